This design comes from an exercise in tuning for small area, a short achievable clock period and few clock cycles on the open sky130 flow, not from production work. RTL that was checked went through simulation tests only; none was proved equivalent to the original. Order is by start time. A run may have started before the one above it ended, and the first run may already hold edits. Not every run is shown, and edits may drop behaviour that the tests do not exercise. For runs 2, 5 to 8, 13 to 17, 21, 26 to 28 and 32, only the layout was checked, not whether the RTL still works.

==> flow/design.v <==
package search_pkg;
  typedef logic [15:0] coord_t;
  typedef logic [15:0] vertex_id_t;
  typedef logic [39:0] dist_t;
  typedef logic [7:0] k_t;
  typedef logic [1:0] op_t;
  localparam op_t op_query = 2'd0;
  localparam op_t op_vertex = 2'd1;
  localparam op_t op_end = 2'd2;
endpackage
`timescale 1ns/1ps
module query_decode
#(
  parameter int DIM = 4,
  parameter int PQ_LENGTH = 5,
  parameter int IN_DEPTH = 4
) (
  input  logic                      clk_100mhz,
  input  logic                      sys_rst,
  input  logic                      in_valid,
  input  search_pkg::op_t                       in_op,
  input  logic [$clog2(DIM)-1:0]    in_index,
  input  search_pkg::coord_t                    in_data,
  input  search_pkg::vertex_id_t                in_id,
  input  logic                      drain_busy,
  output logic                      in_credit,
  output logic                      cand_valid,
  output search_pkg::vertex_id_t                cand_id,
  output search_pkg::coord_t [DIM-1:0]          cand_coords,
  output search_pkg::coord_t [DIM-1:0]          query_coords,
  output logic                      cand_end,
  output search_pkg::k_t                        cand_k
);
  localparam int PTR_W = (IN_DEPTH > 1) ? $clog2(IN_DEPTH) : 1;
  localparam int CNT_W = $clog2(IN_DEPTH + 1);
  localparam int IDX_W = $clog2(DIM);
  search_pkg::op_t              buf_op    [IN_DEPTH];
  logic [IDX_W-1:0] buf_index [IN_DEPTH];
  search_pkg::coord_t           buf_data  [IN_DEPTH];
  search_pkg::vertex_id_t       buf_id    [IN_DEPTH];
  logic [PTR_W-1:0] wr_ptr;
  logic [PTR_W-1:0] rd_ptr;
  logic [CNT_W-1:0] buf_count;
  search_pkg::op_t              head_op;
  logic [IDX_W-1:0] head_index;
  search_pkg::coord_t           head_data;
  search_pkg::vertex_id_t       head_id;
  logic pop;
  search_pkg::k_t   raw_k;
  search_pkg::k_t   req_k;
  assign head_op    = buf_op[rd_ptr];
  assign head_index = buf_index[rd_ptr];
  assign head_data  = buf_data[rd_ptr];
  assign head_id    = buf_id[rd_ptr];
  assign pop = (buf_count != '0) && !drain_busy;
  always_comb begin
    raw_k = head_data[8-1:0];
    req_k = raw_k;
    if (raw_k == '0) begin
      req_k = 8'(1);
    end else if (raw_k > 8'(PQ_LENGTH)) begin
      req_k = 8'(PQ_LENGTH);
    end
  end
  always_ff @(posedge clk_100mhz) begin
    if (in_valid) begin
      buf_op[wr_ptr]    <= in_op;
      buf_index[wr_ptr] <= in_index;
      buf_data[wr_ptr]  <= in_data;
      buf_id[wr_ptr]    <= in_id;
    end
  end
  always_ff @(posedge clk_100mhz) begin
    if (sys_rst) begin
      wr_ptr    <= '0;
      rd_ptr    <= '0;
      buf_count <= '0;
      in_credit <= 1'b0;
    end else begin
      if (in_valid) begin
        wr_ptr <= (wr_ptr == PTR_W'(IN_DEPTH - 1)) ? '0 : wr_ptr + 1'b1;
      end
      if (pop) begin
        rd_ptr <= (rd_ptr == PTR_W'(IN_DEPTH - 1)) ? '0 : rd_ptr + 1'b1;
      end
      buf_count <= buf_count + CNT_W'(in_valid) - CNT_W'(pop);
      in_credit <= pop;
    end
  end
  always_ff @(posedge clk_100mhz) begin
    if (sys_rst) begin
      query_coords <= '0;
      cand_valid   <= 1'b0;
      cand_end     <= 1'b0;
    end else begin
      cand_valid <= 1'b0;
      cand_end   <= 1'b0;
      if (pop) begin
        case (head_op)
          search_pkg::op_query:  query_coords[head_index] <= head_data;
          search_pkg::op_vertex: cand_valid <= (head_index == IDX_W'(DIM - 1));
          search_pkg::op_end: begin
            cand_valid <= 1'b1;
            cand_end   <= 1'b1;
          end
          default: ;
        endcase
      end
    end
  end
  always_ff @(posedge clk_100mhz) begin
    if (pop && head_op == search_pkg::op_vertex) begin
      cand_coords[head_index] <= head_data;
      cand_id                 <= head_id;
    end
    if (pop && head_op == search_pkg::op_end) begin
      cand_k <= req_k;
    end
  end
endmodule
`timescale 1ns/1ps
module distance_unit
#(
  parameter int DIM = 4
) (
  input  logic             clk_100mhz,
  input  logic             sys_rst,
  input  logic             cand_valid,
  input  search_pkg::vertex_id_t       cand_id,
  input  search_pkg::coord_t [DIM-1:0] cand_coords,
  input  search_pkg::coord_t [DIM-1:0] query_coords,
  input  logic             cand_end,
  input  search_pkg::k_t               cand_k,
  output logic             dist_valid,
  output search_pkg::vertex_id_t       dist_id,
  output search_pkg::dist_t            dist_value,
  output logic             dist_end,
  output search_pkg::k_t               dist_k
);
  search_pkg::coord_t [DIM-1:0] s1_diff;
  search_pkg::vertex_id_t       s1_id;
  search_pkg::k_t               s1_k;
  logic             s1_valid;
  logic             s1_end;
  search_pkg::dist_t sum_sq;
  always_ff @(posedge clk_100mhz) begin
    for (int i = 0; i < DIM; i++) begin
      if (cand_coords[i] >= query_coords[i]) begin
        s1_diff[i] <= cand_coords[i] - query_coords[i];
      end else begin
        s1_diff[i] <= query_coords[i] - cand_coords[i];
      end
    end
    s1_id <= cand_id;
    s1_k  <= cand_k;
  end
  always_comb begin
    logic [2*16-1:0] sq;
    sum_sq = '0;
    for (int i = 0; i < DIM; i++) begin
      sq     = s1_diff[i] * s1_diff[i];
      sum_sq = sum_sq + 40'(sq);
    end
  end
  always_ff @(posedge clk_100mhz) begin
    dist_value <= sum_sq;
    dist_id    <= s1_id;
    dist_k     <= s1_k;
  end
  always_ff @(posedge clk_100mhz) begin
    if (sys_rst) begin
      s1_valid   <= 1'b0;
      s1_end     <= 1'b0;
      dist_valid <= 1'b0;
      dist_end   <= 1'b0;
    end else begin
      s1_valid   <= cand_valid;
      s1_end     <= cand_valid && cand_end;
      dist_valid <= s1_valid;
      dist_end   <= s1_end;
    end
  end
endmodule
`timescale 1ns/1ps
module topk_queue
#(
  parameter int PQ_LENGTH = 5
) (
  input  logic                             clk_100mhz,
  input  logic                             sys_rst,
  input  logic                             ins_valid,
  input  search_pkg::vertex_id_t                       ins_id,
  input  search_pkg::dist_t                            ins_dist,
  input  logic                             q_clear,
  output search_pkg::vertex_id_t [PQ_LENGTH-1:0]       q_ids,
  output search_pkg::dist_t [PQ_LENGTH-1:0]            q_dists,
  output logic [$clog2(PQ_LENGTH+1)-1:0]   q_count
);
  localparam int CNT_W = $clog2(PQ_LENGTH + 1);
  logic [CNT_W-1:0] ins_pos;
  logic             ins_take;
  always_comb begin
    ins_pos = '0;
    for (int i = 0; i < PQ_LENGTH; i++) begin
      if (CNT_W'(i) < q_count && q_dists[i] <= ins_dist) begin
        ins_pos = ins_pos + 1'b1;
      end
    end
  end
  assign ins_take = ins_valid && (ins_pos != CNT_W'(PQ_LENGTH));
  always_ff @(posedge clk_100mhz) begin
    if (ins_take) begin
      for (int i = PQ_LENGTH - 1; i > 0; i--) begin
        if (CNT_W'(i) > ins_pos) begin
          q_ids[i]   <= q_ids[i-1];
          q_dists[i] <= q_dists[i-1];
        end
      end
      q_ids[ins_pos]   <= ins_id;
      q_dists[ins_pos] <= ins_dist;
    end
  end
  always_ff @(posedge clk_100mhz) begin
    if (sys_rst) begin
      q_count <= '0;
    end else if (q_clear) begin
      q_count <= '0;
    end else if (ins_take && q_count != CNT_W'(PQ_LENGTH)) begin
      q_count <= q_count + 1'b1;
    end
  end
endmodule
`timescale 1ns/1ps
module result_drain
#(
  parameter int PQ_LENGTH = 5,
  parameter int OUT_CREDITS = 2
) (
  input  logic                             clk_100mhz,
  input  logic                             sys_rst,
  input  logic                             dist_valid,
  input  logic                             dist_end,
  input  search_pkg::k_t                               dist_k,
  input  search_pkg::vertex_id_t [PQ_LENGTH-1:0]       q_ids,
  input  search_pkg::dist_t [PQ_LENGTH-1:0]            q_dists,
  input  logic [$clog2(PQ_LENGTH+1)-1:0]   q_count,
  input  logic                             out_credit,
  output logic                             res_valid,
  output search_pkg::vertex_id_t                       res_id,
  output search_pkg::dist_t                            res_dist,
  output logic                             res_last,
  output logic                             drain_busy,
  output logic                             q_clear
);
  localparam int CRED_W = $clog2(OUT_CREDITS + 1);
  localparam int IDX_W = $clog2(PQ_LENGTH);
  typedef enum logic [1:0] {
    idle,
    emit,
    done
  } drain_state_t;
  drain_state_t      state;
  search_pkg::k_t                beats_left;
  logic [IDX_W-1:0]  rd_idx;
  logic [CRED_W-1:0] credits;
  search_pkg::k_t fill_k;
  search_pkg::k_t take_k;
  assign fill_k = 8'(q_count);
  assign take_k = (dist_k < fill_k) ? dist_k : fill_k;
  assign res_valid = (state == emit) && (beats_left != '0) && (credits != '0);
  assign res_last  = res_valid && (beats_left == 8'(1));
  assign res_id    = q_ids[rd_idx];
  assign res_dist  = q_dists[rd_idx];
  assign drain_busy = (state != idle);
  assign q_clear    = (state == done);
  always_ff @(posedge clk_100mhz) begin
    if (sys_rst) begin
      state      <= idle;
      beats_left <= '0;
      rd_idx     <= '0;
      credits    <= CRED_W'(OUT_CREDITS);
    end else begin
      credits <= credits - CRED_W'(res_valid) + CRED_W'(out_credit);
      case (state)
        idle: begin
          rd_idx <= '0;
          if (dist_valid && dist_end) begin
            beats_left <= take_k;
            state      <= emit;
          end
        end
        emit: begin
          if (res_valid) begin
            beats_left <= beats_left - 1'b1;
            if (!res_last) begin
              rd_idx <= rd_idx + 1'b1;
            end
          end
          if (beats_left == '0 || res_last) begin
            state <= done;
          end
        end
        done: begin
          state <= idle;
        end
        default: state <= idle;
      endcase
    end
  end
endmodule
`timescale 1ns/1ps
module search_top
#(
  parameter int DIM = 4,
  parameter int PQ_LENGTH = 5,
  parameter int IN_DEPTH = 4,
  parameter int OUT_CREDITS = 2
) (
  input  logic                   clk_100mhz,
  input  logic                   sys_rst,
  input  logic                   in_valid,
  input  search_pkg::op_t                    in_op,
  input  logic [$clog2(DIM)-1:0] in_index,
  input  search_pkg::coord_t                 in_data,
  input  search_pkg::vertex_id_t             in_id,
  output logic                   in_credit,
  output logic                   res_valid,
  output search_pkg::vertex_id_t             res_id,
  output search_pkg::dist_t                  res_dist,
  output logic                   res_last,
  input  logic                   out_credit
);
  localparam int CNT_W = $clog2(PQ_LENGTH + 1);
  logic             cand_valid;
  search_pkg::vertex_id_t       cand_id;
  search_pkg::coord_t [DIM-1:0] cand_coords;
  search_pkg::coord_t [DIM-1:0] query_coords;
  logic             cand_end;
  search_pkg::k_t               cand_k;
  logic       dist_valid;
  search_pkg::vertex_id_t dist_id;
  search_pkg::dist_t      dist_value;
  logic       dist_end;
  search_pkg::k_t         dist_k;
  search_pkg::vertex_id_t [PQ_LENGTH-1:0] q_ids;
  search_pkg::dist_t [PQ_LENGTH-1:0]      q_dists;
  logic [CNT_W-1:0]           q_count;
  logic drain_busy;
  logic q_clear;
  query_decode #(
    .DIM(DIM),
    .PQ_LENGTH(PQ_LENGTH),
    .IN_DEPTH(IN_DEPTH)
  ) decode0 (
    .clk_100mhz(clk_100mhz),
    .sys_rst(sys_rst),
    .in_valid(in_valid),
    .in_op(in_op),
    .in_index(in_index),
    .in_data(in_data),
    .in_id(in_id),
    .drain_busy(drain_busy),
    .in_credit(in_credit),
    .cand_valid(cand_valid),
    .cand_id(cand_id),
    .cand_coords(cand_coords),
    .query_coords(query_coords),
    .cand_end(cand_end),
    .cand_k(cand_k)
  );
  distance_unit #(
    .DIM(DIM)
  ) exec0 (
    .clk_100mhz(clk_100mhz),
    .sys_rst(sys_rst),
    .cand_valid(cand_valid),
    .cand_id(cand_id),
    .cand_coords(cand_coords),
    .query_coords(query_coords),
    .cand_end(cand_end),
    .cand_k(cand_k),
    .dist_valid(dist_valid),
    .dist_id(dist_id),
    .dist_value(dist_value),
    .dist_end(dist_end),
    .dist_k(dist_k)
  );
  topk_queue #(
    .PQ_LENGTH(PQ_LENGTH)
  ) queue0 (
    .clk_100mhz(clk_100mhz),
    .sys_rst(sys_rst),
    .ins_valid(dist_valid && !dist_end),
    .ins_id(dist_id),
    .ins_dist(dist_value),
    .q_clear(q_clear),
    .q_ids(q_ids),
    .q_dists(q_dists),
    .q_count(q_count)
  );
  result_drain #(
    .PQ_LENGTH(PQ_LENGTH),
    .OUT_CREDITS(OUT_CREDITS)
  ) drain0 (
    .clk_100mhz(clk_100mhz),
    .sys_rst(sys_rst),
    .dist_valid(dist_valid),
    .dist_end(dist_end),
    .dist_k(dist_k),
    .q_ids(q_ids),
    .q_dists(q_dists),
    .q_count(q_count),
    .out_credit(out_credit),
    .res_valid(res_valid),
    .res_id(res_id),
    .res_dist(res_dist),
    .res_last(res_last),
    .drain_busy(drain_busy),
    .q_clear(q_clear)
  );
endmodule
==> flow/run.sh <==
#!/bin/bash
# synth_recipe.tcl (not shown) runs the flow's synth.tcl, then flattens the netlist and writes it again
# the make line also repeats each setting of config.mk as NAME=value (left out here)
make -C /OpenROAD-flow-scripts/flow DESIGN_CONFIG=/design/flow/config.mk WORK_HOME=/design/flow/orfs CLKGATE_MAP_FILE= SYNTH_SCRIPT=/design/flow/synth_recipe.tcl finish
==> flow/config.mk <==
export PLATFORM = sky130hd
export DESIGN_NAME = search_top
export DESIGN_NICKNAME = search_top
export VERILOG_FILES = /design/flow/design.v
export SDC_FILE = /design/flow/constraint.sdc
export NUM_CORES = 4
export LEC_CHECK = 0
export CAP_MARGIN = 20
export CORE_MARGIN = 2
export CORE_UTILIZATION = 40
export SLEW_MARGIN = 20
==> flow/constraint.sdc <==
create_clock -name core_clock -period 14.0 [get_ports {clk_100mhz}]
set_input_delay 2.8000 -clock core_clock [delete_from_list [all_inputs] [get_ports {clk_100mhz}]]
set_output_delay 2.8000 -clock core_clock [all_outputs]
set_load 0.01 [all_outputs]
==> impl_metrics.py, run 1 <==
metrics = {
    "synthesis": {
        "seq_area_frac_synth": 0.273,
        "yosys_warnings": 4,
        "synth.most_common_cell": "inv_1",
        "syn_inst": 7229,
        "ys_types": 93,
        "synthArstFlopShare": 0,
        "synth_common_cells": "1359 x inv_1, 820 x fa_1, 730 x ha_1, 512 x edfxtp_1, 460 x nand2_1",
        "syn_area_um2": 74300,
        "avgSynthCellArea_um2": 10.3,
        "ys.flop_type": "edfxtp_1",
        "synth-seq-cells": 758,
        "synthTopCellsByArea": "fa_1 22%, edfxtp_1 21%, ha_1 12%",
        "synth_top_area_share": 0.221,
        "synth_top_area_cell": "fa_1",
        "synth-edff-count": 512,
    },
    "clock_network": {
        "clk_pin_slew_ps": 70,
        "clockRootBuffer": "clkbuf_16",
        "cts_max_path_buffers": 3,
        "cts.htree.levels": 3,
        "cts_sinks": 758,
        "cts_buffers": 83,
        "cts_tree": "done",
        "clk_latency_ps": 720,
        "hold_buffers": 0,
    },
    "final_layout": {
        "n_fill_cell": 17700,
        "syn_to_final_growth_pct": 9.08,
        "multiInputGateArea_um2": 47900,
        "layout.nets": 8820,
        "layout-drive-gt1-share": 0.0597,
        "regArea_um2": 20300,
    },
    "grt": {
        "gr-total-overflow": 0,
        "grt_first_pass_wirelength_um": 349000,
        "grt_max_degree": 167,
        "grt_usage": 0.240,
        "antenna_found_initial": 5,
        "grt_pass1_vias": 56000,
    },
    "floorplan": {
        "dieArea_um2": 189000,
        "initial_core_util": 0.401,
        "coreArea_um2": 185000,
        "placementRows": 158,
        "die_x_um": 435,
        "ioPinCount": 99,
        "die_y_um": 435,
    },
    "timing": {
        "finalSetupTns_ps": 0,
        "finalHoldViolCount": 0,
        "period_minus_slack_ps": 13250,
        "post-route-period-util": 0.946,
        "rsz0062_at_grt": "false",
        "fin_worst_hold_slack_ps": 320,
        "relSlewSlack": 0.152,
        "slew_viol_final": 0,
        "fmax_mhz": 75.5,
        "tightest_slew_ps": 1270,
        "setup_violations": 0,
        "finClkSkew_ps": 46.8,
    },
    "route": {
        "wl_met3_um": 16400,
        "drtAntennaViolNets": 0,
        "routed_wl_um": 229000,
        "wire_per_inst_um": 23.4,
        "wirelength_met1_um": 97400,
        "drc": 0,
        "first_pass_iters": 7,
        "viasPerCell": 5.54,
        "met2_length_um": 104000,
        "vias": 54200,
        "drtIter0Drc": 5116,
        "topRoutingLayerUsed": "met5",
    },
    "worst_setup_path": {
        "cp.arrival_ps": 13810,
        "cpPeakStageDelay_ps": 670,
        "start_kind": "register",
        "crit_path_top_delay_cell": "dfxtp_1",
        "crit_required_ps": 14560,
        "crit_path_frequent_cell": "fa_1",
        "path_max_fanout": 14,
        "cp_top_family": "adder cells",
        "path_class": "register to register",
        "cp-end-kind": "register",
        "cp_num_buf_inv": 10,
    },
    "status": {
        "status": "finished clean",
    },
    "place": {
        "port_buffers": 98,
        "routabilityCongestion": 0.981,
        "hpwl_um": 179000,
    },
    "worst_hold_path": {
        "hold_path.class": "register to register",
    },
    "run": {
        "drv_cap": 0,
    },
}
-- worst paths after layout --
kind	startpoint	to	slack [ps]	depth (start not counted)
worst max-delay path	exec0.s1_diff[9]	exec0.dist_value[34]	750	44
worst min-delay path	exec0.s1_id[8]	exec0.dist_id[8]	320	0
worst max register to register	exec0.s1_diff[9]	exec0.dist_value[34]	750	44
worst min register to register	exec0.s1_id[8]	exec0.dist_id[8]	320	0
-- logic make-up after synthesis --
family                     after synthesis  synth area share
AOI/OAI and AO/OA                     1281             0.115
xor gates and xnor gates               153            0.0186
other                                    1         0.0000505
adders and majority gates             1550             0.344
and+or+nand+nor                       1433            0.0966
buffers and inverters                 1644            0.0838
DFF                                    758             0.273
muxes                                  409            0.0691
-- state kept, by name (all words and copies together) (netlist names), 36 cells and up, named ones only --
register / cells
decode0.buf_data: 64
decode0.query_coords: 64
queue0.q_dists: 200
decode0.buf_id: 64
decode0.cand_coords: 64
exec0.dist_value: 36
exec0.s1_diff: 64
queue0.q_ids: 80
-- routing by layer --
metal / GRT usage / vias up
li1: - / 24500
met1: 0.324 / 27100
met2: 0.380 / 2071
met3: 0.0418 / 472
met4: 0.0996 / 10
met5: 0 / -
-- layout make-up --
class,count,area share
diodes,3,0.0000927
clock buffers,104,0.0279
clock inverters,50,0.00743
inverters,1361,0.0631
multi-input cells,4831,0.591
flip-flops and latches,758,0.251
well taps,2480,0.0383
repair buffers,195,0.0212
-- through the flow --
step / cell area, um^2 / utilization / setup slack, ps / cells
after floorplan: 74300 / - / 608 / 7233
after global placement: 78100 / 0.422 / 806 / 9623
after detailed placement: 78100 / 0.422 / 526 / 9625
after CTS: 81000 / 0.438 / 513 / 9779
after global routing: 81000 / 0.438 / 24.0 / 9780
final: 81000 / 0.438 / 755 / 9782
-- layout by cell type, fill, tap and decap left out, drive strengths merged, types with 20 or more instances in the layout --
cell and count:
fa 820, dfxtp 246, mux4 80, ha 730
o221ai 22, and3 28, nand3 58, a31oi 22
o21a 47, mux2i 300, a22oi 103, a221o 22
nor4 30, clkdlybuf4s50 97, a21o 121, o32ai 38
nor2 261, mux2 29, nand2 462, nand2b 52
clkinv 30, buf 98, o22ai 227, o21bai 20
edfxtp 512, and2 248, nor3 71, a211oi 26
o21ai 235, xor2 48, xnor2 105, nor2b 70
nand4 79, a21oi 239, inv 1367, clkbuf 104
-- what timing repair did --
item,4_1_cts,5_1_grt
endpoints found under the setup margin,0,3
setup buffers,0,0
resized for setup,0,6
Testbench counts, summed over its fixed seeds: cycles 19,543.
Power of run 1 is left out: the tool's default activity adds up to more than one toggle a clock period on the data nets, which glitch-free logic cannot reach.
==> inputs of run 2 (changes only) <==
==> flow/design.v (replaced) <==
package search_pkg;
  typedef logic [15:0] coord_t;
  typedef logic [15:0] vertex_id_t;
  typedef logic [39:0] dist_t;
  typedef logic [7:0] k_t;
  typedef logic [1:0] op_t;
  localparam op_t op_query = 2'd0;
  localparam op_t op_vertex = 2'd1;
  localparam op_t op_end = 2'd2;
endpackage
module sq_tree (
  input  logic [15:0] y,
  input  logic        neg,
  output logic [31:0] s,
  output logic [31:0] c
);
  logic pp_0_1;
  logic pp_0_2;
  logic pp_0_3;
  logic pp_0_4;
  logic pp_0_5;
  logic pp_0_6;
  logic pp_0_7;
  logic pp_0_8;
  logic pp_0_9;
  logic pp_0_10;
  logic pp_0_11;
  logic pp_0_12;
  logic pp_0_13;
  logic pp_0_14;
  logic pp_0_15;
  logic pp_1_2;
  logic pp_1_3;
  logic pp_1_4;
  logic pp_1_5;
  logic pp_1_6;
  logic pp_1_7;
  logic pp_1_8;
  logic pp_1_9;
  logic pp_1_10;
  logic pp_1_11;
  logic pp_1_12;
  logic pp_1_13;
  logic pp_1_14;
  logic pp_1_15;
  logic pp_2_3;
  logic pp_2_4;
  logic pp_2_5;
  logic pp_2_6;
  logic pp_2_7;
  logic pp_2_8;
  logic pp_2_9;
  logic pp_2_10;
  logic pp_2_11;
  logic pp_2_12;
  logic pp_2_13;
  logic pp_2_14;
  logic pp_2_15;
  logic pp_3_4;
  logic pp_3_5;
  logic pp_3_6;
  logic pp_3_7;
  logic pp_3_8;
  logic pp_3_9;
  logic pp_3_10;
  logic pp_3_11;
  logic pp_3_12;
  logic pp_3_13;
  logic pp_3_14;
  logic pp_3_15;
  logic pp_4_5;
  logic pp_4_6;
  logic pp_4_7;
  logic pp_4_8;
  logic pp_4_9;
  logic pp_4_10;
  logic pp_4_11;
  logic pp_4_12;
  logic pp_4_13;
  logic pp_4_14;
  logic pp_4_15;
  logic pp_5_6;
  logic pp_5_7;
  logic pp_5_8;
  logic pp_5_9;
  logic pp_5_10;
  logic pp_5_11;
  logic pp_5_12;
  logic pp_5_13;
  logic pp_5_14;
  logic pp_5_15;
  logic pp_6_7;
  logic pp_6_8;
  logic pp_6_9;
  logic pp_6_10;
  logic pp_6_11;
  logic pp_6_12;
  logic pp_6_13;
  logic pp_6_14;
  logic pp_6_15;
  logic pp_7_8;
  logic pp_7_9;
  logic pp_7_10;
  logic pp_7_11;
  logic pp_7_12;
  logic pp_7_13;
  logic pp_7_14;
  logic pp_7_15;
  logic pp_8_9;
  logic pp_8_10;
  logic pp_8_11;
  logic pp_8_12;
  logic pp_8_13;
  logic pp_8_14;
  logic pp_8_15;
  logic pp_9_10;
  logic pp_9_11;
  logic pp_9_12;
  logic pp_9_13;
  logic pp_9_14;
  logic pp_9_15;
  logic pp_10_11;
  logic pp_10_12;
  logic pp_10_13;
  logic pp_10_14;
  logic pp_10_15;
  logic pp_11_12;
  logic pp_11_13;
  logic pp_11_14;
  logic pp_11_15;
  logic pp_12_13;
  logic pp_12_14;
  logic pp_12_15;
  logic pp_13_14;
  logic pp_13_15;
  logic pp_14_15;
  logic ny_0;
  logic ny_1;
  logic ny_2;
  logic ny_3;
  logic ny_4;
  logic ny_5;
  logic ny_6;
  logic ny_7;
  logic ny_8;
  logic ny_9;
  logic ny_10;
  logic ny_11;
  logic ny_12;
  logic ny_13;
  logic ny_14;
  logic ny_15;
  logic hs0;
  logic hc0;
  logic hs1;
  logic hc1;
  logic hs2;
  logic hc2;
  logic fs3;
  logic fc3;
  logic hs4;
  logic hc4;
  logic fs5;
  logic fc5;
  logic hs6;
  logic hc6;
  logic fs7;
  logic fc7;
  logic fs8;
  logic fc8;
  logic hs9;
  logic hc9;
  logic fs10;
  logic fc10;
  logic fs11;
  logic fc11;
  logic hs12;
  logic hc12;
  logic fs13;
  logic fc13;
  logic fs14;
  logic fc14;
  logic fs15;
  logic fc15;
  logic fs16;
  logic fc16;
  logic fs17;
  logic fc17;
  logic hs18;
  logic hc18;
  logic fs19;
  logic fc19;
  logic fs20;
  logic fc20;
  logic hs21;
  logic hc21;
  logic fs22;
  logic fc22;
  logic hs23;
  logic hc23;
  logic fs24;
  logic fc24;
  logic hs25;
  logic hc25;
  logic hs26;
  logic hc26;
  logic hs27;
  logic hc27;
  logic hs28;
  logic hc28;
  logic hs29;
  logic hc29;
  logic fs30;
  logic fc30;
  logic hs31;
  logic hc31;
  logic fs32;
  logic fc32;
  logic hs33;
  logic hc33;
  logic fs34;
  logic fc34;
  logic fs35;
  logic fc35;
  logic fs36;
  logic fc36;
  logic fs37;
  logic fc37;
  logic fs38;
  logic fc38;
  logic fs39;
  logic fc39;
  logic fs40;
  logic fc40;
  logic fs41;
  logic fc41;
  logic fs42;
  logic fc42;
  logic fs43;
  logic fc43;
  logic fs44;
  logic fc44;
  logic fs45;
  logic fc45;
  logic fs46;
  logic fc46;
  logic fs47;
  logic fc47;
  logic fs48;
  logic fc48;
  logic fs49;
  logic fc49;
  logic fs50;
  logic fc50;
  logic fs51;
  logic fc51;
  logic fs52;
  logic fc52;
  logic fs53;
  logic fc53;
  logic fs54;
  logic fc54;
  logic fs55;
  logic fc55;
  logic fs56;
  logic fc56;
  logic fs57;
  logic fc57;
  logic fs58;
  logic fc58;
  logic fs59;
  logic fc59;
  logic fs60;
  logic fc60;
  logic hs61;
  logic hc61;
  logic fs62;
  logic fc62;
  logic hs63;
  logic hc63;
  logic hs64;
  logic hc64;
  logic hs65;
  logic hc65;
  logic hs66;
  logic hc66;
  logic hs67;
  logic hc67;
  logic fs68;
  logic fc68;
  logic fs69;
  logic fc69;
  logic fs70;
  logic fc70;
  logic fs71;
  logic fc71;
  logic fs72;
  logic fc72;
  logic fs73;
  logic fc73;
  logic fs74;
  logic fc74;
  logic fs75;
  logic fc75;
  logic fs76;
  logic fc76;
  logic fs77;
  logic fc77;
  logic fs78;
  logic fc78;
  logic fs79;
  logic fc79;
  logic fs80;
  logic fc80;
  logic fs81;
  logic fc81;
  logic fs82;
  logic fc82;
  logic fs83;
  logic fc83;
  logic fs84;
  logic fc84;
  logic fs85;
  logic fc85;
  logic fs86;
  logic fc86;
  logic fs87;
  logic fc87;
  logic fs88;
  logic fc88;
  logic hs89;
  logic hc89;
  logic hs90;
  logic hc90;
  logic hs91;
  logic hc91;
  logic hs92;
  logic hc92;
  logic fs93;
  logic fc93;
  logic fs94;
  logic fc94;
  logic fs95;
  logic fc95;
  logic fs96;
  logic fc96;
  logic fs97;
  logic fc97;
  logic fs98;
  logic fc98;
  logic fs99;
  logic fc99;
  logic fs100;
  logic fc100;
  logic fs101;
  logic fc101;
  logic fs102;
  logic fc102;
  logic fs103;
  logic fc103;
  logic fs104;
  logic fc104;
  logic fs105;
  logic fc105;
  logic fs106;
  logic fc106;
  logic fs107;
  logic fc107;
  logic fs108;
  logic fc108;
  logic fs109;
  logic fc109;
  logic fs110;
  logic fc110;
  logic fs111;
  logic fc111;
  logic fs112;
  logic fc112;
  logic fs113;
  logic fc113;
  logic fs114;
  logic fc114;
  logic fs115;
  logic fc115;
  logic fs116;
  logic fc116;
  logic fs117;
  logic fc117;
  logic hs118;
  logic hc118;
  logic hs119;
  logic hc119;
  assign pp_0_1 = y[0] & y[1];
  assign pp_0_2 = y[0] & y[2];
  assign pp_0_3 = y[0] & y[3];
  assign pp_0_4 = y[0] & y[4];
  assign pp_0_5 = y[0] & y[5];
  assign pp_0_6 = y[0] & y[6];
  assign pp_0_7 = y[0] & y[7];
  assign pp_0_8 = y[0] & y[8];
  assign pp_0_9 = y[0] & y[9];
  assign pp_0_10 = y[0] & y[10];
  assign pp_0_11 = y[0] & y[11];
  assign pp_0_12 = y[0] & y[12];
  assign pp_0_13 = y[0] & y[13];
  assign pp_0_14 = y[0] & y[14];
  assign pp_0_15 = y[0] & y[15];
  assign pp_1_2 = y[1] & y[2];
  assign pp_1_3 = y[1] & y[3];
  assign pp_1_4 = y[1] & y[4];
  assign pp_1_5 = y[1] & y[5];
  assign pp_1_6 = y[1] & y[6];
  assign pp_1_7 = y[1] & y[7];
  assign pp_1_8 = y[1] & y[8];
  assign pp_1_9 = y[1] & y[9];
  assign pp_1_10 = y[1] & y[10];
  assign pp_1_11 = y[1] & y[11];
  assign pp_1_12 = y[1] & y[12];
  assign pp_1_13 = y[1] & y[13];
  assign pp_1_14 = y[1] & y[14];
  assign pp_1_15 = y[1] & y[15];
  assign pp_2_3 = y[2] & y[3];
  assign pp_2_4 = y[2] & y[4];
  assign pp_2_5 = y[2] & y[5];
  assign pp_2_6 = y[2] & y[6];
  assign pp_2_7 = y[2] & y[7];
  assign pp_2_8 = y[2] & y[8];
  assign pp_2_9 = y[2] & y[9];
  assign pp_2_10 = y[2] & y[10];
  assign pp_2_11 = y[2] & y[11];
  assign pp_2_12 = y[2] & y[12];
  assign pp_2_13 = y[2] & y[13];
  assign pp_2_14 = y[2] & y[14];
  assign pp_2_15 = y[2] & y[15];
  assign pp_3_4 = y[3] & y[4];
  assign pp_3_5 = y[3] & y[5];
  assign pp_3_6 = y[3] & y[6];
  assign pp_3_7 = y[3] & y[7];
  assign pp_3_8 = y[3] & y[8];
  assign pp_3_9 = y[3] & y[9];
  assign pp_3_10 = y[3] & y[10];
  assign pp_3_11 = y[3] & y[11];
  assign pp_3_12 = y[3] & y[12];
  assign pp_3_13 = y[3] & y[13];
  assign pp_3_14 = y[3] & y[14];
  assign pp_3_15 = y[3] & y[15];
  assign pp_4_5 = y[4] & y[5];
  assign pp_4_6 = y[4] & y[6];
  assign pp_4_7 = y[4] & y[7];
  assign pp_4_8 = y[4] & y[8];
  assign pp_4_9 = y[4] & y[9];
  assign pp_4_10 = y[4] & y[10];
  assign pp_4_11 = y[4] & y[11];
  assign pp_4_12 = y[4] & y[12];
  assign pp_4_13 = y[4] & y[13];
  assign pp_4_14 = y[4] & y[14];
  assign pp_4_15 = y[4] & y[15];
  assign pp_5_6 = y[5] & y[6];
  assign pp_5_7 = y[5] & y[7];
  assign pp_5_8 = y[5] & y[8];
  assign pp_5_9 = y[5] & y[9];
  assign pp_5_10 = y[5] & y[10];
  assign pp_5_11 = y[5] & y[11];
  assign pp_5_12 = y[5] & y[12];
  assign pp_5_13 = y[5] & y[13];
  assign pp_5_14 = y[5] & y[14];
  assign pp_5_15 = y[5] & y[15];
  assign pp_6_7 = y[6] & y[7];
  assign pp_6_8 = y[6] & y[8];
  assign pp_6_9 = y[6] & y[9];
  assign pp_6_10 = y[6] & y[10];
  assign pp_6_11 = y[6] & y[11];
  assign pp_6_12 = y[6] & y[12];
  assign pp_6_13 = y[6] & y[13];
  assign pp_6_14 = y[6] & y[14];
  assign pp_6_15 = y[6] & y[15];
  assign pp_7_8 = y[7] & y[8];
  assign pp_7_9 = y[7] & y[9];
  assign pp_7_10 = y[7] & y[10];
  assign pp_7_11 = y[7] & y[11];
  assign pp_7_12 = y[7] & y[12];
  assign pp_7_13 = y[7] & y[13];
  assign pp_7_14 = y[7] & y[14];
  assign pp_7_15 = y[7] & y[15];
  assign pp_8_9 = y[8] & y[9];
  assign pp_8_10 = y[8] & y[10];
  assign pp_8_11 = y[8] & y[11];
  assign pp_8_12 = y[8] & y[12];
  assign pp_8_13 = y[8] & y[13];
  assign pp_8_14 = y[8] & y[14];
  assign pp_8_15 = y[8] & y[15];
  assign pp_9_10 = y[9] & y[10];
  assign pp_9_11 = y[9] & y[11];
  assign pp_9_12 = y[9] & y[12];
  assign pp_9_13 = y[9] & y[13];
  assign pp_9_14 = y[9] & y[14];
  assign pp_9_15 = y[9] & y[15];
  assign pp_10_11 = y[10] & y[11];
  assign pp_10_12 = y[10] & y[12];
  assign pp_10_13 = y[10] & y[13];
  assign pp_10_14 = y[10] & y[14];
  assign pp_10_15 = y[10] & y[15];
  assign pp_11_12 = y[11] & y[12];
  assign pp_11_13 = y[11] & y[13];
  assign pp_11_14 = y[11] & y[14];
  assign pp_11_15 = y[11] & y[15];
  assign pp_12_13 = y[12] & y[13];
  assign pp_12_14 = y[12] & y[14];
  assign pp_12_15 = y[12] & y[15];
  assign pp_13_14 = y[13] & y[14];
  assign pp_13_15 = y[13] & y[15];
  assign pp_14_15 = y[14] & y[15];
  assign ny_0 = y[0] & neg;
  assign ny_1 = y[1] & neg;
  assign ny_2 = y[2] & neg;
  assign ny_3 = y[3] & neg;
  assign ny_4 = y[4] & neg;
  assign ny_5 = y[5] & neg;
  assign ny_6 = y[6] & neg;
  assign ny_7 = y[7] & neg;
  assign ny_8 = y[8] & neg;
  assign ny_9 = y[9] & neg;
  assign ny_10 = y[10] & neg;
  assign ny_11 = y[11] & neg;
  assign ny_12 = y[12] & neg;
  assign ny_13 = y[13] & neg;
  assign ny_14 = y[14] & neg;
  assign ny_15 = y[15] & neg;
  assign hs0 = pp_0_15 ^ pp_1_14;
  assign hc0 = pp_0_15 & pp_1_14;
  assign hs1 = pp_0_9 ^ pp_1_8;
  assign hc1 = pp_0_9 & pp_1_8;
  assign hs2 = pp_0_10 ^ pp_1_9;
  assign hc2 = pp_0_10 & pp_1_9;
  assign fs3 = pp_0_11 ^ pp_1_10 ^ pp_2_9;
  assign fc3 = (pp_0_11 & pp_1_10) | (pp_0_11 & pp_2_9) | (pp_1_10 & pp_2_9);
  assign hs4 = pp_3_8 ^ pp_4_7;
  assign hc4 = pp_3_8 & pp_4_7;
  assign fs5 = pp_0_12 ^ pp_1_11 ^ pp_2_10;
  assign fc5 = (pp_0_12 & pp_1_11) | (pp_0_12 & pp_2_10) | (pp_1_11 & pp_2_10);
  assign hs6 = pp_3_9 ^ pp_4_8;
  assign hc6 = pp_3_9 & pp_4_8;
  assign fs7 = pp_0_13 ^ pp_1_12 ^ pp_2_11;
  assign fc7 = (pp_0_13 & pp_1_12) | (pp_0_13 & pp_2_11) | (pp_1_12 & pp_2_11);
  assign fs8 = pp_3_10 ^ pp_4_9 ^ pp_5_8;
  assign fc8 = (pp_3_10 & pp_4_9) | (pp_3_10 & pp_5_8) | (pp_4_9 & pp_5_8);
  assign hs9 = pp_6_7 ^ y[7];
  assign hc9 = pp_6_7 & y[7];
  assign fs10 = pp_0_14 ^ pp_1_13 ^ pp_2_12;
  assign fc10 = (pp_0_14 & pp_1_13) | (pp_0_14 & pp_2_12) | (pp_1_13 & pp_2_12);
  assign fs11 = pp_3_11 ^ pp_4_10 ^ pp_5_9;
  assign fc11 = (pp_3_11 & pp_4_10) | (pp_3_11 & pp_5_9) | (pp_4_10 & pp_5_9);
  assign hs12 = pp_6_8 ^ ny_14;
  assign hc12 = pp_6_8 & ny_14;
  assign fs13 = hs0 ^ pp_2_13 ^ pp_3_12;
  assign fc13 = (hs0 & pp_2_13) | (hs0 & pp_3_12) | (pp_2_13 & pp_3_12);
  assign fs14 = pp_4_11 ^ pp_5_10 ^ pp_6_9;
  assign fc14 = (pp_4_11 & pp_5_10) | (pp_4_11 & pp_6_9) | (pp_5_10 & pp_6_9);
  assign fs15 = pp_7_8 ^ y[8] ^ ny_15;
  assign fc15 = (pp_7_8 & y[8]) | (pp_7_8 & ny_15) | (y[8] & ny_15);
  assign fs16 = pp_1_15 ^ pp_2_14 ^ pp_3_13;
  assign fc16 = (pp_1_15 & pp_2_14) | (pp_1_15 & pp_3_13) | (pp_2_14 & pp_3_13);
  assign fs17 = pp_4_12 ^ pp_5_11 ^ pp_6_10;
  assign fc17 = (pp_4_12 & pp_5_11) | (pp_4_12 & pp_6_10) | (pp_5_11 & pp_6_10);
  assign hs18 = pp_7_9 ^ hc0;
  assign hc18 = pp_7_9 & hc0;
  assign fs19 = pp_2_15 ^ pp_3_14 ^ pp_4_13;
  assign fc19 = (pp_2_15 & pp_3_14) | (pp_2_15 & pp_4_13) | (pp_3_14 & pp_4_13);
  assign fs20 = pp_5_12 ^ pp_6_11 ^ pp_7_10;
  assign fc20 = (pp_5_12 & pp_6_11) | (pp_5_12 & pp_7_10) | (pp_6_11 & pp_7_10);
  assign hs21 = pp_8_9 ^ y[9];
  assign hc21 = pp_8_9 & y[9];
  assign fs22 = pp_3_15 ^ pp_4_14 ^ pp_5_13;
  assign fc22 = (pp_3_15 & pp_4_14) | (pp_3_15 & pp_5_13) | (pp_4_14 & pp_5_13);
  assign hs23 = pp_6_12 ^ pp_7_11;
  assign hc23 = pp_6_12 & pp_7_11;
  assign fs24 = pp_4_15 ^ pp_5_14 ^ pp_6_13;
  assign fc24 = (pp_4_15 & pp_5_14) | (pp_4_15 & pp_6_13) | (pp_5_14 & pp_6_13);
  assign hs25 = pp_7_12 ^ pp_8_11;
  assign hc25 = pp_7_12 & pp_8_11;
  assign hs26 = pp_5_15 ^ pp_6_14;
  assign hc26 = pp_5_15 & pp_6_14;
  assign hs27 = pp_6_15 ^ pp_7_14;
  assign hc27 = pp_6_15 & pp_7_14;
  assign hs28 = pp_0_5 ^ pp_1_4;
  assign hc28 = pp_0_5 & pp_1_4;
  assign hs29 = pp_0_6 ^ pp_1_5;
  assign hc29 = pp_0_6 & pp_1_5;
  assign fs30 = pp_0_7 ^ pp_1_6 ^ pp_2_5;
  assign fc30 = (pp_0_7 & pp_1_6) | (pp_0_7 & pp_2_5) | (pp_1_6 & pp_2_5);
  assign hs31 = pp_3_4 ^ y[4];
  assign hc31 = pp_3_4 & y[4];
  assign fs32 = pp_0_8 ^ pp_1_7 ^ pp_2_6;
  assign fc32 = (pp_0_8 & pp_1_7) | (pp_0_8 & pp_2_6) | (pp_1_7 & pp_2_6);
  assign hs33 = pp_3_5 ^ ny_8;
  assign hc33 = pp_3_5 & ny_8;
  assign fs34 = hs1 ^ pp_2_7 ^ pp_3_6;
  assign fc34 = (hs1 & pp_2_7) | (hs1 & pp_3_6) | (pp_2_7 & pp_3_6);
  assign fs35 = pp_4_5 ^ y[5] ^ ny_9;
  assign fc35 = (pp_4_5 & y[5]) | (pp_4_5 & ny_9) | (y[5] & ny_9);
  assign fs36 = hs2 ^ pp_2_8 ^ pp_3_7;
  assign fc36 = (hs2 & pp_2_8) | (hs2 & pp_3_7) | (pp_2_8 & pp_3_7);
  assign fs37 = pp_4_6 ^ ny_10 ^ hc1;
  assign fc37 = (pp_4_6 & ny_10) | (pp_4_6 & hc1) | (ny_10 & hc1);
  assign fs38 = fs3 ^ hs4 ^ pp_5_6;
  assign fc38 = (fs3 & hs4) | (fs3 & pp_5_6) | (hs4 & pp_5_6);
  assign fs39 = y[6] ^ ny_11 ^ hc2;
  assign fc39 = (y[6] & ny_11) | (y[6] & hc2) | (ny_11 & hc2);
  assign fs40 = fs5 ^ hs6 ^ pp_5_7;
  assign fc40 = (fs5 & hs6) | (fs5 & pp_5_7) | (hs6 & pp_5_7);
  assign fs41 = ny_12 ^ fc3 ^ hc4;
  assign fc41 = (ny_12 & fc3) | (ny_12 & hc4) | (fc3 & hc4);
  assign fs42 = fs7 ^ fs8 ^ hs9;
  assign fc42 = (fs7 & fs8) | (fs7 & hs9) | (fs8 & hs9);
  assign fs43 = ny_13 ^ fc5 ^ hc6;
  assign fc43 = (ny_13 & fc5) | (ny_13 & hc6) | (fc5 & hc6);
  assign fs44 = fs10 ^ fs11 ^ hs12;
  assign fc44 = (fs10 & fs11) | (fs10 & hs12) | (fs11 & hs12);
  assign fs45 = fc7 ^ fc8 ^ hc9;
  assign fc45 = (fc7 & fc8) | (fc7 & hc9) | (fc8 & hc9);
  assign fs46 = fs13 ^ fs14 ^ fs15;
  assign fc46 = (fs13 & fs14) | (fs13 & fs15) | (fs14 & fs15);
  assign fs47 = fc10 ^ fc11 ^ hc12;
  assign fc47 = (fc10 & fc11) | (fc10 & hc12) | (fc11 & hc12);
  assign fs48 = fs16 ^ fs17 ^ hs18;
  assign fc48 = (fs16 & fs17) | (fs16 & hs18) | (fs17 & hs18);
  assign fs49 = fc13 ^ fc14 ^ fc15;
  assign fc49 = (fc13 & fc14) | (fc13 & fc15) | (fc14 & fc15);
  assign fs50 = fs19 ^ fs20 ^ hs21;
  assign fc50 = (fs19 & fs20) | (fs19 & hs21) | (fs20 & hs21);
  assign fs51 = fc16 ^ fc17 ^ hc18;
  assign fc51 = (fc16 & fc17) | (fc16 & hc18) | (fc17 & hc18);
  assign fs52 = fs22 ^ hs23 ^ pp_8_10;
  assign fc52 = (fs22 & hs23) | (fs22 & pp_8_10) | (hs23 & pp_8_10);
  assign fs53 = fc19 ^ fc20 ^ hc21;
  assign fc53 = (fc19 & fc20) | (fc19 & hc21) | (fc20 & hc21);
  assign fs54 = fs24 ^ hs25 ^ pp_9_10;
  assign fc54 = (fs24 & hs25) | (fs24 & pp_9_10) | (hs25 & pp_9_10);
  assign fs55 = y[10] ^ fc22 ^ hc23;
  assign fc55 = (y[10] & fc22) | (y[10] & hc23) | (fc22 & hc23);
  assign fs56 = hs26 ^ pp_7_13 ^ pp_8_12;
  assign fc56 = (hs26 & pp_7_13) | (hs26 & pp_8_12) | (pp_7_13 & pp_8_12);
  assign fs57 = pp_9_11 ^ fc24 ^ hc25;
  assign fc57 = (pp_9_11 & fc24) | (pp_9_11 & hc25) | (fc24 & hc25);
  assign fs58 = hs27 ^ pp_8_13 ^ pp_9_12;
  assign fc58 = (hs27 & pp_8_13) | (hs27 & pp_9_12) | (pp_8_13 & pp_9_12);
  assign fs59 = pp_10_11 ^ y[11] ^ hc26;
  assign fc59 = (pp_10_11 & y[11]) | (pp_10_11 & hc26) | (y[11] & hc26);
  assign fs60 = pp_7_15 ^ pp_8_14 ^ pp_9_13;
  assign fc60 = (pp_7_15 & pp_8_14) | (pp_7_15 & pp_9_13) | (pp_8_14 & pp_9_13);
  assign hs61 = pp_10_12 ^ hc27;
  assign hc61 = pp_10_12 & hc27;
  assign fs62 = pp_8_15 ^ pp_9_14 ^ pp_10_13;
  assign fc62 = (pp_8_15 & pp_9_14) | (pp_8_15 & pp_10_13) | (pp_9_14 & pp_10_13);
  assign hs63 = pp_11_12 ^ y[12];
  assign hc63 = pp_11_12 & y[12];
  assign hs64 = pp_9_15 ^ pp_10_14;
  assign hc64 = pp_9_15 & pp_10_14;
  assign hs65 = pp_10_15 ^ pp_11_14;
  assign hc65 = pp_10_15 & pp_11_14;
  assign hs66 = pp_0_3 ^ pp_1_2;
  assign hc66 = pp_0_3 & pp_1_2;
  assign hs67 = pp_0_4 ^ pp_1_3;
  assign hc67 = pp_0_4 & pp_1_3;
  assign fs68 = hs28 ^ pp_2_3 ^ y[3];
  assign fc68 = (hs28 & pp_2_3) | (hs28 & y[3]) | (pp_2_3 & y[3]);
  assign fs69 = hs29 ^ pp_2_4 ^ ny_6;
  assign fc69 = (hs29 & pp_2_4) | (hs29 & ny_6) | (pp_2_4 & ny_6);
  assign fs70 = fs30 ^ hs31 ^ ny_7;
  assign fc70 = (fs30 & hs31) | (fs30 & ny_7) | (hs31 & ny_7);
  assign fs71 = fs32 ^ hs33 ^ fc30;
  assign fc71 = (fs32 & hs33) | (fs32 & fc30) | (hs33 & fc30);
  assign fs72 = fs34 ^ fs35 ^ fc32;
  assign fc72 = (fs34 & fs35) | (fs34 & fc32) | (fs35 & fc32);
  assign fs73 = fs36 ^ fs37 ^ fc34;
  assign fc73 = (fs36 & fs37) | (fs36 & fc34) | (fs37 & fc34);
  assign fs74 = fs38 ^ fs39 ^ fc36;
  assign fc74 = (fs38 & fs39) | (fs38 & fc36) | (fs39 & fc36);
  assign fs75 = fs40 ^ fs41 ^ fc38;
  assign fc75 = (fs40 & fs41) | (fs40 & fc38) | (fs41 & fc38);
  assign fs76 = fs42 ^ fs43 ^ fc40;
  assign fc76 = (fs42 & fs43) | (fs42 & fc40) | (fs43 & fc40);
  assign fs77 = fs44 ^ fs45 ^ fc42;
  assign fc77 = (fs44 & fs45) | (fs44 & fc42) | (fs45 & fc42);
  assign fs78 = fs46 ^ fs47 ^ fc44;
  assign fc78 = (fs46 & fs47) | (fs46 & fc44) | (fs47 & fc44);
  assign fs79 = fs48 ^ fs49 ^ fc46;
  assign fc79 = (fs48 & fs49) | (fs48 & fc46) | (fs49 & fc46);
  assign fs80 = fs50 ^ fs51 ^ fc48;
  assign fc80 = (fs50 & fs51) | (fs50 & fc48) | (fs51 & fc48);
  assign fs81 = fs52 ^ fs53 ^ fc50;
  assign fc81 = (fs52 & fs53) | (fs52 & fc50) | (fs53 & fc50);
  assign fs82 = fs54 ^ fs55 ^ fc52;
  assign fc82 = (fs54 & fs55) | (fs54 & fc52) | (fs55 & fc52);
  assign fs83 = fs56 ^ fs57 ^ fc54;
  assign fc83 = (fs56 & fs57) | (fs56 & fc54) | (fs57 & fc54);
  assign fs84 = fs58 ^ fs59 ^ fc56;
  assign fc84 = (fs58 & fs59) | (fs58 & fc56) | (fs59 & fc56);
  assign fs85 = fs60 ^ hs61 ^ fc58;
  assign fc85 = (fs60 & hs61) | (fs60 & fc58) | (hs61 & fc58);
  assign fs86 = fs62 ^ hs63 ^ fc60;
  assign fc86 = (fs62 & hs63) | (fs62 & fc60) | (hs63 & fc60);
  assign fs87 = hs64 ^ pp_11_13 ^ fc62;
  assign fc87 = (hs64 & pp_11_13) | (hs64 & fc62) | (pp_11_13 & fc62);
  assign fs88 = hs65 ^ pp_12_13 ^ y[13];
  assign fc88 = (hs65 & pp_12_13) | (hs65 & y[13]) | (pp_12_13 & y[13]);
  assign hs89 = pp_11_15 ^ pp_12_14;
  assign hc89 = pp_11_15 & pp_12_14;
  assign hs90 = pp_12_15 ^ pp_13_14;
  assign hc90 = pp_12_15 & pp_13_14;
  assign hs91 = pp_0_1 ^ y[1];
  assign hc91 = pp_0_1 & y[1];
  assign hs92 = pp_0_2 ^ ny_2;
  assign hc92 = pp_0_2 & ny_2;
  assign fs93 = hs66 ^ y[2] ^ ny_3;
  assign fc93 = (hs66 & y[2]) | (hs66 & ny_3) | (y[2] & ny_3);
  assign fs94 = hs67 ^ ny_4 ^ hc66;
  assign fc94 = (hs67 & ny_4) | (hs67 & hc66) | (ny_4 & hc66);
  assign fs95 = fs68 ^ ny_5 ^ hc67;
  assign fc95 = (fs68 & ny_5) | (fs68 & hc67) | (ny_5 & hc67);
  assign fs96 = fs69 ^ hc28 ^ fc68;
  assign fc96 = (fs69 & hc28) | (fs69 & fc68) | (hc28 & fc68);
  assign fs97 = fs70 ^ hc29 ^ fc69;
  assign fc97 = (fs70 & hc29) | (fs70 & fc69) | (hc29 & fc69);
  assign fs98 = fs71 ^ hc31 ^ fc70;
  assign fc98 = (fs71 & hc31) | (fs71 & fc70) | (hc31 & fc70);
  assign fs99 = fs72 ^ hc33 ^ fc71;
  assign fc99 = (fs72 & hc33) | (fs72 & fc71) | (hc33 & fc71);
  assign fs100 = fs73 ^ fc35 ^ fc72;
  assign fc100 = (fs73 & fc35) | (fs73 & fc72) | (fc35 & fc72);
  assign fs101 = fs74 ^ fc37 ^ fc73;
  assign fc101 = (fs74 & fc37) | (fs74 & fc73) | (fc37 & fc73);
  assign fs102 = fs75 ^ fc39 ^ fc74;
  assign fc102 = (fs75 & fc39) | (fs75 & fc74) | (fc39 & fc74);
  assign fs103 = fs76 ^ fc41 ^ fc75;
  assign fc103 = (fs76 & fc41) | (fs76 & fc75) | (fc41 & fc75);
  assign fs104 = fs77 ^ fc43 ^ fc76;
  assign fc104 = (fs77 & fc43) | (fs77 & fc76) | (fc43 & fc76);
  assign fs105 = fs78 ^ fc45 ^ fc77;
  assign fc105 = (fs78 & fc45) | (fs78 & fc77) | (fc45 & fc77);
  assign fs106 = fs79 ^ fc47 ^ fc78;
  assign fc106 = (fs79 & fc47) | (fs79 & fc78) | (fc47 & fc78);
  assign fs107 = fs80 ^ fc49 ^ fc79;
  assign fc107 = (fs80 & fc49) | (fs80 & fc79) | (fc49 & fc79);
  assign fs108 = fs81 ^ fc51 ^ fc80;
  assign fc108 = (fs81 & fc51) | (fs81 & fc80) | (fc51 & fc80);
  assign fs109 = fs82 ^ fc53 ^ fc81;
  assign fc109 = (fs82 & fc53) | (fs82 & fc81) | (fc53 & fc81);
  assign fs110 = fs83 ^ fc55 ^ fc82;
  assign fc110 = (fs83 & fc55) | (fs83 & fc82) | (fc55 & fc82);
  assign fs111 = fs84 ^ fc57 ^ fc83;
  assign fc111 = (fs84 & fc57) | (fs84 & fc83) | (fc57 & fc83);
  assign fs112 = fs85 ^ fc59 ^ fc84;
  assign fc112 = (fs85 & fc59) | (fs85 & fc84) | (fc59 & fc84);
  assign fs113 = fs86 ^ hc61 ^ fc85;
  assign fc113 = (fs86 & hc61) | (fs86 & fc85) | (hc61 & fc85);
  assign fs114 = fs87 ^ hc63 ^ fc86;
  assign fc114 = (fs87 & hc63) | (fs87 & fc86) | (hc63 & fc86);
  assign fs115 = fs88 ^ hc64 ^ fc87;
  assign fc115 = (fs88 & hc64) | (fs88 & fc87) | (hc64 & fc87);
  assign fs116 = hs89 ^ hc65 ^ fc88;
  assign fc116 = (hs89 & hc65) | (hs89 & fc88) | (hc65 & fc88);
  assign fs117 = hs90 ^ y[14] ^ hc89;
  assign fc117 = (hs90 & y[14]) | (hs90 & hc89) | (y[14] & hc89);
  assign hs118 = pp_13_15 ^ hc90;
  assign hc118 = pp_13_15 & hc90;
  assign hs119 = pp_14_15 ^ y[15];
  assign hc119 = pp_14_15 & y[15];
  assign s = {hc119, hs119, hs118, fs117, fs116, fs115, fs114, fs113, fs112, fs111, fs110, fs109, fs108, fs107, fs106, fs105, fs104, fs103, fs102, fs101, fs100, fs99, fs98, fs97, fs96, fs95, fs94, fs93, hs92, hs91, ny_0, y[0]};
  assign c = {1'b0, hc118, fc117, fc116, fc115, fc114, fc113, fc112, fc111, fc110, fc109, fc108, fc107, fc106, fc105, fc104, fc103, fc102, fc101, fc100, fc99, fc98, fc97, fc96, fc95, fc94, fc93, hc92, hc91, ny_1, 1'b0, neg};
endmodule
`timescale 1ns/1ps
module search_top
#(
  parameter int DIM = 4,
  parameter int PQ_LENGTH = 5,
  parameter int IN_DEPTH = 4,
  parameter int OUT_CREDITS = 2
) (
  input  logic                   clk_100mhz,
  input  logic                   sys_rst,
  input  logic                   in_valid,
  input  logic [1:0]             in_op,
  input  logic [$clog2(DIM)-1:0] in_index,
  input  logic [15:0]            in_data,
  input  logic [15:0]            in_id,
  output logic                   in_credit,
  output logic                   res_valid,
  output logic [15:0]            res_id,
  output logic [39:0]            res_dist,
  output logic                   res_last,
  input  logic                   out_credit
);
  localparam int DW = 35;    
  localparam int NQ = PQ_LENGTH;
  logic in_q, in_c, in_e;
  assign in_q = in_valid && (in_op == 2'd0);
  assign in_c = in_valid && (in_op == 2'd1);
  assign in_e = in_valid && (in_op == 2'd2);
  logic       busy;       
  logic       cq;         
  logic [2:0] owed;       
  logic [2:0] nfree;      
  logic       withhold;
  logic       credit_d;
  logic       r_e, d_e, s_e, pe, drain_on;
  assign busy     = r_e || d_e || s_e || pe || drain_on;
  assign withhold = busy && (nfree == 3'd4) && (in_c || in_e);
  assign credit_d = (in_valid && !withhold) || (!busy && (owed != 3'd0));
  always_ff @(posedge clk_100mhz) begin
    if (sys_rst) begin
      in_credit <= 1'b0;
      owed      <= 3'd0;
      nfree     <= 3'd0;
      cq        <= 1'b0;
    end else begin
      in_credit <= credit_d;
      owed      <= owed + 3'(in_valid) - 3'(credit_d);
      if (!busy) begin
        nfree <= 3'd0;
      end else if ((in_c || in_e) && nfree != 3'd4) begin
        nfree <= nfree + 3'd1;
      end
      if (in_e) begin
        cq <= 1'b0;
      end else if (in_c && in_index == 2'(DIM - 1)) begin
        cq <= 1'b1;
      end
    end
  end
  logic [15:0] cand_id;
  always_ff @(posedge clk_100mhz) begin
    if (in_c && in_index == 2'(DIM - 1)) begin
      cand_id <= in_id;
    end
  end
  logic        r_q, r_c;
  logic [1:0]  r_idx;
  logic [15:0] r_data;
  always_ff @(posedge clk_100mhz) begin
    if (sys_rst) begin
      r_q <= 1'b0;
      r_c <= 1'b0;
      r_e <= 1'b0;
    end else begin
      r_q <= in_q;
      r_c <= in_c;
      r_e <= in_e && cq;
    end
    r_idx  <= in_index;
    r_data <= in_data;
  end
  logic [15:0] qry [DIM];
  always_ff @(posedge clk_100mhz) begin
    if (r_q) begin
      qry[r_idx] <= r_data;
    end
  end
  logic        d_c, d_first, d_last;
  logic [2:0]  d_k;
  logic [15:0] d_y;       
  logic        d_neg;     
  logic [16:0] sub;
  logic [15:0] qsel;
  logic [2:0]  k_clamp;
  assign qsel = qry[r_idx];
  assign sub  = {1'b0, r_data} - {1'b0, qsel};
  always_comb begin
    if (r_data[7:0] == 8'd0) begin
      k_clamp = 3'd1;
    end else if (r_data[7:0] > 8'(PQ_LENGTH)) begin
      k_clamp = 3'(PQ_LENGTH);
    end else begin
      k_clamp = r_data[2:0];
    end
  end
  always_ff @(posedge clk_100mhz) begin
    if (sys_rst) begin
      d_c <= 1'b0;
      d_e <= 1'b0;
    end else begin
      d_c <= r_c;
      d_e <= r_e;
    end
    d_first <= (r_idx == 2'd0);
    d_last  <= (r_idx == 2'(DIM - 1));
    d_k     <= k_clamp;
    d_y     <= sub[15:0] ^ {16{sub[16]}};
    d_neg   <= sub[16];
  end
  logic [31:0] sq_s, sq_c;
  logic [31:0] s_s, s_cy;
  logic        s_c, s_first, s_last;
  logic [2:0]  s_k;
  sq_tree sq0 (
    .y(d_y),
    .neg(d_neg),
    .s(sq_s),
    .c(sq_c)
  );
  always_ff @(posedge clk_100mhz) begin
    if (sys_rst) begin
      s_c <= 1'b0;
      s_e <= 1'b0;
    end else begin
      s_c <= d_c;
      s_e <= d_e;
    end
    s_first <= d_first;
    s_last  <= d_last;
    s_k     <= d_k;
    s_s     <= sq_s;
    s_cy    <= sq_c;
  end
  logic [DW-1:0] acc;
  logic          a_done;    
  logic          take;      
  logic [DW-1:0] acc_in, csa_x, csa_y;
  assign acc_in = s_first ? DW'(0) : acc;
  assign csa_x  = acc_in ^ DW'(s_s) ^ DW'(s_cy);
  assign csa_y  = ((acc_in & DW'(s_s)) | (acc_in & DW'(s_cy)) | (DW'(s_s) & DW'(s_cy))) << 1;
  always_ff @(posedge clk_100mhz) begin
    if (s_c) begin
      acc <= csa_x + csa_y;
    end
  end
  always_ff @(posedge clk_100mhz) begin
    if (sys_rst) begin
      a_done <= 1'b0;
    end else begin
      a_done <= (s_c && s_last) || (a_done && !take);
    end
  end
  logic [DW-1:0] n_d;
  logic [15:0]   n_id;
  logic          n_valid;
  logic [NQ-1:0] n_le;      
  logic          ins;
  logic          beat;
  logic          last_beat;
  logic [DW-1:0] e_d  [NQ];
  logic [15:0]   e_id [NQ];
  logic [NQ-1:0] e_v;
  logic [NQ-1:0] le;
  assign take = a_done && !n_valid && !pe;
  assign ins  = n_valid && !drain_on;
  always_comb begin
    for (int i = 0; i < NQ; i++) begin
      le[i] = e_v[i] && (e_d[i] <= acc);
    end
  end
  always_ff @(posedge clk_100mhz) begin
    if (take) begin
      n_d  <= acc;
      n_id <= cand_id;
    end
  end
  always_ff @(posedge clk_100mhz) begin
    if (sys_rst) begin
      n_valid <= 1'b0;
      n_le    <= '0;
    end else begin
      n_valid <= take || (n_valid && !ins);
      if (last_beat) begin
        n_le <= '0;
      end else if (take) begin
        n_le <= le;
      end
    end
  end
  logic [NQ-1:0] v_nxt;
  always_comb begin
    v_nxt = e_v;
    if (last_beat) begin
      v_nxt = '0;
    end else if (beat) begin
      v_nxt = {1'b0, e_v[NQ-1:1]};
    end else if (ins) begin
      v_nxt = {e_v[NQ-2:0], 1'b1};
    end
  end
  always_ff @(posedge clk_100mhz) begin
    if (sys_rst) begin
      e_v <= '0;
    end else begin
      e_v <= v_nxt;
    end
  end
  always_ff @(posedge clk_100mhz) begin
    if (beat) begin
      for (int i = 0; i < NQ - 1; i++) begin
        e_d[i]  <= e_d[i+1];
        e_id[i] <= e_id[i+1];
      end
    end else if (ins) begin
      for (int i = 0; i < NQ; i++) begin
        if (!n_le[i]) begin
          if (i == 0 || n_le[i-1]) begin
            e_d[i]  <= n_d;
            e_id[i] <= n_id;
          end else begin
            e_d[i]  <= e_d[i-1];
            e_id[i] <= e_id[i-1];
          end
        end
      end
    end
  end
  logic [2:0] pe_k;
  logic [2:0] dr_left;    
  logic [1:0] cred;       
  logic [2:0] dr_nxt;
  logic [1:0] cred_nxt;
  logic       start;
  assign drain_on  = (dr_left != 3'd0);
  assign beat      = res_valid;
  assign last_beat = res_valid && res_last;
  assign start     = pe && !drain_on;
  always_ff @(posedge clk_100mhz) begin
    if (sys_rst) begin
      pe <= 1'b0;
    end else begin
      pe <= s_e || (pe && !start);
    end
    if (s_e) begin
      pe_k <= s_k;
    end
  end
  always_comb begin
    cred_nxt = cred - 2'(beat) + 2'(out_credit);
    dr_nxt   = dr_left;
    if (last_beat) begin
      dr_nxt = 3'd0;
    end else if (beat) begin
      dr_nxt = dr_left - 3'd1;
    end else if (start) begin
      dr_nxt = pe_k;
    end
  end
  always_ff @(posedge clk_100mhz) begin
    if (sys_rst) begin
      dr_left   <= 3'd0;
      cred      <= 2'(OUT_CREDITS);
      res_valid <= 1'b0;
    end else begin
      dr_left   <= dr_nxt;
      cred      <= cred_nxt;
      res_valid <= (dr_nxt != 3'd0) && (cred_nxt != 2'd0);
    end
    res_last <= (dr_nxt == 3'd1) || !v_nxt[1];
  end
  assign res_id   = e_id[0];
  assign res_dist = {5'd0, e_d[0]};
endmodule
==> flow/flow/run.sh (new file) <==
#!/bin/bash
# Standard layout, with repair_timing aiming for extra setup slack.
set -euo pipefail
bash standard.sh SETUP_SLACK_MARGIN=10 finish > standard.log 2>&1
==> flow/standard.sh (new file) <==
#!/bin/bash
# synth_recipe.tcl (not shown) runs the flow's synth.tcl, then flattens the netlist and writes it again
# the make line also repeats each setting of config.mk as NAME=value (left out here)
make -C /OpenROAD-flow-scripts/flow DESIGN_CONFIG=/design/flow/config.mk WORK_HOME=/design/flow/orfs CLKGATE_MAP_FILE= SYNTH_SCRIPT=/design/flow/synth_recipe.tcl "${@:-finish}"
removed: flow/run.sh
==> run 2 against run 1 <==
Net effect: synthesized cell count shrank 61%; die area shrank 56%; clock-buffer cell count is 17 lower; non-clock buffer count decreased by 27; still clean on timing, DRC and antenna; critical endpoint is now res_dist[26]; sequential share of layout area grew 17 points; flip-flop and latch count shrank 192; worst hold slack gained 5.5 ps; clock skew fell by 10 ps.
==> impl_metrics.py, run 2 <==
metrics = {
    "synthesis": {
        "seq_area_frac_synth": 0.478,
        "synth_common_cells": "424 x edfxtp_1, 277 x inv_1, 258 x ha_1, 247 x nand2_1, 200 x o21ai_0",
        "synthTopCellsByArea": "edfxtp_1 39%, ha_1 9.9%, dfxtp_1 8.7%",
        "avgSynthCellArea_um2": 11.6,
        "ys_types": 74,
        "synth-seq-cells": 566,
        "synth.most_common_cell": "edfxtp_1",
        "synth_top_area_share": 0.390,
        "synth-edff-count": 424,
        "yosys_warnings": 4,
        "syn_inst": 2817,
        "synthArstFlopShare": 0,
        "syn_area_um2": 32600,
        "ys.flop_type": "edfxtp_1",
        "synth_top_area_cell": "edfxtp_1",
    },
    "worst_setup_path": {
        "path_max_fanout": 2,
        "cp-end-kind": "primary output",
        "cp_top_family": "flip-flops",
        "r2r-end": "acc[28]",
        "cpPeakStageDelay_ps": 510,
        "r2r-start": "s_first",
        "start_kind": "register",
        "crit_path_top_delay_cell": "edfxtp_1",
        "r2r_slack_ps": 10210,
        "path_class": "register to primary output",
        "crit_required_ps": 11200,
        "cp_num_buf_inv": 1,
        "path_cells": "buf_2",
        "cp.arrival_ps": 1300,
        "reg2regPathDepth": 12,
    },
    "final_layout": {
        "syn_to_final_growth_pct": 14.0,
        "diodes": 0,
        "layout-drive-gt1-share": 0.134,
        "top_register": "e_d",
        "largest_register_ffs": 175,
        "layout_commonest_cell": "edfxtp_1",
        "final_cell_mix": "424 x edfxtp_1, 275 x inv_1, 257 x ha_1",
        "reg.largest.list": "e_d (175), e_id (80), qry (64)",
        "layout.nets": 3359,
    },
    "worst_hold_path": {
        "hold-path-cell-count": 0,
        "hold_path.class": "register to register",
        "holdPathEnd": "s_k[1]",
        "worstHoldStart": "d_k[1]",
    },
    "floorplan": {
        "ioPinCount": 99,
        "dieArea_um2": 83800,
        "die_x_um": 290,
        "placementRows": 104,
        "initial_core_util": 0.404,
        "die_y_um": 290,
        "coreArea_um2": 80700,
    },
    "grt": {
        "grt_max_degree": 104,
        "gr-total-overflow": 0,
        "grt_usage": 0.188,
        "antenna_found_initial": 1,
        "grt_first_pass_wirelength_um": 123000,
        "grt_pass1_vias": 22300,
    },
    "clock_network": {
        "cts_buffers": 68,
        "cts_max_path_buffers": 3,
        "cts_sinks": 566,
        "hold_buffers": 0,
        "clockRootBuffer": "clkbuf_16",
        "cts.htree.levels": 3,
        "clk_pin_slew_ps": 60,
        "cts_tree": "done",
        "clk_latency_ps": 610,
    },
    "place": {
        "hpwl_um": 55400,
        "routabilityCongestion": 0.905,
        "port_buffers": 93,
    },
    "timing": {
        "rsz0062_at_grt": "true",
        "finalSetupTns_ps": 0,
        "period_minus_slack_ps": 4100,
        "setup_violations": 0,
        "post-route-period-util": 0.293,
        "finalHoldViolCount": 0,
        "slew_viol_final": 0,
        "fmax_mhz": 244,
        "tightest_slew_ps": 1080,
        "finClkSkew_ps": 36.9,
        "relSlewSlack": 0.281,
    },
    "route": {
        "drtIter0Drc": 1628,
        "viasPerCell": 5.30,
        "wire_per_inst_um": 19.5,
        "drc": 0,
        "vias": 21500,
        "first_pass_iters": 5,
        "drtAntennaViolNets": 0,
        "routed_wl_um": 78900,
    },
    "run": {
        "drv_cap": 0,
    },
    "status": {
        "status": "finished clean",
    },
}
-- run 2: stage by stage --
stage	instance area, um^2	hold slack [ps]	cells	setup slack, ps	utilization
4_1_cts	37000	326	4048	9850	0.459
3_5_place_dp	34600	312	3877	8760	0.429
5_1_grt	37200	340	4056	9840	0.461
6_report	37200	326	4056	9900	0.461
2_1_floorplan	32700	310	2821	9560	-
3_3_place_gp	34600	318	3877	8830	0.429
-- run 2: how the worst max path moves through the flow --
stage	slack [ps]	cells after the start	from	to
after floorplan	9560	11	in_op[0]	owed[2]
after global placement	8830	12	in_op[0]	owed[2]
after detailed placement	8760	7	sys_rst	n_le[4]
after CTS	9850	1	e_d[0][26]	res_dist[26]
after global routing	9840	1	e_d[0][26]	res_dist[26]
final	9900	1	e_d[0][26]	res_dist[26]
-- run 2: area by class of cell --
type | count | area [um^2]
multi-input cells | 1861 | 15600
clock buffers | 87 | 1820
well taps | 1060 | 1330
repair buffers | 168 | 1300
inverters | 277 | 1040
clock inverters | 37 | 448
flip-flops and latches | 566 | 15600
fillers | 7341 | 43500
-- run 2: routing by layer --
metal / part of all wire / GRT usage / wire length (um)
met4: 0.030 / 0.0665 / 2340
met2: 0.49 / 0.323 / 38400
met5: 0 / 0 / 0
met1: 0.44 / 0.244 / 34700
met3: 0.044 / 0.0263 / 3480
-- run 2: what timing repair did --
item | CTS | global route
pin swaps | 8 | 7
cloned | 0 | 0
resized for setup | 250 | 18
setup endpoints to repair | 78 | 37
setup buffers | 47 | 8
-- run 2: cells by family after synthesis --
group	synth area share
flip-flops	0.478
XOR/XNOR	0.0180
other	0.000115
buffers and inverters	0.0473
AND/OR/NAND/NOR	0.100
adder cells (fa/ha/maj)	0.172
multiplexers	0.0952
AO/OA/AOI/OAI	0.0898
Power of run 2 is not shown: the default activity estimate is doubtful for this run.
==> inputs of run 3 (changes only) <==
--- a/flow/design.v
+++ b/flow/design.v
@@ -800,27 +800,23 @@
   logic       busy;       
   logic       cq;         
   logic [2:0] owed;       
-  logic [2:0] nfree;      
+  logic       last_beat;  
   logic       withhold;
+  logic       want_ret;
+  logic       can_rel;
   logic       credit_d;
-  logic       r_e, d_e, s_e, pe, drain_on;
-  assign busy     = r_e || d_e || s_e || pe || drain_on;
-  assign withhold = busy && (nfree == 3'd4) && (in_c || in_e);
-  assign credit_d = (in_valid && !withhold) || (!busy && (owed != 3'd0));
+  assign withhold = busy && !last_beat && (in_c || in_e);
+  assign want_ret = in_valid && !withhold;
+  assign can_rel  = !(busy && !last_beat) && (owed != 3'd0);
+  assign credit_d = want_ret || can_rel;
   always_ff @(posedge clk_100mhz) begin
     if (sys_rst) begin
       in_credit <= 1'b0;
       owed      <= 3'd0;
-      nfree     <= 3'd0;
       cq        <= 1'b0;
     end else begin
       in_credit <= credit_d;
       owed      <= owed + 3'(in_valid) - 3'(credit_d);
-      if (!busy) begin
-        nfree <= 3'd0;
-      end else if ((in_c || in_e) && nfree != 3'd4) begin
-        nfree <= nfree + 3'd1;
-      end
       if (in_e) begin
         cq <= 1'b0;
       end else if (in_c && in_index == 2'(DIM - 1)) begin
@@ -834,7 +830,7 @@
       cand_id <= in_id;
     end
   end
-  logic        r_q, r_c;
+  logic        r_q, r_c, r_e;
   logic [1:0]  r_idx;
   logic [15:0] r_data;
   always_ff @(posedge clk_100mhz) begin
@@ -856,7 +852,7 @@
       qry[r_idx] <= r_data;
     end
   end
-  logic        d_c, d_first, d_last;
+  logic        d_c, d_first, d_last, d_e;
   logic [2:0]  d_k;
   logic [15:0] d_y;       
   logic        d_neg;     
@@ -888,9 +884,13 @@
     d_y     <= sub[15:0] ^ {16{sub[16]}};
     d_neg   <= sub[16];
   end
+  logic [DW-1:0] acc;
+  logic          a_done;
+  logic          drain_on;
+  logic          ins;
   logic [31:0] sq_s, sq_c;
   logic [31:0] s_s, s_cy;
-  logic        s_c, s_first, s_last;
+  logic        s_c, s_first, s_last, s_e;
   logic [2:0]  s_k;
   sq_tree sq0 (
     .y(d_y),
@@ -912,9 +912,6 @@
     s_s     <= sq_s;
     s_cy    <= sq_c;
   end
-  logic [DW-1:0] acc;
-  logic          a_done;    
-  logic          take;      
   logic [DW-1:0] acc_in, csa_x, csa_y;
   assign acc_in = s_first ? DW'(0) : acc;
   assign csa_x  = acc_in ^ DW'(s_s) ^ DW'(s_cy);
@@ -928,47 +925,26 @@
     if (sys_rst) begin
       a_done <= 1'b0;
     end else begin
-      a_done <= (s_c && s_last) || (a_done && !take);
+      a_done <= (s_c && s_last) || (a_done && drain_on);
     end
   end
-  logic [DW-1:0] n_d;
-  logic [15:0]   n_id;
-  logic          n_valid;
-  logic [NQ-1:0] n_le;      
-  logic          ins;
-  logic          beat;
-  logic          last_beat;
   logic [DW-1:0] e_d  [NQ];
   logic [15:0]   e_id [NQ];
   logic [NQ-1:0] e_v;
-  logic [NQ-1:0] le;
-  assign take = a_done && !n_valid && !pe;
-  assign ins  = n_valid && !drain_on;
+  logic [NQ-1:0] le;      
+  logic [NQ-1:0] v_nxt;
+  logic          beat;
+  logic [2:0] dr_left;    
+  logic [1:0] cred;       
+  assign drain_on = (dr_left != 3'd0);
+  assign ins      = a_done && !drain_on;
+  assign beat     = res_valid;
+  assign last_beat = res_valid && res_last;
   always_comb begin
     for (int i = 0; i < NQ; i++) begin
       le[i] = e_v[i] && (e_d[i] <= acc);
     end
   end
-  always_ff @(posedge clk_100mhz) begin
-    if (take) begin
-      n_d  <= acc;
-      n_id <= cand_id;
-    end
-  end
-  always_ff @(posedge clk_100mhz) begin
-    if (sys_rst) begin
-      n_valid <= 1'b0;
-      n_le    <= '0;
-    end else begin
-      n_valid <= take || (n_valid && !ins);
-      if (last_beat) begin
-        n_le <= '0;
-      end else if (take) begin
-        n_le <= le;
-      end
-    end
-  end
-  logic [NQ-1:0] v_nxt;
   always_comb begin
     v_nxt = e_v;
     if (last_beat) begin
@@ -994,10 +970,10 @@
       end
     end else if (ins) begin
       for (int i = 0; i < NQ; i++) begin
-        if (!n_le[i]) begin
-          if (i == 0 || n_le[i-1]) begin
-            e_d[i]  <= n_d;
-            e_id[i] <= n_id;
+        if (!le[i]) begin
+          if (i == 0 || le[i-1]) begin
+            e_d[i]  <= acc;
+            e_id[i] <= cand_id;
           end else begin
             e_d[i]  <= e_d[i-1];
             e_id[i] <= e_id[i-1];
@@ -1006,26 +982,8 @@
       end
     end
   end
-  logic [2:0] pe_k;
-  logic [2:0] dr_left;    
-  logic [1:0] cred;       
   logic [2:0] dr_nxt;
   logic [1:0] cred_nxt;
-  logic       start;
-  assign drain_on  = (dr_left != 3'd0);
-  assign beat      = res_valid;
-  assign last_beat = res_valid && res_last;
-  assign start     = pe && !drain_on;
-  always_ff @(posedge clk_100mhz) begin
-    if (sys_rst) begin
-      pe <= 1'b0;
-    end else begin
-      pe <= s_e || (pe && !start);
-    end
-    if (s_e) begin
-      pe_k <= s_k;
-    end
-  end
   always_comb begin
     cred_nxt = cred - 2'(beat) + 2'(out_credit);
     dr_nxt   = dr_left;
@@ -1033,8 +991,8 @@
       dr_nxt = 3'd0;
     end else if (beat) begin
       dr_nxt = dr_left - 3'd1;
-    end else if (start) begin
-      dr_nxt = pe_k;
+    end else if (s_e) begin
+      dr_nxt = s_k;
     end
   end
   always_ff @(posedge clk_100mhz) begin
@@ -1042,10 +1000,16 @@
       dr_left   <= 3'd0;
       cred      <= 2'(OUT_CREDITS);
       res_valid <= 1'b0;
+      busy      <= 1'b0;
     end else begin
       dr_left   <= dr_nxt;
       cred      <= cred_nxt;
       res_valid <= (dr_nxt != 3'd0) && (cred_nxt != 2'd0);
+      if (in_e && cq) begin
+        busy <= 1'b1;
+      end else if (last_beat) begin
+        busy <= 1'b0;
+      end
     end
     res_last <= (dr_nxt == 3'd1) || !v_nxt[1];
   end
==> flow/run.sh (new file) <==
#!/bin/bash
# synth_recipe.tcl (not shown) runs the flow's synth.tcl, then flattens the netlist and writes it again
# the make line also repeats each setting of config.mk as NAME=value (left out here)
make -C /OpenROAD-flow-scripts/flow DESIGN_CONFIG=/design/flow/config.mk WORK_HOME=/design/flow/orfs CLKGATE_MAP_FILE= SYNTH_SCRIPT=/design/flow/synth_recipe.tcl finish
removed: flow/flow/run.sh
removed: flow/standard.sh
==> run 3 against run 2 <==
Net effect: still clean; worst hold slack is essentially flat; first-iteration DRC count is 4.6% lower; global-route usage grew 0.41 points; sequential share of layout area decreased by 2.8 points; register-to-register slack got worse by 550 ps; clock-buffer cell count fell by 20; fmax shrank 17%; synthesized area is 4.2% lower; cell area decreased by 5.4%; non-clock buffer count decreased by 53; wire length decreased by 1.0%; cell count fell by 1.8%.
==> impl_metrics.py, run 3 <==
metrics = {
    "route": {
        "drtAntennaViolNets": 0,
        "first_pass_iters": 6,
        "vias": 21300,
        "wire_per_inst_um": 19.6,
        "drc": 0,
        "viasPerCell": 5.34,
        "drtIter0Drc": 1553,
        "routed_wl_um": 78100,
    },
    "synthesis": {
        "synthTopCellsByArea": "edfxtp_1 36%, ha_1 10%, dfxtp_1 8.5%",
        "yosys_warnings": 4,
        "synth_top_area_share": 0.355,
        "ys_types": 77,
        "syn_inst": 2850,
        "synth-edff-count": 370,
        "ys.flop_type": "edfxtp_1",
        "synthArstFlopShare": 0,
        "seq_area_frac_synth": 0.441,
        "syn_area_um2": 31300,
        "synth.most_common_cell": "edfxtp_1",
        "synth-seq-cells": 503,
        "avgSynthCellArea_um2": 11.0,
        "synth_common_cells": "370 x edfxtp_1, 268 x inv_1, 256 x ha_1, 230 x nand2_1, 136 x a21o_1",
        "synth_top_area_cell": "edfxtp_1",
    },
    "clock_network": {
        "cts_resized": 0,
        "hold_buffers": 0,
        "cts_max_path_buffers": 3,
        "cts_buffers": 58,
        "clockRootBuffer": "clkbuf_16",
        "postCtsSetupBuffers": 0,
        "clk_latency_ps": 630,
        "cts_sinks": 503,
        "cts_tree": "done",
        "clk_pin_slew_ps": 60,
        "cts.htree.levels": 2,
    },
    "timing": {
        "rsz0062_at_grt": "false",
        "fmax_mhz": 203,
        "finalHoldViolCount": 0,
        "tightest_slew_ps": 1020,
        "relSlewSlack": 0.316,
        "slew_viol_final": 0,
        "setup_violations": 0,
        "period_minus_slack_ps": 4930,
        "finalSetupTns_ps": 0,
        "post-route-period-util": 0.352,
        "finClkSkew_ps": 25.7,
    },
    "grt": {
        "grt_pass1_vias": 21700,
        "grt_max_degree": 106,
        "grt_first_pass_wirelength_um": 123000,
        "gr-total-overflow": 0,
        "grt_usage": 0.192,
        "antenna_found_initial": 2,
    },
    "floorplan": {
        "coreArea_um2": 77500,
        "placementRows": 102,
        "dieArea_um2": 80400,
        "die_y_um": 284,
        "die_x_um": 284,
        "ioPinCount": 99,
        "initial_core_util": 0.403,
    },
    "final_layout": {
        "final_cell_mix": "370 x edfxtp_1, 268 x inv_1, 256 x ha_1",
        "top_register": "e_d",
        "diodes": 0,
        "largest_register_ffs": 175,
        "n_fill_cell": 7121,
        "layout_commonest_cell": "edfxtp_1",
        "reg.largest.list": "e_d (175), e_id (80), qry (64)",
        "layout-drive-gt1-share": 0.0656,
        "layout.nets": 3311,
        "syn_to_final_growth_pct": 12.5,
    },
    "worst_setup_path": {
        "path_class": "register to primary output",
        "r2r_slack_ps": 9660,
        "crit_required_ps": 11200,
        "crit_path_top_delay_cell": "dfxtp_4",
        "path_cells": "clkdlybuf4s50_1",
        "cpPeakStageDelay_ps": 810,
        "cp.arrival_ps": 2130,
        "cp_top_family": "flip-flops",
        "cp_num_buf_inv": 1,
        "path_max_fanout": 64,
        "start_kind": "register",
        "cp-end-kind": "primary output",
    },
    "run": {
        "drv_cap": 0,
    },
    "place": {
        "hpwl_um": 54100,
        "routabilityCongestion": 0.881,
        "port_buffers": 93,
    },
    "status": {
        "status": "finished clean",
    },
    "worst_hold_path": {
        "hold_path.class": "register to register",
    },
}
==> run 3: cell count changes after synthesis, moves of 30 or more <==
cell      delta
a21o_1      +71
a22oi_1     +68
and3_1      +30
edfxtp_1    -54
mux2_2      -83
mux2i_1     -38
nand2b_1    +31
nor3b_1     +64
o21ai_0     -66
o31a_1      +34
==> run 3: cell families after synthesis <==
kind of cell / synth area share
buffers and inverters: 0.0505
XOR/XNOR: 0.0189
multiplexers: 0.0568
flip-flops: 0.441
adder cells (fa/ha/maj): 0.179
other: 0.000120
AO/OA/AOI/OAI: 0.121
AND/OR/NAND/NOR: 0.133
==> run 3: metrics by stage <==
stage	instance area, um^2	worst slack (ps)	util	hold slack (ps)	cells
after global placement	33200	8710	0.428	311	3875
after CTS	35100	9050	0.454	324	3983
after global routing	35200	8990	0.454	336	3984
after floorplan	31300	9270	-	310	2854
final	35200	9070	0.454	326	3984
after detailed placement	33200	8700	0.428	312	3875
==> run 3: routing by layer <==
| layer | global-route usage | wire [um] |
|---|---|---|
| met1 | 0.256 | 34400 |
| met3 | 0.0262 | 4000 |
| met4 | 0.0578 | 2000 |
| met5 | 0 | 0 |
| met2 | 0.326 | 37700 |
==> run 3: area by class of cell <==
type,count,area [um^2],area share
Timing Repair Buffer,115,1120,0.0317
Clock inverter,41,429,0.0122
Sequential cell,503,13800,0.392
Inverter,269,1010,0.0287
Tap cell,1040,1300,0.0370
Clock buffer,67,1530,0.0434
Multi-Input combinational cell,1949,16000,0.455
==> run 3: final timing paths <==
check / start / to / depth (start not counted)
max: res_valid / res_valid / 1
min: d_first / s_first / 0
max reg2reg: acc[20] / e_d[1][12] / 11
min reg2reg: d_first / s_first / 0
Testbench counts for the RTL of run 3, summed over its fixed seeds: cycles 19,006.
Power of run 3 is not shown: the default activity estimate is doubtful for this run.
==> inputs of run 4 (changes only) <==
==> flow/flow/run.sh (new file) <==
#!/bin/bash
# Standard layout, with repair_timing aiming for extra setup slack.
set -euo pipefail
bash standard.sh SETUP_SLACK_MARGIN=10 finish > standard.log 2>&1
==> flow/standard.sh (new file) <==
#!/bin/bash
# synth_recipe.tcl (not shown) runs the flow's synth.tcl, then flattens the netlist and writes it again
# the make line also repeats each setting of config.mk as NAME=value (left out here)
make -C /OpenROAD-flow-scripts/flow DESIGN_CONFIG=/design/flow/config.mk WORK_HOME=/design/flow/orfs CLKGATE_MAP_FILE= SYNTH_SCRIPT=/design/flow/synth_recipe.tcl "${@:-finish}"
removed: flow/run.sh
==> run 4 against run 3 <==
Net effect: synthesized cell count unchanged; non-clock buffer count is 70 higher; global-route usage rose by 0.45 points; clock-buffer cell count is 15 higher; wire length grew 2.4%; largest cell class unchanged; highest routed layer unchanged.
==> impl_metrics.py, run 4 <==
metrics = {
    "final_layout": {
        "top_register": "e_d",
        "largest_register_ffs": 175,
        "layout-drive-gt1-share": 0.109,
        "layout_commonest_cell": "edfxtp_1",
        "layout.nets": 3382,
        "regArea_um2": 13800,
        "multiInputGateArea_um2": 16200,
        "final_cell_mix": "370 x edfxtp_1, 264 x inv_1, 254 x ha_1",
        "syn_to_final_growth_pct": 14.2,
        "diodes": 0,
        "reg.largest.list": "e_d (175), e_id (80), qry (64)",
        "n_fill_cell": 7148,
    },
    "grt": {
        "antenna_found_initial": 0,
        "grt_max_degree": 102,
        "gr-total-overflow": 0,
        "grt_usage": 0.197,
        "grt_pass1_vias": 22300,
        "grt_first_pass_wirelength_um": 126000,
    },
    "timing": {
        "setup_violations": 0,
        "rsz0062_at_grt": "true",
        "period_minus_slack_ps": 4150,
        "tightest_slew_ps": 1050,
        "finalHoldViolCount": 0,
        "finClkSkew_ps": 36.6,
        "finalSetupTns_ps": 0,
        "fmax_mhz": 241,
        "post-route-period-util": 0.296,
        "relSlewSlack": 0.299,
        "slew_viol_final": 0,
    },
    "route": {
        "drtAntennaViolNets": 0,
        "topRoutingLayerUsed": "met4",
        "viasPerCell": 5.37,
        "drtIter0Drc": 1535,
        "wirelength_met1_um": 35100,
        "vias": 21800,
        "wire_per_inst_um": 19.7,
        "first_pass_iters": 6,
        "routed_wl_um": 80000,
        "wl_met3_um": 3990,
        "drc": 0,
        "met2_length_um": 38300,
    },
    "clock_network": {
        "clockRootBuffer": "clkbuf_16",
        "clk_pin_slew_ps": 60,
        "cts_tree": "done",
        "cts.htree.levels": 2,
        "cts_buffers": 57,
        "hold_buffers": 0,
        "cts_max_path_buffers": 3,
        "clk_latency_ps": 630,
        "cts_sinks": 503,
    },
    "synthesis": {
        "seq_area_frac_synth": 0.441,
        "synth_common_cells": "370 x edfxtp_1, 268 x inv_1, 256 x ha_1, 230 x nand2_1, 136 x a21o_1",
        "synth_top_area_cell": "edfxtp_1",
        "ys_types": 77,
        "ys.flop_type": "edfxtp_1",
        "synthTopCellsByArea": "edfxtp_1 36%, ha_1 10%, dfxtp_1 8.5%",
        "synth.most_common_cell": "edfxtp_1",
        "yosys_warnings": 4,
        "synth-seq-cells": 503,
        "synth_top_area_share": 0.355,
        "synth-edff-count": 370,
        "syn_inst": 2850,
        "avgSynthCellArea_um2": 11.0,
        "syn_area_um2": 31300,
        "synthArstFlopShare": 0,
    },
    "worst_setup_path": {
        "cp.arrival_ps": 1350,
        "cp_num_buf_inv": 1,
        "crit_required_ps": 11200,
        "path_cells": "buf_2",
        "path_class": "register to primary output",
        "cp_top_family": "flip-flops",
        "cp-end-kind": "primary output",
        "crit_path_top_delay_cell": "edfxtp_1",
        "path_max_fanout": 2,
        "start_kind": "register",
        "cpPeakStageDelay_ps": 520,
    },
    "status": {
        "status": "finished clean",
    },
    "floorplan": {
        "placementRows": 102,
        "die_x_um": 284,
        "initial_core_util": 0.403,
        "dieArea_um2": 80400,
        "ioPinCount": 99,
        "coreArea_um2": 77500,
        "die_y_um": 284,
    },
    "place": {
        "hpwl_um": 54300,
        "routabilityCongestion": 0.889,
        "port_buffers": 93,
    },
    "run": {
        "drv_cap": 0,
    },
    "worst_hold_path": {
        "hold_path.class": "register to register",
    },
}
-- run 4: changes by cell type in the layout (fill, tap and decap cells not counted), sizes merged, moves of 5 or more --
cell,before,now
buf,22,147
clkbuf,67,84
clkdlybuf4s50,93,36
clkinv,25,17
clkinvlp,8,3
-- run 4: worst paths after layout --
path / slack (ps) / end / cells after the start / start
setup / recovery: 9850 / res_dist[26] / 1 / e_d[0][26]
hold / removal: 330 / s_last / 0 / d_last
setup reg to reg: 10140 / e_d[2][34] / 12 / acc[12]
hold reg to reg: 330 / s_last / 0 / d_last
-- run 4: what timing repair did --
| action | in CTS | in global routing |
|---|---|---|
| setup endpoints to repair | 235 | 258 |
| pin swaps | 6 | 7 |
| gates resized for setup | 263 | 37 |
| cloned | 2 | 0 |
| setup buffers | 52 | 19 |
-- run 4: through the flow --
step / instances / util / instance area, um^2 / hold WS (ps) / setup WS (ps)
global placement: 3875 / 0.429 / 33200 / 310 / 8710
floorplan: 2854 / - / 31300 / 310 / 9490
CTS: 4035 / 0.457 / 35400 / 331 / 9810
global route: 4054 / 0.461 / 35700 / 334 / 9800
finish: 4054 / 0.461 / 35700 / 329 / 9850
detailed placement: 3875 / 0.429 / 33200 / 316 / 8700
-- run 4: layout make-up --
class,instances,share of cell area
clock inverter,24,0.00778
inverter,269,0.0285
clock buffer,82,0.0456
sequential,503,0.386
tap,1040,0.0364
timing repair buffer,185,0.0426
multi-input combinational,1951,0.453
-- run 4: logic make-up after synthesis --
family,after synthesis,share of synthesized area
flops,503,0.441
xor+xnor,66,0.0189
fa+ha+maj,375,0.179
simple gates,780,0.133
buf+inv,402,0.0505
other cells,1,0.000120
mux,155,0.0568
compound gates,568,0.121
-- run 4: metal layers --
metal,vias up,track usage
met3,162,0.0292
met1,10700,0.256
met5,-,0
met4,0,0.0643
met2,576,0.336
li1,10300,-
Power of run 4 is not shown: the default activity estimate is doubtful for this run.
==> inputs of run 5 (changes only) <==
==> flow/design.v: back to that of run 2 <==
--- a/flow/config.mk
+++ b/flow/config.mk
@@ -8,4 +8,5 @@
 export CAP_MARGIN = 20
 export CORE_MARGIN = 2
 export CORE_UTILIZATION = 40
+export CTS_BUF_LIST = sky130_fd_sc_hd__clkbuf_8
 export SLEW_MARGIN = 20
==> run 5 against run 4 <==
Net effect: worst setup slack worse by 59 ps; cell area increased by 3.4%; wire length is 0.54% lower; clock-buffer cell count is 33 higher; first-iteration DRC count grew 8.7%; critical endpoint unchanged.
==> impl_metrics.py, run 5 <==
metrics = {
    "worst_setup_path": {
        "start_kind": "register",
        "cpPeakStageDelay_ps": 520,
        "cp-end-kind": "primary output",
        "cp_num_buf_inv": 1,
        "crit_path_top_delay_cell": "edfxtp_1",
        "path_class": "register to primary output",
        "cp_top_family": "flip-flops",
        "path_cells": "buf_2",
        "crit_required_ps": 11200,
        "path_max_fanout": 2,
        "cp.arrival_ps": 1410,
    },
    "synthesis": {
        "ys.flop_type": "edfxtp_1",
        "synth_top_area_share": 0.390,
        "synth-edff-count": 424,
        "synthTopCellsByArea": "edfxtp_1 39%, ha_1 9.9%, dfxtp_1 8.7%",
        "synth_common_cells": "424 x edfxtp_1, 277 x inv_1, 258 x ha_1, 247 x nand2_1, 200 x o21ai_0",
        "syn_area_um2": 32600,
        "ys_types": 74,
        "synth-seq-cells": 566,
        "synthArstFlopShare": 0,
        "avgSynthCellArea_um2": 11.6,
        "synth_top_area_cell": "edfxtp_1",
        "seq_area_frac_synth": 0.478,
        "syn_inst": 2817,
        "synth.most_common_cell": "edfxtp_1",
        "yosys_warnings": 4,
    },
    "place": {
        "hpwl_um": 55400,
        "routabilityCongestion": 0.905,
        "dp.cells": 3877,
        "dpl-instance-area_um2": 34600,
        "port_buffers": 93,
    },
    "route": {
        "viasPerCell": 5.27,
        "drc": 0,
        "vias": 21700,
        "drtAntennaViolNets": 0,
        "drtIter0Drc": 1668,
        "routed_wl_um": 79500,
        "first_pass_iters": 5,
        "wire_per_inst_um": 19.3,
    },
    "clock_network": {
        "cts_max_path_buffers": 3,
        "hold_buffers": 0,
        "cts.htree.levels": 3,
        "cts_tree": "done",
        "cts_sinks": 566,
        "clk_latency_ps": 710,
        "cts_buffers": 99,
        "clk_pin_slew_ps": 60,
        "clockRootBuffer": "clkbuf_8",
    },
    "final_layout": {
        "layout.nets": 3397,
        "reg.largest.list": "e_d (175), e_id (80), qry (64)",
        "layout_commonest_cell": "edfxtp_1",
        "syn_to_final_growth_pct": 13.2,
        "layout-drive-gt1-share": 0.143,
        "layout.cells.non_filler": 4122,
        "largest_register_ffs": 175,
        "n_fill_cell": 7427,
        "top_register": "e_d",
        "final_cell_mix": "424 x edfxtp_1, 317 x inv_1, 257 x ha_1",
        "finalInstanceArea_um2": 36900,
    },
    "grt": {
        "grt_usage": 0.189,
        "grt_max_degree": 104,
        "grt_pass1_vias": 22600,
        "gr-total-overflow": 0,
        "grt_first_pass_wirelength_um": 124000,
        "antenna_found_initial": 1,
    },
    "floorplan": {
        "ioPinCount": 99,
        "die_x_um": 290,
        "dieArea_um2": 83800,
        "placementRows": 104,
        "coreArea_um2": 80700,
        "initial_core_util": 0.404,
        "die_y_um": 290,
    },
    "timing": {
        "slew_viol_final": 0,
        "relSlewSlack": 0.296,
        "finalSetupTns_ps": 0,
        "tightest_slew_ps": 1060,
        "post-route-period-util": 0.300,
        "finClkSkew_ps": 39.0,
        "setup_violations": 0,
        "rsz0062_at_grt": "true",
        "period_minus_slack_ps": 4210,
        "fmax_mhz": 238,
        "finalHoldViolCount": 0,
    },
    "worst_hold_path": {
        "hold_path.class": "register to register",
    },
    "status": {
        "status": "finished clean",
    },
    "run": {
        "drv_cap": 0,
    },
}
[run 5: cell types whose count changed after synthesis, sizes merged, moves of 30 or more]
cell    previous run  this run
and3              38         8
nor3b             68         3
o31a              36         5
mux2              18       102
a22oi             69         1
o21ai            137       207
mux2i            121       159
nand2b            83        52
a21o             136        66
edfxtp           370       424
[run 5: through the flow]
stage	setup WS [ps]	hold WS, ps	utilization
2_1_floorplan	9560	310	-
5_1_grt	9730	317	0.457
4_1_cts	9740	314	0.455
3_5_place_dp	8760	312	0.429
6_report	9790	308	0.457
3_3_place_gp	8830	318	0.429
[run 5: final timing paths]
kind | from | end | slack [ps] | cells past startpoint
setup reg to reg | s_first | acc[34] | 10270 | 12
hold reg to reg | d_first | s_first | 310 | 0
setup / recovery | e_d[0][26] | res_dist[26] | 9790 | 1
hold / removal | d_first | s_first | 310 | 0
[run 5: area by class of cell]
| type | count | area (um^2) | share of cell area |
|---|---|---|---|
| well taps | 1060 | 1330 | 0.0359 |
| inverters | 277 | 1040 | 0.0282 |
| clock buffers | 115 | 1580 | 0.0429 |
| clock inverters | 67 | 355 | 0.00963 |
| diodes | 1 | 2.50 | 0.0000678 |
| repair buffers | 175 | 1370 | 0.0372 |
| multi-input cells | 1861 | 15600 | 0.424 |
| flip-flops and latches | 566 | 15600 | 0.423 |
[run 5: cell families after synthesis]
kind of cell / count (synthesis) / synth area share
simple gates: 655 / 0.100
buf+inv: 394 / 0.0473
other cells: 1 / 0.000115
mux: 277 / 0.0952
compound gates: 480 / 0.0898
xor+xnor: 67 / 0.0180
fa+ha+maj: 377 / 0.172
flops: 566 / 0.478
[run 5: repair_timing]
| action | 4_1_cts | 5_1_grt |
|---|---|---|
| resized for setup | 250 | 21 |
| setup buffers | 49 | 13 |
| pin swaps | 4 | 8 |
| setup endpoints to repair | 75 | 57 |
[run 5: routing by layer]
layer | vias up | wire length, um | GRT usage
met4 | 0 | 2320 | 0.0650
met3 | 156 | 3500 | 0.0305
met5 | - | 0 | 0
met1 | 10800 | 34700 | 0.242
li1 | 10300 | - | -
met2 | 510 | 39000 | 0.326
Power of run 5 is not shown: the default activity estimate is doubtful for this run.
==> inputs of run 6 (changes only) <==
--- a/flow/design.v
+++ b/flow/design.v
@@ -800,26 +800,26 @@
   logic       busy;       
   logic       cq;         
   logic [2:0] owed;       
-  logic [2:0] nfree;      
+  logic [3:0] nfree;      
   logic       withhold;
   logic       credit_d;
   logic       r_e, d_e, s_e, pe, drain_on;
   assign busy     = r_e || d_e || s_e || pe || drain_on;
-  assign withhold = busy && (nfree == 3'd4) && (in_c || in_e);
+  assign withhold = busy && (nfree > 4'd3 + 4'(owed)) && (in_c || in_e);
   assign credit_d = (in_valid && !withhold) || (!busy && (owed != 3'd0));
   always_ff @(posedge clk_100mhz) begin
     if (sys_rst) begin
       in_credit <= 1'b0;
       owed      <= 3'd0;
-      nfree     <= 3'd0;
+      nfree     <= 4'd0;
       cq        <= 1'b0;
     end else begin
       in_credit <= credit_d;
       owed      <= owed + 3'(in_valid) - 3'(credit_d);
       if (!busy) begin
-        nfree <= 3'd0;
-      end else if ((in_c || in_e) && nfree != 3'd4) begin
-        nfree <= nfree + 3'd1;
+        nfree <= 4'd0;
+      end else if (in_c || in_e) begin
+        nfree <= nfree + 4'd1;
       end
       if (in_e) begin
         cq <= 1'b0;
@@ -934,19 +934,44 @@
   logic [DW-1:0] n_d;
   logic [15:0]   n_id;
   logic          n_valid;
+  logic          n_st;      
+  logic          n_c1, n_c3;
   logic [NQ-1:0] n_le;      
   logic          ins;
+  logic          step;
   logic          beat;
   logic          last_beat;
   logic [DW-1:0] e_d  [NQ];
   logic [15:0]   e_id [NQ];
   logic [NQ-1:0] e_v;
-  logic [NQ-1:0] le;
+  logic          c1, c3;
+  logic [DW-1:0] e_sel;
+  logic          v_sel;
+  logic          r_le;
+  logic [NQ-1:0] le_fin;
   assign take = a_done && !n_valid && !pe;
-  assign ins  = n_valid && !drain_on;
+  assign step = n_valid && !n_st && !drain_on;
+  assign ins  = n_valid && n_st && !drain_on;
+  assign c1 = e_v[1] && (e_d[1] <= acc);
+  assign c3 = e_v[3] && (e_d[3] <= acc);
   always_comb begin
-    for (int i = 0; i < NQ; i++) begin
-      le[i] = e_v[i] && (e_d[i] <= acc);
+    if (!n_c1) begin
+      e_sel = e_d[0];
+      v_sel = e_v[0];
+    end else if (!n_c3) begin
+      e_sel = e_d[2];
+      v_sel = e_v[2];
+    end else begin
+      e_sel = e_d[4];
+      v_sel = e_v[4];
+    end
+    r_le = v_sel && (e_sel <= n_d);
+    if (!n_c1) begin
+      le_fin = {4'b0000, r_le};
+    end else if (!n_c3) begin
+      le_fin = {2'b00, r_le, 2'b11};
+    end else begin
+      le_fin = {r_le, 4'b1111};
     end
   end
   always_ff @(posedge clk_100mhz) begin
@@ -958,13 +983,29 @@
   always_ff @(posedge clk_100mhz) begin
     if (sys_rst) begin
       n_valid <= 1'b0;
+      n_st    <= 1'b0;
+      n_c1    <= 1'b0;
+      n_c3    <= 1'b0;
       n_le    <= '0;
     end else begin
       n_valid <= take || (n_valid && !ins);
+      if (take || ins) begin
+        n_st <= 1'b0;
+      end else if (step) begin
+        n_st <= 1'b1;
+      end
       if (last_beat) begin
+        n_c1 <= 1'b0;
+        n_c3 <= 1'b0;
         n_le <= '0;
-      end else if (take) begin
-        n_le <= le;
+      end else begin
+        if (take) begin
+          n_c1 <= c1;
+          n_c3 <= c3;
+        end
+        if (step) begin
+          n_le <= le_fin;
+        end
       end
     end
   end
@@ -1015,7 +1056,7 @@
   assign drain_on  = (dr_left != 3'd0);
   assign beat      = res_valid;
   assign last_beat = res_valid && res_last;
-  assign start     = pe && !drain_on;
+  assign start     = pe && !drain_on && (!n_valid || ins);
   always_ff @(posedge clk_100mhz) begin
     if (sys_rst) begin
       pe <= 1'b0;
--- a/flow/config.mk
+++ b/flow/config.mk
@@ -8,5 +8,4 @@
 export CAP_MARGIN = 20
 export CORE_MARGIN = 2
 export CORE_UTILIZATION = 40
-export CTS_BUF_LIST = sky130_fd_sc_hd__clkbuf_8
 export SLEW_MARGIN = 20
==> run 6 against run 5 <==
Net effect: still clean on timing, DRC and antenna; first-iteration DRC count shrank 29%; worst setup slack gained 140 ps; cell count shrank 2.2%; synthesized area shrank 2.4%; sequential share of layout area grew 0.59 points; via count shrank 3.4%; global-route usage shrank 0.49 points; synthesized cell count shrank 0.64%; wire length shrank 4.5%; fmax grew 3.3%; non-clock buffer count grew 4; critical path type unchanged; critical endpoint is now res_dist[31].
==> impl_metrics.py, run 6 <==
metrics = {
    "status": {
        "status": "finished clean",
    },
    "synthesis": {
        "synthMuxAreaShare": 0.0967,
        "synthTopCellsByArea": "edfxtp_1 40%, dfxtp_1 9.2%, ha_1 7.7%",
        "synth-compound-area-share": 0.0878,
        "ys.flop_type": "edfxtp_1",
        "syn_area_um2": 31800,
        "synth-adder-area-share": 0.151,
        "synth-edff-count": 424,
        "synthXorXnorAreaFrac": 0.0195,
        "yosys_warnings": 4,
        "syn_inst": 2799,
        "synth-seq-cells": 570,
        "synth_top_area_cell": "edfxtp_1",
        "synthArstFlopShare": 0,
        "synth_comb_area_leader": "adder cells",
        "synth_common_cells": "424 x edfxtp_1, 307 x inv_1, 261 x nand2_1, 244 x o21ai_0",
        "yosys.area_share.simple": 0.100,
        "avgSynthCellArea_um2": 11.4,
        "synth_top_area_share": 0.400,
        "ys_types": 81,
        "seq_area_frac_synth": 0.492,
        "synth.most_common_cell": "edfxtp_1",
    },
    "worst_setup_path": {
        "path_cells": "buf_6",
        "cpPeakStageDelay_ps": 480,
        "crit_required_ps": 11200,
        "cp_top_family": "flip-flops",
        "cp.arrival_ps": 1270,
        "path_max_fanout": 2,
        "crit_path_top_delay_cell": "edfxtp_1",
        "start_kind": "register",
        "r2r-end": "n_le[4]",
        "cp-end-kind": "primary output",
        "r2r_slack_ps": 10180,
        "reg2regPathDepth": 11,
        "path_class": "register to primary output",
        "r2r-start": "n_c3",
        "cp_num_buf_inv": 1,
    },
    "floorplan": {
        "ioPinCount": 99,
        "dieArea_um2": 81900,
        "placementRows": 103,
        "die_x_um": 286,
        "initial_core_util": 0.404,
        "coreArea_um2": 78900,
        "die_y_um": 286,
    },
    "final_layout": {
        "layout_commonest_cell": "edfxtp_1",
        "top_register": "e_d",
        "largest_register_ffs": 175,
        "layout.nets": 3279,
        "reg.largest.list": "e_d (175), e_id (80), qry (64)",
        "final_cell_mix": "424 x edfxtp_1, 306 x inv_1, 261 x nand2_1",
        "diodes": 0,
        "syn_to_final_growth_pct": 14.9,
        "layout-drive-gt1-share": 0.129,
    },
    "route": {
        "drc": 0,
        "wire_per_inst_um": 18.9,
        "vias": 21000,
        "viasPerCell": 5.21,
        "drtIter0Drc": 1188,
        "drtAntennaViolNets": 0,
        "first_pass_iters": 5,
        "routed_wl_um": 76000,
    },
    "place": {
        "routabilityCongestion": 0.841,
        "port_buffers": 93,
        "hpwl_um": 49900,
    },
    "timing": {
        "relSlewSlack": 0.288,
        "rsz0062_at_grt": "true",
        "setup_violations": 0,
        "fmax_mhz": 246,
        "slew_viol_final": 0,
        "finalSetupTns_ps": 0,
        "tightest_slew_ps": 1070,
        "finalHoldViolCount": 0,
        "finClkSkew_ps": 45.1,
        "post-route-period-util": 0.291,
        "period_minus_slack_ps": 4070,
    },
    "clock_network": {
        "clk_latency_ps": 620,
        "cts_buffers": 68,
        "cts.htree.levels": 3,
        "clk_pin_slew_ps": 60,
        "hold_buffers": 0,
        "cts_tree": "done",
        "cts_sinks": 570,
        "cts_max_path_buffers": 3,
        "clockRootBuffer": "clkbuf_16",
    },
    "grt": {
        "grt_max_degree": 253,
        "antenna_found_initial": 0,
        "grt_first_pass_wirelength_um": 120000,
        "gr-total-overflow": 0,
        "grt_usage": 0.185,
        "grt_pass1_vias": 21500,
    },
    "worst_hold_path": {
        "hold-path-cell-count": 0,
        "hold_path.class": "register to register",
        "holdPathEnd": "s_last",
        "worstHoldStart": "d_last",
    },
    "run": {
        "drv_cap": 0,
    },
}
run 6: worst max-delay path by stage:
| stage | startpoint | end | cells past startpoint |
|---|---|---|---|
| floorplan | dr_left[0] | e_d[0][0] | 6 |
| global placement | in_op[0] | owed[1] | 10 |
| detailed placement | in_op[0] | owed[1] | 10 |
| CTS | e_d[0][31] | res_dist[31] | 1 |
| global route | e_d[0][31] | res_dist[31] | 1 |
| finish | e_d[0][31] | res_dist[31] | 1 |
run 6: area by class of cell:
| class | instances | area [um^2] |
|---|---|---|
| flip-flops and latches | 570 | 15700 |
| multi-input cells | 1799 | 14700 |
| inverters | 307 | 1150 |
| fillers | 7142 | 42300 |
| clock inverters | 34 | 497 |
| repair buffers | 179 | 1410 |
| well taps | 1050 | 1310 |
| clock buffers | 91 | 1850 |
run 6: kinds of logic (layout without fill, tap and decap cells):
| logic type | Yosys count | after routing |
|---|---|---|
| xor gates and xnor gates | 64 | 64 |
| buffers and inverters | 434 | 611 |
| other | 1 | 5 |
| muxes | 279 | 279 |
| DFF | 570 | 570 |
| adders and majority gates | 314 | 314 |
| and+or+nand+nor | 661 | 661 |
| AOI/OAI and AO/OA | 476 | 476 |
run 6: per-layer routing:
layer / routed length [um] / vias to the layer above / part of all wire / track usage
met3: 3440 / 136 / 0.045 / 0.0254
met4: 2010 / 0 / 0.026 / 0.0592
li1: - / 9951 / - / -
met2: 37100 / 503 / 0.49 / 0.316
met1: 33400 / 10400 / 0.44 / 0.242
met5: 0 / - / 0 / 0
run 6: through the flow:
step                std cells  hold WS [ps]  setup WS, ps  instance area, um^2  utilization
floorplan                2803           310          8740                31900            -
global placement         3839           312          8770                33800        0.429
detailed placement       3839           314          8760                33800        0.429
CTS                      4015           324          9900                36400        0.461
global route             4030           323          9910                36600        0.464
finish                   4030           321          9930                36600        0.464
run 6: what timing repair did:
item	in CTS	in global routing
setup buffers	51	15
pin swaps	4	4
endpoints found under the setup margin	93	65
resized for setup	245	24
Power of run 6 is not shown: the default activity estimate is doubtful for this run.
==> inputs of run 7 (changes only) <==
--- a/flow/design.v
+++ b/flow/design.v
@@ -934,8 +934,8 @@
   logic [DW-1:0] n_d;
   logic [15:0]   n_id;
   logic          n_valid;
-  logic          n_st;      
-  logic          n_c1, n_c3;
+  logic [1:0]    n_ph;      
+  logic          n_c2, n_r1;
   logic [NQ-1:0] n_le;      
   logic          ins;
   logic          step;
@@ -944,35 +944,30 @@
   logic [DW-1:0] e_d  [NQ];
   logic [15:0]   e_id [NQ];
   logic [NQ-1:0] e_v;
-  logic          c1, c3;
+  logic          c2;
   logic [DW-1:0] e_sel;
   logic          v_sel;
   logic          r_le;
   logic [NQ-1:0] le_fin;
   assign take = a_done && !n_valid && !pe;
-  assign step = n_valid && !n_st && !drain_on;
-  assign ins  = n_valid && n_st && !drain_on;
-  assign c1 = e_v[1] && (e_d[1] <= acc);
-  assign c3 = e_v[3] && (e_d[3] <= acc);
+  assign step = n_valid && (n_ph != 2'd2) && !drain_on;
+  assign ins  = n_valid && (n_ph == 2'd2) && !drain_on;
+  assign c2 = e_v[2] && (e_d[2] <= acc);
   always_comb begin
-    if (!n_c1) begin
-      e_sel = e_d[0];
-      v_sel = e_v[0];
-    end else if (!n_c3) begin
-      e_sel = e_d[2];
-      v_sel = e_v[2];
+    if (n_ph == 2'd0) begin
+      e_sel = n_c2 ? e_d[3] : e_d[1];
+      v_sel = n_c2 ? e_v[3] : e_v[1];
     end else begin
-      e_sel = e_d[4];
-      v_sel = e_v[4];
+      e_sel = n_c2 ? e_d[4] : e_d[0];
+      v_sel = n_c2 ? e_v[4] : e_v[0];
     end
     r_le = v_sel && (e_sel <= n_d);
-    if (!n_c1) begin
-      le_fin = {4'b0000, r_le};
-    end else if (!n_c3) begin
-      le_fin = {2'b00, r_le, 2'b11};
-    end else begin
-      le_fin = {r_le, 4'b1111};
-    end
+    case ({n_c2, n_r1})
+      2'b00:   le_fin = {4'b0000, r_le};
+      2'b01:   le_fin = 5'b00011;
+      2'b10:   le_fin = 5'b00111;
+      default: le_fin = {r_le, 4'b1111};
+    endcase
   end
   always_ff @(posedge clk_100mhz) begin
     if (take) begin
@@ -983,27 +978,29 @@
   always_ff @(posedge clk_100mhz) begin
     if (sys_rst) begin
       n_valid <= 1'b0;
-      n_st    <= 1'b0;
-      n_c1    <= 1'b0;
-      n_c3    <= 1'b0;
+      n_ph    <= 2'd0;
+      n_c2    <= 1'b0;
+      n_r1    <= 1'b0;
       n_le    <= '0;
     end else begin
       n_valid <= take || (n_valid && !ins);
       if (take || ins) begin
-        n_st <= 1'b0;
+        n_ph <= 2'd0;
       end else if (step) begin
-        n_st <= 1'b1;
+        n_ph <= n_ph + 2'd1;
       end
       if (last_beat) begin
-        n_c1 <= 1'b0;
-        n_c3 <= 1'b0;
+        n_c2 <= 1'b0;
+        n_r1 <= 1'b0;
         n_le <= '0;
       end else begin
         if (take) begin
-          n_c1 <= c1;
-          n_c3 <= c3;
+          n_c2 <= c2;
+        end
+        if (step && n_ph == 2'd0) begin
+          n_r1 <= r_le;
         end
-        if (step) begin
+        if (step && n_ph == 2'd1) begin
           n_le <= le_fin;
         end
       end
==> run 7 against run 6 <==
Net effect: still clean on timing, DRC and antenna; non-clock buffer count is 5 lower; clock skew rose by 15 ps; utilization decreased by 0.19 points; synthesized cell count down 6.3%; critical path depth is the same; flip-flop and latch count grew 1; die area is 1.9% lower; fmax is 0.77% lower; via count shrank 5.5%; worst hold slack better by 3.6 ps; critical path type unchanged; largest cell class unchanged.
==> impl_metrics.py, run 7 <==
metrics = {
    "synthesis": {
        "synth-seq-cells": 571,
        "synth_top_area_cell": "edfxtp_1",
        "synth_comb_area_leader": "adder cells",
        "synth-compound-area-share": 0.0787,
        "syn_area_um2": 31200,
        "seq_area_frac_synth": 0.502,
        "synth_top_area_share": 0.408,
        "ys_types": 73,
        "synthTopCellsByArea": "edfxtp_1 41%, dfxtp_1 9.4%, fa_1 7.6%",
        "synth-edff-count": 424,
        "yosys_warnings": 4,
        "synthXorXnorAreaFrac": 0.0221,
        "syn_inst": 2622,
        "synth.most_common_cell": "edfxtp_1",
        "avgSynthCellArea_um2": 11.9,
        "synthArstFlopShare": 0,
        "yosys.area_share.simple": 0.0923,
        "synth_common_cells": "424 x edfxtp_1, 280 x inv_1, 257 x nand2_1, 237 x o21ai_0, 166 x ha_1",
        "ys.flop_type": "edfxtp_1",
        "synth-adder-area-share": 0.143,
        "synthMuxAreaShare": 0.113,
    },
    "final_layout": {
        "diodes": 0,
        "top_register": "e_d",
        "final_cell_mix": "424 x edfxtp_1, 279 x inv_1, 257 x nand2_1",
        "finalCoreUtilization": 0.462,
        "reg.largest.list": "e_d (175), e_id (80), qry (64)",
        "n_fill_cell": 6955,
        "layout.nets": 3074,
        "layout-drive-gt1-share": 0.144,
        "syn_to_final_growth_pct": 14.4,
        "layout_commonest_cell": "edfxtp_1",
        "largest_register_ffs": 175,
        "layout.cells.non_filler": 3840,
        "regArea_um2": 15700,
        "multiInputGateArea_um2": 14100,
    },
    "place": {
        "routabilityCongestion": 0.834,
        "hpwl_um": 47300,
        "port_buffers": 93,
        "dp.cells": 3660,
    },
    "worst_setup_path": {
        "cp-end-kind": "primary output",
        "r2r-end": "n_r1",
        "cpPeakStageDelay_ps": 500,
        "cp_top_family": "flip-flops",
        "path_max_fanout": 2,
        "r2r_slack_ps": 10210,
        "path_class": "register to primary output",
        "start_kind": "register",
        "crit_path_top_delay_cell": "edfxtp_1",
        "cp.arrival_ps": 1300,
        "r2r-start": "n_ph[0]",
        "cp_num_buf_inv": 1,
        "path_cells": "buf_2",
        "reg2regPathDepth": 13,
        "cp-startpoint": "e_d[0][18]",
        "crit_required_ps": 11200,
    },
    "timing": {
        "finalSetupTns_ps": 0,
        "post-route-period-util": 0.293,
        "finalHoldViolCount": 0,
        "period_minus_slack_ps": 4100,
        "relSlewSlack": 0.307,
        "setup_violations": 0,
        "finClkSkew_ps": 60.5,
        "slew_viol_final": 0,
        "fin_worst_hold_slack_ps": 325,
        "tightest_slew_ps": 1040,
        "fmax_mhz": 244,
        "rsz0062_at_grt": "true",
    },
    "grt": {
        "grt_usage": 0.181,
        "grt_pass1_vias": 20700,
        "grt_max_degree": 129,
        "grt_first_pass_wirelength_um": 116000,
        "gr-total-overflow": 0,
        "antenna_found_initial": 0,
    },
    "clock_network": {
        "cts_max_path_buffers": 3,
        "clk_pin_slew_ps": 60,
        "cts_sinks": 571,
        "cts_tree": "done",
        "cts_buffers": 66,
        "clk_latency_ps": 620,
        "cts.htree.levels": 3,
        "clockRootBuffer": "clkbuf_16",
    },
    "worst_hold_path": {
        "hold_path.class": "register to register",
        "worstHoldStart": "d_first",
        "hold-path-cell-count": 0,
        "holdPathEnd": "s_first",
    },
    "route": {
        "drtAntennaViolNets": 0,
        "drtIter0Drc": 1349,
        "drc": 0,
        "routed_wl_um": 72500,
        "wire_per_inst_um": 18.9,
        "first_pass_iters": 6,
        "viasPerCell": 5.16,
        "vias": 19800,
    },
    "floorplan": {
        "coreArea_um2": 77300,
        "die_x_um": 283,
        "dieArea_um2": 80300,
        "initial_core_util": 0.404,
        "die_y_um": 283,
        "placementRows": 102,
        "ioPinCount": 99,
    },
    "status": {
        "status": "finished clean",
    },
    "run": {
        "drv_cap": 0,
    },
}
## run 7: cell count changes after synthesis, sizes merged, moves of 5 or more
cell / delta
o21ai: -8
a21oi: -26
xor2: +5
nand4: -11
mux2i: -39
mux4: +36
nor2: -36
nor2b: -10
inv: -27
a211oi: -5
ha: -29
## run 7: layout make-up
cell class | count | share of cell area
sequential | 571 | 0.439
multi-input combinational | 1656 | 0.396
clock buffer | 83 | 0.0503
timing repair buffer | 174 | 0.0391
tap | 1040 | 0.0364
inverter | 280 | 0.0294
clock inverter | 36 | 0.00942
## run 7: how the worst max path moves through the flow
stage	endpoint	slack, ps	depth (start not counted)
floorplan	e_d[0][0]	8790	5
global placement	owed[1]	8740	11
detailed placement	owed[1]	8750	11
CTS	res_dist[18]	9840	1
global route	res_dist[18]	9860	1
finish	res_dist[18]	9900	1
## run 7: stage by stage
step	area (um^2)	worst slack [ps]
after floorplan	31300	8790
after global placement	33200	8740
after detailed placement	33200	8750
after CTS	35600	9840
after global routing	35700	9860
final	35700	9900
## run 7: metal layers
layer	routed length, um	part of all wire	GRT usage	vias up
met1	32700	0.45	0.240	9825
met4	1820	0.025	0.0540	0
met3	3010	0.041	0.0276	128
met2	35000	0.48	0.307	462
li1	-	-	-	9404
met5	0	0	0	-
## run 7: repair_timing
| action | in CTS | in global routing |
|---|---|---|
| pin swaps | 6 | 3 |
| setup buffers | 48 | 12 |
| hold buffers | 0 | 0 |
| gates resized for setup | 251 | 15 |
| endpoints found under the setup margin | 101 | 111 |
## run 7: logic make-up (layout without fill, tap and decap cells)
family                     Yosys count  in the layout
muxes                              278            278
adders and majority gates          285            285
DFF                                571            571
other                                1              5
buffers and inverters              399            573
xor gates and xnor gates            71             71
AOI/OAI and AO/OA                  420            420
and+or+nand+nor                    597            597
Power of run 7 is not shown: the default activity estimate is doubtful for this run.
==> inputs of run 8 (changes only) <==
--- a/flow/config.mk
+++ b/flow/config.mk
@@ -8,4 +8,6 @@
 export CAP_MARGIN = 20
 export CORE_MARGIN = 2
 export CORE_UTILIZATION = 40
+export CTS_CLUSTER_DIAMETER = 150
+export CTS_CLUSTER_SIZE = 30
 export SLEW_MARGIN = 20
==> run 8 against run 7 <==
Net effect: still clean on timing, DRC and antenna; global-route usage down 0.51 points; first-iteration DRC count up 11%; worst setup slack worse by 49 ps; non-clock buffer count grew 5; cell area decreased by 3.9%; sequential share of layout area grew 1.8 points; die area unchanged; critical endpoint unchanged; largest cell class unchanged.
==> impl_metrics.py, run 8 <==
metrics = {
    "status": {
        "status": "finished clean",
    },
    "floorplan": {
        "placementRows": 102,
        "initial_core_util": 0.404,
        "die_y_um": 283,
        "ioPinCount": 99,
        "dieArea_um2": 80300,
        "coreArea_um2": 77300,
        "die_x_um": 283,
    },
    "synthesis": {
        "synthTopCellsByArea": "edfxtp_1 41%, dfxtp_1 9.4%, fa_1 7.6%",
        "synth_top_area_cell": "edfxtp_1",
        "ys.flop_type": "edfxtp_1",
        "syn_inst": 2622,
        "synth-seq-cells": 571,
        "avgSynthCellArea_um2": 11.9,
        "synth_common_cells": "424 x edfxtp_1, 280 x inv_1, 257 x nand2_1, 237 x o21ai_0, 166 x ha_1",
        "synth_top_area_share": 0.408,
        "synthArstFlopShare": 0,
        "seq_area_frac_synth": 0.502,
        "synth.most_common_cell": "edfxtp_1",
        "yosys_warnings": 4,
        "synth-edff-count": 424,
        "ys_types": 73,
        "syn_area_um2": 31200,
    },
    "grt": {
        "gr-total-overflow": 0,
        "antenna_found_initial": 0,
        "grt_max_degree": 129,
        "grt_first_pass_wirelength_um": 114000,
        "grt_usage": 0.176,
        "grt_pass1_vias": 20100,
    },
    "timing": {
        "rsz0062_at_grt": "true",
        "fmax_mhz": 241,
        "slew_viol_final": 0,
        "finalSetupTns_ps": 0,
        "setup_violations": 0,
        "post-route-period-util": 0.296,
        "finalHoldViolCount": 0,
        "relSlewSlack": 0.308,
        "period_minus_slack_ps": 4150,
        "finClkSkew_ps": 43.3,
        "tightest_slew_ps": 1040,
    },
    "run": {
        "drv_cap": 0,
    },
    "worst_setup_path": {
        "path_max_fanout": 2,
        "r2r_slack_ps": 10040,
        "path_cells": "buf_2",
        "crit_path_top_delay_cell": "edfxtp_1",
        "cpPeakStageDelay_ps": 530,
        "crit_required_ps": 11200,
        "path_class": "register to primary output",
        "r2r-start": "n_ph[0]",
        "cp_num_buf_inv": 1,
        "cp-end-kind": "primary output",
        "cp_top_family": "flip-flops",
        "cp.arrival_ps": 1350,
        "cp-startpoint": "e_d[0][18]",
        "start_kind": "register",
    },
    "route": {
        "drtIter0Drc": 1497,
        "drc": 0,
        "vias": 19400,
        "first_pass_iters": 5,
        "routed_wl_um": 71000,
        "viasPerCell": 5.15,
        "drtAntennaViolNets": 0,
        "wire_per_inst_um": 18.8,
    },
    "place": {
        "dp.cells": 3660,
        "routabilityCongestion": 0.834,
        "hpwl_um": 47300,
        "port_buffers": 93,
    },
    "worst_hold_path": {
        "hold_path.class": "register to register",
        "worstHoldStart": "d_first",
    },
    "clock_network": {
        "cts_tree": "done",
        "clockRootBuffer": "clkbuf_16",
        "clk_pin_slew_ps": 120,
        "clk_latency_ps": 610,
        "cts_sinks": 571,
        "cts_max_path_buffers": 3,
        "cts.htree.levels": 1,
        "cts_buffers": 23,
    },
    "final_layout": {
        "multiInputGateArea_um2": 14100,
        "layout.cells.non_filler": 3768,
        "n_fill_cell": 7106,
        "syn_to_final_growth_pct": 9.93,
        "layout.nets": 3036,
        "final_cell_mix": "424 x edfxtp_1, 279 x inv_1, 257 x nand2_1",
        "diodes": 0,
        "top_register": "e_d",
        "regArea_um2": 15700,
        "layout_commonest_cell": "edfxtp_1",
        "reg.largest.list": "e_d (175), e_id (80), qry (64)",
        "largest_register_ffs": 175,
        "layout-drive-gt1-share": 0.124,
    },
}
[run 8: final timing paths]
path             endpoint  cells after the start
min               s_first                      0
max          res_dist[18]                      1
max reg2reg          n_r1                     13
min reg2reg       s_first                      0
[run 8: metal layers]
metal | part of all wire | track usage | wire (um) | vias to the layer above
met5 | 0 | 0 | 0 | -
met4 | 0.021 | 0.0398 | 1460 | 0
met3 | 0.038 | 0.0166 | 2720 | 84
met2 | 0.48 | 0.303 | 34400 | 425
met1 | 0.46 | 0.242 | 32400 | 9604
li1 | - | - | - | 9285
[run 8: area by class of cell]
cell class,instances,area share
multi-input combinational,1656,0.412
timing repair buffer,179,0.0422
clock buffer,40,0.0186
clock inverter,2,0.00113
sequential,571,0.457
tap,1040,0.0379
inverter,280,0.0306
[run 8: cell families (layout without fill, tap and decap cells)]
logic type               Yosys count  in the layout  synth area share
AND/OR/NAND/NOR                  597            597            0.0923
flip-flops                       571            571             0.502
AO/OA/AOI/OAI                    420            420            0.0787
buffers and inverters            399            501            0.0491
adder cells (fa/ha/maj)          285            285             0.143
multiplexers                     278            278             0.113
XOR/XNOR                          71             71            0.0221
other                              1              5          0.000120
[run 8: metrics by stage]
step                      hold WS (ps)  cell area [um^2]   util  worst slack (ps)
after floorplan                    310             31300      -              8790
final                              338             34300  0.444              9850
after global placement             310             33200  0.430              8740
after detailed placement           313             33200  0.430              8750
after CTS                          342             34200  0.442              9810
after global routing               346             34300  0.444              9830
[run 8: repair_timing]
item                                   CTS  global route
setup buffers                           52            13
setup endpoints to repair              118           140
endpoints found under the hold margin    0             0
cloned                                   0             0
resized for setup                      251            18
pin swaps                                6             5
hold buffers                             0             0
Power of run 8 is not shown: the default activity estimate is doubtful for this run.
==> inputs of run 9 (changes only) <==
--- a/flow/design.v
+++ b/flow/design.v
@@ -857,7 +857,6 @@
     end
   end
   logic        d_c, d_first, d_last;
-  logic [2:0]  d_k;
   logic [15:0] d_y;       
   logic        d_neg;     
   logic [16:0] sub;
@@ -884,14 +883,12 @@
     end
     d_first <= (r_idx == 2'd0);
     d_last  <= (r_idx == 2'(DIM - 1));
-    d_k     <= k_clamp;
     d_y     <= sub[15:0] ^ {16{sub[16]}};
     d_neg   <= sub[16];
   end
   logic [31:0] sq_s, sq_c;
   logic [31:0] s_s, s_cy;
   logic        s_c, s_first, s_last;
-  logic [2:0]  s_k;
   sq_tree sq0 (
     .y(d_y),
     .neg(d_neg),
@@ -908,7 +905,6 @@
     end
     s_first <= d_first;
     s_last  <= d_last;
-    s_k     <= d_k;
     s_s     <= sq_s;
     s_cy    <= sq_c;
   end
@@ -1060,8 +1056,8 @@
     end else begin
       pe <= s_e || (pe && !start);
     end
-    if (s_e) begin
-      pe_k <= s_k;
+    if (r_e) begin
+      pe_k <= k_clamp;
     end
   end
   always_comb begin
--- a/flow/config.mk
+++ b/flow/config.mk
@@ -9,5 +9,5 @@
 export CORE_MARGIN = 2
 export CORE_UTILIZATION = 40
 export CTS_CLUSTER_DIAMETER = 150
-export CTS_CLUSTER_SIZE = 30
+export CTS_CLUSTER_SIZE = 20
 export SLEW_MARGIN = 20
==> run 9 against run 8 <==
Net effect: still clean; non-clock buffer count is 8 lower; fmax up 0.90%; cell count is the same; cell area up 0.34%; die area decreased by 0.74%.
==> impl_metrics.py, run 9 <==
metrics = {
    "status": {
        "status": "finished clean",
    },
    "grt": {
        "grt_max_degree": 278,
        "grt_first_pass_wirelength_um": 113000,
        "gr-total-overflow": 0,
        "antenna_found_initial": 1,
        "grt_usage": 0.180,
        "grt_pass1_vias": 20300,
    },
    "final_layout": {
        "largest_register_ffs": 175,
        "layout-drive-gt1-share": 0.125,
        "syn_to_final_growth_pct": 11.1,
        "reg.largest.list": "e_d (175), e_id (80), qry (64)",
        "layout.nets": 3032,
        "n_fill_cell": 7142,
        "layout_commonest_cell": "edfxtp_1",
        "final_cell_mix": "424 x edfxtp_1, 284 x inv_1, 258 x nand2_1",
        "top_register": "e_d",
        "diodes": 0,
    },
    "floorplan": {
        "placementRows": 102,
        "die_y_um": 282,
        "dieArea_um2": 79700,
        "initial_core_util": 0.402,
        "die_x_um": 282,
        "ioPinCount": 99,
        "coreArea_um2": 77100,
    },
    "clock_network": {
        "cts_sinks": 565,
        "cts.htree.levels": 2,
        "clk_latency_ps": 590,
        "clk_pin_slew_ps": 80,
        "hold_buffers": 0,
        "cts_tree": "done",
        "clockRootBuffer": "clkbuf_16",
        "cts_max_path_buffers": 3,
        "cts_buffers": 34,
    },
    "route": {
        "drtAntennaViolNets": 0,
        "drc": 0,
        "viasPerCell": 5.17,
        "drtIter0Drc": 1276,
        "routed_wl_um": 71100,
        "vias": 19500,
        "first_pass_iters": 5,
        "wire_per_inst_um": 18.9,
    },
    "synthesis": {
        "ys_types": 64,
        "synthArstFlopShare": 0,
        "synth_top_area_share": 0.411,
        "syn_area_um2": 31000,
        "synthTopCellsByArea": "edfxtp_1 41%, dfxtp_1 9.1%, fa_1 7.7%",
        "ys.flop_type": "edfxtp_1",
        "avgSynthCellArea_um2": 11.9,
        "synth-seq-cells": 565,
        "synth.most_common_cell": "edfxtp_1",
        "syn_inst": 2615,
        "synth_top_area_cell": "edfxtp_1",
        "seq_area_frac_synth": 0.502,
        "synth_common_cells": "424 x edfxtp_1, 286 x inv_1, 258 x nand2_1, 238 x o21ai_0, 166 x ha_1",
        "yosys_warnings": 4,
        "synth-edff-count": 424,
    },
    "run": {
        "drv_cap": 0,
    },
    "timing": {
        "fmax_mhz": 243,
        "fin_ws_ps": 9890,
        "post-route-period-util": 0.294,
        "tightest_slew_ps": 1150,
        "slew_viol_final": 0,
        "finClkSkew_ps": 31.6,
        "finalHoldViolCount": 0,
        "finalSetupTns_ps": 0,
        "period_minus_slack_ps": 4110,
        "relSlewSlack": 0.236,
        "setup_violations": 0,
        "rsz0062_at_grt": "true",
        "fin_worst_hold_slack_ps": 322,
    },
    "worst_setup_path": {
        "cp-end-kind": "register",
        "crit_required_ps": 14470,
        "start_kind": "primary input",
        "path_max_fanout": 2,
        "cp.arrival_ps": 4590,
        "path_class": "primary input to register",
    },
    "worst_hold_path": {
        "hold_path.class": "register to register",
    },
    "place": {
        "hpwl_um": 45600,
        "pre_cts_ws_ps": 8670,
        "port_buffers": 93,
        "routabilityCongestion": 0.829,
    },
}
[run 9: changes by cell type after synthesis, moves of 5 or more]
| cell | previous run | this run |
|---|---|---|
| a21o_1 | 43 | 37 |
| dfxtp_1 | 147 | 141 |
| inv_1 | 280 | 286 |
| nand2b_1 | 42 | 37 |
| nor2_1 | 75 | 65 |
| nor3_1 | 22 | 16 |
| o21bai_1 | 4 | 10 |
| xnor2_2 | 7 | 0 |
[run 9: layer usage]
metal	vias up	track usage	part of all wire
li1	9278	-	-
met1	9694	0.238	0.44
met2	410	0.311	0.49
met3	97	0.0242	0.045
met4	2	0.0473	0.022
met5	-	0	0.00011
[run 9: kinds of logic (layout without fill, tap and decap cells)]
group | after synthesis | after routing | synth area share
muxes | 279 | 279 | 0.114
buffers and inverters | 405 | 514 | 0.0498
DFF | 565 | 565 | 0.502
other | 1 | 5 | 0.000121
adders and majority gates | 285 | 285 | 0.144
AOI/OAI and AO/OA | 422 | 422 | 0.0783
xor gates and xnor gates | 67 | 67 | 0.0189
and+or+nand+nor | 591 | 591 | 0.0930
[run 9: layout make-up]
type	count	area, um^2	area share
tap	1040	1300	0.0378
sequential	565	15600	0.452
multi-input combinational	1649	14100	0.409
clock buffer	53	922	0.0268
inverter	286	1070	0.0312
clock inverter	4	75.1	0.00218
timing repair buffer	171	1400	0.0406
[run 9: path summary, 6_finish.rpt]
| path | depth (start not counted) | to | startpoint | slack, ps |
|---|---|---|---|---|
| max | 11 | owed[1] | in_op[0] | 9890 |
| min | 0 | s_last | d_last | 320 |
| max reg2reg | 14 | acc[34] | s_first | 10130 |
| min reg2reg | 0 | s_last | d_last | 320 |
[run 9: per-stage QoR]
| stage | util | cell area [um^2] | cells |
|---|---|---|---|
| floorplan | - | 31000 | 2619 |
| global placement | 0.428 | 33000 | 3652 |
| detailed placement | 0.428 | 33000 | 3652 |
| CTS | 0.444 | 34200 | 3756 |
| global route | 0.447 | 34400 | 3768 |
| finish | 0.447 | 34400 | 3768 |
[run 9: repair_timing]
item,4_1_cts,5_1_grt
pin swaps,9,10
setup buffers,46,12
resized for setup,255,28
gates cloned,1,0
endpoints found under the setup margin,101,61
[run 9: critical path, stage by stage]
cell     delay (ps)
buf_8           100
xor2_1          150
and2_4          170
nand3_2          50
o22a_1          220
ha_1            290
inv_1            70
ha_2            170
inv_2            40
fa_2            510
nor2_1           40
Testbench counts for the RTL of run 9, summed over its fixed seeds: cycles 18,880.
Power of run 9 is not shown: the default activity estimate is doubtful for this run.
==> inputs of run 10 (changes only) <==
--- a/flow/config.mk
+++ b/flow/config.mk
@@ -9,5 +9,5 @@
 export CORE_MARGIN = 2
 export CORE_UTILIZATION = 40
 export CTS_CLUSTER_DIAMETER = 150
-export CTS_CLUSTER_SIZE = 20
+export CTS_CLUSTER_SIZE = 25
 export SLEW_MARGIN = 20
==> run 10 against run 9 <==
Net effect: critical path depth down 10; via count down 0.35%; worst hold slack better by 7.6 ps; flip-flop and latch count unchanged; worst setup slack worse by 14 ps; sequential share of layout area up 0.31 points; cell area down 0.68%; synthesized area unchanged; clock-buffer cell count down 7.
==> impl_metrics.py, run 10 <==
metrics = {
    "clock_network": {
        "clk_latency_ps": 630,
        "cts_max_path_buffers": 3,
        "clockRootBuffer": "clkbuf_16",
        "clk_pin_slew_ps": 100,
        "cts.htree.levels": 1,
        "cts_tree": "done",
        "cts_buffers": 26,
        "cts_sinks": 565,
    },
    "worst_setup_path": {
        "path_class": "register to primary output",
        "path_cells": "buf_2",
        "cp-end-kind": "primary output",
        "r2r-end": "acc[34]",
        "path_max_fanout": 2,
        "cp.arrival_ps": 1330,
        "reg2regPathDepth": 14,
        "crit_path_top_delay_cell": "edfxtp_1",
        "r2r-start": "s_first",
        "crit_required_ps": 11200,
        "r2r_slack_ps": 10130,
        "cpPeakStageDelay_ps": 520,
        "cp_top_family": "flip-flops",
        "start_kind": "register",
        "cp_num_buf_inv": 1,
    },
    "place": {
        "dpl-instance-area_um2": 33000,
        "hpwl_um": 45600,
        "port_buffers": 93,
        "pre_cts_ws_ps": 8670,
        "routabilityCongestion": 0.829,
    },
    "final_layout": {
        "diodes": 0,
        "multiInputGateArea_um2": 14100,
        "layout.nets": 3028,
        "layout-drive-gt1-share": 0.124,
        "syn_to_final_growth_pct": 10.4,
        "top_register": "e_d",
        "final_cell_mix": "424 x edfxtp_1, 284 x inv_1, 258 x nand2_1",
        "regArea_um2": 15600,
        "reg.largest.list": "e_d (175), e_id (80), qry (64)",
        "finalCoreUtilization": 0.444,
        "largest_register_ffs": 175,
        "n_fill_cell": 7148,
        "layout_commonest_cell": "edfxtp_1",
        "finalInstanceArea_um2": 34200,
    },
    "synthesis": {
        "synth_top_area_share": 0.411,
        "synth-edff-count": 424,
        "seq_area_frac_synth": 0.502,
        "synthArstFlopShare": 0,
        "ys_types": 64,
        "synth_top_area_cell": "edfxtp_1",
        "synth-seq-cells": 565,
        "avgSynthCellArea_um2": 11.9,
        "synth.most_common_cell": "edfxtp_1",
        "syn_inst": 2615,
        "yosys_warnings": 4,
        "synth_common_cells": "424 x edfxtp_1, 286 x inv_1, 258 x nand2_1, 238 x o21ai_0, 166 x ha_1",
        "ys.flop_type": "edfxtp_1",
        "synthTopCellsByArea": "edfxtp_1 41%, dfxtp_1 9.1%, fa_1 7.7%",
        "syn_area_um2": 31000,
    },
    "grt": {
        "grt_pass1_vias": 20200,
        "grt_first_pass_wirelength_um": 112000,
        "gr-total-overflow": 0,
        "grt_max_degree": 278,
        "antenna_found_initial": 0,
        "grt_usage": 0.178,
    },
    "timing": {
        "finalHoldViolCount": 0,
        "finalSetupTns_ps": 0,
        "fin_ws_ps": 9870,
        "rsz0062_at_grt": "true",
        "post-route-period-util": 0.295,
        "setup_violations": 0,
        "fmax_mhz": 242,
        "tightest_slew_ps": 1110,
        "period_minus_slack_ps": 4130,
        "finClkSkew_ps": 43.2,
        "relSlewSlack": 0.262,
        "slew_viol_final": 0,
    },
    "route": {
        "first_pass_iters": 5,
        "wire_per_inst_um": 18.7,
        "drtAntennaViolNets": 0,
        "drtIter0Drc": 1451,
        "viasPerCell": 5.16,
        "vias": 19400,
        "routed_wl_um": 70500,
        "drc": 0,
    },
    "worst_hold_path": {
        "worstHoldStart": "d_first",
        "hold_path.class": "register to register",
        "hold-path-cell-count": 0,
        "holdPathEnd": "s_first",
    },
    "run": {
        "drv_cap": 0,
    },
    "floorplan": {
        "die_y_um": 282,
        "dieArea_um2": 79700,
        "die_x_um": 282,
        "placementRows": 102,
        "coreArea_um2": 77100,
        "ioPinCount": 99,
        "initial_core_util": 0.402,
    },
    "status": {
        "status": "finished clean",
    },
}
run 10: timing repair:
action / CTS / global route
cloned: 1 / 0
gates resized for setup: 254 / 26
pin swaps: 9 / 10
endpoints found under the hold margin: 0 / 0
setup buffers: 46 / 16
setup endpoints to repair: 101 / 77
hold buffers: 0 / 0
run 10: layout make-up:
class,instances,area share
Inverter,286,0.0314
Timing Repair Buffer,175,0.0415
Clock inverter,2,0.000805
Sequential cell,565,0.455
Clock buffer,46,0.0212
Tap cell,1040,0.0380
Multi-Input combinational cell,1649,0.412
run 10: how the worst max path moves through the flow:
stage	startpoint	to	slack [ps]	cells after the start
3_3_place_gp	in_op[0]	owed[1]	8710	11
4_1_cts	e_d[0][13]	res_dist[13]	9830	1
5_1_grt	e_d[0][14]	res_dist[14]	9840	1
6_report	e_d[0][13]	res_dist[13]	9870	1
2_1_floorplan	dr_left[0]	e_d[0][0]	8770	5
3_5_place_dp	in_op[0]	owed[1]	8670	11
run 10: through the flow:
step	std cells	hold slack, ps
floorplan	2619	310
global placement	3652	311
detailed placement	3652	312
CTS	3747	334
global route	3763	346
finish	3763	330
run 10: layer usage:
| layer | vias to the layer above | GRT usage | wire (um) |
|---|---|---|---|
| met5 | - | 0 | 0 |
| met2 | 383 | 0.309 | 34800 |
| met4 | 0 | 0.0448 | 1590 |
| met3 | 81 | 0.0187 | 2910 |
| li1 | 9280 | - | - |
| met1 | 9669 | 0.238 | 31200 |
run 10: logic make-up (layout without fill, tap and decap cells):
logic type      Yosys count  after routing  synth area share
compound gates          422            422            0.0783
fa+ha+maj               285            285             0.144
flops                   565            565             0.502
mux                     279            279             0.114
buf+inv                 405            509            0.0498
xor+xnor                 67             67            0.0189
simple gates            591            591            0.0930
other cells               1              5          0.000121
Power of run 10 is not shown: the default activity estimate is doubtful for this run.
==> inputs of run 11 (changes only) <==
--- a/flow/config.mk
+++ b/flow/config.mk
@@ -7,7 +7,7 @@
 export LEC_CHECK = 0
 export CAP_MARGIN = 20
 export CORE_MARGIN = 2
-export CORE_UTILIZATION = 40
+export CORE_UTILIZATION = 60
 export CTS_CLUSTER_DIAMETER = 150
 export CTS_CLUSTER_SIZE = 25
 export SLEW_MARGIN = 20
==> run 11 against run 10 <==
Net effect: via count increased by 1.8%; utilization increased by 22 points; clock-buffer cell count rose by 1; worst hold slack gained 10 ps; wire length is 3.1% lower; critical path depth did not move; sequential share of layout area up 0.49 points; worst setup slack improved by 64 ps; critical path type unchanged; highest routed layer unchanged.
==> impl_metrics.py, run 11 <==
metrics = {
    "worst_setup_path": {
        "path_max_fanout": 2,
        "cp_num_buf_inv": 1,
        "path_class": "register to primary output",
        "cp_top_family": "flip-flops",
        "crit_path_top_delay_cell": "edfxtp_1",
        "cp-end-kind": "primary output",
        "reg2regPathDepth": 14,
        "cp_num_cells": 1,
        "path_cells": "buf_2",
        "crit_required_ps": 11200,
        "cp.arrival_ps": 1260,
        "cpPeakStageDelay_ps": 490,
        "start_kind": "register",
    },
    "timing": {
        "fmax_mhz": 246,
        "period_minus_slack_ps": 4060,
        "finalHoldViolCount": 0,
        "finClkSkew_ps": 24.7,
        "relSlewSlack": 0.324,
        "finalSetupTns_ps": 0,
        "slew_viol_final": 0,
        "setup_violations": 0,
        "post-route-period-util": 0.290,
        "fin_ws_ps": 9940,
        "tightest_slew_ps": 1010,
        "rsz0062_at_grt": "true",
    },
    "synthesis": {
        "synth-seq-cells": 565,
        "synth-edff-count": 424,
        "synth.most_common_cell": "edfxtp_1",
        "synth_top_area_share": 0.411,
        "yosys_warnings": 4,
        "synthArstFlopShare": 0,
        "synth_common_cells": "424 x edfxtp_1, 286 x inv_1, 258 x nand2_1, 238 x o21ai_0, 166 x ha_1",
        "avgSynthCellArea_um2": 11.9,
        "seq_area_frac_synth": 0.502,
        "syn_inst": 2615,
        "ys.flop_type": "edfxtp_1",
        "ys_types": 64,
        "syn_area_um2": 31000,
        "synthTopCellsByArea": "edfxtp_1 41%, dfxtp_1 9.1%, fa_1 7.7%",
        "synth_top_area_cell": "edfxtp_1",
    },
    "grt": {
        "grt_max_degree": 120,
        "antenna_found_initial": 0,
        "grt_usage": 0.259,
        "grt_pass1_vias": 19800,
        "grt_first_pass_wirelength_um": 109000,
        "gr-total-overflow": 0,
    },
    "floorplan": {
        "placementRows": 83,
        "dieArea_um2": 53500,
        "ioPinCount": 99,
        "coreArea_um2": 51200,
        "die_x_um": 231,
        "die_y_um": 231,
        "initial_core_util": 0.605,
    },
    "final_layout": {
        "n_fill_cell": 3929,
        "regArea_um2": 15600,
        "largest_register_ffs": 175,
        "layout.nets": 3041,
        "top_register": "e_d",
        "diodes": 0,
        "layout_commonest_cell": "edfxtp_1",
        "reg.largest.list": "e_d (175), e_id (80), qry (64)",
        "syn_to_final_growth_pct": 9.21,
        "layout-drive-gt1-share": 0.127,
        "final_cell_mix": "424 x edfxtp_1, 284 x inv_1, 258 x nand2_1",
        "finalCoreUtilization": 0.661,
        "multiInputGateArea_um2": 14100,
    },
    "route": {
        "wire_per_inst_um": 20.0,
        "drtAntennaViolNets": 0,
        "drtIter0Drc": 1531,
        "viasPerCell": 5.78,
        "vias": 19800,
        "routed_wl_um": 68400,
        "drc": 0,
        "first_pass_iters": 6,
    },
    "clock_network": {
        "cts_sinks": 565,
        "cts_max_path_buffers": 3,
        "cts_tree": "done",
        "cts.htree.levels": 1,
        "hold_buffers": 0,
        "cts_buffers": 26,
        "clockRootBuffer": "clkbuf_16",
        "clk_pin_slew_ps": 100,
        "clk_latency_ps": 600,
    },
    "place": {
        "hpwl_um": 44500,
        "routabilityCongestion": 0.820,
        "port_buffers": 93,
        "pre_cts_ws_ps": 8720,
    },
    "status": {
        "status": "finished clean",
    },
    "worst_hold_path": {
        "hold_path.class": "register to register",
        "hold-path-cell-count": 0,
    },
    "run": {
        "drv_cap": 0,
    },
}
run 11: metrics by stage:
| stage | hold slack [ps] | instances | cell area, um^2 |
|---|---|---|---|
| global route | 348 | 3416 | 33800 |
| floorplan | 310 | 2619 | 31000 |
| detailed placement | 313 | 3297 | 32600 |
| global placement | 311 | 3297 | 32600 |
| CTS | 336 | 3400 | 33600 |
| finish | 340 | 3416 | 33800 |
run 11: area by class of cell:
cell class                 count  area share
timing repair buffer         188      0.0444
inverter                     286      0.0317
clock buffer                  47      0.0222
sequential                   565       0.460
clock inverter                 1    0.000333
multi-input combinational   1649       0.416
tap                          680      0.0251
run 11: path summary, 6_finish.rpt:
kind	start	end	slack (ps)
min	d_last	s_last	340
max	e_d[0][5]	res_dist[5]	9940
max reg2reg	s_first	acc[34]	10150
min reg2reg	d_last	s_last	340
run 11: cell families after synthesis:
kind of cell	share of synthesized area
AO/OA/AOI/OAI	0.0783
XOR/XNOR	0.0189
adder cells (fa/ha/maj)	0.144
buffers and inverters	0.0498
flip-flops	0.502
multiplexers	0.114
other	0.000121
AND/OR/NAND/NOR	0.0930
run 11: what timing repair did:
| action | CTS | global route |
|---|---|---|
| gates resized for setup | 238 | 29 |
| setup buffers | 55 | 15 |
| gates cloned | 0 | 1 |
| hold endpoints to repair | 0 | 0 |
| endpoints found under the setup margin | 98 | 54 |
| pin swaps | 7 | 9 |
run 11: per-layer routing:
layer / part of all wire / track usage
met1: 0.44 / 0.362
met2: 0.49 / 0.443
met3: 0.052 / 0.0257
met4: 0.022 / 0.0534
met5: 0 / 0
Power of run 11 is not shown: the default activity estimate is doubtful for this run.
==> inputs of run 12 (changes only) <==
--- a/flow/config.mk
+++ b/flow/config.mk
@@ -5,9 +5,10 @@
 export SDC_FILE = /design/flow/constraint.sdc
 export NUM_CORES = 4
 export LEC_CHECK = 0
+export ABC_AREA = 1
 export CAP_MARGIN = 20
 export CORE_MARGIN = 2
-export CORE_UTILIZATION = 60
+export CORE_UTILIZATION = 40
 export CTS_CLUSTER_DIAMETER = 150
 export CTS_CLUSTER_SIZE = 25
 export SLEW_MARGIN = 20
==> run 12 against run 11 <==
Net effect: synthesized area is 2.4% higher; clock skew is 32 ps higher; worst hold slack worse by 7.8 ps; wire length is 14% higher; cell count is 34% higher; global-route usage is 7.1 points lower; critical path depth is 13 higher; critical path type is now primary input to register; utilization is 22 points lower; fmax is 2.2% lower; non-clock buffer count is 7 higher; flip-flop and latch count stayed put; sequential share of layout area is 1.3 points lower.
==> impl_metrics.py, run 12 <==
metrics = {
    "final_layout": {
        "largest_register_ffs": 175,
        "top_register": "e_d",
        "layout.nets": 3833,
        "n_fill_cell": 7596,
        "diodes": 0,
        "final_cell_mix": "650 x nand2_1, 534 x inv_1, 424 x edfxtp_1",
        "reg.largest.list": "e_d (175), e_id (80), qry (64)",
        "syn_to_final_growth_pct": 9.64,
        "layout-drive-gt1-share": 0.0799,
        "layout_commonest_cell": "nand2_1",
        "finalInstanceArea_um2": 34800,
    },
    "route": {
        "first_pass_iters": 5,
        "routed_wl_um": 77800,
        "drtIter0Drc": 1632,
        "viasPerCell": 5.05,
        "wire_per_inst_um": 17.0,
        "vias": 23100,
        "drtAntennaViolNets": 0,
        "drc": 0,
    },
    "timing": {
        "tightest_slew_ps": 1020,
        "fmax_mhz": 241,
        "post-route-period-util": 0.297,
        "slew_viol_final": 0,
        "relSlewSlack": 0.322,
        "finClkSkew_ps": 56.9,
        "setup_violations": 0,
        "rsz0062_at_grt": "true",
        "finalHoldViolCount": 0,
        "fin_worst_hold_slack_ps": 332,
        "period_minus_slack_ps": 4160,
        "finalSetupTns_ps": 0,
    },
    "floorplan": {
        "initial_core_util": 0.403,
        "ioPinCount": 99,
        "coreArea_um2": 78700,
        "dieArea_um2": 81600,
        "die_y_um": 286,
        "placementRows": 103,
        "die_x_um": 286,
    },
    "synthesis": {
        "seq_area_frac_synth": 0.490,
        "syn_inst": 3442,
        "ys.flop_type": "edfxtp_1",
        "ys_types": 55,
        "synth_top_area_cell": "edfxtp_1",
        "synth-edff-count": 424,
        "synthTopCellsByArea": "edfxtp_1 40%, dfxtp_1 8.9%, nand2_1 7.7%",
        "syn_area_um2": 31700,
        "avgSynthCellArea_um2": 9.22,
        "synth_top_area_share": 0.401,
        "synth_common_cells": "653 x nand2_1, 540 x inv_1, 424 x edfxtp_1, 371 x o21ai_0, 313 x a21oi_1",
        "yosys_warnings": 4,
        "synth.most_common_cell": "nand2_1",
        "synth-seq-cells": 565,
        "synthArstFlopShare": 0,
    },
    "worst_setup_path": {
        "cpPeakStageDelay_ps": 500,
        "cp_num_buf_inv": 4,
        "crit_required_ps": 14500,
        "start_kind": "primary input",
        "path_max_fanout": 3,
        "path_class": "primary input to register",
        "cp-end-kind": "register",
        "path_cells": "buf_12, inv_12, nor2_4, nand2_2, nand2_2, o21ai_2, o31ai_2, nand2_1, ha_1, inv_2, ha_4, inv_2, fa_2, nor2_1",
        "cp.arrival_ps": 4650,
        "crit_path_top_delay_cell": "fa_2",
        "cp_top_family": "adder cells",
    },
    "run": {
        "drv_cap": 0,
    },
    "grt": {
        "gr-total-overflow": 0,
        "antenna_found_initial": 0,
        "grt_pass1_vias": 22500,
        "grt_usage": 0.187,
        "grt_first_pass_wirelength_um": 123000,
        "grt_max_degree": 106,
    },
    "worst_hold_path": {
        "hold_path.class": "register to register",
    },
    "clock_network": {
        "clk_pin_slew_ps": 100,
        "cts_max_path_buffers": 3,
        "cts_buffers": 26,
        "clk_latency_ps": 640,
        "cts_sinks": 565,
        "clockRootBuffer": "clkbuf_16",
        "cts_tree": "done",
        "cts.htree.levels": 1,
    },
    "place": {
        "dpl-instance-area_um2": 33600,
        "hpwl_um": 51300,
        "port_buffers": 93,
        "routabilityCongestion": 0.866,
    },
    "status": {
        "status": "finished clean",
    },
}
[run 12: final timing paths]
check	start	end	slack, ps	cells after the start
setup reg to reg	d_y[1]	s_s[16]	10240	9
setup / recovery	in_valid	owed[1]	9840	14
hold / removal	d_first	s_first	330	0
hold reg to reg	d_first	s_first	330	0
[run 12: logic make-up (layout without fill, tap and decap cells)]
group	Yosys count	after routing	synth area share
compound gates	802	802	0.135
xor+xnor	61	61	0.0185
fa+ha+maj	285	285	0.141
buf+inv	720	802	0.0874
flops	565	565	0.490
other cells	1	5	0.000118
simple gates	1008	1008	0.128
[run 12: final cells by class]
cell class	instances	area, um^2	share of cell area
clock buffers	46	726	0.0209
inverters	558	2120	0.0608
repair inverters	1	7.51	0.000216
flip-flops and latches	565	15600	0.448
repair buffers	195	1480	0.0424
well taps	1050	1310	0.0378
clock inverters	2	27.5	0.000791
multi-input cells	2161	13600	0.390
[run 12: metrics by stage]
step | cells | util | worst slack (ps)
final | 4578 | 0.442 | 9840
after global routing | 4578 | 0.442 | 9780
after CTS | 4560 | 0.440 | 9890
after detailed placement | 4452 | 0.427 | 8430
after global placement | 4452 | 0.427 | 8410
after floorplan | 3446 | - | 8890
[run 12: per-layer routing]
layer,GRT usage,share of wire,wire length (um)
met4,0.0346,0.019,1450
met2,0.323,0.48,37400
met1,0.259,0.45,35200
met3,0.0163,0.048,3730
met5,0,0,0
[run 12: worst register-to-register path, stage by stage (launching register included)]
cell     delay (ps)
dfxtp_1         990
nand2_1         140
inv_1           100
ha_1            240
fa_1            540
inv_1            60
fa_1            520
inv_1            50
fa_1            510
fa_1            540
[run 12: repair_timing]
item,4_1_cts,5_1_grt
cloned,0,1
pin swaps,10,4
gates resized for setup,243,10
setup buffers,60,17
hold buffers,0,0
endpoints found under the setup margin,74,65
endpoints found under the hold margin,0,0
Power of run 12 is not shown: the default activity estimate is doubtful for this run.
==> inputs of run 13 (changes only) <==
--- a/flow/design.v
+++ b/flow/design.v
@@ -932,37 +932,48 @@
   logic          n_valid;
   logic [1:0]    n_ph;      
   logic          n_c2, n_r1;
-  logic [NQ-1:0] n_le;      
+  logic [2:0]    n_p;       
   logic          ins;
   logic          step;
   logic          beat;
   logic          last_beat;
-  logic [DW-1:0] e_d  [NQ];
-  logic [15:0]   e_id [NQ];
-  logic [NQ-1:0] e_v;
-  logic          c2;
-  logic [DW-1:0] e_sel;
-  logic          v_sel;
+  logic [DW-1:0] q_d  [NQ];
+  logic [15:0]   q_id [NQ];
+  logic [2:0]    q_rk [NQ];
+  logic [2:0]    q_cnt;
+  logic [2:0]    sel_rk;    
+  logic [NQ-1:0] sel_hit;
+  logic [DW-1:0] sel_d;
+  logic [15:0]   sel_id;
   logic          r_le;
-  logic [NQ-1:0] le_fin;
-  assign take = a_done && !n_valid && !pe;
-  assign step = n_valid && (n_ph != 2'd2) && !drain_on;
-  assign ins  = n_valid && (n_ph == 2'd2) && !drain_on;
-  assign c2 = e_v[2] && (e_d[2] <= acc);
+  logic [2:0]    p_fin;
+  logic [2:0]    dr_j;      
+  assign take = a_done && (!n_valid || ins) && !pe;
+  assign step = n_valid && (n_ph != 2'd3) && !drain_on;
+  assign ins  = n_valid && (n_ph == 2'd3) && !drain_on;
   always_comb begin
-    if (n_ph == 2'd0) begin
-      e_sel = n_c2 ? e_d[3] : e_d[1];
-      v_sel = n_c2 ? e_v[3] : e_v[1];
+    if (drain_on) begin
+      sel_rk = dr_j + 3'd1;
     end else begin
-      e_sel = n_c2 ? e_d[4] : e_d[0];
-      v_sel = n_c2 ? e_v[4] : e_v[0];
+      case (n_ph)
+        2'd0:    sel_rk = 3'd2;
+        2'd1:    sel_rk = n_c2 ? 3'd3 : 3'd1;
+        default: sel_rk = n_c2 ? 3'd4 : 3'd0;
+      endcase
+    end
+    sel_d  = '0;
+    sel_id = '0;
+    for (int i = 0; i < NQ; i++) begin
+      sel_hit[i] = (q_rk[i] == sel_rk);
+      sel_d  = sel_d  | (q_d[i]  & {DW{sel_hit[i]}});
+      sel_id = sel_id | (q_id[i] & {16{sel_hit[i]}});
     end
-    r_le = v_sel && (e_sel <= n_d);
+    r_le = (sel_rk < q_cnt) && (sel_d <= n_d);
     case ({n_c2, n_r1})
-      2'b00:   le_fin = {4'b0000, r_le};
-      2'b01:   le_fin = 5'b00011;
-      2'b10:   le_fin = 5'b00111;
-      default: le_fin = {r_le, 4'b1111};
+      2'b00:   p_fin = r_le ? 3'd1 : 3'd0;
+      2'b01:   p_fin = 3'd2;
+      2'b10:   p_fin = 3'd3;
+      default: p_fin = r_le ? 3'd5 : 3'd4;
     endcase
   end
   always_ff @(posedge clk_100mhz) begin
@@ -977,69 +988,80 @@
       n_ph    <= 2'd0;
       n_c2    <= 1'b0;
       n_r1    <= 1'b0;
-      n_le    <= '0;
+      n_p     <= 3'd0;
     end else begin
       n_valid <= take || (n_valid && !ins);
-      if (take || ins) begin
+      if (take || ins || last_beat) begin
         n_ph <= 2'd0;
+      end else if (step && n_ph == 2'd1 && (n_c2 != r_le)) begin
+        n_ph <= 2'd3;
       end else if (step) begin
         n_ph <= n_ph + 2'd1;
       end
-      if (last_beat) begin
-        n_c2 <= 1'b0;
-        n_r1 <= 1'b0;
-        n_le <= '0;
-      end else begin
-        if (take) begin
-          n_c2 <= c2;
-        end
-        if (step && n_ph == 2'd0) begin
-          n_r1 <= r_le;
-        end
-        if (step && n_ph == 2'd1) begin
-          n_le <= le_fin;
-        end
+      if (step && n_ph == 2'd0) begin
+        n_c2 <= r_le;
+      end
+      if (step && n_ph == 2'd1) begin
+        n_r1 <= r_le;
+        n_p  <= n_c2 ? 3'd3 : 3'd2;
+      end
+      if (step && n_ph == 2'd2) begin
+        n_p <= p_fin;
       end
     end
   end
-  logic [NQ-1:0] v_nxt;
+  logic [2:0]    top_rk;    
+  logic [NQ-1:0] wr;
+  logic          ins_take;
+  assign top_rk   = (q_cnt == 3'(NQ)) ? 3'(NQ - 1) : q_cnt;
+  assign ins_take = ins && (n_p != 3'(NQ));
   always_comb begin
-    v_nxt = e_v;
-    if (last_beat) begin
-      v_nxt = '0;
-    end else if (beat) begin
-      v_nxt = {1'b0, e_v[NQ-1:1]};
-    end else if (ins) begin
-      v_nxt = {e_v[NQ-2:0], 1'b1};
+    for (int i = 0; i < NQ; i++) begin
+      wr[i] = ins_take && (q_rk[i] == top_rk);
     end
   end
   always_ff @(posedge clk_100mhz) begin
-    if (sys_rst) begin
-      e_v <= '0;
-    end else begin
-      e_v <= v_nxt;
+    for (int i = 0; i < NQ; i++) begin
+      if (wr[i]) begin
+        q_d[i]  <= n_d;
+        q_id[i] <= n_id;
+      end
     end
   end
   always_ff @(posedge clk_100mhz) begin
-    if (beat) begin
-      for (int i = 0; i < NQ - 1; i++) begin
-        e_d[i]  <= e_d[i+1];
-        e_id[i] <= e_id[i+1];
-      end
-    end else if (ins) begin
+    if (sys_rst) begin
       for (int i = 0; i < NQ; i++) begin
-        if (!n_le[i]) begin
-          if (i == 0 || n_le[i-1]) begin
-            e_d[i]  <= n_d;
-            e_id[i] <= n_id;
-          end else begin
-            e_d[i]  <= e_d[i-1];
-            e_id[i] <= e_id[i-1];
+        q_rk[i] <= 3'(i);
+      end
+      q_cnt <= 3'd0;
+    end else begin
+      if (last_beat) begin
+        q_cnt <= 3'd0;
+      end else if (ins_take && q_cnt != 3'(NQ)) begin
+        q_cnt <= q_cnt + 3'd1;
+      end
+      if (ins_take) begin
+        for (int i = 0; i < NQ; i++) begin
+          if (wr[i]) begin
+            q_rk[i] <= n_p;
+          end else if (q_rk[i] >= n_p && q_rk[i] < top_rk) begin
+            q_rk[i] <= q_rk[i] + 3'd1;
           end
         end
       end
     end
   end
+  logic [DW-1:0] h_d;
+  logic [15:0]   h_id;
+  always_ff @(posedge clk_100mhz) begin
+    if (beat) begin
+      h_d  <= sel_d;
+      h_id <= sel_id;
+    end else if (ins_take && n_p == 3'd0) begin
+      h_d  <= n_d;
+      h_id <= n_id;
+    end
+  end
   logic [2:0] pe_k;
   logic [2:0] dr_left;    
   logic [1:0] cred;       
@@ -1071,6 +1093,29 @@
       dr_nxt = pe_k;
     end
   end
+  logic [2:0] j_nxt;
+  logic [2:0] cnt_nxt;
+  always_comb begin
+    j_nxt = dr_j;
+    if (last_beat) begin
+      j_nxt = 3'd0;
+    end else if (beat) begin
+      j_nxt = dr_j + 3'd1;
+    end
+    cnt_nxt = q_cnt;
+    if (last_beat) begin
+      cnt_nxt = 3'd0;
+    end else if (ins_take && q_cnt != 3'(NQ)) begin
+      cnt_nxt = q_cnt + 3'd1;
+    end
+  end
+  always_ff @(posedge clk_100mhz) begin
+    if (sys_rst) begin
+      dr_j <= 3'd0;
+    end else begin
+      dr_j <= j_nxt;
+    end
+  end
   always_ff @(posedge clk_100mhz) begin
     if (sys_rst) begin
       dr_left   <= 3'd0;
@@ -1081,8 +1126,8 @@
       cred      <= cred_nxt;
       res_valid <= (dr_nxt != 3'd0) && (cred_nxt != 2'd0);
     end
-    res_last <= (dr_nxt == 3'd1) || !v_nxt[1];
+    res_last <= (dr_nxt == 3'd1) || (j_nxt + 3'd1 >= cnt_nxt);
   end
-  assign res_id   = e_id[0];
-  assign res_dist = {5'd0, e_d[0]};
+  assign res_id   = h_id;
+  assign res_dist = {5'd0, h_d};
 endmodule
--- a/flow/config.mk
+++ b/flow/config.mk
@@ -5,10 +5,9 @@
 export SDC_FILE = /design/flow/constraint.sdc
 export NUM_CORES = 4
 export LEC_CHECK = 0
-export ABC_AREA = 1
 export CAP_MARGIN = 20
 export CORE_MARGIN = 2
-export CORE_UTILIZATION = 40
+export CORE_UTILIZATION = 60
 export CTS_CLUSTER_DIAMETER = 150
 export CTS_CLUSTER_SIZE = 25
 export SLEW_MARGIN = 20
==> run 13 against run 12 <==
Net effect: global-route usage rose by 4.9 points; highest routed layer unchanged; first-iteration DRC count down 24%; critical endpoint is now n_ph[0]; clock skew fell by 22 ps; critical path depth up 6; wire length fell by 24%; synthesized cell count fell by 36%; via count is 25% lower; worst hold slack improved by 1.7 ps; utilization increased by 23 points; clock-buffer cell count increased by 6; synthesized area shrank 6.3%; non-clock buffer count shrank 46.
==> impl_metrics.py, run 13 <==
metrics = {
    "worst_setup_path": {
        "worstSetupEndpoint": "n_ph[0]",
        "cp_num_buf_inv": 5,
        "r2r_slack_ps": 9640,
        "cp_top_family": "simple AND/OR/NAND/NOR gates",
        "cp-end-kind": "register",
        "crit_path_top_delay_cell": "nor3_4",
        "cpPeakStageDelay_ps": 550,
        "path_cells": "inv_2, ha_4, nor2b_4, buf_12, mux2i_4, buf_12, xnor2_4, nor3_4, buf_12, a222oi_1, nand2_1, ha_4, nand4_1, nor4_4, buf_4, nand4_1, a221o_1, a31oi_4, mux2i_1, a21o_1",
        "crit_path_frequent_cell": "buf_12",
        "r2r-start": "dr_left[1]",
        "crit_required_ps": 14570,
        "path_class": "register to register",
        "r2r-end": "n_ph[0]",
        "reg2regPathDepth": 20,
        "cp.arrival_ps": 4920,
        "cp-startpoint": "dr_left[1]",
        "start_kind": "register",
        "path_max_fanout": 6,
        "cp_num_cells": 20,
    },
    "synthesis": {
        "yosys_warnings": 4,
        "synth-edff-count": 475,
        "synth-compound-area-share": 0.0911,
        "ys_types": 75,
        "syn_inst": 2219,
        "synthMuxAreaShare": 0.0184,
        "yosys.area_share.simple": 0.0903,
        "avgSynthCellArea_um2": 13.4,
        "synth_common_cells": "475 x edfxtp_1, 179 x inv_1, 176 x ha_1, 155 x dfxtp_1, 138 x nand2_1",
        "synth-seq-cells": 630,
        "synth_top_area_cell": "edfxtp_1",
        "seq_area_frac_synth": 0.584,
        "synthArstFlopShare": 0,
        "synthXorXnorAreaFrac": 0.0280,
        "ys.flop_type": "edfxtp_1",
        "synth_top_area_share": 0.480,
        "syn_area_um2": 29700,
        "synth.most_common_cell": "edfxtp_1",
        "synth-adder-area-share": 0.154,
        "synth_comb_area_leader": "adder cells",
        "synthTopCellsByArea": "edfxtp_1 48%, dfxtp_1 10%, fa_1 8.0%",
    },
    "final_layout": {
        "layout_commonest_cell": "edfxtp_1",
        "syn_to_final_growth_pct": 10.8,
        "largest_register_ffs": 175,
        "layout.cells.non_filler": 3009,
        "diodes": 0,
        "final_cell_mix": "475 x edfxtp_1, 171 x inv_1, 169 x ha_1",
        "layout.nets": 2657,
        "layout-drive-gt1-share": 0.104,
        "top_register": "q_d",
        "reg.largest.list": "q_d (175), q_id (80), qry (64)",
    },
    "route": {
        "drc": 0,
        "drtIter0Drc": 1248,
        "topRoutingLayerUsed": "met4",
        "vias": 17200,
        "wirelength_met1_um": 26400,
        "wl_met3_um": 2360,
        "viasPerCell": 5.72,
        "drtAntennaViolNets": 0,
        "routed_wl_um": 59200,
        "first_pass_iters": 6,
        "met2_length_um": 29100,
        "wire_per_inst_um": 19.7,
    },
    "timing": {
        "period_minus_slack_ps": 4360,
        "slew_viol_final": 0,
        "tightest_slew_ps": 1070,
        "post-route-period-util": 0.311,
        "fin_ws_ps": 9640,
        "fin_worst_hold_slack_ps": 334,
        "setup_violations": 0,
        "finalHoldViolCount": 0,
        "finalSetupTns_ps": 0,
        "rsz0062_at_grt": "true",
        "fmax_mhz": 229,
        "finClkSkew_ps": 35.2,
        "relSlewSlack": 0.290,
    },
    "run": {
        "drv_cap": 0,
    },
    "floorplan": {
        "die_x_um": 227,
        "placementRows": 81,
        "dieArea_um2": 51400,
        "coreArea_um2": 49000,
        "die_y_um": 227,
        "ioPinCount": 99,
        "initial_core_util": 0.607,
    },
    "place": {
        "routabilityCongestion": 0.844,
        "port_buffers": 93,
        "pre_cts_ws_ps": 8420,
        "hpwl_um": 37800,
        "dp.cells": 2919,
    },
    "clock_network": {
        "cts_buffers": 29,
        "clk_latency_ps": 620,
        "cts.htree.levels": 1,
        "cts_tree": "done",
        "clk_pin_slew_ps": 100,
        "hold_buffers": 0,
        "clockRootBuffer": "clkbuf_16",
        "cts_sinks": 630,
        "cts_max_path_buffers": 3,
    },
    "grt": {
        "gr-total-overflow": 0,
        "grt_usage": 0.236,
        "antenna_found_initial": 0,
        "grt_pass1_vias": 17600,
        "grt_max_degree": 108,
        "grt_first_pass_wirelength_um": 95000,
    },
    "worst_hold_path": {
        "worstHoldStart": "d_last",
        "hold-path-cell-count": 0,
        "hold_path.class": "register to register",
    },
    "status": {
        "status": "finished clean",
    },
}
run 13: routing by layer:
| layer | GRT usage | vias up |
|---|---|---|
| li1 | - | 8205 |
| met1 | 0.324 | 8572 |
| met2 | 0.407 | 368 |
| met3 | 0.0244 | 76 |
| met4 | 0.0594 | 0 |
| met5 | 0 | - |
run 13: area by class of cell:
cell class              instances  area, um^2
clock buffers                  52         812
inverters                     179         672
fillers                      3571       16000
multi-input cells            1333       11800
flip-flops and latches        630       17400
clock inverters                 2        28.8
repair buffers                149        1370
well taps                     664         831
run 13: how the worst min path moves through the flow:
stage / slack, ps / to
after global routing: 350 / s_first
after CTS: 340 / s_first
after floorplan: 310 / s_first
after global placement: 310 / s_first
final: 330 / s_last
after detailed placement: 310 / s_last
run 13: cells by family after synthesis:
group / Yosys count
other: 1
AO/OA/AOI/OAI: 386
flip-flops: 630
XOR/XNOR: 95
adder cells (fa/ha/maj): 295
multiplexers: 34
AND/OR/NAND/NOR: 518
buffers and inverters: 260
run 13: through the flow:
stage           util  area, um^2
3_3_place_gp   0.643       31500
5_1_grt        0.673       32900
6_report       0.673       32900
2_1_floorplan      -       29900
4_1_cts        0.668       32700
3_5_place_dp   0.643       31500
run 13: what timing repair did:
action                     4_1_cts  5_1_grt
setup endpoints to repair      143       49
setup buffers                   19       11
cloned                           5        1
gates resized for setup        293       29
pin swaps                       22       22
Power of run 13 is not shown: the default activity estimate is doubtful for this run.
==> inputs of run 14 (changes only) <==
==> flow/flow/run.sh (replaced) <==
#!/bin/bash
# Standard layout, with repair_timing aiming for extra setup slack and plain
# buffers on the ports.
set -euo pipefail
bash standard.sh SETUP_SLACK_MARGIN=10 "BUFFER_PORTS_ARGS=-buffer_cell sky130_fd_sc_hd__buf_2" finish > standard.log 2>&1
==> run 14 against run 13 <==
Net effect: synthesized cell count is the same; global-route usage grew 0.074 points; worst setup slack lost 35 ps; highest routed layer unchanged; clock skew shrank 2.7 ps; register-to-register slack lost 30 ps; cell area is essentially flat; critical path type unchanged; utilization is essentially flat; sequential share of layout area is essentially flat; worst hold slack gained 4.0 ps.
==> impl_metrics.py, run 14 <==
metrics = {
    "clock_network": {
        "clk_pin_slew_ps": 100,
        "clk_latency_ps": 630,
        "clockRootBuffer": "clkbuf_16",
        "cts_max_path_buffers": 3,
        "cts_buffers": 29,
        "cts_tree": "done",
        "cts.htree.levels": 1,
        "cts_sinks": 630,
        "hold_buffers": 0,
    },
    "synthesis": {
        "yosys.area_share.simple": 0.0903,
        "synth.most_common_cell": "edfxtp_1",
        "seq_area_frac_synth": 0.584,
        "ys.flop_type": "edfxtp_1",
        "synth-edff-count": 475,
        "ys_types": 75,
        "avgSynthCellArea_um2": 13.4,
        "synth_top_area_cell": "edfxtp_1",
        "synth_comb_area_leader": "adder cells",
        "syn_inst": 2219,
        "synthMuxAreaShare": 0.0184,
        "synth-compound-area-share": 0.0911,
        "synth_common_cells": "475 x edfxtp_1, 179 x inv_1, 176 x ha_1, 155 x dfxtp_1, 138 x nand2_1",
        "synth-adder-area-share": 0.154,
        "synthTopCellsByArea": "edfxtp_1 48%, dfxtp_1 10%, fa_1 8.0%",
        "synthArstFlopShare": 0,
        "yosys_warnings": 4,
        "synth_top_area_share": 0.480,
        "syn_area_um2": 29700,
        "synthXorXnorAreaFrac": 0.0280,
        "synth-seq-cells": 630,
    },
    "worst_setup_path": {
        "path_cells": "inv_1, ha_1, nor3b_2, mux2i_4, buf_12, buf_6, xnor2_2, nor3_4, buf_12, a22oi_1, nand2_1, ha_1, nand4_1, nor4_4, nand4_1, a221o_1, a31oi_4, o21ai_1, a211oi_1",
        "crit_required_ps": 14540,
        "start_kind": "register",
        "cp_num_buf_inv": 4,
        "crit_path_top_delay_cell": "nor4_4",
        "cp_top_family": "simple AND/OR/NAND/NOR gates",
        "path_class": "register to register",
        "cpPeakStageDelay_ps": 450,
        "cp.arrival_ps": 4930,
        "path_max_fanout": 26,
        "cp-end-kind": "register",
    },
    "run": {
        "drv_cap": 0,
    },
    "route": {
        "drtIter0Drc": 1407,
        "first_pass_iters": 6,
        "vias": 17300,
        "drtAntennaViolNets": 0,
        "routed_wl_um": 59700,
        "wire_per_inst_um": 19.7,
        "viasPerCell": 5.74,
        "drc": 0,
    },
    "final_layout": {
        "top_register": "q_d",
        "layout_commonest_cell": "edfxtp_1",
        "regArea_um2": 17400,
        "multiInputGateArea_um2": 11800,
        "diodes": 0,
        "syn_to_final_growth_pct": 10.8,
        "layout.nets": 2673,
        "largest_register_ffs": 175,
        "final_cell_mix": "475 x edfxtp_1, 170 x inv_1, 170 x ha_1",
        "n_fill_cell": 3576,
        "reg.largest.list": "q_d (175), q_id (80), qry (64)",
        "layout-drive-gt1-share": 0.124,
    },
    "grt": {
        "grt_usage": 0.237,
        "grt_pass1_vias": 17500,
        "grt_first_pass_wirelength_um": 94700,
        "grt_max_degree": 108,
        "antenna_found_initial": 0,
        "gr-total-overflow": 0,
    },
    "floorplan": {
        "initial_core_util": 0.607,
        "die_y_um": 227,
        "die_x_um": 227,
        "ioPinCount": 99,
        "coreArea_um2": 49000,
        "placementRows": 81,
        "dieArea_um2": 51400,
    },
    "timing": {
        "setup_violations": 0,
        "finalSetupTns_ps": 0,
        "fmax_mhz": 228,
        "finalHoldViolCount": 0,
        "relSlewSlack": 0.286,
        "tightest_slew_ps": 1070,
        "finClkSkew_ps": 32.5,
        "slew_viol_final": 0,
        "rsz0062_at_grt": "true",
        "post-route-period-util": 0.314,
        "period_minus_slack_ps": 4390,
    },
    "place": {
        "port_buffers": 93,
        "hpwl_um": 37000,
        "routabilityCongestion": 0.828,
    },
    "status": {
        "status": "finished clean",
    },
    "worst_hold_path": {
        "hold_path.class": "register to register",
    },
}
-- run 14: cell types whose count changed in the layout (fill, tap and decap cells not counted), moves of 2 or more --
cell / change
buf_2: +36
bufbuf_16: +4
a21oi_2: -2
clkdlybuf4s50_1: -36
a21oi_1: +2
xnor2_2: -2
buf_4: +11
buf_6: +2
-- run 14: path summary, 6_finish.rpt --
| path | from | cells after the start | to | slack (ps) |
|---|---|---|---|---|
| worst max-delay path | n_ph[0] | 19 | n_p[0] | 9610 |
| worst min-delay path | d_first | 0 | s_first | 340 |
| worst max register to register | n_ph[0] | 19 | n_p[0] | 9610 |
| worst min register to register | d_first | 0 | s_first | 340 |
-- run 14: per-stage QoR --
stage / util / area [um^2] / setup slack [ps] / hold WS [ps] / instances
floorplan: - / 29900 / 9370 / 310 / 2223
global placement: 0.634 / 31000 / 8720 / 311 / 2918
detailed placement: 0.634 / 31000 / 8550 / 319 / 2918
CTS: 0.670 / 32800 / 9760 / 343 / 3021
global route: 0.673 / 32900 / 9440 / 353 / 3024
finish: 0.673 / 32900 / 9610 / 338 / 3024
-- run 14: logic make-up (layout without fill, tap and decap cells) --
logic type               after synthesis  in the layout
other                                  1              5
buffers and inverters                260            397
AND/OR/NAND/NOR                      518            518
flip-flops                           630            630
multiplexers                          34             34
XOR/XNOR                              95             95
adder cells (fa/ha/maj)              295            295
AO/OA/AOI/OAI                        386            386
-- run 14: layout make-up --
type | instances | area share
sequential | 630 | 0.528
multi-input combinational | 1333 | 0.359
timing repair buffer | 165 | 0.0424
tap | 664 | 0.0252
clock buffer | 51 | 0.0245
inverter | 179 | 0.0204
clock inverter | 2 | 0.000874
-- run 14: per-layer routing --
layer,vias up,track usage,share of wire
met2,484,0.412,0.49
li1,8235,-,-
met5,-,0,0
met1,8559,0.323,0.44
met3,67,0.0235,0.052
met4,0,0.0575,0.022
-- run 14: timing repair --
| action | in CTS | in global routing |
|---|---|---|
| endpoints found under the setup margin | 83 | 45 |
| pin swaps | 23 | 6 |
| gates resized for setup | 68 | 24 |
| gates cloned | 9 | 0 |
| setup buffers | 41 | 3 |
Power of run 14 is not shown: the default activity estimate is doubtful for this run.
==> inputs of run 15 (changes only) <==
--- a/flow/design.v
+++ b/flow/design.v
@@ -804,8 +804,15 @@
   logic       withhold;
   logic       credit_d;
   logic       r_e, d_e, s_e, pe, drain_on;
+  logic [2:0] owed_inc, owed_dec;
+  logic [3:0] nfree_inc;
+  logic       nfree_full;
+  assign owed_inc   = owed + 3'd1;
+  assign owed_dec   = owed - 3'd1;
+  assign nfree_inc  = nfree + 4'd1;
+  assign nfree_full = (nfree > 4'd3 + 4'(owed));
   assign busy     = r_e || d_e || s_e || pe || drain_on;
-  assign withhold = busy && (nfree > 4'd3 + 4'(owed)) && (in_c || in_e);
+  assign withhold = busy && nfree_full && (in_c || in_e);
   assign credit_d = (in_valid && !withhold) || (!busy && (owed != 3'd0));
   always_ff @(posedge clk_100mhz) begin
     if (sys_rst) begin
@@ -815,11 +822,15 @@
       cq        <= 1'b0;
     end else begin
       in_credit <= credit_d;
-      owed      <= owed + 3'(in_valid) - 3'(credit_d);
+      if (in_valid && withhold) begin
+        owed <= owed_inc;
+      end else if (!in_valid && !busy && owed != 3'd0) begin
+        owed <= owed_dec;
+      end
       if (!busy) begin
         nfree <= 4'd0;
       end else if (in_c || in_e) begin
-        nfree <= nfree + 4'd1;
+        nfree <= nfree_inc;
       end
       if (in_e) begin
         cq <= 1'b0;
@@ -993,8 +1004,6 @@
       n_valid <= take || (n_valid && !ins);
       if (take || ins || last_beat) begin
         n_ph <= 2'd0;
-      end else if (step && n_ph == 2'd1 && (n_c2 != r_le)) begin
-        n_ph <= 2'd3;
       end else if (step) begin
         n_ph <= n_ph + 2'd1;
       end
@@ -1003,7 +1012,6 @@
       end
       if (step && n_ph == 2'd1) begin
         n_r1 <= r_le;
-        n_p  <= n_c2 ? 3'd3 : 3'd2;
       end
       if (step && n_ph == 2'd2) begin
         n_p <= p_fin;
@@ -1068,7 +1076,6 @@
   logic [2:0] dr_nxt;
   logic [1:0] cred_nxt;
   logic       start;
-  assign drain_on  = (dr_left != 3'd0);
   assign beat      = res_valid;
   assign last_beat = res_valid && res_last;
   assign start     = pe && !drain_on && (!n_valid || ins);
@@ -1119,10 +1126,12 @@
   always_ff @(posedge clk_100mhz) begin
     if (sys_rst) begin
       dr_left   <= 3'd0;
+      drain_on  <= 1'b0;
       cred      <= 2'(OUT_CREDITS);
       res_valid <= 1'b0;
     end else begin
       dr_left   <= dr_nxt;
+      drain_on  <= (dr_nxt != 3'd0);
       cred      <= cred_nxt;
       res_valid <= (dr_nxt != 3'd0) && (cred_nxt != 2'd0);
     end
==> flow/flow/run.sh (replaced) <==
#!/bin/bash
# Standard layout, with repair_timing aiming for extra setup slack.
set -euo pipefail
bash standard.sh SETUP_SLACK_MARGIN=10 finish > standard.log 2>&1
==> run 15 against run 14 <==
Net effect: clock skew grew 11 ps; first-iteration DRC count grew 1.4%; sequential share of layout area grew 0.12 points; global-route usage rose by 0.18 points; critical path type unchanged.
==> impl_metrics.py, run 15 <==
metrics = {
    "route": {
        "vias": 17900,
        "routed_wl_um": 61400,
        "wire_per_inst_um": 20.0,
        "drc": 0,
        "first_pass_iters": 8,
        "drtIter0Drc": 1427,
        "drtAntennaViolNets": 0,
        "viasPerCell": 5.83,
    },
    "place": {
        "port_buffers": 93,
        "hpwl_um": 39900,
        "routabilityCongestion": 0.891,
    },
    "timing": {
        "finalHoldViolCount": 0,
        "tightest_slew_ps": 1080,
        "finalSetupTns_ps": 0,
        "slew_viol_final": 0,
        "post-route-period-util": 0.301,
        "finClkSkew_ps": 43.2,
        "fmax_mhz": 237,
        "setup_violations": 0,
        "period_minus_slack_ps": 4220,
        "rsz0062_at_grt": "true",
        "relSlewSlack": 0.282,
    },
    "grt": {
        "gr-total-overflow": 0,
        "grt_usage": 0.239,
        "antenna_found_initial": 0,
        "grt_max_degree": 96,
        "grt_pass1_vias": 18300,
        "grt_first_pass_wirelength_um": 99000,
    },
    "final_layout": {
        "diodes": 0,
        "reg.largest.list": "q_d (175), q_id (80), qry (64)",
        "layout.nets": 2702,
        "largest_register_ffs": 175,
        "n_fill_cell": 3795,
        "final_cell_mix": "475 x edfxtp_1, 175 x inv_1, 165 x ha_1",
        "syn_to_final_growth_pct": 9.02,
        "regArea_um2": 17400,
        "top_register": "q_d",
        "layout-drive-gt1-share": 0.0873,
        "layout_commonest_cell": "edfxtp_1",
        "multiInputGateArea_um2": 12000,
    },
    "worst_hold_path": {
        "hold_path.class": "register to register",
        "holdPathEnd": "s_first",
        "worstHoldStart": "d_first",
        "hold-path-cell-count": 0,
    },
    "worst_setup_path": {
        "path_cells": "buf_6, ha_4, nor4b_4, a21oi_4, xnor2_2, nor3_4, buf_12, a222oi_1, nand2_1, ha_4, nand4_1, nor4_4, nand4_1, a221oi_2, o21ai_2, a2111oi_4",
        "cp.arrival_ps": 4750,
        "reg2regPathDepth": 16,
        "cp_num_buf_inv": 2,
        "path_max_fanout": 7,
        "crit_path_top_delay_cell": "a222oi_1",
        "crit_required_ps": 14530,
        "start_kind": "register",
        "r2r-end": "n_p[0]",
        "cp_num_cells": 16,
        "r2r-start": "n_ph[0]",
        "cp-end-kind": "register",
        "cp_top_family": "compound AO/OA/AOI/OAI gates",
        "path_class": "register to register",
        "cpPeakStageDelay_ps": 470,
        "r2r_slack_ps": 9780,
    },
    "floorplan": {
        "ioPinCount": 99,
        "dieArea_um2": 52100,
        "die_x_um": 228,
        "die_y_um": 228,
        "coreArea_um2": 49900,
        "initial_core_util": 0.605,
        "placementRows": 82,
    },
    "clock_network": {
        "clk_latency_ps": 640,
        "cts_max_path_buffers": 3,
        "hold_buffers": 0,
        "cts_tree": "done",
        "cts_sinks": 631,
        "clockRootBuffer": "clkbuf_16",
        "cts_buffers": 29,
        "clk_pin_slew_ps": 100,
        "cts.htree.levels": 1,
    },
    "synthesis": {
        "avgSynthCellArea_um2": 13.2,
        "synthTopCellsByArea": "edfxtp_1 47%, dfxtp_1 10%, fa_1 7.9%",
        "syn_area_um2": 30200,
        "synth_top_area_cell": "edfxtp_1",
        "synthArstFlopShare": 0,
        "synth-edff-count": 475,
        "synth_common_cells": "475 x edfxtp_1, 183 x inv_1, 171 x ha_1, 156 x dfxtp_1, 131 x nand2_1",
        "syn_inst": 2295,
        "synth-seq-cells": 631,
        "seq_area_frac_synth": 0.576,
        "synth_top_area_share": 0.473,
        "yosys_warnings": 4,
        "ys_types": 71,
        "ys.flop_type": "edfxtp_1",
        "synth.most_common_cell": "edfxtp_1",
    },
    "status": {
        "status": "finished clean",
    },
    "run": {
        "drv_cap": 0,
    },
}
-- run 15: cell types whose count changed in the layout (fill, tap and decap cells not counted), sizes merged, moves of 17 or more --
cell and delta:
a31oi +21, a21oi +37, nor2 +33, clkdlybuf4s50 +36, buf -66, a221oi +18
a22oi -17, o21ai -28
-- run 15: area by class of cell --
class,instances,share of cell area
Multi-Input combinational cell,1393,0.365
Tap cell,672,0.0256
Sequential cell,631,0.529
Clock inverter,2,0.000875
Timing Repair Buffer,134,0.0343
Clock buffer,52,0.0247
Inverter,183,0.0210
-- run 15: what timing repair did --
action	CTS	global route
cloned	3	1
setup endpoints to repair	75	39
setup buffers	7	8
gates resized for setup	255	21
pin swaps	17	24
-- run 15: logic make-up (layout without fill, tap and decap cells) --
kind of cell / after synthesis / count (layout) / share of synthesized area
flops: 631 / 631 / 0.576
simple gates: 567 / 567 / 0.0984
compound gates: 405 / 405 / 0.0941
fa+ha+maj: 290 / 290 / 0.150
buf+inv: 275 / 371 / 0.0366
xor+xnor: 95 / 95 / 0.0276
mux: 31 / 31 / 0.0173
other cells: 1 / 5 / 0.000124
-- run 15: worst max path at each step --
stage / startpoint / end
after floorplan: in_op[1] / owed[2]
after global placement: in_op[0] / cand_id[1]
after detailed placement: n_ph[1] / n_p[0]
after CTS: h_d[12] / res_dist[12]
after global routing: n_ph[0] / n_p[0]
final: n_ph[0] / n_p[0]
-- run 15: metal layers --
layer | wire length (um) | track usage | vias to the layer above
met3 | 2840 | 0.0240 | 74
li1 | - | - | 8429
met1 | 26800 | 0.322 | 8950
met5 | 0 | 0 | -
met2 | 30500 | 0.420 | 442
met4 | 1310 | 0.0568 | 0
-- run 15: metrics by stage --
step                setup slack [ps]  hold WS, ps  utilization  std cells  area (um^2)
finish                          9780          336        0.660       3067        32900
global route                    9620          352        0.660       3067        32900
CTS                             9910          339        0.656       3058        32700
detailed placement              9030          316        0.638       2994        31800
global placement                9130          313        0.638       2994        31800
floorplan                       9930          310            -       2299        30300
-- run 15: worst register-to-register path: cells and delay by family, from the launching register on --
kind / cells / cell delay [ps]
compound gates: 5 / 1400
xor+xnor: 1 / 230
buf+inv: 2 / 300
fa+ha+maj: 2 / 480
flops: 1 / 380
simple gates: 6 / 1330
Power of run 15 is not shown: the default activity estimate is doubtful for this run.
==> inputs of run 16 (changes only) <==
--- a/flow/design.v
+++ b/flow/design.v
@@ -943,48 +943,37 @@
   logic          n_valid;
   logic [1:0]    n_ph;      
   logic          n_c2, n_r1;
-  logic [2:0]    n_p;       
+  logic [NQ-1:0] n_le;      
   logic          ins;
   logic          step;
   logic          beat;
   logic          last_beat;
-  logic [DW-1:0] q_d  [NQ];
-  logic [15:0]   q_id [NQ];
-  logic [2:0]    q_rk [NQ];
-  logic [2:0]    q_cnt;
-  logic [2:0]    sel_rk;    
-  logic [NQ-1:0] sel_hit;
-  logic [DW-1:0] sel_d;
-  logic [15:0]   sel_id;
+  logic [DW-1:0] e_d  [NQ];
+  logic [15:0]   e_id [NQ];
+  logic [NQ-1:0] e_v;
+  logic          c2;
+  logic [DW-1:0] e_sel;
+  logic          v_sel;
   logic          r_le;
-  logic [2:0]    p_fin;
-  logic [2:0]    dr_j;      
-  assign take = a_done && (!n_valid || ins) && !pe;
-  assign step = n_valid && (n_ph != 2'd3) && !drain_on;
-  assign ins  = n_valid && (n_ph == 2'd3) && !drain_on;
+  logic [NQ-1:0] le_fin;
+  assign take = a_done && !n_valid && !pe;
+  assign step = n_valid && (n_ph != 2'd2) && !drain_on;
+  assign ins  = n_valid && (n_ph == 2'd2) && !drain_on;
+  assign c2 = e_v[2] && (e_d[2] <= acc);
   always_comb begin
-    if (drain_on) begin
-      sel_rk = dr_j + 3'd1;
+    if (n_ph == 2'd0) begin
+      e_sel = n_c2 ? e_d[3] : e_d[1];
+      v_sel = n_c2 ? e_v[3] : e_v[1];
     end else begin
-      case (n_ph)
-        2'd0:    sel_rk = 3'd2;
-        2'd1:    sel_rk = n_c2 ? 3'd3 : 3'd1;
-        default: sel_rk = n_c2 ? 3'd4 : 3'd0;
-      endcase
-    end
-    sel_d  = '0;
-    sel_id = '0;
-    for (int i = 0; i < NQ; i++) begin
-      sel_hit[i] = (q_rk[i] == sel_rk);
-      sel_d  = sel_d  | (q_d[i]  & {DW{sel_hit[i]}});
-      sel_id = sel_id | (q_id[i] & {16{sel_hit[i]}});
+      e_sel = n_c2 ? e_d[4] : e_d[0];
+      v_sel = n_c2 ? e_v[4] : e_v[0];
     end
-    r_le = (sel_rk < q_cnt) && (sel_d <= n_d);
+    r_le = v_sel && (e_sel <= n_d);
     case ({n_c2, n_r1})
-      2'b00:   p_fin = r_le ? 3'd1 : 3'd0;
-      2'b01:   p_fin = 3'd2;
-      2'b10:   p_fin = 3'd3;
-      default: p_fin = r_le ? 3'd5 : 3'd4;
+      2'b00:   le_fin = {4'b0000, r_le};
+      2'b01:   le_fin = 5'b00011;
+      2'b10:   le_fin = 5'b00111;
+      default: le_fin = {r_le, 4'b1111};
     endcase
   end
   always_ff @(posedge clk_100mhz) begin
@@ -999,83 +988,76 @@
       n_ph    <= 2'd0;
       n_c2    <= 1'b0;
       n_r1    <= 1'b0;
-      n_p     <= 3'd0;
+      n_le    <= '0;
     end else begin
       n_valid <= take || (n_valid && !ins);
-      if (take || ins || last_beat) begin
+      if (take || ins) begin
         n_ph <= 2'd0;
       end else if (step) begin
         n_ph <= n_ph + 2'd1;
       end
-      if (step && n_ph == 2'd0) begin
-        n_c2 <= r_le;
-      end
-      if (step && n_ph == 2'd1) begin
-        n_r1 <= r_le;
-      end
-      if (step && n_ph == 2'd2) begin
-        n_p <= p_fin;
+      if (last_beat) begin
+        n_c2 <= 1'b0;
+        n_r1 <= 1'b0;
+        n_le <= '0;
+      end else begin
+        if (take) begin
+          n_c2 <= c2;
+        end
+        if (step && n_ph == 2'd0) begin
+          n_r1 <= r_le;
+        end
+        if (step && n_ph == 2'd1) begin
+          n_le <= le_fin;
+        end
       end
     end
   end
-  logic [2:0]    top_rk;    
-  logic [NQ-1:0] wr;
-  logic          ins_take;
-  assign top_rk   = (q_cnt == 3'(NQ)) ? 3'(NQ - 1) : q_cnt;
-  assign ins_take = ins && (n_p != 3'(NQ));
+  logic [NQ-1:0] v_nxt;
   always_comb begin
-    for (int i = 0; i < NQ; i++) begin
-      wr[i] = ins_take && (q_rk[i] == top_rk);
+    v_nxt = e_v;
+    if (last_beat) begin
+      v_nxt = '0;
+    end else if (beat) begin
+      v_nxt = {1'b0, e_v[NQ-1:1]};
+    end else if (ins) begin
+      v_nxt = {e_v[NQ-2:0], 1'b1};
     end
   end
   always_ff @(posedge clk_100mhz) begin
-    for (int i = 0; i < NQ; i++) begin
-      if (wr[i]) begin
-        q_d[i]  <= n_d;
-        q_id[i] <= n_id;
-      end
+    if (sys_rst) begin
+      e_v <= '0;
+    end else begin
+      e_v <= v_nxt;
     end
   end
   always_ff @(posedge clk_100mhz) begin
-    if (sys_rst) begin
-      for (int i = 0; i < NQ; i++) begin
-        q_rk[i] <= 3'(i);
-      end
-      q_cnt <= 3'd0;
-    end else begin
-      if (last_beat) begin
-        q_cnt <= 3'd0;
-      end else if (ins_take && q_cnt != 3'(NQ)) begin
-        q_cnt <= q_cnt + 3'd1;
+    if (beat) begin
+      for (int i = 0; i < NQ - 1; i++) begin
+        e_d[i]  <= e_d[i+1];
+        e_id[i] <= e_id[i+1];
       end
-      if (ins_take) begin
-        for (int i = 0; i < NQ; i++) begin
-          if (wr[i]) begin
-            q_rk[i] <= n_p;
-          end else if (q_rk[i] >= n_p && q_rk[i] < top_rk) begin
-            q_rk[i] <= q_rk[i] + 3'd1;
+    end else if (ins) begin
+      for (int i = 0; i < NQ; i++) begin
+        if (!n_le[i]) begin
+          if (i == 0 || n_le[i-1]) begin
+            e_d[i]  <= n_d;
+            e_id[i] <= n_id;
+          end else begin
+            e_d[i]  <= e_d[i-1];
+            e_id[i] <= e_id[i-1];
           end
         end
       end
     end
   end
-  logic [DW-1:0] h_d;
-  logic [15:0]   h_id;
-  always_ff @(posedge clk_100mhz) begin
-    if (beat) begin
-      h_d  <= sel_d;
-      h_id <= sel_id;
-    end else if (ins_take && n_p == 3'd0) begin
-      h_d  <= n_d;
-      h_id <= n_id;
-    end
-  end
   logic [2:0] pe_k;
   logic [2:0] dr_left;    
   logic [1:0] cred;       
   logic [2:0] dr_nxt;
   logic [1:0] cred_nxt;
   logic       start;
+  assign drain_on  = (dr_left != 3'd0);
   assign beat      = res_valid;
   assign last_beat = res_valid && res_last;
   assign start     = pe && !drain_on && (!n_valid || ins);
@@ -1100,43 +1082,18 @@
       dr_nxt = pe_k;
     end
   end
-  logic [2:0] j_nxt;
-  logic [2:0] cnt_nxt;
-  always_comb begin
-    j_nxt = dr_j;
-    if (last_beat) begin
-      j_nxt = 3'd0;
-    end else if (beat) begin
-      j_nxt = dr_j + 3'd1;
-    end
-    cnt_nxt = q_cnt;
-    if (last_beat) begin
-      cnt_nxt = 3'd0;
-    end else if (ins_take && q_cnt != 3'(NQ)) begin
-      cnt_nxt = q_cnt + 3'd1;
-    end
-  end
-  always_ff @(posedge clk_100mhz) begin
-    if (sys_rst) begin
-      dr_j <= 3'd0;
-    end else begin
-      dr_j <= j_nxt;
-    end
-  end
   always_ff @(posedge clk_100mhz) begin
     if (sys_rst) begin
       dr_left   <= 3'd0;
-      drain_on  <= 1'b0;
       cred      <= 2'(OUT_CREDITS);
       res_valid <= 1'b0;
     end else begin
       dr_left   <= dr_nxt;
-      drain_on  <= (dr_nxt != 3'd0);
       cred      <= cred_nxt;
       res_valid <= (dr_nxt != 3'd0) && (cred_nxt != 2'd0);
     end
-    res_last <= (dr_nxt == 3'd1) || (j_nxt + 3'd1 >= cnt_nxt);
+    res_last <= (dr_nxt == 3'd1) || !v_nxt[1];
   end
-  assign res_id   = h_id;
-  assign res_dist = {5'd0, h_d};
+  assign res_id   = e_id[0];
+  assign res_dist = {5'd0, e_d[0]};
 endmodule
==> run 16 against run 15 <==
Net effect: still clean; utilization is 0.33 points lower; cell count is 11% higher; clock-buffer cell count down 6; fmax rose by 3.6%; critical endpoint is now res_dist[29].
==> impl_metrics.py, run 16 <==
metrics = {
    "floorplan": {
        "die_x_um": 231,
        "ioPinCount": 99,
        "coreArea_um2": 51100,
        "dieArea_um2": 53300,
        "initial_core_util": 0.604,
        "placementRows": 83,
        "die_y_um": 231,
    },
    "route": {
        "wirelength_met1_um": 29700,
        "wire_per_inst_um": 19.6,
        "vias": 19400,
        "viasPerCell": 5.72,
        "met2_length_um": 32100,
        "topRoutingLayerUsed": "met4",
        "drc": 0,
        "first_pass_iters": 5,
        "routed_wl_um": 66600,
        "wl_met3_um": 3600,
        "drtIter0Drc": 1372,
        "drtAntennaViolNets": 0,
    },
    "worst_setup_path": {
        "path_max_fanout": 2,
        "cp_num_cells": 1,
        "cp.arrival_ps": 1270,
        "path_class": "register to primary output",
        "crit_required_ps": 11200,
        "cpPeakStageDelay_ps": 490,
        "crit_path_top_delay_cell": "edfxtp_1",
        "cp-end-kind": "primary output",
        "reg2regPathDepth": 14,
        "start_kind": "register",
        "cp_top_family": "flip-flops",
        "path_cells": "buf_2",
        "cp_num_buf_inv": 1,
    },
    "worst_hold_path": {
        "hold_path.class": "register to register",
        "hold-path-cell-count": 0,
    },
    "place": {
        "routabilityCongestion": 0.831,
        "port_buffers": 93,
        "hpwl_um": 43700,
    },
    "synthesis": {
        "synth_comb_area_leader": "adder cells",
        "synth-compound-area-share": 0.0768,
        "syn_area_um2": 30900,
        "yosys_warnings": 4,
        "avgSynthCellArea_um2": 11.9,
        "ys_types": 63,
        "synth-seq-cells": 565,
        "synth_common_cells": "424 x edfxtp_1, 278 x inv_1, 270 x nand2_1, 242 x o21ai_0, 162 x ha_1",
        "synthMuxAreaShare": 0.114,
        "ys.flop_type": "edfxtp_1",
        "synth_top_area_cell": "edfxtp_1",
        "seq_area_frac_synth": 0.504,
        "synthXorXnorAreaFrac": 0.0199,
        "yosys.area_share.simple": 0.0941,
        "synth-edff-count": 424,
        "synth.most_common_cell": "edfxtp_1",
        "synth_top_area_share": 0.412,
        "synthTopCellsByArea": "edfxtp_1 41%, dfxtp_1 9.1%, fa_1 7.7%",
        "synthArstFlopShare": 0,
        "synth-adder-area-share": 0.143,
        "syn_inst": 2602,
    },
    "final_layout": {
        "layout.nets": 3020,
        "layout-drive-gt1-share": 0.121,
        "final_cell_mix": "424 x edfxtp_1, 278 x inv_1, 269 x nand2_1",
        "layout_commonest_cell": "edfxtp_1",
        "reg.largest.list": "e_d (175), e_id (80), qry (64)",
        "diodes": 0,
        "largest_register_ffs": 175,
        "n_fill_cell": 3980,
        "top_register": "e_d",
        "syn_to_final_growth_pct": 8.64,
    },
    "grt": {
        "grt_max_degree": 271,
        "gr-total-overflow": 0,
        "grt_first_pass_wirelength_um": 106000,
        "antenna_found_initial": 0,
        "grt_usage": 0.251,
        "grt_pass1_vias": 19500,
    },
    "clock_network": {
        "cts_buffers": 26,
        "clk_pin_slew_ps": 100,
        "cts_max_path_buffers": 3,
        "cts.htree.levels": 1,
        "clk_latency_ps": 600,
        "cts_tree": "done",
        "clockRootBuffer": "clkbuf_16",
        "cts_sinks": 565,
    },
    "timing": {
        "slew_viol_final": 0,
        "rsz0062_at_grt": "true",
        "finClkSkew_ps": 23.2,
        "period_minus_slack_ps": 4070,
        "relSlewSlack": 0.295,
        "finalHoldViolCount": 0,
        "tightest_slew_ps": 1060,
        "post-route-period-util": 0.291,
        "fmax_mhz": 246,
        "finalSetupTns_ps": 0,
        "setup_violations": 0,
    },
    "status": {
        "status": "finished clean",
    },
    "run": {
        "drv_cap": 0,
    },
}
run 16: cell count changes in the layout (fill, tap and decap cells not counted), sizes merged, moves of 38 or more:
cell | before | now
o21ai | 49 | 246
mux2 | 0 | 68
inv | 184 | 279
edfxtp | 475 | 424
buf | 91 | 138
a222oi | 51 | 0
nand2 | 131 | 270
nor2b | 67 | 25
mux2i | 15 | 158
a21oi | 103 | 65
a31oi | 43 | 4
nor2 | 119 | 73
run 16: metrics by stage:
step | utilization | hold slack (ps) | worst slack, ps | instances | area, um^2
floorplan | - | 310 | 8770 | 2606 | 30900
global placement | 0.636 | 312 | 9060 | 3286 | 32500
detailed placement | 0.636 | 315 | 9020 | 3286 | 32500
CTS | 0.653 | 336 | 9900 | 3379 | 33300
global route | 0.657 | 332 | 9880 | 3399 | 33500
finish | 0.657 | 328 | 9930 | 3399 | 33500
run 16: routing by layer:
layer / vias to the layer above / GRT usage
met1: 9646 / 0.357
met4: 0 / 0.0552
met3: 70 / 0.0287
li1: 9216 / -
met5: - / 0
met2: 499 / 0.421
run 16: area by class of cell:
| cell class | count | area, um^2 | area share |
|---|---|---|---|
| Timing Repair Buffer | 180 | 1380 | 0.0411 |
| Sequential cell | 565 | 15600 | 0.464 |
| Multi-Input combinational cell | 1648 | 13900 | 0.416 |
| Clock buffer | 46 | 726 | 0.0216 |
| Inverter | 278 | 1040 | 0.0311 |
| Tap cell | 680 | 851 | 0.0254 |
| Clock inverter | 2 | 27.5 | 0.000820 |
run 16: worst paths after layout:
check | startpoint | to | slack [ps]
setup / recovery | e_d[0][29] | res_dist[29] | 9930
hold reg to reg | d_last | s_last | 330
setup reg to reg | s_first | acc[33] | 10180
hold / removal | d_last | s_last | 330
run 16: cells by family after synthesis:
group	Yosys count
buffers and inverters	393
xor gates and xnor gates	70
other	1
AOI/OAI and AO/OA	410
muxes	278
and+or+nand+nor	604
DFF	565
adders and majority gates	281
run 16: repair_timing:
action,4_1_cts,5_1_grt
setup endpoints to repair,78,68
hold buffers,0,0
pin swaps,2,3
resized for setup,222,26
setup buffers,45,20
Power of run 16 is not shown: the default activity estimate is doubtful for this run.
==> inputs of run 17 (changes only) <==
--- a/flow/config.mk
+++ b/flow/config.mk
@@ -7,7 +7,7 @@
 export LEC_CHECK = 0
 export CAP_MARGIN = 20
 export CORE_MARGIN = 2
-export CORE_UTILIZATION = 60
+export CORE_UTILIZATION = 70
 export CTS_CLUSTER_DIAMETER = 150
 export CTS_CLUSTER_SIZE = 25
 export SLEW_MARGIN = 20
==> run 17 against run 16 <==
Net effect: worst setup slack worse by 6.2 ps; synthesized area stayed put; register-to-register slack better by 40 ps; clock skew hardly changed; die area is 14% lower; cell count is 3.0% lower; critical endpoint is now res_dist[27]; first-iteration DRC count is 23% higher.
==> impl_metrics.py, run 17 <==
metrics = {
    "status": {
        "status": "finished clean",
    },
    "clock_network": {
        "cts_max_path_buffers": 3,
        "cts_tree": "done",
        "cts_sinks": 565,
        "clk_pin_slew_ps": 100,
        "cts.htree.levels": 1,
        "clk_latency_ps": 600,
        "cts_buffers": 26,
        "clockRootBuffer": "clkbuf_16",
    },
    "final_layout": {
        "layout_commonest_cell": "edfxtp_1",
        "diodes": 0,
        "n_fill_cell": 2800,
        "layout.nets": 3013,
        "syn_to_final_growth_pct": 8.19,
        "regArea_um2": 15600,
        "layout-drive-gt1-share": 0.120,
        "top_register": "e_d",
        "largest_register_ffs": 175,
        "reg.largest.list": "e_d (175), e_id (80), qry (64)",
        "final_cell_mix": "424 x edfxtp_1, 278 x inv_1, 269 x nand2_1",
        "multiInputGateArea_um2": 14000,
    },
    "floorplan": {
        "placementRows": 76,
        "die_y_um": 214,
        "ioPinCount": 99,
        "coreArea_um2": 43300,
        "initial_core_util": 0.714,
        "die_x_um": 214,
        "dieArea_um2": 45800,
    },
    "worst_setup_path": {
        "cp_top_family": "flip-flops",
        "crit_required_ps": 11200,
        "path_cells": "buf_2",
        "crit_path_top_delay_cell": "edfxtp_1",
        "start_kind": "register",
        "path_max_fanout": 2,
        "cp-end-kind": "primary output",
        "path_class": "register to primary output",
        "cp.arrival_ps": 1280,
        "cpPeakStageDelay_ps": 490,
        "cp_num_buf_inv": 1,
    },
    "grt": {
        "antenna_found_initial": 0,
        "grt_pass1_vias": 20400,
        "grt_first_pass_wirelength_um": 107000,
        "grt_usage": 0.294,
        "grt_max_degree": 137,
        "gr-total-overflow": 0,
    },
    "synthesis": {
        "synth_top_area_cell": "edfxtp_1",
        "synthTopCellsByArea": "edfxtp_1 41%, dfxtp_1 9.1%, fa_1 7.7%",
        "syn_area_um2": 30900,
        "avgSynthCellArea_um2": 11.9,
        "yosys_warnings": 4,
        "ys_types": 63,
        "seq_area_frac_synth": 0.504,
        "synth-seq-cells": 565,
        "synth.most_common_cell": "edfxtp_1",
        "synthArstFlopShare": 0,
        "synth_common_cells": "424 x edfxtp_1, 278 x inv_1, 270 x nand2_1, 242 x o21ai_0, 162 x ha_1",
        "synth_top_area_share": 0.412,
        "syn_inst": 2602,
        "ys.flop_type": "edfxtp_1",
        "synth-edff-count": 424,
    },
    "timing": {
        "post-route-period-util": 0.291,
        "relSlewSlack": 0.230,
        "finClkSkew_ps": 23.5,
        "rsz0062_at_grt": "true",
        "tightest_slew_ps": 1160,
        "fmax_mhz": 245,
        "period_minus_slack_ps": 4080,
        "finalHoldViolCount": 0,
        "slew_viol_final": 0,
        "finalSetupTns_ps": 0,
        "setup_violations": 0,
    },
    "route": {
        "routed_wl_um": 66600,
        "met2_length_um": 33100,
        "wirelength_met1_um": 28100,
        "wire_per_inst_um": 20.2,
        "topRoutingLayerUsed": "met4",
        "drtAntennaViolNets": 0,
        "wl_met3_um": 4360,
        "vias": 19800,
        "drc": 0,
        "drtIter0Drc": 1684,
        "viasPerCell": 6.02,
        "first_pass_iters": 5,
    },
    "worst_hold_path": {
        "hold_path.class": "register to register",
    },
    "run": {
        "drv_cap": 0,
    },
    "place": {
        "routabilityCongestion": 0.855,
        "hpwl_um": 43500,
        "port_buffers": 93,
    },
}
## run 17: cell counts after synthesis
No cell type changed its count.
## run 17: worst paths after layout
kind	start	endpoint	slack, ps	cells past startpoint
setup / recovery	e_d[0][27]	res_dist[27]	9920	1
hold / removal	d_first	s_first	330	0
setup reg to reg	s_first	acc[33]	10220	14
hold reg to reg	d_first	s_first	330	0
## run 17: logic make-up after synthesis
| group | share of synthesized area |
|---|---|
| XOR/XNOR | 0.0199 |
| AND/OR/NAND/NOR | 0.0941 |
| AO/OA/AOI/OAI | 0.0768 |
| multiplexers | 0.114 |
| buffers and inverters | 0.0487 |
| flip-flops | 0.504 |
| other | 0.000121 |
| adder cells (fa/ha/maj) | 0.143 |
## run 17: layer usage
| layer | track usage | up-vias |
|---|---|---|
| met3 | 0.0348 | 84 |
| met2 | 0.507 | 648 |
| met4 | 0.0608 | 0 |
| met5 | 0 | - |
| li1 | - | 9209 |
| met1 | 0.407 | 9903 |
## run 17: metrics by stage
stage / util / hold WS, ps / cells / worst slack, ps / cell area, um^2
after floorplan: - / 310 / 2606 / 8770 / 30900
after global placement: 0.748 / 312 / 3190 / 9090 / 32400
after detailed placement: 0.748 / 314 / 3190 / 9000 / 32400
after CTS: 0.768 / 330 / 3283 / 9910 / 33200
after global routing: 0.772 / 341 / 3297 / 9900 / 33400
final: 0.772 / 326 / 3297 / 9920 / 33400
## run 17: layout make-up
type	instances	area share
Clock buffer	46	0.0217
Timing Repair Buffer	173	0.0398
Sequential cell	565	0.466
Multi-Input combinational cell	1648	0.418
Tap cell	585	0.0219
Clock inverter	2	0.000824
Inverter	278	0.0312
## run 17: timing repair
action	in CTS	in global routing
gates resized for setup	221	26
pin swaps	2	0
hold buffers	0	0
setup buffers	45	14
setup endpoints to repair	92	84
Power of run 17 is not shown: the default activity estimate is doubtful for this run.
==> inputs of run 18 (changes only) <==
--- a/flow/design.v
+++ b/flow/design.v
@@ -942,38 +942,49 @@
   logic [15:0]   n_id;
   logic          n_valid;
   logic [1:0]    n_ph;      
-  logic          n_c2, n_r1;
-  logic [NQ-1:0] n_le;      
+  logic          n_c2, n_r1, n_r2;    
+  logic [2:0]    n_p;       
   logic          ins;
   logic          step;
   logic          beat;
   logic          last_beat;
-  logic [DW-1:0] e_d  [NQ];
-  logic [15:0]   e_id [NQ];
-  logic [NQ-1:0] e_v;
-  logic          c2;
-  logic [DW-1:0] e_sel;
-  logic          v_sel;
+  logic [DW-1:0] q_d  [NQ];
+  logic [15:0]   q_id [NQ];
+  logic [2:0]    q_rk [NQ];
+  logic [2:0]    q_cnt;
+  logic [2:0]    sel_rk;    
+  logic [NQ-1:0] sel_hit;
+  logic [DW-1:0] sel_d;
+  logic [15:0]   sel_id;
   logic          r_le;
-  logic [NQ-1:0] le_fin;
-  assign take = a_done && !n_valid && !pe;
-  assign step = n_valid && (n_ph != 2'd2) && !drain_on;
-  assign ins  = n_valid && (n_ph == 2'd2) && !drain_on;
-  assign c2 = e_v[2] && (e_d[2] <= acc);
+  logic [2:0]    dr_j;      
+  logic [2:0]    dr_j1;     
+  assign take = a_done && (!n_valid || ins) && !pe;
+  assign step = n_valid && (n_ph != 2'd3) && !drain_on;
+  assign ins  = n_valid && (n_ph == 2'd3) && !drain_on;
   always_comb begin
-    if (n_ph == 2'd0) begin
-      e_sel = n_c2 ? e_d[3] : e_d[1];
-      v_sel = n_c2 ? e_v[3] : e_v[1];
+    if (drain_on) begin
+      sel_rk = dr_j1;
     end else begin
-      e_sel = n_c2 ? e_d[4] : e_d[0];
-      v_sel = n_c2 ? e_v[4] : e_v[0];
+      case (n_ph)
+        2'd0:    sel_rk = 3'd2;
+        2'd1:    sel_rk = n_c2 ? 3'd3 : 3'd1;
+        default: sel_rk = n_c2 ? 3'd4 : 3'd0;
+      endcase
+    end
+    sel_d  = '0;
+    sel_id = '0;
+    for (int i = 0; i < NQ; i++) begin
+      sel_hit[i] = (q_rk[i] == sel_rk);
+      sel_d  = sel_d  | (q_d[i]  & {DW{sel_hit[i]}});
+      sel_id = sel_id | (q_id[i] & {16{sel_hit[i]}});
     end
-    r_le = v_sel && (e_sel <= n_d);
+    r_le = (sel_rk < q_cnt) && (sel_d <= n_d);
     case ({n_c2, n_r1})
-      2'b00:   le_fin = {4'b0000, r_le};
-      2'b01:   le_fin = 5'b00011;
-      2'b10:   le_fin = 5'b00111;
-      default: le_fin = {r_le, 4'b1111};
+      2'b00:   n_p = n_r2 ? 3'd1 : 3'd0;
+      2'b01:   n_p = 3'd2;
+      2'b10:   n_p = 3'd3;
+      default: n_p = n_r2 ? 3'd5 : 3'd4;
     endcase
   end
   always_ff @(posedge clk_100mhz) begin
@@ -988,76 +999,83 @@
       n_ph    <= 2'd0;
       n_c2    <= 1'b0;
       n_r1    <= 1'b0;
-      n_le    <= '0;
+      n_r2    <= 1'b0;
     end else begin
       n_valid <= take || (n_valid && !ins);
-      if (take || ins) begin
+      if (take || ins || last_beat) begin
         n_ph <= 2'd0;
       end else if (step) begin
         n_ph <= n_ph + 2'd1;
       end
-      if (last_beat) begin
-        n_c2 <= 1'b0;
-        n_r1 <= 1'b0;
-        n_le <= '0;
-      end else begin
-        if (take) begin
-          n_c2 <= c2;
-        end
-        if (step && n_ph == 2'd0) begin
-          n_r1 <= r_le;
-        end
-        if (step && n_ph == 2'd1) begin
-          n_le <= le_fin;
-        end
+      if (step && n_ph == 2'd0) begin
+        n_c2 <= r_le;
+      end
+      if (step && n_ph == 2'd1) begin
+        n_r1 <= r_le;
+      end
+      if (step && n_ph == 2'd2) begin
+        n_r2 <= r_le;
       end
     end
   end
-  logic [NQ-1:0] v_nxt;
+  logic [2:0]    top_rk;    
+  logic [NQ-1:0] wr;
+  logic          ins_take;
+  assign top_rk   = (q_cnt == 3'(NQ)) ? 3'(NQ - 1) : q_cnt;
+  assign ins_take = ins && (n_p != 3'(NQ));
   always_comb begin
-    v_nxt = e_v;
-    if (last_beat) begin
-      v_nxt = '0;
-    end else if (beat) begin
-      v_nxt = {1'b0, e_v[NQ-1:1]};
-    end else if (ins) begin
-      v_nxt = {e_v[NQ-2:0], 1'b1};
+    for (int i = 0; i < NQ; i++) begin
+      wr[i] = ins_take && (q_rk[i] == top_rk);
     end
   end
   always_ff @(posedge clk_100mhz) begin
-    if (sys_rst) begin
-      e_v <= '0;
-    end else begin
-      e_v <= v_nxt;
+    for (int i = 0; i < NQ; i++) begin
+      if (wr[i]) begin
+        q_d[i]  <= n_d;
+        q_id[i] <= n_id;
+      end
     end
   end
   always_ff @(posedge clk_100mhz) begin
-    if (beat) begin
-      for (int i = 0; i < NQ - 1; i++) begin
-        e_d[i]  <= e_d[i+1];
-        e_id[i] <= e_id[i+1];
-      end
-    end else if (ins) begin
+    if (sys_rst) begin
       for (int i = 0; i < NQ; i++) begin
-        if (!n_le[i]) begin
-          if (i == 0 || n_le[i-1]) begin
-            e_d[i]  <= n_d;
-            e_id[i] <= n_id;
-          end else begin
-            e_d[i]  <= e_d[i-1];
-            e_id[i] <= e_id[i-1];
+        q_rk[i] <= 3'(i);
+      end
+      q_cnt <= 3'd0;
+    end else begin
+      if (last_beat) begin
+        q_cnt <= 3'd0;
+      end else if (ins_take && q_cnt != 3'(NQ)) begin
+        q_cnt <= q_cnt + 3'd1;
+      end
+      if (ins_take) begin
+        for (int i = 0; i < NQ; i++) begin
+          if (wr[i]) begin
+            q_rk[i] <= n_p;
+          end else if (q_rk[i] >= n_p && q_rk[i] < top_rk) begin
+            q_rk[i] <= q_rk[i] + 3'd1;
           end
         end
       end
     end
   end
+  logic [DW-1:0] h_d;
+  logic [15:0]   h_id;
+  always_ff @(posedge clk_100mhz) begin
+    if (beat) begin
+      h_d  <= sel_d;
+      h_id <= sel_id;
+    end else if (ins_take && n_p == 3'd0) begin
+      h_d  <= n_d;
+      h_id <= n_id;
+    end
+  end
   logic [2:0] pe_k;
   logic [2:0] dr_left;    
   logic [1:0] cred;       
   logic [2:0] dr_nxt;
   logic [1:0] cred_nxt;
   logic       start;
-  assign drain_on  = (dr_left != 3'd0);
   assign beat      = res_valid;
   assign last_beat = res_valid && res_last;
   assign start     = pe && !drain_on && (!n_valid || ins);
@@ -1082,18 +1100,45 @@
       dr_nxt = pe_k;
     end
   end
+  logic [2:0] j_nxt;
+  logic [2:0] cnt_nxt;
+  always_comb begin
+    j_nxt = dr_j;
+    if (last_beat) begin
+      j_nxt = 3'd0;
+    end else if (beat) begin
+      j_nxt = dr_j + 3'd1;
+    end
+    cnt_nxt = q_cnt;
+    if (last_beat) begin
+      cnt_nxt = 3'd0;
+    end else if (ins_take && q_cnt != 3'(NQ)) begin
+      cnt_nxt = q_cnt + 3'd1;
+    end
+  end
+  always_ff @(posedge clk_100mhz) begin
+    if (sys_rst) begin
+      dr_j  <= 3'd0;
+      dr_j1 <= 3'd1;
+    end else begin
+      dr_j  <= j_nxt;
+      dr_j1 <= j_nxt + 3'd1;
+    end
+  end
   always_ff @(posedge clk_100mhz) begin
     if (sys_rst) begin
       dr_left   <= 3'd0;
+      drain_on  <= 1'b0;
       cred      <= 2'(OUT_CREDITS);
       res_valid <= 1'b0;
     end else begin
       dr_left   <= dr_nxt;
+      drain_on  <= (dr_nxt != 3'd0);
       cred      <= cred_nxt;
       res_valid <= (dr_nxt != 3'd0) && (cred_nxt != 2'd0);
     end
-    res_last <= (dr_nxt == 3'd1) || !v_nxt[1];
+    res_last <= (dr_nxt == 3'd1) || (j_nxt + 3'd1 >= cnt_nxt);
   end
-  assign res_id   = e_id[0];
-  assign res_dist = {5'd0, e_d[0]};
+  assign res_id   = h_id;
+  assign res_dist = {5'd0, h_d};
 endmodule
--- a/flow/config.mk
+++ b/flow/config.mk
@@ -7,7 +7,7 @@
 export LEC_CHECK = 0
 export CAP_MARGIN = 20
 export CORE_MARGIN = 2
-export CORE_UTILIZATION = 70
+export CORE_UTILIZATION = 60
 export CTS_CLUSTER_DIAMETER = 150
 export CTS_CLUSTER_SIZE = 25
 export SLEW_MARGIN = 20
==> run 18 against run 17 <==
Net effect: flip-flop and latch count rose by 67; utilization fell by 11 points; wire length fell by 9.1%; worst setup slack improved by 67 ps; critical path type unchanged; via count fell by 11%; first-iteration DRC count fell by 17%; fmax rose by 1.7%; global-route usage fell by 6.3 points; largest cell class unchanged; critical endpoint is now res_dist[1].
==> impl_metrics.py, run 18 <==
metrics = {
    "status": {
        "status": "finished clean",
    },
    "timing": {
        "relSlewSlack": 0.295,
        "setup_violations": 0,
        "tightest_slew_ps": 1060,
        "fmax_mhz": 249,
        "period_minus_slack_ps": 4010,
        "finalSetupTns_ps": 0,
        "rsz0062_at_grt": "true",
        "finClkSkew_ps": 25.1,
        "slew_viol_final": 0,
        "post-route-period-util": 0.287,
        "finalHoldViolCount": 0,
    },
    "place": {
        "port_buffers": 93,
        "routabilityCongestion": 0.870,
        "hpwl_um": 39100,
    },
    "route": {
        "drc": 0,
        "wire_per_inst_um": 19.8,
        "vias": 17700,
        "drtIter0Drc": 1393,
        "routed_wl_um": 60500,
        "first_pass_iters": 8,
        "viasPerCell": 5.78,
        "drtAntennaViolNets": 0,
    },
    "synthesis": {
        "synth-seq-cells": 632,
        "seq_area_frac_synth": 0.578,
        "syn_area_um2": 30100,
        "syn_inst": 2281,
        "ys.flop_type": "edfxtp_1",
        "synth-edff-count": 475,
        "yosys_warnings": 4,
        "avgSynthCellArea_um2": 13.2,
        "synthTopCellsByArea": "edfxtp_1 47%, dfxtp_1 10%, fa_1 7.9%",
        "synth_top_area_share": 0.474,
        "synthArstFlopShare": 0,
        "synth_top_area_cell": "edfxtp_1",
        "synth_common_cells": "475 x edfxtp_1, 180 x inv_1, 171 x ha_1, 157 x dfxtp_1, 129 x nand2_1",
        "ys_types": 80,
        "synth.most_common_cell": "edfxtp_1",
    },
    "floorplan": {
        "coreArea_um2": 49900,
        "ioPinCount": 99,
        "placementRows": 82,
        "initial_core_util": 0.604,
        "dieArea_um2": 52000,
        "die_x_um": 228,
        "die_y_um": 228,
    },
    "clock_network": {
        "cts_buffers": 29,
        "clk_latency_ps": 600,
        "cts_max_path_buffers": 3,
        "cts_sinks": 632,
        "clockRootBuffer": "clkbuf_16",
        "cts.htree.levels": 1,
        "clk_pin_slew_ps": 100,
        "hold_buffers": 0,
        "cts_tree": "done",
    },
    "grt": {
        "use_met1": 0.324,
        "gr-total-overflow": 0,
        "grt_use_met2": 0.395,
        "busiest_layer": "met2",
        "met3_usage": 0.0203,
        "grt_pass1_vias": 18000,
        "grt_usage": 0.231,
        "grt_max_degree": 91,
        "grt_first_pass_wirelength_um": 96800,
        "antenna_found_initial": 0,
    },
    "final_layout": {
        "top_register": "q_d",
        "syn_to_final_growth_pct": 9.24,
        "largest_register_ffs": 175,
        "n_fill_cell": 3767,
        "final_cell_mix": "475 x edfxtp_1, 172 x inv_1, 168 x ha_1",
        "diodes": 0,
        "layout_commonest_cell": "edfxtp_1",
        "layout-drive-gt1-share": 0.0898,
        "multiInputGateArea_um2": 11900,
        "regArea_um2": 17400,
        "reg.largest.list": "q_d (175), q_id (80), qry (64)",
        "layout.nets": 2691,
    },
    "worst_setup_path": {
        "path_max_fanout": 1,
        "cpPeakStageDelay_ps": 450,
        "cp-end-kind": "primary output",
        "cp.arrival_ps": 1210,
        "start_kind": "register",
        "crit_required_ps": 11200,
        "cp_top_family": "flip-flops",
        "cp_num_buf_inv": 1,
        "path_class": "register to primary output",
        "crit_path_top_delay_cell": "edfxtp_1",
        "path_cells": "buf_2",
    },
    "worst_hold_path": {
        "hold_path.class": "register to register",
    },
    "run": {
        "drv_cap": 0,
    },
}
==> run 18: final timing paths <==
kind / startpoint / end / slack [ps] / cells after the start
setup / recovery: h_d[1] / res_dist[1] / 9990 / 1
hold reg to reg: d_first / s_first / 340 / 0
hold / removal: d_first / s_first / 340 / 0
setup reg to reg: n_ph[1] / n_c2 / 10140 / 18
==> run 18: cell type report <==
cell class / instances / area share
clock inverters: 2 / 0.000875
flip-flops and latches: 632 / 0.530
inverters: 180 / 0.0207
multi-input cells: 1384 / 0.362
well taps: 672 / 0.0256
clock buffers: 52 / 0.0247
repair buffers: 134 / 0.0361
==> run 18: cell families (layout without fill, tap and decap cells) <==
logic type,count (synthesis),in the layout,synth area share
multiplexers,28,28,0.0165
other,1,5,0.000125
buffers and inverters,270,368,0.0358
AND/OR/NAND/NOR,546,546,0.0946
XOR/XNOR,90,90,0.0262
flip-flops,632,632,0.578
adder cells (fa/ha/maj),290,290,0.150
AO/OA/AOI/OAI,424,425,0.0987
==> run 18: what timing repair did <==
item | CTS | global route
gates resized for setup | 247 | 50
setup buffers | 2 | 12
pin swaps | 4 | 19
endpoints found under the hold margin | 0 | 0
gates cloned | 0 | 5
endpoints found under the setup margin | 89 | 35
==> run 18: stage by stage <==
stage	util	cell area, um^2	hold slack (ps)	worst slack, ps	instances
global placement	0.637	31800	313	9060	2983
CTS	0.651	32500	336	9950	3039
global route	0.660	32900	345	9930	3056
floorplan	-	30200	310	9930	2285
finish	0.660	32900	335	9990	3056
detailed placement	0.637	31800	312	9030	2983
==> run 18: per-layer routing <==
layer,vias to the layer above,part of all wire
li1,8408,-
met1,8712,0.45
met2,468,0.49
met3,87,0.046
met4,0,0.023
met5,-,0
Testbench counts for the RTL of run 18, summed over its fixed seeds: cycles 18,955.
Power of run 18 is not shown: the default activity estimate is doubtful for this run.
==> inputs of run 19 (changes only) <==
==> flow/flow/run.sh (replaced) <==
#!/bin/bash
# Standard layout, with repair_timing aiming for extra setup slack and plain
# buffers on the ports.
set -euo pipefail
bash standard.sh SETUP_SLACK_MARGIN=10 "BUFFER_PORTS_ARGS=-buffer_cell sky130_fd_sc_hd__buf_2" finish > standard.log 2>&1
==> run 19 against run 18 <==
Net effect: clock skew shrank 0.53 ps; synthesized cell count did not move; via count down 0.20%; highest routed layer unchanged; cell area fell by 0.73%; first-iteration DRC count fell by 3.1%; sequential share of layout area up 0.40 points; critical path depth unchanged; cell count unchanged; flip-flop and latch count unchanged; still clean on timing, DRC and antenna; critical endpoint is now res_dist[10]; wire length down 0.76%; register-to-register slack got worse by 70 ps; synthesized area is the same.
==> impl_metrics.py, run 19 <==
metrics = {
    "status": {
        "status": "finished clean",
    },
    "grt": {
        "grt_max_degree": 89,
        "grt_usage": 0.232,
        "grt_pass1_vias": 18200,
        "gr-total-overflow": 0,
        "grt_first_pass_wirelength_um": 96900,
        "antenna_found_initial": 0,
    },
    "floorplan": {
        "placementRows": 82,
        "dieArea_um2": 52000,
        "die_x_um": 228,
        "die_y_um": 228,
        "initial_core_util": 0.604,
        "coreArea_um2": 49900,
        "ioPinCount": 99,
    },
    "final_layout": {
        "reg.largest.list": "q_d (175), q_id (80), qry (64)",
        "syn_to_final_growth_pct": 8.45,
        "diodes": 0,
        "layout-drive-gt1-share": 0.107,
        "top_register": "q_d",
        "finalCoreUtilization": 0.655,
        "layout.nets": 2692,
        "largest_register_ffs": 175,
        "final_cell_mix": "475 x edfxtp_1, 172 x inv_1, 168 x ha_1",
        "layout_commonest_cell": "edfxtp_1",
    },
    "place": {
        "port_buffers": 93,
        "routabilityCongestion": 0.894,
        "hpwl_um": 39000,
    },
    "synthesis": {
        "syn_area_um2": 30100,
        "yosys_warnings": 4,
        "synth.most_common_cell": "edfxtp_1",
        "synth_common_cells": "475 x edfxtp_1, 180 x inv_1, 171 x ha_1, 157 x dfxtp_1, 129 x nand2_1",
        "seq_area_frac_synth": 0.578,
        "synth-seq-cells": 632,
        "ys.flop_type": "edfxtp_1",
        "synth-edff-count": 475,
        "ys_types": 80,
        "synthArstFlopShare": 0,
        "synthTopCellsByArea": "edfxtp_1 47%, dfxtp_1 10%, fa_1 7.9%",
        "syn_inst": 2281,
        "synth_top_area_cell": "edfxtp_1",
        "avgSynthCellArea_um2": 13.2,
        "synth_top_area_share": 0.474,
    },
    "timing": {
        "rsz0062_at_grt": "true",
        "finalHoldViolCount": 0,
        "period_minus_slack_ps": 4010,
        "finalSetupTns_ps": 0,
        "finClkSkew_ps": 24.6,
        "fmax_mhz": 249,
        "relSlewSlack": 0.325,
        "fin_worst_hold_slack_ps": 330,
        "post-route-period-util": 0.287,
        "setup_violations": 0,
        "slew_viol_final": 0,
        "tightest_slew_ps": 1010,
    },
    "clock_network": {
        "clockRootBuffer": "clkbuf_16",
        "cts_tree": "done",
        "cts_max_path_buffers": 3,
        "cts_sinks": 632,
        "clk_pin_slew_ps": 100,
        "cts.htree.levels": 1,
        "clk_latency_ps": 600,
        "cts_buffers": 29,
    },
    "worst_setup_path": {
        "cpPeakStageDelay_ps": 460,
        "cp_top_family": "flip-flops",
        "crit_path_top_delay_cell": "edfxtp_1",
        "r2r-end": "n_c2",
        "cp-end-kind": "primary output",
        "reg2regPathDepth": 19,
        "path_cells": "buf_6",
        "cp.arrival_ps": 1210,
        "start_kind": "register",
        "cp-startpoint": "h_d[10]",
        "path_max_fanout": 1,
        "path_class": "register to primary output",
        "cp_num_buf_inv": 1,
        "r2r-start": "n_ph[0]",
        "crit_required_ps": 11200,
        "r2r_slack_ps": 10070,
    },
    "worst_hold_path": {
        "hold_path.class": "register to register",
        "hold-path-cell-count": 0,
        "holdPathEnd": "s_first",
        "worstHoldStart": "d_first",
    },
    "run": {
        "drv_cap": 0,
    },
    "route": {
        "routed_wl_um": 60100,
        "drtAntennaViolNets": 0,
        "drtIter0Drc": 1350,
        "viasPerCell": 5.77,
        "first_pass_iters": 6,
        "wire_per_inst_um": 19.7,
        "vias": 17600,
        "drc": 0,
    },
}
[run 19: cell counts after synthesis]
Identical to the previous run, type by type.
[run 19: final cells by class]
| class | instances | area, um^2 |
|---|---|---|
| multi-input combinational | 1384 | 11900 |
| clock buffer | 52 | 812 |
| tap | 672 | 841 |
| inverter | 180 | 678 |
| clock inverter | 1 | 20.0 |
| sequential | 632 | 17400 |
| timing repair buffer | 135 | 951 |
| fill | 3709 | 17200 |
[run 19: worst max path at each step]
stage,end,slack [ps],cells past startpoint
3_3_place_gp,n_r2,9160,18
2_1_floorplan,owed[2],9930,7
3_5_place_dp,n_r1,8990,18
4_1_cts,res_dist[4],9950,1
5_1_grt,n_c2,9880,19
6_report,res_dist[10],9990,1
[run 19: logic make-up (layout without fill, tap and decap cells)]
logic type                 count (synthesis)  count (layout)  share of synthesized area
and+or+nand+nor                          546             546                     0.0946
other                                      1               5                   0.000125
DFF                                      632             632                      0.578
buffers and inverters                    270             368                     0.0358
adders and majority gates                290             290                      0.150
xor gates and xnor gates                  90              90                     0.0262
AOI/OAI and AO/OA                        424             425                     0.0987
muxes                                     28              28                     0.0165
[run 19: per-layer routing]
| layer | routed length (um) | vias up | global-route usage |
|---|---|---|---|
| met5 | 0 | - | 0 |
| met4 | 1250 | 0 | 0.0545 |
| met3 | 2770 | 86 | 0.0215 |
| met2 | 29300 | 446 | 0.398 |
| met1 | 26800 | 8713 | 0.323 |
| li1 | - | 8395 | - |
[run 19: worst register-to-register path: stages (launching register included)]
cell      delay (ps)
dfxtp_4          380
inv_2             80
ha_4             160
a21oi_4           50
o21a_4           280
o21ai_4          180
a211oi_4          70
buf_12           160
buf_16           150
a222oi_1         400
nand2_1          190
ha_4             310
nand4_1          160
nor4_4           370
and2_4           200
nand2_2           60
o21bai_4         180
a41oi_2          180
buf_4            170
a31oi_1           80
[run 19: stage by stage]
stage	area, um^2	worst slack (ps)	cells
2_1_floorplan	30200	9930	2285
3_3_place_gp	31300	9160	2982
3_5_place_dp	31300	8990	2982
4_1_cts	32200	9950	3040
5_1_grt	32700	9880	3056
6_report	32700	9990	3056
[run 19: what timing repair did]
| item | CTS | global route |
|---|---|---|
| setup buffers | 5 | 12 |
| hold buffers | 0 | 0 |
| setup endpoints to repair | 36 | 38 |
| resized for setup | 23 | 52 |
| cloned | 0 | 4 |
| pin swaps | 4 | 17 |
Power of run 19 is not shown: the default activity estimate is doubtful for this run.
==> inputs of run 20 (changes only) <==
==> flow/flow/run.sh (replaced) <==
#!/bin/bash
# Standard layout, with repair_timing aiming for extra setup slack.
set -euo pipefail
bash standard.sh SETUP_SLACK_MARGIN=10 finish > standard.log 2>&1
--- a/flow/config.mk
+++ b/flow/config.mk
@@ -8,6 +8,6 @@
 export CAP_MARGIN = 20
 export CORE_MARGIN = 2
 export CORE_UTILIZATION = 60
-export CTS_CLUSTER_DIAMETER = 150
+export CTS_CLUSTER_DIAMETER = 300
 export CTS_CLUSTER_SIZE = 25
 export SLEW_MARGIN = 20
==> run 20 against run 19 <==
Net effect: critical endpoint is now res_dist[1]; synthesized area stayed put; die area stayed put; utilization is 0.48 points higher; critical path depth stayed put; worst setup slack improved by 0.70 ps; non-clock buffer count is 1 lower; still clean on timing, DRC and antenna; first-iteration DRC count grew 3.2%; critical path type unchanged; synthesized cell count did not move.
==> impl_metrics.py, run 20 <==
metrics = {
    "worst_setup_path": {
        "path_cells": "buf_2",
        "cp_num_buf_inv": 1,
        "cp-startpoint": "h_d[1]",
        "path_class": "register to primary output",
        "cp_num_cells": 1,
        "cp-end-kind": "primary output",
        "reg2regPathDepth": 18,
        "cp_top_family": "flip-flops",
        "r2r-start": "n_ph[1]",
        "cpPeakStageDelay_ps": 450,
        "cp.arrival_ps": 1210,
        "crit_path_top_delay_cell": "edfxtp_1",
        "crit_required_ps": 11200,
        "path_max_fanout": 1,
        "start_kind": "register",
    },
    "timing": {
        "finalSetupTns_ps": 0,
        "setup_violations": 0,
        "post-route-period-util": 0.287,
        "period_minus_slack_ps": 4010,
        "finClkSkew_ps": 25.1,
        "fmax_mhz": 249,
        "relSlewSlack": 0.295,
        "slew_viol_final": 0,
        "tightest_slew_ps": 1060,
        "finalHoldViolCount": 0,
        "rsz0062_at_grt": "true",
    },
    "synthesis": {
        "synth-adder-area-share": 0.150,
        "ys.flop_type": "edfxtp_1",
        "yosys.area_share.simple": 0.0946,
        "syn_inst": 2281,
        "synthMuxAreaShare": 0.0165,
        "yosys_warnings": 4,
        "synthTopCellsByArea": "edfxtp_1 47%, dfxtp_1 10%, fa_1 7.9%",
        "synth.most_common_cell": "edfxtp_1",
        "seq_area_frac_synth": 0.578,
        "ys_types": 80,
        "syn_area_um2": 30100,
        "avgSynthCellArea_um2": 13.2,
        "synth-edff-count": 475,
        "synth-compound-area-share": 0.0987,
        "synth_top_area_cell": "edfxtp_1",
        "synthXorXnorAreaFrac": 0.0262,
        "synth_comb_area_leader": "adder cells",
        "synth-seq-cells": 632,
        "synthArstFlopShare": 0,
        "synth_common_cells": "475 x edfxtp_1, 180 x inv_1, 171 x ha_1, 157 x dfxtp_1, 129 x nand2_1",
        "synth_top_area_share": 0.474,
    },
    "grt": {
        "grt_usage": 0.231,
        "gr-total-overflow": 0,
        "antenna_found_initial": 0,
        "grt_pass1_vias": 18000,
        "grt_first_pass_wirelength_um": 96800,
        "grt_max_degree": 91,
    },
    "floorplan": {
        "initial_core_util": 0.604,
        "dieArea_um2": 52000,
        "die_y_um": 228,
        "coreArea_um2": 49900,
        "die_x_um": 228,
        "placementRows": 82,
        "ioPinCount": 99,
    },
    "route": {
        "viasPerCell": 5.78,
        "wire_per_inst_um": 19.8,
        "first_pass_iters": 8,
        "vias": 17700,
        "drtAntennaViolNets": 0,
        "drtIter0Drc": 1393,
        "routed_wl_um": 60500,
        "drc": 0,
    },
    "final_layout": {
        "final_cell_mix": "475 x edfxtp_1, 172 x inv_1, 168 x ha_1",
        "syn_to_final_growth_pct": 9.24,
        "layout.nets": 2691,
        "top_register": "q_d",
        "layout_commonest_cell": "edfxtp_1",
        "largest_register_ffs": 175,
        "finalInstanceArea_um2": 32900,
        "reg.largest.list": "q_d (175), q_id (80), qry (64)",
        "diodes": 0,
        "layout-drive-gt1-share": 0.0898,
    },
    "clock_network": {
        "cts.htree.levels": 1,
        "cts_max_path_buffers": 3,
        "clk_latency_ps": 600,
        "cts_sinks": 632,
        "cts_tree": "done",
        "cts_buffers": 29,
        "clk_pin_slew_ps": 100,
        "clockRootBuffer": "clkbuf_16",
    },
    "worst_hold_path": {
        "hold-path-cell-count": 0,
        "worstHoldStart": "d_first",
        "hold_path.class": "register to register",
    },
    "place": {
        "port_buffers": 93,
        "dpl-instance-area_um2": 31800,
        "hpwl_um": 39100,
        "routabilityCongestion": 0.870,
    },
    "run": {
        "drv_cap": 0,
    },
    "status": {
        "status": "finished clean",
    },
}
run 20: cell counts after synthesis:
Identical to the previous run, type by type.
run 20: per-layer routing:
metal	wire length, um	up-vias	track usage
met2	29400	468	0.395
met3	2770	87	0.0203
met4	1390	0	0.0570
met5	0	-	0
li1	-	8408	-
met1	27000	8712	0.324
run 20: kinds of logic after synthesis:
logic type	after synthesis
xor gates and xnor gates	90
muxes	28
AOI/OAI and AO/OA	424
DFF	632
adders and majority gates	290
other	1
and+or+nand+nor	546
buffers and inverters	270
run 20: repair_timing:
item / CTS / global route
pin swaps: 4 / 19
setup buffers: 2 / 12
endpoints found under the setup margin: 89 / 35
gates resized for setup: 247 / 50
hold buffers: 0 / 0
gates cloned: 0 / 5
run 20: through the flow:
| stage | hold WS [ps] | std cells | util | setup WS [ps] |
|---|---|---|---|---|
| final | 335 | 3056 | 0.660 | 9990 |
| after CTS | 336 | 3039 | 0.651 | 9950 |
| after detailed placement | 312 | 2983 | 0.637 | 9030 |
| after floorplan | 310 | 2285 | - | 9930 |
| after global placement | 313 | 2983 | 0.637 | 9060 |
| after global routing | 345 | 3056 | 0.660 | 9930 |
run 20: final cells by class:
cell class | count | area [um^2]
Clock buffer | 52 | 812
Clock inverter | 2 | 28.8
Fill cell | 3767 | 17000
Inverter | 180 | 679
Multi-Input combinational cell | 1384 | 11900
Sequential cell | 632 | 17400
Tap cell | 672 | 841
Timing Repair Buffer | 134 | 1190
run 20: path summary, 6_finish.rpt:
| kind | to | slack, ps |
|---|---|---|
| min | s_first | 340 |
| max | res_dist[1] | 9990 |
| min reg2reg | s_first | 340 |
| max reg2reg | n_c2 | 10140 |
Power of run 20 is not shown: the default activity estimate is doubtful for this run.
==> inputs of run 21 (changes only) <==
--- a/flow/design.v
+++ b/flow/design.v
@@ -943,6 +943,8 @@
   logic          n_valid;
   logic [1:0]    n_ph;      
   logic          n_c2, n_r1, n_r2;    
+  logic [2:0]    pe_k;      
+  logic          start;     
   logic [2:0]    n_p;       
   logic          ins;
   logic          step;
@@ -959,7 +961,19 @@
   logic          r_le;
   logic [2:0]    dr_j;      
   logic [2:0]    dr_j1;     
+  logic [2:0]    n_plo;     
+  logic          n_drop;    
   assign take = a_done && (!n_valid || ins) && !pe;
+  always_comb begin
+    case (n_ph)
+      2'd0:    n_plo = 3'd0;
+      2'd1:    n_plo = n_c2 ? 3'd3 : 3'd0;
+      2'd2:    n_plo = {n_c2, n_r1} == 2'b11 ? 3'd4 : {n_c2, n_r1} == 2'b10 ? 3'd3 :
+                       {n_c2, n_r1} == 2'b01 ? 3'd2 : 3'd0;
+      default: n_plo = n_p;
+    endcase
+  end
+  assign n_drop = n_valid && (n_plo >= pe_k);
   assign step = n_valid && (n_ph != 2'd3) && !drain_on;
   assign ins  = n_valid && (n_ph == 2'd3) && !drain_on;
   always_comb begin
@@ -1001,7 +1015,7 @@
       n_r1    <= 1'b0;
       n_r2    <= 1'b0;
     end else begin
-      n_valid <= take || (n_valid && !ins);
+      n_valid <= take || (n_valid && !ins && !(start && n_drop));
       if (take || ins || last_beat) begin
         n_ph <= 2'd0;
       end else if (step) begin
@@ -1070,15 +1084,13 @@
       h_id <= n_id;
     end
   end
-  logic [2:0] pe_k;
   logic [2:0] dr_left;    
   logic [1:0] cred;       
   logic [2:0] dr_nxt;
   logic [1:0] cred_nxt;
-  logic       start;
   assign beat      = res_valid;
   assign last_beat = res_valid && res_last;
-  assign start     = pe && !drain_on && (!n_valid || ins);
+  assign start     = pe && !drain_on && (!n_valid || ins || n_drop);
   always_ff @(posedge clk_100mhz) begin
     if (sys_rst) begin
       pe <= 1'b0;
==> flow/flow/run.sh (replaced) <==
#!/bin/bash
# Standard layout, with repair_timing aiming for extra setup slack and plain
# buffers on the ports.
set -euo pipefail
bash standard.sh SETUP_SLACK_MARGIN=10 "BUFFER_PORTS_ARGS=-buffer_cell sky130_fd_sc_hd__buf_2" finish > standard.log 2>&1
--- a/flow/config.mk
+++ b/flow/config.mk
@@ -8,6 +8,6 @@
 export CAP_MARGIN = 20
 export CORE_MARGIN = 2
 export CORE_UTILIZATION = 60
-export CTS_CLUSTER_DIAMETER = 300
+export CTS_CLUSTER_DIAMETER = 150
 export CTS_CLUSTER_SIZE = 25
 export SLEW_MARGIN = 20
==> run 21 against run 20 <==
Net effect: synthesized cell count fell by 0.53%; flip-flop and latch count stayed put; clock-buffer cell count decreased by 1; critical path type unchanged; still clean; first-iteration DRC count fell by 1.0%.
==> impl_metrics.py, run 21 <==
metrics = {
    "status": {
        "status": "finished clean",
    },
    "final_layout": {
        "final_cell_mix": "475 x edfxtp_1, 184 x inv_1, 172 x ha_1",
        "diodes": 0,
        "reg.largest.list": "q_d (175), q_id (80), qry (64)",
        "top_register": "q_d",
        "layout.nets": 2681,
        "layout_commonest_cell": "edfxtp_1",
        "layout-drive-gt1-share": 0.106,
        "n_fill_cell": 3776,
        "finalInstanceArea_um2": 32500,
        "syn_to_final_growth_pct": 7.89,
        "largest_register_ffs": 175,
    },
    "floorplan": {
        "initial_core_util": 0.604,
        "coreArea_um2": 49900,
        "die_x_um": 228,
        "ioPinCount": 99,
        "dieArea_um2": 52000,
        "placementRows": 82,
        "die_y_um": 228,
    },
    "synthesis": {
        "syn_area_um2": 30100,
        "synth_top_area_share": 0.474,
        "syn_inst": 2269,
        "synthTopCellsByArea": "edfxtp_1 47%, dfxtp_1 10%, fa_1 7.9%",
        "ys_types": 88,
        "ys.flop_type": "edfxtp_1",
        "synth.most_common_cell": "edfxtp_1",
        "synth_top_area_cell": "edfxtp_1",
        "avgSynthCellArea_um2": 13.3,
        "synth-seq-cells": 632,
        "seq_area_frac_synth": 0.578,
        "synth-edff-count": 475,
        "synth_common_cells": "475 x edfxtp_1, 192 x inv_1, 175 x ha_1, 157 x dfxtp_1, 150 x nand2_1",
        "synthArstFlopShare": 0,
        "yosys_warnings": 4,
    },
    "grt": {
        "antenna_found_initial": 0,
        "gr-total-overflow": 0,
        "grt_max_degree": 69,
        "grt_usage": 0.233,
        "grt_pass1_vias": 17600,
        "grt_first_pass_wirelength_um": 96300,
    },
    "worst_setup_path": {
        "cp.arrival_ps": 1220,
        "cp_top_family": "flip-flops",
        "crit_path_top_delay_cell": "edfxtp_1",
        "r2r-start": "n_ph[1]",
        "path_cells": "buf_2",
        "path_max_fanout": 1,
        "start_kind": "register",
        "reg2regPathDepth": 19,
        "r2r_slack_ps": 10080,
        "cp-end-kind": "primary output",
        "cpPeakStageDelay_ps": 430,
        "path_class": "register to primary output",
        "crit_required_ps": 11200,
        "cp_num_buf_inv": 1,
        "r2r-end": "n_c2",
    },
    "place": {
        "routabilityCongestion": 0.827,
        "port_buffers": 93,
        "dpl-instance-area_um2": 31300,
        "hpwl_um": 38400,
    },
    "route": {
        "wire_per_inst_um": 19.8,
        "vias": 17300,
        "viasPerCell": 5.67,
        "first_pass_iters": 6,
        "routed_wl_um": 60100,
        "drtIter0Drc": 1379,
        "drc": 0,
        "drtAntennaViolNets": 0,
    },
    "timing": {
        "fmax_mhz": 249,
        "finClkSkew_ps": 38.2,
        "rsz0062_at_grt": "true",
        "finalSetupTns_ps": 0,
        "post-route-period-util": 0.287,
        "tightest_slew_ps": 1070,
        "period_minus_slack_ps": 4020,
        "setup_violations": 0,
        "slew_viol_final": 0,
        "finalHoldViolCount": 0,
        "relSlewSlack": 0.284,
    },
    "clock_network": {
        "cts_max_path_buffers": 3,
        "cts_tree": "done",
        "cts.htree.levels": 1,
        "clk_latency_ps": 640,
        "cts_sinks": 632,
        "clk_pin_slew_ps": 100,
        "cts_buffers": 29,
        "clockRootBuffer": "clkbuf_16",
    },
    "worst_hold_path": {
        "holdPathEnd": "s_last",
        "hold-path-cell-count": 0,
        "hold_path.class": "register to register",
        "worstHoldStart": "d_last",
    },
    "run": {
        "drv_cap": 0,
    },
}
-- run 21: cell types whose count changed after synthesis, sizes merged, moves of 5 or more --
cell    previous run  this run
o21ai             60        94
a21oi            101        70
nand2            129       152
a31oi             45        24
nor2             122       101
a22oi             35        53
inv              180       194
a21o              23        36
a221oi            17         5
clkbuf            52        42
o21a              22        14
buf               38        45
nor3              12        17
o211ai             7         2
-- run 21: repair_timing --
item / 4_1_cts / 5_1_grt
endpoints found under the setup margin: 23 / 27
resized for setup: 29 / 24
hold buffers: 0 / 0
gates cloned: 1 / 3
pin swaps: 2 / 11
setup buffers: 2 / 9
-- run 21: metrics by stage --
step	hold WS (ps)	setup slack, ps	cells	util
after detailed placement	315	9470	2973	0.627
after CTS	334	9960	3029	0.647
final	325	9980	3041	0.651
after floorplan	310	9880	2273	-
after global placement	316	9590	2973	0.627
after global routing	336	9880	3041	0.651
-- run 21: worst max-delay path by stage --
stage | start | endpoint | slack (ps) | cells past startpoint
final | h_d[26] | res_dist[26] | 9980 | 1
after global placement | in_op[0] | cand_id[4] | 9590 | 3
after detailed placement | n_ph[1] | n_r2 | 9470 | 18
after floorplan | in_op[1] | owed[2] | 9880 | 7
after global routing | n_ph[0] | n_c2 | 9880 | 20
after CTS | h_d[26] | res_dist[26] | 9960 | 1
-- run 21: cell families (layout without fill, tap and decap cells) --
kind of cell	Yosys count	in the layout	share of synthesized area
AO/OA/AOI/OAI	412	412	0.0987
other	1	5	0.000125
adder cells (fa/ha/maj)	294	294	0.152
flip-flops	632	632	0.578
XOR/XNOR	86	86	0.0257
AND/OR/NAND/NOR	536	536	0.0913
multiplexers	27	27	0.0161
buffers and inverters	281	377	0.0381
-- run 21: final cells by class --
class                   instances  area (um^2)  area share
clock buffers                  51          808      0.0249
clock inverters                 2         28.8    0.000886
inverters                     194          732      0.0225
multi-input cells            1360        11800       0.362
flip-flops and latches        632        17400       0.536
well taps                     672          841      0.0259
repair buffers                130          888      0.0273
-- run 21: metal layers --
metal / vias up / GRT usage / part of all wire
met5: - / 0 / 0
met4: 0 / 0.0596 / 0.027
met3: 72 / 0.0201 / 0.035
met2: 321 / 0.398 / 0.48
met1: 8575 / 0.327 / 0.46
li1: 8285 / - / -
Power of run 21 is not shown: the default activity estimate is doubtful for this run.
==> inputs of run 22 (changes only) <==
--- a/flow/design.v
+++ b/flow/design.v
@@ -943,8 +943,6 @@
   logic          n_valid;
   logic [1:0]    n_ph;      
   logic          n_c2, n_r1, n_r2;    
-  logic [2:0]    pe_k;      
-  logic          start;     
   logic [2:0]    n_p;       
   logic          ins;
   logic          step;
@@ -961,19 +959,7 @@
   logic          r_le;
   logic [2:0]    dr_j;      
   logic [2:0]    dr_j1;     
-  logic [2:0]    n_plo;     
-  logic          n_drop;    
   assign take = a_done && (!n_valid || ins) && !pe;
-  always_comb begin
-    case (n_ph)
-      2'd0:    n_plo = 3'd0;
-      2'd1:    n_plo = n_c2 ? 3'd3 : 3'd0;
-      2'd2:    n_plo = {n_c2, n_r1} == 2'b11 ? 3'd4 : {n_c2, n_r1} == 2'b10 ? 3'd3 :
-                       {n_c2, n_r1} == 2'b01 ? 3'd2 : 3'd0;
-      default: n_plo = n_p;
-    endcase
-  end
-  assign n_drop = n_valid && (n_plo >= pe_k);
   assign step = n_valid && (n_ph != 2'd3) && !drain_on;
   assign ins  = n_valid && (n_ph == 2'd3) && !drain_on;
   always_comb begin
@@ -1015,7 +1001,7 @@
       n_r1    <= 1'b0;
       n_r2    <= 1'b0;
     end else begin
-      n_valid <= take || (n_valid && !ins && !(start && n_drop));
+      n_valid <= take || (n_valid && !ins);
       if (take || ins || last_beat) begin
         n_ph <= 2'd0;
       end else if (step) begin
@@ -1084,13 +1070,15 @@
       h_id <= n_id;
     end
   end
+  logic [2:0] pe_k;
   logic [2:0] dr_left;    
   logic [1:0] cred;       
   logic [2:0] dr_nxt;
   logic [1:0] cred_nxt;
+  logic       start;
   assign beat      = res_valid;
   assign last_beat = res_valid && res_last;
-  assign start     = pe && !drain_on && (!n_valid || ins || n_drop);
+  assign start     = pe && !drain_on && (!n_valid || ins);
   always_ff @(posedge clk_100mhz) begin
     if (sys_rst) begin
       pe <= 1'b0;
==> flow/flow/run.sh (replaced) <==
#!/bin/bash
# Standard layout, with repair_timing aiming for extra setup slack and plain
# buffers on the ports.
set -euo pipefail
bash standard.sh SETUP_SLACK_MARGIN=10.5 "BUFFER_PORTS_ARGS=-buffer_cell sky130_fd_sc_hd__buf_2" finish > standard.log 2>&1
==> run 22 against run 21 <==
Net effect: global-route usage increased by 0.17 points; fmax down 0.45%; die area hardly changed; cell count is 1.8% higher; flip-flop and latch count unchanged; wire length increased by 3.6%; via count rose by 3.7%; utilization is 1.8 points higher; sequential share of layout area down 1.4 points; synthesized area barely moved; highest routed layer unchanged.
==> impl_metrics.py, run 22 <==
metrics = {
    "clock_network": {
        "cts_buffers": 29,
        "cts_tree": "done",
        "cts_sinks": 632,
        "hold_buffers": 0,
        "cts.htree.levels": 1,
        "clk_pin_slew_ps": 90,
        "cts_max_path_buffers": 3,
        "clockRootBuffer": "clkbuf_16",
        "clk_latency_ps": 630,
    },
    "timing": {
        "setup_violations": 0,
        "slew_viol_final": 0,
        "period_minus_slack_ps": 4040,
        "relSlewSlack": 0.302,
        "tightest_slew_ps": 1050,
        "finalSetupTns_ps": 0,
        "post-route-period-util": 0.289,
        "finClkSkew_ps": 36.0,
        "fmax_mhz": 248,
        "finalHoldViolCount": 0,
        "rsz0062_at_grt": "true",
        "fin_ws_ps": 9960,
    },
    "worst_setup_path": {
        "reg2regPathDepth": 20,
        "r2r-end": "n_c2",
        "path_max_fanout": 1,
        "path_class": "register to primary output",
        "cp.arrival_ps": 1240,
        "start_kind": "register",
        "cp_top_family": "flip-flops",
        "crit_path_top_delay_cell": "edfxtp_1",
        "cp_num_cells": 1,
        "worstSetupEndpoint": "res_dist[1]",
        "cp-startpoint": "h_d[1]",
        "cp_num_buf_inv": 1,
        "r2r_slack_ps": 10220,
        "crit_required_ps": 11200,
        "path_cells": "buf_6",
        "cp-end-kind": "primary output",
        "r2r-start": "n_ph[1]",
        "cpPeakStageDelay_ps": 460,
    },
    "route": {
        "drc": 0,
        "wire_per_inst_um": 20.1,
        "drtAntennaViolNets": 0,
        "first_pass_iters": 8,
        "routed_wl_um": 62300,
        "viasPerCell": 5.78,
        "vias": 17900,
        "drtIter0Drc": 1190,
    },
    "run": {
        "drv_cap": 0,
    },
    "grt": {
        "grt_pass1_vias": 18000,
        "grt_first_pass_wirelength_um": 98200,
        "antenna_found_initial": 0,
        "grt_usage": 0.235,
        "grt_max_degree": 94,
        "gr-total-overflow": 0,
    },
    "floorplan": {
        "dieArea_um2": 52000,
        "initial_core_util": 0.604,
        "placementRows": 82,
        "die_y_um": 228,
        "die_x_um": 228,
        "ioPinCount": 99,
        "coreArea_um2": 49900,
    },
    "synthesis": {
        "synthArstFlopShare": 0,
        "seq_area_frac_synth": 0.578,
        "syn_area_um2": 30100,
        "synth-edff-count": 475,
        "synth.most_common_cell": "edfxtp_1",
        "ys.flop_type": "edfxtp_1",
        "synth_top_area_share": 0.474,
        "synthTopCellsByArea": "edfxtp_1 47%, dfxtp_1 10%, fa_1 7.9%",
        "synth-seq-cells": 632,
        "synth_top_area_cell": "edfxtp_1",
        "syn_inst": 2281,
        "ys_types": 80,
        "yosys_warnings": 4,
        "synth_common_cells": "475 x edfxtp_1, 180 x inv_1, 171 x ha_1, 157 x dfxtp_1, 129 x nand2_1",
        "avgSynthCellArea_um2": 13.2,
    },
    "worst_hold_path": {
        "hold_path.class": "register to register",
        "worstHoldStart": "d_first",
    },
    "place": {
        "pre_cts_ws_ps": 9180,
        "port_buffers": 93,
        "routabilityCongestion": 0.860,
        "hpwl_um": 38800,
    },
    "final_layout": {
        "reg.largest.list": "q_d (175), q_id (80), qry (64)",
        "multiInputGateArea_um2": 12200,
        "n_fill_cell": 3640,
        "regArea_um2": 17400,
        "top_register": "q_d",
        "final_cell_mix": "475 x edfxtp_1, 172 x inv_1, 158 x ha_1",
        "layout_commonest_cell": "edfxtp_1",
        "layout.nets": 2730,
        "layout-drive-gt1-share": 0.144,
        "syn_to_final_growth_pct": 10.8,
        "largest_register_ffs": 175,
        "diodes": 0,
    },
    "status": {
        "status": "finished clean",
    },
}
run 22: cell families after synthesis:
kind of cell	after synthesis	synth area share
adder cells (fa/ha/maj)	290	0.150
flip-flops	632	0.578
buffers and inverters	270	0.0358
multiplexers	28	0.0165
other	1	0.000125
XOR/XNOR	90	0.0262
AND/OR/NAND/NOR	546	0.0946
AO/OA/AOI/OAI	424	0.0987
run 22: how the worst min path moves through the flow:
stage / cells after the start / to
5_1_grt: 0 / s_first
4_1_cts: 0 / s_first
6_report: 0 / s_first
3_3_place_gp: 0 / s_first
2_1_floorplan: 0 / s_first
3_5_place_dp: 0 / s_first
run 22: layout make-up:
| type | count | area share |
|---|---|---|
| multi-input cells | 1385 | 0.365 |
| repair buffers | 172 | 0.0414 |
| well taps | 672 | 0.0252 |
| clock buffers | 52 | 0.0243 |
| clock inverters | 2 | 0.00120 |
| inverters | 180 | 0.0204 |
| flip-flops and latches | 632 | 0.522 |
run 22: repair_timing:
item                                    CTS  global route
endpoints found under the setup margin  101           338
setup buffers                            28            23
pin swaps                                22            40
cloned                                    2             6
resized for setup                        67            87
run 22: metal layers:
metal / wire [um] / up-vias / GRT usage
li1: - / 8475 / -
met3: 2890 / 59 / 0.0193
met1: 27300 / 8889 / 0.326
met2: 31200 / 468 / 0.414
met5: 0 / - / 0
met4: 914 / 0 / 0.0411
run 22: stage by stage:
step / hold slack (ps) / utilization / std cells / area (um^2)
CTS: 330 / 0.655 / 3066 / 32700
global placement: 314 / 0.628 / 2982 / 31300
detailed placement: 312 / 0.628 / 2982 / 31300
global route: 347 / 0.669 / 3095 / 33400
finish: 330 / 0.669 / 3095 / 33400
floorplan: 310 / - / 2285 / 30200
Testbench counts for the RTL of run 22, summed over its fixed seeds: cycles 18,955.
Power of run 22 is not shown: the default activity estimate is doubtful for this run.
==> inputs of run 23 (changes only) <==
--- a/flow/design.v
+++ b/flow/design.v
@@ -894,8 +894,8 @@
     end
     d_first <= (r_idx == 2'd0);
     d_last  <= (r_idx == 2'(DIM - 1));
-    d_y     <= sub[15:0] ^ {16{sub[16]}};
-    d_neg   <= sub[16];
+    d_y     <= (sub[15:0] ^ {16{sub[16]}}) & {16{r_c}};
+    d_neg   <= sub[16] && r_c;
   end
   logic [31:0] sq_s, sq_c;
   logic [31:0] s_s, s_cy;
@@ -923,13 +923,11 @@
   logic          a_done;    
   logic          take;      
   logic [DW-1:0] acc_in, csa_x, csa_y;
-  assign acc_in = s_first ? DW'(0) : acc;
+  assign acc_in = (s_c && s_first) ? DW'(0) : acc;
   assign csa_x  = acc_in ^ DW'(s_s) ^ DW'(s_cy);
   assign csa_y  = ((acc_in & DW'(s_s)) | (acc_in & DW'(s_cy)) | (DW'(s_s) & DW'(s_cy))) << 1;
   always_ff @(posedge clk_100mhz) begin
-    if (s_c) begin
-      acc <= csa_x + csa_y;
-    end
+    acc <= csa_x + csa_y;
   end
   always_ff @(posedge clk_100mhz) begin
     if (sys_rst) begin
@@ -943,6 +941,8 @@
   logic          n_valid;
   logic [1:0]    n_ph;      
   logic          n_c2, n_r1, n_r2;    
+  logic [2:0]    pe_k;      
+  logic          start;     
   logic [2:0]    n_p;       
   logic          ins;
   logic          step;
@@ -959,7 +959,19 @@
   logic          r_le;
   logic [2:0]    dr_j;      
   logic [2:0]    dr_j1;     
+  logic [2:0]    n_plo;     
+  logic          n_drop;    
   assign take = a_done && (!n_valid || ins) && !pe;
+  always_comb begin
+    case (n_ph)
+      2'd0:    n_plo = 3'd0;
+      2'd1:    n_plo = n_c2 ? 3'd3 : 3'd0;
+      2'd2:    n_plo = {n_c2, n_r1} == 2'b11 ? 3'd4 : {n_c2, n_r1} == 2'b10 ? 3'd3 :
+                       {n_c2, n_r1} == 2'b01 ? 3'd2 : 3'd0;
+      default: n_plo = n_p;
+    endcase
+  end
+  assign n_drop = n_valid && (n_plo >= pe_k);
   assign step = n_valid && (n_ph != 2'd3) && !drain_on;
   assign ins  = n_valid && (n_ph == 2'd3) && !drain_on;
   always_comb begin
@@ -1001,7 +1013,7 @@
       n_r1    <= 1'b0;
       n_r2    <= 1'b0;
     end else begin
-      n_valid <= take || (n_valid && !ins);
+      n_valid <= take || (n_valid && !ins && !(start && n_drop));
       if (take || ins || last_beat) begin
         n_ph <= 2'd0;
       end else if (step) begin
@@ -1070,15 +1082,13 @@
       h_id <= n_id;
     end
   end
-  logic [2:0] pe_k;
   logic [2:0] dr_left;    
   logic [1:0] cred;       
   logic [2:0] dr_nxt;
   logic [1:0] cred_nxt;
-  logic       start;
   assign beat      = res_valid;
   assign last_beat = res_valid && res_last;
-  assign start     = pe && !drain_on && (!n_valid || ins);
+  assign start     = pe && !drain_on && (!n_valid || ins || n_drop);
   always_ff @(posedge clk_100mhz) begin
     if (sys_rst) begin
       pe <= 1'b0;
==> flow/flow/run.sh (replaced) <==
#!/bin/bash
# Standard layout, with repair_timing aiming for extra setup slack and plain
# buffers on the ports.
set -euo pipefail
bash standard.sh SETUP_SLACK_MARGIN=9.9 "BUFFER_PORTS_ARGS=-buffer_cell sky130_fd_sc_hd__buf_2" finish > standard.log 2>&1
==> run 23 against run 22 <==
Net effect: register-to-register slack got worse by 100 ps; sequential share of layout area is 1.0 points higher; worst hold slack better by 13 ps; non-clock buffer count fell by 47; first-iteration DRC count shrank 4.0%; critical endpoint is now res_dist[34].
==> impl_metrics.py, run 23 <==
metrics = {
    "route": {
        "viasPerCell": 5.75,
        "routed_wl_um": 59200,
        "drtAntennaViolNets": 0,
        "wire_per_inst_um": 19.4,
        "first_pass_iters": 7,
        "vias": 17600,
        "drc": 0,
        "drtIter0Drc": 1142,
    },
    "synthesis": {
        "synth_top_area_cell": "edfxtp_1",
        "ys.flop_type": "edfxtp_1",
        "synthTopCellsByArea": "edfxtp_1 44%, dfxtp_1 13%, fa_1 8.0%",
        "synth.most_common_cell": "edfxtp_1",
        "synth_top_area_share": 0.443,
        "syn_inst": 2293,
        "ys_types": 79,
        "avgSynthCellArea_um2": 13.0,
        "synth-edff-count": 440,
        "synth_common_cells": "440 x edfxtp_1, 192 x dfxtp_1, 188 x inv_1, 175 x ha_1, 140 x and2_1",
        "synth-seq-cells": 632,
        "yosys_warnings": 4,
        "seq_area_frac_synth": 0.571,
        "syn_area_um2": 29800,
        "synthArstFlopShare": 0,
    },
    "worst_setup_path": {
        "path_class": "register to primary output",
        "path_cells": "buf_2",
        "crit_path_top_delay_cell": "edfxtp_1",
        "start_kind": "register",
        "cpPeakStageDelay_ps": 450,
        "path_max_fanout": 1,
        "cp-end-kind": "primary output",
        "crit_required_ps": 11200,
        "cp_top_family": "flip-flops",
        "cp_num_buf_inv": 1,
        "cp.arrival_ps": 1230,
    },
    "timing": {
        "setup_violations": 0,
        "period_minus_slack_ps": 4030,
        "slew_viol_final": 0,
        "tightest_slew_ps": 1080,
        "post-route-period-util": 0.288,
        "fmax_mhz": 248,
        "relSlewSlack": 0.282,
        "rsz0062_at_grt": "true",
        "finalHoldViolCount": 0,
        "finalSetupTns_ps": 0,
        "finClkSkew_ps": 37.2,
        "fin_ws_ps": 9970,
    },
    "final_layout": {
        "finalCoreUtilization": 0.654,
        "largest_register_ffs": 175,
        "final_cell_mix": "440 x edfxtp_1, 188 x dfxtp_1, 182 x inv_1",
        "layout_commonest_cell": "edfxtp_1",
        "layout-drive-gt1-share": 0.0909,
        "layout.nets": 2700,
        "n_fill_cell": 3740,
        "finalInstanceArea_um2": 32100,
        "top_register": "q_d",
        "diodes": 0,
        "reg.largest.list": "q_d (175), q_id (80), qry (64)",
        "syn_to_final_growth_pct": 7.41,
    },
    "clock_network": {
        "clockRootBuffer": "clkbuf_16",
        "cts_buffers": 29,
        "cts_tree": "done",
        "clk_latency_ps": 620,
        "clk_pin_slew_ps": 90,
        "hold_buffers": 0,
        "cts_sinks": 632,
        "cts_max_path_buffers": 3,
        "cts.htree.levels": 1,
    },
    "place": {
        "dpl-instance-area_um2": 31000,
        "port_buffers": 93,
        "pre_cts_ws_ps": 9440,
        "hpwl_um": 38600,
        "routabilityCongestion": 0.855,
    },
    "worst_hold_path": {
        "hold_path.class": "register to register",
    },
    "floorplan": {
        "die_y_um": 227,
        "coreArea_um2": 49100,
        "dieArea_um2": 51500,
        "placementRows": 81,
        "ioPinCount": 99,
        "initial_core_util": 0.608,
        "die_x_um": 227,
    },
    "grt": {
        "antenna_found_initial": 0,
        "grt_first_pass_wirelength_um": 95200,
        "grt_usage": 0.234,
        "grt_max_degree": 62,
        "gr-total-overflow": 0,
        "grt_pass1_vias": 17800,
    },
    "run": {
        "drv_cap": 0,
    },
    "status": {
        "status": "finished clean",
    },
}
-- run 23: what timing repair did --
item / in CTS / in global routing
setup buffers: 8 / 5
pin swaps: 4 / 5
gates resized for setup: 5 / 20
cloned: 0 / 0
setup endpoints to repair: 5 / 15
-- run 23: layout make-up --
class	count	area, um^2	share of cell area
inverter	188	706	0.0220
clock buffer	51	808	0.0252
timing repair buffer	125	757	0.0236
sequential	632	17100	0.532
multi-input combinational	1390	11900	0.370
tap	664	831	0.0259
clock inverter	2	28.8	0.000898
-- run 23: cell families after synthesis --
kind of cell    Yosys count  synth area share
fa+ha+maj               294             0.153
other cells               1          0.000126
compound gates          440             0.104
simple gates            528            0.0899
flops                   632             0.571
xor+xnor                 89            0.0266
mux                      34            0.0183
buf+inv                 275            0.0367
-- run 23: path summary, 6_finish.rpt --
kind / startpoint / endpoint / slack, ps / cells past startpoint
setup / recovery: h_d[34] / res_dist[34] / 9970 / 1
hold / removal: d_first / s_first / 340 / 0
setup reg to reg: n_ph[1] / n_c2 / 10120 / 17
hold reg to reg: d_first / s_first / 340 / 0
-- run 23: per-stage QoR --
stage               std cells  hold WS (ps)
CTS                      3047           341
floorplan                2297           310
global route             3052           356
global placement         2986           311
finish                   3052           343
detailed placement       2986           318
-- run 23: layer usage --
metal | part of all wire | global-route usage
met1 | 0.45 | 0.322
met2 | 0.49 | 0.409
met3 | 0.045 | 0.0219
met4 | 0.021 | 0.0525
met5 | 0 | 0
Testbench counts for the RTL of run 23, summed over its fixed seeds: cycles 18,905.
Power of run 23 is not shown: the default activity estimate is doubtful for this run.
==> inputs of run 24 (changes only) <==
==> flow/flow/run.sh (replaced) <==
#!/bin/bash
# Standard layout, with repair_timing aiming for extra setup slack and plain
# buffers on the ports.
set -euo pipefail
bash standard.sh SETUP_SLACK_MARGIN=10 "BUFFER_PORTS_ARGS=-buffer_cell sky130_fd_sc_hd__buf_2" finish > standard.log 2>&1
==> run 24 against run 23 <==
Net effect: worst setup slack better by 40 ps; fmax is 0.99% higher; still clean; global-route usage is 0.17 points lower; critical path type unchanged; clock-buffer cell count stayed put; via count hardly changed.
==> impl_metrics.py, run 24 <==
metrics = {
    "status": {
        "status": "finished clean",
    },
    "synthesis": {
        "synth-seq-cells": 632,
        "syn_area_um2": 29800,
        "avgSynthCellArea_um2": 13.0,
        "synth.most_common_cell": "edfxtp_1",
        "synth_common_cells": "440 x edfxtp_1, 192 x dfxtp_1, 188 x inv_1, 175 x ha_1, 140 x and2_1",
        "synthArstFlopShare": 0,
        "synth_top_area_share": 0.443,
        "syn_inst": 2293,
        "synth-edff-count": 440,
        "ys.flop_type": "edfxtp_1",
        "ys_types": 79,
        "synth_top_area_cell": "edfxtp_1",
        "synthTopCellsByArea": "edfxtp_1 44%, dfxtp_1 13%, fa_1 8.0%",
        "seq_area_frac_synth": 0.571,
        "yosys_warnings": 4,
    },
    "worst_setup_path": {
        "cp_num_buf_inv": 1,
        "cp-startpoint": "h_d[34]",
        "crit_required_ps": 11200,
        "start_kind": "register",
        "r2r_slack_ps": 10210,
        "path_cells": "buf_6",
        "cp_top_family": "flip-flops",
        "path_max_fanout": 1,
        "cpPeakStageDelay_ps": 450,
        "path_class": "register to primary output",
        "r2r-start": "n_ph[1]",
        "cp-end-kind": "primary output",
        "cp.arrival_ps": 1190,
        "crit_path_top_delay_cell": "edfxtp_1",
    },
    "timing": {
        "finalSetupTns_ps": 0,
        "fmax_mhz": 250,
        "finalHoldViolCount": 0,
        "tightest_slew_ps": 1080,
        "period_minus_slack_ps": 3990,
        "setup_violations": 0,
        "rsz0062_at_grt": "true",
        "post-route-period-util": 0.285,
        "fin_ws_ps": 10010,
        "slew_viol_final": 0,
        "finClkSkew_ps": 25.0,
        "relSlewSlack": 0.281,
    },
    "final_layout": {
        "syn_to_final_growth_pct": 7.55,
        "layout-drive-gt1-share": 0.0923,
        "diodes": 0,
        "layout.nets": 2696,
        "finalCoreUtilization": 0.654,
        "layout_commonest_cell": "edfxtp_1",
        "top_register": "q_d",
        "largest_register_ffs": 175,
        "reg.largest.list": "q_d (175), q_id (80), qry (64)",
        "layout.cells.non_filler": 3047,
        "n_fill_cell": 3727,
        "final_cell_mix": "440 x edfxtp_1, 187 x dfxtp_1, 182 x inv_1",
    },
    "clock_network": {
        "cts_buffers": 29,
        "cts_max_path_buffers": 3,
        "clk_pin_slew_ps": 100,
        "hold_buffers": 0,
        "clockRootBuffer": "clkbuf_16",
        "cts.htree.levels": 1,
        "cts_sinks": 632,
        "cts_tree": "done",
        "clk_latency_ps": 600,
    },
    "grt": {
        "grt_usage": 0.233,
        "antenna_found_initial": 0,
        "grt_max_degree": 83,
        "grt_pass1_vias": 17500,
        "gr-total-overflow": 0,
        "grt_first_pass_wirelength_um": 94500,
    },
    "route": {
        "drtIter0Drc": 1209,
        "wire_per_inst_um": 19.3,
        "drc": 0,
        "vias": 17500,
        "first_pass_iters": 6,
        "routed_wl_um": 58700,
        "viasPerCell": 5.76,
        "drtAntennaViolNets": 0,
    },
    "place": {
        "hpwl_um": 38200,
        "routabilityCongestion": 0.882,
        "port_buffers": 93,
        "dp.cells": 2986,
        "pre_cts_ws_ps": 9500,
    },
    "floorplan": {
        "die_y_um": 227,
        "placementRows": 81,
        "initial_core_util": 0.608,
        "ioPinCount": 99,
        "die_x_um": 227,
        "coreArea_um2": 49100,
        "dieArea_um2": 51500,
    },
    "worst_hold_path": {
        "hold_path.class": "register to register",
        "worstHoldStart": "d_first",
    },
    "run": {
        "drv_cap": 0,
    },
}
## run 24: path summary, 6_finish.rpt
path                                endpoint  cells after the start
worst max-delay path            res_dist[34]                      1
worst min-delay path                 s_first                      0
worst max register to register          n_r2                     18
worst min register to register       s_first                      0
## run 24: stage by stage
step / hold slack (ps) / instance area, um^2
global route: 347 / 32100
detailed placement: 314 / 31000
floorplan: 310 / 29900
CTS: 339 / 32000
finish: 339 / 32100
global placement: 312 / 31000
## run 24: final cells by class
type | count | area [um^2] | area share
flip-flops and latches | 632 | 17100 | 0.532
well taps | 664 | 831 | 0.0259
clock buffers | 51 | 808 | 0.0252
multi-input cells | 1390 | 11900 | 0.371
repair buffers | 121 | 753 | 0.0235
inverters | 188 | 706 | 0.0220
clock inverters | 1 | 20.0 | 0.000624
## run 24: logic make-up (layout without fill, tap and decap cells)
logic type / Yosys count / in the layout / share of synthesized area
DFF: 632 / 632 / 0.571
buffers and inverters: 275 / 361 / 0.0367
muxes: 34 / 34 / 0.0183
xor gates and xnor gates: 89 / 89 / 0.0266
adders and majority gates: 294 / 294 / 0.153
AOI/OAI and AO/OA: 440 / 440 / 0.104
other: 1 / 5 / 0.000126
and+or+nand+nor: 528 / 528 / 0.0899
## run 24: metal layers
metal,wire length (um),track usage,part of all wire
met1,26800,0.328,0.46
met2,28200,0.398,0.48
met5,0,0,0
met3,2490,0.0204,0.043
met4,1180,0.0523,0.020
## run 24: timing repair
item	CTS	global route
resized for setup	19	21
pin swaps	5	4
setup buffers	6	3
setup endpoints to repair	22	28
Power of run 24 is not shown: the default activity estimate is doubtful for this run.
==> inputs of run 25 (changes only) <==
--- a/flow/config.mk
+++ b/flow/config.mk
@@ -7,7 +7,8 @@
 export LEC_CHECK = 0
 export CAP_MARGIN = 20
 export CORE_MARGIN = 2
-export CORE_UTILIZATION = 60
+export CORE_UTILIZATION = 50
 export CTS_CLUSTER_DIAMETER = 150
 export CTS_CLUSTER_SIZE = 25
+export PLACE_DENSITY = 0.8
 export SLEW_MARGIN = 20
==> run 25 against run 24 <==
Net effect: still clean on timing, DRC and antenna; cell area increased by 0.47%; clock-buffer cell count unchanged; synthesized area unchanged; die area increased by 20%; worst setup slack got worse by 45 ps; first-iteration DRC count increased by 29%; via count increased by 3.2%; wire length increased by 0.94%; flip-flop and latch count unchanged; highest routed layer unchanged.
==> impl_metrics.py, run 25 <==
metrics = {
    "timing": {
        "fin_ws_ps": 9960,
        "slew_viol_final": 0,
        "finClkSkew_ps": 25.4,
        "finalHoldViolCount": 0,
        "rsz0062_at_grt": "true",
        "finalSetupTns_ps": 0,
        "tightest_slew_ps": 869,
        "relSlewSlack": 0.417,
        "setup_violations": 0,
        "period_minus_slack_ps": 4040,
        "fmax_mhz": 248,
        "post-route-period-util": 0.289,
    },
    "floorplan": {
        "die_x_um": 248,
        "ioPinCount": 99,
        "initial_core_util": 0.506,
        "dieArea_um2": 61700,
        "coreArea_um2": 59000,
        "die_y_um": 248,
        "placementRows": 89,
    },
    "synthesis": {
        "yosys.area_share.simple": 0.0899,
        "syn_inst": 2293,
        "seq_area_frac_synth": 0.571,
        "ys.flop_type": "edfxtp_1",
        "synth_comb_area_leader": "adder cells",
        "synthXorXnorAreaFrac": 0.0266,
        "synth-adder-area-share": 0.153,
        "synth_top_area_share": 0.443,
        "synth_top_area_cell": "edfxtp_1",
        "synth_common_cells": "440 x edfxtp_1, 192 x dfxtp_1, 188 x inv_1, 175 x ha_1, 140 x and2_1",
        "avgSynthCellArea_um2": 13.0,
        "ys_types": 79,
        "synth.most_common_cell": "edfxtp_1",
        "synthMuxAreaShare": 0.0183,
        "yosys_warnings": 4,
        "synth-edff-count": 440,
        "synthArstFlopShare": 0,
        "synth-compound-area-share": 0.104,
        "syn_area_um2": 29800,
        "synthTopCellsByArea": "edfxtp_1 44%, dfxtp_1 13%, fa_1 8.0%",
        "synth-seq-cells": 632,
    },
    "grt": {
        "grt_max_degree": 103,
        "grt_pass1_vias": 18700,
        "grt_first_pass_wirelength_um": 95800,
        "antenna_found_initial": 1,
        "gr-total-overflow": 0,
        "grt_usage": 0.194,
    },
    "place": {
        "pre_cts_ws_ps": 9560,
        "hpwl_um": 38900,
        "port_buffers": 93,
        "routabilityCongestion": 0.868,
    },
    "worst_setup_path": {
        "crit_path_top_delay_cell": "edfxtp_1",
        "cp_top_family": "flip-flops",
        "crit_required_ps": 11200,
        "cpPeakStageDelay_ps": 460,
        "worstSetupEndpoint": "res_dist[14]",
        "r2r-end": "n_r2",
        "cp.arrival_ps": 1240,
        "r2r-start": "n_ph[0]",
        "start_kind": "register",
        "cp-startpoint": "h_d[14]",
        "path_class": "register to primary output",
        "path_max_fanout": 1,
        "reg2regPathDepth": 19,
        "cp_num_cells": 1,
        "cp-end-kind": "primary output",
        "cp_num_buf_inv": 1,
        "path_cells": "buf_6",
        "r2r_slack_ps": 10180,
    },
    "final_layout": {
        "multiInputGateArea_um2": 11900,
        "n_fill_cell": 4680,
        "reg.largest.list": "q_d (175), q_id (80), qry (64)",
        "largest_register_ffs": 175,
        "layout_commonest_cell": "edfxtp_1",
        "final_cell_mix": "440 x edfxtp_1, 187 x dfxtp_1, 182 x inv_1",
        "regArea_um2": 17100,
        "layout.nets": 2699,
        "layout-drive-gt1-share": 0.0934,
        "syn_to_final_growth_pct": 8.05,
        "top_register": "q_d",
    },
    "clock_network": {
        "clk_pin_slew_ps": 100,
        "cts_max_path_buffers": 3,
        "cts.htree.levels": 1,
        "cts_tree": "done",
        "clockRootBuffer": "clkbuf_16",
        "cts_sinks": 632,
        "clk_latency_ps": 630,
        "cts_buffers": 29,
    },
    "route": {
        "wire_per_inst_um": 18.7,
        "routed_wl_um": 59200,
        "drtIter0Drc": 1555,
        "drc": 0,
        "drtAntennaViolNets": 0,
        "first_pass_iters": 9,
        "viasPerCell": 5.73,
        "vias": 18100,
    },
    "worst_hold_path": {
        "hold_path.class": "register to register",
    },
    "status": {
        "status": "finished clean",
    },
    "run": {
        "drv_cap": 0,
    },
}
run 25: cell counts after synthesis:
Identical to the previous run, type by type.
run 25: cells by family after synthesis:
family / after synthesis
muxes: 34
DFF: 632
and+or+nand+nor: 528
AOI/OAI and AO/OA: 440
other: 1
buffers and inverters: 275
adders and majority gates: 294
xor gates and xnor gates: 89
run 25: worst min path at each step:
stage	startpoint	slack [ps]	depth (start not counted)	endpoint
3_3_place_gp	d_last	310	0	s_last
6_report	d_last	330	0	s_last
5_1_grt	d_last	330	0	s_last
4_1_cts	d_last	330	0	s_last
3_5_place_dp	d_last	320	0	s_last
2_1_floorplan	d_first	310	0	s_first
run 25: area by class of cell:
type | count | share of cell area
diodes | 1 | 0.0000776
clock buffers | 51 | 0.0251
clock inverters | 2 | 0.00124
inverters | 188 | 0.0219
multi-input cells | 1390 | 0.369
flip-flops and latches | 632 | 0.529
well taps | 773 | 0.0300
repair buffers | 124 | 0.0239
run 25: per-layer routing:
metal | track usage | vias up | share of wire
met5 | 0 | - | 0
met4 | 0.0595 | 0 | 0.029
met3 | 0.0210 | 112 | 0.062
met2 | 0.350 | 705 | 0.50
met1 | 0.244 | 8897 | 0.41
li1 | - | 8383 | -
run 25: timing repair:
action / 4_1_cts / 5_1_grt
pin swaps: 6 / 8
endpoints found under the setup margin: 21 / 31
cloned: 0 / 0
resized for setup: 18 / 24
hold buffers: 0 / 0
setup buffers: 8 / 4
run 25: metrics by stage:
stage                     hold WS (ps)   util  std cells  cell area (um^2)
after global routing               332  0.546       3161             32300
final                              326  0.546       3161             32300
after detailed placement           318  0.528       3095             31200
after floorplan                    310      -       2297             29900
after CTS                          332  0.544       3156             32100
after global placement             314  0.528       3095             31200
Power of run 25 is not shown: the default activity estimate is doubtful for this run.
==> inputs of run 26 (changes only) <==
--- a/flow/design.v
+++ b/flow/design.v
@@ -971,15 +971,19 @@
       default: n_plo = n_p;
     endcase
   end
-  assign n_drop = n_valid && (n_plo >= pe_k);
-  assign step = n_valid && (n_ph != 2'd3) && !drain_on;
+  logic n_pr;      
+  logic n_far;     
+  logic n_probe;
+  assign n_probe = n_valid && pe && !n_pr && (n_ph == 2'd0) && !drain_on;
+  assign n_drop = n_valid && ((n_plo >= pe_k) || n_far);
+  assign step = n_valid && (n_ph != 2'd3) && !drain_on && !n_probe;
   assign ins  = n_valid && (n_ph == 2'd3) && !drain_on;
   always_comb begin
     if (drain_on) begin
       sel_rk = dr_j1;
     end else begin
       case (n_ph)
-        2'd0:    sel_rk = 3'd2;
+        2'd0:    sel_rk = n_probe ? 3'd4 : 3'd2;
         2'd1:    sel_rk = n_c2 ? 3'd3 : 3'd1;
         default: sel_rk = n_c2 ? 3'd4 : 3'd0;
       endcase
@@ -1012,7 +1016,16 @@
       n_c2    <= 1'b0;
       n_r1    <= 1'b0;
       n_r2    <= 1'b0;
+      n_pr    <= 1'b0;
+      n_far   <= 1'b0;
     end else begin
+      if (take) begin
+        n_pr  <= 1'b0;
+        n_far <= 1'b0;
+      end else if (n_probe) begin
+        n_pr  <= 1'b1;
+        n_far <= r_le;
+      end
       n_valid <= take || (n_valid && !ins && !(start && n_drop));
       if (take || ins || last_beat) begin
         n_ph <= 2'd0;
--- a/flow/config.mk
+++ b/flow/config.mk
@@ -7,8 +7,7 @@
 export LEC_CHECK = 0
 export CAP_MARGIN = 20
 export CORE_MARGIN = 2
-export CORE_UTILIZATION = 50
+export CORE_UTILIZATION = 60
 export CTS_CLUSTER_DIAMETER = 150
 export CTS_CLUSTER_SIZE = 25
-export PLACE_DENSITY = 0.8
 export SLEW_MARGIN = 20
==> run 26 against run 25 <==
Net effect: worst setup slack worse by 300 ps; clock skew up 6.3 ps; cell count down 2.8%; cell area up 0.94%; utilization up 12 points; critical path depth up 19; critical endpoint is now n_far; wire length up 3.1%; still clean on timing, DRC and antenna; non-clock buffer count up 27.
==> impl_metrics.py, run 26 <==
metrics = {
    "grt": {
        "grt_usage": 0.240,
        "grt_max_degree": 55,
        "grt_pass1_vias": 17900,
        "gr-total-overflow": 0,
        "grt_first_pass_wirelength_um": 96400,
        "antenna_found_initial": 0,
    },
    "timing": {
        "period_minus_slack_ps": 4340,
        "finalHoldViolCount": 0,
        "relSlewSlack": 0.304,
        "fmax_mhz": 230,
        "rsz0062_at_grt": "true",
        "tightest_slew_ps": 1040,
        "setup_violations": 0,
        "post-route-period-util": 0.310,
        "fin_worst_hold_slack_ps": 334,
        "finClkSkew_ps": 31.7,
        "finalSetupTns_ps": 0,
        "slew_viol_final": 0,
    },
    "worst_setup_path": {
        "start_kind": "register",
        "path_cells": "inv_2, ha_4, and3b_2, a221o_1, o21ai_4, xnor2_2, nor3_4, buf_12, buf_16, a222oi_1, nand2_1, ha_4, nand4_1, nor2_1, nand2_1, nor4_4, o2bb2ai_2, a21oi_2, or4b_1, o21ai_1",
        "r2r_slack_ps": 9660,
        "path_max_fanout": 7,
        "crit_required_ps": 14560,
        "path_class": "register to register",
        "cp-startpoint": "n_ph[0]",
        "worstSetupEndpoint": "n_far",
        "r2r-end": "n_far",
        "crit_path_top_delay_cell": "or4b_1",
        "r2r-start": "n_ph[0]",
        "cp.arrival_ps": 4900,
        "cpPeakStageDelay_ps": 540,
        "cp-end-kind": "register",
        "reg2regPathDepth": 20,
    },
    "synthesis": {
        "yosys_warnings": 4,
        "synthArstFlopShare": 0,
        "ys_types": 76,
        "ys.flop_type": "edfxtp_1",
        "syn_area_um2": 29800,
        "synthTopCellsByArea": "edfxtp_1 44%, dfxtp_1 13%, fa_1 8.0%",
        "seq_area_frac_synth": 0.573,
        "synth_top_area_share": 0.443,
        "avgSynthCellArea_um2": 13.1,
        "synth-edff-count": 440,
        "synth.most_common_cell": "edfxtp_1",
        "synth_top_area_cell": "edfxtp_1",
        "synth_common_cells": "440 x edfxtp_1, 194 x dfxtp_1, 189 x inv_1, 175 x ha_1, 159 x and2_1",
        "synth-seq-cells": 634,
        "syn_inst": 2282,
    },
    "final_layout": {
        "diodes": 0,
        "layout.nets": 2720,
        "syn_to_final_growth_pct": 9.06,
        "final_cell_mix": "440 x edfxtp_1, 187 x dfxtp_1, 182 x inv_1",
        "layout.cells.non_filler": 3073,
        "regArea_um2": 17100,
        "largest_register_ffs": 175,
        "n_fill_cell": 3703,
        "layout-drive-gt1-share": 0.112,
        "multiInputGateArea_um2": 11900,
        "layout_commonest_cell": "edfxtp_1",
        "top_register": "q_d",
        "finalInstanceArea_um2": 32600,
        "reg.largest.list": "q_d (175), q_id (80), qry (64)",
    },
    "floorplan": {
        "die_y_um": 227,
        "initial_core_util": 0.609,
        "die_x_um": 227,
        "ioPinCount": 99,
        "dieArea_um2": 51500,
        "placementRows": 81,
        "coreArea_um2": 49100,
    },
    "clock_network": {
        "cts_max_path_buffers": 3,
        "cts_buffers": 29,
        "clk_pin_slew_ps": 100,
        "cts.htree.levels": 1,
        "clockRootBuffer": "clkbuf_16",
        "clk_latency_ps": 630,
        "cts_tree": "done",
        "cts_sinks": 634,
    },
    "place": {
        "hpwl_um": 38300,
        "dpl-instance-area_um2": 31000,
        "routabilityCongestion": 0.850,
        "port_buffers": 93,
        "dp.cells": 2980,
    },
    "route": {
        "drtIter0Drc": 1279,
        "topRoutingLayerUsed": "met4",
        "wire_per_inst_um": 19.9,
        "drtAntennaViolNets": 0,
        "vias": 17800,
        "wirelength_met1_um": 26700,
        "first_pass_iters": 6,
        "wl_met3_um": 3150,
        "drc": 0,
        "viasPerCell": 5.79,
        "met2_length_um": 29900,
        "routed_wl_um": 61100,
    },
    "run": {
        "drv_cap": 0,
    },
    "status": {
        "status": "finished clean",
    },
    "worst_hold_path": {
        "worstHoldStart": "d_last",
        "hold_path.class": "register to register",
    },
}
[run 26: timing repair]
action                     in CTS  in global routing
setup buffers                  23                 12
pin swaps                      33                 17
setup endpoints to repair      35                 28
gates cloned                    4                  0
gates resized for setup        44                 24
hold buffers                    0                  0
[run 26: metrics by stage]
stage,util,worst slack [ps]
after CTS,0.659,9750
final,0.664,9660
after global routing,0.664,9460
after global placement,0.632,9330
after detailed placement,0.632,9190
after floorplan,-,9880
[run 26: routing by layer]
metal	vias to the layer above	global-route usage
li1	8387	-
met1	8862	0.327
met2	465	0.418
met3	81	0.0248
met4	0	0.0588
met5	-	0
[run 26: worst min path at each step]
stage	slack, ps	end	cells past startpoint
2_1_floorplan	310	s_first	0
3_3_place_gp	310	s_last	0
3_5_place_dp	310	s_first	0
4_1_cts	340	s_first	0
5_1_grt	350	s_last	0
6_report	330	s_last	0
[run 26: kinds of logic (layout without fill, tap and decap cells)]
family	count (synthesis)	in the layout	synth area share
muxes	31	31	0.0173
AOI/OAI and AO/OA	393	393	0.0928
buffers and inverters	271	394	0.0366
xor gates and xnor gates	89	89	0.0270
other	1	5	0.000126
and+or+nand+nor	569	569	0.100
adders and majority gates	294	294	0.153
DFF	634	634	0.573
[run 26: layout make-up]
cell class,count,share of cell area
tap,664,0.0255
sequential,634,0.526
multi-input combinational,1381,0.367
inverter,189,0.0218
timing repair buffer,151,0.0348
clock inverter,2,0.000769
clock buffer,52,0.0249
[run 26: critical path: cells and delay by family, from the launching register on]
| kind | cells | cell delay [ps] |
|---|---|---|
| xor gates and xnor gates | 1 | 180 |
| adders and majority gates | 2 | 440 |
| and+or+nand+nor | 8 | 1680 |
| AOI/OAI and AO/OA | 6 | 1260 |
| buffers and inverters | 3 | 350 |
| DFF | 1 | 350 |
Power of run 26 is not shown: the default activity estimate is doubtful for this run.
==> inputs of run 27 (changes only) <==
--- a/flow/design.v
+++ b/flow/design.v
@@ -971,21 +971,22 @@
       default: n_plo = n_p;
     endcase
   end
-  logic n_pr;      
-  logic n_far;     
-  logic n_probe;
-  assign n_probe = n_valid && pe && !n_pr && (n_ph == 2'd0) && !drain_on;
-  assign n_drop = n_valid && ((n_plo >= pe_k) || n_far);
-  assign step = n_valid && (n_ph != 2'd3) && !drain_on && !n_probe;
+  assign n_drop = n_valid && (n_plo >= pe_k);
+  logic n_gone;
+  assign n_gone = n_drop && pe && !drain_on && !ins;
+  assign step = n_valid && (n_ph != 2'd3) && !drain_on;
   assign ins  = n_valid && (n_ph == 2'd3) && !drain_on;
   always_comb begin
     if (drain_on) begin
-      sel_rk = dr_j1;
+      sel_rk = beat ? dr_j1 : dr_j;
+    end else if (!n_valid) begin
+      sel_rk = 3'd0;
     end else begin
       case (n_ph)
-        2'd0:    sel_rk = n_probe ? 3'd4 : 3'd2;
+        2'd0:    sel_rk = 3'd2;
         2'd1:    sel_rk = n_c2 ? 3'd3 : 3'd1;
-        default: sel_rk = n_c2 ? 3'd4 : 3'd0;
+        2'd2:    sel_rk = n_c2 ? 3'd4 : 3'd0;
+        default: sel_rk = 3'd0;
       endcase
     end
     sel_d  = '0;
@@ -1016,17 +1017,8 @@
       n_c2    <= 1'b0;
       n_r1    <= 1'b0;
       n_r2    <= 1'b0;
-      n_pr    <= 1'b0;
-      n_far   <= 1'b0;
     end else begin
-      if (take) begin
-        n_pr  <= 1'b0;
-        n_far <= 1'b0;
-      end else if (n_probe) begin
-        n_pr  <= 1'b1;
-        n_far <= r_le;
-      end
-      n_valid <= take || (n_valid && !ins && !(start && n_drop));
+      n_valid <= take || (n_valid && !ins && !n_gone);
       if (take || ins || last_beat) begin
         n_ph <= 2'd0;
       end else if (step) begin
@@ -1087,12 +1079,12 @@
   logic [DW-1:0] h_d;
   logic [15:0]   h_id;
   always_ff @(posedge clk_100mhz) begin
-    if (beat) begin
-      h_d  <= sel_d;
-      h_id <= sel_id;
-    end else if (ins_take && n_p == 3'd0) begin
+    if (ins_take && n_p == 3'd0) begin
       h_d  <= n_d;
       h_id <= n_id;
+    end else begin
+      h_d  <= sel_d;
+      h_id <= sel_id;
     end
   end
   logic [2:0] dr_left;    
@@ -1101,7 +1093,7 @@
   logic [1:0] cred_nxt;
   assign beat      = res_valid;
   assign last_beat = res_valid && res_last;
-  assign start     = pe && !drain_on && (!n_valid || ins || n_drop);
+  assign start     = pe && !drain_on && (!n_valid || ins);
   always_ff @(posedge clk_100mhz) begin
     if (sys_rst) begin
       pe <= 1'b0;
==> run 27 against run 26 <==
Net effect: sequential share of layout area shrank 1.0 points; cell area down 1.2%; clock skew up 2.8 ps; clock-buffer cell count unchanged; first-iteration DRC count down 7.3%; highest routed layer unchanged; fmax is 6.8% higher; critical path type unchanged.
==> impl_metrics.py, run 27 <==
metrics = {
    "final_layout": {
        "diodes": 0,
        "regArea_um2": 16600,
        "top_register": "q_d",
        "reg.largest.list": "q_d (175), q_id (80), qry (64)",
        "layout-drive-gt1-share": 0.113,
        "finalInstanceArea_um2": 32200,
        "n_fill_cell": 3685,
        "largest_register_ffs": 175,
        "syn_to_final_growth_pct": 9.60,
        "layout_commonest_cell": "edfxtp_1",
        "layout.nets": 2710,
        "final_cell_mix": "389 x edfxtp_1, 233 x dfxtp_1, 176 x inv_1",
        "multiInputGateArea_um2": 12100,
    },
    "floorplan": {
        "coreArea_um2": 48600,
        "placementRows": 81,
        "ioPinCount": 99,
        "initial_core_util": 0.603,
        "dieArea_um2": 50700,
        "die_x_um": 225,
        "die_y_um": 225,
    },
    "grt": {
        "grt_usage": 0.236,
        "grt_pass1_vias": 17500,
        "grt_max_degree": 103,
        "grt_first_pass_wirelength_um": 94000,
        "gr-total-overflow": 0,
        "antenna_found_initial": 0,
    },
    "synthesis": {
        "synthMuxAreaShare": 0.0190,
        "ys.flop_type": "edfxtp_1",
        "synth-edff-count": 389,
        "synth-adder-area-share": 0.156,
        "avgSynthCellArea_um2": 12.9,
        "yosys_warnings": 4,
        "synth.most_common_cell": "edfxtp_1",
        "synth-compound-area-share": 0.0953,
        "synth_comb_area_leader": "adder cells",
        "synth_top_area_cell": "edfxtp_1",
        "synthTopCellsByArea": "edfxtp_1 40%, dfxtp_1 17%, fa_1 8.1%",
        "synthArstFlopShare": 0,
        "synth_top_area_share": 0.398,
        "synth-seq-cells": 632,
        "synthXorXnorAreaFrac": 0.0288,
        "yosys.area_share.simple": 0.0994,
        "seq_area_frac_synth": 0.564,
        "ys_types": 75,
        "synth_common_cells": "389 x edfxtp_1, 243 x dfxtp_1, 181 x inv_1, 175 x ha_1, 163 x and2_1",
        "syn_inst": 2282,
        "syn_area_um2": 29300,
    },
    "route": {
        "viasPerCell": 5.76,
        "drtIter0Drc": 1185,
        "met2_length_um": 29100,
        "wire_per_inst_um": 19.7,
        "wirelength_met1_um": 26800,
        "drc": 0,
        "drtAntennaViolNets": 0,
        "topRoutingLayerUsed": "met4",
        "routed_wl_um": 59500,
        "first_pass_iters": 7,
        "wl_met3_um": 2400,
        "vias": 17400,
    },
    "place": {
        "dpl-instance-area_um2": 30400,
        "hpwl_um": 37900,
        "routabilityCongestion": 0.866,
        "port_buffers": 93,
    },
    "worst_setup_path": {
        "start_kind": "register",
        "crit_required_ps": 14570,
        "cp.arrival_ps": 4630,
        "path_max_fanout": 15,
        "path_class": "register to register",
        "cp-end-kind": "register",
    },
    "clock_network": {
        "clk_pin_slew_ps": 90,
        "cts_tree": "done",
        "clockRootBuffer": "clkbuf_16",
        "cts.htree.levels": 1,
        "cts_buffers": 29,
        "clk_latency_ps": 630,
        "cts_sinks": 632,
        "cts_max_path_buffers": 3,
    },
    "timing": {
        "period_minus_slack_ps": 4060,
        "rsz0062_at_grt": "true",
        "relSlewSlack": 0.280,
        "post-route-period-util": 0.290,
        "tightest_slew_ps": 1080,
        "finalHoldViolCount": 0,
        "fmax_mhz": 246,
        "finalSetupTns_ps": 0,
        "slew_viol_final": 0,
        "finClkSkew_ps": 34.5,
        "setup_violations": 0,
    },
    "run": {
        "drv_cap": 0,
    },
    "worst_hold_path": {
        "hold_path.class": "register to register",
    },
    "status": {
        "status": "finished clean",
    },
}
-- run 27: cell types whose count changed after synthesis, sizes merged, moves of 10 or more --
cell,change
xor2,+10
edfxtp,-51
a22oi,+16
dfxtp,+49
nor2,-11
a21oi,-23
a221oi,-15
a31oi,+19
nand2,+30
-- run 27: worst max-delay path, cell delays in order (launching register included) --
cell and delay, ps:
dfxtp_4 380, ha_4 160, nand2b_4 160, nor2_4 130, a32oi_4 130, buf_12 170
buf_6 120, xnor2_4 120, nor3_4 250, buf_12 170, bufbuf_16 300, a22oi_2 90
nand2_1 110, ha_4 200, nor2b_1 120, o21a_1 150, o21ai_0 150, nand2_1 70
o31ai_1 190, nand2_1 120, o41ai_4 480, a32o_1 200
-- run 27: path summary, 6_finish.rpt --
path	slack [ps]	cells after the start	from	endpoint
hold / removal	340	0	d_first	s_first
setup / recovery	9940	21	n_ph[0]	n_r1
setup reg to reg	9940	21	n_ph[0]	n_r1
hold reg to reg	340	0	d_first	s_first
-- run 27: cell families after synthesis --
logic type               after synthesis
AO/OA/AOI/OAI                        394
XOR/XNOR                              94
adder cells (fa/ha/maj)              294
buffers and inverters                267
flip-flops                           632
multiplexers                          35
other                                  1
AND/OR/NAND/NOR                      565
-- run 27: timing repair --
action	in CTS	in global routing
pin swaps	21	11
setup buffers	15	7
gates resized for setup	75	15
endpoints found under the setup margin	20	29
hold buffers	0	0
gates cloned	5	4
-- run 27: through the flow --
step	utilization	worst slack, ps	cells	hold WS, ps
detailed placement	0.625	8780	2935	313
global route	0.661	9800	3021	345
finish	0.661	9940	3021	336
global placement	0.625	8920	2935	315
floorplan	-	9890	2286	310
CTS	0.656	9970	3009	336
-- run 27: metal layers --
layer  GRT usage  up-vias
met2       0.411      398
li1            -     8297
met3      0.0213       80
met4      0.0487        0
met1       0.326     8612
met5           0        -
-- run 27: cell type report --
type,count,area share
flip-flops and latches,632,0.515
multi-input cells,1387,0.376
repair buffers,145,0.0370
clock buffers,52,0.0253
well taps,622,0.0242
inverters,181,0.0211
clock inverters,2,0.00125
Power of run 27 is not shown: the default activity estimate is doubtful for this run.
==> inputs of run 28 (changes only) <==
--- a/flow/design.v
+++ b/flow/design.v
@@ -959,27 +959,28 @@
   logic          r_le;
   logic [2:0]    dr_j;      
   logic [2:0]    dr_j1;     
-  logic [2:0]    n_plo;     
-  logic          n_drop;    
+  logic          n_dr;      
+  logic          dr_now;    
   assign take = a_done && (!n_valid || ins) && !pe;
   always_comb begin
-    case (n_ph)
-      2'd0:    n_plo = 3'd0;
-      2'd1:    n_plo = n_c2 ? 3'd3 : 3'd0;
-      2'd2:    n_plo = {n_c2, n_r1} == 2'b11 ? 3'd4 : {n_c2, n_r1} == 2'b10 ? 3'd3 :
-                       {n_c2, n_r1} == 2'b01 ? 3'd2 : 3'd0;
-      default: n_plo = n_p;
-    endcase
+    dr_now = 1'b0;
+    if (n_ph == 2'd0) begin
+      dr_now = r_le && (pe_k <= 3'd3);
+    end else if (n_ph == 2'd1) begin
+      case ({n_c2, r_le})
+        2'b11:   dr_now = (pe_k <= 3'd4);
+        2'b10:   dr_now = (pe_k <= 3'd3);
+        2'b01:   dr_now = (pe_k <= 3'd2);
+        default: dr_now = 1'b0;
+      endcase
+    end
   end
-  assign n_drop = n_valid && (n_plo >= pe_k);
-  logic n_gone;
-  assign n_gone = n_drop && pe && !drain_on && !ins;
-  assign step = n_valid && (n_ph != 2'd3) && !drain_on;
+  assign step = n_valid && (n_ph != 2'd3) && !drain_on && !n_dr;
   assign ins  = n_valid && (n_ph == 2'd3) && !drain_on;
   always_comb begin
     if (drain_on) begin
       sel_rk = beat ? dr_j1 : dr_j;
-    end else if (!n_valid) begin
+    end else if (!n_valid || n_dr) begin
       sel_rk = 3'd0;
     end else begin
       case (n_ph)
@@ -1017,8 +1018,14 @@
       n_c2    <= 1'b0;
       n_r1    <= 1'b0;
       n_r2    <= 1'b0;
+      n_dr    <= 1'b0;
     end else begin
-      n_valid <= take || (n_valid && !ins && !n_gone);
+      n_valid <= take || (n_valid && !ins && !(start && n_dr));
+      if (take) begin
+        n_dr <= 1'b0;
+      end else if (step && pe && dr_now) begin
+        n_dr <= 1'b1;
+      end
       if (take || ins || last_beat) begin
         n_ph <= 2'd0;
       end else if (step) begin
@@ -1093,7 +1100,7 @@
   logic [1:0] cred_nxt;
   assign beat      = res_valid;
   assign last_beat = res_valid && res_last;
-  assign start     = pe && !drain_on && (!n_valid || ins);
+  assign start     = pe && !drain_on && (!n_valid || ins || n_dr);
   always_ff @(posedge clk_100mhz) begin
     if (sys_rst) begin
       pe <= 1'b0;
==> run 28 against run 27 <==
Net effect: sequential share of layout area increased by 0.41 points; global-route usage increased by 0.75 points; cell count decreased by 0.56%; worst setup slack got worse by 360 ps; register-to-register slack got worse by 360 ps; non-clock buffer count increased by 5; fmax decreased by 8.1%; critical endpoint is now n_c2.
==> impl_metrics.py, run 28 <==
metrics = {
    "status": {
        "status": "finished clean",
    },
    "synthesis": {
        "seq_area_frac_synth": 0.569,
        "synth.most_common_cell": "edfxtp_1",
        "synthTopCellsByArea": "edfxtp_1 40%, dfxtp_1 17%, fa_1 8.2%",
        "synth-edff-count": 389,
        "yosys_warnings": 4,
        "yosys.area_share.simple": 0.0949,
        "synth_top_area_cell": "edfxtp_1",
        "synthMuxAreaShare": 0.0180,
        "syn_inst": 2263,
        "synth-compound-area-share": 0.0968,
        "synthArstFlopShare": 0,
        "synth_top_area_share": 0.401,
        "syn_area_um2": 29100,
        "ys_types": 75,
        "synthXorXnorAreaFrac": 0.0289,
        "synth_comb_area_leader": "adder cells",
        "avgSynthCellArea_um2": 12.9,
        "synth-seq-cells": 633,
        "ys.flop_type": "edfxtp_1",
        "synth-adder-area-share": 0.155,
        "synth_common_cells": "389 x edfxtp_1, 244 x dfxtp_1, 190 x inv_1, 171 x ha_1, 157 x and2_1",
    },
    "worst_hold_path": {
        "hold_path.class": "register to register",
        "hold-path-cell-count": 0,
    },
    "worst_setup_path": {
        "cpPeakStageDelay_ps": 410,
        "cp-end-kind": "register",
        "path_max_fanout": 7,
        "crit_path_frequent_cell": "a21o_1",
        "crit_required_ps": 14560,
        "path_class": "register to register",
        "cp_num_cells": 21,
        "cp_num_buf_inv": 3,
        "reg2regPathDepth": 21,
        "path_cells": "ha_4, or3b_4, nor2_4, a32oi_4, xnor2_2, nor3_4, buf_12, buf_16, buf_4, a222oi_1, nand2_1, ha_2, a21o_1, a21o_1, a21oi_2, o21ai_2, a221oi_2, o221ai_2, a21oi_4, o211ai_1, o21ai_1",
        "cp_top_family": "compound AO/OA/AOI/OAI gates",
        "crit_path_top_delay_cell": "or3b_4",
        "cp.arrival_ps": 4980,
        "start_kind": "register",
    },
    "timing": {
        "fmax_mhz": 226,
        "post-route-period-util": 0.316,
        "setup_violations": 0,
        "finalSetupTns_ps": 0,
        "period_minus_slack_ps": 4420,
        "tightest_slew_ps": 1010,
        "finalHoldViolCount": 0,
        "slew_viol_final": 0,
        "relSlewSlack": 0.329,
        "fin_worst_hold_slack_ps": 335,
        "finClkSkew_ps": 31.1,
        "rsz0062_at_grt": "true",
    },
    "route": {
        "drtAntennaViolNets": 0,
        "routed_wl_um": 60400,
        "vias": 17500,
        "first_pass_iters": 8,
        "viasPerCell": 5.83,
        "drc": 0,
        "wire_per_inst_um": 20.1,
        "drtIter0Drc": 1384,
    },
    "floorplan": {
        "placementRows": 80,
        "die_x_um": 224,
        "initial_core_util": 0.608,
        "die_y_um": 224,
        "coreArea_um2": 47800,
        "dieArea_um2": 50300,
        "ioPinCount": 99,
    },
    "grt": {
        "grt_max_degree": 103,
        "grt_pass1_vias": 18000,
        "antenna_found_initial": 0,
        "grt_usage": 0.243,
        "gr-total-overflow": 0,
        "grt_first_pass_wirelength_um": 96300,
    },
    "place": {
        "port_buffers": 93,
        "hpwl_um": 37900,
        "dpl-instance-area_um2": 30200,
        "routabilityCongestion": 0.836,
    },
    "run": {
        "drv_cap": 0,
    },
    "final_layout": {
        "largest_register_ffs": 175,
        "diodes": 0,
        "reg.largest.list": "q_d (175), q_id (80), qry (64)",
        "top_register": "q_d",
        "layout_commonest_cell": "edfxtp_1",
        "layout-drive-gt1-share": 0.110,
        "layout.nets": 2697,
        "finalInstanceArea_um2": 31900,
        "final_cell_mix": "389 x edfxtp_1, 237 x dfxtp_1, 186 x inv_1",
        "syn_to_final_growth_pct": 9.71,
    },
    "clock_network": {
        "clk_pin_slew_ps": 110,
        "cts_sinks": 633,
        "cts_buffers": 29,
        "cts_tree": "done",
        "cts.htree.levels": 1,
        "cts_max_path_buffers": 3,
        "clk_latency_ps": 620,
        "clockRootBuffer": "clkbuf_16",
    },
}
run 28: changes by cell type after synthesis, sizes merged, moves of 7 or more:
cell | previous run | this run
buf | 40 | 18
nand2 | 148 | 126
clkbuf | 46 | 64
o21ai | 51 | 62
inv | 181 | 190
a211oi | 14 | 22
nand3 | 11 | 19
nor2 | 114 | 121
o21a | 18 | 11
run 28: worst paths after layout:
kind | startpoint | end | slack (ps)
worst max-delay path | n_ph[1] | n_c2 | 9580
worst min-delay path | d_last | s_last | 330
worst max register to register | n_ph[1] | n_c2 | 9580
worst min register to register | d_last | s_last | 330
run 28: per-layer routing:
layer | vias up | share of wire | routed length [um] | global-route usage
met5 | - | 0 | 0 | 0
met2 | 471 | 0.50 | 29900 | 0.427
met1 | 8674 | 0.44 | 26300 | 0.324
li1 | 8272 | - | - | -
met4 | 0 | 0.025 | 1520 | 0.0716
met3 | 89 | 0.044 | 2650 | 0.0243
run 28: timing repair:
item | in CTS | in global routing
gates cloned | 9 | 0
hold buffers | 0 | 0
setup buffers | 24 | 8
setup endpoints to repair | 38 | 24
gates resized for setup | 51 | 21
pin swaps | 21 | 42
run 28: cell families after synthesis:
family / Yosys count
AND/OR/NAND/NOR: 540
buffers and inverters: 273
multiplexers: 32
XOR/XNOR: 96
flip-flops: 633
AO/OA/AOI/OAI: 398
adder cells (fa/ha/maj): 290
other: 1
run 28: metrics by stage:
step,utilization,std cells,setup slack [ps]
finish,0.667,3004,9580
floorplan,-,2267,9910
global route,0.667,3004,9380
detailed placement,0.632,2910,8650
global placement,0.632,2910,8770
CTS,0.664,2996,9630
run 28: cell type report:
type,instances,area [um^2]
Clock buffer,51,808
Multi-Input combinational cell,1362,11800
Clock inverter,2,28.8
Timing Repair Buffer,150,1230
Fill cell,3559,15900
Sequential cell,633,16600
Inverter,191,718
Tap cell,615,769
run 28: worst register-to-register path: cells and delay by family (launching register included):
kind	cells	cell delay [ps]
AO/OA/AOI/OAI	11	2180
AND/OR/NAND/NOR	4	790
adder cells (fa/ha/maj)	2	350
buffers and inverters	3	440
flip-flops	1	350
XOR/XNOR	1	270
Power of run 28 is not shown: the default activity estimate is doubtful for this run.
==> inputs of run 29 (changes only) <==
==> flow/design.v: back to that of run 23 <==
--- a/flow/config.mk
+++ b/flow/config.mk
@@ -9,5 +9,5 @@
 export CORE_MARGIN = 2
 export CORE_UTILIZATION = 60
 export CTS_CLUSTER_DIAMETER = 150
-export CTS_CLUSTER_SIZE = 25
+export CTS_CLUSTER_SIZE = 28
 export SLEW_MARGIN = 20
==> run 29 against run 28 <==
Net effect: highest routed layer unchanged; critical path type is now register to primary output; still clean; die area up 2.5%; synthesized area up 2.6%; clock-buffer cell count down 4.
==> impl_metrics.py, run 29 <==
metrics = {
    "status": {
        "status": "finished clean",
    },
    "floorplan": {
        "ioPinCount": 99,
        "coreArea_um2": 49100,
        "placementRows": 81,
        "die_y_um": 227,
        "dieArea_um2": 51500,
        "initial_core_util": 0.608,
        "die_x_um": 227,
    },
    "clock_network": {
        "cts_max_path_buffers": 3,
        "cts_tree": "done",
        "cts.htree.levels": 1,
        "clockRootBuffer": "clkbuf_16",
        "clk_pin_slew_ps": 100,
        "cts_buffers": 26,
        "clk_latency_ps": 610,
        "cts_sinks": 632,
    },
    "route": {
        "topRoutingLayerUsed": "met4",
        "vias": 17500,
        "first_pass_iters": 6,
        "wl_met3_um": 2560,
        "viasPerCell": 5.75,
        "drc": 0,
        "met2_length_um": 28300,
        "wirelength_met1_um": 26700,
        "wire_per_inst_um": 19.3,
        "drtIter0Drc": 1318,
        "drtAntennaViolNets": 0,
        "routed_wl_um": 58900,
    },
    "final_layout": {
        "layout.nets": 2693,
        "final_cell_mix": "440 x edfxtp_1, 187 x dfxtp_1, 182 x inv_1",
        "layout_commonest_cell": "edfxtp_1",
        "top_register": "q_d",
        "n_fill_cell": 3730,
        "syn_to_final_growth_pct": 7.40,
        "largest_register_ffs": 175,
        "reg.largest.list": "q_d (175), q_id (80), qry (64)",
        "finalInstanceArea_um2": 32100,
        "layout-drive-gt1-share": 0.0916,
        "diodes": 0,
        "layout.cells.non_filler": 3043,
    },
    "synthesis": {
        "synth_common_cells": "440 x edfxtp_1, 192 x dfxtp_1, 188 x inv_1, 175 x ha_1, 140 x and2_1",
        "yosys.area_share.simple": 0.0899,
        "synth-adder-area-share": 0.153,
        "synth-compound-area-share": 0.104,
        "seq_area_frac_synth": 0.571,
        "ys.flop_type": "edfxtp_1",
        "yosys_warnings": 4,
        "synthTopCellsByArea": "edfxtp_1 44%, dfxtp_1 13%, fa_1 8.0%",
        "ys_types": 79,
        "synthMuxAreaShare": 0.0183,
        "syn_area_um2": 29800,
        "synth-seq-cells": 632,
        "synth_top_area_share": 0.443,
        "syn_inst": 2293,
        "synthArstFlopShare": 0,
        "synth-edff-count": 440,
        "synth_top_area_cell": "edfxtp_1",
        "synth_comb_area_leader": "adder cells",
        "synth.most_common_cell": "edfxtp_1",
        "avgSynthCellArea_um2": 13.0,
        "synthXorXnorAreaFrac": 0.0266,
    },
    "timing": {
        "rsz0062_at_grt": "true",
        "relSlewSlack": 0.289,
        "setup_violations": 0,
        "slew_viol_final": 0,
        "period_minus_slack_ps": 4000,
        "finClkSkew_ps": 30.1,
        "finalHoldViolCount": 0,
        "tightest_slew_ps": 1070,
        "fmax_mhz": 250,
        "post-route-period-util": 0.286,
        "finalSetupTns_ps": 0,
    },
    "place": {
        "port_buffers": 93,
        "dp.cells": 2986,
        "hpwl_um": 38200,
        "dpl-instance-area_um2": 31000,
        "routabilityCongestion": 0.882,
    },
    "grt": {
        "grt_max_degree": 83,
        "grt_usage": 0.232,
        "gr-total-overflow": 0,
        "antenna_found_initial": 0,
        "grt_pass1_vias": 17600,
        "grt_first_pass_wirelength_um": 94300,
    },
    "worst_setup_path": {
        "start_kind": "register",
        "cpPeakStageDelay_ps": 450,
        "crit_path_top_delay_cell": "edfxtp_1",
        "path_class": "register to primary output",
        "path_max_fanout": 1,
        "path_cells": "buf_6",
        "cp.arrival_ps": 1200,
        "cp-end-kind": "primary output",
        "crit_required_ps": 11200,
        "cp_num_buf_inv": 1,
        "cp_top_family": "flip-flops",
    },
    "run": {
        "drv_cap": 0,
    },
    "worst_hold_path": {
        "hold_path.class": "register to register",
    },
}
[run 29: changes by cell type in the layout (fill, tap and decap cells not counted), moves of 7 or more]
cell | before | now
nor3_1 | 16 | 9
and2_1 | 157 | 140
a21o_1 | 29 | 36
bufbuf_16 | 7 | 0
nor2_1 | 119 | 131
buf_12 | 8 | 1
dfxtp_1 | 237 | 187
edfxtp_1 | 389 | 440
a21oi_1 | 66 | 86
buf_4 | 37 | 21
nand3_1 | 19 | 10
[run 29: final cells by class]
class                   instances  area, um^2  share of cell area
clock buffers                  47         751              0.0234
clock inverters                 1        16.3            0.000507
inverters                     188         706              0.0220
multi-input cells            1390       11900               0.372
flip-flops and latches        632       17100               0.533
well taps                     664         831              0.0259
repair buffers                121         771              0.0240
[run 29: routing by layer]
metal	GRT usage	vias to the layer above
met5	0	-
met4	0.0500	0
met3	0.0205	66
met2	0.397	426
met1	0.327	8623
li1	-	8376
[run 29: path summary, 6_finish.rpt]
check	from	to	slack, ps	cells after the start
max	h_d[34]	res_dist[34]	10000	1
min	d_first	s_first	340	0
max reg2reg	n_ph[1]	n_r2	10230	18
min reg2reg	d_first	s_first	340	0
[run 29: metrics by stage]
step,util,hold slack (ps),setup WS (ps)
after floorplan,-,310,9930
after detailed placement,0.632,314,9500
final,0.654,337,10000
after global placement,0.632,312,9560
after CTS,0.650,340,9950
after global routing,0.654,348,9960
[run 29: cells by family (layout without fill, tap and decap cells)]
kind of cell	count (synthesis)	count (layout)
multiplexers	34	34
flip-flops	632	632
AO/OA/AOI/OAI	440	440
XOR/XNOR	89	89
AND/OR/NAND/NOR	528	528
other	1	5
adder cells (fa/ha/maj)	294	294
buffers and inverters	275	357
[run 29: repair_timing]
item                                    CTS  global route
endpoints found under the setup margin   25            27
gates cloned                              0             1
pin swaps                                 3             4
resized for setup                        19            21
setup buffers                             5             3
hold buffers                              0             0
Testbench counts for the RTL of run 29, summed over its fixed seeds: cycles 18,905.
Power of run 29 is not shown: the default activity estimate is doubtful for this run.
==> inputs of run 30 (changes only) <==
--- a/flow/config.mk
+++ b/flow/config.mk
@@ -8,6 +8,7 @@
 export CAP_MARGIN = 20
 export CORE_MARGIN = 2
 export CORE_UTILIZATION = 60
+export CTS_BUF_LIST = sky130_fd_sc_hd__clkbuf_8 sky130_fd_sc_hd__clkbuf_16
 export CTS_CLUSTER_DIAMETER = 150
-export CTS_CLUSTER_SIZE = 28
+export CTS_CLUSTER_SIZE = 25
 export SLEW_MARGIN = 20
==> run 30 against run 29 <==
Net effect: synthesized cell count is the same; largest cell class unchanged; first-iteration DRC count shrank 9.1%; worst setup slack gained 7.3 ps; sequential share of layout area shrank 0.073 points; critical endpoint is now res_dist[18]; non-clock buffer count is the same; synthesized area is the same; utilization grew 0.089 points; worst hold slack gained 1.4 ps; via count grew 0.46%.
==> impl_metrics.py, run 30 <==
metrics = {
    "grt": {
        "grt_pass1_vias": 17500,
        "antenna_found_initial": 0,
        "grt_usage": 0.233,
        "gr-total-overflow": 0,
        "grt_max_degree": 83,
        "grt_first_pass_wirelength_um": 94500,
    },
    "timing": {
        "period_minus_slack_ps": 4000,
        "fin_ws_ps": 10000,
        "slew_viol_final": 0,
        "post-route-period-util": 0.285,
        "relSlewSlack": 0.285,
        "fmax_mhz": 250,
        "finalHoldViolCount": 0,
        "setup_violations": 0,
        "finClkSkew_ps": 22.5,
        "rsz0062_at_grt": "true",
        "finalSetupTns_ps": 0,
        "tightest_slew_ps": 1070,
    },
    "worst_setup_path": {
        "cp_num_buf_inv": 1,
        "crit_required_ps": 11200,
        "crit_path_top_delay_cell": "edfxtp_1",
        "cp_num_cells": 1,
        "r2r-start": "n_ph[1]",
        "worstSetupEndpoint": "res_dist[18]",
        "cp.arrival_ps": 1200,
        "cp-end-kind": "primary output",
        "r2r-end": "n_r2",
        "cpPeakStageDelay_ps": 440,
        "path_class": "register to primary output",
        "path_cells": "buf_2",
        "start_kind": "register",
        "reg2regPathDepth": 17,
        "cp-startpoint": "h_d[18]",
        "r2r_slack_ps": 10220,
        "cp_top_family": "flip-flops",
        "path_max_fanout": 1,
    },
    "clock_network": {
        "cts_buffers": 29,
        "cts.htree.levels": 1,
        "cts_tree": "done",
        "cts_max_path_buffers": 3,
        "cts_sinks": 632,
        "clk_pin_slew_ps": 100,
        "clockRootBuffer": "clkbuf_16",
        "clk_latency_ps": 600,
    },
    "place": {
        "hpwl_um": 38200,
        "pre_cts_ws_ps": 9500,
        "routabilityCongestion": 0.882,
        "port_buffers": 93,
        "dpl-instance-area_um2": 31000,
    },
    "synthesis": {
        "synth-edff-count": 440,
        "syn_inst": 2293,
        "avgSynthCellArea_um2": 13.0,
        "ys.flop_type": "edfxtp_1",
        "seq_area_frac_synth": 0.571,
        "synth.most_common_cell": "edfxtp_1",
        "synthArstFlopShare": 0,
        "synth-seq-cells": 632,
        "yosys_warnings": 4,
        "synth_top_area_share": 0.443,
        "ys_types": 79,
        "synthTopCellsByArea": "edfxtp_1 44%, dfxtp_1 13%, fa_1 8.0%",
        "syn_area_um2": 29800,
        "synth_common_cells": "440 x edfxtp_1, 192 x dfxtp_1, 188 x inv_1, 175 x ha_1, 140 x and2_1",
        "synth_top_area_cell": "edfxtp_1",
    },
    "route": {
        "wire_per_inst_um": 19.3,
        "routed_wl_um": 58900,
        "drc": 0,
        "viasPerCell": 5.77,
        "drtAntennaViolNets": 0,
        "drtIter0Drc": 1198,
        "vias": 17600,
        "first_pass_iters": 7,
    },
    "final_layout": {
        "largest_register_ffs": 175,
        "reg.largest.list": "q_d (175), q_id (80), qry (64)",
        "final_cell_mix": "440 x edfxtp_1, 204 x inv_1, 187 x dfxtp_1",
        "finalInstanceArea_um2": 32100,
        "layout_commonest_cell": "edfxtp_1",
        "layout-drive-gt1-share": 0.0923,
        "diodes": 0,
        "layout.nets": 2696,
        "syn_to_final_growth_pct": 7.55,
        "top_register": "q_d",
    },
    "floorplan": {
        "initial_core_util": 0.608,
        "ioPinCount": 99,
        "placementRows": 81,
        "coreArea_um2": 49100,
        "die_x_um": 227,
        "dieArea_um2": 51500,
        "die_y_um": 227,
    },
    "status": {
        "status": "finished clean",
    },
    "worst_hold_path": {
        "hold_path.class": "register to register",
        "hold-path-cell-count": 0,
    },
    "run": {
        "drv_cap": 0,
    },
}
## run 30: worst register-to-register path: cells and delay by family, from the launching register on
| kind | cells | cell delay (ps) |
|---|---|---|
| compound gates | 3 | 890 |
| fa+ha+maj | 2 | 570 |
| buf+inv | 4 | 730 |
| flops | 1 | 350 |
| simple gates | 8 | 1180 |
## run 30: final cells by class
cell class                 count  area (um^2)
clock buffer                  29          726
clock inverter                23          103
fill                        3727        17000
inverter                     188          706
multi-input combinational   1390        11900
sequential                   632        17100
tap                          664          831
timing repair buffer         121          753
## run 30: kinds of logic after synthesis
group | Yosys count | share of synthesized area
flip-flops | 632 | 0.571
AND/OR/NAND/NOR | 528 | 0.0899
AO/OA/AOI/OAI | 440 | 0.104
adder cells (fa/ha/maj) | 294 | 0.153
buffers and inverters | 275 | 0.0367
XOR/XNOR | 89 | 0.0266
multiplexers | 34 | 0.0183
other | 1 | 0.000126
## run 30: repair_timing
| item | CTS | global route |
|---|---|---|
| setup buffers | 6 | 3 |
| hold buffers | 0 | 0 |
| pin swaps | 5 | 4 |
| setup endpoints to repair | 22 | 29 |
| gates resized for setup | 19 | 21 |
## run 30: worst min-delay path by stage
| stage | slack [ps] | startpoint | end |
|---|---|---|---|
| floorplan | 310 | d_first | s_first |
| global placement | 310 | d_first | s_first |
| detailed placement | 310 | d_first | s_first |
| CTS | 340 | d_first | s_first |
| global route | 350 | d_first | s_first |
| finish | 340 | d_first | s_first |
## run 30: metal layers
metal | vias to the layer above | wire length [um] | GRT usage
li1 | 8386 | - | -
met1 | 8700 | 26800 | 0.328
met2 | 420 | 28400 | 0.397
met3 | 65 | 2570 | 0.0204
met4 | 0 | 1150 | 0.0529
met5 | - | 0 | 0
## run 30: metrics by stage
| stage | utilization | instances | hold slack (ps) |
|---|---|---|---|
| CTS | 0.652 | 3044 | 339 |
| floorplan | - | 2297 | 310 |
| global placement | 0.632 | 2986 | 312 |
| detailed placement | 0.632 | 2986 | 314 |
| finish | 0.654 | 3047 | 338 |
| global route | 0.654 | 3047 | 347 |
Power of run 30 is not shown: the default activity estimate is doubtful for this run.
==> inputs of run 31 (changes only) <==
--- a/flow/design.v
+++ b/flow/design.v
@@ -958,7 +958,7 @@
   logic [15:0]   sel_id;
   logic          r_le;
   logic [2:0]    dr_j;      
-  logic [2:0]    dr_j1;     
+  logic [2:0]    dr_rk;     
   logic [2:0]    n_plo;     
   logic          n_drop;    
   assign take = a_done && (!n_valid || ins) && !pe;
@@ -972,16 +972,19 @@
     endcase
   end
   assign n_drop = n_valid && (n_plo >= pe_k);
+  logic n_gone;
+  assign n_gone = n_drop && pe && !drain_on && !ins;
   assign step = n_valid && (n_ph != 2'd3) && !drain_on;
   assign ins  = n_valid && (n_ph == 2'd3) && !drain_on;
   always_comb begin
     if (drain_on) begin
-      sel_rk = dr_j1;
+      sel_rk = dr_rk;
     end else begin
       case (n_ph)
         2'd0:    sel_rk = 3'd2;
         2'd1:    sel_rk = n_c2 ? 3'd3 : 3'd1;
-        default: sel_rk = n_c2 ? 3'd4 : 3'd0;
+        2'd2:    sel_rk = n_c2 ? 3'd4 : 3'd0;
+        default: sel_rk = 3'd0;
       endcase
     end
     sel_d  = '0;
@@ -1008,13 +1011,17 @@
   always_ff @(posedge clk_100mhz) begin
     if (sys_rst) begin
       n_valid <= 1'b0;
-      n_ph    <= 2'd0;
+      n_ph    <= 2'd3;
       n_c2    <= 1'b0;
       n_r1    <= 1'b0;
       n_r2    <= 1'b0;
     end else begin
-      n_valid <= take || (n_valid && !ins && !(start && n_drop));
-      if (take || ins || last_beat) begin
+      n_valid <= take || (n_valid && !ins && !n_gone);
+      if (take) begin
+        n_ph <= 2'd0;
+      end else if (ins || n_gone) begin
+        n_ph <= 2'd3;
+      end else if (last_beat && n_valid) begin
         n_ph <= 2'd0;
       end else if (step) begin
         n_ph <= n_ph + 2'd1;
@@ -1074,12 +1081,12 @@
   logic [DW-1:0] h_d;
   logic [15:0]   h_id;
   always_ff @(posedge clk_100mhz) begin
-    if (beat) begin
-      h_d  <= sel_d;
-      h_id <= sel_id;
-    end else if (ins_take && n_p == 3'd0) begin
+    if (ins_take && n_p == 3'd0) begin
       h_d  <= n_d;
       h_id <= n_id;
+    end else begin
+      h_d  <= sel_d;
+      h_id <= sel_id;
     end
   end
   logic [2:0] dr_left;    
@@ -1088,7 +1095,7 @@
   logic [1:0] cred_nxt;
   assign beat      = res_valid;
   assign last_beat = res_valid && res_last;
-  assign start     = pe && !drain_on && (!n_valid || ins || n_drop);
+  assign start     = pe && !drain_on && (!n_valid || ins);
   always_ff @(posedge clk_100mhz) begin
     if (sys_rst) begin
       pe <= 1'b0;
@@ -1112,6 +1119,8 @@
   end
   logic [2:0] j_nxt;
   logic [2:0] cnt_nxt;
+  logic       rv_nxt;     
+  assign rv_nxt = (dr_nxt != 3'd0) && (cred_nxt != 2'd0);
   always_comb begin
     j_nxt = dr_j;
     if (last_beat) begin
@@ -1129,10 +1138,10 @@
   always_ff @(posedge clk_100mhz) begin
     if (sys_rst) begin
       dr_j  <= 3'd0;
-      dr_j1 <= 3'd1;
+      dr_rk <= 3'd0;
     end else begin
       dr_j  <= j_nxt;
-      dr_j1 <= j_nxt + 3'd1;
+      dr_rk <= rv_nxt ? j_nxt + 3'd1 : j_nxt;
     end
   end
   always_ff @(posedge clk_100mhz) begin
@@ -1145,7 +1154,7 @@
       dr_left   <= dr_nxt;
       drain_on  <= (dr_nxt != 3'd0);
       cred      <= cred_nxt;
-      res_valid <= (dr_nxt != 3'd0) && (cred_nxt != 2'd0);
+      res_valid <= rv_nxt;
     end
     res_last <= (dr_nxt == 3'd1) || (j_nxt + 3'd1 >= cnt_nxt);
   end
--- a/flow/config.mk
+++ b/flow/config.mk
@@ -8,7 +8,6 @@
 export CAP_MARGIN = 20
 export CORE_MARGIN = 2
 export CORE_UTILIZATION = 60
-export CTS_BUF_LIST = sky130_fd_sc_hd__clkbuf_8 sky130_fd_sc_hd__clkbuf_16
 export CTS_CLUSTER_DIAMETER = 150
 export CTS_CLUSTER_SIZE = 25
 export SLEW_MARGIN = 20
==> run 31 against run 30 <==
Net effect: register-to-register slack got worse by 160 ps; via count shrank 1.3%; flip-flop and latch count is the same; global-route usage rose by 0.40 points; cell area is 0.63% lower; worst hold slack got worse by 2.0 ps.
==> impl_metrics.py, run 31 <==
metrics = {
    "synthesis": {
        "synthArstFlopShare": 0,
        "synth.most_common_cell": "edfxtp_1",
        "ys_types": 74,
        "avgSynthCellArea_um2": 13.0,
        "yosys_warnings": 4,
        "syn_inst": 2258,
        "synthTopCellsByArea": "edfxtp_1 40%, dfxtp_1 17%, fa_1 8.1%",
        "syn_area_um2": 29400,
        "synth-edff-count": 389,
        "seq_area_frac_synth": 0.563,
        "ys.flop_type": "edfxtp_1",
        "synth_common_cells": "389 x edfxtp_1, 243 x dfxtp_1, 187 x inv_1, 175 x ha_1, 148 x and2_1",
        "synth-seq-cells": 632,
        "synth_top_area_share": 0.397,
        "synth_top_area_cell": "edfxtp_1",
    },
    "timing": {
        "finalSetupTns_ps": 0,
        "slew_viol_final": 0,
        "period_minus_slack_ps": 3970,
        "finClkSkew_ps": 37.1,
        "post-route-period-util": 0.283,
        "relSlewSlack": 0.325,
        "setup_violations": 0,
        "fmax_mhz": 252,
        "fin_ws_ps": 10030,
        "tightest_slew_ps": 1010,
        "finalHoldViolCount": 0,
        "rsz0062_at_grt": "true",
        "fin_worst_hold_slack_ps": 336,
    },
    "place": {
        "hpwl_um": 38000,
        "routabilityCongestion": 0.830,
        "port_buffers": 93,
        "pre_cts_ws_ps": 9090,
    },
    "floorplan": {
        "dieArea_um2": 50800,
        "die_x_um": 225,
        "placementRows": 81,
        "initial_core_util": 0.604,
        "die_y_um": 225,
        "coreArea_um2": 48600,
        "ioPinCount": 99,
    },
    "grt": {
        "grt_max_degree": 69,
        "grt_first_pass_wirelength_um": 94700,
        "antenna_found_initial": 0,
        "grt_pass1_vias": 17600,
        "grt_usage": 0.237,
        "gr-total-overflow": 0,
    },
    "worst_setup_path": {
        "crit_required_ps": 11200,
        "start_kind": "register",
        "cp_top_family": "flip-flops",
        "cpPeakStageDelay_ps": 390,
        "path_class": "register to primary output",
        "path_max_fanout": 1,
        "cp.arrival_ps": 1170,
        "cp-end-kind": "primary output",
        "crit_path_top_delay_cell": "dfxtp_1",
        "path_cells": "buf_2",
        "cp_num_buf_inv": 1,
    },
    "final_layout": {
        "diodes": 0,
        "top_register": "q_d",
        "syn_to_final_growth_pct": 8.53,
        "finalCoreUtilization": 0.656,
        "largest_register_ffs": 175,
        "layout_commonest_cell": "edfxtp_1",
        "layout.nets": 2670,
        "reg.largest.list": "q_d (175), q_id (80), qry (64)",
        "final_cell_mix": "389 x edfxtp_1, 238 x dfxtp_1, 179 x inv_1",
        "layout-drive-gt1-share": 0.115,
    },
    "route": {
        "viasPerCell": 5.82,
        "drtAntennaViolNets": 0,
        "drc": 0,
        "drtIter0Drc": 1252,
        "first_pass_iters": 6,
        "wire_per_inst_um": 20.1,
        "routed_wl_um": 59800,
        "vias": 17300,
    },
    "clock_network": {
        "cts_tree": "done",
        "cts_sinks": 632,
        "clk_pin_slew_ps": 100,
        "clk_latency_ps": 640,
        "cts.htree.levels": 1,
        "hold_buffers": 0,
        "cts_buffers": 29,
        "cts_max_path_buffers": 3,
        "clockRootBuffer": "clkbuf_16",
    },
    "run": {
        "drv_cap": 0,
    },
    "worst_hold_path": {
        "hold_path.class": "register to register",
    },
    "status": {
        "status": "finished clean",
    },
}
-- run 31: per-stage QoR --
step / area [um^2] / cells
6_report: 31900 / 2980
5_1_grt: 31900 / 2980
4_1_cts: 31700 / 2970
3_5_place_dp: 30500 / 2908
3_3_place_gp: 30500 / 2908
2_1_floorplan: 29400 / 2262
-- run 31: final timing paths --
check | slack, ps | to | cells past startpoint | startpoint
worst max-delay path | 10030 | res_dist[25] | 1 | h_d[25]
worst min-delay path | 340 | s_first | 0 | d_first
worst max register to register | 10060 | n_r1 | 21 | n_ph[1]
worst min register to register | 340 | s_first | 0 | d_first
-- run 31: timing repair --
| action | in CTS | in global routing |
|---|---|---|
| pin swaps | 7 | 18 |
| setup buffers | 6 | 9 |
| endpoints found under the setup margin | 7 | 22 |
| gates resized for setup | 42 | 30 |
| cloned | 3 | 1 |
-- run 31: cell families after synthesis --
| kind of cell | share of synthesized area |
|---|---|
| buffers and inverters | 0.0377 |
| AND/OR/NAND/NOR | 0.0911 |
| AO/OA/AOI/OAI | 0.0952 |
| adder cells (fa/ha/maj) | 0.156 |
| flip-flops | 0.563 |
| multiplexers | 0.0315 |
| XOR/XNOR | 0.0259 |
| other | 0.000128 |
-- run 31: area by class of cell --
class	instances	area, um^2
Timing Repair Buffer	130	953
Clock buffer	51	808
Inverter	188	711
Clock inverter	2	40.0
Sequential cell	632	16600
Tap cell	622	778
Fill cell	3607	16700
Multi-Input combinational cell	1355	12000
-- run 31: routing by layer --
layer,GRT usage,routed length [um],vias to the layer above
met5,0,0,-
met4,0.0592,1350,0
met3,0.0211,2190,87
met2,0.416,29500,370
met1,0.320,26800,8671
li1,-,-,8215
Testbench counts for the RTL of run 31, summed over its fixed seeds: cycles 18,948.
Power of run 31 is not shown: the default activity estimate is doubtful for this run.
==> inputs of run 32 (changes only) <==
--- a/flow/design.v
+++ b/flow/design.v
@@ -940,7 +940,8 @@
   logic [15:0]   n_id;
   logic          n_valid;
   logic [1:0]    n_ph;      
-  logic          n_c2, n_r1, n_r2;    
+  logic          n_last;    
+  logic          n_c2, n_r1;  
   logic [2:0]    pe_k;      
   logic          start;     
   logic [2:0]    n_p;       
@@ -965,9 +966,9 @@
   always_comb begin
     case (n_ph)
       2'd0:    n_plo = 3'd0;
-      2'd1:    n_plo = n_c2 ? 3'd3 : 3'd0;
-      2'd2:    n_plo = {n_c2, n_r1} == 2'b11 ? 3'd4 : {n_c2, n_r1} == 2'b10 ? 3'd3 :
-                       {n_c2, n_r1} == 2'b01 ? 3'd2 : 3'd0;
+      2'd1:    n_plo = n_last ? 3'd3 : 3'd0;
+      2'd2:    n_plo = {n_c2, n_last} == 2'b11 ? 3'd4 : {n_c2, n_last} == 2'b10 ? 3'd3 :
+                       {n_c2, n_last} == 2'b01 ? 3'd2 : 3'd0;
       default: n_plo = n_p;
     endcase
   end
@@ -982,7 +983,7 @@
     end else begin
       case (n_ph)
         2'd0:    sel_rk = 3'd2;
-        2'd1:    sel_rk = n_c2 ? 3'd3 : 3'd1;
+        2'd1:    sel_rk = n_last ? 3'd3 : 3'd1;
         2'd2:    sel_rk = n_c2 ? 3'd4 : 3'd0;
         default: sel_rk = 3'd0;
       endcase
@@ -996,10 +997,10 @@
     end
     r_le = (sel_rk < q_cnt) && (sel_d <= n_d);
     case ({n_c2, n_r1})
-      2'b00:   n_p = n_r2 ? 3'd1 : 3'd0;
+      2'b00:   n_p = n_last ? 3'd1 : 3'd0;
       2'b01:   n_p = 3'd2;
       2'b10:   n_p = 3'd3;
-      default: n_p = n_r2 ? 3'd5 : 3'd4;
+      default: n_p = n_last ? 3'd5 : 3'd4;
     endcase
   end
   always_ff @(posedge clk_100mhz) begin
@@ -1007,6 +1008,7 @@
       n_d  <= acc;
       n_id <= cand_id;
     end
+    n_last <= r_le;
   end
   always_ff @(posedge clk_100mhz) begin
     if (sys_rst) begin
@@ -1014,7 +1016,6 @@
       n_ph    <= 2'd3;
       n_c2    <= 1'b0;
       n_r1    <= 1'b0;
-      n_r2    <= 1'b0;
     end else begin
       n_valid <= take || (n_valid && !ins && !n_gone);
       if (take) begin
@@ -1026,14 +1027,11 @@
       end else if (step) begin
         n_ph <= n_ph + 2'd1;
       end
-      if (step && n_ph == 2'd0) begin
-        n_c2 <= r_le;
-      end
       if (step && n_ph == 2'd1) begin
-        n_r1 <= r_le;
+        n_c2 <= n_last;
       end
       if (step && n_ph == 2'd2) begin
-        n_r2 <= r_le;
+        n_r1 <= n_last;
       end
     end
   end
==> run 32 against run 31 <==
Net effect: still clean on timing, DRC and antenna; clock skew is 12 ps lower; via count is 1.8% lower; first-iteration DRC count is 1.8% lower; critical path type is now register to register; highest routed layer unchanged.
==> impl_metrics.py, run 32 <==
metrics = {
    "status": {
        "status": "finished clean",
    },
    "synthesis": {
        "synth-seq-cells": 632,
        "syn_inst": 2253,
        "synth.most_common_cell": "edfxtp_1",
        "ys_types": 75,
        "yosys_warnings": 4,
        "synth_common_cells": "389 x edfxtp_1, 243 x dfxtp_1, 184 x inv_1, 176 x ha_1, 143 x and2_1",
        "seq_area_frac_synth": 0.561,
        "synth_top_area_cell": "edfxtp_1",
        "synthArstFlopShare": 0,
        "syn_area_um2": 29500,
        "ys.flop_type": "edfxtp_1",
        "synth-edff-count": 389,
        "avgSynthCellArea_um2": 13.1,
        "synth_top_area_share": 0.396,
        "synthTopCellsByArea": "edfxtp_1 40%, dfxtp_1 17%, fa_1 8.1%",
    },
    "worst_hold_path": {
        "hold_path.class": "register to register",
        "holdPathEnd": "s_first",
        "hold-path-cell-count": 0,
        "worstHoldStart": "d_first",
    },
    "floorplan": {
        "ioPinCount": 99,
        "coreArea_um2": 48700,
        "initial_core_util": 0.605,
        "dieArea_um2": 50900,
        "die_x_um": 226,
        "die_y_um": 226,
        "placementRows": 81,
    },
    "final_layout": {
        "largest_register_ffs": 175,
        "layout.nets": 2657,
        "layout_commonest_cell": "edfxtp_1",
        "final_cell_mix": "389 x edfxtp_1, 240 x dfxtp_1, 180 x inv_1",
        "layout-drive-gt1-share": 0.106,
        "syn_to_final_growth_pct": 7.29,
        "diodes": 0,
        "n_fill_cell": 3685,
        "top_register": "q_d",
        "reg.largest.list": "q_d (175), q_id (80), qry (64)",
    },
    "clock_network": {
        "clk_pin_slew_ps": 100,
        "clockRootBuffer": "clkbuf_16",
        "cts_max_path_buffers": 3,
        "cts.htree.levels": 1,
        "cts_buffers": 29,
        "cts_tree": "done",
        "cts_sinks": 632,
        "clk_latency_ps": 620,
    },
    "place": {
        "port_buffers": 93,
        "hpwl_um": 37100,
        "routabilityCongestion": 0.840,
    },
    "timing": {
        "finClkSkew_ps": 25.6,
        "setup_violations": 0,
        "relSlewSlack": 0.252,
        "finalHoldViolCount": 0,
        "fmax_mhz": 253,
        "finalSetupTns_ps": 0,
        "period_minus_slack_ps": 3950,
        "post-route-period-util": 0.282,
        "slew_viol_final": 0,
        "tightest_slew_ps": 1120,
        "rsz0062_at_grt": "true",
    },
    "route": {
        "wire_per_inst_um": 19.2,
        "viasPerCell": 5.66,
        "routed_wl_um": 57900,
        "vias": 17000,
        "drtIter0Drc": 1230,
        "first_pass_iters": 8,
        "drc": 0,
        "drtAntennaViolNets": 0,
    },
    "run": {
        "drv_cap": 0,
    },
    "worst_setup_path": {
        "crit_required_ps": 14550,
        "r2r_slack_ps": 10050,
        "r2r-end": "n_last",
        "r2r-start": "n_ph[0]",
        "cp.arrival_ps": 4500,
        "reg2regPathDepth": 18,
        "path_max_fanout": 51,
        "start_kind": "register",
        "path_class": "register to register",
        "cp-end-kind": "register",
    },
    "grt": {
        "grt_usage": 0.231,
        "grt_first_pass_wirelength_um": 92600,
        "antenna_found_initial": 0,
        "grt_pass1_vias": 17200,
        "gr-total-overflow": 0,
        "grt_max_degree": 69,
    },
}
-- run 32: cell types whose count changed after synthesis, moves of 5 or more --
cell,previous run,this run
mux2_4,0,34
o211ai_1,13,5
nand3_1,25,12
or3_1,7,12
buf_2,12,17
and2_1,148,143
mux2_2,35,4
or2_2,0,7
a21oi_1,62,74
o21ai_1,18,4
nand2_1,119,132
-- run 32: routing by layer --
metal | vias up | global-route usage | share of wire
li1 | 8155 | - | -
met1 | 8476 | 0.315 | 0.45
met2 | 337 | 0.405 | 0.49
met3 | 56 | 0.0194 | 0.037
met4 | 0 | 0.0519 | 0.021
met5 | - | 0 | 0
-- run 32: cells by family after synthesis --
| kind of cell | count (synthesis) | share of synthesized area |
|---|---|---|
| multiplexers | 68 | 0.0360 |
| AND/OR/NAND/NOR | 522 | 0.0909 |
| XOR/XNOR | 91 | 0.0270 |
| other | 1 | 0.000127 |
| buffers and inverters | 269 | 0.0368 |
| flip-flops | 632 | 0.561 |
| adder cells (fa/ha/maj) | 295 | 0.156 |
| AO/OA/AOI/OAI | 375 | 0.0923 |
-- run 32: cell type report --
cell class | instances | area [um^2] | area share
Inverter | 185 | 694 | 0.0220
Clock inverter | 2 | 40.0 | 0.00127
Multi-Input combinational cell | 1356 | 12000 | 0.380
Tap cell | 664 | 831 | 0.0263
Timing Repair Buffer | 118 | 692 | 0.0219
Clock buffer | 50 | 805 | 0.0254
Sequential cell | 632 | 16600 | 0.524
-- run 32: timing repair --
item / 4_1_cts / 5_1_grt
cloned: 0 / 0
pin swaps: 1 / 2
hold buffers: 0 / 0
resized for setup: 18 / 6
setup buffers: 4 / 4
setup endpoints to repair: 14 / 8
-- run 32: worst max-delay path by stage --
stage / from / endpoint / slack, ps / depth (start not counted)
after global routing: n_ph[1] / n_last / 9780 / 18
after CTS: n_ph[0] / n_last / 10010 / 18
after detailed placement: in_op[0] / owed[2] / 9520 / 8
final: n_ph[0] / n_last / 10050 / 18
after floorplan: in_op[1] / owed[2] / 9880 / 7
after global placement: in_op[1] / owed[2] / 9600 / 8
-- run 32: metrics by stage --
| step | cell area (um^2) | cells | setup WS (ps) | hold WS (ps) | util |
|---|---|---|---|---|---|
| after floorplan | 29500 | 2257 | 9880 | 310 | - |
| after global placement | 30600 | 2947 | 9600 | 312 | 0.628 |
| after detailed placement | 30600 | 2947 | 9520 | 323 | 0.628 |
| after CTS | 31600 | 3003 | 10010 | 343 | 0.647 |
| after global routing | 31600 | 3007 | 9780 | 347 | 0.649 |
| final | 31600 | 3007 | 10050 | 342 | 0.649 |
-- run 32: worst max-delay path, cell delays in order (launching register included) --
cell	delay (ps)
dfxtp_1	380
inv_1	90
ha_1	260
and3b_1	180
a21oi_1	110
buf_4	250
o21ai_0	170
a211oi_4	220
buf_8	410
a22oi_1	160
nand2_1	150
ha_1	260
and3_1	200
a221oi_1	300
o21ai_0	180
a21oi_1	170
nand2_1	70
o2bb2ai_1	160
o22ai_1	150
Power of run 32 is not shown: the default activity estimate is doubtful for this run.

==> re-timing with driven ports <==
Ports are ideal in the flow. The routed layouts listed here were re-timed in OpenROAD. Step 1 (the two cells are an assumption about what drives the block):
set clk [get_ports {clk_100mhz}]
set_driving_cell -lib_cell sky130_fd_sc_hd__clkbuf_16 $clk
set_driving_cell -lib_cell sky130_fd_sc_hd__buf_2 [delete_from_list [all_inputs] $clk]
Step 2 moves the port delays by t, midway between the first and last clock arrival at a register: inputs arrive t later, outputs are due t later. That takes back most of the time a late clock gives input paths. Three values: no drivers, after step 1, after step 2; two values: the first two.
run	shift t [ns]	setup slack, ns	hold WS [ns]	latest minus earliest clock arrival (ns)	worst register clock-pin slew, ns
run 1	0.776	0.755 / 0.755 / 0.755	0.320 / 0.320 / 0.320	0.047 / 0.047	0.07 / 0.07
run 2	0.663	9.901 / 9.835 / 9.315	0.326 / 0.326 / 0.326	0.039 / 0.040	0.07 / 0.07
run 3	0.682	9.072 / 9.008 / 8.678	0.326 / 0.326 / 0.326	0.030 / 0.031	0.06 / 0.06
run 4	0.665	9.853 / 9.795 / 9.330	0.329 / 0.329 / 0.329	0.038 / 0.038	0.06 / 0.06
run 5	0.752	9.795 / 9.731 / 9.352	0.308 / 0.308 / 0.308	0.042 / 0.043	0.07 / 0.07
run 6	0.668	9.930 / 9.864 / 9.347	0.321 / 0.321 / 0.321	0.045 / 0.046	0.06 / 0.06
run 7	0.653	9.898 / 9.837 / 9.339	0.325 / 0.325 / 0.325	0.062 / 0.062	0.06 / 0.06
run 8	0.639	9.850 / 9.790 / 9.361	0.338 / 0.338 / 0.338	0.082 / 0.083	0.13 / 0.13
run 9	0.639	9.886 / 9.870 / 9.258	0.322 / 0.322 / 0.322	0.033 / 0.033	0.09 / 0.09
run 10	0.660	9.872 / 9.814 / 9.248	0.330 / 0.330 / 0.330	0.046 / 0.046	0.11 / 0.11
run 11	0.636	9.936 / 9.879 / 9.331	0.340 / 0.340 / 0.340	0.034 / 0.034	0.11 / 0.11
run 12	0.676	9.844 / 9.840 / 9.163	0.332 / 0.332 / 0.332	0.059 / 0.059	0.11 / 0.11
run 13	0.651	9.642 / 9.642 / 9.220	0.334 / 0.334 / 0.334	0.051 / 0.050	0.10 / 0.10
run 14	0.664	9.607 / 9.607 / 9.260	0.338 / 0.338 / 0.338	0.049 / 0.049	0.10 / 0.10
run 15	0.673	9.781 / 9.781 / 9.500	0.336 / 0.336 / 0.336	0.057 / 0.058	0.11 / 0.11
run 16	0.649	9.927 / 9.869 / 9.481	0.328 / 0.328 / 0.328	0.023 / 0.023	0.11 / 0.11
run 17	0.645	9.921 / 9.863 / 9.496	0.326 / 0.326 / 0.326	0.027 / 0.027	0.10 / 0.10
run 18	0.641	9.987 / 9.934 / 9.482	0.335 / 0.335 / 0.335	0.029 / 0.029	0.10 / 0.10
run 19	0.643	9.987 / 9.930 / 9.610	0.330 / 0.330 / 0.330	0.027 / 0.026	0.10 / 0.10
run 20	0.641	9.987 / 9.934 / 9.482	0.335 / 0.335 / 0.335	0.029 / 0.029	0.10 / 0.10
run 21	0.671	9.978 / 9.919 / 9.563	0.325 / 0.325 / 0.325	0.048 / 0.048	0.11 / 0.11
run 22	0.663	9.960 / 9.903 / 9.608	0.330 / 0.330 / 0.330	0.049 / 0.049	0.11 / 0.11
run 23	0.657	9.967 / 9.910 / 9.531	0.343 / 0.343 / 0.343	0.041 / 0.041	0.11 / 0.11
run 24	0.647	10.006 / 9.949 / 9.547	0.339 / 0.339 / 0.339	0.026 / 0.026	0.11 / 0.11
run 25	0.668	9.961 / 9.907 / 9.678	0.326 / 0.326 / 0.326	0.031 / 0.030	0.11 / 0.11
run 26	0.663	9.662 / 9.662 / 9.574	0.334 / 0.334 / 0.334	0.047 / 0.047	0.11 / 0.11
run 27	0.663	9.939 / 9.939 / 9.484	0.336 / 0.336 / 0.336	0.048 / 0.048	0.10 / 0.10
run 28	0.665	9.583 / 9.583 / 9.553	0.335 / 0.335 / 0.335	0.032 / 0.031	0.11 / 0.11
run 29	0.647	9.997 / 9.940 / 9.555	0.337 / 0.337 / 0.337	0.039 / 0.039	0.11 / 0.11
run 30	0.649	10.004 / 9.947 / 9.550	0.338 / 0.338 / 0.338	0.028 / 0.028	0.11 / 0.11
run 31	0.673	10.032 / 9.976 / 9.555	0.336 / 0.336 / 0.336	0.047 / 0.047	0.11 / 0.11
run 32	0.668	10.055 / 10.011 / 9.553	0.342 / 0.342 / 0.342	0.033 / 0.032	0.10 / 0.10
After both steps setup and hold are still met in every run listed. The setup slack of run 12, which loses most, moves by -0.004 ns with the drivers and by -0.681 ns with both steps.
